From an optimization exercise on the open Yosys and OpenROAD flow, aimed at small area; shortcuts taken in it are not production practice. Where RTL was checked, it was by simulation tests only, not by an equivalence proof against the original. Order is by start time. A run may have started before the one above it ended, and the first run may already hold edits. The series may have gaps, and a smaller design here may also do less where the tests do not look. For runs 8 and 13 to 18, only the layout was checked, not whether the RTL still works. No activity file was given, so power comes from the tool's default toggle rates.

==> flow/design.v <==
`timescale 1ns/100ps
`default_nettype none
module sgd_top (
    input  wire        clk,
    input  wire        rst_n,
    input  wire        start,
    input  wire [15:0] mini_batch_size,
    input  wire [15:0] number_of_samples,
    input  wire [15:0] number_of_epochs,
    input  wire [4:0]  step_shift,
    input  wire [31:0] sample_features,
    input  wire [31:0] sample_label,
    input  wire        sample_valid,
    output wire        sample_ready,
    output wire [31:0] x_out_data,
    output wire        x_out_valid,
    input  wire        x_out_ready,
    output wire        x_out_last,
    output wire        done
);
    reg  [4:0]  ph;           
    reg         run;          
    reg         insamp;       
    reg         dact;         
    reg         ready_q;
    reg         xz;           
    reg         gact, gupd, gfirst, gfin;
    reg         om, xvalid, done_q;
    reg  [1:0]  widx;
    reg  [15:0] mbs_r, ns_r, ec_r;    
    reg  [15:0] bc_r, sc_r;           
    reg  [4:0]  sh_r;
    reg         rl_s, rl_b, ee, be, first_n;
    reg         bw_s, bw_b, bw_e, one_s, one_b, one_e;
    reg  [31:0] x0, x1, x2, x3;
    reg  [31:0] g0, g1, g2, g3;
    reg  [31:0] fr;               
    reg  [31:0] dl;               
    reg         sgn;              
    reg  [6:0]  lw;               
    reg  [5:0]  cd;               
    reg  [3:0]  cg0, cg1, cg2, cg3;
    reg         bx0, bx1, bx2, bx3;   
    wire p0  = (ph == 5'd0);
    wire p7  = (ph == 5'd7);
    wire p15 = (ph == 5'd15);
    wire p16 = (ph == 5'd16);
    wire p30 = (ph == 5'd30);
    wire p31 = (ph == 5'd31);
    wire [7:1] m;
    assign m[1] = (ph >= 5'd1);
    assign m[2] = (ph >= 5'd2);
    assign m[3] = (ph >= 5'd3);
    assign m[4] = (ph >= 5'd4);
    assign m[5] = (ph >= 5'd5);
    assign m[6] = (ph >= 5'd6);
    assign m[7] = (ph >= 5'd7);
    wire take_start = start & ~run;
    wire fend = p31 | take_start;
    wire d_on = p0 ? (insamp & sample_valid) : dact;
    wire [5:0] phs  = {1'b0, ph} + {1'b0, sh_r};
    wire       tapv = dl[5'd31 - sh_r];
    wire       L    = phs[5] ? sgn : tapv;
    wire [31:0] sf = sample_features;
    wire [7:0]  fa0 = fr[7:0];
    wire [7:0]  fa1 = fr[15:8];
    wire [7:0]  fa2 = fr[23:16];
    wire [7:0]  fa3 = fr[31:24];
    wire gb0 = g0[0] & ~gfirst;
    wire gb1 = g1[0] & ~gfirst;
    wire gb2 = g2[0] & ~gfirst;
    wire gb3 = g3[0] & ~gfirst;
    wire gn0, gn1, gn2, gn3;
    wire [3:0] cg0_n, cg1_n, cg2_n, cg3_n;
    wire upd = gact & gupd;
    wire ci0 = p0 | bx0;
    wire ci1 = p0 | bx1;
    wire ci2 = p0 | bx2;
    wire ci3 = p0 | bx3;
    wire [1:0] su0 = {1'b0, x0[0]} + {1'b0, ~gn0} + {1'b0, ci0};
    wire [1:0] su1 = {1'b0, x1[0]} + {1'b0, ~gn1} + {1'b0, ci1};
    wire [1:0] su2 = {1'b0, x2[0]} + {1'b0, ~gn2} + {1'b0, ci2};
    wire [1:0] su3 = {1'b0, x3[0]} + {1'b0, ~gn3} + {1'b0, ci3};
    wire xe0 = xz ? 1'b0 : (upd ? su0[0] : x0[0]);
    wire xe1 = xz ? 1'b0 : (upd ? su1[0] : x1[0]);
    wire xe2 = xz ? 1'b0 : (upd ? su2[0] : x2[0]);
    wire xe3 = xz ? 1'b0 : (upd ? su3[0] : x3[0]);
    wire [7:1] xw0, xw1, xw2, xw3;
    genvar t;
    generate
        for (t = 1; t < 8; t = t + 1) begin : g_win
            assign xw0[t] = x0[32-t] & m[t];
            assign xw1[t] = x1[32-t] & m[t];
            assign xw2[t] = x2[32-t] & m[t];
            assign xw3[t] = x3[32-t] & m[t];
        end
    endgenerate
    wire bsel = sample_label[ph];
    wire dbit;
    wire [5:0] cd_n;
    wire dc_w1;
    wire dc_w2;
    wire dc_w3;
    wire dc_w4;
    wire dc_w5;
    wire dc_w6;
    wire dc_w7;
    wire dc_w8;
    wire dc_w9;
    wire dc_w10;
    wire dc_w11;
    wire dc_w12;
    wire dc_w13;
    wire dc_w14;
    wire dc_w15;
    wire dc_w16;
    wire dc_w17;
    wire dc_w18;
    wire dc_w19;
    wire dc_w20;
    wire dc_w21;
    wire dc_w22;
    wire dc_w23;
    wire dc_w24;
    wire dc_w25;
    wire dc_w26;
    wire dc_w27;
    wire dc_w28;
    wire dc_w29;
    wire dc_w30;
    wire dc_w31;
    wire dc_w32;
    wire dc_w33;
    wire dc_w34;
    wire dc_w35;
    wire dc_w36;
    wire dc_w37;
    wire dc_w38;
    wire dc_w39;
    wire dc_w40;
    wire dc_w41;
    wire dc_w42;
    wire dc_w43;
    wire dc_w44;
    wire dc_w45;
    wire dc_w46;
    wire dc_w47;
    wire dc_w48;
    wire dc_w49;
    wire dc_w50;
    wire dc_w51;
    wire dc_w52;
    wire dc_w53;
    wire dc_w54;
    wire dc_w55;
    wire dc_w56;
    wire dc_w57;
    wire dc_w58;
    wire dc_w59;
    wire dc_w60;
    wire dc_w61;
    wire dc_w62;
    wire dc_w63;
    wire dc_w64;
    wire dc_w65;
    wire dc_w66;
    wire dc_w67;
    wire dc_w68;
    wire dc_w69;
    wire dc_w70;
    wire dc_w71;
    wire dc_w72;
    wire dc_w73;
    wire dc_w74;
    wire dc_w75;
    wire dc_w76;
    wire dc_w77;
    wire dc_w78;
    wire dc_w79;
    wire dc_w80;
    assign dc_w1 = (sf[0] & xe0) ^ (sf[1] & xw0[1]) ^ (sf[2] & xw0[2]);
    assign dc_w2 = ((sf[0] & xe0) & (sf[1] & xw0[1])) | ((sf[0] & xe0) & (sf[2] & xw0[2])) | ((sf[1] & xw0[1]) & (sf[2] & xw0[2]));
    assign dc_w3 = (sf[3] & xw0[3]) ^ (sf[4] & xw0[4]) ^ (sf[5] & xw0[5]);
    assign dc_w4 = ((sf[3] & xw0[3]) & (sf[4] & xw0[4])) | ((sf[3] & xw0[3]) & (sf[5] & xw0[5])) | ((sf[4] & xw0[4]) & (sf[5] & xw0[5]));
    assign dc_w5 = (sf[6] & xw0[6]) ^ (sf[7] & ~xw0[7] & m[7]) ^ (sf[7] & p7);
    assign dc_w6 = ((sf[6] & xw0[6]) & (sf[7] & ~xw0[7] & m[7])) | ((sf[6] & xw0[6]) & (sf[7] & p7)) | ((sf[7] & ~xw0[7] & m[7]) & (sf[7] & p7));
    assign dc_w7 = (sf[8] & xe1) ^ (sf[9] & xw1[1]) ^ (sf[10] & xw1[2]);
    assign dc_w8 = ((sf[8] & xe1) & (sf[9] & xw1[1])) | ((sf[8] & xe1) & (sf[10] & xw1[2])) | ((sf[9] & xw1[1]) & (sf[10] & xw1[2]));
    assign dc_w9 = (sf[11] & xw1[3]) ^ (sf[12] & xw1[4]) ^ (sf[13] & xw1[5]);
    assign dc_w10 = ((sf[11] & xw1[3]) & (sf[12] & xw1[4])) | ((sf[11] & xw1[3]) & (sf[13] & xw1[5])) | ((sf[12] & xw1[4]) & (sf[13] & xw1[5]));
    assign dc_w11 = (sf[14] & xw1[6]) ^ (sf[15] & ~xw1[7] & m[7]) ^ (sf[15] & p7);
    assign dc_w12 = ((sf[14] & xw1[6]) & (sf[15] & ~xw1[7] & m[7])) | ((sf[14] & xw1[6]) & (sf[15] & p7)) | ((sf[15] & ~xw1[7] & m[7]) & (sf[15] & p7));
    assign dc_w13 = (sf[16] & xe2) ^ (sf[17] & xw2[1]) ^ (sf[18] & xw2[2]);
    assign dc_w14 = ((sf[16] & xe2) & (sf[17] & xw2[1])) | ((sf[16] & xe2) & (sf[18] & xw2[2])) | ((sf[17] & xw2[1]) & (sf[18] & xw2[2]));
    assign dc_w15 = (sf[19] & xw2[3]) ^ (sf[20] & xw2[4]) ^ (sf[21] & xw2[5]);
    assign dc_w16 = ((sf[19] & xw2[3]) & (sf[20] & xw2[4])) | ((sf[19] & xw2[3]) & (sf[21] & xw2[5])) | ((sf[20] & xw2[4]) & (sf[21] & xw2[5]));
    assign dc_w17 = (sf[22] & xw2[6]) ^ (sf[23] & ~xw2[7] & m[7]) ^ (sf[23] & p7);
    assign dc_w18 = ((sf[22] & xw2[6]) & (sf[23] & ~xw2[7] & m[7])) | ((sf[22] & xw2[6]) & (sf[23] & p7)) | ((sf[23] & ~xw2[7] & m[7]) & (sf[23] & p7));
    assign dc_w19 = (sf[24] & xe3) ^ (sf[25] & xw3[1]) ^ (sf[26] & xw3[2]);
    assign dc_w20 = ((sf[24] & xe3) & (sf[25] & xw3[1])) | ((sf[24] & xe3) & (sf[26] & xw3[2])) | ((sf[25] & xw3[1]) & (sf[26] & xw3[2]));
    assign dc_w21 = (sf[27] & xw3[3]) ^ (sf[28] & xw3[4]) ^ (sf[29] & xw3[5]);
    assign dc_w22 = ((sf[27] & xw3[3]) & (sf[28] & xw3[4])) | ((sf[27] & xw3[3]) & (sf[29] & xw3[5])) | ((sf[28] & xw3[4]) & (sf[29] & xw3[5]));
    assign dc_w23 = (sf[30] & xw3[6]) ^ (sf[31] & ~xw3[7] & m[7]) ^ (sf[31] & p7);
    assign dc_w24 = ((sf[30] & xw3[6]) & (sf[31] & ~xw3[7] & m[7])) | ((sf[30] & xw3[6]) & (sf[31] & p7)) | ((sf[31] & ~xw3[7] & m[7]) & (sf[31] & p7));
    assign dc_w25 = ~bsel ^ p0 ^ cd[0];
    assign dc_w26 = (~bsel & p0) | (~bsel & cd[0]) | (p0 & cd[0]);
    assign dc_w27 = dc_w1 ^ dc_w3 ^ dc_w5;
    assign dc_w28 = (dc_w1 & dc_w3) | (dc_w1 & dc_w5) | (dc_w3 & dc_w5);
    assign dc_w29 = dc_w7 ^ dc_w9 ^ dc_w11;
    assign dc_w30 = (dc_w7 & dc_w9) | (dc_w7 & dc_w11) | (dc_w9 & dc_w11);
    assign dc_w31 = dc_w13 ^ dc_w15 ^ dc_w17;
    assign dc_w32 = (dc_w13 & dc_w15) | (dc_w13 & dc_w17) | (dc_w15 & dc_w17);
    assign dc_w33 = dc_w19 ^ dc_w21 ^ dc_w23;
    assign dc_w34 = (dc_w19 & dc_w21) | (dc_w19 & dc_w23) | (dc_w21 & dc_w23);
    assign dc_w35 = dc_w2 ^ dc_w4 ^ dc_w6;
    assign dc_w36 = (dc_w2 & dc_w4) | (dc_w2 & dc_w6) | (dc_w4 & dc_w6);
    assign dc_w37 = dc_w8 ^ dc_w10 ^ dc_w12;
    assign dc_w38 = (dc_w8 & dc_w10) | (dc_w8 & dc_w12) | (dc_w10 & dc_w12);
    assign dc_w39 = dc_w14 ^ dc_w16 ^ dc_w18;
    assign dc_w40 = (dc_w14 & dc_w16) | (dc_w14 & dc_w18) | (dc_w16 & dc_w18);
    assign dc_w41 = dc_w20 ^ dc_w22 ^ dc_w24;
    assign dc_w42 = (dc_w20 & dc_w22) | (dc_w20 & dc_w24) | (dc_w22 & dc_w24);
    assign dc_w43 = dc_w27 ^ dc_w29 ^ dc_w31;
    assign dc_w44 = (dc_w27 & dc_w29) | (dc_w27 & dc_w31) | (dc_w29 & dc_w31);
    assign dc_w45 = dc_w28 ^ dc_w30 ^ dc_w32;
    assign dc_w46 = (dc_w28 & dc_w30) | (dc_w28 & dc_w32) | (dc_w30 & dc_w32);
    assign dc_w47 = dc_w34 ^ dc_w35 ^ dc_w37;
    assign dc_w48 = (dc_w34 & dc_w35) | (dc_w34 & dc_w37) | (dc_w35 & dc_w37);
    assign dc_w49 = dc_w39 ^ dc_w41 ^ dc_w26;
    assign dc_w50 = (dc_w39 & dc_w41) | (dc_w39 & dc_w26) | (dc_w41 & dc_w26);
    assign dc_w51 = dc_w36 ^ dc_w38 ^ dc_w40;
    assign dc_w52 = (dc_w36 & dc_w38) | (dc_w36 & dc_w40) | (dc_w38 & dc_w40);
    assign dc_w53 = dc_w43 ^ dc_w33 ^ dc_w25;
    assign dc_w54 = (dc_w43 & dc_w33) | (dc_w43 & dc_w25) | (dc_w33 & dc_w25);
    assign dc_w55 = dc_w44 ^ dc_w45 ^ dc_w47;
    assign dc_w56 = (dc_w44 & dc_w45) | (dc_w44 & dc_w47) | (dc_w45 & dc_w47);
    assign dc_w57 = dc_w46 ^ dc_w48 ^ dc_w50;
    assign dc_w58 = (dc_w46 & dc_w48) | (dc_w46 & dc_w50) | (dc_w48 & dc_w50);
    assign dc_w59 = dc_w51 ^ dc_w42 ^ cd[2];
    assign dc_w60 = (dc_w51 & dc_w42) | (dc_w51 & cd[2]) | (dc_w42 & cd[2]);
    assign dc_w61 = dc_w54 ^ dc_w55 ^ dc_w49;
    assign dc_w62 = (dc_w54 & dc_w55) | (dc_w54 & dc_w49) | (dc_w55 & dc_w49);
    assign dc_w63 = dc_w56 ^ dc_w57 ^ dc_w59;
    assign dc_w64 = (dc_w56 & dc_w57) | (dc_w56 & dc_w59) | (dc_w57 & dc_w59);
    assign dc_w65 = dc_w58 ^ dc_w60 ^ dc_w52;
    assign dc_w66 = (dc_w58 & dc_w60) | (dc_w58 & dc_w52) | (dc_w60 & dc_w52);
    assign dc_w67 = dc_w64 ^ dc_w65 ^ cd[3];
    assign dc_w68 = (dc_w64 & dc_w65) | (dc_w64 & cd[3]) | (dc_w65 & cd[3]);
    assign dc_w69 = dc_w68 ^ dc_w66 ^ cd[4];
    assign dc_w70 = (dc_w68 & dc_w66) | (dc_w68 & cd[4]) | (dc_w66 & cd[4]);
    assign dc_w71 = dc_w61 ^ cd[1];
    assign dc_w72 = dc_w61 & cd[1];
    assign dc_w73 = dc_w62 ^ dc_w63 ^ dc_w72;
    assign dc_w74 = (dc_w62 & dc_w63) | (dc_w62 & dc_w72) | (dc_w63 & dc_w72);
    assign dc_w75 = dc_w67 ^ dc_w74;
    assign dc_w76 = dc_w67 & dc_w74;
    assign dc_w77 = dc_w69 ^ dc_w76;
    assign dc_w78 = dc_w69 & dc_w76;
    assign dc_w79 = dc_w70 ^ cd[5] ^ dc_w78;
    assign dc_w80 = (dc_w70 & cd[5]) | (dc_w70 & dc_w78) | (cd[5] & dc_w78);
    assign dbit = dc_w53;
    assign cd_n = {dc_w80, dc_w79, dc_w77, dc_w75, dc_w73, dc_w71};
    wire gc0_w1;
    wire gc0_w2;
    wire gc0_w3;
    wire gc0_w4;
    wire gc0_w5;
    wire gc0_w6;
    wire gc0_w7;
    wire gc0_w8;
    wire gc0_w9;
    wire gc0_w10;
    wire gc0_w11;
    wire gc0_w12;
    wire gc0_w13;
    wire gc0_w14;
    wire gc0_w15;
    wire gc0_w16;
    wire gc0_w17;
    wire gc0_w18;
    wire gc0_w19;
    wire gc0_w20;
    wire gc0_w21;
    wire gc0_w22;
    assign gc0_w1 = (fa0[0] & L) ^ (fa0[1] & lw[0] & m[1]) ^ (fa0[2] & lw[1] & m[2]);
    assign gc0_w2 = ((fa0[0] & L) & (fa0[1] & lw[0] & m[1])) | ((fa0[0] & L) & (fa0[2] & lw[1] & m[2])) | ((fa0[1] & lw[0] & m[1]) & (fa0[2] & lw[1] & m[2]));
    assign gc0_w3 = (fa0[3] & lw[2] & m[3]) ^ (fa0[4] & lw[3] & m[4]) ^ (fa0[5] & lw[4] & m[5]);
    assign gc0_w4 = ((fa0[3] & lw[2] & m[3]) & (fa0[4] & lw[3] & m[4])) | ((fa0[3] & lw[2] & m[3]) & (fa0[5] & lw[4] & m[5])) | ((fa0[4] & lw[3] & m[4]) & (fa0[5] & lw[4] & m[5]));
    assign gc0_w5 = (fa0[6] & lw[5] & m[6]) ^ (fa0[7] & ~lw[6] & m[7]) ^ (fa0[7] & p7);
    assign gc0_w6 = ((fa0[6] & lw[5] & m[6]) & (fa0[7] & ~lw[6] & m[7])) | ((fa0[6] & lw[5] & m[6]) & (fa0[7] & p7)) | ((fa0[7] & ~lw[6] & m[7]) & (fa0[7] & p7));
    assign gc0_w7 = gc0_w1 ^ gc0_w3 ^ gc0_w5;
    assign gc0_w8 = (gc0_w1 & gc0_w3) | (gc0_w1 & gc0_w5) | (gc0_w3 & gc0_w5);
    assign gc0_w9 = gc0_w2 ^ gc0_w4 ^ gc0_w6;
    assign gc0_w10 = (gc0_w2 & gc0_w4) | (gc0_w2 & gc0_w6) | (gc0_w4 & gc0_w6);
    assign gc0_w11 = gc0_w7 ^ gb0 ^ cg0[0];
    assign gc0_w12 = (gc0_w7 & gb0) | (gc0_w7 & cg0[0]) | (gb0 & cg0[0]);
    assign gc0_w13 = gc0_w8 ^ gc0_w9 ^ cg0[1];
    assign gc0_w14 = (gc0_w8 & gc0_w9) | (gc0_w8 & cg0[1]) | (gc0_w9 & cg0[1]);
    assign gc0_w15 = gc0_w14 ^ gc0_w10 ^ cg0[2];
    assign gc0_w16 = (gc0_w14 & gc0_w10) | (gc0_w14 & cg0[2]) | (gc0_w10 & cg0[2]);
    assign gc0_w17 = gc0_w12 ^ gc0_w13;
    assign gc0_w18 = gc0_w12 & gc0_w13;
    assign gc0_w19 = gc0_w15 ^ gc0_w18;
    assign gc0_w20 = gc0_w15 & gc0_w18;
    assign gc0_w21 = gc0_w16 ^ cg0[3] ^ gc0_w20;
    assign gc0_w22 = (gc0_w16 & cg0[3]) | (gc0_w16 & gc0_w20) | (cg0[3] & gc0_w20);
    assign gn0 = gc0_w11;
    assign cg0_n = {gc0_w22, gc0_w21, gc0_w19, gc0_w17};
    wire gc1_w1;
    wire gc1_w2;
    wire gc1_w3;
    wire gc1_w4;
    wire gc1_w5;
    wire gc1_w6;
    wire gc1_w7;
    wire gc1_w8;
    wire gc1_w9;
    wire gc1_w10;
    wire gc1_w11;
    wire gc1_w12;
    wire gc1_w13;
    wire gc1_w14;
    wire gc1_w15;
    wire gc1_w16;
    wire gc1_w17;
    wire gc1_w18;
    wire gc1_w19;
    wire gc1_w20;
    wire gc1_w21;
    wire gc1_w22;
    assign gc1_w1 = (fa1[0] & L) ^ (fa1[1] & lw[0] & m[1]) ^ (fa1[2] & lw[1] & m[2]);
    assign gc1_w2 = ((fa1[0] & L) & (fa1[1] & lw[0] & m[1])) | ((fa1[0] & L) & (fa1[2] & lw[1] & m[2])) | ((fa1[1] & lw[0] & m[1]) & (fa1[2] & lw[1] & m[2]));
    assign gc1_w3 = (fa1[3] & lw[2] & m[3]) ^ (fa1[4] & lw[3] & m[4]) ^ (fa1[5] & lw[4] & m[5]);
    assign gc1_w4 = ((fa1[3] & lw[2] & m[3]) & (fa1[4] & lw[3] & m[4])) | ((fa1[3] & lw[2] & m[3]) & (fa1[5] & lw[4] & m[5])) | ((fa1[4] & lw[3] & m[4]) & (fa1[5] & lw[4] & m[5]));
    assign gc1_w5 = (fa1[6] & lw[5] & m[6]) ^ (fa1[7] & ~lw[6] & m[7]) ^ (fa1[7] & p7);
    assign gc1_w6 = ((fa1[6] & lw[5] & m[6]) & (fa1[7] & ~lw[6] & m[7])) | ((fa1[6] & lw[5] & m[6]) & (fa1[7] & p7)) | ((fa1[7] & ~lw[6] & m[7]) & (fa1[7] & p7));
    assign gc1_w7 = gc1_w1 ^ gc1_w3 ^ gc1_w5;
    assign gc1_w8 = (gc1_w1 & gc1_w3) | (gc1_w1 & gc1_w5) | (gc1_w3 & gc1_w5);
    assign gc1_w9 = gc1_w2 ^ gc1_w4 ^ gc1_w6;
    assign gc1_w10 = (gc1_w2 & gc1_w4) | (gc1_w2 & gc1_w6) | (gc1_w4 & gc1_w6);
    assign gc1_w11 = gc1_w7 ^ gb1 ^ cg1[0];
    assign gc1_w12 = (gc1_w7 & gb1) | (gc1_w7 & cg1[0]) | (gb1 & cg1[0]);
    assign gc1_w13 = gc1_w8 ^ gc1_w9 ^ cg1[1];
    assign gc1_w14 = (gc1_w8 & gc1_w9) | (gc1_w8 & cg1[1]) | (gc1_w9 & cg1[1]);
    assign gc1_w15 = gc1_w14 ^ gc1_w10 ^ cg1[2];
    assign gc1_w16 = (gc1_w14 & gc1_w10) | (gc1_w14 & cg1[2]) | (gc1_w10 & cg1[2]);
    assign gc1_w17 = gc1_w12 ^ gc1_w13;
    assign gc1_w18 = gc1_w12 & gc1_w13;
    assign gc1_w19 = gc1_w15 ^ gc1_w18;
    assign gc1_w20 = gc1_w15 & gc1_w18;
    assign gc1_w21 = gc1_w16 ^ cg1[3] ^ gc1_w20;
    assign gc1_w22 = (gc1_w16 & cg1[3]) | (gc1_w16 & gc1_w20) | (cg1[3] & gc1_w20);
    assign gn1 = gc1_w11;
    assign cg1_n = {gc1_w22, gc1_w21, gc1_w19, gc1_w17};
    wire gc2_w1;
    wire gc2_w2;
    wire gc2_w3;
    wire gc2_w4;
    wire gc2_w5;
    wire gc2_w6;
    wire gc2_w7;
    wire gc2_w8;
    wire gc2_w9;
    wire gc2_w10;
    wire gc2_w11;
    wire gc2_w12;
    wire gc2_w13;
    wire gc2_w14;
    wire gc2_w15;
    wire gc2_w16;
    wire gc2_w17;
    wire gc2_w18;
    wire gc2_w19;
    wire gc2_w20;
    wire gc2_w21;
    wire gc2_w22;
    assign gc2_w1 = (fa2[0] & L) ^ (fa2[1] & lw[0] & m[1]) ^ (fa2[2] & lw[1] & m[2]);
    assign gc2_w2 = ((fa2[0] & L) & (fa2[1] & lw[0] & m[1])) | ((fa2[0] & L) & (fa2[2] & lw[1] & m[2])) | ((fa2[1] & lw[0] & m[1]) & (fa2[2] & lw[1] & m[2]));
    assign gc2_w3 = (fa2[3] & lw[2] & m[3]) ^ (fa2[4] & lw[3] & m[4]) ^ (fa2[5] & lw[4] & m[5]);
    assign gc2_w4 = ((fa2[3] & lw[2] & m[3]) & (fa2[4] & lw[3] & m[4])) | ((fa2[3] & lw[2] & m[3]) & (fa2[5] & lw[4] & m[5])) | ((fa2[4] & lw[3] & m[4]) & (fa2[5] & lw[4] & m[5]));
    assign gc2_w5 = (fa2[6] & lw[5] & m[6]) ^ (fa2[7] & ~lw[6] & m[7]) ^ (fa2[7] & p7);
    assign gc2_w6 = ((fa2[6] & lw[5] & m[6]) & (fa2[7] & ~lw[6] & m[7])) | ((fa2[6] & lw[5] & m[6]) & (fa2[7] & p7)) | ((fa2[7] & ~lw[6] & m[7]) & (fa2[7] & p7));
    assign gc2_w7 = gc2_w1 ^ gc2_w3 ^ gc2_w5;
    assign gc2_w8 = (gc2_w1 & gc2_w3) | (gc2_w1 & gc2_w5) | (gc2_w3 & gc2_w5);
    assign gc2_w9 = gc2_w2 ^ gc2_w4 ^ gc2_w6;
    assign gc2_w10 = (gc2_w2 & gc2_w4) | (gc2_w2 & gc2_w6) | (gc2_w4 & gc2_w6);
    assign gc2_w11 = gc2_w7 ^ gb2 ^ cg2[0];
    assign gc2_w12 = (gc2_w7 & gb2) | (gc2_w7 & cg2[0]) | (gb2 & cg2[0]);
    assign gc2_w13 = gc2_w8 ^ gc2_w9 ^ cg2[1];
    assign gc2_w14 = (gc2_w8 & gc2_w9) | (gc2_w8 & cg2[1]) | (gc2_w9 & cg2[1]);
    assign gc2_w15 = gc2_w14 ^ gc2_w10 ^ cg2[2];
    assign gc2_w16 = (gc2_w14 & gc2_w10) | (gc2_w14 & cg2[2]) | (gc2_w10 & cg2[2]);
    assign gc2_w17 = gc2_w12 ^ gc2_w13;
    assign gc2_w18 = gc2_w12 & gc2_w13;
    assign gc2_w19 = gc2_w15 ^ gc2_w18;
    assign gc2_w20 = gc2_w15 & gc2_w18;
    assign gc2_w21 = gc2_w16 ^ cg2[3] ^ gc2_w20;
    assign gc2_w22 = (gc2_w16 & cg2[3]) | (gc2_w16 & gc2_w20) | (cg2[3] & gc2_w20);
    assign gn2 = gc2_w11;
    assign cg2_n = {gc2_w22, gc2_w21, gc2_w19, gc2_w17};
    wire gc3_w1;
    wire gc3_w2;
    wire gc3_w3;
    wire gc3_w4;
    wire gc3_w5;
    wire gc3_w6;
    wire gc3_w7;
    wire gc3_w8;
    wire gc3_w9;
    wire gc3_w10;
    wire gc3_w11;
    wire gc3_w12;
    wire gc3_w13;
    wire gc3_w14;
    wire gc3_w15;
    wire gc3_w16;
    wire gc3_w17;
    wire gc3_w18;
    wire gc3_w19;
    wire gc3_w20;
    wire gc3_w21;
    wire gc3_w22;
    assign gc3_w1 = (fa3[0] & L) ^ (fa3[1] & lw[0] & m[1]) ^ (fa3[2] & lw[1] & m[2]);
    assign gc3_w2 = ((fa3[0] & L) & (fa3[1] & lw[0] & m[1])) | ((fa3[0] & L) & (fa3[2] & lw[1] & m[2])) | ((fa3[1] & lw[0] & m[1]) & (fa3[2] & lw[1] & m[2]));
    assign gc3_w3 = (fa3[3] & lw[2] & m[3]) ^ (fa3[4] & lw[3] & m[4]) ^ (fa3[5] & lw[4] & m[5]);
    assign gc3_w4 = ((fa3[3] & lw[2] & m[3]) & (fa3[4] & lw[3] & m[4])) | ((fa3[3] & lw[2] & m[3]) & (fa3[5] & lw[4] & m[5])) | ((fa3[4] & lw[3] & m[4]) & (fa3[5] & lw[4] & m[5]));
    assign gc3_w5 = (fa3[6] & lw[5] & m[6]) ^ (fa3[7] & ~lw[6] & m[7]) ^ (fa3[7] & p7);
    assign gc3_w6 = ((fa3[6] & lw[5] & m[6]) & (fa3[7] & ~lw[6] & m[7])) | ((fa3[6] & lw[5] & m[6]) & (fa3[7] & p7)) | ((fa3[7] & ~lw[6] & m[7]) & (fa3[7] & p7));
    assign gc3_w7 = gc3_w1 ^ gc3_w3 ^ gc3_w5;
    assign gc3_w8 = (gc3_w1 & gc3_w3) | (gc3_w1 & gc3_w5) | (gc3_w3 & gc3_w5);
    assign gc3_w9 = gc3_w2 ^ gc3_w4 ^ gc3_w6;
    assign gc3_w10 = (gc3_w2 & gc3_w4) | (gc3_w2 & gc3_w6) | (gc3_w4 & gc3_w6);
    assign gc3_w11 = gc3_w7 ^ gb3 ^ cg3[0];
    assign gc3_w12 = (gc3_w7 & gb3) | (gc3_w7 & cg3[0]) | (gb3 & cg3[0]);
    assign gc3_w13 = gc3_w8 ^ gc3_w9 ^ cg3[1];
    assign gc3_w14 = (gc3_w8 & gc3_w9) | (gc3_w8 & cg3[1]) | (gc3_w9 & cg3[1]);
    assign gc3_w15 = gc3_w14 ^ gc3_w10 ^ cg3[2];
    assign gc3_w16 = (gc3_w14 & gc3_w10) | (gc3_w14 & cg3[2]) | (gc3_w10 & cg3[2]);
    assign gc3_w17 = gc3_w12 ^ gc3_w13;
    assign gc3_w18 = gc3_w12 & gc3_w13;
    assign gc3_w19 = gc3_w15 ^ gc3_w18;
    assign gc3_w20 = gc3_w15 & gc3_w18;
    assign gc3_w21 = gc3_w16 ^ cg3[3] ^ gc3_w20;
    assign gc3_w22 = (gc3_w16 & cg3[3]) | (gc3_w16 & gc3_w20) | (cg3[3] & gc3_w20);
    assign gn3 = gc3_w11;
    assign cg3_n = {gc3_w22, gc3_w21, gc3_w19, gc3_w17};
    always @(posedge clk) begin
        dl  <= {dl[30:0], dbit};
        lw  <= {lw[5:0], L};
        if (p31) sgn <= dbit;
        cd  <= fend ? 6'd0 : cd_n;
        cg0 <= fend ? 4'd0 : cg0_n;
        cg1 <= fend ? 4'd0 : cg1_n;
        cg2 <= fend ? 4'd0 : cg2_n;
        cg3 <= fend ? 4'd0 : cg3_n;
        bx0 <= su0[1];
        bx1 <= su1[1];
        bx2 <= su2[1];
        bx3 <= su3[1];
        g0 <= {gact ? gn0 : g0[0], g0[31:1]};
        g1 <= {gact ? gn1 : g1[0], g1[31:1]};
        g2 <= {gact ? gn2 : g2[0], g2[31:1]};
        g3 <= {gact ? gn3 : g3[0], g3[31:1]};
        x0 <= {xe0, x0[31:1]};
        if (!om) begin
            x1 <= {xe1, x1[31:1]};
            x2 <= {xe2, x2[31:1]};
            x3 <= {xe3, x3[31:1]};
        end
    end
    wire final_edge = gact & gfin & p31;
    wire xfer = xvalid & x_out_ready;
    always @(posedge clk) begin
        if (d_on & p31)
            fr <= sample_features;
        else if (final_edge)
            fr <= {xe0, x0[31:1]};
        else if (xfer)
            fr <= (widx == 2'd0) ? x1 : (widx == 2'd1) ? x2 : x3;
    end
    wire cwin = d_on & ~ph[4];
    wire es   = rl_s ? ns_r[0] : sc_r[0];
    wire eb   = rl_b ? mbs_r[0] : bc_r[0];
    wire bws  = p0 | bw_s;
    wire bwb  = p0 | bw_b;
    wire os   = p0 ? es : (one_s & ~es);
    wire ob   = p0 ? eb : (one_b & ~eb);
    wire ewin = d_on & ph[4] & ee;
    wire bwe  = p16 | bw_e;
    wire oe   = p16 ? ec_r[0] : (one_e & ~ec_r[0]);
    wire fin_now = ee & oe;
    always @(posedge clk) begin
        if (take_start) begin
            mbs_r <= mini_batch_size;
            ns_r  <= number_of_samples;
            ec_r  <= number_of_epochs;
            sh_r  <= step_shift;
        end else begin
            mbs_r <= {mbs_r[0], mbs_r[15:1]};
            ns_r  <= {ns_r[0], ns_r[15:1]};
            ec_r  <= {ewin ? (ec_r[0] ^ bwe) : ec_r[0], ec_r[15:1]};
        end
        sc_r  <= {cwin ? (es ^ bws) : sc_r[0], sc_r[15:1]};
        bc_r  <= {cwin ? (eb ^ bwb) : bc_r[0], bc_r[15:1]};
        bw_s  <= bws & ~es;
        bw_b  <= bwb & ~eb;
        bw_e  <= bwe & ~ec_r[0];
        one_s <= os;
        one_b <= ob;
        one_e <= oe;
    end
    always @(posedge clk) begin
        if (!rst_n) begin
            ph      <= 5'd0;
            run     <= 1'b0;
            insamp  <= 1'b0;
            dact    <= 1'b0;
            ready_q <= 1'b0;
            gact    <= 1'b0;
            om      <= 1'b0;
            xvalid  <= 1'b0;
            done_q  <= 1'b0;
        end else begin
            ph      <= take_start ? 5'd0 : ph + 5'd1;
            ready_q <= d_on & p30;
            if (take_start) begin
                run    <= 1'b1;
                insamp <= 1'b1;
                done_q <= 1'b0;
                dact   <= 1'b0;
                gact   <= 1'b0;
                om     <= 1'b0;
            end else begin
                if (p0) dact <= insamp & sample_valid;
                if (p31) begin
                    dact <= 1'b0;
                    gact <= d_on;
                    if (d_on & fin_now) insamp <= 1'b0;
                end
                if (final_edge) begin
                    om     <= 1'b1;
                    xvalid <= 1'b1;
                end else if (xfer & (widx == 2'd3)) begin
                    om     <= 1'b0;
                    xvalid <= 1'b0;
                    done_q <= 1'b1;
                    run    <= 1'b0;
                end
            end
        end
    end
    always @(posedge clk) begin
        if (take_start) begin
            rl_s <= 1'b1;
            rl_b <= 1'b1;
            xz   <= 1'b1;
        end else begin
            if (p31) xz <= 1'b0;
            if (cwin & p15) begin
                rl_s    <= os;
                rl_b    <= os | ob;
                ee      <= os;
                be      <= os | ob;
                first_n <= rl_b;
            end
        end
        if (p31) begin
            gupd   <= be;
            gfirst <= first_n;
            gfin   <= fin_now;
        end
        if (final_edge) widx <= 2'd0;
        else if (xfer) widx <= widx + 2'd1;
    end
    assign sample_ready = ready_q;
    assign x_out_data   = fr;
    assign x_out_valid  = xvalid;
    assign x_out_last   = (widx == 2'd3);
    assign done         = done_q;
endmodule
`default_nettype wire
==> flow/run.sh <==
#!/bin/bash
# synth_recipe.tcl (not shown) runs the flow's synth.tcl, then flattens the netlist and writes it again
# the make line also repeats each setting of config.mk as NAME=value (left out here)
make -C /OpenROAD-flow-scripts/flow DESIGN_CONFIG=/design/flow/config.mk WORK_HOME=/design/flow/orfs CLKGATE_MAP_FILE= SYNTH_SCRIPT=/design/flow/synth_recipe.tcl finish
==> flow/config.mk <==
export PLATFORM = sky130hd
export DESIGN_NAME = sgd_top
export DESIGN_NICKNAME = sgd_top
export VERILOG_FILES = /design/flow/design.v
export SDC_FILE = /design/flow/constraint.sdc
export NUM_CORES = 4
export LEC_CHECK = 0
export CAP_MARGIN = 20
export CORE_MARGIN = 2
export CORE_UTILIZATION = 40
export SLEW_MARGIN = 20
==> flow/constraint.sdc <==
create_clock -name core_clock -period 10.0 [get_ports {clk}]
set_input_delay 2.0000 -clock core_clock [delete_from_list [all_inputs] [get_ports {clk}]]
set_output_delay 2.0000 -clock core_clock [all_outputs]
set_load 0.01 [all_outputs]
==> reports/summary.txt, run 1 <==
Status = complete, no violations
R2R Path Start = sh_r[0]$_DFFE_PP_
Post-CTS setup buffer count = 0
Comb pwr share = 5.7%
DRT Wirelength = 36,000 um
Skew-Pair Late Insertion Delay = 560 ps
Io pins = 158
Most frequent cells in the layout = 329 x dfxtp_1, 271 x nand2_1, 157 x clkdlybuf4s50_1
RSZ-0062 raised after global routing = no
Initial antenna violation count = 2
Post-CTS sizing = 0
R2R depth = 27
Hold Fails Final Rpt = 0
First-pass detailed-route iteration total = 5
Core area = 41,000 um2
Deepest clock path buffer count = 3
Post-detail-place hpwl = 25,500 um
FFs w/ async S/R, synth = 0%
CP required = 10,450 ps
Post-synthesis compound-gate area fraction = 3.84%
Post-DRT Antenna Nets = 0
Htree depth = 2
Root Buffer = clkbuf_16
Clock network power share = 43.6%
Critical path's most frequent cell = fa_1
Vias per cell = 4.77
Register area share after synthesis = 64.6%
First-pass GRT wire length = 56,600 um
Seq cells post-synth = 469
Largest net degree at the start of global routing = 65
CTS tree = built
GRT Total Usage = 17.0%
1st-iter DRT viols = 701
Cts hold-fix bufs = 0
LEAKAGE = 8.80 nW
Mux contribution to synthesized area = 4.58%
Post-synth top area share = 39.4%
WP data arrival = 9600 ps
Synth area leaders = dfxtp_1 39%, edfxtp_1 25%, fa_1 9.2%
Commonest non-fill, non-tap cell in the layout = dfxtp_1
PwrDens = 207 nW/um2
Post-synth top flop = dfxtp_1
Final Cycle Share = 91.5%
Vias in the first global route = 10,200
Number of synthesized flops with an enable pin = 140
Crit Reg-Reg Endpoint = cd[4]$_SDFF_PP0_
Die area = 43,400 um2
WHS Endpoint = g2[3]$_DFF_P_
Slew margin rel. = 51.4%
Hold_sp = g2[4]$_DFF_P_
CP max-delay cell = edfxtp_1
XOR/XNOR Fraction of Synth Area = 0.157%
Grt ovf = 0
Crit path largest cell delay = 720 ps
Worst setup margin = 849 ps
Initial core utilization = 40.8%
YS warnings = 1
Place WS = 827 ps
Port buffer count = 157
GPL Wtd Cong = 0.868
Hold path depth = 0
CP endpoint kind = flip-flop
# setup viols final = 0
Main combinational cell family by area after synthesis = simple AND/OR/NAND/NOR gates
Maximum vdd ir drop = 0.114 mV
WL/cell = 17.3 um
Fmax = 109 MHz
Tightest Pin Transition = 730 ps
Die Span X = 208 um
Setup TNS Final = 0 ps
CTS sink count = 469
Die Ht = 208 um
Power share of the sequential group = 50.7%
Reg clk slew, reported paths = 60 ps
Post-synthesis net count = 1,568
Net Sw Frac = 21.2%
Synth area leader = dfxtp_1
Cells after Synth = 1,342
FF-to-FF setup slack = 850 ps
Crit Path Max Fanout = 11
Worst setup path class = reg2reg
Worst Setup Start Kind = flip-flop
Slew Viols, Final = 0
Simple-gate share of the synthesized area = 12.1%
Mapped cell area = 16,700 um2
Post-synthesis cell type count = 49
Site row count = 74
Vias = 9,910
Hold Crit Class = reg2reg
Avg Cell Area, Syn = 12.5 um2
P_int = 3.34 mW
Post-route minimum period = 9150 ps
Clock Skew = 16.9 ps
Maximum capacitance violations = 0
Adder-Cell Fraction of Synth Area = 11.2%
P&R area growth vs syn = 22.7%
Share of post-route cells with drive strength above 1 = 8.03%
Num CTS Buffers = 47
Total chip power = 4.24 mW
Nets = 1,733
Residual DRC = 0
P_sw = 898 uW
==> cell usage after synthesis (2+ instances only) <==
cell type,instances
a22oi_1,2
mux2_2,3
dfxtp_1,329
xnor2_1,2
buf_2,6
a21oi_1,19
nand2_1,271
o21ai_0,38
a31oi_1,33
nor3b_1,4
nand3_1,18
edfxtp_1,140
or3_1,2
buf_1,4
nor2b_1,2
and3_1,43
buf_6,2
buf_4,4
or2_2,4
and2_1,31
nand2b_1,18
inv_1,91
fa_1,77
nor2_1,53
a21boi_0,6
mux4_2,15
mux2i_1,38
nand4_1,3
clkbuf_1,37
nor3_1,2
ha_1,27
==> registers in the layout (all words and copies together), names as in the netlist, 16 cells and up <==
name and cells:
g1 32, dl 32, ec_r 16, g3 32, g2 32, mbs_r 16, x2 32, sc_r 16
g0 32, fr 32, bc_r 16, x3 32, ns_r 16, x0 32, x1 32
==> routing by layer <==
metal / up-vias / wire length, um / GRT usage [%]
met4: 0 / 1110 / 6.50
met3: 76 / 2110 / 3.52
met2: 250 / 16800 / 27.4
li1: 4761 / - / -
met5: - / 0 / 0
met1: 4823 / 16000 / 22.6
==> how the worst max path moves through the flow <==
stage | end | cells after the start | slack, ps | startpoint
after floorplan | cd[4]$_SDFF_PP0_ | 28 | 1660 | ph[0]$_SDFF_PP0_
after global placement | cd[4]$_SDFF_PP0_ | 26 | 920 | sh_r[0]$_DFFE_PP_
after detailed placement | cd[4]$_SDFF_PP0_ | 28 | 830 | sh_r[0]$_DFFE_PP_
after CTS | cd[4]$_SDFF_PP0_ | 26 | 760 | sh_r[0]$_DFFE_PP_
after global routing | cd[4]$_SDFF_PP0_ | 26 | 270 | sh_r[0]$_DFFE_PP_
final | cd[4]$_SDFF_PP0_ | 27 | 850 | sh_r[0]$_DFFE_PP_
==> worst max-delay path, delay by kind of cell, from the launching register on <==
family | cells | cell delay (ps)
AO/OA/AOI/OAI | 4 | 840
adder cells (fa/ha/maj) | 14 | 5950
buffers and inverters | 4 | 200
flip-flops | 1 | 720
multiplexers | 2 | 1010
AND/OR/NAND/NOR | 3 | 340
==> power by group through the flow <==
stage | Sequential [mW] | Clock (mW) | Combinational (mW)
final | 2.15 | 1.85 | 0.243
after global routing | 2.17 | 1.97 | 0.277
after CTS | 2.15 | 1.90 | 0.246
after detailed placement | 2.19 | 0 | 0.244
after global placement | 2.19 | 0 | 0.239
after floorplan | 2.17 | 0 | 0.148
==> cell families (layout without fill, tap and decap cells) <==
logic type | Yosys count | after routing
other | 0 | 1
xor gates and xnor gates | 3 | 3
muxes | 57 | 57
AOI/OAI and AO/OA | 109 | 109
DFF | 469 | 469
buffers and inverters | 145 | 348
and+or+nand+nor | 455 | 455
adders and majority gates | 104 | 104
==> through the flow <==
stage                     hold WS [ps]  instance area [um2]  util, %  instances
after global routing               328                20500     50.0       2078
after global placement             310                18800     45.9       1990
final                              321                20500     50.0       2078
after CTS                          325                20500     49.9       2077
after detailed placement           312                18800     45.9       1990
after floorplan                    310                16700        -       1342
==> cell type report <==
class	instances	area [um2]
antenna	1	2.50
clock buffer	61	1360
clock inverter	26	305
fill	3553	20500
inverter	92	347
multi-input combinational	728	5370
sequential	469	10800
tap	532	666
timing repair buffer	169	1660
==> run 2, diff against run 1 <==
--- a/flow/config.mk
+++ b/flow/config.mk
@@ -9,3 +9,5 @@
 export CORE_MARGIN = 2
 export CORE_UTILIZATION = 40
+export CTS_BUF_LIST = sky130_fd_sc_hd__clkbuf_4
+export CTS_CLUSTER_SIZE = 30
 export SLEW_MARGIN = 20
==> run 2 against run 1 <==
Against the previous run:
- still clean on timing, DRC and antenna
- die area unchanged
- sequential power about the same
- cell count increased by 6.3%
- area after synthesis unchanged
- synthesized cell count unchanged
- critical path type unchanged
==> reports/summary.txt, run 2 <==
Status = complete, no violations
RSZ-0062 raised after global routing = no
Clock Skew = 50.1 ps (+33.2 ps)
Port buffer count = 157 (unchanged)
Critical path's top delay family = adder cells
Commonest non-fill, non-tap cell in the layout = dfxtp_1
Largest net degree at the start of global routing = 65 (unchanged)
Initial antenna violation count = 4 (+2)
Mapped cell area = 16,700 um2 (unchanged)
Number of synthesized flops with an enable pin = 140 (unchanged)
Synth cell count leaders = 329 x dfxtp_1, 271 x nand2_1, 140 x edfxtp_1
Worst setup path class = reg2reg
PwrDens = 196 nW/um2 (-5.1%)
DRT Wirelength = 36,700 um (+2.0%)
Post-CTS setup buffer count = 0 (unchanged)
Post-detail-place hpwl = 25,500 um (unchanged)
FFs w/ async S/R, synth = 0% (unchanged)
Deepest clock path buffer count = 3 (unchanged)
Dpl cells = 1,990 (unchanged)
CTS tree = built
Share of post-route cells with drive strength above 1 = 13.4% (+5.4 points)
Maximum vdd ir drop = 0.103 mV (-9.0%)
Setup TNS Final = 0 ps (unchanged)
CP required = 10,690 ps (+240 ps)
Post-synthesis net count = 1,568 (unchanged)
R2R Path Start = sh_r[0]$_DFFE_PP_
Slew margin rel. = 51.2% (-0.12 points)
Most frequent cell after synthesis = dfxtp_1
YS warnings = 1 (unchanged)
First-pass GRT wire length = 57,900 um (+2.4%)
Cells after Synth = 1,342 (unchanged)
Fmax = 109 MHz (about the same)
Hold_sp = g3[31]$_DFF_P_
CTS sink count = 469 (unchanged)
Final instance area = 20,400 um2 (-0.58%)
Vias = 10,300 (+4.3%)
CP endpoint kind = flip-flop
FF-to-FF setup slack = 860 ps (about the same)
Io pins = 158 (unchanged)
GPL Wtd Cong = 0.868 (unchanged)
Crit Reg-Reg Endpoint = cd[4]$_SDFF_PP0_
Die Span X = 208 um (unchanged)
Post-DRT Antenna Nets = 0 (unchanged)
Tightest Pin Transition = 732 ps (+1.87 ps)
# setup viols final = 0 (unchanged)
Crit Path Max Fanout = 11 (unchanged)
Initial core utilization = 40.8% (unchanged)
Residual DRC = 0 (unchanged)
1st-iter DRT viols = 586 (-16%)
Post-synth top flop = dfxtp_1
Maximum capacitance violations = 0 (unchanged)
Critical path's most frequent cell = fa_1
First-pass detailed-route iteration total = 6 (+1)
Post-synthesis cell type count = 49 (unchanged)
Synth area leader = dfxtp_1
Hold path depth = 0 (unchanged)
Site row count = 74 (unchanged)
Most frequent cells in the layout = 329 x dfxtp_1, 271 x nand2_1, 169 x clkbuf_4
Reg clk slew, reported paths = 70 ps (about the same)
Worst Setup Start Kind = flip-flop
Skew-Pair Late Insertion Delay = 820 ps (+260 ps)
Avg Cell Area, Syn = 12.5 um2 (unchanged)
Slew Viols, Final = 0 (unchanged)
Post-route minimum period = 9140 ps (-6.24 ps)
WHS Endpoint = g3[30]$_DFF_P_
P&R area growth vs syn = 22.0%
Post-Place Cell Area = 18,800 um2 (unchanged)
Htree depth = 3 (+1)
R2R depth = 27 (unchanged)
Die area = 43,400 um2 (unchanged)
Seq cells post-synth = 469 (unchanged)
GRT Total Usage = 17.4% (+0.41 points)
LEAKAGE = 8.88 nW (+0.94%)
Cts hold-fix bufs = 0 (unchanged)
Core area = 41,000 um2 (unchanged)
WL/cell = 16.6 um (-4.1%)
Final Cycle Share = 91.4% (about the same)
Post-CTS sizing = 0 (unchanged)
Worst path bufs/invs = 4 (unchanged)
Register area share after synthesis = 64.6% (unchanged)
Final std cells w/o fill = 2,209 (+6.3%)
Vias in the first global route = 10,900 (+6.6%)
Grt ovf = 0 (unchanged)
Num CTS Buffers = 114 (+140%)
Hold Crit Class = reg2reg
WP data arrival = 9830 ps (+230 ps)
Root Buffer = clkbuf_4
Hold Fails Final Rpt = 0 (unchanged)
Vias per cell = 4.68 (-1.9%)
Crit path largest cell delay = 710 ps (about the same)
Post-synth top area share = 39.4% (unchanged)
CP max-delay cell = edfxtp_1
Die Ht = 208 um (unchanged)
Synth area leaders = dfxtp_1 39%, edfxtp_1 25%, fa_1 9.2%
Nets = 1,800 (+3.9%)
==> run 2: cell counts after synthesis <==
Identical to the previous run, type by type.
==> run 2: power breakdown <==
part	leakage, nW	switching, mW	total, mW	internal, mW
Clock	0.908	0.750	1.61	0.857
Sequential	4.29	0.0589	2.15	2.09
Combinational	3.68	0.114	0.243	0.130
==> run 2: kinds of logic (layout without fill, tap and decap cells) <==
logic type / count (synthesis) / in the layout / synth area share, %
flip-flops: 469 / 469 / 64.6
AND/OR/NAND/NOR: 455 / 455 / 12.1
buffers and inverters: 145 / 476 / 3.48
AO/OA/AOI/OAI: 109 / 109 / 3.84
adder cells (fa/ha/maj): 104 / 104 / 11.2
multiplexers: 57 / 57 / 4.58
XOR/XNOR: 3 / 3 / 0.157
other: 0 / 4 / 0
==> run 2: worst register-to-register path: cells and delay by family, from the launching register on <==
family / cells / cell delay [ps]
buf+inv: 4 / 200
mux: 2 / 1010
flops: 1 / 710
fa+ha+maj: 14 / 5970
compound gates: 4 / 820
simple gates: 3 / 340
==> run 2: per-layer routing <==
layer / track usage (%) / vias up / routed length [um]
met2: 27.8 / 309 / 17200
met3: 5.21 / 71 / 2610
met1: 22.3 / 4955 / 16000
met4: 6.77 / 0 / 903
met5: 0 / - / 0
li1: - / 4997 / -
==> run 2: worst max path at each step <==
| stage | startpoint | endpoint | slack (ps) | cells past startpoint |
|---|---|---|---|---|
| floorplan | ph[0]$_SDFF_PP0_ | cd[4]$_SDFF_PP0_ | 1660 | 28 |
| global placement | sh_r[0]$_DFFE_PP_ | cd[4]$_SDFF_PP0_ | 920 | 26 |
| detailed placement | sh_r[0]$_DFFE_PP_ | cd[4]$_SDFF_PP0_ | 830 | 28 |
| CTS | sh_r[0]$_DFFE_PP_ | cd[4]$_SDFF_PP0_ | 740 | 26 |
| global route | sh_r[0]$_DFFE_PP_ | cd[4]$_SDFF_PP0_ | 280 | 26 |
| finish | sh_r[0]$_DFFE_PP_ | cd[4]$_SDFF_PP0_ | 860 | 27 |
==> run 2: area by class of cell <==
cell class	instances	area (um2)
timing repair buffer	169	1660
antenna	4	10.0
tap	532	666
inverter	92	347
multi-input combinational	728	5370
clock inverter	46	273
sequential	469	10800
clock buffer	169	1270
fill	3664	20600
==> run 2: per-stage QoR <==
stage	hold slack (ps)	utilization, %	total power, mW	setup WS, ps
after global placement	310	45.9	2.43	919
after global routing	318	49.7	4.21	279
after floorplan	310	-	2.32	1660
after CTS	314	49.6	4.06	741
final	314	49.7	4.00	855
after detailed placement	312	45.9	2.44	827
==> run 3, diff against run 2 <==
==> flow/flow/run.sh (new file) <==
#!/bin/bash
# Standard layout, with single-drive port buffers and a clock tree without dummy loads.
set -euo pipefail
cd "$(dirname "$0")/.."
bash standard.sh \
  BUFFER_PORTS_ARGS="-buffer_cell sky130_fd_sc_hd__buf_1" \
  CTS_ARGS="-sink_clustering_enable -repair_clock_nets -dont_use_dummy_load -buf_list sky130_fd_sc_hd__clkbuf_8 -sink_clustering_size 20 -sink_clustering_max_diameter 45" \
  finish > flow_make.log 2>&1
==> flow/standard.sh (new file) <==
#!/bin/bash
# synth_recipe.tcl (not shown) runs the flow's synth.tcl, then flattens the netlist and writes it again
# the make line also repeats each setting of config.mk as NAME=value (left out here)
make -C /OpenROAD-flow-scripts/flow DESIGN_CONFIG=/design/flow/config.mk WORK_HOME=/design/flow/orfs CLKGATE_MAP_FILE= SYNTH_SCRIPT=/design/flow/synth_recipe.tcl "${@:-finish}"
--- a/flow/config.mk
+++ b/flow/config.mk
@@ -9,5 +9,3 @@
 export CORE_MARGIN = 2
 export CORE_UTILIZATION = 40
-export CTS_BUF_LIST = sky130_fd_sc_hd__clkbuf_4
-export CTS_CLUSTER_SIZE = 30
 export SLEW_MARGIN = 20
removed: flow/run.sh
==> run 3 against run 2 <==
Against the previous run:
- clock skew rose by 53 ps
- sequential share of layout area rose by 5.5 points
- power fell by 16%
- register-to-register slack got worse by 20 ps
- wire length fell by 3.9%
- non-clock buffer count fell by 1
- global-route usage fell by 0.87 points
- still clean
- critical endpoint unchanged
==> reports/summary.txt, run 3 <==
Net Sw Frac = 22.5% (-0.54 points)
Site row count = 74 (unchanged)
1st-iter DRT viols = 710 (+21%)
Worst Setup Start Kind = flip-flop
Mapped cell area = 16,700 um2 (unchanged)
Maximum vdd ir drop = 0.129 mV (+25%)
Grt met2 use = 27.1% (-0.68 points)
Hold_sp = g2[7]$_DFF_P_
Register area share after synthesis = 64.6% (unchanged)
Post-synthesis net count = 1,568 (unchanged)
FF-to-FF setup slack = 830 ps (-20 ps)
Cts hold-fix bufs = 0 (unchanged)
Post-synth top flop = dfxtp_1
R2R depth = 28 (+3.7%)
Avg Cell Area, Syn = 12.5 um2 (unchanged)
DRT Wirelength = 35,300 um (-3.9%)
CP required = 10,460 ps (-230 ps)
Most frequent cell after synthesis = dfxtp_1
Post-Place Cell Area = 17,800 um2 (-5.3%)
Post-CTS setup buffer count = 0 (unchanged)
PwrDens = 181 nW/um2 (-7.7%)
Post-CTS sizing = 0 (unchanged)
Port buffer count = 157 (unchanged)
Io pins = 158 (unchanged)
Maximum capacitance violations = 0 (unchanged)
Vias per cell = 4.82 (+3.1%)
Critical path's most frequent cell = fa_1
CTS tree = built
Adder-Cell Fraction of Synth Area = 11.2% (unchanged)
GR Util met3 = 4.23% (-0.98 points)
Cells after Synth = 1,342 (unchanged)
Power share of the sequential group = 64.3% (+11 points)
Post-DRT Antenna Nets = 0 (unchanged)
Grt ovf = 0 (unchanged)
GRT Total Usage = 16.5% (-0.87 points)
P_sw = 753 uW (-18%)
WHS Endpoint = g2[6]$_DFF_P_
Post-route minimum period = 9170 ps (+24.4 ps)
First-pass GRT wire length = 55,500 um (-4.3%)
Hold Crit Class = reg2reg
Antenna Cells = 0 (-4)
Simple-gate share of the synthesized area = 12.1% (unchanged)
# setup viols final = 0 (unchanged)
CP max-delay cell = edfxtp_1
FFs w/ async S/R, synth = 0% (unchanged)
P&R area growth vs syn = 10.5%
Post-synthesis cell type count = 49 (unchanged)
Initial core utilization = 40.8% (unchanged)
Number of synthesized flops with an enable pin = 140 (unchanged)
WL/cell = 17.4 um (+4.3%)
Deepest clock path buffer count = 3 (unchanged)
Hold Fails Final Rpt = 0 (unchanged)
GPL Wtd Cong = 0.885 (+2.0%)
Seq cells post-synth = 469 (unchanged)
Vias = 9,807 (-5.1%)
WP data arrival = 9630 ps (-200 ps)
Reg clk slew, reported paths = 100 ps (+30 ps)
Slew margin rel. = 36.1% (-15 points)
Most frequent cells in the layout = 329 x dfxtp_1, 271 x nand2_1, 157 x buf_1
Slew Viols, Final = 0 (unchanged)
P_int = 2.59 mW (-16%)
Residual DRC = 0 (unchanged)
Synth area leader = dfxtp_1
Synth cell count leaders = 329 x dfxtp_1, 271 x nand2_1, 140 x edfxtp_1
Main combinational cell family by area after synthesis = simple AND/OR/NAND/NOR gates
Fmax = 109 MHz (-0.27%)
Post-detail-place hpwl = 25,000 um (-1.7%)
XOR/XNOR Fraction of Synth Area = 0.157% (unchanged)
Hold path depth = 0 (unchanged)
Status = complete, no violations
Post-synthesis compound-gate area fraction = 3.84% (unchanged)
Final instance area = 18,500 um2 (-9.4%)
Htree depth = 2 (-1)
Clock network power share = 29.4% (-11 points)
Synth area leaders = dfxtp_1 39%, edfxtp_1 25%, fa_1 9.2%
Core area = 41,000 um2 (unchanged)
Vias in the first global route = 9,959 (-8.4%)
Crit Path Max Fanout = 11 (unchanged)
Setup TNS Final = 0 ps (unchanged)
CP endpoint kind = flip-flop
Crit path largest cell delay = 700 ps (about the same)
Skew-Pair Late Insertion Delay = 640 ps (-180 ps)
Comb pwr share = 6.3% (+0.2 points)
First-pass detailed-route iteration total = 5 (-1)
Commonest non-fill, non-tap cell in the layout = dfxtp_1
LEAKAGE = 7.87 nW (-11%)
Worst setup path class = reg2reg
Busiest layer in global routing = met2
Die Ht = 208 um (unchanged)
Share of post-route cells with drive strength above 1 = 5.79% (-7.7 points)
Die Span X = 208 um (unchanged)
Final std cells w/o fill = 2,034 (-7.9%)
Num CTS Buffers = 45 (-61%)
R2R Path Start = sh_r[0]$_DFFE_PP_
Mux contribution to synthesized area = 4.58% (unchanged)
Dpl cells = 1,989 (-0.050%)
Tightest Pin Transition = 957 ps (+226 ps)
Post-synth top area share = 39.4% (unchanged)
Die area = 43,400 um2 (unchanged)
Largest net degree at the start of global routing = 68 (+4.6%)
Crit Reg-Reg Endpoint = cd[4]$_SDFF_PP0_
Global routing usage on met1 = 21.7% (-0.59 points)
Clock Skew = 103 ps (+52.5 ps)
Final Cycle Share = 91.7% (+0.24 points)
Nets = 1,730 (-3.9%)
RSZ-0062 raised after global routing = no
CTS sink count = 469 (unchanged)
Initial antenna violation count = 1 (-3)
YS warnings = 1 (unchanged)
Root Buffer = clkbuf_8
-- run 3: cell count changes in the layout (fill, tap and decap cells not counted), sizes merged --
cell,delta
clkdlybuf4s50,-157
inv,-1
clkbuf,-124
bufinv,-3
buf,+156
clkinv,-41
clkinvlp,-1
diode,-4
-- run 3: kinds of logic (layout without fill, tap and decap cells) --
| logic type | Yosys count | count (layout) |
|---|---|---|
| DFF | 469 | 469 |
| and+or+nand+nor | 455 | 455 |
| buffers and inverters | 145 | 305 |
| AOI/OAI and AO/OA | 109 | 109 |
| adders and majority gates | 104 | 104 |
| muxes | 57 | 57 |
| xor gates and xnor gates | 3 | 3 |
-- run 3: metrics by stage --
step                utilization, %  total power, mW  hold WS, ps  setup WS (ps)
detailed placement            43.5             2.41          312            724
global route                  45.0             3.50          278            342
global placement              43.5             2.40          312            920
floorplan                        -             2.32          310           1660
CTS                           45.0             3.39          269            707
finish                        45.0             3.34          271            831
-- run 3: how the worst max path moves through the flow --
| stage | start | end | slack [ps] | cells past startpoint |
|---|---|---|---|---|
| after global placement | sh_r[0]$_DFFE_PP_ | cd[4]$_SDFF_PP0_ | 920 | 28 |
| after detailed placement | sh_r[0]$_DFFE_PP_ | cd[4]$_SDFF_PP0_ | 720 | 28 |
| final | sh_r[0]$_DFFE_PP_ | cd[4]$_SDFF_PP0_ | 830 | 28 |
| after floorplan | ph[0]$_SDFF_PP0_ | cd[4]$_SDFF_PP0_ | 1660 | 28 |
| after CTS | sh_r[0]$_DFFE_PP_ | cd[4]$_SDFF_PP0_ | 710 | 28 |
| after global routing | sh_r[0]$_DFFE_PP_ | cd[4]$_SDFF_PP0_ | 340 | 28 |
-- run 3: critical path, delay by kind of cell (launching register included) --
kind                     cells  cell delay, ps
AO/OA/AOI/OAI                4             650
adder cells (fa/ha/maj)     14            6000
buffers and inverters        5             270
flip-flops                   1             700
multiplexers                 2            1020
AND/OR/NAND/NOR              3             430
-- run 3: cell type report --
type | instances | area [um2]
clock buffers | 45 | 619
fillers | 3725 | 22500
inverters | 92 | 347
multi-input cells | 728 | 5370
flip-flops and latches | 469 | 10800
well taps | 532 | 666
repair buffers | 168 | 672
-- run 3: routing by layer --
metal	up-vias	wire [um]
li1	4695	-
met1	4790	15500
met2	261	16500
met3	61	2460
met4	0	807
met5	-	0
-- run 3: power by group through the flow --
stage	registers, mW	logic (mW)	clock network (mW)
floorplan	2.17	0.148	0
global placement	2.19	0.206	0
detailed placement	2.19	0.212	0
CTS	2.15	0.213	1.02
global route	2.17	0.239	1.09
finish	2.15	0.210	0.983
==> run 4, diff against run 3 <==
--- a/flow/config.mk
+++ b/flow/config.mk
@@ -8,4 +8,4 @@
 export CAP_MARGIN = 20
 export CORE_MARGIN = 2
-export CORE_UTILIZATION = 40
+export CORE_UTILIZATION = 65
 export SLEW_MARGIN = 20
==> run 4 against run 3 <==
Against the previous run:
- sequential power about the same
- first-iteration DRC count is 12% higher
- combinational power down 2%
- clock skew shrank 43 ps
- clock power decreased by 7.0%
- maximum frequency down 0.22%
- cell count shrank 10%
- sequential share of layout area increased by 0.97 points
- critical path type unchanged
- highest routed layer unchanged
==> reports/summary.txt, run 4 <==
CP required = 10,430 ps (-30 ps)
Residual DRC = 0 (unchanged)
Maximum vdd ir drop = 0.177 mV (+37%)
Most frequent cell after synthesis = dfxtp_1
Antenna Cells = 0 (unchanged)
Share of post-route cells with drive strength above 1 = 5.61% (-0.18 points)
GR Util met3 = 5.40% (+1.2 points)
Global routing usage on met1 = 36.2% (+14 points)
Die Ht = 164 um (-21%)
Core area = 25,200 um2 (-39%)
Post-synthesis net count = 1,568 (unchanged)
Site row count = 58 (-22%)
GRT Total Usage = 25.1% (+8.6 points)
CTS tree = built
Post-synthesis cell type count = 49 (unchanged)
XOR/XNOR Fraction of Synth Area = 0.157% (unchanged)
Synth area leader = dfxtp_1
Vias per cell = 5.34 (+11%)
Status = complete, no violations
Seq cells post-synth = 469 (unchanged)
Deepest clock path buffer count = 3 (unchanged)
Maximum capacitance violations = 0 (unchanged)
Busiest layer in global routing = met2
Tightest Pin Transition = 854 ps (-104 ps)
CP max-delay cell = edfxtp_1
Final Cycle Share = 91.9% (+0.20 points)
First-pass detailed-route iteration total = 5 (unchanged)
Critical path's top delay family = adder cells
Vias in the first global route = 9,685 (-2.8%)
Final std cells w/o fill = 1,828 (-10%)
Adder-Cell Fraction of Synth Area = 11.2% (unchanged)
LEAKAGE = 7.84 nW (-0.33%)
Commonest non-fill, non-tap cell in the layout = dfxtp_1
Clock Skew = 60.0 ps (-42.6 ps)
WP data arrival = 9610 ps (-20 ps)
Mapped cell area = 16,700 um2 (unchanged)
Die Span X = 164 um (-21%)
P&R area growth vs syn = 8.68%
Crit Path Max Fanout = 11 (unchanged)
Avg Cell Area, Syn = 12.5 um2 (unchanged)
Synth area leaders = dfxtp_1 39%, edfxtp_1 25%, fa_1 9.2%
Post-detail-place hpwl = 23,200 um (-7.4%)
Setup TNS Final = 0 ps (unchanged)
Grt ovf = 0 (unchanged)
Worst setup path class = reg2reg
Post-synth top area share = 39.4% (unchanged)
Dpl cells = 1,787 (-10%)
Largest net degree at the start of global routing = 93 (+37%)
Worst Setup Start Kind = flip-flop
Reg clk slew, reported paths = 100 ps (about the same)
Grt met2 use = 38.4% (+11 points)
YS warnings = 1 (unchanged)
Initial antenna violation count = 1 (unchanged)
Most frequent cells in the layout = 329 x dfxtp_1, 271 x nand2_1, 157 x buf_1
Critical path's most frequent cell = fa_1
Post-synth top flop = dfxtp_1
GPL Wtd Cong = 0.945 (+6.7%)
Crit path largest cell delay = 710 ps (about the same)
1st-iter DRT viols = 794 (+12%)
Post-CTS setup buffer count = 0 (unchanged)
CP endpoint kind = flip-flop
Fmax = 109 MHz (-0.22%)
Cts hold-fix bufs = 0 (unchanged)
Slew margin rel. = 43.1% (+7.0 points)
First-pass GRT wire length = 51,000 um (-8.0%)
Root Buffer = clkbuf_8
CTS sink count = 469 (unchanged)
DRT Wirelength = 32,700 um (-7.4%)
Main combinational cell family by area after synthesis = simple AND/OR/NAND/NOR gates
Io pins = 158 (unchanged)
Register area share after synthesis = 64.6% (unchanged)
Post-route minimum period = 9190 ps (+19.8 ps)
Slew Viols, Final = 0 (unchanged)
Simple-gate share of the synthesized area = 12.1% (unchanged)
Worst path bufs/invs = 4 (-1)
Htree depth = 2 (unchanged)
Synth cell count leaders = 329 x dfxtp_1, 271 x nand2_1, 140 x edfxtp_1
Skew-Pair Late Insertion Delay = 580 ps (-60 ps)
Vias = 9,765 (-0.43%)
Die area = 27,000 um2 (-38%)
Post-DRT Antenna Nets = 0 (unchanged)
FFs w/ async S/R, synth = 0% (unchanged)
RSZ-0062 raised after global routing = no
Nets = 1,726 (-0.23%)
Post-CTS sizing = 0 (unchanged)
Cells after Synth = 1,342 (unchanged)
PwrDens = 180 nW/um2 (-0.57%)
# setup viols final = 0 (unchanged)
Port buffer count = 157 (unchanged)
WL/cell = 17.9 um (+3.0%)
Hold Crit Class = reg2reg
Num CTS Buffers = 41 (-8.9%)
Hold Fails Final Rpt = 0 (unchanged)
Number of synthesized flops with an enable pin = 140 (unchanged)
Mux contribution to synthesized area = 4.58% (unchanged)
Initial core utilization = 66.4% (+26 points)
Post-synthesis compound-gate area fraction = 3.84% (unchanged)
Layout filler cell count = 1,832 (-51%)
run 4: cell counts after synthesis:
No cell type changed its count.
run 4: cell families after synthesis:
logic type,count (synthesis)
compound gates,109
xor+xnor,3
fa+ha+maj,104
buf+inv,145
flops,469
mux,57
simple gates,455
run 4: cell type report:
cell class	instances	area, um2	area share [%]
repair buffers	168	676	3.72
well taps	330	413	2.27
clock buffers	41	564	3.11
flip-flops and latches	469	10800	59.4
inverters	92	347	1.91
multi-input cells	728	5380	29.6
run 4: final timing paths:
kind / end / startpoint / slack [ps] / cells past startpoint
max: cd[4]$_SDFF_PP0_ / sh_r[0]$_DFFE_PP_ / 810 / 27
min: g2[17]$_DFF_P_ / g2[18]$_DFF_P_ / 290 / 0
max reg2reg: cd[4]$_SDFF_PP0_ / sh_r[0]$_DFFE_PP_ / 810 / 27
min reg2reg: g2[17]$_DFF_P_ / g2[18]$_DFF_P_ / 290 / 0
run 4: power by group:
part	switching (mW)	internal (mW)	leakage (nW)
Sequential	0.0611	2.09	4.29
Clock	0.547	0.367	0.295
Combinational	0.108	0.0973	3.25
Total	0.715	2.56	7.84
run 4: stage by stage:
step / cell area (um2) / utilization, % / setup WS [ps] / power [mW] / hold WS (ps)
floorplan: 16700 / - / 1660 / 2.32 / 310
global placement: 17600 / 69.8 / 955 / 2.39 / 310
detailed placement: 17600 / 69.8 / 795 / 2.40 / 312
CTS: 18100 / 72.0 / 789 / 3.30 / 285
global route: 18200 / 72.1 / 399 / 3.41 / 292
finish: 18200 / 72.1 / 811 / 3.27 / 289
run 4: layer usage:
layer	up-vias	part of all wire, %
li1	4697	-
met1	4710	46
met2	287	45
met3	71	7.1
met4	0	2.6
met5	-	0
==> run 5, diff against run 4 <==
==> flow/flow/run.sh (replaced) <==
#!/bin/bash
# Standard layout, with single-drive port buffers and a clock tree without dummy loads.
set -euo pipefail
cd "$(dirname "$0")/.."
bash standard.sh \
  BUFFER_PORTS_ARGS="-buffer_cell sky130_fd_sc_hd__buf_1" \
  CTS_ARGS="-sink_clustering_enable -repair_clock_nets -dont_use_dummy_load -buf_list sky130_fd_sc_hd__clkbuf_4 -sink_clustering_size 12 -sink_clustering_max_diameter 35" \
  finish > flow_make.log 2>&1
==> run 5 against run 4 <==
Against the previous run:
- clock power decreased by 14%
- sequential power about the same
- maximum frequency decreased by 0.33%
- sequential share of layout area increased by 0.49 points
- clock-buffer cell count increased by 14
- synthesized cell count unchanged
- global-route usage increased by 0.061 points
- critical endpoint unchanged
- highest routed layer unchanged
==> reports/summary.txt, run 5 <==
1st-iter DRT viols = 787 (-0.88%)
Die Ht = 164 um (unchanged)
Avg Cell Area, Syn = 12.5 um2 (unchanged)
Post-synth top flop = dfxtp_1
Critical path's top delay family = adder cells
Maximum vdd ir drop = 0.143 mV (-19%)
Post-Place Cell Area = 17,600 um2 (unchanged)
Commonest non-fill, non-tap cell in the layout = dfxtp_1
CP max-delay cell = edfxtp_1
Post-synthesis net count = 1,568 (unchanged)
XOR/XNOR Fraction of Synth Area = 0.157% (unchanged)
Maximum capacitance violations = 0 (unchanged)
PwrDens = 175 nW/um2 (-3.0%)
LEAKAGE = 7.80 nW (-0.53%)
GPL Wtd Cong = 0.945 (unchanged)
Cts hold-fix bufs = 0 (unchanged)
Skew-Pair Late Insertion Delay = 730 ps (+150 ps)
First-pass GRT wire length = 51,400 um (+0.66%)
Worst path bufs/invs = 4 (unchanged)
Post-CTS setup buffer count = 0 (unchanged)
Post-synthesis compound-gate area fraction = 3.84% (unchanged)
Total chip power = 3.15 mW (-3.8%)
Vias in the first global route = 9,757 (+0.74%)
Post-detail-place hpwl = 23,200 um (unchanged)
Reg clk slew, reported paths = 100 ps (about the same)
Initial core utilization = 66.4% (unchanged)
CTS tree = built
Worst setup path class = reg2reg
Hold_sp = g3[9]$_DFF_P_
Final Cycle Share = 92.2% (+0.30 points)
Number of synthesized flops with an enable pin = 140 (unchanged)
Slew margin rel. = 43.0% (-0.082 points)
Io pins = 158 (unchanged)
R2R Path Start = sh_r[0]$_DFFE_PP_
RSZ-0062 raised after global routing = no
Critical Path Stages = 27 (unchanged)
Vias per cell = 5.33 (-0.27%)
GR Util met3 = 5.35% (-0.051 points)
Die area = 27,000 um2 (unchanged)
WL/cell = 17.7 um (-0.73%)
Mux contribution to synthesized area = 4.58% (unchanged)
Register area share after synthesis = 64.6% (unchanged)
YS warnings = 1 (unchanged)
Synth cell count leaders = 329 x dfxtp_1, 271 x nand2_1, 140 x edfxtp_1
Synth area leaders = dfxtp_1 39%, edfxtp_1 25%, fa_1 9.2%
Post-synth top area share = 39.4% (unchanged)
Post-synthesis cell type count = 49 (unchanged)
Share of post-route cells with drive strength above 1 = 6.48% (+0.87 points)
Grt met2 use = 38.6% (+0.17 points)
Hold Fails Final Rpt = 0 (unchanged)
Site row count = 58 (unchanged)
Residual DRC = 0 (unchanged)
Post-route minimum period = 9220 ps (+30.3 ps)
Busiest layer in global routing = met2
Seq cells post-synth = 469 (unchanged)
Core area = 25,200 um2 (unchanged)
Mapped cell area = 16,700 um2 (unchanged)
Num CTS Buffers = 55 (+34%)
Adder-Cell Fraction of Synth Area = 11.2% (unchanged)
Clock Skew = 97.1 ps (+37.1 ps)
R2R depth = 27 (unchanged)
# setup viols final = 0 (unchanged)
Crit path largest cell delay = 720 ps (about the same)
Crit Path Max Fanout = 11 (unchanged)
Tightest Pin Transition = 855 ps (+1.23 ps)
Hold path depth = 0 (unchanged)
Most frequent cell after synthesis = dfxtp_1
First-pass detailed-route iteration total = 5 (unchanged)
DRT Wirelength = 32,700 um (about the same)
Setup TNS Final = 0 ps (unchanged)
CP required = 10,550 ps (+120 ps)
Most frequent cells in the layout = 329 x dfxtp_1, 271 x nand2_1, 157 x buf_1
Vias = 9,819 (+0.55%)
Post-CTS sizing = 0 (unchanged)
CTS sink count = 469 (unchanged)
Grt ovf = 0 (unchanged)
Die Span X = 164 um (unchanged)
Slew Viols, Final = 0 (unchanged)
FF-to-FF setup slack = 780 ps (-30 ps)
Final instance area = 18,000 um2 (-0.82%)
Initial antenna violation count = 2 (+1)
Simple-gate share of the synthesized area = 12.1% (unchanged)
Cells after Synth = 1,342 (unchanged)
Fmax = 108 MHz (-0.33%)
FFs w/ async S/R, synth = 0% (unchanged)
WP data arrival = 9770 ps (+160 ps)
Htree depth = 2 (unchanged)
Root Buffer = clkbuf_4
Worst Setup Start Kind = flip-flop
Global routing usage on met1 = 36.2% (about the same)
Final Core Density = 71.5% (-0.59 points)
P&R area growth vs syn = 7.78%
Largest net degree at the start of global routing = 93 (unchanged)
WHS Endpoint = g3[8]$_DFF_P_
CP endpoint kind = flip-flop
Post-DRT Antenna Nets = 0 (unchanged)
Nets = 1,740 (+0.81%)
Hold Crit Class = reg2reg
Critical path's most frequent cell = fa_1
Status = complete, no violations
Synth area leader = dfxtp_1
Main combinational cell family by area after synthesis = simple AND/OR/NAND/NOR gates
Port buffer count = 157 (unchanged)
Deepest clock path buffer count = 3 (unchanged)
GRT Total Usage = 25.2% (+0.061 points)
Crit Reg-Reg Endpoint = cd[4]$_SDFF_PP0_
run 5: cell counts after synthesis:
No cell type changed its count.
run 5: through the flow:
step	instances	hold WS (ps)	setup slack, ps
6_report	1843	287	781
2_1_floorplan	1342	310	1660
3_5_place_dp	1787	312	795
3_3_place_gp	1787	310	955
5_1_grt	1843	292	353
4_1_cts	1842	294	743
run 5: final cells by class:
class,count,area [um2]
antenna,1,2.50
clock buffer,55,413
fill,1859,7160
inverter,92,347
multi-input combinational,728,5380
sequential,469,10800
tap,330,413
timing repair buffer,168,676
run 5: worst max-delay path by stage:
stage                      startpoint          endpoint  slack (ps)
floorplan            ph[0]$_SDFF_PP0_  cd[4]$_SDFF_PP0_        1660
global placement    sh_r[0]$_DFFE_PP_  cd[4]$_SDFF_PP0_         950
detailed placement  sh_r[0]$_DFFE_PP_  cd[4]$_SDFF_PP0_         800
CTS                 sh_r[0]$_DFFE_PP_  cd[4]$_SDFF_PP0_         740
global route        sh_r[0]$_DFFE_PP_  cd[4]$_SDFF_PP0_         350
finish              sh_r[0]$_DFFE_PP_  cd[4]$_SDFF_PP0_         780
run 5: kinds of logic after synthesis:
| family | Yosys count |
|---|---|
| AOI/OAI and AO/OA | 109 |
| xor gates and xnor gates | 3 |
| adders and majority gates | 104 |
| buffers and inverters | 145 |
| DFF | 469 |
| muxes | 57 |
| and+or+nand+nor | 455 |
run 5: routing by layer:
metal	share of wire, %	vias up	routed length (um)
li1	-	4744	-
met1	45	4688	14700
met2	45	309	14700
met3	7.5	78	2460
met4	2.6	0	866
met5	0	-	0
run 5: power by group:
group / total, mW / internal (mW) / switching (mW)
registers: 2.15 / 2.09 / 0.0608
clock network: 0.789 / 0.252 / 0.537
logic: 0.206 / 0.0975 / 0.108
==> run 6, diff against run 5 <==
==> flow/flow/run.sh (replaced) <==
#!/bin/bash
# Standard layout, with single-drive port buffers and a clock tree without dummy loads.
set -euo pipefail
cd "$(dirname "$0")/.."
bash standard.sh \
  BUFFER_PORTS_ARGS="-buffer_cell sky130_fd_sc_hd__buf_1" \
  CTS_ARGS="-sink_clustering_enable -repair_clock_nets -dont_use_dummy_load -buf_list {sky130_fd_sc_hd__clkbuf_4 sky130_fd_sc_hd__clkbuf_8} -sink_clustering_size 16 -sink_clustering_max_diameter 40" \
  finish > flow_make.log 2>&1
==> run 6 against run 5 <==
Against the previous run:
- global-route usage about the same
- critical path depth did not move
- still clean
- area after synthesis unchanged
- worst setup slack better by 67 ps
- clock power is 24% higher
- largest cell class unchanged
- utilization rose by 0.92 points
- die area did not move
- cell area increased by 1.3%
- critical endpoint unchanged
- register-to-register slack gained 70 ps
- wire length increased by 0.46%
- sequential power barely moved
- via count decreased by 0.39%
==> reports/summary.txt, run 6 <==
Share of post-route cells with drive strength above 1 = 5.98% (-0.50 points)
FF-to-FF setup slack = 850 ps (+70 ps)
Fmax = 109 MHz (+0.73%)
Clock network power share = 29.3% (+4.2 points)
CP endpoint kind = flip-flop
Vias in the first global route = 9,765 (+0.082%)
Hold_sp = g1[31]$_DFF_P_
Vias per cell = 5.33 (+0.10%)
Power share of the sequential group = 64.5% (-3.9 points)
Critical path's most frequent cell = fa_1
GRT Total Usage = 25.2% (about the same)
FFs w/ async S/R, synth = 0% (unchanged)
Site row count = 58 (unchanged)
Avg Cell Area, Syn = 12.5 um2 (unchanged)
Seq cells post-synth = 469 (unchanged)
Place WS = 795 ps (unchanged)
CP required = 10,450 ps (-100 ps)
Initial core utilization = 66.4% (unchanged)
Hold Fails Final Rpt = 0 (unchanged)
Synth area leaders = dfxtp_1 39%, edfxtp_1 25%, fa_1 9.2%
CP max-delay cell = edfxtp_1
Largest net degree at the start of global routing = 93 (unchanged)
Post-synthesis net count = 1,568 (unchanged)
Die Span X = 164 um (unchanged)
Initial antenna violation count = 1 (-1)
1st-iter DRT viols = 803 (+2.0%)
Clock Skew = 42.5 ps (-54.6 ps)
Post-CTS sizing = 0 (unchanged)
Cells after Synth = 1,342 (unchanged)
Skew-Pair Late Insertion Delay = 570 ps (-160 ps)
DRT Wirelength = 32,800 um (+0.46%)
First-pass GRT wire length = 51,400 um (about the same)
Maximum capacitance violations = 0 (unchanged)
R2R Path Start = sh_r[0]$_DFFE_PP_
Most frequent cell after synthesis = dfxtp_1
Post-detail-place hpwl = 23,200 um (unchanged)
Deepest clock path buffer count = 3 (unchanged)
Io pins = 158 (unchanged)
Port buffer count = 157 (unchanged)
Post-synth top flop = dfxtp_1
Post-synthesis cell type count = 49 (unchanged)
Hold Crit Class = reg2reg
Num CTS Buffers = 47 (-15%)
Grt ovf = 0 (unchanged)
Comb pwr share = 6.2% (-0.3 points)
CTS tree = built
Core area = 25,200 um2 (unchanged)
Synth area leader = dfxtp_1
Setup TNS Final = 0 ps (unchanged)
Post-route minimum period = 9150 ps (-66.5 ps)
WHS Endpoint = g1[30]$_DFF_P_
P_int = 2.61 mW (+6.8%)
RSZ-0062 raised after global routing = no
Antenna Cells = 0 (-1)
WL/cell = 17.9 um (+0.96%)
Maximum vdd ir drop = 0.175 mV (+23%)
Worst setup path class = reg2reg
# setup viols final = 0 (unchanged)
Vias = 9,781 (-0.39%)
Htree depth = 2 (unchanged)
Number of synthesized flops with an enable pin = 140 (unchanged)
Crit Path Max Fanout = 11 (unchanged)
Tightest Pin Transition = 848 ps (-7.14 ps)
YS warnings = 1 (unchanged)
Crit Reg-Reg Endpoint = cd[4]$_SDFF_PP0_
Die area = 27,000 um2 (unchanged)
Reg clk slew, reported paths = 80 ps (-20 ps)
Synth cell count leaders = 329 x dfxtp_1, 271 x nand2_1, 140 x edfxtp_1
Worst setup margin = 847 ps (+66.5 ps)
Reg area = 10,800 um2 (unchanged)
Final Cycle Share = 91.5% (-0.67 points)
P_sw = 727 uW (+2.9%)
Root Buffer = clkbuf_8
First-pass detailed-route iteration total = 5 (unchanged)
Net Sw Frac = 21.8% (-0.65 points)
Total chip power = 3.33 mW (+6.0%)
Worst Setup Start Kind = flip-flop
Post-synth top area share = 39.4% (unchanged)
Crit path largest cell delay = 710 ps (about the same)
GPL Wtd Cong = 0.945 (unchanged)
Worst setup startpoint = sh_r[0]$_DFFE_PP_
Status = complete, no violations
WP data arrival = 9600 ps (-170 ps)
Residual DRC = 0 (unchanged)
Post-CTS setup buffer count = 0 (unchanged)
Slew margin rel. = 43.5% (+0.48 points)
PwrDens = 183 nW/um2 (+4.6%)
Hold path depth = 0 (unchanged)
CTS sink count = 469 (unchanged)
Post-DRT Antenna Nets = 0 (unchanged)
Cts hold-fix bufs = 0 (unchanged)
Multi-input logic area = 5380 um2 (unchanged)
Register area share after synthesis = 64.6% (unchanged)
LEAKAGE = 7.88 nW (+1.1%)
P&R area growth vs syn = 9.17%
Die Ht = 164 um (unchanged)
Commonest non-fill, non-tap cell in the layout = dfxtp_1
Mapped cell area = 16,700 um2 (unchanged)
Most frequent cells in the layout = 329 x dfxtp_1, 271 x nand2_1, 157 x buf_1
Slew Viols, Final = 0 (unchanged)
R2R depth = 27 (unchanged)
Nets = 1,732 (-0.46%)
Layout filler cell count = 1,823 (-1.9%)
## run 6: cell count changes in the layout (fill, tap and decap cells not counted)
cell | before | now
clkbuf_4 | 55 | 0
clkbuf_8 | 0 | 47
diode_2 | 1 | 0
## run 6: worst max-delay path by stage
stage          slack, ps                to
2_1_floorplan       1660  cd[4]$_SDFF_PP0_
5_1_grt              400  cd[4]$_SDFF_PP0_
3_3_place_gp         950  cd[4]$_SDFF_PP0_
3_5_place_dp         800  cd[4]$_SDFF_PP0_
4_1_cts              790  cd[4]$_SDFF_PP0_
6_report             850  cd[4]$_SDFF_PP0_
## run 6: area by class of cell
class	count	share of cell area (%)
Clock buffer	47	3.54
Inverter	92	1.90
Multi-Input combinational cell	728	29.5
Sequential cell	469	59.1
Tap cell	330	2.26
Timing Repair Buffer	168	3.70
## run 6: critical path, delay by kind of cell, from the launching register on
family	cells	cell delay, ps
AO/OA/AOI/OAI	4	860
adder cells (fa/ha/maj)	14	5950
buffers and inverters	4	210
flip-flops	1	710
multiplexers	2	1000
AND/OR/NAND/NOR	3	350
## run 6: metrics by stage
step                      hold slack, ps  area (um2)  util (%)  cells
after global placement               310       17600      69.8   1787
after floorplan                      310       16700         -   1342
final                                292       18200      72.5   1834
after detailed placement             312       17600      69.8   1787
after global routing                 303       18200      72.5   1834
after CTS                            290       18200      72.4   1834
## run 6: cells by family (layout without fill, tap and decap cells)
family          count (synthesis)  after routing  synth area share (%)
mux                            57             57                  4.58
fa+ha+maj                     104            104                  11.2
flops                         469            469                  64.6
xor+xnor                        3              3                 0.157
buf+inv                       145            307                  3.48
simple gates                  455            455                  12.1
compound gates                109            109                  3.84
## run 6: power groups by stage
stage	registers [mW]	clock network [mW]	logic, mW
5_1_grt	2.17	1.08	0.235
4_1_cts	2.15	1.00	0.209
6_report	2.15	0.976	0.205
3_3_place_gp	2.19	0	0.201
2_1_floorplan	2.17	0	0.148
3_5_place_dp	2.19	0	0.207
## run 6: layer usage
metal / track usage [%] / vias to the layer above / part of all wire (%)
met4: 8.01 / 0 / 2.7
met2: 38.4 / 316 / 44
met1: 36.7 / 4688 / 46
met5: 0 / - / 0
li1: - / 4709 / -
met3: 5.03 / 68 / 7.4
==> run 7, diff against run 6 <==
==> flow/flow/run.sh (replaced) <==
#!/bin/bash
# The standard layout (standard.sh), with three changes:
#  - synthesis maps the logic with an area-oriented ABC script;
#  - ports are buffered with the smallest buffer;
#  - the clock tree uses small buffers and no dummy loads.
set -euo pipefail
W="$(cd "$(dirname "$0")/.." && pwd)"
cd "$W"
export FLOW_WORK="$W"
export FLOW_ABC_SCRIPT="$W/flow/abc_area.script"
bash standard.sh \
  SYNTH_SCRIPT="$W/flow/synth_area.tcl" \
  BUFFER_PORTS_ARGS="-buffer_cell sky130_fd_sc_hd__buf_1" \
  CTS_ARGS="-sink_clustering_enable -repair_clock_nets -dont_use_dummy_load -buf_list sky130_fd_sc_hd__clkbuf_4 -sink_clustering_size 12 -sink_clustering_max_diameter 35" \
  finish > "$W/flow_make.log" 2>&1
==> flow/flow/abc_area.script (new file) <==
&get -n
&st
&dch
&nf -a
&st
&syn2
&if -g -K 6
&synch2
&nf -a
&st
&dch
&nf -a
&put
topo
stime -c
==> flow/flow/synth_area.tcl (new file) <==
# The standard synthesis (synth_recipe.tcl), with ABC's mapping of the
# logic aimed at area (abc_area.script beside this file) instead of delay.
# Registers, their names and their cells are those of the standard synthesis.
proc abc {args} {
  set i [lsearch -exact $args -script]
  if {$i >= 0} {
    lset args [expr {$i + 1}] $::env(FLOW_ABC_SCRIPT)
  }
  yosys abc {*}$args
}
source $::env(FLOW_WORK)/synth_recipe.tcl
==> run 7 against run 6 <==
Against the previous run:
- critical endpoint unchanged
- cell count decreased by 0.71%
- non-clock buffer count up 2
- flip-flop and latch count unchanged
- largest power group unchanged
- cell area decreased by 1.7%
- area after synthesis down 1.9%
- clock power down 18%
- hold slack worse by 4.3 ps
==> reports/summary.txt, run 7 <==
Deepest clock path buffer count = 3 (unchanged)
Die Span X = 163 um (-0.95%)
Post-CTS setup buffer count = 0 (unchanged)
First-pass GRT wire length = 50,900 um (-0.97%)
Post-route minimum period = 9530 ps (+376 ps)
Cts hold-fix bufs = 0 (unchanged)
Avg Cell Area, Syn = 13.0 um2 (+4.2%)
GRT Total Usage = 25.3% (+0.11 points)
Final std cells w/o fill = 1,821 (-0.71%)
Grt ovf = 0 (unchanged)
Die Ht = 163 um (-0.95%)
Worst Setup Start Kind = flip-flop
Seq cells post-synth = 469 (unchanged)
Synth cell count leaders = 329 x dfxtp_1, 202 x nand2_1, 140 x edfxtp_1
Htree depth = 2 (unchanged)
Post-detail-place hpwl = 23,400 um (+0.87%)
Final instance area = 17,900 um2 (-1.7%)
# setup viols final = 0 (unchanged)
Post-synthesis net count = 1,489 (-5.0%)
CTS sink count = 469 (unchanged)
Status = complete, no violations
Crit Path Max Fanout = 13 (+2)
Clock Skew = 74.4 ps (+31.9 ps)
Site row count = 58 (unchanged)
Register area share after synthesis = 65.8% (+1.3 points)
CP required = 10,600 ps (+150 ps)
Initial core utilization = 65.7% (-0.72 points)
FFs w/ async S/R, synth = 0% (unchanged)
Maximum vdd ir drop = 0.141 mV (-19%)
Cells after Synth = 1,263 (-5.9%)
Post-CTS sizing = 0 (unchanged)
Post-synthesis cell type count = 36 (-27%)
WP data arrival = 10,130 ps (+530 ps)
Vias in the first global route = 9,836 (+0.73%)
YS warnings = 1 (unchanged)
Initial antenna violation count = 2 (+1)
Nets = 1,718 (-0.81%)
Hold Fails Final Rpt = 0 (unchanged)
Final Cycle Share = 95.3% (+3.8 points)
Post-synth top flop = dfxtp_1
Port buffer count = 157 (unchanged)
Maximum capacitance violations = 0 (unchanged)
Reg clk slew, reported paths = 110 ps (+30 ps)
LEAKAGE = 7.29 nW (-7.5%)
Fmax = 105 MHz (-3.9%)
CP endpoint kind = flip-flop
Commonest non-fill, non-tap cell in the layout = dfxtp_1
Synth area leader = dfxtp_1
Root Buffer = clkbuf_4
DR WL met2 = 15,300 um (+5.0%)
PwrDens = 176 nW/um2 (-3.8%)
Number of synthesized flops with an enable pin = 140 (unchanged)
Most frequent cells in the layout = 329 x dfxtp_1, 202 x nand2_1, 157 x buf_1
Critical path's top delay family = adder cells
Largest net degree at the start of global routing = 68 (-27%)
Setup TNS Final = 0 ps (unchanged)
CTS tree = built
CP max-delay cell = edfxtp_1
Skew-Pair Late Insertion Delay = 720 ps (+150 ps)
First-pass detailed-route iteration total = 5 (unchanged)
Share of post-route cells with drive strength above 1 = 5.97% (-0.011 points)
Mapped cell area = 16,400 um2 (-1.9%)
WL/cell = 17.8 um (-0.45%)
Die area = 26,500 um2 (-1.9%)
Synth area leaders = dfxtp_1 40%, edfxtp_1 26%, fa_1 9.4%
Crit path largest cell delay = 750 ps (+40 ps)
Io pins = 158 (unchanged)
Slew Viols, Final = 0 (unchanged)
Dpl cells = 1,763 (-1.3%)
DRT Wirelength = 32,500 um (-1.2%)
Worst setup path class = reg2reg
GPL Wtd Cong = 0.881 (-6.7%)
Most frequent cell after synthesis = dfxtp_1
Slew margin rel. = 40.1% (-3.4 points)
Post-synth top area share = 40.2% (+0.78 points)
RSZ-0062 raised after global routing = no
Critical path's most frequent cell = fa_1
P&R area growth vs syn = 9.47%
Vias per cell = 5.37 (+0.64%)
WHS = 288 ps (-4.26 ps)
Vias = 9,774 (-0.072%)
Num CTS Buffers = 57 (+21%)
M1 wire length = 14,300 um (-4.3%)
Post-DRT Antenna Nets = 0 (unchanged)
Core area = 25,000 um2 (-0.86%)
Hold Crit Class = reg2reg
Residual DRC = 0 (unchanged)
1st-iter DRT viols = 695 (-13%)
Highest metal used = met5
Met3 wire len = 2020 um (-17%)
Post-Place Cell Area = 17,500 um2 (-0.37%)
Tightest Pin Transition = 899 ps (+50.9 ps)
Worst path bufs/invs = 5 (+1)
## run 7: cell count changes after synthesis, sizes merged, moves of 8 or more
cell,change
buf,-16
clkbuf,-37
a31oi,-31
o211ai,+31
inv,-92
clkinv,+94
a21oi,+38
nand2,-69
o21ai,+8
## run 7: cells by family (layout without fill, tap and decap cells)
kind of cell,Yosys count,count (layout),synth area share (%)
AO/OA/AOI/OAI,155,155,5.55
adder cells (fa/ha/maj),104,104,11.5
flip-flops,469,469,65.8
other,0,1,0
XOR/XNOR,1,1,0.0534
buffers and inverters,94,321,2.15
multiplexers,55,55,4.29
AND/OR/NAND/NOR,385,385,10.7
## run 7: path summary, 6_finish.rpt
kind / start / to / slack [ps] / cells after the start
setup reg to reg: sh_r[0]$_DFFE_PP_ / cd[4]$_SDFF_PP0_ / 470 / 29
setup / recovery: sh_r[0]$_DFFE_PP_ / cd[4]$_SDFF_PP0_ / 470 / 29
hold / removal: g2[7]$_DFF_P_ / g2[6]$_DFF_P_ / 290 / 0
hold reg to reg: g2[7]$_DFF_P_ / g2[6]$_DFF_P_ / 290 / 0
## run 7: final cells by class
class,instances,area (um2)
multi-input combinational,700,5270
sequential,469,10800
fill,1842,7020
antenna,1,2.50
tap,330,413
inverter,94,354
clock buffer,57,428
timing repair buffer,170,687
## run 7: metal layers
metal  GRT usage [%]  vias up
met5               0        -
met4            8.09        2
met3            4.13       66
met2            40.8      307
met1            35.7     4671
li1                -     4728
## run 7: where the power goes
part | internal (mW) | leakage (nW) | switching [mW] | total (mW)
logic | 0.0914 | 2.67 | 0.111 | 0.202
registers | 2.09 | 4.35 | 0.0614 | 2.15
clock network | 0.261 | 0.262 | 0.538 | 0.799
total | 2.44 | 7.29 | 0.710 | 3.15
## run 7: through the flow
stage | power (mW) | util [%] | worst slack (ps)
2_1_floorplan | 2.31 | - | 1040
3_3_place_gp | 2.39 | 70.2 | 584
3_5_place_dp | 2.40 | 70.2 | 460
4_1_cts | 3.19 | 71.9 | 396
5_1_grt | 3.29 | 71.9 | 45.9
6_report | 3.15 | 71.9 | 471
==> run 8, diff against run 7 <==
--- a/flow/design.v
+++ b/flow/design.v
@@ -58,5 +58,5 @@
     wire take_start = start & ~run;
     wire fend = p31 | take_start;
-    wire d_on = p0 ? (insamp & sample_valid) : dact;
+    wire d_on = p0 ? (insamp & sample_valid & ~(gact & gupd)) : dact;
     wire [5:0] phs  = {1'b0, ph} + {1'b0, sh_r};
     wire       tapv = dl[5'd31 - sh_r];
@@ -86,4 +86,8 @@
     wire xe2 = xz ? 1'b0 : (upd ? su2[0] : x2[0]);
     wire xe3 = xz ? 1'b0 : (upd ? su3[0] : x3[0]);
+    wire xd0 = x0[0] & ~xz;
+    wire xd1 = x1[0] & ~xz;
+    wire xd2 = x2[0] & ~xz;
+    wire xd3 = x3[0] & ~xz;
     wire [7:1] xw0, xw1, xw2, xw3;
     genvar t;
@@ -179,24 +183,24 @@
     wire dc_w79;
     wire dc_w80;
-    assign dc_w1 = (sf[0] & xe0) ^ (sf[1] & xw0[1]) ^ (sf[2] & xw0[2]);
-    assign dc_w2 = ((sf[0] & xe0) & (sf[1] & xw0[1])) | ((sf[0] & xe0) & (sf[2] & xw0[2])) | ((sf[1] & xw0[1]) & (sf[2] & xw0[2]));
+    assign dc_w1 = (sf[0] & xd0) ^ (sf[1] & xw0[1]) ^ (sf[2] & xw0[2]);
+    assign dc_w2 = ((sf[0] & xd0) & (sf[1] & xw0[1])) | ((sf[0] & xd0) & (sf[2] & xw0[2])) | ((sf[1] & xw0[1]) & (sf[2] & xw0[2]));
     assign dc_w3 = (sf[3] & xw0[3]) ^ (sf[4] & xw0[4]) ^ (sf[5] & xw0[5]);
     assign dc_w4 = ((sf[3] & xw0[3]) & (sf[4] & xw0[4])) | ((sf[3] & xw0[3]) & (sf[5] & xw0[5])) | ((sf[4] & xw0[4]) & (sf[5] & xw0[5]));
     assign dc_w5 = (sf[6] & xw0[6]) ^ (sf[7] & ~xw0[7] & m[7]) ^ (sf[7] & p7);
     assign dc_w6 = ((sf[6] & xw0[6]) & (sf[7] & ~xw0[7] & m[7])) | ((sf[6] & xw0[6]) & (sf[7] & p7)) | ((sf[7] & ~xw0[7] & m[7]) & (sf[7] & p7));
-    assign dc_w7 = (sf[8] & xe1) ^ (sf[9] & xw1[1]) ^ (sf[10] & xw1[2]);
-    assign dc_w8 = ((sf[8] & xe1) & (sf[9] & xw1[1])) | ((sf[8] & xe1) & (sf[10] & xw1[2])) | ((sf[9] & xw1[1]) & (sf[10] & xw1[2]));
+    assign dc_w7 = (sf[8] & xd1) ^ (sf[9] & xw1[1]) ^ (sf[10] & xw1[2]);
+    assign dc_w8 = ((sf[8] & xd1) & (sf[9] & xw1[1])) | ((sf[8] & xd1) & (sf[10] & xw1[2])) | ((sf[9] & xw1[1]) & (sf[10] & xw1[2]));
     assign dc_w9 = (sf[11] & xw1[3]) ^ (sf[12] & xw1[4]) ^ (sf[13] & xw1[5]);
     assign dc_w10 = ((sf[11] & xw1[3]) & (sf[12] & xw1[4])) | ((sf[11] & xw1[3]) & (sf[13] & xw1[5])) | ((sf[12] & xw1[4]) & (sf[13] & xw1[5]));
     assign dc_w11 = (sf[14] & xw1[6]) ^ (sf[15] & ~xw1[7] & m[7]) ^ (sf[15] & p7);
     assign dc_w12 = ((sf[14] & xw1[6]) & (sf[15] & ~xw1[7] & m[7])) | ((sf[14] & xw1[6]) & (sf[15] & p7)) | ((sf[15] & ~xw1[7] & m[7]) & (sf[15] & p7));
-    assign dc_w13 = (sf[16] & xe2) ^ (sf[17] & xw2[1]) ^ (sf[18] & xw2[2]);
-    assign dc_w14 = ((sf[16] & xe2) & (sf[17] & xw2[1])) | ((sf[16] & xe2) & (sf[18] & xw2[2])) | ((sf[17] & xw2[1]) & (sf[18] & xw2[2]));
+    assign dc_w13 = (sf[16] & xd2) ^ (sf[17] & xw2[1]) ^ (sf[18] & xw2[2]);
+    assign dc_w14 = ((sf[16] & xd2) & (sf[17] & xw2[1])) | ((sf[16] & xd2) & (sf[18] & xw2[2])) | ((sf[17] & xw2[1]) & (sf[18] & xw2[2]));
     assign dc_w15 = (sf[19] & xw2[3]) ^ (sf[20] & xw2[4]) ^ (sf[21] & xw2[5]);
     assign dc_w16 = ((sf[19] & xw2[3]) & (sf[20] & xw2[4])) | ((sf[19] & xw2[3]) & (sf[21] & xw2[5])) | ((sf[20] & xw2[4]) & (sf[21] & xw2[5]));
     assign dc_w17 = (sf[22] & xw2[6]) ^ (sf[23] & ~xw2[7] & m[7]) ^ (sf[23] & p7);
     assign dc_w18 = ((sf[22] & xw2[6]) & (sf[23] & ~xw2[7] & m[7])) | ((sf[22] & xw2[6]) & (sf[23] & p7)) | ((sf[23] & ~xw2[7] & m[7]) & (sf[23] & p7));
-    assign dc_w19 = (sf[24] & xe3) ^ (sf[25] & xw3[1]) ^ (sf[26] & xw3[2]);
-    assign dc_w20 = ((sf[24] & xe3) & (sf[25] & xw3[1])) | ((sf[24] & xe3) & (sf[26] & xw3[2])) | ((sf[25] & xw3[1]) & (sf[26] & xw3[2]));
+    assign dc_w19 = (sf[24] & xd3) ^ (sf[25] & xw3[1]) ^ (sf[26] & xw3[2]);
+    assign dc_w20 = ((sf[24] & xd3) & (sf[25] & xw3[1])) | ((sf[24] & xd3) & (sf[26] & xw3[2])) | ((sf[25] & xw3[1]) & (sf[26] & xw3[2]));
     assign dc_w21 = (sf[27] & xw3[3]) ^ (sf[28] & xw3[4]) ^ (sf[29] & xw3[5]);
     assign dc_w22 = ((sf[27] & xw3[3]) & (sf[28] & xw3[4])) | ((sf[27] & xw3[3]) & (sf[29] & xw3[5])) | ((sf[28] & xw3[4]) & (sf[29] & xw3[5]));
@@ -532,5 +536,5 @@
                 om     <= 1'b0;
             end else begin
-                if (p0) dact <= insamp & sample_valid;
+                if (p0) dact <= d_on;
                 if (p31) begin
                     dact <= 1'b0;
==> run 8 against run 7 <==
Against the previous run:
- sequential share of layout area down 0.23 points
- hold slack about the same
- wire length up 2.4%
- maximum frequency up 41%
- still clean on timing, DRC and antenna
- combinational power up 6%
- critical path type unchanged
- highest routed layer is now met4
- area after synthesis up 0.44%
- worst setup slack better by 2800 ps
==> reports/summary.txt, run 8 <==
Core area = 25,000 um2 (+0.29%)
Synth area leader = dfxtp_1
Htree depth = 2 (unchanged)
Cells after Synth = 1,281 (+1.4%)
Reg area = 10,800 um2 (unchanged)
Grt met2 use = 42.3% (+1.6 points)
Final std cells w/o fill = 1,837 (+0.88%)
Port buffer count = 157 (unchanged)
Synth area leaders = dfxtp_1 40%, edfxtp_1 26%, fa_1 9.4%
LEAKAGE = 7.25 nW (-0.53%)
Root Buffer = clkbuf_4
Initial antenna violation count = 2 (unchanged)
XOR/XNOR Fraction of Synth Area = 0.0532% (-0.00024 points)
Status = complete, no violations
Largest net degree at the start of global routing = 68 (unchanged)
Slew margin rel. = 41.5% (+1.5 points)
Site row count = 58 (unchanged)
Global routing usage on met1 = 35.7% (+0.052 points)
Seq cells post-synth = 469 (unchanged)
Post-CTS setup buffer count = 0 (unchanged)
Post-synthesis net count = 1,507 (+1.2%)
First-pass GRT wire length = 52,900 um (+3.9%)
Most frequent cells in the layout = 329 x dfxtp_1, 189 x nand2_1, 157 x buf_1
Vias in the first global route = 10,100 (+2.6%)
Num CTS Buffers = 57 (unchanged)
Post-CTS sizing = 0 (unchanged)
Clock network power share = 25.2% (about the same)
Grt ovf = 0 (unchanged)
P_sw = 738 uW (+3.9%)
PwrDens = 178 nW/um2 (+1.3%)
Comb pwr share = 6.7% (+0.3 points)
Reg clk slew, reported paths = 120 ps (about the same)
Post-DRT Antenna Nets = 0 (unchanged)
CTS tree = built
Worst setup margin = 3220 ps (+2750 ps)
Critical path's top delay family = adder cells
Io pins = 158 (unchanged)
Commonest non-fill, non-tap cell in the layout = dfxtp_1
Clock Skew = 79.0 ps (+4.59 ps)
CP endpoint kind = flip-flop
Hold Fails Final Rpt = 0 (unchanged)
Post-synth top flop = dfxtp_1
Mapped cell area = 16,500 um2 (+0.44%)
Slew Viols, Final = 0 (unchanged)
Final instance area = 18,000 um2 (+0.38%)
YS warnings = 1 (unchanged)
P_int = 2.47 mW (+1.1%)
RSZ-0062 raised after global routing = no
Post-route minimum period = 6780 ps (-2750 ps)
Nets = 1,733 (+0.87%)
Die Ht = 163 um (+0.21%)
GPL Wtd Cong = 0.847 (-4.0%)
WHS = 288 ps (-0.385 ps)
Hold Crit Class = reg2reg
Residual DRC = 0 (unchanged)
1st-iter DRT viols = 767 (+10%)
Setup TNS Final = 0 ps (unchanged)
Multi-input logic area = 5260 um2 (-0.12%)
Synth cell count leaders = 329 x dfxtp_1, 190 x nand2_1, 140 x edfxtp_1
CP max-delay cell = dfxtp_1
WL/cell = 18.1 um (+1.5%)
Die Span X = 163 um (+0.21%)
Mux contribution to synthesized area = 4.61% (+0.32 points)
Maximum capacitance violations = 0 (unchanged)
Net Sw Frac = 23.0% (+0.47 points)
Avg Cell Area, Syn = 12.9 um2 (-0.97%)
GRT Total Usage = 25.9% (+0.63 points)
Worst setup path class = reg2reg
Vias = 9,890 (+1.2%)
Initial core utilization = 65.8% (+0.10 points)
Main combinational cell family by area after synthesis = adder cells
Crit Path Max Fanout = 17 (+4)
Post-synthesis compound-gate area fraction = 5.09% (-0.46 points)
Place WS = 3100 ps (+2640 ps)
Fmax = 148 MHz (+41%)
Number of synthesized flops with an enable pin = 140 (unchanged)
P&R area growth vs syn = 9.39% (about the same)
Post-Place Cell Area = 17,600 um2 (+0.26%)
Most frequent cell after synthesis = dfxtp_1
Deepest clock path buffer count = 3 (unchanged)
First-pass detailed-route iteration total = 5 (unchanged)
Power share of the sequential group = 68.1% (about the same)
Maximum vdd ir drop = 0.132 mV (-6.8%)
Die area = 26,600 um2 (+0.43%)
Cts hold-fix bufs = 0 (unchanged)
Simple-gate share of the synthesized area = 10.6% (-0.077 points)
Post-detail-place hpwl = 23,400 um (about the same)
Worst Setup Start Kind = flip-flop
GR Util met3 = 4.95% (+0.83 points)
WP data arrival = 7370 ps (-2760 ps)
Worst-path cell chain = clkinv_1, ha_1, or3_1, and3_1, fa_1, clkinv_1, fa_1, fa_1, clkinv_1, fa_1, clkinv_1, fa_1, clkinv_1, ha_1, fa_1, ha_1, ha_1, fa_1, and2_0
Skew-Pair Late Insertion Delay = 720 ps (about the same)
Register area share after synthesis = 65.5% (-0.29 points)
Adder-Cell Fraction of Synth Area = 11.4% (-0.051 points)
Crit path largest cell delay = 920 ps (+170 ps)
Busiest layer in global routing = met2
Worst path bufs/invs = 5 (unchanged)
Final Cycle Share = 67.8% (-28 points)
Dpl cells = 1,778 (+0.85%)
Vias per cell = 5.38 (+0.31%)
Post-synthesis cell type count = 36 (unchanged)
Layout filler cell count = 1,813 (-1.6%)
Share of post-route cells with drive strength above 1 = 5.78% (-0.19 points)
Post-synth top area share = 40.0% (-0.18 points)
CTS sink count = 469 (unchanged)
CP required = 10,590 ps (about the same)
FFs w/ async S/R, synth = 0% (unchanged)
DRT Wirelength = 33,200 um (+2.4%)
# setup viols final = 0 (unchanged)
Tightest Pin Transition = 876 ps (-23.2 ps)
Critical path's most frequent cell = fa_1
[run 8: cell types whose count changed after synthesis, moves of 8 or more]
cell,previous run,this run
clkinv_1,94,119
nor2_1,58,67
nand2_1,202,190
nand2b_1,17,9
and3_1,43,34
nand3_1,16,34
[run 8: logic make-up (layout without fill, tap and decap cells)]
logic type	count (synthesis)	in the layout
flip-flops	469	469
AND/OR/NAND/NOR	387	387
AO/OA/AOI/OAI	143	143
buffers and inverters	119	343
adder cells (fa/ha/maj)	104	104
multiplexers	58	58
XOR/XNOR	1	1
other	0	2
[run 8: routing by layer]
| metal | routed length [um] | share of wire (%) |
|---|---|---|
| met2 | 15800 | 48 |
| met5 | 0 | 0 |
| met4 | 697 | 2.1 |
| met3 | 2200 | 6.6 |
| met1 | 14500 | 44 |
[run 8: layout make-up]
class	instances	area share [%]
Sequential cell	469	59.9
Tap cell	330	2.29
Clock buffer	57	2.38
Antenna cell	2	0.0278
Multi-Input combinational cell	693	29.2
Inverter	119	2.49
Timing Repair Buffer	167	3.69
[run 8: worst paths after layout]
path | start | to | slack (ps) | cells after the start
worst max register to register | ph[0]$_SDFF_PP0_ | cd[4]$_SDFF_PP0_ | 3220 | 19
worst min register to register | bc_r[6]$_DFF_P_ | bc_r[5]$_DFF_P_ | 290 | 0
worst min-delay path | bc_r[6]$_DFF_P_ | bc_r[5]$_DFF_P_ | 290 | 0
worst max-delay path | ph[0]$_SDFF_PP0_ | cd[4]$_SDFF_PP0_ | 3220 | 19
[run 8: worst register-to-register path, stage by stage, from the launching register on]
cell	delay, ps
dfxtp_1	920
clkinv_1	230
ha_1	280
or3_1	590
and3_1	310
fa_1	490
clkinv_1	90
fa_1	470
fa_1	550
clkinv_1	80
fa_1	510
clkinv_1	100
fa_1	510
clkinv_1	60
ha_1	180
fa_1	360
ha_1	190
ha_1	190
fa_1	410
and2_0	150
[run 8: power groups by stage]
stage / Combinational (mW) / Clock, mW / Sequential (mW)
finish: 0.214 / 0.809 / 2.18
global route: 0.241 / 0.904 / 2.20
floorplan: 0.142 / 0 / 2.20
global placement: 0.207 / 0 / 2.22
detailed placement: 0.213 / 0 / 2.23
CTS: 0.215 / 0.834 / 2.19
[run 8: through the flow]
step	util, %	total power [mW]
global placement	70.1	2.43
finish	71.9	3.21
detailed placement	70.1	2.44
CTS	71.8	3.24
global route	71.9	3.35
floorplan	-	2.34
==> run 9, diff against run 8 <==
--- a/flow/design.v
+++ b/flow/design.v
@@ -20,11 +20,9 @@
 );
     reg  [4:0]  ph;           
-    reg         run;          
     reg         insamp;       
     reg         dact;         
-    reg         ready_q;
     reg         xz;           
     reg         gact, gupd, gfirst, gfin;
-    reg         om, xvalid, done_q;
+    reg         xvalid, done_q;    
     reg  [1:0]  widx;
     reg  [15:0] mbs_r, ns_r, ec_r;    
@@ -36,5 +34,10 @@
     reg  [31:0] g0, g1, g2, g3;
     reg  [31:0] fr;               
-    reg  [31:0] dl;               
+    reg         dl0;              
+    reg  [15:0] dl16;             
+    reg  [7:0]  dl8;
+    reg  [3:0]  dl4;
+    reg  [1:0]  dl2;
+    reg         dl1;
     reg         sgn;              
     reg  [6:0]  lw;               
@@ -42,10 +45,9 @@
     reg  [3:0]  cg0, cg1, cg2, cg3;
     reg         bx0, bx1, bx2, bx3;   
-    wire p0  = (ph == 5'd0);
+    wire p0  = ~|ph;
     wire p7  = (ph == 5'd7);
     wire p15 = (ph == 5'd15);
     wire p16 = (ph == 5'd16);
-    wire p30 = (ph == 5'd30);
-    wire p31 = (ph == 5'd31);
+    wire p31 = &ph;
     wire [7:1] m;
     assign m[1] = (ph >= 5'd1);
@@ -56,9 +58,15 @@
     assign m[6] = (ph >= 5'd6);
     assign m[7] = (ph >= 5'd7);
+    wire run = insamp | gact | xvalid;
     wire take_start = start & ~run;
     wire fend = p31 | take_start;
     wire d_on = p0 ? (insamp & sample_valid & ~(gact & gupd)) : dact;
+    wire [4:0] nsh = ~sh_r;
+    wire dv16 = nsh[4] ? dl16[15] : dl0;
+    wire dv8  = nsh[3] ? dl8[7]   : dv16;
+    wire dv4  = nsh[2] ? dl4[3]   : dv8;
+    wire dv2  = nsh[1] ? dl2[1]   : dv4;
+    wire tapv = nsh[0] ? dl1      : dv2;
     wire [5:0] phs  = {1'b0, ph} + {1'b0, sh_r};
-    wire       tapv = dl[5'd31 - sh_r];
     wire       L    = phs[5] ? sgn : tapv;
     wire [31:0] sf = sample_features;
@@ -207,61 +215,61 @@
     assign dc_w23 = (sf[30] & xw3[6]) ^ (sf[31] & ~xw3[7] & m[7]) ^ (sf[31] & p7);
     assign dc_w24 = ((sf[30] & xw3[6]) & (sf[31] & ~xw3[7] & m[7])) | ((sf[30] & xw3[6]) & (sf[31] & p7)) | ((sf[31] & ~xw3[7] & m[7]) & (sf[31] & p7));
-    assign dc_w25 = ~bsel ^ p0 ^ cd[0];
-    assign dc_w26 = (~bsel & p0) | (~bsel & cd[0]) | (p0 & cd[0]);
-    assign dc_w27 = dc_w1 ^ dc_w3 ^ dc_w5;
-    assign dc_w28 = (dc_w1 & dc_w3) | (dc_w1 & dc_w5) | (dc_w3 & dc_w5);
-    assign dc_w29 = dc_w7 ^ dc_w9 ^ dc_w11;
-    assign dc_w30 = (dc_w7 & dc_w9) | (dc_w7 & dc_w11) | (dc_w9 & dc_w11);
-    assign dc_w31 = dc_w13 ^ dc_w15 ^ dc_w17;
-    assign dc_w32 = (dc_w13 & dc_w15) | (dc_w13 & dc_w17) | (dc_w15 & dc_w17);
-    assign dc_w33 = dc_w19 ^ dc_w21 ^ dc_w23;
-    assign dc_w34 = (dc_w19 & dc_w21) | (dc_w19 & dc_w23) | (dc_w21 & dc_w23);
-    assign dc_w35 = dc_w2 ^ dc_w4 ^ dc_w6;
-    assign dc_w36 = (dc_w2 & dc_w4) | (dc_w2 & dc_w6) | (dc_w4 & dc_w6);
-    assign dc_w37 = dc_w8 ^ dc_w10 ^ dc_w12;
-    assign dc_w38 = (dc_w8 & dc_w10) | (dc_w8 & dc_w12) | (dc_w10 & dc_w12);
-    assign dc_w39 = dc_w14 ^ dc_w16 ^ dc_w18;
-    assign dc_w40 = (dc_w14 & dc_w16) | (dc_w14 & dc_w18) | (dc_w16 & dc_w18);
-    assign dc_w41 = dc_w20 ^ dc_w22 ^ dc_w24;
-    assign dc_w42 = (dc_w20 & dc_w22) | (dc_w20 & dc_w24) | (dc_w22 & dc_w24);
-    assign dc_w43 = dc_w27 ^ dc_w29 ^ dc_w31;
-    assign dc_w44 = (dc_w27 & dc_w29) | (dc_w27 & dc_w31) | (dc_w29 & dc_w31);
-    assign dc_w45 = dc_w28 ^ dc_w30 ^ dc_w32;
-    assign dc_w46 = (dc_w28 & dc_w30) | (dc_w28 & dc_w32) | (dc_w30 & dc_w32);
-    assign dc_w47 = dc_w34 ^ dc_w35 ^ dc_w37;
-    assign dc_w48 = (dc_w34 & dc_w35) | (dc_w34 & dc_w37) | (dc_w35 & dc_w37);
-    assign dc_w49 = dc_w39 ^ dc_w41 ^ dc_w26;
-    assign dc_w50 = (dc_w39 & dc_w41) | (dc_w39 & dc_w26) | (dc_w41 & dc_w26);
-    assign dc_w51 = dc_w36 ^ dc_w38 ^ dc_w40;
-    assign dc_w52 = (dc_w36 & dc_w38) | (dc_w36 & dc_w40) | (dc_w38 & dc_w40);
-    assign dc_w53 = dc_w43 ^ dc_w33 ^ dc_w25;
-    assign dc_w54 = (dc_w43 & dc_w33) | (dc_w43 & dc_w25) | (dc_w33 & dc_w25);
-    assign dc_w55 = dc_w44 ^ dc_w45 ^ dc_w47;
-    assign dc_w56 = (dc_w44 & dc_w45) | (dc_w44 & dc_w47) | (dc_w45 & dc_w47);
-    assign dc_w57 = dc_w46 ^ dc_w48 ^ dc_w50;
-    assign dc_w58 = (dc_w46 & dc_w48) | (dc_w46 & dc_w50) | (dc_w48 & dc_w50);
-    assign dc_w59 = dc_w51 ^ dc_w42 ^ cd[2];
-    assign dc_w60 = (dc_w51 & dc_w42) | (dc_w51 & cd[2]) | (dc_w42 & cd[2]);
-    assign dc_w61 = dc_w54 ^ dc_w55 ^ dc_w49;
-    assign dc_w62 = (dc_w54 & dc_w55) | (dc_w54 & dc_w49) | (dc_w55 & dc_w49);
-    assign dc_w63 = dc_w56 ^ dc_w57 ^ dc_w59;
-    assign dc_w64 = (dc_w56 & dc_w57) | (dc_w56 & dc_w59) | (dc_w57 & dc_w59);
-    assign dc_w65 = dc_w58 ^ dc_w60 ^ dc_w52;
-    assign dc_w66 = (dc_w58 & dc_w60) | (dc_w58 & dc_w52) | (dc_w60 & dc_w52);
-    assign dc_w67 = dc_w64 ^ dc_w65 ^ cd[3];
-    assign dc_w68 = (dc_w64 & dc_w65) | (dc_w64 & cd[3]) | (dc_w65 & cd[3]);
-    assign dc_w69 = dc_w68 ^ dc_w66 ^ cd[4];
-    assign dc_w70 = (dc_w68 & dc_w66) | (dc_w68 & cd[4]) | (dc_w66 & cd[4]);
-    assign dc_w71 = dc_w61 ^ cd[1];
-    assign dc_w72 = dc_w61 & cd[1];
-    assign dc_w73 = dc_w62 ^ dc_w63 ^ dc_w72;
-    assign dc_w74 = (dc_w62 & dc_w63) | (dc_w62 & dc_w72) | (dc_w63 & dc_w72);
-    assign dc_w75 = dc_w67 ^ dc_w74;
-    assign dc_w76 = dc_w67 & dc_w74;
-    assign dc_w77 = dc_w69 ^ dc_w76;
-    assign dc_w78 = dc_w69 & dc_w76;
-    assign dc_w79 = dc_w70 ^ cd[5] ^ dc_w78;
-    assign dc_w80 = (dc_w70 & cd[5]) | (dc_w70 & dc_w78) | (cd[5] & dc_w78);
-    assign dbit = dc_w53;
+    assign dc_w25 = dc_w1 ^ dc_w3 ^ dc_w5;
+    assign dc_w26 = (dc_w1 & dc_w3) | (dc_w1 & dc_w5) | (dc_w3 & dc_w5);
+    assign dc_w27 = dc_w7 ^ dc_w9 ^ dc_w11;
+    assign dc_w28 = (dc_w7 & dc_w9) | (dc_w7 & dc_w11) | (dc_w9 & dc_w11);
+    assign dc_w29 = dc_w13 ^ dc_w15 ^ dc_w17;
+    assign dc_w30 = (dc_w13 & dc_w15) | (dc_w13 & dc_w17) | (dc_w15 & dc_w17);
+    assign dc_w31 = dc_w19 ^ dc_w21 ^ dc_w23;
+    assign dc_w32 = (dc_w19 & dc_w21) | (dc_w19 & dc_w23) | (dc_w21 & dc_w23);
+    assign dc_w33 = dc_w2 ^ dc_w4 ^ dc_w6;
+    assign dc_w34 = (dc_w2 & dc_w4) | (dc_w2 & dc_w6) | (dc_w4 & dc_w6);
+    assign dc_w35 = dc_w8 ^ dc_w10 ^ dc_w12;
+    assign dc_w36 = (dc_w8 & dc_w10) | (dc_w8 & dc_w12) | (dc_w10 & dc_w12);
+    assign dc_w37 = dc_w14 ^ dc_w16 ^ dc_w18;
+    assign dc_w38 = (dc_w14 & dc_w16) | (dc_w14 & dc_w18) | (dc_w16 & dc_w18);
+    assign dc_w39 = dc_w20 ^ dc_w22 ^ dc_w24;
+    assign dc_w40 = (dc_w20 & dc_w22) | (dc_w20 & dc_w24) | (dc_w22 & dc_w24);
+    assign dc_w41 = dc_w25 ^ dc_w27 ^ dc_w29;
+    assign dc_w42 = (dc_w25 & dc_w27) | (dc_w25 & dc_w29) | (dc_w27 & dc_w29);
+    assign dc_w43 = dc_w31 ^ ~bsel ^ cd[0];
+    assign dc_w44 = (dc_w31 & ~bsel) | (dc_w31 & cd[0]) | (~bsel & cd[0]);
+    assign dc_w45 = dc_w26 ^ dc_w28 ^ dc_w30;
+    assign dc_w46 = (dc_w26 & dc_w28) | (dc_w26 & dc_w30) | (dc_w28 & dc_w30);
+    assign dc_w47 = dc_w32 ^ dc_w33 ^ dc_w35;
+    assign dc_w48 = (dc_w32 & dc_w33) | (dc_w32 & dc_w35) | (dc_w33 & dc_w35);
+    assign dc_w49 = dc_w37 ^ dc_w39 ^ cd[1];
+    assign dc_w50 = (dc_w37 & dc_w39) | (dc_w37 & cd[1]) | (dc_w39 & cd[1]);
+    assign dc_w51 = dc_w34 ^ dc_w36 ^ dc_w38;
+    assign dc_w52 = (dc_w34 & dc_w36) | (dc_w34 & dc_w38) | (dc_w36 & dc_w38);
+    assign dc_w53 = dc_w42 ^ dc_w44 ^ dc_w45;
+    assign dc_w54 = (dc_w42 & dc_w44) | (dc_w42 & dc_w45) | (dc_w44 & dc_w45);
+    assign dc_w55 = dc_w46 ^ dc_w48 ^ dc_w50;
+    assign dc_w56 = (dc_w46 & dc_w48) | (dc_w46 & dc_w50) | (dc_w48 & dc_w50);
+    assign dc_w57 = dc_w51 ^ dc_w40 ^ cd[2];
+    assign dc_w58 = (dc_w51 & dc_w40) | (dc_w51 & cd[2]) | (dc_w40 & cd[2]);
+    assign dc_w59 = dc_w53 ^ dc_w47 ^ dc_w49;
+    assign dc_w60 = (dc_w53 & dc_w47) | (dc_w53 & dc_w49) | (dc_w47 & dc_w49);
+    assign dc_w61 = dc_w54 ^ dc_w55 ^ dc_w57;
+    assign dc_w62 = (dc_w54 & dc_w55) | (dc_w54 & dc_w57) | (dc_w55 & dc_w57);
+    assign dc_w63 = dc_w56 ^ dc_w58 ^ dc_w52;
+    assign dc_w64 = (dc_w56 & dc_w58) | (dc_w56 & dc_w52) | (dc_w58 & dc_w52);
+    assign dc_w65 = dc_w62 ^ dc_w63 ^ cd[3];
+    assign dc_w66 = (dc_w62 & dc_w63) | (dc_w62 & cd[3]) | (dc_w63 & cd[3]);
+    assign dc_w67 = dc_w66 ^ dc_w64 ^ cd[4];
+    assign dc_w68 = (dc_w66 & dc_w64) | (dc_w66 & cd[4]) | (dc_w64 & cd[4]);
+    assign dc_w69 = dc_w41 ^ dc_w43;
+    assign dc_w70 = dc_w41 & dc_w43;
+    assign dc_w71 = dc_w59 ^ dc_w70;
+    assign dc_w72 = dc_w59 & dc_w70;
+    assign dc_w73 = dc_w60 ^ dc_w61 ^ dc_w72;
+    assign dc_w74 = (dc_w60 & dc_w61) | (dc_w60 & dc_w72) | (dc_w61 & dc_w72);
+    assign dc_w75 = dc_w65 ^ dc_w74;
+    assign dc_w76 = dc_w65 & dc_w74;
+    assign dc_w77 = dc_w67 ^ dc_w76;
+    assign dc_w78 = dc_w67 & dc_w76;
+    assign dc_w79 = dc_w68 ^ cd[5] ^ dc_w78;
+    assign dc_w80 = (dc_w68 & cd[5]) | (dc_w68 & dc_w78) | (cd[5] & dc_w78);
+    assign dbit = dc_w69;
     assign cd_n = {dc_w80, dc_w79, dc_w77, dc_w75, dc_w73, dc_w71};
     wire gc0_w1;
@@ -450,8 +458,13 @@
     assign cg3_n = {gc3_w22, gc3_w21, gc3_w19, gc3_w17};
     always @(posedge clk) begin
-        dl  <= {dl[30:0], dbit};
+        dl0  <= dbit;
+        dl16 <= {dl16[14:0], dl0};
+        dl8  <= {dl8[6:0], dv16};
+        dl4  <= {dl4[2:0], dv8};
+        dl2  <= {dl2[0], dv4};
+        dl1  <= dv2;
         lw  <= {lw[5:0], L};
         if (p31) sgn <= dbit;
-        cd  <= fend ? 6'd0 : cd_n;
+        cd  <= fend ? 6'd1 : cd_n;
         cg0 <= fend ? 4'd0 : cg0_n;
         cg1 <= fend ? 4'd0 : cg1_n;
@@ -467,5 +480,5 @@
         g3 <= {gact ? gn3 : g3[0], g3[31:1]};
         x0 <= {xe0, x0[31:1]};
-        if (!om) begin
+        if (!xvalid) begin
             x1 <= {xe1, x1[31:1]};
             x2 <= {xe2, x2[31:1]};
@@ -517,37 +530,27 @@
         if (!rst_n) begin
             ph      <= 5'd0;
-            run     <= 1'b0;
             insamp  <= 1'b0;
             dact    <= 1'b0;
-            ready_q <= 1'b0;
             gact    <= 1'b0;
-            om      <= 1'b0;
             xvalid  <= 1'b0;
             done_q  <= 1'b0;
         end else begin
             ph      <= take_start ? 5'd0 : ph + 5'd1;
-            ready_q <= d_on & p30;
             if (take_start) begin
-                run    <= 1'b1;
                 insamp <= 1'b1;
                 done_q <= 1'b0;
                 dact   <= 1'b0;
                 gact   <= 1'b0;
-                om     <= 1'b0;
             end else begin
-                if (p0) dact <= d_on;
+                dact <= d_on & ~p31;
                 if (p31) begin
-                    dact <= 1'b0;
                     gact <= d_on;
                     if (d_on & fin_now) insamp <= 1'b0;
                 end
                 if (final_edge) begin
-                    om     <= 1'b1;
                     xvalid <= 1'b1;
                 end else if (xfer & (widx == 2'd3)) begin
-                    om     <= 1'b0;
                     xvalid <= 1'b0;
                     done_q <= 1'b1;
-                    run    <= 1'b0;
                 end
             end
@@ -577,5 +580,5 @@
         else if (xfer) widx <= widx + 2'd1;
     end
-    assign sample_ready = ready_q;
+    assign sample_ready = dact & p31;
     assign x_out_data   = fr;
     assign x_out_valid  = xvalid;
==> flow/flow/run.sh (replaced) <==
#!/bin/bash
# The standard layout (standard.sh), with three changes:
#  - synthesis maps the logic with an area-oriented ABC script, and skips
#    the quick ABC pass before the full adders are extracted;
#  - ports are buffered with the smallest buffer;
#  - the clock tree uses small buffers and no dummy loads.
set -euo pipefail
W="$(cd "$(dirname "$0")/.." && pwd)"
cd "$W"
export FLOW_WORK="$W"
export FLOW_ABC_SCRIPT="$W/flow/abc_area.script"
bash standard.sh \
  SYNTH_SCRIPT="$W/flow/synth_area.tcl" SYNTH_ARGS=-noabc \
  BUFFER_PORTS_ARGS="-buffer_cell sky130_fd_sc_hd__buf_1" \
  CTS_ARGS="-sink_clustering_enable -repair_clock_nets -dont_use_dummy_load -buf_list sky130_fd_sc_hd__clkbuf_4 -sink_clustering_size 12 -sink_clustering_max_diameter 35" \
  finish > "$W/flow_make.log" 2>&1
==> run 9 against run 8 <==
Against the previous run:
- largest power group unchanged
- clock-buffer cell count down 2
- sequential power is 4% lower
- utilization rose by 0.27 points
- global-route usage grew 0.21 points
- first-iteration DRC count is 13% lower
- register-to-register slack better by 220 ps
- synthesized cell count fell by 8.4%
- power down 4.8%
- cell count down 6.3%
- cell area shrank 3.1%
- die area decreased by 3.2%
- clock power decreased by 2.5%
==> reports/summary.txt, run 9 <==
Status = complete, no violations
Num CTS Buffers = 55 (-3.5%)
Power share of the sequential group = 68.6% (+0.5 points)
Mapped cell area = 15,900 um2 (-3.3%)
Skew-Pair Late Insertion Delay = 720 ps (about the same)
Register area share after synthesis = 67.4% (+1.8 points)
R2R Path Start = ph[2]$_SDFF_PP0_
Crit Reg-Reg Endpoint = cd[4]$_SDFF_PP0_
DRT Wirelength = 32,700 um (-1.7%)
Vias per cell = 5.50 (+2.3%)
Post-CTS sizing = 0 (unchanged)
Post-synth top area share = 41.0% (+0.98 points)
Initial antenna violation count = 2 (unchanged)
Deepest clock path buffer count = 3 (unchanged)
Cells after Synth = 1,174 (-8.4%)
Clock network power share = 25.8% (+0.6 points)
First-pass GRT wire length = 51,700 um (-2.2%)
WP data arrival = 7120 ps (-250 ps)
Worst-path cell chain = or3_1, or4_1, and3_1, fa_1, fa_1, fa_1, fa_1, fa_1, fa_1, fa_1, ha_1, fa_1, and2_0
# setup viols final = 0 (unchanged)
RSZ-0062 raised after global routing = no
Worst setup path class = reg2reg
Maximum vdd ir drop = 0.123 mV (-6.7%)
Seq cells post-synth = 466 (-0.64%)
Residual DRC = 0 (unchanged)
LEAKAGE = 7.67 nW (+5.8%)
Share of post-route cells with drive strength above 1 = 5.52% (-0.26 points)
Cts hold-fix bufs = 0 (unchanged)
Layout filler cell count = 1,709 (-5.7%)
Post-detail-place hpwl = 22,600 um (-3.4%)
Final instance area = 17,500 um2 (-3.1%)
CTS sink count = 466 (-0.64%)
Synth cell count leaders = 326 x dfxtp_1, 183 x nand2_1, 140 x edfxtp_1
Net Sw Frac = 22.2% (-0.84 points)
P_sw = 676 uW (-8.3%)
1st-iter DRT viols = 671 (-13%)
PwrDens = 175 nW/um2 (-1.8%)
Final Cycle Share = 65.6% (-2.2 points)
Tightest Pin Transition = 1030 ps (+152 ps)
Commonest non-fill, non-tap cell in the layout = dfxtp_1
Hold_sp = dl8[0]$_DFF_P_
Vias = 9,474 (-4.2%)
Comb pwr share = 5.5% (-1.2 points)
Post-route minimum period = 6560 ps (-217 ps)
Post-synthesis net count = 1,400 (-7.1%)
Number of synthesized flops with an enable pin = 140 (unchanged)
Most frequent cells in the layout = 326 x dfxtp_1, 183 x nand2_1, 157 x buf_1
Critical path's most frequent cell = fa_1
YS warnings = 1 (unchanged)
Die Ht = 161 um (-1.6%)
Io pins = 158 (unchanged)
WL/cell = 19.0 um (+4.9%)
Synth area leader = dfxtp_1
Crit path largest cell delay = 750 ps (-170 ps)
WHS = 280 ps (-8.01 ps)
Clock Skew = 96.3 ps (+17.3 ps)
GRT Total Usage = 26.1% (+0.21 points)
Site row count = 57 (-1.7%)
Hold Fails Final Rpt = 0 (unchanged)
Most frequent cell after synthesis = dfxtp_1
FF-to-FF setup slack = 3440 ps (+220 ps)
Crit Path Max Fanout = 21 (+4)
CP max-delay cell = or4_1
Root Buffer = clkbuf_4
Post-Place Cell Area = 17,000 um2 (-3.0%)
Final Core Density = 72.2% (+0.27 points)
Post-synth top flop = dfxtp_1
Core area = 24,200 um2 (-3.4%)
Largest net degree at the start of global routing = 82 (+21%)
Worst Setup Start Kind = flip-flop
WHS Endpoint = dl8[1]$_DFF_P_
Slew margin rel. = 31.5% (-10 points)
Nets = 1,623 (-6.3%)
Total chip power = 3.05 mW (-4.8%)
GPL Wtd Cong = 0.858 (+1.4%)
Slew Viols, Final = 0 (unchanged)
CP endpoint kind = flip-flop
Post-CTS setup buffer count = 0 (unchanged)
P_int = 2.38 mW (-3.8%)
CP required = 10,560 ps (-30 ps)
P&R area growth vs syn = 9.62%
CTS tree = built
Hold Crit Class = reg2reg
Post-DRT Antenna Nets = 0 (unchanged)
Maximum capacitance violations = 0 (unchanged)
FFs w/ async S/R, synth = 0% (unchanged)
Htree depth = 2 (unchanged)
Fmax = 152 MHz (+3.3%)
Port buffer count = 157 (unchanged)
Synth area leaders = dfxtp_1 41%, edfxtp_1 26%, fa_1 9.6%
Die Span X = 161 um (-1.6%)
Avg Cell Area, Syn = 13.6 um2 (+5.5%)
Reg clk slew, reported paths = 110 ps (about the same)
Die area = 25,800 um2 (-3.2%)
R2R depth = 13 (-6)
Initial core utilization = 65.9% (+0.11 points)
Vias in the first global route = 9,617 (-4.7%)
Post-synthesis cell type count = 42 (+17%)
Setup TNS Final = 0 ps (unchanged)
First-pass detailed-route iteration total = 5 (unchanged)
Grt ovf = 0 (unchanged)
Hold path depth = 0 (unchanged)
[run 9: cell count changes after synthesis, moves of 2 or more]
cell	before	now
clkinv_1	119	25
nor2_1	67	58
nor2b_1	1	6
and2_0	35	37
and3_1	34	57
mux4_2	14	6
dfxtp_1	329	326
mux2i_1	42	37
nand2_1	190	183
o21ai_0	45	47
nand3_1	34	7
a21oi_1	50	56
a21o_1	2	5
[run 9: worst max-delay path by stage]
stage	from	end	depth (start not counted)
floorplan	sample_valid	fr[0]$_DFFE_PP_	3
global placement	sample_features[0]	cd[4]$_SDFF_PP0_	12
detailed placement	sample_features[7]	cd[4]$_SDFF_PP0_	12
CTS	ph[2]$_SDFF_PP0_	cd[4]$_SDFF_PP0_	13
global route	ph[0]$_SDFF_PP0_	cd[4]$_SDFF_PP0_	14
finish	ph[2]$_SDFF_PP0_	cd[4]$_SDFF_PP0_	13
[run 9: area by class of cell]
| type | count | area, um2 | area share [%] |
|---|---|---|---|
| multi-input cells | 683 | 5130 | 29.4 |
| well taps | 324 | 405 | 2.32 |
| flip-flops and latches | 466 | 10700 | 61.5 |
| repair buffers | 166 | 677 | 3.88 |
| clock buffers | 55 | 413 | 2.37 |
| diodes | 2 | 5.00 | 0.0287 |
| inverters | 25 | 95.1 | 0.545 |
[run 9: critical path, delay by kind of cell (launching register included)]
kind / cells / cell delay, ps
fa+ha+maj: 9 / 3940
simple gates: 4 / 1880
flops: 1 / 580
[run 9: stage by stage]
step,cells,worst slack [ps]
4_1_cts,1719,3420
3_5_place_dp,1664,3410
6_report,1721,3440
2_1_floorplan,1174,1880
3_3_place_gp,1663,3490
5_1_grt,1720,3160
[run 9: cells by family (layout without fill, tap and decap cells)]
family / after synthesis / count (layout) / synth area share (%)
XOR/XNOR: 1 / 1 / 0.0550
buffers and inverters: 25 / 246 / 0.589
other: 0 / 2 / 0
AND/OR/NAND/NOR: 373 / 373 / 10.9
adder cells (fa/ha/maj): 104 / 104 / 11.8
AO/OA/AOI/OAI: 159 / 159 / 5.92
multiplexers: 46 / 46 / 3.39
flip-flops: 466 / 466 / 67.4
[run 9: layer usage]
layer / global-route usage, % / wire length, um / vias up
li1: - / - / 4503
met1: 36.6 / 14100 / 4557
met2: 41.7 / 15300 / 349
met3: 5.84 / 2570 / 65
met4: 7.86 / 753 / 0
met5: 0 / 0 / -
[run 9: power groups by stage]
stage | logic, mW | registers [mW] | clock network, mW
floorplan | 0.107 | 2.12 | 0
CTS | 0.170 | 2.10 | 0.813
global route | 0.193 | 2.11 | 0.886
detailed placement | 0.168 | 2.14 | 0
finish | 0.169 | 2.09 | 0.789
global placement | 0.162 | 2.13 | 0
==> run 10, diff against run 9 <==
--- a/flow/flow/run.sh
+++ b/flow/flow/run.sh
@@ -13,4 +13,4 @@
   SYNTH_SCRIPT="$W/flow/synth_area.tcl" SYNTH_ARGS=-noabc \
   BUFFER_PORTS_ARGS="-buffer_cell sky130_fd_sc_hd__buf_1" \
-  CTS_ARGS="-sink_clustering_enable -repair_clock_nets -dont_use_dummy_load -buf_list sky130_fd_sc_hd__clkbuf_4 -sink_clustering_size 12 -sink_clustering_max_diameter 35" \
+  CTS_ARGS="-sink_clustering_enable -repair_clock_nets -dont_use_dummy_load -buf_list sky130_fd_sc_hd__clkbuf_4 -sink_clustering_size 10 -sink_clustering_max_diameter 30" \
   finish > "$W/flow_make.log" 2>&1
==> run 10 against run 9 <==
Against the previous run:
- still clean
- sequential power hardly changed
- cell count is 1.0% higher
- global-route usage up 0.37 points
- power grew 3.7%
- synthesized cell count unchanged
- clock power grew 14%
- clock skew decreased by 0.55 ps
==> reports/summary.txt, run 10 <==
PwrDens = 180 nW/um2 (+2.9%)
Register area share after synthesis = 67.4% (unchanged)
FF-to-FF setup slack = 3480 ps (+40 ps)
Synth cell count leaders = 326 x dfxtp_1, 183 x nand2_1, 140 x edfxtp_1
Synth area leaders = dfxtp_1 41%, edfxtp_1 26%, fa_1 9.6%
Crit Reg-Reg Endpoint = cd[4]$_SDFF_PP0_
R2R Path Start = ph[1]$_SDFF_PP0_
Reg area = 10,700 um2 (unchanged)
Initial core utilization = 65.9% (unchanged)
Vias per cell = 5.48 (-0.50%)
WHS Endpoint = g1[21]$_DFF_P_
Slew Viols, Final = 0 (unchanged)
Post-synth top area share = 41.0% (unchanged)
Share of post-route cells with drive strength above 1 = 6.72% (+1.2 points)
FFs w/ async S/R, synth = 0% (unchanged)
First-pass detailed-route iteration total = 5 (unchanged)
Die Ht = 161 um (unchanged)
Reg clk slew, reported paths = 90 ps (-20 ps)
Num CTS Buffers = 73 (+33%)
Mapped cell area = 15,900 um2 (unchanged)
Clock Skew = 95.7 ps (-0.546 ps)
Residual DRC = 0 (unchanged)
Crit Path Max Fanout = 16 (-24%)
Vias in the first global route = 9,829 (+2.2%)
Post-synthesis net count = 1,400 (unchanged)
Synth area leader = dfxtp_1
DRT Wirelength = 33,000 um (+1.1%)
WP data arrival = 7070 ps (-50 ps)
Final Core Density = 72.8% (+0.56 points)
Avg Cell Area, Syn = 13.6 um2 (unchanged)
Fmax = 153 MHz (+0.64%)
Core area = 24,200 um2 (unchanged)
LEAKAGE = 7.76 nW (+1.1%)
Worst setup startpoint = ph[1]$_SDFF_PP0_
Number of synthesized flops with an enable pin = 140 (unchanged)
Dpl cells = 1,664 (unchanged)
Nets = 1,641 (+1.1%)
Post-DRT Antenna Nets = 0 (unchanged)
1st-iter DRT viols = 743 (+11%)
Multi-input logic area = 5130 um2 (unchanged)
Worst Setup Start Kind = flip-flop
CTS tree = built
Htree depth = 3 (+1)
Post-synthesis cell type count = 42 (unchanged)
CP required = 10,550 ps (about the same)
XOR/XNOR Fraction of Synth Area = 0.0550% (unchanged)
Cells after Synth = 1,174 (unchanged)
Initial antenna violation count = 2 (unchanged)
Simple-gate share of the synthesized area = 10.9% (unchanged)
Hold Crit Class = reg2reg
Most frequent cells in the layout = 326 x dfxtp_1, 183 x nand2_1, 157 x buf_1
Cts hold-fix bufs = 0 (unchanged)
WL/cell = 19.0 um (about the same)
Adder-Cell Fraction of Synth Area = 11.8% (unchanged)
# setup viols final = 0 (unchanged)
Status = complete, no violations
Maximum capacitance violations = 0 (unchanged)
Post-detail-place hpwl = 22,600 um (unchanged)
CTS sink count = 466 (unchanged)
GRT Total Usage = 26.5% (+0.37 points)
Die Span X = 161 um (unchanged)
Post-synth top flop = dfxtp_1
Grt ovf = 0 (unchanged)
Deepest clock path buffer count = 3 (unchanged)
Slew margin rel. = 32.5% (+1.0 points)
GPL Wtd Cong = 0.858 (unchanged)
Worst setup path class = reg2reg
CP endpoint kind = flip-flop
Layout filler cell count = 1,682 (-1.6%)
Site row count = 57 (unchanged)
Io pins = 158 (unchanged)
Most frequent cell after synthesis = dfxtp_1
Skew-Pair Late Insertion Delay = 700 ps (-20 ps)
Setup TNS Final = 0 ps (unchanged)
P&R area growth vs syn = 10.5%
Post-CTS sizing = 0 (unchanged)
Post-synthesis compound-gate area fraction = 5.92% (unchanged)
R2R depth = 14 (+1)
RSZ-0062 raised after global routing = no
First-pass GRT wire length = 52,300 um (+1.2%)
Vias = 9,525 (+0.54%)
Post-CTS setup buffer count = 0 (unchanged)
Hold_sp = g1[22]$_DFF_P_
Post-route minimum period = 6520 ps (-41.4 ps)
Commonest non-fill, non-tap cell in the layout = dfxtp_1
Seq cells post-synth = 466 (unchanged)
Place WS = 3410 ps (unchanged)
YS warnings = 1 (unchanged)
Hold path depth = 0 (unchanged)
Maximum vdd ir drop = 0.116 mV (-5.2%)
Final std cells w/o fill = 1,739 (+1.0%)
Mux contribution to synthesized area = 3.39% (unchanged)
Hold Fails Final Rpt = 0 (unchanged)
Worst setup margin = 3480 ps (+41.4 ps)
Main combinational cell family by area after synthesis = adder cells
Port buffer count = 157 (unchanged)
Largest net degree at the start of global routing = 82 (unchanged)
Die area = 25,800 um2 (unchanged)
Final Cycle Share = 65.2% (-0.41 points)
Root Buffer = clkbuf_4
Tightest Pin Transition = 1010 ps (-15.4 ps)
-- run 10: cells by family (layout without fill, tap and decap cells) --
kind of cell | Yosys count | in the layout
AOI/OAI and AO/OA | 159 | 159
xor gates and xnor gates | 1 | 1
adders and majority gates | 104 | 104
buffers and inverters | 25 | 264
DFF | 466 | 466
muxes | 46 | 46
other | 0 | 2
and+or+nand+nor | 373 | 373
-- run 10: metal layers --
metal	track usage, %	part of all wire, %
met1	36.8	43
met2	41.8	47
met3	5.94	7.6
met4	9.42	2.5
met5	0	0
-- run 10: layout make-up --
type / count / share of cell area, %
clock buffers: 73 / 3.12
diodes: 2 / 0.0284
repair buffers: 166 / 3.85
well taps: 324 / 2.30
flip-flops and latches: 466 / 61.0
multi-input cells: 683 / 29.2
inverters: 25 / 0.541
-- run 10: stage by stage --
| step | hold WS (ps) | area (um2) | total power, mW |
|---|---|---|---|
| 3_3_place_gp | 310 | 17000 | 2.30 |
| 6_report | 270 | 17600 | 3.16 |
| 5_1_grt | 270 | 17600 | 3.30 |
| 4_1_cts | 255 | 17600 | 3.19 |
| 2_1_floorplan | 310 | 15900 | 2.23 |
| 3_5_place_dp | 312 | 17000 | 2.31 |
-- run 10: how the worst max path moves through the flow --
| stage | slack [ps] | cells after the start | end |
|---|---|---|---|
| finish | 3480 | 14 | cd[4]$_SDFF_PP0_ |
| global route | 3170 | 14 | cd[4]$_SDFF_PP0_ |
| CTS | 3440 | 14 | cd[4]$_SDFF_PP0_ |
| detailed placement | 3410 | 12 | cd[4]$_SDFF_PP0_ |
| global placement | 3490 | 12 | cd[4]$_SDFF_PP0_ |
| floorplan | 1880 | 3 | fr[0]$_DFFE_PP_ |
-- run 10: power by group --
part | internal [mW] | leakage, nW | total [mW] | switching (mW)
registers | 2.05 | 4.25 | 2.09 | 0.0413
clock network | 0.336 | 0.336 | 0.900 | 0.564
logic | 0.0714 | 3.17 | 0.170 | 0.0981
total | 2.46 | 7.76 | 3.16 | 0.704
-- run 10: critical path, stage by stage, from the launching register on --
cell	delay, ps
dfxtp_1	690
clkinv_1	280
ha_1	260
or4_1	760
and3_1	310
fa_1	500
fa_1	530
fa_1	470
fa_1	460
fa_1	460
fa_1	430
fa_1	460
ha_1	220
fa_1	430
and2_0	140
==> run 11, diff against run 10 <==
--- a/flow/flow/run.sh
+++ b/flow/flow/run.sh
@@ -13,4 +13,4 @@
   SYNTH_SCRIPT="$W/flow/synth_area.tcl" SYNTH_ARGS=-noabc \
   BUFFER_PORTS_ARGS="-buffer_cell sky130_fd_sc_hd__buf_1" \
-  CTS_ARGS="-sink_clustering_enable -repair_clock_nets -dont_use_dummy_load -buf_list sky130_fd_sc_hd__clkbuf_4 -sink_clustering_size 10 -sink_clustering_max_diameter 30" \
+  CTS_ARGS="-sink_clustering_enable -repair_clock_nets -dont_use_dummy_load -buf_list sky130_fd_sc_hd__clkbuf_16 -sink_clustering_size 40 -sink_clustering_max_diameter 60" \
   finish > "$W/flow_make.log" 2>&1
==> run 11 against run 10 <==
Against the previous run:
- sequential share of layout area shrank 0.52 points
- highest routed layer unchanged
- power grew 4.8%
- hold slack gained 29 ps
- first-iteration DRC count shrank 3.9%
- worst setup slack lost 76 ps
- cell area grew 0.85%
- register-to-register slack lost 80 ps
- synthesized cell count is the same
- die area is the same
- critical path depth is the same
- area after synthesis is the same
- clock-buffer cell count shrank 45
==> reports/summary.txt, run 11 <==
Multi-input logic area = 5130 um2 (unchanged)
GPL Wtd Cong = 0.858 (unchanged)
Commonest non-fill, non-tap cell in the layout = dfxtp_1
WP data arrival = 7020 ps (-50 ps)
Post-detail-place hpwl = 22,600 um (unchanged)
Post-synthesis net count = 1,400 (unchanged)
Setup TNS Final = 0 ps (unchanged)
CTS tree = built
Post-DRT Antenna Nets = 0 (unchanged)
CP required = 10,420 ps (-130 ps)
Post-route minimum period = 6600 ps (+75.7 ps)
Post-synthesis cell type count = 42 (unchanged)
GRT Total Usage = 26.3% (-0.24 points)
Slew Viols, Final = 0 (unchanged)
RSZ-0062 raised after global routing = no
Worst Setup Start Kind = flip-flop
Synth area leaders = dfxtp_1 41%, edfxtp_1 26%, fa_1 9.6%
Slew margin rel. = 31.5% (-1.0 points)
Mapped cell area = 15,900 um2 (unchanged)
Highest metal used = met4
DR WL met2 = 15,600 um (+0.99%)
Cts hold-fix bufs = 0 (unchanged)
LEAKAGE = 7.77 nW (+0.12%)
Worst setup path class = reg2reg
Hold Fails Final Rpt = 0 (unchanged)
Port buffer count = 157 (unchanged)
Vias per cell = 5.54 (+1.1%)
Initial core utilization = 65.9% (unchanged)
1st-iter DRT viols = 714 (-3.9%)
Register area share after synthesis = 67.4% (unchanged)
PwrDens = 187 nW/um2 (+3.9%)
# setup viols final = 0 (unchanged)
Synth cell count leaders = 326 x dfxtp_1, 183 x nand2_1, 140 x edfxtp_1
Num CTS Buffers = 28 (-62%)
Vias in the first global route = 9,549 (-2.8%)
Reg area = 10,700 um2 (unchanged)
Deepest clock path buffer count = 3 (unchanged)
DRT Wirelength = 33,300 um (+0.69%)
Met3 wire len = 2700 um (+7.6%)
Grt ovf = 0 (unchanged)
Number of synthesized flops with an enable pin = 140 (unchanged)
Initial antenna violation count = 1 (-1)
Avg Cell Area, Syn = 13.6 um2 (unchanged)
M1 wire length = 14,000 um (-2.1%)
Die area = 25,800 um2 (unchanged)
Site row count = 57 (unchanged)
WL/cell = 19.6 um (+3.4%)
Crit Path Max Fanout = 16 (unchanged)
CTS sink count = 466 (unchanged)
Final Cycle Share = 66.0% (+0.76 points)
Reg clk slew, reported paths = 100 ps (about the same)
Fmax = 152 MHz (-1.1%)
P&R area growth vs syn = 11.4%
Most frequent cells in the layout = 326 x dfxtp_1, 183 x nand2_1, 157 x buf_1
Cells after Synth = 1,174 (unchanged)
Hold Crit Class = reg2reg
Place WS = 3410 ps (unchanged)
YS warnings = 1 (unchanged)
Residual DRC = 0 (unchanged)
Seq cells post-synth = 466 (unchanged)
Total chip power = 3.32 mW (+4.8%)
Share of post-route cells with drive strength above 1 = 3.65% (-3.1 points)
Post-synth top flop = dfxtp_1
Post-CTS sizing = 0 (unchanged)
CP endpoint kind = flip-flop
First-pass detailed-route iteration total = 4 (-1)
Largest net degree at the start of global routing = 82 (unchanged)
Vias = 9,379 (-1.5%)
Most frequent cell after synthesis = dfxtp_1
Skew-Pair Late Insertion Delay = 570 ps (-130 ps)
Final Core Density = 73.4% (+0.62 points)
Synth area leader = dfxtp_1
Layout filler cell count = 1,630 (-3.1%)
Post-synth top area share = 41.0% (unchanged)
Worst setup margin = 3400 ps (-75.7 ps)
FFs w/ async S/R, synth = 0% (unchanged)
Io pins = 158 (unchanged)
Maximum vdd ir drop = 0.173 mV (+49%)
Status = complete, no violations
Clock Skew = 43.8 ps (-51.9 ps)
Core area = 24,200 um2 (unchanged)
Post-CTS setup buffer count = 0 (unchanged)
Maximum capacitance violations = 0 (unchanged)
Tightest Pin Transition = 1020 ps (+10.6 ps)
First-pass GRT wire length = 52,200 um (-0.28%)
Die Ht = 161 um (unchanged)
FF-to-FF setup slack = 3400 ps (-80 ps)
Root Buffer = clkbuf_16
Nets = 1,596 (-2.7%)
Htree depth = 1 (-2)
Die Span X = 161 um (unchanged)
[run 11: area by class of cell]
cell class	count	share of cell area, %
Sequential cell	466	60.5
Multi-Input combinational cell	683	28.9
Clock buffer	28	3.95
Timing Repair Buffer	166	3.81
Tap cell	324	2.28
Inverter	25	0.536
Antenna cell	1	0.0141
[run 11: path summary, 6_finish.rpt]
| kind | startpoint | end | depth (start not counted) |
|---|---|---|---|
| setup / recovery | ph[1]$_SDFF_PP0_ | cd[4]$_SDFF_PP0_ | 14 |
| hold / removal | sc_r[13]$_DFF_P_ | sc_r[12]$_DFF_P_ | 0 |
| hold reg to reg | sc_r[13]$_DFF_P_ | sc_r[12]$_DFF_P_ | 0 |
| setup reg to reg | ph[1]$_SDFF_PP0_ | cd[4]$_SDFF_PP0_ | 14 |
[run 11: metal layers]
metal	vias up	track usage, %
met3	69	6.28
met5	-	0
li1	4425	-
met4	0	7.53
met1	4545	36.1
met2	340	42.4
[run 11: power breakdown]
part           internal, mW  leakage (nW)  switching, mW
clock                 0.495         0.345          0.557
combinational        0.0712          3.17         0.0984
sequential             2.05          4.25         0.0428
[run 11: cells by family (layout without fill, tap and decap cells)]
kind of cell | Yosys count | in the layout | share of synthesized area [%]
xor gates and xnor gates | 1 | 1 | 0.0550
and+or+nand+nor | 373 | 373 | 10.9
muxes | 46 | 46 | 3.39
DFF | 466 | 466 | 67.4
buffers and inverters | 25 | 219 | 0.589
adders and majority gates | 104 | 104 | 11.8
other | 0 | 1 | 0
AOI/OAI and AO/OA | 159 | 159 | 5.92
[run 11: per-stage QoR]
| stage | area (um2) | cells | hold WS (ps) |
|---|---|---|---|
| floorplan | 15900 | 1174 | 310 |
| global placement | 17000 | 1663 | 310 |
| detailed placement | 17000 | 1664 | 312 |
| CTS | 17700 | 1692 | 299 |
| global route | 17700 | 1692 | 296 |
| finish | 17700 | 1693 | 299 |
[run 11: critical path: stages (launching register included)]
cell and delay, ps:
dfxtp_1 700, clkinv_1 280, ha_1 260, or4_1 790
and3_1 330, fa_1 500, fa_1 530, fa_1 470
fa_1 460, fa_1 450, fa_1 430, fa_1 450
ha_1 230, fa_1 440, and2_0 150
==> run 12, diff against run 11 <==
--- a/flow/flow/run.sh
+++ b/flow/flow/run.sh
@@ -13,4 +13,4 @@
   SYNTH_SCRIPT="$W/flow/synth_area.tcl" SYNTH_ARGS=-noabc \
   BUFFER_PORTS_ARGS="-buffer_cell sky130_fd_sc_hd__buf_1" \
-  CTS_ARGS="-sink_clustering_enable -repair_clock_nets -dont_use_dummy_load -buf_list sky130_fd_sc_hd__clkbuf_16 -sink_clustering_size 40 -sink_clustering_max_diameter 60" \
+  CTS_ARGS="-sink_clustering_enable -repair_clock_nets -dont_use_dummy_load -buf_list sky130_fd_sc_hd__clkbuf_8 -sink_clustering_size 16 -sink_clustering_max_diameter 35" \
   finish > "$W/flow_make.log" 2>&1
==> run 12 against run 11 <==
Against the previous run:
- highest routed layer unchanged
- combinational power barely moved
- non-clock buffer count did not move
- largest power group unchanged
- clock skew increased by 20 ps
- synthesized cell count stayed put
- worst setup slack improved by 37 ps
- cell count grew 1.5%
- sequential power barely moved
- clock-buffer cell count is 25 higher
- hold slack worse by 21 ps
- utilization up 0.12 points
- critical path depth shrank 1
==> reports/summary.txt, run 12 <==
Status = complete, no violations
Die Span X = 161 um (unchanged)
Deepest clock path buffer count = 3 (unchanged)
FF-to-FF setup slack = 3440 ps (+40 ps)
P&R area growth vs syn = 11.6%
Post-CTS setup buffer count = 0 (unchanged)
Core area = 24,200 um2 (unchanged)
Critical path endpoint = cd[4]$_SDFF_PP0_
Slew margin rel. = 32.0% (+0.50 points)
1st-iter DRT viols = 675 (-5.5%)
Maximum capacitance violations = 0 (unchanged)
Htree depth = 2 (+1)
Io pins = 158 (unchanged)
Grt ovf = 0 (unchanged)
Post-synth top area share = 41.0% (unchanged)
Synth cell count leaders = 326 x dfxtp_1, 183 x nand2_1, 140 x edfxtp_1
Post-detail-place hpwl = 22,600 um (unchanged)
First-pass detailed-route iteration total = 5 (+1)
FFs w/ async S/R, synth = 0% (unchanged)
Number of synthesized flops with an enable pin = 140 (unchanged)
Worst setup margin = 3440 ps (+37.2 ps)
CTS sink count = 466 (unchanged)
Share of post-route cells with drive strength above 1 = 5.38% (+1.7 points)
Tightest Pin Transition = 1020 ps (-2.95 ps)
Post-synth top flop = dfxtp_1
Cells after Synth = 1,174 (unchanged)
Post-DRT Antenna Nets = 0 (unchanged)
Initial antenna violation count = 1 (unchanged)
Hold Crit Class = reg2reg
Synth area leader = dfxtp_1
Synth area leaders = dfxtp_1 41%, edfxtp_1 26%, fa_1 9.6%
WL/cell = 19.2 um (-2.4%)
# setup viols final = 0 (unchanged)
Skew-Pair Late Insertion Delay = 590 ps (+20 ps)
Site row count = 57 (unchanged)
Setup TNS Final = 0 ps (unchanged)
Residual DRC = 0 (unchanged)
Port buffer count = 157 (unchanged)
Total chip power = 3.31 mW (-0.32%)
Post-synthesis cell type count = 42 (unchanged)
Cts hold-fix bufs = 0 (unchanged)
Vias in the first global route = 9,707 (+1.7%)
Initial core utilization = 65.9% (unchanged)
Commonest non-fill, non-tap cell in the layout = dfxtp_1
Place WS = 3410 ps (unchanged)
Die Ht = 161 um (unchanged)
Post-route minimum period = 6560 ps (-37.3 ps)
CP endpoint kind = flip-flop
Post-synthesis net count = 1,400 (unchanged)
Most frequent cell after synthesis = dfxtp_1
R2R depth = 13 (-1)
WP data arrival = 6980 ps (-40 ps)
Crit Path Max Fanout = 21 (+5)
Fmax = 152 MHz (+0.57%)
First-pass GRT wire length = 52,100 um (-0.11%)
Reg clk slew, reported paths = 80 ps (-20 ps)
DRT Wirelength = 32,900 um (-0.96%)
Maximum vdd ir drop = 0.142 mV (-18%)
Slew Viols, Final = 0 (unchanged)
Worst Setup Start Kind = flip-flop
Crit Reg-Reg Endpoint = cd[4]$_SDFF_PP0_
Post-CTS sizing = 0 (unchanged)
GRT Total Usage = 26.3% (+0.065 points)
Worst setup path class = reg2reg
Nets = 1,621 (+1.6%)
Mapped cell area = 15,900 um2 (unchanged)
Vias = 9,487 (+1.2%)
Clock Skew = 64.3 ps (+20.4 ps)
GPL Wtd Cong = 0.858 (unchanged)
Vias per cell = 5.52 (-0.32%)
Final Cycle Share = 65.6% (-0.37 points)
PwrDens = 186 nW/um2 (-0.48%)
Register area share after synthesis = 67.4% (unchanged)
Layout filler cell count = 1,659 (+1.8%)
Hold Fails Final Rpt = 0 (unchanged)
R2R Path Start = ph[2]$_SDFF_PP0_
LEAKAGE = 7.80 nW (+0.46%)
Seq cells post-synth = 466 (unchanged)
Root Buffer = clkbuf_8
Largest net degree at the start of global routing = 82 (unchanged)
Worst setup startpoint = ph[2]$_SDFF_PP0_
YS warnings = 1 (unchanged)
RSZ-0062 raised after global routing = no
Most frequent cells in the layout = 326 x dfxtp_1, 183 x nand2_1, 157 x buf_1
Die area = 25,800 um2 (unchanged)
Num CTS Buffers = 53 (+89%)
CP required = 10,420 ps (about the same)
CTS tree = built
Avg Cell Area, Syn = 13.6 um2 (unchanged)
## run 12: report_power, final
group          switching, mW  internal (mW)  leakage [nW]
Clock                  0.573          0.468         0.381
Combinational         0.0978         0.0711          3.17
Sequential            0.0422           2.06          4.25
## run 12: critical path: stages (launching register included)
cell	delay, ps
dfxtp_1	570
or3_1	660
or4_1	750
and3_1	320
fa_1	500
fa_1	530
fa_1	470
fa_1	460
fa_1	450
fa_1	420
fa_1	460
ha_1	220
fa_1	430
and2_0	140
## run 12: cells by family after synthesis
family	after synthesis	share of synthesized area (%)
fa+ha+maj	104	11.8
mux	46	3.39
compound gates	159	5.92
simple gates	373	10.9
buf+inv	25	0.589
xor+xnor	1	0.0550
flops	466	67.4
## run 12: metrics by stage
step	util, %	instances	hold slack [ps]	area, um2
floorplan	-	1174	310	15900
global placement	70.4	1663	310	17000
detailed placement	70.5	1664	312	17000
CTS	73.5	1717	278	17800
global route	73.5	1717	289	17800
finish	73.5	1718	279	17800
## run 12: cell type report
type	count	area [um2]	share of cell area, %
clock buffers	53	729	4.10
multi-input cells	683	5130	28.9
diodes	1	2.50	0.0141
flip-flops and latches	466	10700	60.4
repair buffers	166	677	3.81
well taps	324	405	2.28
inverters	25	95.1	0.535
## run 12: how the worst min path moves through the flow
stage | from | end | slack (ps) | cells past startpoint
2_1_floorplan | bc_r[1]$_DFF_P_ | bc_r[0]$_DFF_P_ | 310 | 0
3_3_place_gp | dl8[0]$_DFF_P_ | dl8[1]$_DFF_P_ | 310 | 0
3_5_place_dp | g0[21]$_DFF_P_ | g0[20]$_DFF_P_ | 310 | 0
4_1_cts | dl8[0]$_DFF_P_ | dl8[1]$_DFF_P_ | 280 | 0
5_1_grt | dl8[0]$_DFF_P_ | dl8[1]$_DFF_P_ | 290 | 0
6_report | dl8[0]$_DFF_P_ | dl8[1]$_DFF_P_ | 280 | 0
## run 12: routing by layer
| layer | part of all wire, % | GRT usage (%) | up-vias | wire length [um] |
|---|---|---|---|---|
| met2 | 47 | 42.3 | 349 | 15400 |
| met5 | 0 | 0 | - | 0 |
| li1 | - | - | 4475 | - |
| met4 | 2.4 | 7.74 | 0 | 801 |
| met3 | 7.2 | 5.79 | 66 | 2360 |
| met1 | 44 | 36.6 | 4597 | 14300 |
==> run 13, diff against run 12 <==
--- a/flow/design.v
+++ b/flow/design.v
@@ -44,5 +44,4 @@
     reg  [5:0]  cd;               
     reg  [3:0]  cg0, cg1, cg2, cg3;
-    reg         bx0, bx1, bx2, bx3;   
     wire p0  = ~|ph;
     wire p7  = (ph == 5'd7);
@@ -82,16 +81,12 @@
     wire [3:0] cg0_n, cg1_n, cg2_n, cg3_n;
     wire upd = gact & gupd;
-    wire ci0 = p0 | bx0;
-    wire ci1 = p0 | bx1;
-    wire ci2 = p0 | bx2;
-    wire ci3 = p0 | bx3;
-    wire [1:0] su0 = {1'b0, x0[0]} + {1'b0, ~gn0} + {1'b0, ci0};
-    wire [1:0] su1 = {1'b0, x1[0]} + {1'b0, ~gn1} + {1'b0, ci1};
-    wire [1:0] su2 = {1'b0, x2[0]} + {1'b0, ~gn2} + {1'b0, ci2};
-    wire [1:0] su3 = {1'b0, x3[0]} + {1'b0, ~gn3} + {1'b0, ci3};
-    wire xe0 = xz ? 1'b0 : (upd ? su0[0] : x0[0]);
-    wire xe1 = xz ? 1'b0 : (upd ? su1[0] : x1[0]);
-    wire xe2 = xz ? 1'b0 : (upd ? su2[0] : x2[0]);
-    wire xe3 = xz ? 1'b0 : (upd ? su3[0] : x3[0]);
+    wire xn0 = upd & ~x0[0];
+    wire xn1 = upd & ~x1[0];
+    wire xn2 = upd & ~x2[0];
+    wire xn3 = upd & ~x3[0];
+    wire xe0 = xz ? 1'b0 : (upd ? ~gn0 : x0[0]);
+    wire xe1 = xz ? 1'b0 : (upd ? ~gn1 : x1[0]);
+    wire xe2 = xz ? 1'b0 : (upd ? ~gn2 : x2[0]);
+    wire xe3 = xz ? 1'b0 : (upd ? ~gn3 : x3[0]);
     wire xd0 = x0[0] & ~xz;
     wire xd1 = x1[0] & ~xz;
@@ -295,4 +290,6 @@
     wire gc0_w21;
     wire gc0_w22;
+    wire gc0_w23;
+    wire gc0_w24;
     assign gc0_w1 = (fa0[0] & L) ^ (fa0[1] & lw[0] & m[1]) ^ (fa0[2] & lw[1] & m[2]);
     assign gc0_w2 = ((fa0[0] & L) & (fa0[1] & lw[0] & m[1])) | ((fa0[0] & L) & (fa0[2] & lw[1] & m[2])) | ((fa0[1] & lw[0] & m[1]) & (fa0[2] & lw[1] & m[2]));
@@ -301,22 +298,24 @@
     assign gc0_w5 = (fa0[6] & lw[5] & m[6]) ^ (fa0[7] & ~lw[6] & m[7]) ^ (fa0[7] & p7);
     assign gc0_w6 = ((fa0[6] & lw[5] & m[6]) & (fa0[7] & ~lw[6] & m[7])) | ((fa0[6] & lw[5] & m[6]) & (fa0[7] & p7)) | ((fa0[7] & ~lw[6] & m[7]) & (fa0[7] & p7));
-    assign gc0_w7 = gc0_w1 ^ gc0_w3 ^ gc0_w5;
-    assign gc0_w8 = (gc0_w1 & gc0_w3) | (gc0_w1 & gc0_w5) | (gc0_w3 & gc0_w5);
-    assign gc0_w9 = gc0_w2 ^ gc0_w4 ^ gc0_w6;
-    assign gc0_w10 = (gc0_w2 & gc0_w4) | (gc0_w2 & gc0_w6) | (gc0_w4 & gc0_w6);
-    assign gc0_w11 = gc0_w7 ^ gb0 ^ cg0[0];
-    assign gc0_w12 = (gc0_w7 & gb0) | (gc0_w7 & cg0[0]) | (gb0 & cg0[0]);
-    assign gc0_w13 = gc0_w8 ^ gc0_w9 ^ cg0[1];
-    assign gc0_w14 = (gc0_w8 & gc0_w9) | (gc0_w8 & cg0[1]) | (gc0_w9 & cg0[1]);
-    assign gc0_w15 = gc0_w14 ^ gc0_w10 ^ cg0[2];
-    assign gc0_w16 = (gc0_w14 & gc0_w10) | (gc0_w14 & cg0[2]) | (gc0_w10 & cg0[2]);
-    assign gc0_w17 = gc0_w12 ^ gc0_w13;
-    assign gc0_w18 = gc0_w12 & gc0_w13;
-    assign gc0_w19 = gc0_w15 ^ gc0_w18;
-    assign gc0_w20 = gc0_w15 & gc0_w18;
-    assign gc0_w21 = gc0_w16 ^ cg0[3] ^ gc0_w20;
-    assign gc0_w22 = (gc0_w16 & cg0[3]) | (gc0_w16 & gc0_w20) | (cg0[3] & gc0_w20);
-    assign gn0 = gc0_w11;
-    assign cg0_n = {gc0_w22, gc0_w21, gc0_w19, gc0_w17};
+    assign gc0_w7 = gb0 ^ xn0 ^ cg0[0];
+    assign gc0_w8 = (gb0 & xn0) | (gb0 & cg0[0]) | (xn0 & cg0[0]);
+    assign gc0_w9 = gc0_w1 ^ gc0_w3 ^ gc0_w5;
+    assign gc0_w10 = (gc0_w1 & gc0_w3) | (gc0_w1 & gc0_w5) | (gc0_w3 & gc0_w5);
+    assign gc0_w11 = gc0_w2 ^ gc0_w4 ^ gc0_w6;
+    assign gc0_w12 = (gc0_w2 & gc0_w4) | (gc0_w2 & gc0_w6) | (gc0_w4 & gc0_w6);
+    assign gc0_w13 = gc0_w10 ^ gc0_w11 ^ gc0_w8;
+    assign gc0_w14 = (gc0_w10 & gc0_w11) | (gc0_w10 & gc0_w8) | (gc0_w11 & gc0_w8);
+    assign gc0_w15 = gc0_w14 ^ gc0_w12 ^ cg0[2];
+    assign gc0_w16 = (gc0_w14 & gc0_w12) | (gc0_w14 & cg0[2]) | (gc0_w12 & cg0[2]);
+    assign gc0_w17 = gc0_w9 ^ gc0_w7;
+    assign gc0_w18 = gc0_w9 & gc0_w7;
+    assign gc0_w19 = gc0_w13 ^ cg0[1] ^ gc0_w18;
+    assign gc0_w20 = (gc0_w13 & cg0[1]) | (gc0_w13 & gc0_w18) | (cg0[1] & gc0_w18);
+    assign gc0_w21 = gc0_w15 ^ gc0_w20;
+    assign gc0_w22 = gc0_w15 & gc0_w20;
+    assign gc0_w23 = gc0_w16 ^ cg0[3] ^ gc0_w22;
+    assign gc0_w24 = (gc0_w16 & cg0[3]) | (gc0_w16 & gc0_w22) | (cg0[3] & gc0_w22);
+    assign gn0 = gc0_w17;
+    assign cg0_n = {gc0_w24, gc0_w23, gc0_w21, gc0_w19};
     wire gc1_w1;
     wire gc1_w2;
@@ -341,4 +340,6 @@
     wire gc1_w21;
     wire gc1_w22;
+    wire gc1_w23;
+    wire gc1_w24;
     assign gc1_w1 = (fa1[0] & L) ^ (fa1[1] & lw[0] & m[1]) ^ (fa1[2] & lw[1] & m[2]);
     assign gc1_w2 = ((fa1[0] & L) & (fa1[1] & lw[0] & m[1])) | ((fa1[0] & L) & (fa1[2] & lw[1] & m[2])) | ((fa1[1] & lw[0] & m[1]) & (fa1[2] & lw[1] & m[2]));
@@ -347,22 +348,24 @@
     assign gc1_w5 = (fa1[6] & lw[5] & m[6]) ^ (fa1[7] & ~lw[6] & m[7]) ^ (fa1[7] & p7);
     assign gc1_w6 = ((fa1[6] & lw[5] & m[6]) & (fa1[7] & ~lw[6] & m[7])) | ((fa1[6] & lw[5] & m[6]) & (fa1[7] & p7)) | ((fa1[7] & ~lw[6] & m[7]) & (fa1[7] & p7));
-    assign gc1_w7 = gc1_w1 ^ gc1_w3 ^ gc1_w5;
-    assign gc1_w8 = (gc1_w1 & gc1_w3) | (gc1_w1 & gc1_w5) | (gc1_w3 & gc1_w5);
-    assign gc1_w9 = gc1_w2 ^ gc1_w4 ^ gc1_w6;
-    assign gc1_w10 = (gc1_w2 & gc1_w4) | (gc1_w2 & gc1_w6) | (gc1_w4 & gc1_w6);
-    assign gc1_w11 = gc1_w7 ^ gb1 ^ cg1[0];
-    assign gc1_w12 = (gc1_w7 & gb1) | (gc1_w7 & cg1[0]) | (gb1 & cg1[0]);
-    assign gc1_w13 = gc1_w8 ^ gc1_w9 ^ cg1[1];
-    assign gc1_w14 = (gc1_w8 & gc1_w9) | (gc1_w8 & cg1[1]) | (gc1_w9 & cg1[1]);
-    assign gc1_w15 = gc1_w14 ^ gc1_w10 ^ cg1[2];
-    assign gc1_w16 = (gc1_w14 & gc1_w10) | (gc1_w14 & cg1[2]) | (gc1_w10 & cg1[2]);
-    assign gc1_w17 = gc1_w12 ^ gc1_w13;
-    assign gc1_w18 = gc1_w12 & gc1_w13;
-    assign gc1_w19 = gc1_w15 ^ gc1_w18;
-    assign gc1_w20 = gc1_w15 & gc1_w18;
-    assign gc1_w21 = gc1_w16 ^ cg1[3] ^ gc1_w20;
-    assign gc1_w22 = (gc1_w16 & cg1[3]) | (gc1_w16 & gc1_w20) | (cg1[3] & gc1_w20);
-    assign gn1 = gc1_w11;
-    assign cg1_n = {gc1_w22, gc1_w21, gc1_w19, gc1_w17};
+    assign gc1_w7 = gb1 ^ xn1 ^ cg1[0];
+    assign gc1_w8 = (gb1 & xn1) | (gb1 & cg1[0]) | (xn1 & cg1[0]);
+    assign gc1_w9 = gc1_w1 ^ gc1_w3 ^ gc1_w5;
+    assign gc1_w10 = (gc1_w1 & gc1_w3) | (gc1_w1 & gc1_w5) | (gc1_w3 & gc1_w5);
+    assign gc1_w11 = gc1_w2 ^ gc1_w4 ^ gc1_w6;
+    assign gc1_w12 = (gc1_w2 & gc1_w4) | (gc1_w2 & gc1_w6) | (gc1_w4 & gc1_w6);
+    assign gc1_w13 = gc1_w10 ^ gc1_w11 ^ gc1_w8;
+    assign gc1_w14 = (gc1_w10 & gc1_w11) | (gc1_w10 & gc1_w8) | (gc1_w11 & gc1_w8);
+    assign gc1_w15 = gc1_w14 ^ gc1_w12 ^ cg1[2];
+    assign gc1_w16 = (gc1_w14 & gc1_w12) | (gc1_w14 & cg1[2]) | (gc1_w12 & cg1[2]);
+    assign gc1_w17 = gc1_w9 ^ gc1_w7;
+    assign gc1_w18 = gc1_w9 & gc1_w7;
+    assign gc1_w19 = gc1_w13 ^ cg1[1] ^ gc1_w18;
+    assign gc1_w20 = (gc1_w13 & cg1[1]) | (gc1_w13 & gc1_w18) | (cg1[1] & gc1_w18);
+    assign gc1_w21 = gc1_w15 ^ gc1_w20;
+    assign gc1_w22 = gc1_w15 & gc1_w20;
+    assign gc1_w23 = gc1_w16 ^ cg1[3] ^ gc1_w22;
+    assign gc1_w24 = (gc1_w16 & cg1[3]) | (gc1_w16 & gc1_w22) | (cg1[3] & gc1_w22);
+    assign gn1 = gc1_w17;
+    assign cg1_n = {gc1_w24, gc1_w23, gc1_w21, gc1_w19};
     wire gc2_w1;
     wire gc2_w2;
@@ -387,4 +390,6 @@
     wire gc2_w21;
     wire gc2_w22;
+    wire gc2_w23;
+    wire gc2_w24;
     assign gc2_w1 = (fa2[0] & L) ^ (fa2[1] & lw[0] & m[1]) ^ (fa2[2] & lw[1] & m[2]);
     assign gc2_w2 = ((fa2[0] & L) & (fa2[1] & lw[0] & m[1])) | ((fa2[0] & L) & (fa2[2] & lw[1] & m[2])) | ((fa2[1] & lw[0] & m[1]) & (fa2[2] & lw[1] & m[2]));
@@ -393,22 +398,24 @@
     assign gc2_w5 = (fa2[6] & lw[5] & m[6]) ^ (fa2[7] & ~lw[6] & m[7]) ^ (fa2[7] & p7);
     assign gc2_w6 = ((fa2[6] & lw[5] & m[6]) & (fa2[7] & ~lw[6] & m[7])) | ((fa2[6] & lw[5] & m[6]) & (fa2[7] & p7)) | ((fa2[7] & ~lw[6] & m[7]) & (fa2[7] & p7));
-    assign gc2_w7 = gc2_w1 ^ gc2_w3 ^ gc2_w5;
-    assign gc2_w8 = (gc2_w1 & gc2_w3) | (gc2_w1 & gc2_w5) | (gc2_w3 & gc2_w5);
-    assign gc2_w9 = gc2_w2 ^ gc2_w4 ^ gc2_w6;
-    assign gc2_w10 = (gc2_w2 & gc2_w4) | (gc2_w2 & gc2_w6) | (gc2_w4 & gc2_w6);
-    assign gc2_w11 = gc2_w7 ^ gb2 ^ cg2[0];
-    assign gc2_w12 = (gc2_w7 & gb2) | (gc2_w7 & cg2[0]) | (gb2 & cg2[0]);
-    assign gc2_w13 = gc2_w8 ^ gc2_w9 ^ cg2[1];
-    assign gc2_w14 = (gc2_w8 & gc2_w9) | (gc2_w8 & cg2[1]) | (gc2_w9 & cg2[1]);
-    assign gc2_w15 = gc2_w14 ^ gc2_w10 ^ cg2[2];
-    assign gc2_w16 = (gc2_w14 & gc2_w10) | (gc2_w14 & cg2[2]) | (gc2_w10 & cg2[2]);
-    assign gc2_w17 = gc2_w12 ^ gc2_w13;
-    assign gc2_w18 = gc2_w12 & gc2_w13;
-    assign gc2_w19 = gc2_w15 ^ gc2_w18;
-    assign gc2_w20 = gc2_w15 & gc2_w18;
-    assign gc2_w21 = gc2_w16 ^ cg2[3] ^ gc2_w20;
-    assign gc2_w22 = (gc2_w16 & cg2[3]) | (gc2_w16 & gc2_w20) | (cg2[3] & gc2_w20);
-    assign gn2 = gc2_w11;
-    assign cg2_n = {gc2_w22, gc2_w21, gc2_w19, gc2_w17};
+    assign gc2_w7 = gb2 ^ xn2 ^ cg2[0];
+    assign gc2_w8 = (gb2 & xn2) | (gb2 & cg2[0]) | (xn2 & cg2[0]);
+    assign gc2_w9 = gc2_w1 ^ gc2_w3 ^ gc2_w5;
+    assign gc2_w10 = (gc2_w1 & gc2_w3) | (gc2_w1 & gc2_w5) | (gc2_w3 & gc2_w5);
+    assign gc2_w11 = gc2_w2 ^ gc2_w4 ^ gc2_w6;
+    assign gc2_w12 = (gc2_w2 & gc2_w4) | (gc2_w2 & gc2_w6) | (gc2_w4 & gc2_w6);
+    assign gc2_w13 = gc2_w10 ^ gc2_w11 ^ gc2_w8;
+    assign gc2_w14 = (gc2_w10 & gc2_w11) | (gc2_w10 & gc2_w8) | (gc2_w11 & gc2_w8);
+    assign gc2_w15 = gc2_w14 ^ gc2_w12 ^ cg2[2];
+    assign gc2_w16 = (gc2_w14 & gc2_w12) | (gc2_w14 & cg2[2]) | (gc2_w12 & cg2[2]);
+    assign gc2_w17 = gc2_w9 ^ gc2_w7;
+    assign gc2_w18 = gc2_w9 & gc2_w7;
+    assign gc2_w19 = gc2_w13 ^ cg2[1] ^ gc2_w18;
+    assign gc2_w20 = (gc2_w13 & cg2[1]) | (gc2_w13 & gc2_w18) | (cg2[1] & gc2_w18);
+    assign gc2_w21 = gc2_w15 ^ gc2_w20;
+    assign gc2_w22 = gc2_w15 & gc2_w20;
+    assign gc2_w23 = gc2_w16 ^ cg2[3] ^ gc2_w22;
+    assign gc2_w24 = (gc2_w16 & cg2[3]) | (gc2_w16 & gc2_w22) | (cg2[3] & gc2_w22);
+    assign gn2 = gc2_w17;
+    assign cg2_n = {gc2_w24, gc2_w23, gc2_w21, gc2_w19};
     wire gc3_w1;
     wire gc3_w2;
@@ -433,4 +440,6 @@
     wire gc3_w21;
     wire gc3_w22;
+    wire gc3_w23;
+    wire gc3_w24;
     assign gc3_w1 = (fa3[0] & L) ^ (fa3[1] & lw[0] & m[1]) ^ (fa3[2] & lw[1] & m[2]);
     assign gc3_w2 = ((fa3[0] & L) & (fa3[1] & lw[0] & m[1])) | ((fa3[0] & L) & (fa3[2] & lw[1] & m[2])) | ((fa3[1] & lw[0] & m[1]) & (fa3[2] & lw[1] & m[2]));
@@ -439,22 +448,24 @@
     assign gc3_w5 = (fa3[6] & lw[5] & m[6]) ^ (fa3[7] & ~lw[6] & m[7]) ^ (fa3[7] & p7);
     assign gc3_w6 = ((fa3[6] & lw[5] & m[6]) & (fa3[7] & ~lw[6] & m[7])) | ((fa3[6] & lw[5] & m[6]) & (fa3[7] & p7)) | ((fa3[7] & ~lw[6] & m[7]) & (fa3[7] & p7));
-    assign gc3_w7 = gc3_w1 ^ gc3_w3 ^ gc3_w5;
-    assign gc3_w8 = (gc3_w1 & gc3_w3) | (gc3_w1 & gc3_w5) | (gc3_w3 & gc3_w5);
-    assign gc3_w9 = gc3_w2 ^ gc3_w4 ^ gc3_w6;
-    assign gc3_w10 = (gc3_w2 & gc3_w4) | (gc3_w2 & gc3_w6) | (gc3_w4 & gc3_w6);
-    assign gc3_w11 = gc3_w7 ^ gb3 ^ cg3[0];
-    assign gc3_w12 = (gc3_w7 & gb3) | (gc3_w7 & cg3[0]) | (gb3 & cg3[0]);
-    assign gc3_w13 = gc3_w8 ^ gc3_w9 ^ cg3[1];
-    assign gc3_w14 = (gc3_w8 & gc3_w9) | (gc3_w8 & cg3[1]) | (gc3_w9 & cg3[1]);
-    assign gc3_w15 = gc3_w14 ^ gc3_w10 ^ cg3[2];
-    assign gc3_w16 = (gc3_w14 & gc3_w10) | (gc3_w14 & cg3[2]) | (gc3_w10 & cg3[2]);
-    assign gc3_w17 = gc3_w12 ^ gc3_w13;
-    assign gc3_w18 = gc3_w12 & gc3_w13;
-    assign gc3_w19 = gc3_w15 ^ gc3_w18;
-    assign gc3_w20 = gc3_w15 & gc3_w18;
-    assign gc3_w21 = gc3_w16 ^ cg3[3] ^ gc3_w20;
-    assign gc3_w22 = (gc3_w16 & cg3[3]) | (gc3_w16 & gc3_w20) | (cg3[3] & gc3_w20);
-    assign gn3 = gc3_w11;
-    assign cg3_n = {gc3_w22, gc3_w21, gc3_w19, gc3_w17};
+    assign gc3_w7 = gb3 ^ xn3 ^ cg3[0];
+    assign gc3_w8 = (gb3 & xn3) | (gb3 & cg3[0]) | (xn3 & cg3[0]);
+    assign gc3_w9 = gc3_w1 ^ gc3_w3 ^ gc3_w5;
+    assign gc3_w10 = (gc3_w1 & gc3_w3) | (gc3_w1 & gc3_w5) | (gc3_w3 & gc3_w5);
+    assign gc3_w11 = gc3_w2 ^ gc3_w4 ^ gc3_w6;
+    assign gc3_w12 = (gc3_w2 & gc3_w4) | (gc3_w2 & gc3_w6) | (gc3_w4 & gc3_w6);
+    assign gc3_w13 = gc3_w10 ^ gc3_w11 ^ gc3_w8;
+    assign gc3_w14 = (gc3_w10 & gc3_w11) | (gc3_w10 & gc3_w8) | (gc3_w11 & gc3_w8);
+    assign gc3_w15 = gc3_w14 ^ gc3_w12 ^ cg3[2];
+    assign gc3_w16 = (gc3_w14 & gc3_w12) | (gc3_w14 & cg3[2]) | (gc3_w12 & cg3[2]);
+    assign gc3_w17 = gc3_w9 ^ gc3_w7;
+    assign gc3_w18 = gc3_w9 & gc3_w7;
+    assign gc3_w19 = gc3_w13 ^ cg3[1] ^ gc3_w18;
+    assign gc3_w20 = (gc3_w13 & cg3[1]) | (gc3_w13 & gc3_w18) | (cg3[1] & gc3_w18);
+    assign gc3_w21 = gc3_w15 ^ gc3_w20;
+    assign gc3_w22 = gc3_w15 & gc3_w20;
+    assign gc3_w23 = gc3_w16 ^ cg3[3] ^ gc3_w22;
+    assign gc3_w24 = (gc3_w16 & cg3[3]) | (gc3_w16 & gc3_w22) | (cg3[3] & gc3_w22);
+    assign gn3 = gc3_w17;
+    assign cg3_n = {gc3_w24, gc3_w23, gc3_w21, gc3_w19};
     always @(posedge clk) begin
         dl0  <= dbit;
@@ -471,8 +482,4 @@
         cg2 <= fend ? 4'd0 : cg2_n;
         cg3 <= fend ? 4'd0 : cg3_n;
-        bx0 <= su0[1];
-        bx1 <= su1[1];
-        bx2 <= su2[1];
-        bx3 <= su3[1];
         g0 <= {gact ? gn0 : g0[0], g0[31:1]};
         g1 <= {gact ? gn1 : g1[0], g1[31:1]};
--- a/flow/flow/run.sh
+++ b/flow/flow/run.sh
@@ -13,4 +13,4 @@
   SYNTH_SCRIPT="$W/flow/synth_area.tcl" SYNTH_ARGS=-noabc \
   BUFFER_PORTS_ARGS="-buffer_cell sky130_fd_sc_hd__buf_1" \
-  CTS_ARGS="-sink_clustering_enable -repair_clock_nets -dont_use_dummy_load -buf_list sky130_fd_sc_hd__clkbuf_8 -sink_clustering_size 16 -sink_clustering_max_diameter 35" \
+  CTS_ARGS="-sink_clustering_enable -repair_clock_nets -dont_use_dummy_load -buf_list sky130_fd_sc_hd__clkbuf_4 -sink_clustering_size 12 -sink_clustering_max_diameter 30" \
   finish > "$W/flow_make.log" 2>&1
==> run 13 against run 12 <==
Against the previous run:
- combinational power increased by 4%
- clock power decreased by 13%
- sequential share of layout area increased by 0.56 points
- die area decreased by 0.60%
- hold slack got worse by 29 ps
- worst setup slack got worse by 27 ps
- register-to-register slack got worse by 30 ps
- wire length decreased by 1.7%
- flip-flop and latch count decreased by 4
- global-route usage increased by 0.12 points
- critical endpoint unchanged
- largest cell class unchanged
- largest power group unchanged
==> reports/summary.txt, run 13 <==
Post-synthesis cell type count = 40 (-4.8%)
CP required = 10,530 ps (+110 ps)
Share of post-route cells with drive strength above 1 = 6.79% (+1.4 points)
Die Span X = 160 um (-0.30%)
Power share of the sequential group = 66.0% (+2.6 points)
Most frequent cell after synthesis = dfxtp_1
Site row count = 57 (unchanged)
Mux contribution to synthesized area = 3.88% (+0.50 points)
Crit Path Max Fanout = 19 (-9.5%)
Hold Crit Class = reg2reg
R2R Path Start = ph[1]$_SDFF_PP0_
Post-synth top area share = 40.7% (-0.25 points)
Deepest clock path buffer count = 3 (unchanged)
Die area = 25,600 um2 (-0.60%)
Register area share after synthesis = 67.3% (-0.085 points)
Post-synthesis net count = 1,385 (-1.1%)
Fmax = 152 MHz (-0.41%)
Worst setup path class = reg2reg
CTS tree = built
Post-CTS setup buffer count = 0 (unchanged)
Number of synthesized flops with an enable pin = 140 (unchanged)
Nets = 1,628 (+0.43%)
Num CTS Buffers = 74 (+40%)
Total chip power = 3.19 mW (-3.5%)
WHS = 250 ps (-29.2 ps)
Hold_sp = g3[21]$_DFF_P_
Synth area leader = dfxtp_1
YS warnings = 1 (unchanged)
Grt ovf = 0 (unchanged)
Vias = 9,465 (-0.23%)
Residual DRC = 0 (unchanged)
Net Sw Frac = 22.6% (+1.0 points)
PwrDens = 183 nW/um2 (-1.9%)
Tightest Pin Transition = 912 ps (-107 ps)
Most frequent cells in the layout = 322 x dfxtp_1, 185 x nand2_1, 157 x buf_1
Final Cycle Share = 65.8% (+0.27 points)
Maximum capacitance violations = 0 (unchanged)
First-pass detailed-route iteration total = 5 (unchanged)
WP data arrival = 7110 ps (+130 ps)
Post-route minimum period = 6580 ps (+26.7 ps)
Comb pwr share = 5.5% (+0.4 points)
Vias per cell = 5.49 (-0.64%)
Die Ht = 160 um (-0.30%)
Worst Setup Start Kind = flip-flop
DRT Wirelength = 32,400 um (-1.7%)
Mapped cell area = 15,800 um2 (-0.62%)
Initial core utilization = 65.7% (-0.22 points)
P_sw = 720 uW (+1.0%)
Synth area leaders = dfxtp_1 41%, edfxtp_1 27%, fa_1 9.6%
Largest net degree at the start of global routing = 68 (-17%)
Reg clk slew, reported paths = 110 ps (+30 ps)
Clock Skew = 89.8 ps (+25.5 ps)
Commonest non-fill, non-tap cell in the layout = dfxtp_1
Maximum vdd ir drop = 0.121 mV (-15%)
Htree depth = 3 (+1)
Slew Viols, Final = 0 (unchanged)
Io pins = 158 (unchanged)
GPL Wtd Cong = 0.912 (+6.3%)
Post-DRT Antenna Nets = 0 (unchanged)
Root Buffer = clkbuf_4
CP max-delay cell = dfxtp_1
Post-CTS sizing = 0 (unchanged)
1st-iter DRT viols = 856 (+27%)
Layout filler cell count = 1,771 (+6.8%)
LEAKAGE = 7.76 nW (-0.55%)
Skew-Pair Late Insertion Delay = 720 ps (+130 ps)
Port buffer count = 157 (unchanged)
Place WS = 3390 ps (-29.2 ps)
Cells after Synth = 1,159 (-1.3%)
Post-detail-place hpwl = 22,000 um (-2.6%)
Adder-Cell Fraction of Synth Area = 11.8% (+0.073 points)
Simple-gate share of the synthesized area = 10.8% (-0.11 points)
# setup viols final = 0 (unchanged)
Cts hold-fix bufs = 0 (unchanged)
Seq cells post-synth = 462 (-0.86%)
Initial antenna violation count = 3 (+2)
Post-synthesis compound-gate area fraction = 5.61% (-0.31 points)
Hold Fails Final Rpt = 0 (unchanged)
Critical path's most frequent cell = fa_1
Core area = 24,100 um2 (-0.29%)
Status = complete, no violations
RSZ-0062 raised after global routing = no
Worst-path cell chain = ha_1, and2_0, and3b_1, nor3b_1, fa_1, fa_1, clkinv_1, fa_1, clkinv_1, fa_1, fa_1, ha_1, fa_1, ha_1, ha_1, fa_1, and2_0
Final instance area = 17,500 um2 (-1.7%)
Vias in the first global route = 9,555 (-1.6%)
FFs w/ async S/R, synth = 0% (unchanged)
Worst setup startpoint = ph[1]$_SDFF_PP0_
Synth cell count leaders = 322 x dfxtp_1, 185 x nand2_1, 140 x edfxtp_1
CTS sink count = 462 (-0.86%)
Worst setup margin = 3420 ps (-26.7 ps)
First-pass GRT wire length = 51,800 um (-0.53%)
CP endpoint kind = flip-flop
Avg Cell Area, Syn = 13.7 um2 (+0.67%)
P_int = 2.47 mW (-4.8%)
WL/cell = 18.8 um (-2.1%)
P&R area growth vs syn = 10.4%
Crit path largest cell delay = 780 ps (+30 ps)
Main combinational cell family by area after synthesis = adder cells
Post-synth top flop = dfxtp_1
Setup TNS Final = 0 ps (unchanged)
GRT Total Usage = 26.4% (+0.12 points)
Slew margin rel. = 39.0% (+6.9 points)
Clock network power share = 28.5% (-3.0 points)
XOR/XNOR Fraction of Synth Area = 0.111% (+0.056 points)
Post-Place Cell Area = 16,900 um2 (-0.74%)
==> run 13: cell count changes after synthesis, sizes merged, moves of 5 or more <==
| cell | delta |
|---|---|
| nand2b | -7 |
| and3 | +9 |
| mux2 | +6 |
| clkinv | -5 |
| nor2 | -5 |
| a21oi | -8 |
| and2 | -8 |
==> run 13: layout make-up <==
class	count	area, um2	share of cell area (%)
sequential	462	10700	60.9
multi-input combinational	677	5120	29.3
timing repair buffer	167	664	3.80
clock buffer	74	556	3.18
tap	324	405	2.32
inverter	20	76.3	0.437
antenna	1	2.50	0.0143
==> run 13: worst max-delay path: cells and delay by family, from the launching register on <==
kind / cells / cell delay [ps]
adder cells (fa/ha/maj): 11 / 4100
buffers and inverters: 2 / 160
flip-flops: 1 / 780
AND/OR/NAND/NOR: 4 / 1420
==> run 13: per-layer routing <==
metal,vias to the layer above,part of all wire [%],global-route usage (%),wire length [um]
met1,4530,45,38.6,14500
met2,352,44,39.5,14400
met5,-,0.034,0,11
met4,2,2.3,7.94,729
li1,4519,-,-,-
met3,62,8.4,7.09,2720
==> run 13: final timing paths <==
kind / endpoint / slack (ps) / cells after the start
min reg2reg: g3[20]$_DFF_P_ / 250 / 0
max: cd[4]$_SDFF_PP0_ / 3420 / 17
max reg2reg: cd[4]$_SDFF_PP0_ / 3420 / 17
min: g3[20]$_DFF_P_ / 250 / 0
==> run 13: power by group through the flow <==
stage	clock (mW)	sequential, mW	combinational [mW]
3_5_place_dp	0	2.15	0.176
3_3_place_gp	0	2.14	0.170
4_1_cts	0.939	2.11	0.177
6_report	0.909	2.11	0.176
2_1_floorplan	0	2.13	0.112
5_1_grt	1.02	2.12	0.201
==> run 13: through the flow <==
step	utilization, %	cells
finish	72.5	1725
global route	72.5	1725
CTS	72.5	1724
detailed placement	70.2	1650
global placement	70.2	1650
floorplan	-	1159
==> run 13: kinds of logic after synthesis <==
family,count (synthesis)
buf+inv,20
flops,462
xor+xnor,2
fa+ha+maj,104
simple gates,368
mux,54
compound gates,149
==> run 14, diff against run 13 <==
--- a/flow/flow/run.sh
+++ b/flow/flow/run.sh
@@ -13,4 +13,4 @@
   SYNTH_SCRIPT="$W/flow/synth_area.tcl" SYNTH_ARGS=-noabc \
   BUFFER_PORTS_ARGS="-buffer_cell sky130_fd_sc_hd__buf_1" \
-  CTS_ARGS="-sink_clustering_enable -repair_clock_nets -dont_use_dummy_load -buf_list sky130_fd_sc_hd__clkbuf_4 -sink_clustering_size 12 -sink_clustering_max_diameter 30" \
+  CTS_ARGS="-sink_clustering_enable -repair_clock_nets -dont_use_dummy_load -buf_list sky130_fd_sc_hd__clkbuf_4 -sink_clustering_size 10 -sink_clustering_max_diameter 30" \
   finish > "$W/flow_make.log" 2>&1
--- a/flow/config.mk
+++ b/flow/config.mk
@@ -8,4 +8,4 @@
 export CAP_MARGIN = 20
 export CORE_MARGIN = 2
-export CORE_UTILIZATION = 65
+export CORE_UTILIZATION = 80
 export SLEW_MARGIN = 20
==> run 14 against run 13 <==
Against the previous run:
- power up 0.37%
- sequential share of layout area increased by 0.37 points
- area after synthesis unchanged
- synthesized cell count unchanged
- clock-buffer cell count fell by 5
- flip-flop and latch count did not move
- combinational power rose by 7%
- maximum frequency fell by 2.0%
- first-iteration DRC count up 12%
- die area down 18%
==> reports/summary.txt, run 14 <==
Port buffer count = 157 (unchanged)
GRT Total Usage = 37.1% (+11 points)
Residual DRC = 0 (unchanged)
Post-synth top area share = 40.7% (unchanged)
Vias in the first global route = 10,700 (+12%)
Crit Reg-Reg Endpoint = cd[4]$_SDFF_PP0_
Site row count = 51 (-11%)
Synth area leaders = dfxtp_1 41%, edfxtp_1 27%, fa_1 9.6%
Deepest clock path buffer count = 3 (unchanged)
Avg Cell Area, Syn = 13.7 um2 (unchanged)
XOR/XNOR Fraction of Synth Area = 0.111% (unchanged)
Worst setup margin = 3280 ps (-136 ps)
Largest net degree at the start of global routing = 68 (unchanged)
Hold path depth = 0 (unchanged)
P&R area growth vs syn = 9.76%
Share of post-route cells with drive strength above 1 = 6.38% (-0.41 points)
Setup TNS Final = 0 ps (unchanged)
CTS sink count = 462 (unchanged)
Fmax = 149 MHz (-2.0%)
WL/cell = 22.4 um (+19%)
Die Span X = 145 um (-9.6%)
Post-DRT Antenna Nets = 0 (unchanged)
FF-to-FF setup slack = 3280 ps (-140 ps)
Seq cells post-synth = 462 (unchanged)
Worst Setup Start Kind = flip-flop
Initial core utilization = 81.3% (+16 points)
Main combinational cell family by area after synthesis = adder cells
First-pass detailed-route iteration total = 6 (+1)
Core area = 19,500 um2 (-19%)
Multi-input logic area = 5120 um2 (about the same)
R2R Path Start = ph[0]$_SDFF_PP0_
Cells after Synth = 1,159 (unchanged)
Hold Fails Final Rpt = 0 (unchanged)
WP data arrival = 7230 ps (+120 ps)
Root Buffer = clkbuf_4
Vias = 10,300 (+9.3%)
Maximum vdd ir drop = 0.124 mV (+3.1%)
FFs w/ async S/R, synth = 0% (unchanged)
Place WS = 3320 ps (-67.9 ps)
Status = complete, no violations
Synth cell count leaders = 322 x dfxtp_1, 185 x nand2_1, 140 x edfxtp_1
CP endpoint kind = flip-flop
RSZ-0062 raised after global routing = no
Grt ovf = 0 (unchanged)
# setup viols final = 0 (unchanged)
Slew Viols, Final = 0 (unchanged)
Mapped cell area = 15,800 um2 (unchanged)
Simple-gate share of the synthesized area = 10.8% (unchanged)
DRT Wirelength = 37,200 um (+15%)
Vias per cell = 6.22 (+13%)
Post-Place Cell Area = 16,800 um2 (-0.44%)
Worst setup path class = reg2reg
Clock Skew = 113 ps (+23.0 ps)
Most frequent cell after synthesis = dfxtp_1
Cts hold-fix bufs = 0 (unchanged)
Post-CTS sizing = 0 (unchanged)
GPL Wtd Cong = 0.929 (+1.9%)
Hold_sp = g2[23]$_DFF_P_
Hold Crit Class = reg2reg
YS warnings = 1 (unchanged)
Final Cycle Share = 67.2% (+1.4 points)
Commonest non-fill, non-tap cell in the layout = dfxtp_1
Slew margin rel. = 31.3% (-7.7 points)
Most frequent cells in the layout = 322 x dfxtp_1, 185 x nand2_1, 157 x buf_1
Die Ht = 145 um (-9.6%)
Mux contribution to synthesized area = 3.88% (unchanged)
Final instance area = 17,400 um2 (-0.60%)
Reg clk slew, reported paths = 110 ps (about the same)
Post-synthesis compound-gate area fraction = 5.61% (unchanged)
WHS Endpoint = g2[22]$_DFF_P_
Num CTS Buffers = 69 (-6.8%)
Post-synthesis cell type count = 40 (unchanged)
Post-synthesis net count = 1,385 (unchanged)
Post-detail-place hpwl = 23,800 um (+8.1%)
Io pins = 158 (unchanged)
Synth area leader = dfxtp_1
Number of synthesized flops with an enable pin = 140 (unchanged)
Post-CTS setup buffer count = 0 (unchanged)
Post-synth top flop = dfxtp_1
Htree depth = 3 (unchanged)
Maximum capacitance violations = 0 (unchanged)
Die area = 20,900 um2 (-18%)
Dpl cells = 1,591 (-3.6%)
Layout filler cell count = 798 (-55%)
Adder-Cell Fraction of Synth Area = 11.8% (unchanged)
Reg area = 10,700 um2 (unchanged)
Tightest Pin Transition = 1030 ps (+118 ps)
R2R depth = 14 (-3)
First-pass GRT wire length = 56,900 um (+9.7%)
PwrDens = 184 nW/um2 (+0.97%)
Crit Path Max Fanout = 17 (-2)
Skew-Pair Late Insertion Delay = 720 ps (about the same)
CP required = 10,500 ps (-30 ps)
1st-iter DRT viols = 959 (+12%)
Nets = 1,623 (-0.31%)
Post-route minimum period = 6720 ps (+136 ps)
CTS tree = built
Initial antenna violation count = 3 (unchanged)
Register area share after synthesis = 67.3% (unchanged)
LEAKAGE = 7.73 nW (-0.36%)
Final std cells w/o fill = 1,663 (-3.6%)
==> run 14: layer usage <==
metal  part of all wire (%)  GRT usage (%)
met1                     36           47.1
met2                     47           59.2
met3                     11           10.6
met4                    5.7           19.2
met5                      0              0
==> run 14: worst max-delay path, cell delays in order, from the launching register on <==
cell	delay (ps)
dfxtp_1	810
ha_1	350
and2_0	590
and3b_1	370
nor3b_1	320
fa_1	490
fa_1	500
fa_1	480
fa_1	460
fa_1	470
fa_1	440
fa_1	450
ha_1	220
fa_1	430
and2_0	150
==> run 14: cell families after synthesis <==
logic type / after synthesis
simple gates: 368
fa+ha+maj: 104
compound gates: 149
flops: 462
xor+xnor: 2
buf+inv: 20
mux: 54
==> run 14: report_power, final <==
part | switching (mW) | internal (mW) | leakage [nW]
logic | 0.112 | 0.0764 | 3.23
registers | 0.0569 | 2.06 | 4.19
clock network | 0.582 | 0.318 | 0.317
total | 0.751 | 2.45 | 7.73
==> run 14: cell type report <==
class,instances,area share (%)
inverters,20,0.439
repair buffers,167,3.82
well taps,265,1.91
multi-input cells,677,29.5
flip-flops and latches,462,61.3
diodes,3,0.0432
clock buffers,69,2.98
==> run 14: through the flow <==
stage	hold slack, ps	power (mW)	utilization (%)
floorplan	310	2.24	-
global placement	311	2.31	86.5
detailed placement	312	2.33	86.5
CTS	254	3.21	89.2
global route	248	3.31	89.2
finish	255	3.20	89.3
==> run 14: worst max path at each step <==
stage                                   start          endpoint  slack (ps)  depth (start not counted)
after floorplan           xvalid$_SDFFE_PN0P_  cd[1]$_SDFF_PP0_        3370                          5
after global placement     sample_features[7]  cd[4]$_SDFF_PP0_        3470                         12
after detailed placement   sample_features[7]  cd[4]$_SDFF_PP0_        3320                         12
after CTS                    ph[0]$_SDFF_PP0_  cd[4]$_SDFF_PP0_        3320                         14
after global routing         ph[0]$_SDFF_PP0_  cd[4]$_SDFF_PP0_        3030                         14
final                        ph[0]$_SDFF_PP0_  cd[4]$_SDFF_PP0_        3280                         14
==> run 15, diff against run 14 <==
--- a/flow/design.v
+++ b/flow/design.v
@@ -23,5 +23,5 @@
     reg         dact;         
     reg         xz;           
-    reg         gact, gupd, gfirst, gfin;
+    reg         gact, gupd, gfin;
     reg         xvalid, done_q;    
     reg  [1:0]  widx;
@@ -29,5 +29,5 @@
     reg  [15:0] bc_r, sc_r;           
     reg  [4:0]  sh_r;
-    reg         rl_s, rl_b, ee, be, first_n;
+    reg         rl_s, rl_b, ee, be;
     reg         bw_s, bw_b, bw_e, one_s, one_b, one_e;
     reg  [31:0] x0, x1, x2, x3;
@@ -60,5 +60,5 @@
     wire take_start = start & ~run;
     wire fend = p31 | take_start;
-    wire d_on = p0 ? (insamp & sample_valid & ~(gact & gupd)) : dact;
+    wire d_on = p0 ? (insamp & sample_valid & ~xz & ~(gact & gupd)) : dact;
     wire [4:0] nsh = ~sh_r;
     wire dv16 = nsh[4] ? dl16[15] : dl0;
@@ -74,8 +74,8 @@
     wire [7:0]  fa2 = fr[23:16];
     wire [7:0]  fa3 = fr[31:24];
-    wire gb0 = g0[0] & ~gfirst;
-    wire gb1 = g1[0] & ~gfirst;
-    wire gb2 = g2[0] & ~gfirst;
-    wire gb3 = g3[0] & ~gfirst;
+    wire gb0 = g0[0];
+    wire gb1 = g1[0];
+    wire gb2 = g2[0];
+    wire gb3 = g3[0];
     wire gn0, gn1, gn2, gn3;
     wire [3:0] cg0_n, cg1_n, cg2_n, cg3_n;
@@ -89,8 +89,8 @@
     wire xe2 = xz ? 1'b0 : (upd ? ~gn2 : x2[0]);
     wire xe3 = xz ? 1'b0 : (upd ? ~gn3 : x3[0]);
-    wire xd0 = x0[0] & ~xz;
-    wire xd1 = x1[0] & ~xz;
-    wire xd2 = x2[0] & ~xz;
-    wire xd3 = x3[0] & ~xz;
+    wire xd0 = x0[0];
+    wire xd1 = x1[0];
+    wire xd2 = x2[0];
+    wire xd3 = x3[0];
     wire [7:1] xw0, xw1, xw2, xw3;
     genvar t;
@@ -482,8 +482,8 @@
         cg2 <= fend ? 4'd0 : cg2_n;
         cg3 <= fend ? 4'd0 : cg3_n;
-        g0 <= {gact ? gn0 : g0[0], g0[31:1]};
-        g1 <= {gact ? gn1 : g1[0], g1[31:1]};
-        g2 <= {gact ? gn2 : g2[0], g2[31:1]};
-        g3 <= {gact ? gn3 : g3[0], g3[31:1]};
+        g0 <= {~xz & (gact ? (~gupd & gn0) : g0[0]), g0[31:1]};
+        g1 <= {~xz & (gact ? (~gupd & gn1) : g1[0]), g1[31:1]};
+        g2 <= {~xz & (gact ? (~gupd & gn2) : g2[0]), g2[31:1]};
+        g3 <= {~xz & (gact ? (~gupd & gn3) : g3[0]), g3[31:1]};
         x0 <= {xe0, x0[31:1]};
         if (!xvalid) begin
@@ -576,10 +576,8 @@
                 ee      <= os;
                 be      <= os | ob;
-                first_n <= rl_b;
             end
         end
         if (p31) begin
             gupd   <= be;
-            gfirst <= first_n;
             gfin   <= fin_now;
         end
--- a/flow/flow/run.sh
+++ b/flow/flow/run.sh
@@ -13,4 +13,4 @@
   SYNTH_SCRIPT="$W/flow/synth_area.tcl" SYNTH_ARGS=-noabc \
   BUFFER_PORTS_ARGS="-buffer_cell sky130_fd_sc_hd__buf_1" \
-  CTS_ARGS="-sink_clustering_enable -repair_clock_nets -dont_use_dummy_load -buf_list sky130_fd_sc_hd__clkbuf_4 -sink_clustering_size 10 -sink_clustering_max_diameter 30" \
+  CTS_ARGS="-sink_clustering_enable -repair_clock_nets -dont_use_dummy_load -buf_list sky130_fd_sc_hd__clkbuf_4 -sink_clustering_size 12 -sink_clustering_max_diameter 30" \
   finish > "$W/flow_make.log" 2>&1
--- a/flow/config.mk
+++ b/flow/config.mk
@@ -6,6 +6,6 @@
 export NUM_CORES = 4
 export LEC_CHECK = 0
-export CAP_MARGIN = 20
+export CAP_MARGIN = 5
 export CORE_MARGIN = 2
-export CORE_UTILIZATION = 80
-export SLEW_MARGIN = 20
+export CORE_UTILIZATION = 65
+export SLEW_MARGIN = 5
==> run 15 against run 14 <==
Against the previous run:
- power fell by 1.6%
- cell area rose by 0.43%
- utilization fell by 17 points
- critical path depth rose by 1
- register-to-register slack got worse by 200 ps
- sequential power fell by 3%
- area after synthesis fell by 0.13%
- clock-buffer cell count rose by 5
- clock skew fell by 31 ps
- flip-flop and latch count fell by 2
- largest power group unchanged
==> reports/summary.txt, run 15 <==
Total chip power = 3.15 mW (-1.6%)
DRT Wirelength = 32,700 um (-12%)
Hold Crit Class = reg2reg
Post-synthesis compound-gate area fraction = 5.57% (-0.040 points)
Site row count = 57 (+12%)
Place WS = 3140 ps (-182 ps)
Post-synthesis cell type count = 39 (-2.5%)
Synth area leader = dfxtp_1
Grt ovf = 0 (unchanged)
Post-route minimum period = 6920 ps (+199 ps)
Mux contribution to synthesized area = 3.48% (-0.41 points)
Post-CTS sizing = 0 (unchanged)
CP endpoint kind = flip-flop
CTS sink count = 460 (-0.43%)
Register area share after synthesis = 67.0% (-0.29 points)
Final Cycle Share = 69.2% (+2.0 points)
Post-CTS setup buffer count = 0 (unchanged)
Most frequent cell after synthesis = dfxtp_1
XOR/XNOR Fraction of Synth Area = 0.0554% (-0.055 points)
Number of synthesized flops with an enable pin = 138 (-1.4%)
Seq cells post-synth = 460 (-0.43%)
Die area = 25,600 um2 (+22%)
Core area = 24,100 um2 (+24%)
Crit Path Max Fanout = 16 (-1)
Post-DRT Antenna Nets = 0 (unchanged)
CP max-delay cell = dfxtp_1
Hold Fails Final Rpt = 0 (unchanged)
Nets = 1,628 (+0.31%)
GRT Total Usage = 26.3% (-11 points)
Status = complete, no violations
Post-detail-place hpwl = 22,500 um (-5.5%)
Post-synthesis net count = 1,385 (unchanged)
Htree depth = 3 (unchanged)
Synth cell count leaders = 322 x dfxtp_1, 180 x nand2_1, 138 x edfxtp_1
Critical path's most frequent cell = fa_1
Reg area = 10,600 um2 (-0.56%)
Avg Cell Area, Syn = 13.6 um2 (-0.13%)
Die Ht = 160 um (+11%)
Setup TNS Final = 0 ps (unchanged)
Worst-path cell chain = clkinv_1, ha_1, nor3_1, o21ai_0, and3_1, fa_1, fa_1, fa_1, fa_1, fa_1, fa_1, fa_1, ha_1, fa_1, and2_0
# setup viols final = 0 (unchanged)
FFs w/ async S/R, synth = 0% (unchanged)
Maximum capacitance violations = 0 (unchanged)
Die Span X = 160 um (+11%)
CTS tree = built
Main combinational cell family by area after synthesis = adder cells
Root Buffer = clkbuf_4
Largest net degree at the start of global routing = 67 (-1.5%)
Clock Skew = 81.6 ps (-31.2 ps)
Crit path largest cell delay = 850 ps (+40 ps)
First-pass GRT wire length = 51,500 um (-9.4%)
Vias = 9,523 (-8.0%)
Simple-gate share of the synthesized area = 11.5% (+0.70 points)
LEAKAGE = 7.34 nW (-5.0%)
YS warnings = 1 (unchanged)
Slew margin rel. = 20.1% (-11 points)
Tightest Pin Transition = 1190 ps (+155 ps)
WP data arrival = 7470 ps (+240 ps)
P&R area growth vs syn = 10.4%
Reg clk slew, reported paths = 110 ps (about the same)
First-pass detailed-route iteration total = 5 (-1)
Final Core Density = 72.4% (-17 points)
Vias per cell = 5.52 (-11%)
Fmax = 145 MHz (-2.9%)
Initial antenna violation count = 1 (-2)
Commonest non-fill, non-tap cell in the layout = dfxtp_1
Slew Viols, Final = 0 (unchanged)
Worst setup margin = 3080 ps (-199 ps)
WL/cell = 18.9 um (-15%)
GPL Wtd Cong = 0.916 (-1.5%)
Dpl cells = 1,650 (+3.7%)
Multi-input logic area = 5140 um2 (+0.34%)
Io pins = 158 (unchanged)
Skew-Pair Late Insertion Delay = 690 ps (-30 ps)
Residual DRC = 0 (unchanged)
DR WL met2 = 14,700 um (-17%)
M1 wire length = 14,300 um (+7.8%)
Port buffer count = 157 (unchanged)
Highest metal used = met4
Initial core utilization = 65.6% (-16 points)
Deepest clock path buffer count = 3 (unchanged)
Num CTS Buffers = 74 (+7.2%)
Mapped cell area = 15,800 um2 (-0.13%)
CP required = 10,550 ps (+50 ps)
Vias in the first global route = 9,700 (-9.4%)
Post-synth top area share = 40.8% (+0.055 points)
Synth area leaders = dfxtp_1 41%, edfxtp_1 26%, fa_1 9.6%
Final std cells w/o fill = 1,725 (+3.7%)
Cells after Synth = 1,159 (unchanged)
Maximum vdd ir drop = 0.127 mV (+2.2%)
Most frequent cells in the layout = 322 x dfxtp_1, 180 x nand2_1, 157 x buf_1
Layout filler cell count = 1,765 (+120%)
PwrDens = 181 nW/um2 (-2.0%)
Post-synth top flop = dfxtp_1
1st-iter DRT viols = 803 (-16%)
Cts hold-fix bufs = 0 (unchanged)
Share of post-route cells with drive strength above 1 = 6.79% (+0.41 points)
Adder-Cell Fraction of Synth Area = 11.8% (+0.016 points)
Met3 wire len = 2810 um (-33%)
RSZ-0062 raised after global routing = no
Worst Setup Start Kind = flip-flop
Worst setup path class = reg2reg
-- run 15: layout make-up --
type,count,share of cell area [%]
flip-flops and latches,460,60.7
multi-input cells,676,29.5
repair buffers,167,3.81
clock buffers,74,3.18
well taps,324,2.32
inverters,23,0.502
diodes,1,0.0143
-- run 15: worst paths after layout --
path                         start          endpoint  slack (ps)  cells after the start
setup reg to reg  ph[1]$_SDFF_PP0_  cd[4]$_SDFF_PP0_        3080                     15
hold / removal     dl16[1]$_DFF_P_   dl16[2]$_DFF_P_         270                      0
hold reg to reg    dl16[1]$_DFF_P_   dl16[2]$_DFF_P_         270                      0
setup / recovery  ph[1]$_SDFF_PP0_  cd[4]$_SDFF_PP0_        3080                     15
-- run 15: where the power goes --
part	total, mW	internal [mW]	switching, mW
sequential	2.04	2.00	0.0419
clock	0.900	0.340	0.559
combinational	0.206	0.0904	0.116
-- run 15: cell families (layout without fill, tap and decap cells) --
logic type	after synthesis	in the layout
flops	460	460
mux	47	47
compound gates	127	127
buf+inv	23	264
other cells	0	1
xor+xnor	1	1
fa+ha+maj	104	104
simple gates	397	397
-- run 15: routing by layer --
layer,GRT usage (%),vias up
li1,-,4524
met1,37.5,4577
met2,40.0,354
met3,6.39,68
met4,9.38,0
met5,0,-
-- run 15: metrics by stage --
step	hold WS, ps	cell area (um2)
after floorplan	310	15800
after global placement	311	16900
after detailed placement	312	16900
after global routing	237	17400
after CTS	257	17400
final	270	17400
-- run 15: critical path, delay by kind of cell (launching register included) --
| kind | cells | cell delay [ps] |
|---|---|---|
| DFF | 1 | 850 |
| buffers and inverters | 1 | 510 |
| and+or+nand+nor | 3 | 800 |
| adders and majority gates | 10 | 4210 |
| AOI/OAI and AO/OA | 1 | 450 |
==> run 16, diff against run 15 <==
--- a/flow/config.mk
+++ b/flow/config.mk
@@ -6,6 +6,6 @@
 export NUM_CORES = 4
 export LEC_CHECK = 0
-export CAP_MARGIN = 5
+export CAP_MARGIN = 20
 export CORE_MARGIN = 2
 export CORE_UTILIZATION = 65
-export SLEW_MARGIN = 5
+export SLEW_MARGIN = 20
==> run 16 against run 15 <==
Against the previous run:
- still clean on timing, DRC and antenna
- die area did not move
- clock power barely moved
- wire length barely moved
- combinational power barely moved
- cell area barely moved
- clock skew rose by 1.3 ps
- global-route usage did not move
- highest routed layer unchanged
==> reports/summary.txt, run 16 <==
Status = complete, no violations
Nets = 1,628 (unchanged)
CP required = 10,560 ps (about the same)
CP endpoint kind = flip-flop
WP data arrival = 7410 ps (-60 ps)
Core area = 24,100 um2 (unchanged)
Post-CTS setup buffer count = 0 (unchanged)
Die Span X = 160 um (unchanged)
Seq cells post-synth = 460 (unchanged)
Hold Fails Final Rpt = 0 (unchanged)
Post-detail-place hpwl = 22,500 um (unchanged)
Synth cell count leaders = 322 x dfxtp_1, 180 x nand2_1, 138 x edfxtp_1
Final Cycle Share = 68.5% (-0.71 points)
Site row count = 57 (unchanged)
GRT Total Usage = 26.3% (unchanged)
# setup viols final = 0 (unchanged)
FFs w/ async S/R, synth = 0% (unchanged)
LEAKAGE = 7.35 nW (about the same)
Slew margin rel. = 25.2% (+5.1 points)
Place WS = 3140 ps (unchanged)
Skew-Pair Late Insertion Delay = 700 ps (about the same)
Worst setup path class = reg2reg
P&R area growth vs syn = 10.5% (about the same)
Slew Viols, Final = 0 (unchanged)
Die area = 25,600 um2 (unchanged)
Vias in the first global route = 9,700 (unchanged)
Post-synthesis net count = 1,385 (unchanged)
Post-route minimum period = 6850 ps (-71.1 ps)
Tightest Pin Transition = 1110 ps (-75.6 ps)
Initial core utilization = 65.6% (unchanged)
Crit Path Max Fanout = 16 (unchanged)
Num CTS Buffers = 74 (unchanged)
DRT Wirelength = 32,700 um (about the same)
Avg Cell Area, Syn = 13.6 um2 (unchanged)
Commonest non-fill, non-tap cell in the layout = dfxtp_1
Worst setup margin = 3150 ps (+71.1 ps)
Io pins = 158 (unchanged)
Die Ht = 160 um (unchanged)
Synth area leaders = dfxtp_1 41%, edfxtp_1 26%, fa_1 9.6%
Cts hold-fix bufs = 0 (unchanged)
CP max-delay cell = dfxtp_1
Mapped cell area = 15,800 um2 (unchanged)
PwrDens = 181 nW/um2 (about the same)
Crit path largest cell delay = 850 ps (about the same)
Fmax = 146 MHz (+1.0%)
Residual DRC = 0 (unchanged)
Initial antenna violation count = 1 (unchanged)
Post-synthesis cell type count = 39 (unchanged)
Share of post-route cells with drive strength above 1 = 6.86% (+0.071 points)
FF-to-FF setup slack = 3150 ps (+70 ps)
Maximum vdd ir drop = 0.127 mV (+0.11%)
Synth area leader = dfxtp_1
WHS = 273 ps (+2.40 ps)
Hold Crit Class = reg2reg
WL/cell = 18.9 um (about the same)
Largest net degree at the start of global routing = 67 (unchanged)
Cells after Synth = 1,159 (unchanged)
Worst Setup Start Kind = flip-flop
Post-synth top area share = 40.8% (unchanged)
Vias = 9,516 (-0.074%)
Vias per cell = 5.52 (about the same)
Maximum capacitance violations = 0 (unchanged)
Critical path's most frequent cell = fa_1
CTS tree = built
Reg clk slew, reported paths = 110 ps (about the same)
Post-CTS sizing = 0 (unchanged)
Most frequent cells in the layout = 322 x dfxtp_1, 180 x nand2_1, 157 x buf_1
Number of synthesized flops with an enable pin = 138 (unchanged)
Post-synth top flop = dfxtp_1
Clock Skew = 82.9 ps (+1.30 ps)
First-pass detailed-route iteration total = 5 (unchanged)
Setup TNS Final = 0 ps (unchanged)
Final Core Density = 72.4% (about the same)
First-pass GRT wire length = 51,500 um (unchanged)
Worst-path cell chain = clkinv_1, ha_1, nor3_1, nand3_1, and3_1, fa_1, fa_1, fa_1, fa_1, fa_1, fa_1, fa_1, ha_1, fa_1, and2_0
Deepest clock path buffer count = 3 (unchanged)
Port buffer count = 157 (unchanged)
RSZ-0062 raised after global routing = no
GPL Wtd Cong = 0.916 (unchanged)
Htree depth = 3 (unchanged)
YS warnings = 1 (unchanged)
Register area share after synthesis = 67.0% (unchanged)
Total chip power = 3.15 mW (about the same)
CTS sink count = 460 (unchanged)
Root Buffer = clkbuf_4
1st-iter DRT viols = 779 (-3.0%)
Most frequent cell after synthesis = dfxtp_1
Post-DRT Antenna Nets = 0 (unchanged)
Grt ovf = 0 (unchanged)
[run 16: cell types whose count changed in the layout (fill, tap and decap cells not counted)]
cell	delta
ha_2	-1
ha_4	+1
nor2_1	-1
nor2_2	+1
o21ai_0	-1
o21ai_1	+1
[run 16: logic make-up after synthesis]
group	count (synthesis)	synth area share, %
AO/OA/AOI/OAI	127	5.57
XOR/XNOR	1	0.0554
adder cells (fa/ha/maj)	104	11.8
buffers and inverters	23	0.546
flip-flops	460	67.0
multiplexers	47	3.48
AND/OR/NAND/NOR	397	11.5
[run 16: layer usage]
metal | up-vias | track usage (%) | wire length, um
li1 | 4522 | - | -
met1 | 4599 | 37.5 | 14500
met2 | 335 | 40.0 | 14800
met3 | 60 | 6.39 | 2580
met4 | 0 | 9.38 | 744
met5 | - | 0 | 0
[run 16: critical path: cells and delay by family (launching register included)]
family | cells | cell delay (ps)
adders and majority gates | 10 | 4270
buffers and inverters | 1 | 520
DFF | 1 | 850
and+or+nand+nor | 4 | 1120
[run 16: area by class of cell]
class | instances | area (um2)
Sequential cell | 460 | 10600
Timing Repair Buffer | 167 | 664
Fill cell | 1763 | 6650
Clock buffer | 74 | 556
Tap cell | 324 | 405
Multi-Input combinational cell | 676 | 5150
Inverter | 23 | 87.6
Antenna cell | 1 | 2.50
[run 16: final timing paths]
path                     from               end  depth (start not counted)
max          ph[1]$_SDFF_PP0_  cd[4]$_SDFF_PP0_                         15
max reg2reg  ph[1]$_SDFF_PP0_  cd[4]$_SDFF_PP0_                         15
min reg2reg   dl16[1]$_DFF_P_   dl16[2]$_DFF_P_                          0
min           dl16[1]$_DFF_P_   dl16[2]$_DFF_P_                          0
[run 16: power by group]
| group | leakage (nW) | internal, mW | switching [mW] |
|---|---|---|---|
| combinational | 2.88 | 0.0905 | 0.116 |
| sequential | 4.12 | 2.00 | 0.0420 |
| clock | 0.340 | 0.340 | 0.561 |
[run 16: stage by stage]
step           area, um2  std cells
6_report           17500       1725
5_1_grt            17500       1725
4_1_cts            17400       1724
3_5_place_dp       16900       1650
3_3_place_gp       16900       1650
2_1_floorplan      15800       1159
==> run 17, diff against run 16 <==
==> flow/flow/abc_area.script (replaced) <==
&get -n
&st
&syn2
&dch -f
&nf -a -F 20 -A 20 -E 100
&put
mfs2 -a
&get -n
&st
&dch -f
&nf -a -F 20 -A 20 -E 100
&put
topo
stime -c
==> run 17 against run 16 <==
Against the previous run:
- still clean on timing, DRC and antenna
- hold slack got worse by 37 ps
- power grew 0.94%
- largest power group unchanged
- sequential power is 3% higher
- clock-buffer cell count is 2 lower
- cell area fell by 0.51%
==> reports/summary.txt, run 17 <==
Status = complete, no violations
Nets = 1,613 (-0.92%)
Fmax = 154 MHz (+5.8%)
CP required = 10,500 ps (-60 ps)
YS warnings = 1 (unchanged)
Cells after Synth = 1,144 (-1.3%)
CTS sink count = 460 (unchanged)
First-pass GRT wire length = 51,300 um (-0.54%)
FFs w/ async S/R, synth = 0% (unchanged)
Residual DRC = 0 (unchanged)
Maximum vdd ir drop = 0.120 mV (-5.8%)
Post-synth top flop = dfxtp_1
Core area = 23,600 um2 (-2.0%)
LEAKAGE = 7.46 nW (+1.5%)
Crit Path Max Fanout = 18 (+2)
Vias per cell = 5.49 (-0.57%)
FF-to-FF setup slack = 3530 ps (+380 ps)
1st-iter DRT viols = 707 (-9.2%)
CP max-delay cell = dfxtp_1
Worst-path cell chain = clkinv_1, ha_1, or4_1, and3_1, fa_1, fa_1, fa_1, fa_1, fa_1, fa_1, fa_1, ha_1, fa_1, and2_0
Post-synthesis compound-gate area fraction = 5.52% (-0.042 points)
Hold Crit Class = reg2reg
Dpl cells = 1,632 (-1.1%)
Synth area leaders = dfxtp_1 41%, edfxtp_1 26%, fa_1 9.7%
Cts hold-fix bufs = 0 (unchanged)
Grt ovf = 0 (unchanged)
GRT Total Usage = 26.0% (-0.32 points)
Crit path largest cell delay = 800 ps (-50 ps)
Place WS = 3480 ps (+345 ps)
Adder-Cell Fraction of Synth Area = 11.9% (+0.064 points)
P&R area growth vs syn = 10.5% (about the same)
Die Span X = 160 um (-0.26%)
Seq cells post-synth = 460 (unchanged)
WHS Endpoint = g1[17]$_DFF_P_
# setup viols final = 0 (unchanged)
GPL Wtd Cong = 0.863 (-5.7%)
Critical Path Stages = 14 (-1)
Synth area leader = dfxtp_1
Worst setup path class = reg2reg
Main combinational cell family by area after synthesis = adder cells
Number of synthesized flops with an enable pin = 138 (unchanged)
PwrDens = 183 nW/um2 (+1.5%)
Site row count = 56 (-1.8%)
CP endpoint kind = flip-flop
Htree depth = 3 (unchanged)
Vias in the first global route = 9,800 (+1.0%)
Slew margin rel. = 36.7% (+11 points)
Crit Reg-Reg Endpoint = cd[4]$_SDFF_PP0_
Share of post-route cells with drive strength above 1 = 7.08% (+0.22 points)
Die Ht = 160 um (-0.26%)
Vias = 9,374 (-1.5%)
Tightest Pin Transition = 950 ps (-160 ps)
R2R Path Start = ph[1]$_SDFF_PP0_
WP data arrival = 6980 ps (-430 ps)
Initial antenna violation count = 5 (+4)
Hold_sp = g1[18]$_DFF_P_
Post-synthesis cell type count = 38 (-2.6%)
Maximum capacitance violations = 0 (unchanged)
Root Buffer = clkbuf_4
Simple-gate share of the synthesized area = 10.8% (-0.67 points)
Final Core Density = 73.6% (+1.1 points)
Multi-input logic area = 5080 um2 (-1.4%)
Layout filler cell count = 1,667 (-5.4%)
Initial core utilization = 66.6% (+1.0 points)
Io pins = 158 (unchanged)
Most frequent cell after synthesis = dfxtp_1
Clock Skew = 91.0 ps (+8.13 ps)
Hold Fails Final Rpt = 0 (unchanged)
Critical path's most frequent cell = fa_1
Worst setup margin = 3530 ps (+376 ps)
Mapped cell area = 15,700 um2 (-0.54%)
DRT Wirelength = 31,600 um (-3.3%)
Commonest non-fill, non-tap cell in the layout = dfxtp_1
RSZ-0062 raised after global routing = no
Critical path's top delay family = adder cells
Post-DRT Antenna Nets = 0 (unchanged)
Most frequent cells in the layout = 322 x dfxtp_1, 190 x nand2_1, 157 x buf_1
Hold path depth = 0 (unchanged)
Post-CTS sizing = 0 (unchanged)
Synth cell count leaders = 322 x dfxtp_1, 190 x nand2_1, 138 x edfxtp_1
Slew Viols, Final = 0 (unchanged)
Register area share after synthesis = 67.4% (+0.36 points)
Skew-Pair Late Insertion Delay = 690 ps (about the same)
Post-synthesis net count = 1,370 (-1.1%)
Post-route minimum period = 6470 ps (-376 ps)
Reg area = 10,600 um2 (unchanged)
Post-CTS setup buffer count = 0 (unchanged)
R2R depth = 14 (-1)
Num CTS Buffers = 72 (-2.7%)
First-pass detailed-route iteration total = 5 (unchanged)
Largest net degree at the start of global routing = 77 (+15%)
Post-synth top area share = 41.0% (+0.22 points)
Post-detail-place hpwl = 21,900 um (-2.9%)
XOR/XNOR Fraction of Synth Area = 0.111% (+0.056 points)
Worst Setup Start Kind = flip-flop
Avg Cell Area, Syn = 13.7 um2 (+0.77%)
Port buffer count = 157 (unchanged)
Mux contribution to synthesized area = 3.84% (+0.37 points)
Die area = 25,400 um2 (-0.52%)
Deepest clock path buffer count = 3 (unchanged)
Final Cycle Share = 64.7% (-3.8 points)
Reg clk slew, reported paths = 110 ps (about the same)
WL/cell = 18.5 um (-2.4%)
Worst path bufs/invs = 1 (unchanged)
CTS tree = built
Setup TNS Final = 0 ps (unchanged)
Final std cells w/o fill = 1,709 (-0.93%)
-- run 17: cell types whose count changed in the layout (fill, tap and decap cells not counted), moves of 8 or more --
cell / delta
and3_1: -8
o211ai_1: +33
nor2_1: -36
o31ai_1: -29
o21ai_0: +32
a21oi_1: +29
nand2_1: +10
a211oi_1: -41
-- run 17: layout make-up --
cell class	count	area share (%)
Tap cell	319	2.30
Clock buffer	72	3.11
Multi-Input combinational cell	667	29.3
Antenna cell	5	0.0720
Timing Repair Buffer	169	3.91
Inverter	17	0.375
Sequential cell	460	61.0
-- run 17: logic make-up after synthesis --
kind of cell    after synthesis
fa+ha+maj                   104
xor+xnor                      2
simple gates                367
buf+inv                      17
compound gates              145
flops                       460
mux                          49
-- run 17: metrics by stage --
| step | total power, mW | cell area (um2) | hold slack [ps] |
|---|---|---|---|
| 6_report | 3.18 | 17400 | 236 |
| 5_1_grt | 3.32 | 17400 | 226 |
| 4_1_cts | 3.21 | 17400 | 219 |
| 3_5_place_dp | 2.34 | 16800 | 312 |
| 3_3_place_gp | 2.33 | 16800 | 310 |
| 2_1_floorplan | 2.25 | 15700 | 310 |
-- run 17: worst max-delay path by stage --
stage                              startpoint           endpoint
final                        ph[1]$_SDFF_PP0_   cd[4]$_SDFF_PP0_
after global routing         ph[0]$_SDFF_PP0_   cd[4]$_SDFF_PP0_
after CTS                    ph[1]$_SDFF_PP0_   cd[4]$_SDFF_PP0_
after detailed placement   sample_features[7]   cd[4]$_SDFF_PP0_
after global placement     sample_features[7]   cd[4]$_SDFF_PP0_
after floorplan           xvalid$_SDFFE_PN0P_  gact$_SDFFE_PP0P_
-- run 17: worst register-to-register path: stages, from the launching register on --
cell      delay, ps
dfxtp_1         800
clkinv_1        230
ha_1            250
or4_1           720
and3_1          300
fa_1            510
fa_1            530
fa_1            460
fa_1            460
fa_1            450
fa_1            410
fa_1            450
ha_1            220
fa_1            410
and2_0          130
-- run 17: per-layer routing --
layer | GRT usage [%] | vias up | wire length (um)
met5 | 0 | - | 0
met4 | 10.6 | 0 | 869
met3 | 5.52 | 70 | 2130
met2 | 39.5 | 330 | 14500
met1 | 36.9 | 4516 | 14100
li1 | - | 4458 | -
-- run 17: power breakdown --
| part | internal (mW) | switching, mW | total [mW] |
|---|---|---|---|
| sequential | 2.05 | 0.0512 | 2.10 |
| clock | 0.332 | 0.553 | 0.885 |
| combinational | 0.0780 | 0.117 | 0.195 |
==> run 18, diff against run 17 <==
--- a/flow/flow/run.sh
+++ b/flow/flow/run.sh
@@ -13,4 +13,4 @@
   SYNTH_SCRIPT="$W/flow/synth_area.tcl" SYNTH_ARGS=-noabc \
   BUFFER_PORTS_ARGS="-buffer_cell sky130_fd_sc_hd__buf_1" \
-  CTS_ARGS="-sink_clustering_enable -repair_clock_nets -dont_use_dummy_load -buf_list sky130_fd_sc_hd__clkbuf_4 -sink_clustering_size 12 -sink_clustering_max_diameter 30" \
+  CTS_ARGS="-sink_clustering_enable -repair_clock_nets -dont_use_dummy_load -buf_list sky130_fd_sc_hd__clkbuf_4 -sink_clustering_size 10 -sink_clustering_max_diameter 30" \
   finish > "$W/flow_make.log" 2>&1
--- a/flow/config.mk
+++ b/flow/config.mk
@@ -8,4 +8,4 @@
 export CAP_MARGIN = 20
 export CORE_MARGIN = 2
-export CORE_UTILIZATION = 65
+export CORE_UTILIZATION = 80
 export SLEW_MARGIN = 20
==> run 18 against run 17 <==
Against the previous run:
- global-route usage up 8.5 points
- highest routed layer unchanged
- maximum frequency down 0.44%
- area after synthesis unchanged
- clock power down 2.3%
- clock skew down 14 ps
- cell count down 3.6%
- critical endpoint unchanged
- clock-buffer cell count down 5
==> reports/summary.txt, run 18 <==
YS warnings = 1 (unchanged)
Deepest clock path buffer count = 3 (unchanged)
Largest net degree at the start of global routing = 78 (+1.3%)
Initial core utilization = 81.0% (+14 points)
PwrDens = 184 nW/um2 (+0.50%)
XOR/XNOR Fraction of Synth Area = 0.111% (unchanged)
Most frequent cell after synthesis = dfxtp_1
Power share of the sequential group = 66.3% (+0.2 points)
Post-route minimum period = 6500 ps (+28.9 ps)
Vias per cell = 6.07 (+11%)
Mux contribution to synthesized area = 3.84% (unchanged)
Worst setup path class = reg2reg
Synth area leaders = dfxtp_1 41%, edfxtp_1 26%, fa_1 9.7%
GPL Wtd Cong = 0.915 (+6.0%)
CP endpoint kind = flip-flop
CP max-delay cell = dfxtp_1
RSZ-0062 raised after global routing = no
Seq cells post-synth = 460 (unchanged)
Post-synth top area share = 41.0% (unchanged)
Commonest non-fill, non-tap cell in the layout = dfxtp_1
Layout filler cell count = 846 (-49%)
Slew Viols, Final = 0 (unchanged)
Comb pwr share = 6.5% (+0.4 points)
Avg Cell Area, Syn = 13.7 um2 (unchanged)
CTS sink count = 460 (unchanged)
Skew-Pair Late Insertion Delay = 700 ps (about the same)
Die area = 20,800 um2 (-18%)
Post-DRT Antenna Nets = 0 (unchanged)
Critical path's most frequent cell = fa_1
Htree depth = 3 (unchanged)
1st-iter DRT viols = 866 (+22%)
Port buffer count = 157 (unchanged)
Io pins = 158 (unchanged)
Total chip power = 3.18 mW (-0.15%)
Share of post-route cells with drive strength above 1 = 6.74% (-0.34 points)
Grt ovf = 0 (unchanged)
Hold Crit Class = reg2reg
Cells after Synth = 1,144 (unchanged)
Residual DRC = 0 (unchanged)
Final Core Density = 89.0% (+15 points)
Net Sw Frac = 23.2% (+0.53 points)
P&R area growth vs syn = 9.78%
Global routing usage on met1 = 44.8% (+7.9 points)
Busiest layer in global routing = met2
Tightest Pin Transition = 965 ps (+15.0 ps)
Post-CTS sizing = 0 (unchanged)
Most frequent cells in the layout = 322 x dfxtp_1, 190 x nand2_1, 157 x buf_1
Num CTS Buffers = 67 (-6.9%)
WHS = 284 ps (+47.9 ps)
Worst-path cell chain = clkinv_1, ha_1, or4_1, and3_1, fa_1, fa_1, fa_1, fa_1, fa_1, fa_1, fa_1, ha_1, fa_1, and2_0
CP required = 10,580 ps (+80 ps)
Adder-Cell Fraction of Synth Area = 11.9% (unchanged)
Maximum capacitance violations = 0 (unchanged)
Crit Path Max Fanout = 18 (unchanged)
Synth area leader = dfxtp_1
Setup TNS Final = 0 ps (unchanged)
Vias in the first global route = 10,000 (+2.5%)
LEAKAGE = 7.43 nW (-0.31%)
Status = complete, no violations
Site row count = 51 (-8.9%)
Clock Skew = 76.8 ps (-14.2 ps)
Reg clk slew, reported paths = 100 ps (about the same)
First-pass GRT wire length = 52,700 um (+2.8%)
Worst Setup Start Kind = flip-flop
Die Span X = 144 um (-9.6%)
FFs w/ async S/R, synth = 0% (unchanged)
Post-synth top flop = dfxtp_1
CTS tree = built
P_int = 2.44 mW (-0.84%)
Hold Fails Final Rpt = 0 (unchanged)
Simple-gate share of the synthesized area = 10.8% (unchanged)
Post-detail-place hpwl = 23,500 um (+7.4%)
First-pass detailed-route iteration total = 5 (unchanged)
Final Cycle Share = 65.0% (+0.29 points)
GR Util met3 = 7.72% (+2.2 points)
Die Ht = 144 um (-9.6%)
Main combinational cell family by area after synthesis = adder cells
Post-synthesis net count = 1,370 (unchanged)
GRT Total Usage = 34.4% (+8.5 points)
WP data arrival = 7080 ps (+100 ps)
Fmax = 154 MHz (-0.44%)
Post-CTS setup buffer count = 0 (unchanged)
Number of synthesized flops with an enable pin = 138 (unchanged)
Post-synthesis compound-gate area fraction = 5.52% (unchanged)
Cts hold-fix bufs = 0 (unchanged)
Mapped cell area = 15,700 um2 (unchanged)
Nets = 1,608 (-0.31%)
Grt met2 use = 56.7% (+17 points)
DRT Wirelength = 34,600 um (+9.5%)
# setup viols final = 0 (unchanged)
Slew margin rel. = 35.7% (-1.0 points)
WL/cell = 21.0 um (+14%)
Register area share after synthesis = 67.4% (unchanged)
P_sw = 737 uW (+2.2%)
Synth cell count leaders = 322 x dfxtp_1, 190 x nand2_1, 138 x edfxtp_1
Post-synthesis cell type count = 38 (unchanged)
Initial antenna violation count = 2 (-3)
Crit path largest cell delay = 840 ps (+40 ps)
Vias = 9,998 (+6.7%)
Core area = 19,400 um2 (-18%)
Root Buffer = clkbuf_4
Clock network power share = 27.2% (-0.6 points)
Maximum vdd ir drop = 0.146 mV (+22%)
## run 18: metrics by stage
| step | std cells | setup WS [ps] | area, um2 |
|---|---|---|---|
| after floorplan | 1144 | 3270 | 15700 |
| after global placement | 1578 | 3540 | 16700 |
| after detailed placement | 1578 | 3460 | 16700 |
| after CTS | 1645 | 3530 | 17300 |
| after global routing | 1647 | 3300 | 17300 |
| final | 1647 | 3500 | 17300 |
## run 18: final cells by class
type | instances | area [um2] | share of cell area [%]
repair buffers | 169 | 679 | 3.94
flip-flops and latches | 460 | 10600 | 61.4
multi-input cells | 667 | 5080 | 29.5
clock buffers | 67 | 503 | 2.91
well taps | 265 | 332 | 1.92
diodes | 2 | 5.00 | 0.0290
inverters | 17 | 65.1 | 0.377
## run 18: path summary, 6_finish.rpt
| check | start | end | slack [ps] | depth (start not counted) |
|---|---|---|---|---|
| max | ph[1]$_SDFF_PP0_ | cd[4]$_SDFF_PP0_ | 3500 | 14 |
| min | x0[7]$_DFF_P_ | x0[6]$_DFF_P_ | 280 | 0 |
| max reg2reg | ph[1]$_SDFF_PP0_ | cd[4]$_SDFF_PP0_ | 3500 | 14 |
| min reg2reg | x0[7]$_DFF_P_ | x0[6]$_DFF_P_ | 280 | 0 |
## run 18: critical path: cells and delay by family (launching register included)
family                     cells  cell delay (ps)
buffers and inverters          1              240
and+or+nand+nor                3             1140
adders and majority gates     10             4180
DFF                            1              840
## run 18: per-layer routing
layer | part of all wire (%) | routed length [um] | vias up
met5 | 0 | 0 | -
met4 | 3.9 | 1340 | 0
met3 | 9.2 | 3190 | 126
met2 | 49 | 16800 | 600
met1 | 38 | 13200 | 4829
li1 | - | - | 4443
## run 18: cells by family (layout without fill, tap and decap cells)
| kind of cell | Yosys count | count (layout) |
|---|---|---|
| buffers and inverters | 17 | 253 |
| adder cells (fa/ha/maj) | 104 | 104 |
| XOR/XNOR | 2 | 2 |
| other | 0 | 2 |
| AO/OA/AOI/OAI | 145 | 145 |
| flip-flops | 460 | 460 |
| multiplexers | 49 | 49 |
| AND/OR/NAND/NOR | 367 | 367 |
## run 18: power groups by stage
stage                     clock, mW  sequential [mW]  combinational (mW)
final                         0.865             2.11               0.207
after CTS                     0.874             2.11               0.204
after global routing          0.942             2.12               0.228
after global placement            0             2.14               0.187
after floorplan                   0             2.12               0.128
after detailed placement          0             2.15               0.201
==> run 19, diff against run 18 <==
--- a/flow/design.v
+++ b/flow/design.v
@@ -29,5 +29,5 @@
     reg  [15:0] bc_r, sc_r;           
     reg  [4:0]  sh_r;
-    reg         rl_s, rl_b, ee, be;
+    reg         rl_s, rl_b;
     reg         bw_s, bw_b, bw_e, one_s, one_b, one_e;
     reg  [31:0] x0, x1, x2, x3;
@@ -510,8 +510,8 @@
     wire os   = p0 ? es : (one_s & ~es);
     wire ob   = p0 ? eb : (one_b & ~eb);
-    wire ewin = d_on & ph[4] & ee;
+    wire ewin = d_on & ph[4] & rl_s;
     wire bwe  = p16 | bw_e;
     wire oe   = p16 ? ec_r[0] : (one_e & ~ec_r[0]);
-    wire fin_now = ee & oe;
+    wire fin_now = rl_s & oe;
     always @(posedge clk) begin
         if (take_start) begin
@@ -574,10 +574,8 @@
                 rl_s    <= os;
                 rl_b    <= os | ob;
-                ee      <= os;
-                be      <= os | ob;
             end
         end
         if (p31) begin
-            gupd   <= be;
+            gupd   <= rl_b;
             gfin   <= fin_now;
         end
--- a/flow/flow/run.sh
+++ b/flow/flow/run.sh
@@ -13,4 +13,4 @@
   SYNTH_SCRIPT="$W/flow/synth_area.tcl" SYNTH_ARGS=-noabc \
   BUFFER_PORTS_ARGS="-buffer_cell sky130_fd_sc_hd__buf_1" \
-  CTS_ARGS="-sink_clustering_enable -repair_clock_nets -dont_use_dummy_load -buf_list sky130_fd_sc_hd__clkbuf_4 -sink_clustering_size 10 -sink_clustering_max_diameter 30" \
+  CTS_ARGS="-sink_clustering_enable -repair_clock_nets -dont_use_dummy_load -buf_list sky130_fd_sc_hd__clkbuf_4 -sink_clustering_size 12 -sink_clustering_max_diameter 30" \
   finish > "$W/flow_make.log" 2>&1
--- a/flow/config.mk
+++ b/flow/config.mk
@@ -8,4 +8,4 @@
 export CAP_MARGIN = 20
 export CORE_MARGIN = 2
-export CORE_UTILIZATION = 80
+export CORE_UTILIZATION = 65
 export SLEW_MARGIN = 20
==> run 19 against run 18 <==
Against the previous run:
- cell count is 3.3% higher
- via count decreased by 6.3%
- flip-flop and latch count decreased by 2
- critical endpoint unchanged
- sequential share of layout area fell by 0.41 points
- critical path depth did not move
- power down 0.40%
==> reports/summary.txt, run 19 <==
Status = complete, no violations
Crit Path Max Fanout = 18 (unchanged)
Post-DRT Antenna Nets = 0 (unchanged)
Slew margin rel. = 27.0% (-8.6 points)
Commonest non-fill, non-tap cell in the layout = dfxtp_1
Hold Fails Final Rpt = 0 (unchanged)
WHS = 251 ps (-32.3 ps)
Die area = 25,300 um2 (+22%)
Initial core utilization = 66.5% (-15 points)
Most frequent cell after synthesis = dfxtp_1
Seq cells post-synth = 458 (-0.43%)
Die Span X = 159 um (+10%)
Most frequent cells in the layout = 322 x dfxtp_1, 189 x nand2_1, 157 x buf_1
Hold Crit Class = reg2reg
PwrDens = 183 nW/um2 (-0.51%)
Maximum vdd ir drop = 0.122 mV (-16%)
Mapped cell area = 15,600 um2 (-0.47%)
Post-synthesis cell type count = 36 (-5.3%)
Core area = 23,500 um2 (+21%)
Power share of the sequential group = 66.1% (-0.2 points)
RSZ-0062 raised after global routing = no
CTS tree = built
Nets = 1,608 (unchanged)
Reg clk slew, reported paths = 110 ps (about the same)
Residual DRC = 0 (unchanged)
XOR/XNOR Fraction of Synth Area = 0.112% (+0.00053 points)
Cells after Synth = 1,142 (-0.17%)
Site row count = 56 (+9.8%)
Post-detail-place hpwl = 21,700 um (-7.3%)
CP endpoint kind = flip-flop
Initial antenna violation count = 2 (unchanged)
Main combinational cell family by area after synthesis = adder cells
Fmax = 156 MHz (+1.2%)
Htree depth = 3 (unchanged)
Post-CTS setup buffer count = 0 (unchanged)
First-pass GRT wire length = 51,100 um (-3.1%)
DRT Wirelength = 31,600 um (-8.7%)
# setup viols final = 0 (unchanged)
Maximum capacitance violations = 0 (unchanged)
1st-iter DRT viols = 720 (-17%)
Slew Viols, Final = 0 (unchanged)
WL/cell = 18.6 um (-12%)
GPL Wtd Cong = 0.945 (+3.2%)
Vias per cell = 5.51 (-9.3%)
LEAKAGE = 7.42 nW (-0.14%)
GRT Total Usage = 26.0% (-8.4 points)
Cts hold-fix bufs = 0 (unchanged)
Clock network power share = 27.8% (+0.6 points)
P_sw = 719 uW (-2.5%)
Reg area = 10,500 um2 (-0.57%)
Skew-Pair Late Insertion Delay = 700 ps (about the same)
Root Buffer = clkbuf_4
Post-route minimum period = 6420 ps (-78.1 ps)
Port buffer count = 157 (unchanged)
Post-synth top flop = dfxtp_1
Avg Cell Area, Syn = 13.7 um2 (-0.30%)
Largest net degree at the start of global routing = 70 (-10%)
Vias in the first global route = 9,761 (-2.8%)
First-pass detailed-route iteration total = 5 (unchanged)
Io pins = 158 (unchanged)
CTS sink count = 458 (-0.43%)
Number of synthesized flops with an enable pin = 136 (-1.4%)
Final Cycle Share = 64.2% (-0.78 points)
Simple-gate share of the synthesized area = 10.9% (+0.043 points)
Adder-Cell Fraction of Synth Area = 12.0% (+0.056 points)
Final instance area = 17,300 um2 (+0.11%)
Setup TNS Final = 0 ps (unchanged)
Comb pwr share = 6.1% (-0.4 points)
Die Ht = 159 um (+10%)
Post-synthesis net count = 1,368 (-0.15%)
FFs w/ async S/R, synth = 0% (unchanged)
Synth area leader = dfxtp_1
Deepest clock path buffer count = 3 (unchanged)
Final Core Density = 73.4% (-16 points)
Grt ovf = 0 (unchanged)
Vias = 9,367 (-6.3%)
Post-synth top area share = 41.2% (+0.19 points)
Synth area leaders = dfxtp_1 41%, edfxtp_1 26%, fa_1 9.7%
Worst setup path class = reg2reg
Post-CTS sizing = 0 (unchanged)
Register area share after synthesis = 67.3% (about the same)
Worst Setup Start Kind = flip-flop
Post-Place Cell Area = 16,700 um2 (about the same)
Multi-input logic area = 5080 um2 (about the same)
Synth cell count leaders = 322 x dfxtp_1, 189 x nand2_1, 136 x edfxtp_1
Tightest Pin Transition = 1090 ps (+128 ps)
YS warnings = 1 (unchanged)
Place WS = 3430 ps (-33.1 ps)
Mux contribution to synthesized area = 3.73% (-0.12 points)
Net Sw Frac = 22.7% (-0.50 points)
P_int = 2.45 mW (+0.24%)
Layout filler cell count = 1,671 (+98%)
Post-synthesis compound-gate area fraction = 5.61% (+0.082 points)
Clock Skew = 95.3 ps (+18.5 ps)
WP data arrival = 6960 ps (-120 ps)
CP required = 10,540 ps (-40 ps)
P&R area growth vs syn = 10.4%
Share of post-route cells with drive strength above 1 = 7.03% (+0.29 points)
Worst setup margin = 3580 ps (+78.1 ps)
Num CTS Buffers = 71 (+6.0%)
run 19: final timing paths:
kind / endpoint / slack, ps / start / cells after the start
max: cd[4]$_SDFF_PP0_ / 3580 / ph[1]$_SDFF_PP0_ / 14
min: dl4[1]$_DFF_P_ / 250 / dl4[0]$_DFF_P_ / 0
max reg2reg: cd[4]$_SDFF_PP0_ / 3580 / ph[1]$_SDFF_PP0_ / 14
min reg2reg: dl4[1]$_DFF_P_ / 250 / dl4[0]$_DFF_P_ / 0
run 19: routing by layer:
metal,GRT usage [%],part of all wire [%]
met5,0,0.21
met4,10.8,3.1
met3,6.17,8.6
met2,39.5,45
met1,36.4,43
run 19: layout make-up:
type	instances	share of cell area (%)
flip-flops and latches	458	61.0
well taps	319	2.31
repair buffers	167	3.85
multi-input cells	667	29.4
diodes	2	0.0290
inverters	17	0.377
clock buffers	71	3.09
run 19: power groups by stage:
| stage | Clock [mW] | Sequential, mW | Combinational [mW] |
|---|---|---|---|
| 3_5_place_dp | 0 | 2.13 | 0.193 |
| 4_1_cts | 0.911 | 2.09 | 0.195 |
| 6_report | 0.879 | 2.09 | 0.193 |
| 5_1_grt | 0.982 | 2.11 | 0.220 |
| 2_1_floorplan | 0 | 2.11 | 0.127 |
| 3_3_place_gp | 0 | 2.13 | 0.187 |
run 19: cell families (layout without fill, tap and decap cells):
logic type	Yosys count	after routing
adder cells (fa/ha/maj)	104	104
AO/OA/AOI/OAI	147	147
AND/OR/NAND/NOR	367	367
other	0	2
flip-flops	458	458
multiplexers	47	47
XOR/XNOR	2	2
buffers and inverters	17	255
run 19: per-stage QoR:
stage / power (mW) / cells
after global routing: 3.31 / 1701
after floorplan: 2.24 / 1142
final: 3.16 / 1701
after detailed placement: 2.33 / 1628
after CTS: 3.20 / 1699
after global placement: 2.32 / 1628
run 19: critical path: stages, from the launching register on:
cell and delay, ps:
dfxtp_1 770, clkinv_1 230, ha_1 250, or4_1 710, and3_1 300, fa_1 530, fa_1 530, fa_1 480
fa_1 470, fa_1 460, fa_1 420, fa_1 440, ha_1 220, fa_1 420, and2_0 140
==> run 20, diff against run 19 <==
==> flow/flow/run.sh (replaced) <==
#!/bin/bash
# The standard layout (standard.sh, all its steps), with these changes:
#  - synthesis is synth_recipe.tcl with ABC's logic mapping aimed at area
#    (synth_area.tcl, abc_area.script), and yosys synth's quick ABC pass
#    skipped (-noabc) so the full adders are extracted as written; the
#    registers, their names and cells are those of the standard synthesis;
#  - ports are buffered with sky130_fd_sc_hd__buf_1;
#  - the clock tree uses clkbuf_4 buffers in small clusters, no dummy loads.
# make's output goes to flow_make.log; ORFS's own logs are under orfs/logs.
set -euo pipefail
W="$(cd "$(dirname "$0")/.." && pwd)"
cd "$W"
export FLOW_WORK="$W"
export FLOW_ABC_SCRIPT="$W/flow/abc_area.script"
bash standard.sh \
  SYNTH_SCRIPT="$W/flow/synth_area.tcl" SYNTH_ARGS=-noabc \
  BUFFER_PORTS_ARGS="-buffer_cell sky130_fd_sc_hd__buf_1" \
  CTS_ARGS="-sink_clustering_enable -repair_clock_nets -dont_use_dummy_load -buf_list sky130_fd_sc_hd__clkbuf_4 -sink_clustering_size 10 -sink_clustering_max_diameter 30" \
  finish > "$W/flow_make.log" 2>&1
--- a/flow/config.mk
+++ b/flow/config.mk
@@ -8,4 +8,4 @@
 export CAP_MARGIN = 20
 export CORE_MARGIN = 2
-export CORE_UTILIZATION = 65
+export CORE_UTILIZATION = 80
 export SLEW_MARGIN = 20
==> run 20 against run 19 <==
Against the previous run:
- still clean on timing, DRC and antenna
- first-iteration DRC count up 34%
- cell area down 0.54%
- register-to-register slack worse by 130 ps
- maximum frequency down 2.0%
- worst setup slack worse by 130 ps
- utilization up 15 points
- clock power down 2%
- sequential power about the same
- die area down 18%
- power about the same
- largest power group unchanged
- highest routed layer is now met4
==> reports/summary.txt, run 20 <==
Status = complete, no violations
Critical path endpoint = cd[4]$_SDFF_PP0_
Post-route minimum period = 6550 ps (+128 ps)
Fmax = 153 MHz (-2.0%)
Worst path bufs/invs = 1 (unchanged)
Core area = 19,300 um2 (-18%)
P_int = 2.43 mW (-0.62%)
Setup TNS Final = 0 ps (unchanged)
First-pass GRT wire length = 54,100 um (+5.9%)
Net Sw Frac = 23.2% (+0.53 points)
Synth area leader = dfxtp_1
WL/cell = 21.1 um (+14%)
Vias in the first global route = 10,300 (+5.8%)
1st-iter DRT viols = 968 (+34%)
Hold Crit Class = reg2reg
Largest net degree at the start of global routing = 87 (+24%)
First-pass detailed-route iteration total = 7 (+2)
Post-synth top flop = dfxtp_1
Nets = 1,606 (-0.12%)
CP max-delay cell = dfxtp_1
Crit Path Max Fanout = 17 (-1)
Cells after Synth = 1,142 (unchanged)
PwrDens = 184 nW/um2 (+0.60%)
Comb pwr share = 6.5% (+0.4 points)
Site row count = 51 (-8.9%)
Busiest layer in global routing = met2
GPL Wtd Cong = 0.917 (-2.9%)
Critical path's most frequent cell = fa_1
R2R Path Start = ph[0]$_SDFF_PP0_
Most frequent cell after synthesis = dfxtp_1
Vias per cell = 6.07 (+10%)
P&R area growth vs syn = 9.83%
LEAKAGE = 7.41 nW (-0.24%)
Initial antenna violation count = 1 (-1)
Die Span X = 144 um (-9.6%)
Synth cell count leaders = 322 x dfxtp_1, 189 x nand2_1, 136 x edfxtp_1
FFs w/ async S/R, synth = 0% (unchanged)
Maximum capacitance violations = 0 (unchanged)
Number of synthesized flops with an enable pin = 136 (unchanged)
Post-synth top area share = 41.2% (unchanged)
Clock Skew = 77.5 ps (-17.9 ps)
Worst setup path class = reg2reg
Cts hold-fix bufs = 0 (unchanged)
Tightest Pin Transition = 1100 ps (+12.5 ps)
Num CTS Buffers = 67 (-5.6%)
Deepest clock path buffer count = 3 (unchanged)
Layout filler cell count = 848 (-49%)
# setup viols final = 0 (unchanged)
CTS tree = built
Vias = 9,985 (+6.6%)
Post-synthesis cell type count = 36 (unchanged)
Avg Cell Area, Syn = 13.7 um2 (unchanged)
Worst Setup Start Kind = flip-flop
GR Util met3 = 8.53% (+2.4 points)
RSZ-0062 raised after global routing = no
Post-Place Cell Area = 16,700 um2 (-0.37%)
FF-to-FF setup slack = 3450 ps (-130 ps)
Io pins = 158 (unchanged)
Worst setup startpoint = ph[0]$_SDFF_PP0_
Die area = 20,700 um2 (-18%)
Power share of the sequential group = 66.3% (+0.2 points)
YS warnings = 1 (unchanged)
Critical path's top delay family = adder cells
Synth area leaders = dfxtp_1 41%, edfxtp_1 26%, fa_1 9.7%
Share of post-route cells with drive strength above 1 = 6.75% (-0.28 points)
Root Buffer = clkbuf_4
R2R depth = 15 (+1)
Initial core utilization = 80.9% (+14 points)
Seq cells post-synth = 458 (unchanged)
Crit Reg-Reg Endpoint = cd[4]$_SDFF_PP0_
Hold Fails Final Rpt = 0 (unchanged)
Residual DRC = 0 (unchanged)
Slew Viols, Final = 0 (unchanged)
Grt ovf = 0 (unchanged)
Htree depth = 3 (unchanged)
Post-synthesis net count = 1,368 (unchanged)
Post-detail-place hpwl = 23,100 um (+6.1%)
Post-CTS sizing = 0 (unchanged)
Clock network power share = 27.2% (-0.6 points)
WP data arrival = 7090 ps (+130 ps)
Worst-path cell chain = clkinv_1, ha_1, or3_1, and3_1, fa_1, fa_1, fa_1, fa_1, fa_1, ha_1, fa_1, ha_1, ha_1, fa_1, and2_0
Port buffer count = 157 (unchanged)
CTS sink count = 458 (unchanged)
Reg clk slew, reported paths = 100 ps (about the same)
Most frequent cells in the layout = 322 x dfxtp_1, 189 x nand2_1, 157 x buf_1
Critical Path Stages = 15 (+1)
Mapped cell area = 15,600 um2 (unchanged)
Post-DRT Antenna Nets = 0 (unchanged)
Post-CTS setup buffer count = 0 (unchanged)
Slew margin rel. = 26.3% (-0.69 points)
Commonest non-fill, non-tap cell in the layout = dfxtp_1
Crit path largest cell delay = 890 ps (+120 ps)
DRT Wirelength = 34,700 um (+9.8%)
Global routing usage on met1 = 46.3% (+9.9 points)
Grt met2 use = 54.4% (+15 points)
P_sw = 736 uW (+2.4%)
CP endpoint kind = flip-flop
Skew-Pair Late Insertion Delay = 710 ps (about the same)
Final instance area = 17,200 um2 (-0.54%)
CP required = 10,530 ps (about the same)
Die Ht = 144 um (-9.6%)
GRT Total Usage = 35.2% (+9.2 points)
Register area share after synthesis = 67.3% (unchanged)
Maximum vdd ir drop = 0.119 mV (-3.1%)
Final Cycle Share = 65.5% (+1.3 points)
[run 20: cell counts after synthesis]
Identical to the previous run, type by type.
[run 20: worst reg2reg max path: stages (launching register included)]
cell      delay [ps]
dfxtp_1          890
clkinv_1         290
ha_1             260
or3_1            570
and3_1           300
fa_1             510
fa_1             540
fa_1             460
fa_1             570
fa_1             420
ha_1             230
fa_1             390
ha_1             200
ha_1             210
fa_1             430
and2_0           150
[run 20: cell families (layout without fill, tap and decap cells)]
group / count (synthesis) / after routing / synth area share, %
AO/OA/AOI/OAI: 147 / 147 / 5.61
other: 0 / 2 / 0
adder cells (fa/ha/maj): 104 / 104 / 12.0
XOR/XNOR: 2 / 2 / 0.112
flip-flops: 458 / 458 / 67.3
AND/OR/NAND/NOR: 367 / 367 / 10.9
buffers and inverters: 17 / 253 / 0.408
multiplexers: 47 / 47 / 3.73
[run 20: power by group through the flow]
stage                     logic (mW)  registers, mW  clock network (mW)
after floorplan                0.127           2.11                   0
after global placement         0.184           2.13                   0
after detailed placement       0.196           2.14                   0
after CTS                      0.203           2.10               0.870
after global routing           0.226           2.11               0.944
final                          0.207           2.10               0.860
[run 20: layout make-up]
class / instances / area, um2 / share of cell area (%)
Sequential cell: 458 / 10500 / 61.3
Multi-Input combinational cell: 667 / 5070 / 29.5
Timing Repair Buffer: 169 / 679 / 3.95
Inverter: 17 / 65.1 / 0.379
Tap cell: 265 / 332 / 1.93
Antenna cell: 2 / 5.00 / 0.0291
Clock buffer: 67 / 503 / 2.93
[run 20: metrics by stage]
stage / utilization, % / power (mW) / std cells / hold slack (ps) / worst slack, ps
2_1_floorplan: - / 2.24 / 1142 / 310 / 3280
3_3_place_gp: 86.2 / 2.32 / 1576 / 310 / 3530
3_5_place_dp: 86.2 / 2.33 / 1576 / 312 / 3390
4_1_cts: 88.9 / 3.17 / 1643 / 263 / 3500
5_1_grt: 88.9 / 3.28 / 1645 / 272 / 3140
6_report: 88.9 / 3.17 / 1645 / 290 / 3450
[run 20: worst min-delay path by stage]
| stage | startpoint | endpoint | slack [ps] | cells after the start |
|---|---|---|---|---|
| 2_1_floorplan | bc_r[1]$_DFF_P_ | bc_r[0]$_DFF_P_ | 310 | 0 |
| 3_3_place_gp | dl8[0]$_DFF_P_ | dl8[1]$_DFF_P_ | 310 | 0 |
| 3_5_place_dp | dl16[14]$_DFF_P_ | dl16[15]$_DFF_P_ | 310 | 0 |
| 4_1_cts | dl16[0]$_DFF_P_ | dl16[1]$_DFF_P_ | 260 | 0 |
| 5_1_grt | dl4[0]$_DFF_P_ | dl4[1]$_DFF_P_ | 270 | 0 |
| 6_report | dl16[0]$_DFF_P_ | dl16[1]$_DFF_P_ | 290 | 0 |
[run 20: routing by layer]
metal  vias up  part of all wire (%)
li1       4429                     -
met1      4753                    38
met2       635                    47
met3       168                   9.5
met4         0                   5.5
met5         -                     0
==> run 21, diff against run 20 <==
--- a/flow/design.v
+++ b/flow/design.v
@@ -23,5 +23,5 @@
     reg         dact;         
     reg         xz;           
-    reg         gact, gupd, gfin;
+    reg         gact, gupd;
     reg         xvalid, done_q;    
     reg  [1:0]  widx;
@@ -30,5 +30,5 @@
     reg  [4:0]  sh_r;
     reg         rl_s, rl_b;
-    reg         bw_s, bw_b, bw_e, one_s, one_b, one_e;
+    reg         bw_s, bw_b, one_s, one_b;
     reg  [31:0] x0, x1, x2, x3;
     reg  [31:0] g0, g1, g2, g3;
@@ -493,5 +493,5 @@
         end
     end
-    wire final_edge = gact & gfin & p31;
+    wire final_edge = gact & ~insamp & p31;
     wire xfer = xvalid & x_out_ready;
     always @(posedge clk) begin
@@ -511,6 +511,6 @@
     wire ob   = p0 ? eb : (one_b & ~eb);
     wire ewin = d_on & ph[4] & rl_s;
-    wire bwe  = p16 | bw_e;
-    wire oe   = p16 ? ec_r[0] : (one_e & ~ec_r[0]);
+    wire bwe  = p16 | bw_s;
+    wire oe   = p16 ? ec_r[0] : (one_s & ~ec_r[0]);
     wire fin_now = rl_s & oe;
     always @(posedge clk) begin
@@ -527,10 +527,8 @@
         sc_r  <= {cwin ? (es ^ bws) : sc_r[0], sc_r[15:1]};
         bc_r  <= {cwin ? (eb ^ bwb) : bc_r[0], bc_r[15:1]};
-        bw_s  <= bws & ~es;
+        bw_s  <= ph[4] ? (bwe & ~ec_r[0]) : (bws & ~es);
         bw_b  <= bwb & ~eb;
-        bw_e  <= bwe & ~ec_r[0];
-        one_s <= os;
+        one_s <= ph[4] ? oe : os;
         one_b <= ob;
-        one_e <= oe;
     end
     always @(posedge clk) begin
@@ -578,5 +576,4 @@
         if (p31) begin
             gupd   <= rl_b;
-            gfin   <= fin_now;
         end
         if (final_edge) widx <= 2'd0;
--- a/flow/flow/run.sh
+++ b/flow/flow/run.sh
@@ -16,4 +16,4 @@
   SYNTH_SCRIPT="$W/flow/synth_area.tcl" SYNTH_ARGS=-noabc \
   BUFFER_PORTS_ARGS="-buffer_cell sky130_fd_sc_hd__buf_1" \
-  CTS_ARGS="-sink_clustering_enable -repair_clock_nets -dont_use_dummy_load -buf_list sky130_fd_sc_hd__clkbuf_4 -sink_clustering_size 10 -sink_clustering_max_diameter 30" \
+  CTS_ARGS="-sink_clustering_enable -repair_clock_nets -dont_use_dummy_load -buf_list sky130_fd_sc_hd__clkbuf_8 -sink_clustering_size 20 -sink_clustering_max_diameter 30" \
   finish > "$W/flow_make.log" 2>&1
==> run 21 against run 20 <==
Against the previous run:
- die area down 0.21%
- area after synthesis is 0.22% lower
- flip-flop and latch count shrank 3
- global-route usage increased by 0.69 points
- maximum frequency grew 0.52%
- non-clock buffer count is 1 lower
- cell count decreased by 0.91%
==> reports/summary.txt, run 21 <==
Status = complete, no violations
Setup TNS Final = 0 ps (unchanged)
Critical Path Stages = 14 (-1)
Vias = 10,000 (+0.16%)
Layout filler cell count = 772 (-9.0%)
Met3 wire len = 3430 um (+4.3%)
Critical path endpoint = cd[4]$_SDFF_PP0_
Die Ht = 144 um (-0.10%)
Htree depth = 2 (-1)
Post-detail-place hpwl = 22,900 um (-0.88%)
Register area share after synthesis = 67.0% (-0.30 points)
Core area = 19,300 um2 (unchanged)
Clock network power share = 31.6% (+4.4 points)
Initial core utilization = 80.7% (-0.17 points)
Final Cycle Share = 65.2% (-0.34 points)
Root Buffer = clkbuf_8
Slew Viols, Final = 0 (unchanged)
Vias in the first global route = 10,400 (+0.81%)
CP endpoint kind = flip-flop
Reg area = 10,500 um2 (-0.67%)
Post-CTS setup buffer count = 0 (unchanged)
Post-synthesis net count = 1,367 (-0.073%)
Vias per cell = 6.14 (+1.1%)
Avg Cell Area, Syn = 13.7 um2 (-0.13%)
R2R depth = 14 (-1)
CTS tree = built
WP data arrival = 7000 ps (-90 ps)
Number of synthesized flops with an enable pin = 135 (-0.74%)
Io pins = 158 (unchanged)
Cts hold-fix bufs = 0 (unchanged)
WL/cell = 22.1 um (+4.6%)
Synth area leaders = dfxtp_1 41%, edfxtp_1 26%, fa_1 9.7%
Critical path's most frequent cell = fa_1
First-pass detailed-route iteration total = 5 (-2)
Die Span X = 144 um (-0.10%)
Comb pwr share = 6.2% (-0.3 points)
1st-iter DRT viols = 819 (-15%)
Commonest non-fill, non-tap cell in the layout = dfxtp_1
First-pass GRT wire length = 55,400 um (+2.4%)
Maximum capacitance violations = 0 (unchanged)
Post-CTS sizing = 0 (unchanged)
Crit Reg-Reg Endpoint = cd[4]$_SDFF_PP0_
Share of post-route cells with drive strength above 1 = 5.79% (-0.96 points)
Synth cell count leaders = 320 x dfxtp_1, 189 x nand2_1, 135 x edfxtp_1
P_sw = 768 uW (+4.4%)
Post-synth top flop = dfxtp_1
Place WS = 3450 ps (+59.3 ps)
Worst setup margin = 3480 ps (+34.0 ps)
Total chip power = 3.37 mW (+6.4%)
Skew-Pair Late Insertion Delay = 600 ps (-110 ps)
Deepest clock path buffer count = 3 (unchanged)
Highest metal used = met5
Worst Setup Start Kind = flip-flop
Post-synthesis cell type count = 37 (+2.8%)
Nets = 1,592 (-0.87%)
Grt ovf = 0 (unchanged)
Critical path's top delay family = adder cells
Crit path largest cell delay = 800 ps (-90 ps)
M1 wire length = 13,600 um (+2.1%)
FF-to-FF setup slack = 3480 ps (+30 ps)
PwrDens = 194 nW/um2 (+5.1%)
Site row count = 51 (unchanged)
Largest net degree at the start of global routing = 70 (-20%)
CP max-delay cell = dfxtp_1
Clock Skew = 58.8 ps (-18.6 ps)
Synth area leader = dfxtp_1
R2R Path Start = ph[1]$_SDFF_PP0_
Post-synth top area share = 41.0% (-0.17 points)
Cells after Synth = 1,141 (-0.088%)
Maximum vdd ir drop = 0.180 mV (+52%)
Num CTS Buffers = 55 (-18%)
Power share of the sequential group = 62.2% (-4.1 points)
Crit Path Max Fanout = 18 (+1)
Worst path bufs/invs = 1 (unchanged)
Final Core Density = 90.0% (+1.1 points)
WHS = 289 ps (-0.984 ps)
Most frequent cells in the layout = 320 x dfxtp_1, 189 x nand2_1, 157 x buf_1
P&R area growth vs syn = 11.4%
# setup viols final = 0 (unchanged)
Worst setup path class = reg2reg
Slew margin rel. = 41.1% (+15 points)
YS warnings = 1 (unchanged)
Fmax = 153 MHz (+0.52%)
GRT Total Usage = 35.9% (+0.69 points)
DRT Wirelength = 35,900 um (+3.6%)
LEAKAGE = 7.46 nW (+0.70%)
FFs w/ async S/R, synth = 0% (unchanged)
GPL Wtd Cong = 0.972 (+6.0%)
Die area = 20,600 um2 (-0.21%)
Post-route minimum period = 6520 ps (-34.0 ps)
Post-DRT Antenna Nets = 0 (unchanged)
Reg clk slew, reported paths = 100 ps (about the same)
CP required = 10,480 ps (-50 ps)
Hold Fails Final Rpt = 0 (unchanged)
Worst setup startpoint = ph[1]$_SDFF_PP0_
Mapped cell area = 15,600 um2 (-0.22%)
Seq cells post-synth = 455 (-0.66%)
Net Sw Frac = 22.8% (-0.44 points)
CTS sink count = 455 (-0.66%)
DR WL met2 = 17,300 um (+7.2%)
Multi-input logic area = 5110 um2 (+0.89%)
Hold Crit Class = reg2reg
Tightest Pin Transition = 883 ps (-222 ps)
Initial antenna violation count = 2 (+1)
Most frequent cell after synthesis = dfxtp_1
Worst-path cell chain = clkinv_1, ha_1, or4_1, and3_1, fa_1, fa_1, fa_1, fa_1, fa_1, fa_1, fa_1, ha_1, fa_1, and2_0
Port buffer count = 157 (unchanged)
RSZ-0062 raised after global routing = no
P_int = 2.60 mW (+7.0%)
Residual DRC = 0 (unchanged)
==> run 21: layer usage <==
layer,vias to the layer above,global-route usage [%]
met2,648,58.1
met5,-,0
li1,4392,-
met1,4816,46.6
met4,2,17.0
met3,143,8.13
==> run 21: worst reg2reg max path: cells and delay by family, from the launching register on <==
| family | cells | cell delay [ps] |
|---|---|---|
| adders and majority gates | 10 | 4200 |
| and+or+nand+nor | 3 | 1170 |
| DFF | 1 | 800 |
| buffers and inverters | 1 | 240 |
==> run 21: power by group through the flow <==
stage	Combinational (mW)	Clock [mW]	Sequential (mW)
2_1_floorplan	0.133	0	2.10
3_3_place_gp	0.191	0	2.12
3_5_place_dp	0.202	0	2.13
4_1_cts	0.205	1.07	2.10
5_1_grt	0.232	1.14	2.11
6_report	0.208	1.07	2.10
==> run 21: stage by stage <==
stage          cell area [um2]  instances
2_1_floorplan            15600       1141
3_3_place_gp             16600       1574
3_5_place_dp             16600       1574
4_1_cts                  17400       1629
5_1_grt                  17400       1630
6_report                 17400       1630
==> run 21: worst min-delay path by stage <==
stage                          start  cells after the start          endpoint
floorplan            bc_r[1]$_DFF_P_                      0   bc_r[0]$_DFF_P_
global placement      dl8[0]$_DFF_P_                      0    dl8[1]$_DFF_P_
detailed placement  dl16[14]$_DFF_P_                      0  dl16[15]$_DFF_P_
CTS                   g3[30]$_DFF_P_                      0    g3[29]$_DFF_P_
global route          g3[30]$_DFF_P_                      0    g3[29]$_DFF_P_
finish                g3[30]$_DFF_P_                      0    g3[29]$_DFF_P_
==> run 21: final cells by class <==
type                    count  share of cell area (%)
clock buffers              55                    4.35
well taps                 265                    1.91
inverters                  16                   0.352
repair buffers            168                    3.86
multi-input cells         670                    29.4
flip-flops and latches    455                    60.1
diodes                      1                  0.0144
==> run 21: cells by family after synthesis <==
logic type | after synthesis | share of synthesized area, %
AO/OA/AOI/OAI | 147 | 5.66
XOR/XNOR | 2 | 0.112
adder cells (fa/ha/maj) | 104 | 12.0
buffers and inverters | 16 | 0.385
flip-flops | 455 | 67.0
multiplexers | 49 | 3.88
AND/OR/NAND/NOR | 368 | 11.0
==> run 22, diff against run 21 <==
--- a/flow/flow/run.sh
+++ b/flow/flow/run.sh
@@ -16,4 +16,4 @@
   SYNTH_SCRIPT="$W/flow/synth_area.tcl" SYNTH_ARGS=-noabc \
   BUFFER_PORTS_ARGS="-buffer_cell sky130_fd_sc_hd__buf_1" \
-  CTS_ARGS="-sink_clustering_enable -repair_clock_nets -dont_use_dummy_load -buf_list sky130_fd_sc_hd__clkbuf_8 -sink_clustering_size 20 -sink_clustering_max_diameter 30" \
+  CTS_ARGS="-sink_clustering_enable -repair_clock_nets -dont_use_dummy_load -buf_list sky130_fd_sc_hd__clkbuf_4 -sink_clustering_size 14 -sink_clustering_max_diameter 25" \
   finish > "$W/flow_make.log" 2>&1
==> run 22 against run 21 <==
Against the previous run:
- critical endpoint unchanged
- global-route usage decreased by 1.8 points
- hold slack got worse by 4.2 ps
- clock skew increased by 15 ps
- first-iteration DRC count increased by 2.0%
- sequential share of layout area increased by 0.55 points
- cell area decreased by 0.91%
- critical path type unchanged
==> reports/summary.txt, run 22 <==
Post-synth top area share = 41.0% (unchanged)
Most frequent cells in the layout = 320 x dfxtp_1, 189 x nand2_1, 157 x buf_1
Commonest non-fill, non-tap cell in the layout = dfxtp_1
PwrDens = 186 nW/um2 (-3.9%)
RSZ-0062 raised after global routing = no
P_sw = 737 uW (-4.0%)
Crit Reg-Reg Endpoint = cd[4]$_SDFF_PP0_
Vias per cell = 6.06 (-1.2%)
R2R Path Start = ph[1]$_SDFF_PP0_
Core area = 19,300 um2 (unchanged)
Nets = 1,615 (+1.4%)
Final Cycle Share = 65.1% (-0.13 points)
Die area = 20,600 um2 (unchanged)
Vias = 10,100 (+0.52%)
Clock network power share = 28.4% (-3.2 points)
Setup TNS Final = 0 ps (unchanged)
Root Buffer = clkbuf_4
Comb pwr share = 6.5% (+0.3 points)
Layout filler cell count = 853 (+10%)
Worst Setup Start Kind = flip-flop
WHS Endpoint = dl16[6]$_DFF_P_
Status = complete, no violations
Number of synthesized flops with an enable pin = 135 (unchanged)
Power share of the sequential group = 65.1% (+2.9 points)
Io pins = 158 (unchanged)
Share of post-route cells with drive strength above 1 = 7.35% (+1.6 points)
Maximum capacitance violations = 0 (unchanged)
Post-route minimum period = 6510 ps (-13.3 ps)
Htree depth = 3 (+1)
Synth cell count leaders = 320 x dfxtp_1, 189 x nand2_1, 135 x edfxtp_1
Register area share after synthesis = 67.0% (unchanged)
CTS sink count = 455 (unchanged)
Die Span X = 144 um (unchanged)
Hold_sp = dl16[5]$_DFF_P_
Mapped cell area = 15,600 um2 (unchanged)
Post-synthesis cell type count = 37 (unchanged)
First-pass GRT wire length = 52,700 um (-4.8%)
Cts hold-fix bufs = 0 (unchanged)
Post-CTS setup buffer count = 0 (unchanged)
Initial core utilization = 80.7% (unchanged)
Hold Crit Class = reg2reg
P&R area growth vs syn = 10.4%
Synth area leader = dfxtp_1
GPL Wtd Cong = 0.972 (unchanged)
Die Ht = 144 um (unchanged)
Dpl cells = 1,574 (unchanged)
Final std cells w/o fill = 1,658 (+1.7%)
GRT Total Usage = 34.0% (-1.8 points)
Post-synth top flop = dfxtp_1
DRT Wirelength = 34,000 um (-5.3%)
Vias in the first global route = 10,200 (-1.8%)
FF-to-FF setup slack = 3490 ps (about the same)
R2R depth = 14 (unchanged)
Clock Skew = 73.7 ps (+14.9 ps)
Avg Cell Area, Syn = 13.7 um2 (unchanged)
Residual DRC = 0 (unchanged)
Cells after Synth = 1,141 (unchanged)
Deepest clock path buffer count = 3 (unchanged)
Grt ovf = 0 (unchanged)
Site row count = 51 (unchanged)
Post-CTS sizing = 0 (unchanged)
FFs w/ async S/R, synth = 0% (unchanged)
Largest net degree at the start of global routing = 70 (unchanged)
Synth area leaders = dfxtp_1 41%, edfxtp_1 26%, fa_1 9.7%
Net Sw Frac = 23.0% (+0.17 points)
CP endpoint kind = flip-flop
Fmax = 154 MHz (+0.20%)
# setup viols final = 0 (unchanged)
Post-synthesis net count = 1,367 (unchanged)
Num CTS Buffers = 78 (+42%)
Reg clk slew, reported paths = 110 ps (about the same)
Slew Viols, Final = 0 (unchanged)
CP required = 10,580 ps (+100 ps)
Initial antenna violation count = 5 (+3)
Post-DRT Antenna Nets = 0 (unchanged)
Slew margin rel. = 42.6% (+1.5 points)
WL/cell = 20.5 um (-6.9%)
First-pass detailed-route iteration total = 5 (unchanged)
Seq cells post-synth = 455 (unchanged)
CTS tree = built
Port buffer count = 157 (unchanged)
Crit Path Max Fanout = 18 (unchanged)
Tightest Pin Transition = 860 ps (-22.9 ps)
P_int = 2.47 mW (-5.0%)
Post-detail-place hpwl = 22,900 um (unchanged)
1st-iter DRT viols = 835 (+2.0%)
Worst setup path class = reg2reg
WP data arrival = 7090 ps (+90 ps)
Skew-Pair Late Insertion Delay = 720 ps (+120 ps)
Hold Fails Final Rpt = 0 (unchanged)
YS warnings = 1 (unchanged)
Most frequent cell after synthesis = dfxtp_1
Maximum vdd ir drop = 0.127 mV (-30%)
LEAKAGE = 7.42 nW (-0.49%)
Hold path depth = 0 (unchanged)
-- run 22: how the worst max path moves through the flow --
| stage | startpoint | endpoint | slack [ps] | cells past startpoint |
|---|---|---|---|---|
| after floorplan | xvalid$_SDFFE_PN0P_ | insamp$_SDFFE_PN0P_ | 3140 | 6 |
| after global placement | sample_features[0] | cd[4]$_SDFF_PP0_ | 3550 | 12 |
| after detailed placement | sample_features[7] | cd[4]$_SDFF_PP0_ | 3450 | 12 |
| after CTS | ph[0]$_SDFF_PP0_ | cd[4]$_SDFF_PP0_ | 3560 | 14 |
| after global routing | ph[0]$_SDFF_PP0_ | cd[4]$_SDFF_PP0_ | 3260 | 14 |
| final | ph[1]$_SDFF_PP0_ | cd[4]$_SDFF_PP0_ | 3490 | 14 |
-- run 22: cell families (layout without fill, tap and decap cells) --
kind of cell             count (synthesis)  in the layout  synth area share (%)
flip-flops                             455            455                  67.0
buffers and inverters                   16            262                 0.385
other                                    0              6                     0
adder cells (fa/ha/maj)                104            104                  12.0
AO/OA/AOI/OAI                          147            147                  5.66
AND/OR/NAND/NOR                        368            368                  11.0
XOR/XNOR                                 2              2                 0.112
multiplexers                            49             49                  3.88
-- run 22: area by class of cell --
| type | count | area [um2] | share of cell area [%] |
|---|---|---|---|
| antenna | 6 | 15.0 | 0.0871 |
| clock buffer | 78 | 586 | 3.40 |
| inverter | 16 | 61.3 | 0.356 |
| multi-input combinational | 670 | 5110 | 29.7 |
| sequential | 455 | 10500 | 60.7 |
| tap | 265 | 332 | 1.92 |
| timing repair buffer | 168 | 672 | 3.90 |
-- run 22: routing by layer --
layer,global-route usage [%],wire length (um)
met5,0,0
met4,16.4,1300
met3,8.66,3340
met2,53.3,16200
met1,45.2,13200
-- run 22: critical path, stage by stage, from the launching register on --
cell and delay, ps:
dfxtp_1 790, clkinv_1 240, ha_1 250, or4_1 740, and3_1 310, fa_1 520, fa_1 530, fa_1 460
fa_1 460, fa_1 450, fa_1 410, fa_1 460, ha_1 230, fa_1 430, and2_0 150
-- run 22: per-stage QoR --
| stage | total power, mW | utilization, % | setup WS (ps) | hold WS [ps] | cell area (um2) |
|---|---|---|---|---|---|
| after floorplan | 2.24 | - | 3140 | 310 | 15600 |
| after global placement | 2.31 | 86.0 | 3550 | 310 | 16600 |
| after detailed placement | 2.33 | 86.0 | 3450 | 312 | 16600 |
| after CTS | 3.23 | 89.0 | 3560 | 274 | 17200 |
| after global routing | 3.33 | 89.1 | 3260 | 259 | 17200 |
| final | 3.21 | 89.2 | 3490 | 285 | 17200 |
-- run 22: power groups by stage --
stage	Combinational, mW	Clock, mW	Sequential, mW
after floorplan	0.133	0	2.10
after global placement	0.191	0	2.12
after detailed placement	0.202	0	2.13
after CTS	0.204	0.934	2.09
after global routing	0.231	1.00	2.10
final	0.208	0.913	2.09
==> run 23, diff against run 22 <==
--- a/flow/flow/run.sh
+++ b/flow/flow/run.sh
@@ -16,4 +16,4 @@
   SYNTH_SCRIPT="$W/flow/synth_area.tcl" SYNTH_ARGS=-noabc \
   BUFFER_PORTS_ARGS="-buffer_cell sky130_fd_sc_hd__buf_1" \
-  CTS_ARGS="-sink_clustering_enable -repair_clock_nets -dont_use_dummy_load -buf_list sky130_fd_sc_hd__clkbuf_4 -sink_clustering_size 14 -sink_clustering_max_diameter 25" \
+  CTS_ARGS="-sink_clustering_enable -repair_clock_nets -dont_use_dummy_load -buf_list sky130_fd_sc_hd__clkbuf_4 -sink_clustering_size 10 -sink_clustering_max_diameter 30" \
   finish > "$W/flow_make.log" 2>&1
==> run 23 against run 22 <==
Against the previous run:
- highest routed layer is now met5
- clock-buffer cell count down 17
- critical path depth unchanged
- power down 2.9%
- still clean on timing, DRC and antenna
- largest power group unchanged
==> reports/summary.txt, run 23 <==
Vias in the first global route = 10,200 (+0.15%)
Net Sw Frac = 23.2% (+0.28 points)
Cells after Synth = 1,141 (unchanged)
First-pass detailed-route iteration total = 5 (unchanged)
Nets = 1,598 (-1.1%)
Tightest Pin Transition = 864 ps (+3.89 ps)
Die Span X = 144 um (unchanged)
Final instance area = 17,100 um2 (-0.78%)
Io pins = 158 (unchanged)
Maximum vdd ir drop = 0.135 mV (+6.3%)
Critical path's most frequent cell = fa_1
Synth area leader = dfxtp_1
Reg clk slew, reported paths = 100 ps (about the same)
Post-synthesis net count = 1,367 (unchanged)
YS warnings = 1 (unchanged)
Maximum capacitance violations = 0 (unchanged)
Core area = 19,300 um2 (unchanged)
Fmax = 154 MHz (+0.44%)
Place WS = 3450 ps (unchanged)
Worst Setup Start Kind = flip-flop
Hold Crit Class = reg2reg
Site row count = 51 (unchanged)
Post-detail-place hpwl = 22,900 um (unchanged)
Skew-Pair Late Insertion Delay = 750 ps (+30 ps)
RSZ-0062 raised after global routing = no
CP endpoint kind = flip-flop
Slew Viols, Final = 0 (unchanged)
WP data arrival = 7100 ps (about the same)
Deepest clock path buffer count = 3 (unchanged)
Initial antenna violation count = 4 (-1)
Synth cell count leaders = 320 x dfxtp_1, 189 x nand2_1, 135 x edfxtp_1
Total chip power = 3.12 mW (-2.9%)
Dpl cells = 1,574 (unchanged)
Worst path bufs/invs = 1 (unchanged)
CP required = 10,620 ps (+40 ps)
DRT Wirelength = 34,400 um (+0.94%)
Clock network power share = 26.3% (-2.1 points)
Final Cycle Share = 64.8% (-0.29 points)
Hold Fails Final Rpt = 0 (unchanged)
Hold_sp = g2[3]$_DFF_P_
Setup TNS Final = 0 ps (unchanged)
Die Ht = 144 um (unchanged)
Slew margin rel. = 42.3% (-0.26 points)
Clock Skew = 90.1 ps (+16.4 ps)
Power share of the sequential group = 67.0% (+1.9 points)
1st-iter DRT viols = 843 (+0.96%)
Post-synthesis cell type count = 37 (unchanged)
WHS = 283 ps (-2.03 ps)
Post-route minimum period = 6480 ps (-28.7 ps)
Post-Place Cell Area = 16,600 um2 (unchanged)
Crit Path Max Fanout = 18 (unchanged)
Register area share after synthesis = 67.0% (unchanged)
Post-CTS setup buffer count = 0 (unchanged)
Initial core utilization = 80.7% (unchanged)
CP max-delay cell = dfxtp_1
Largest net degree at the start of global routing = 70 (unchanged)
PwrDens = 182 nW/um2 (-2.1%)
Share of post-route cells with drive strength above 1 = 6.20% (-1.1 points)
P_sw = 725 uW (-1.7%)
Number of synthesized flops with an enable pin = 135 (unchanged)
Final std cells w/o fill = 1,638 (-1.2%)
Post-DRT Antenna Nets = 0 (unchanged)
FFs w/ async S/R, synth = 0% (unchanged)
Vias = 9,901 (-1.5%)
Post-synth top area share = 41.0% (unchanged)
Most frequent cells in the layout = 320 x dfxtp_1, 189 x nand2_1, 157 x buf_1
First-pass GRT wire length = 53,300 um (+1.2%)
Most frequent cell after synthesis = dfxtp_1
Worst-path cell chain = clkinv_1, ha_1, or4_1, and3_1, fa_1, fa_1, fa_1, fa_1, fa_1, fa_1, fa_1, ha_1, fa_1, and2_0
# setup viols final = 0 (unchanged)
Comb pwr share = 6.6% (about the same)
Synth area leaders = dfxtp_1 41%, edfxtp_1 26%, fa_1 9.7%
Seq cells post-synth = 455 (unchanged)
Die area = 20,600 um2 (unchanged)
Status = complete, no violations
P&R area growth vs syn = 9.56%
Final Core Density = 88.5% (-0.70 points)
Critical path's top delay family = adder cells
Residual DRC = 0 (unchanged)
Post-CTS sizing = 0 (unchanged)
Worst setup startpoint = ph[1]$_SDFF_PP0_
Post-synth top flop = dfxtp_1
Avg Cell Area, Syn = 13.7 um2 (unchanged)
CTS tree = built
CTS sink count = 455 (unchanged)
Num CTS Buffers = 61 (-22%)
Crit path largest cell delay = 810 ps (+20 ps)
P_int = 2.39 mW (-3.2%)
Vias per cell = 6.04 (-0.31%)
GPL Wtd Cong = 0.972 (unchanged)
Worst setup path class = reg2reg
Mapped cell area = 15,600 um2 (unchanged)
Root Buffer = clkbuf_4
Commonest non-fill, non-tap cell in the layout = dfxtp_1
Htree depth = 2 (-1)
R2R Path Start = ph[1]$_SDFF_PP0_
GRT Total Usage = 34.4% (+0.40 points)
Worst setup margin = 3520 ps (+28.7 ps)
Grt ovf = 0 (unchanged)
Port buffer count = 157 (unchanged)
LEAKAGE = 7.34 nW (-1.1%)
WL/cell = 21.0 um (+2.2%)
Layout filler cell count = 849 (-0.47%)
Cts hold-fix bufs = 0 (unchanged)
-- run 23: cell types whose count changed in the layout (fill, tap and decap cells not counted) --
cell,delta
clkbuf_4,-17
diode_2,-3
-- run 23: final timing paths --
kind | endpoint | slack (ps) | cells past startpoint
worst max-delay path | cd[4]$_SDFF_PP0_ | 3520 | 14
worst max register to register | cd[4]$_SDFF_PP0_ | 3520 | 14
worst min-delay path | g2[2]$_DFF_P_ | 280 | 0
worst min register to register | g2[2]$_DFF_P_ | 280 | 0
-- run 23: area by class of cell --
type / instances / area, um2 / area share (%)
tap: 265 / 332 / 1.94
sequential: 455 / 10500 / 61.2
multi-input combinational: 670 / 5110 / 29.9
antenna: 3 / 7.51 / 0.0439
inverter: 16 / 61.3 / 0.358
timing repair buffer: 168 / 672 / 3.93
clock buffer: 61 / 458 / 2.68
-- run 23: power by group through the flow --
stage | clock, mW | sequential [mW] | combinational, mW
after floorplan | 0 | 2.10 | 0.133
after global placement | 0 | 2.12 | 0.191
after detailed placement | 0 | 2.13 | 0.202
after CTS | 0.831 | 2.09 | 0.204
after global routing | 0.899 | 2.10 | 0.231
final | 0.821 | 2.09 | 0.207
-- run 23: metal layers --
| layer | GRT usage, % | up-vias | share of wire (%) |
|---|---|---|---|
| met5 | 0 | - | 0.099 |
| met3 | 9.80 | 138 | 10 |
| met2 | 55.0 | 575 | 48 |
| met1 | 44.6 | 4760 | 37 |
| li1 | - | 4426 | - |
| met4 | 15.2 | 2 | 4.4 |
-- run 23: cell families (layout without fill, tap and decap cells) --
group / count (synthesis) / in the layout / share of synthesized area (%)
adder cells (fa/ha/maj): 104 / 104 / 12.0
AND/OR/NAND/NOR: 368 / 368 / 11.0
flip-flops: 455 / 455 / 67.0
buffers and inverters: 16 / 245 / 0.385
multiplexers: 49 / 49 / 3.88
XOR/XNOR: 2 / 2 / 0.112
AO/OA/AOI/OAI: 147 / 147 / 5.66
other: 0 / 3 / 0
==> run 24, diff against run 23 <==
--- a/flow/config.mk
+++ b/flow/config.mk
@@ -9,3 +9,5 @@
 export CORE_MARGIN = 2
 export CORE_UTILIZATION = 80
+export GPL_ROUTABILITY_DRIVEN = 0
+export GPL_TIMING_DRIVEN = 0
 export SLEW_MARGIN = 20
==> run 24 against run 23 <==
Against the previous run:
- via count is 0.34% lower
- maximum frequency is 1.4% lower
- sequential share of layout area is 0.65 points lower
- die area stayed put
- area after synthesis stayed put
- flip-flop and latch count stayed put
- global-route usage hardly changed
- clock power is 5.0% higher
- first-iteration DRC count is 2.0% lower
- power is 1.4% higher
==> reports/summary.txt, run 24 <==
Status = complete, no violations
R2R Path Start = ph[1]$_SDFF_PP0_
P_int = 2.43 mW (+1.6%)
Worst setup path class = reg2reg
Post-CTS sizing = 0 (unchanged)
Adder-Cell Fraction of Synth Area = 12.0% (unchanged)
Slew margin rel. = 31.7% (-11 points)
FF-to-FF setup slack = 3430 ps (-100 ps)
Largest net degree at the start of global routing = 85 (+21%)
First-pass detailed-route iteration total = 5 (unchanged)
Critical path's most frequent cell = fa_1
# setup viols final = 0 (unchanged)
Initial antenna violation count = 3 (-1)
Num CTS Buffers = 68 (+11%)
Number of synthesized flops with an enable pin = 135 (unchanged)
Dpl cells = 1,579 (+0.32%)
WHS = 284 ps (+1.71 ps)
Worst setup startpoint = ph[1]$_SDFF_PP0_
Net Sw Frac = 23.1% (-0.13 points)
CTS tree = built
CTS sink count = 455 (unchanged)
Maximum vdd ir drop = 0.127 mV (-5.9%)
Place WS = 3320 ps (-128 ps)
Post-synthesis cell type count = 37 (unchanged)
Nets = 1,610 (+0.75%)
Avg Cell Area, Syn = 13.7 um2 (unchanged)
Tightest Pin Transition = 1020 ps (+159 ps)
Post-synth top flop = dfxtp_1
Io pins = 158 (unchanged)
XOR/XNOR Fraction of Synth Area = 0.112% (unchanged)
R2R depth = 14 (unchanged)
Final Core Density = 89.4% (+0.95 points)
Post-synthesis net count = 1,367 (unchanged)
Crit Path Max Fanout = 18 (unchanged)
Final Cycle Share = 65.7% (+0.95 points)
Mux contribution to synthesized area = 3.88% (unchanged)
Most frequent cells in the layout = 320 x dfxtp_1, 189 x nand2_1, 157 x buf_1
Vias in the first global route = 10,100 (-1.6%)
Crit path largest cell delay = 820 ps (about the same)
Reg clk slew, reported paths = 90 ps (about the same)
Hold Fails Final Rpt = 0 (unchanged)
Seq cells post-synth = 455 (unchanged)
Post-route minimum period = 6570 ps (+95.3 ps)
Fmax = 152 MHz (-1.4%)
GRT Total Usage = 34.4% (about the same)
Hold Crit Class = reg2reg
Simple-gate share of the synthesized area = 11.0% (unchanged)
Clock Skew = 69.1 ps (-21.0 ps)
Commonest non-fill, non-tap cell in the layout = dfxtp_1
Post-CTS setup buffer count = 0 (unchanged)
Worst setup margin = 3430 ps (-95.3 ps)
Final std cells w/o fill = 1,650 (+0.73%)
Residual DRC = 0 (unchanged)
Initial core utilization = 80.7% (unchanged)
Root Buffer = clkbuf_4
Layout filler cell count = 816 (-3.9%)
Post-synth top area share = 41.0% (unchanged)
DRT Wirelength = 34,100 um (-0.82%)
Setup TNS Final = 0 ps (unchanged)
Cts hold-fix bufs = 0 (unchanged)
Synth area leader = dfxtp_1
Main combinational cell family by area after synthesis = adder cells
Synth cell count leaders = 320 x dfxtp_1, 189 x nand2_1, 135 x edfxtp_1
Slew Viols, Final = 0 (unchanged)
Maximum capacitance violations = 0 (unchanged)
Deepest clock path buffer count = 3 (unchanged)
Crit Reg-Reg Endpoint = cd[4]$_SDFF_PP0_
P_sw = 731 uW (+0.81%)
Die Span X = 144 um (unchanged)
Mapped cell area = 15,600 um2 (unchanged)
Post-detail-place hpwl = 23,300 um (+1.8%)
FFs w/ async S/R, synth = 0% (unchanged)
Core area = 19,300 um2 (unchanged)
Vias per cell = 5.98 (-1.1%)
CP endpoint kind = flip-flop
Htree depth = 3 (+1)
Most frequent cell after synthesis = dfxtp_1
Grt ovf = 0 (unchanged)
CP required = 10,540 ps (-80 ps)
Vias = 9,867 (-0.34%)
Skew-Pair Late Insertion Delay = 690 ps (-60 ps)
Comb pwr share = 6.7% (about the same)
Register area share after synthesis = 67.0% (unchanged)
Die Ht = 144 um (unchanged)
P&R area growth vs syn = 10.7%
RSZ-0062 raised after global routing = no
WL/cell = 20.7 um (-1.5%)
Synth area leaders = dfxtp_1 41%, edfxtp_1 26%, fa_1 9.7%
Post-synthesis compound-gate area fraction = 5.66% (unchanged)
YS warnings = 1 (unchanged)
Cells after Synth = 1,141 (unchanged)
Worst Setup Start Kind = flip-flop
Power share of the sequential group = 66.1% (-0.9 points)
Share of post-route cells with drive strength above 1 = 7.45% (+1.2 points)
Site row count = 51 (unchanged)
Post-DRT Antenna Nets = 0 (unchanged)
Die area = 20,600 um2 (unchanged)
LEAKAGE = 7.44 nW (+1.3%)
Clock network power share = 27.3% (+1.0 points)
Worst-path cell chain = clkinv_1, ha_1, or4_1, and3_1, fa_1, fa_1, fa_1, fa_1, fa_1, fa_1, fa_1, ha_1, fa_1, and2_0
1st-iter DRT viols = 826 (-2.0%)
Port buffer count = 157 (unchanged)
Critical path endpoint = cd[4]$_SDFF_PP0_
First-pass GRT wire length = 52,700 um (-1.3%)
WP data arrival = 7110 ps (about the same)
PwrDens = 183 nW/um2 (+0.31%)
CP max-delay cell = dfxtp_1
run 24: changes by cell type in the layout (fill, tap and decap cells not counted), moves of 2 or more:
| cell | change |
|---|---|
| clkbuf_4 | +7 |
| buf_4 | -4 |
| buf_12 | +3 |
| a2111oi_1 | -2 |
| a2111oi_2 | +2 |
| buf_2 | +2 |
| buf_6 | +2 |
run 24: how the worst min path moves through the flow:
stage,cells past startpoint,to,slack (ps),startpoint
2_1_floorplan,0,bc_r[0]$_DFF_P_,310,bc_r[1]$_DFF_P_
3_3_place_gp,0,g1[30]$_DFF_P_,310,g1[31]$_DFF_P_
3_5_place_dp,0,g2[11]$_DFF_P_,310,g2[12]$_DFF_P_
4_1_cts,0,g3[2]$_DFF_P_,260,g3[3]$_DFF_P_
5_1_grt,0,g2[24]$_DFF_P_,280,g2[25]$_DFF_P_
6_report,0,x0[7]$_DFF_P_,280,x0[8]$_DFF_P_
run 24: final cells by class:
type	count	area [um2]	area share, %
Antenna cell	3	7.51	0.0434
Tap cell	265	332	1.92
Inverter	16	66.3	0.384
Sequential cell	455	10500	60.5
Clock buffer	68	510	2.95
Timing Repair Buffer	173	777	4.49
Multi-Input combinational cell	670	5140	29.7
run 24: metal layers:
| layer | share of wire, % | wire length [um] | GRT usage (%) |
|---|---|---|---|
| met5 | 0 | 0 | 0 |
| met4 | 4.6 | 1570 | 16.1 |
| met3 | 8.2 | 2800 | 6.36 |
| met2 | 49 | 16600 | 55.6 |
| met1 | 39 | 13100 | 46.0 |
run 24: through the flow:
stage                     total power [mW]  area, um2
final                                 3.16      17300
after global routing                  3.27      17300
after CTS                             3.17      17300
after detailed placement              2.33      16800
after global placement                2.31      16500
after floorplan                       2.24      15600
run 24: critical path: cells and delay by family (launching register included):
family | cells | cell delay (ps)
AND/OR/NAND/NOR | 3 | 1120
adder cells (fa/ha/maj) | 10 | 4290
buffers and inverters | 1 | 230
flip-flops | 1 | 820
run 24: power by group through the flow:
| stage | combinational, mW | clock [mW] | sequential, mW |
|---|---|---|---|
| CTS | 0.209 | 0.874 | 2.09 |
| floorplan | 0.133 | 0 | 2.10 |
| finish | 0.211 | 0.862 | 2.09 |
| global placement | 0.188 | 0 | 2.12 |
| global route | 0.233 | 0.938 | 2.10 |
| detailed placement | 0.206 | 0 | 2.13 |
run 24: cells by family (layout without fill, tap and decap cells):
kind of cell	count (synthesis)	after routing
XOR/XNOR	2	2
multiplexers	49	49
adder cells (fa/ha/maj)	104	104
AO/OA/AOI/OAI	147	147
other	0	3
buffers and inverters	16	257
AND/OR/NAND/NOR	368	368
flip-flops	455	455
==> run 25, diff against run 24 <==
--- a/flow/design.v
+++ b/flow/design.v
@@ -24,5 +24,5 @@
     reg         xz;           
     reg         gact, gupd;
-    reg         xvalid, done_q;    
+    reg         xvalid;       
     reg  [1:0]  widx;
     reg  [15:0] mbs_r, ns_r, ec_r;    
@@ -40,5 +40,4 @@
     reg  [1:0]  dl2;
     reg         dl1;
-    reg         sgn;              
     reg  [6:0]  lw;               
     reg  [5:0]  cd;               
@@ -68,5 +67,5 @@
     wire tapv = nsh[0] ? dl1      : dv2;
     wire [5:0] phs  = {1'b0, ph} + {1'b0, sh_r};
-    wire       L    = phs[5] ? sgn : tapv;
+    wire       L    = phs[5] ? lw[0] : tapv;
     wire [31:0] sf = sample_features;
     wire [7:0]  fa0 = fr[7:0];
@@ -476,5 +475,4 @@
         dl1  <= dv2;
         lw  <= {lw[5:0], L};
-        if (p31) sgn <= dbit;
         cd  <= fend ? 6'd1 : cd_n;
         cg0 <= fend ? 4'd0 : cg0_n;
@@ -539,14 +537,15 @@
             gact    <= 1'b0;
             xvalid  <= 1'b0;
-            done_q  <= 1'b0;
+            xz      <= 1'b1;
         end else begin
             ph      <= take_start ? 5'd0 : ph + 5'd1;
             if (take_start) begin
                 insamp <= 1'b1;
-                done_q <= 1'b0;
+                xz     <= 1'b1;
                 dact   <= 1'b0;
                 gact   <= 1'b0;
             end else begin
                 dact <= d_on & ~p31;
+                if (p31 & insamp) xz <= 1'b0;
                 if (p31) begin
                     gact <= d_on;
@@ -557,5 +556,4 @@
                 end else if (xfer & (widx == 2'd3)) begin
                     xvalid <= 1'b0;
-                    done_q <= 1'b1;
                 end
             end
@@ -566,7 +564,5 @@
             rl_s <= 1'b1;
             rl_b <= 1'b1;
-            xz   <= 1'b1;
         end else begin
-            if (p31) xz <= 1'b0;
             if (cwin & p15) begin
                 rl_s    <= os;
@@ -584,5 +580,5 @@
     assign x_out_valid  = xvalid;
     assign x_out_last   = (widx == 2'd3);
-    assign done         = done_q;
+    assign done         = ~run & ~xz;
 endmodule
 `default_nettype wire
--- a/flow/config.mk
+++ b/flow/config.mk
@@ -9,5 +9,3 @@
 export CORE_MARGIN = 2
 export CORE_UTILIZATION = 80
-export GPL_ROUTABILITY_DRIVEN = 0
-export GPL_TIMING_DRIVEN = 0
 export SLEW_MARGIN = 20
==> run 25 against run 24 <==
Against the previous run:
- clock skew rose by 5.1 ps
- cell count decreased by 6.2%
- clock-buffer cell count did not move
- synthesized cell count decreased by 8.4%
- non-clock buffer count fell by 7
- critical path depth stayed put
- clock power grew 2%
- maximum frequency fell by 1.9%
- critical endpoint unchanged
- largest cell class unchanged
- largest power group unchanged
==> reports/summary.txt, run 25 <==
Skew-Pair Late Insertion Delay = 700 ps (about the same)
Number of synthesized flops with an enable pin = 134 (-0.74%)
Post-synthesis net count = 1,271 (-7.0%)
Post-CTS setup buffer count = 0 (unchanged)
First-pass detailed-route iteration total = 5 (unchanged)
Slew Viols, Final = 0 (unchanged)
Htree depth = 3 (unchanged)
PwrDens = 185 nW/um2 (+1.3%)
Post-detail-place hpwl = 23,800 um (+2.3%)
Layout filler cell count = 843 (+3.3%)
Core area = 19,300 um2 (-0.33%)
Worst Setup Start Kind = flip-flop
Avg Cell Area, Syn = 14.9 um2 (+8.9%)
Critical path endpoint = cd[4]$_SDFF_PP0_
Hold Fails Final Rpt = 0 (unchanged)
Final Cycle Share = 67.0% (+1.3 points)
Port buffer count = 157 (unchanged)
Clock Skew = 74.2 ps (+5.07 ps)
Dpl cells = 1,475 (-6.6%)
Fmax = 149 MHz (-1.9%)
RSZ-0062 raised after global routing = no
Io pins = 158 (unchanged)
WL/cell = 23.7 um (+15%)
Final std cells w/o fill = 1,548 (-6.2%)
Residual DRC = 0 (unchanged)
Simple-gate share of the synthesized area = 8.08% (-2.9 points)
CTS sink count = 453 (-0.44%)
Crit Path Max Fanout = 17 (-1)
Synth cell count leaders = 319 x dfxtp_1, 134 x edfxtp_1, 76 x fa_1
Post-DRT Antenna Nets = 0 (unchanged)
Cells after Synth = 1,045 (-8.4%)
Num CTS Buffers = 68 (unchanged)
CP required = 10,530 ps (about the same)
Setup TNS Final = 0 ps (unchanged)
WHS = 291 ps (+6.22 ps)
Die Span X = 143 um (-0.14%)
Synth area leaders = dfxtp_1 41%, edfxtp_1 26%, fa_1 9.8%
Initial core utilization = 80.8% (about the same)
Grt ovf = 0 (unchanged)
FF-to-FF setup slack = 3300 ps (-130 ps)
Post-synthesis cell type count = 44 (+19%)
Worst setup startpoint = ph[0]$_SDFF_PP0_
First-pass GRT wire length = 55,700 um (+5.7%)
Post-synth top area share = 41.0% (about the same)
R2R depth = 14 (unchanged)
YS warnings = 1 (unchanged)
Die area = 20,600 um2 (-0.29%)
Deepest clock path buffer count = 3 (unchanged)
Post-synthesis compound-gate area fraction = 5.35% (-0.31 points)
Most frequent cell after synthesis = dfxtp_1
Commonest non-fill, non-tap cell in the layout = dfxtp_1
Mapped cell area = 15,600 um2 (-0.29%)
DRT Wirelength = 36,800 um (+7.9%)
Adder-Cell Fraction of Synth Area = 12.0% (+0.035 points)
Post-route minimum period = 6700 ps (+129 ps)
Mux contribution to synthesized area = 7.23% (+3.3 points)
Cts hold-fix bufs = 0 (unchanged)
Slew margin rel. = 22.4% (-9.4 points)
Crit Reg-Reg Endpoint = cd[4]$_SDFF_PP0_
Site row count = 51 (unchanged)
Worst setup margin = 3300 ps (-129 ps)
Vias = 9,704 (-1.7%)
Post-synth top flop = dfxtp_1
Worst setup path class = reg2reg
LEAKAGE = 7.10 nW (-4.6%)
CTS tree = built
GPL Wtd Cong = 0.886
P&R area growth vs syn = 9.98%
Reg clk slew, reported paths = 100 ps (about the same)
Seq cells post-synth = 453 (-0.44%)
Status = complete, no violations
Register area share after synthesis = 66.9% (-0.13 points)
Vias per cell = 6.27 (+4.8%)
XOR/XNOR Fraction of Synth Area = 0.113% (+0.00032 points)
Tightest Pin Transition = 1150 ps (+131 ps)
Root Buffer = clkbuf_4
Place WS = 3390 ps (+66.3 ps)
GRT Total Usage = 36.9% (+2.4 points)
# setup viols final = 0 (unchanged)
Most frequent cells in the layout = 319 x dfxtp_1, 157 x buf_1, 134 x edfxtp_1
Main combinational cell family by area after synthesis = adder cells
Die Ht = 143 um (-0.14%)
Nets = 1,507 (-6.4%)
Post-CTS sizing = 0 (unchanged)
FFs w/ async S/R, synth = 0% (unchanged)
CP endpoint kind = flip-flop
Hold Crit Class = reg2reg
1st-iter DRT viols = 805 (-2.5%)
Maximum vdd ir drop = 0.139 mV (+9.9%)
Vias in the first global route = 10,300 (+2.6%)
R2R Path Start = ph[0]$_SDFF_PP0_
Share of post-route cells with drive strength above 1 = 7.19% (-0.26 points)
WP data arrival = 7230 ps (+120 ps)
Final Core Density = 88.8% (-0.57 points)
Synth area leader = dfxtp_1
Initial antenna violation count = 2 (-1)
Largest net degree at the start of global routing = 97 (+14%)
Maximum capacitance violations = 0 (unchanged)
-- run 25: worst min path at each step --
stage / slack, ps / to / cells past startpoint / startpoint
2_1_floorplan: 310 / bc_r[0]$_DFF_P_ / 0 / bc_r[1]$_DFF_P_
3_3_place_gp: 310 / dl8[6]$_DFF_P_ / 0 / dl8[5]$_DFF_P_
3_5_place_dp: 310 / g0[15]$_DFF_P_ / 0 / g0[16]$_DFF_P_
4_1_cts: 280 / g0[11]$_DFF_P_ / 0 / g0[12]$_DFF_P_
5_1_grt: 290 / g0[2]$_DFF_P_ / 0 / g0[3]$_DFF_P_
6_report: 290 / g0[2]$_DFF_P_ / 0 / g0[3]$_DFF_P_
-- run 25: stage by stage --
step / power (mW) / area, um2
final: 3.17 / 17100
after global placement: 2.29 / 16600
after CTS: 3.18 / 17100
after global routing: 3.28 / 17100
after floorplan: 2.22 / 15600
after detailed placement: 2.31 / 16600
-- run 25: cell type report --
cell class	count	area, um2	share of cell area [%]
Sequential cell	453	10400	60.8
Multi-Input combinational cell	578	5150	30.1
Timing Repair Buffer	166	658	3.84
Clock buffer	68	510	2.98
Tap cell	265	332	1.94
Inverter	14	53.8	0.314
Antenna cell	4	10.0	0.0585
-- run 25: per-layer routing --
| layer | wire length (um) | global-route usage, % |
|---|---|---|
| met1 | 13200 | 44.6 |
| met2 | 17900 | 59.7 |
| met3 | 3900 | 11.5 |
| met4 | 1800 | 20.1 |
| met5 | 0 | 0 |
-- run 25: worst max-delay path: stages (launching register included) --
cell and delay (ps):
dfxtp_1 960, ha_1 300, nor3_1 50, a21boi_0 940
and3_1 290, fa_1 440, fa_1 520, fa_1 460
fa_1 460, fa_1 450, fa_1 420, fa_1 480
ha_1 250, fa_1 420, and2_0 140
-- run 25: power breakdown --
group	switching, mW	total, mW	internal, mW
sequential	0.0644	2.09	2.02
clock	0.562	0.877	0.314
combinational	0.119	0.207	0.0883
total	0.746	3.17	2.43
-- run 25: cells by family after synthesis --
| kind of cell | Yosys count |
|---|---|
| muxes | 95 |
| DFF | 453 |
| AOI/OAI and AO/OA | 137 |
| xor gates and xnor gates | 2 |
| adders and majority gates | 104 |
| buffers and inverters | 14 |
| and+or+nand+nor | 240 |
==> run 26, diff against run 25 <==
--- a/flow/design.v
+++ b/flow/design.v
@@ -80,8 +80,4 @@
     wire [3:0] cg0_n, cg1_n, cg2_n, cg3_n;
     wire upd = gact & gupd;
-    wire xn0 = upd & ~x0[0];
-    wire xn1 = upd & ~x1[0];
-    wire xn2 = upd & ~x2[0];
-    wire xn3 = upd & ~x3[0];
     wire xe0 = xz ? 1'b0 : (upd ? ~gn0 : x0[0]);
     wire xe1 = xz ? 1'b0 : (upd ? ~gn1 : x1[0]);
@@ -289,6 +285,4 @@
     wire gc0_w21;
     wire gc0_w22;
-    wire gc0_w23;
-    wire gc0_w24;
     assign gc0_w1 = (fa0[0] & L) ^ (fa0[1] & lw[0] & m[1]) ^ (fa0[2] & lw[1] & m[2]);
     assign gc0_w2 = ((fa0[0] & L) & (fa0[1] & lw[0] & m[1])) | ((fa0[0] & L) & (fa0[2] & lw[1] & m[2])) | ((fa0[1] & lw[0] & m[1]) & (fa0[2] & lw[1] & m[2]));
@@ -297,24 +291,22 @@
     assign gc0_w5 = (fa0[6] & lw[5] & m[6]) ^ (fa0[7] & ~lw[6] & m[7]) ^ (fa0[7] & p7);
     assign gc0_w6 = ((fa0[6] & lw[5] & m[6]) & (fa0[7] & ~lw[6] & m[7])) | ((fa0[6] & lw[5] & m[6]) & (fa0[7] & p7)) | ((fa0[7] & ~lw[6] & m[7]) & (fa0[7] & p7));
-    assign gc0_w7 = gb0 ^ xn0 ^ cg0[0];
-    assign gc0_w8 = (gb0 & xn0) | (gb0 & cg0[0]) | (xn0 & cg0[0]);
-    assign gc0_w9 = gc0_w1 ^ gc0_w3 ^ gc0_w5;
-    assign gc0_w10 = (gc0_w1 & gc0_w3) | (gc0_w1 & gc0_w5) | (gc0_w3 & gc0_w5);
-    assign gc0_w11 = gc0_w2 ^ gc0_w4 ^ gc0_w6;
-    assign gc0_w12 = (gc0_w2 & gc0_w4) | (gc0_w2 & gc0_w6) | (gc0_w4 & gc0_w6);
-    assign gc0_w13 = gc0_w10 ^ gc0_w11 ^ gc0_w8;
-    assign gc0_w14 = (gc0_w10 & gc0_w11) | (gc0_w10 & gc0_w8) | (gc0_w11 & gc0_w8);
-    assign gc0_w15 = gc0_w14 ^ gc0_w12 ^ cg0[2];
-    assign gc0_w16 = (gc0_w14 & gc0_w12) | (gc0_w14 & cg0[2]) | (gc0_w12 & cg0[2]);
-    assign gc0_w17 = gc0_w9 ^ gc0_w7;
-    assign gc0_w18 = gc0_w9 & gc0_w7;
-    assign gc0_w19 = gc0_w13 ^ cg0[1] ^ gc0_w18;
-    assign gc0_w20 = (gc0_w13 & cg0[1]) | (gc0_w13 & gc0_w18) | (cg0[1] & gc0_w18);
-    assign gc0_w21 = gc0_w15 ^ gc0_w20;
-    assign gc0_w22 = gc0_w15 & gc0_w20;
-    assign gc0_w23 = gc0_w16 ^ cg0[3] ^ gc0_w22;
-    assign gc0_w24 = (gc0_w16 & cg0[3]) | (gc0_w16 & gc0_w22) | (cg0[3] & gc0_w22);
-    assign gn0 = gc0_w17;
-    assign cg0_n = {gc0_w24, gc0_w23, gc0_w21, gc0_w19};
+    assign gc0_w7 = gc0_w1 ^ gc0_w3 ^ gc0_w5;
+    assign gc0_w8 = (gc0_w1 & gc0_w3) | (gc0_w1 & gc0_w5) | (gc0_w3 & gc0_w5);
+    assign gc0_w9 = gc0_w2 ^ gc0_w4 ^ gc0_w6;
+    assign gc0_w10 = (gc0_w2 & gc0_w4) | (gc0_w2 & gc0_w6) | (gc0_w4 & gc0_w6);
+    assign gc0_w11 = gc0_w7 ^ gb0 ^ cg0[0];
+    assign gc0_w12 = (gc0_w7 & gb0) | (gc0_w7 & cg0[0]) | (gb0 & cg0[0]);
+    assign gc0_w13 = gc0_w8 ^ gc0_w9 ^ cg0[1];
+    assign gc0_w14 = (gc0_w8 & gc0_w9) | (gc0_w8 & cg0[1]) | (gc0_w9 & cg0[1]);
+    assign gc0_w15 = gc0_w14 ^ gc0_w10 ^ cg0[2];
+    assign gc0_w16 = (gc0_w14 & gc0_w10) | (gc0_w14 & cg0[2]) | (gc0_w10 & cg0[2]);
+    assign gc0_w17 = gc0_w12 ^ gc0_w13;
+    assign gc0_w18 = gc0_w12 & gc0_w13;
+    assign gc0_w19 = gc0_w15 ^ gc0_w18;
+    assign gc0_w20 = gc0_w15 & gc0_w18;
+    assign gc0_w21 = gc0_w16 ^ cg0[3] ^ gc0_w20;
+    assign gc0_w22 = (gc0_w16 & cg0[3]) | (gc0_w16 & gc0_w20) | (cg0[3] & gc0_w20);
+    assign gn0 = gc0_w11;
+    assign cg0_n = {gc0_w22, gc0_w21, gc0_w19, gc0_w17};
     wire gc1_w1;
     wire gc1_w2;
@@ -339,6 +331,4 @@
     wire gc1_w21;
     wire gc1_w22;
-    wire gc1_w23;
-    wire gc1_w24;
     assign gc1_w1 = (fa1[0] & L) ^ (fa1[1] & lw[0] & m[1]) ^ (fa1[2] & lw[1] & m[2]);
     assign gc1_w2 = ((fa1[0] & L) & (fa1[1] & lw[0] & m[1])) | ((fa1[0] & L) & (fa1[2] & lw[1] & m[2])) | ((fa1[1] & lw[0] & m[1]) & (fa1[2] & lw[1] & m[2]));
@@ -347,24 +337,22 @@
     assign gc1_w5 = (fa1[6] & lw[5] & m[6]) ^ (fa1[7] & ~lw[6] & m[7]) ^ (fa1[7] & p7);
     assign gc1_w6 = ((fa1[6] & lw[5] & m[6]) & (fa1[7] & ~lw[6] & m[7])) | ((fa1[6] & lw[5] & m[6]) & (fa1[7] & p7)) | ((fa1[7] & ~lw[6] & m[7]) & (fa1[7] & p7));
-    assign gc1_w7 = gb1 ^ xn1 ^ cg1[0];
-    assign gc1_w8 = (gb1 & xn1) | (gb1 & cg1[0]) | (xn1 & cg1[0]);
-    assign gc1_w9 = gc1_w1 ^ gc1_w3 ^ gc1_w5;
-    assign gc1_w10 = (gc1_w1 & gc1_w3) | (gc1_w1 & gc1_w5) | (gc1_w3 & gc1_w5);
-    assign gc1_w11 = gc1_w2 ^ gc1_w4 ^ gc1_w6;
-    assign gc1_w12 = (gc1_w2 & gc1_w4) | (gc1_w2 & gc1_w6) | (gc1_w4 & gc1_w6);
-    assign gc1_w13 = gc1_w10 ^ gc1_w11 ^ gc1_w8;
-    assign gc1_w14 = (gc1_w10 & gc1_w11) | (gc1_w10 & gc1_w8) | (gc1_w11 & gc1_w8);
-    assign gc1_w15 = gc1_w14 ^ gc1_w12 ^ cg1[2];
-    assign gc1_w16 = (gc1_w14 & gc1_w12) | (gc1_w14 & cg1[2]) | (gc1_w12 & cg1[2]);
-    assign gc1_w17 = gc1_w9 ^ gc1_w7;
-    assign gc1_w18 = gc1_w9 & gc1_w7;
-    assign gc1_w19 = gc1_w13 ^ cg1[1] ^ gc1_w18;
-    assign gc1_w20 = (gc1_w13 & cg1[1]) | (gc1_w13 & gc1_w18) | (cg1[1] & gc1_w18);
-    assign gc1_w21 = gc1_w15 ^ gc1_w20;
-    assign gc1_w22 = gc1_w15 & gc1_w20;
-    assign gc1_w23 = gc1_w16 ^ cg1[3] ^ gc1_w22;
-    assign gc1_w24 = (gc1_w16 & cg1[3]) | (gc1_w16 & gc1_w22) | (cg1[3] & gc1_w22);
-    assign gn1 = gc1_w17;
-    assign cg1_n = {gc1_w24, gc1_w23, gc1_w21, gc1_w19};
+    assign gc1_w7 = gc1_w1 ^ gc1_w3 ^ gc1_w5;
+    assign gc1_w8 = (gc1_w1 & gc1_w3) | (gc1_w1 & gc1_w5) | (gc1_w3 & gc1_w5);
+    assign gc1_w9 = gc1_w2 ^ gc1_w4 ^ gc1_w6;
+    assign gc1_w10 = (gc1_w2 & gc1_w4) | (gc1_w2 & gc1_w6) | (gc1_w4 & gc1_w6);
+    assign gc1_w11 = gc1_w7 ^ gb1 ^ cg1[0];
+    assign gc1_w12 = (gc1_w7 & gb1) | (gc1_w7 & cg1[0]) | (gb1 & cg1[0]);
+    assign gc1_w13 = gc1_w8 ^ gc1_w9 ^ cg1[1];
+    assign gc1_w14 = (gc1_w8 & gc1_w9) | (gc1_w8 & cg1[1]) | (gc1_w9 & cg1[1]);
+    assign gc1_w15 = gc1_w14 ^ gc1_w10 ^ cg1[2];
+    assign gc1_w16 = (gc1_w14 & gc1_w10) | (gc1_w14 & cg1[2]) | (gc1_w10 & cg1[2]);
+    assign gc1_w17 = gc1_w12 ^ gc1_w13;
+    assign gc1_w18 = gc1_w12 & gc1_w13;
+    assign gc1_w19 = gc1_w15 ^ gc1_w18;
+    assign gc1_w20 = gc1_w15 & gc1_w18;
+    assign gc1_w21 = gc1_w16 ^ cg1[3] ^ gc1_w20;
+    assign gc1_w22 = (gc1_w16 & cg1[3]) | (gc1_w16 & gc1_w20) | (cg1[3] & gc1_w20);
+    assign gn1 = gc1_w11;
+    assign cg1_n = {gc1_w22, gc1_w21, gc1_w19, gc1_w17};
     wire gc2_w1;
     wire gc2_w2;
@@ -389,6 +377,4 @@
     wire gc2_w21;
     wire gc2_w22;
-    wire gc2_w23;
-    wire gc2_w24;
     assign gc2_w1 = (fa2[0] & L) ^ (fa2[1] & lw[0] & m[1]) ^ (fa2[2] & lw[1] & m[2]);
     assign gc2_w2 = ((fa2[0] & L) & (fa2[1] & lw[0] & m[1])) | ((fa2[0] & L) & (fa2[2] & lw[1] & m[2])) | ((fa2[1] & lw[0] & m[1]) & (fa2[2] & lw[1] & m[2]));
@@ -397,24 +383,22 @@
     assign gc2_w5 = (fa2[6] & lw[5] & m[6]) ^ (fa2[7] & ~lw[6] & m[7]) ^ (fa2[7] & p7);
     assign gc2_w6 = ((fa2[6] & lw[5] & m[6]) & (fa2[7] & ~lw[6] & m[7])) | ((fa2[6] & lw[5] & m[6]) & (fa2[7] & p7)) | ((fa2[7] & ~lw[6] & m[7]) & (fa2[7] & p7));
-    assign gc2_w7 = gb2 ^ xn2 ^ cg2[0];
-    assign gc2_w8 = (gb2 & xn2) | (gb2 & cg2[0]) | (xn2 & cg2[0]);
-    assign gc2_w9 = gc2_w1 ^ gc2_w3 ^ gc2_w5;
-    assign gc2_w10 = (gc2_w1 & gc2_w3) | (gc2_w1 & gc2_w5) | (gc2_w3 & gc2_w5);
-    assign gc2_w11 = gc2_w2 ^ gc2_w4 ^ gc2_w6;
-    assign gc2_w12 = (gc2_w2 & gc2_w4) | (gc2_w2 & gc2_w6) | (gc2_w4 & gc2_w6);
-    assign gc2_w13 = gc2_w10 ^ gc2_w11 ^ gc2_w8;
-    assign gc2_w14 = (gc2_w10 & gc2_w11) | (gc2_w10 & gc2_w8) | (gc2_w11 & gc2_w8);
-    assign gc2_w15 = gc2_w14 ^ gc2_w12 ^ cg2[2];
-    assign gc2_w16 = (gc2_w14 & gc2_w12) | (gc2_w14 & cg2[2]) | (gc2_w12 & cg2[2]);
-    assign gc2_w17 = gc2_w9 ^ gc2_w7;
-    assign gc2_w18 = gc2_w9 & gc2_w7;
-    assign gc2_w19 = gc2_w13 ^ cg2[1] ^ gc2_w18;
-    assign gc2_w20 = (gc2_w13 & cg2[1]) | (gc2_w13 & gc2_w18) | (cg2[1] & gc2_w18);
-    assign gc2_w21 = gc2_w15 ^ gc2_w20;
-    assign gc2_w22 = gc2_w15 & gc2_w20;
-    assign gc2_w23 = gc2_w16 ^ cg2[3] ^ gc2_w22;
-    assign gc2_w24 = (gc2_w16 & cg2[3]) | (gc2_w16 & gc2_w22) | (cg2[3] & gc2_w22);
-    assign gn2 = gc2_w17;
-    assign cg2_n = {gc2_w24, gc2_w23, gc2_w21, gc2_w19};
+    assign gc2_w7 = gc2_w1 ^ gc2_w3 ^ gc2_w5;
+    assign gc2_w8 = (gc2_w1 & gc2_w3) | (gc2_w1 & gc2_w5) | (gc2_w3 & gc2_w5);
+    assign gc2_w9 = gc2_w2 ^ gc2_w4 ^ gc2_w6;
+    assign gc2_w10 = (gc2_w2 & gc2_w4) | (gc2_w2 & gc2_w6) | (gc2_w4 & gc2_w6);
+    assign gc2_w11 = gc2_w7 ^ gb2 ^ cg2[0];
+    assign gc2_w12 = (gc2_w7 & gb2) | (gc2_w7 & cg2[0]) | (gb2 & cg2[0]);
+    assign gc2_w13 = gc2_w8 ^ gc2_w9 ^ cg2[1];
+    assign gc2_w14 = (gc2_w8 & gc2_w9) | (gc2_w8 & cg2[1]) | (gc2_w9 & cg2[1]);
+    assign gc2_w15 = gc2_w14 ^ gc2_w10 ^ cg2[2];
+    assign gc2_w16 = (gc2_w14 & gc2_w10) | (gc2_w14 & cg2[2]) | (gc2_w10 & cg2[2]);
+    assign gc2_w17 = gc2_w12 ^ gc2_w13;
+    assign gc2_w18 = gc2_w12 & gc2_w13;
+    assign gc2_w19 = gc2_w15 ^ gc2_w18;
+    assign gc2_w20 = gc2_w15 & gc2_w18;
+    assign gc2_w21 = gc2_w16 ^ cg2[3] ^ gc2_w20;
+    assign gc2_w22 = (gc2_w16 & cg2[3]) | (gc2_w16 & gc2_w20) | (cg2[3] & gc2_w20);
+    assign gn2 = gc2_w11;
+    assign cg2_n = {gc2_w22, gc2_w21, gc2_w19, gc2_w17};
     wire gc3_w1;
     wire gc3_w2;
@@ -439,6 +423,4 @@
     wire gc3_w21;
     wire gc3_w22;
-    wire gc3_w23;
-    wire gc3_w24;
     assign gc3_w1 = (fa3[0] & L) ^ (fa3[1] & lw[0] & m[1]) ^ (fa3[2] & lw[1] & m[2]);
     assign gc3_w2 = ((fa3[0] & L) & (fa3[1] & lw[0] & m[1])) | ((fa3[0] & L) & (fa3[2] & lw[1] & m[2])) | ((fa3[1] & lw[0] & m[1]) & (fa3[2] & lw[1] & m[2]));
@@ -447,24 +429,22 @@
     assign gc3_w5 = (fa3[6] & lw[5] & m[6]) ^ (fa3[7] & ~lw[6] & m[7]) ^ (fa3[7] & p7);
     assign gc3_w6 = ((fa3[6] & lw[5] & m[6]) & (fa3[7] & ~lw[6] & m[7])) | ((fa3[6] & lw[5] & m[6]) & (fa3[7] & p7)) | ((fa3[7] & ~lw[6] & m[7]) & (fa3[7] & p7));
-    assign gc3_w7 = gb3 ^ xn3 ^ cg3[0];
-    assign gc3_w8 = (gb3 & xn3) | (gb3 & cg3[0]) | (xn3 & cg3[0]);
-    assign gc3_w9 = gc3_w1 ^ gc3_w3 ^ gc3_w5;
-    assign gc3_w10 = (gc3_w1 & gc3_w3) | (gc3_w1 & gc3_w5) | (gc3_w3 & gc3_w5);
-    assign gc3_w11 = gc3_w2 ^ gc3_w4 ^ gc3_w6;
-    assign gc3_w12 = (gc3_w2 & gc3_w4) | (gc3_w2 & gc3_w6) | (gc3_w4 & gc3_w6);
-    assign gc3_w13 = gc3_w10 ^ gc3_w11 ^ gc3_w8;
-    assign gc3_w14 = (gc3_w10 & gc3_w11) | (gc3_w10 & gc3_w8) | (gc3_w11 & gc3_w8);
-    assign gc3_w15 = gc3_w14 ^ gc3_w12 ^ cg3[2];
-    assign gc3_w16 = (gc3_w14 & gc3_w12) | (gc3_w14 & cg3[2]) | (gc3_w12 & cg3[2]);
-    assign gc3_w17 = gc3_w9 ^ gc3_w7;
-    assign gc3_w18 = gc3_w9 & gc3_w7;
-    assign gc3_w19 = gc3_w13 ^ cg3[1] ^ gc3_w18;
-    assign gc3_w20 = (gc3_w13 & cg3[1]) | (gc3_w13 & gc3_w18) | (cg3[1] & gc3_w18);
-    assign gc3_w21 = gc3_w15 ^ gc3_w20;
-    assign gc3_w22 = gc3_w15 & gc3_w20;
-    assign gc3_w23 = gc3_w16 ^ cg3[3] ^ gc3_w22;
-    assign gc3_w24 = (gc3_w16 & cg3[3]) | (gc3_w16 & gc3_w22) | (cg3[3] & gc3_w22);
-    assign gn3 = gc3_w17;
-    assign cg3_n = {gc3_w24, gc3_w23, gc3_w21, gc3_w19};
+    assign gc3_w7 = gc3_w1 ^ gc3_w3 ^ gc3_w5;
+    assign gc3_w8 = (gc3_w1 & gc3_w3) | (gc3_w1 & gc3_w5) | (gc3_w3 & gc3_w5);
+    assign gc3_w9 = gc3_w2 ^ gc3_w4 ^ gc3_w6;
+    assign gc3_w10 = (gc3_w2 & gc3_w4) | (gc3_w2 & gc3_w6) | (gc3_w4 & gc3_w6);
+    assign gc3_w11 = gc3_w7 ^ gb3 ^ cg3[0];
+    assign gc3_w12 = (gc3_w7 & gb3) | (gc3_w7 & cg3[0]) | (gb3 & cg3[0]);
+    assign gc3_w13 = gc3_w8 ^ gc3_w9 ^ cg3[1];
+    assign gc3_w14 = (gc3_w8 & gc3_w9) | (gc3_w8 & cg3[1]) | (gc3_w9 & cg3[1]);
+    assign gc3_w15 = gc3_w14 ^ gc3_w10 ^ cg3[2];
+    assign gc3_w16 = (gc3_w14 & gc3_w10) | (gc3_w14 & cg3[2]) | (gc3_w10 & cg3[2]);
+    assign gc3_w17 = gc3_w12 ^ gc3_w13;
+    assign gc3_w18 = gc3_w12 & gc3_w13;
+    assign gc3_w19 = gc3_w15 ^ gc3_w18;
+    assign gc3_w20 = gc3_w15 & gc3_w18;
+    assign gc3_w21 = gc3_w16 ^ cg3[3] ^ gc3_w20;
+    assign gc3_w22 = (gc3_w16 & cg3[3]) | (gc3_w16 & gc3_w20) | (cg3[3] & gc3_w20);
+    assign gn3 = gc3_w11;
+    assign cg3_n = {gc3_w22, gc3_w21, gc3_w19, gc3_w17};
     always @(posedge clk) begin
         dl0  <= dbit;
@@ -480,8 +460,8 @@
         cg2 <= fend ? 4'd0 : cg2_n;
         cg3 <= fend ? 4'd0 : cg3_n;
-        g0 <= {~xz & (gact ? (~gupd & gn0) : g0[0]), g0[31:1]};
-        g1 <= {~xz & (gact ? (~gupd & gn1) : g1[0]), g1[31:1]};
-        g2 <= {~xz & (gact ? (~gupd & gn2) : g2[0]), g2[31:1]};
-        g3 <= {~xz & (gact ? (~gupd & gn3) : g3[0]), g3[31:1]};
+        g0 <= {xz | (gact ? gn0 : g0[0]), g0[31:1]};
+        g1 <= {xz | (gact ? gn1 : g1[0]), g1[31:1]};
+        g2 <= {xz | (gact ? gn2 : g2[0]), g2[31:1]};
+        g3 <= {xz | (gact ? gn3 : g3[0]), g3[31:1]};
         x0 <= {xe0, x0[31:1]};
         if (!xvalid) begin
==> run 26 against run 25 <==
Against the previous run:
- still clean
- non-clock buffer count did not move
- register-to-register slack got worse by 80 ps
- via count rose by 5.6%
- synthesized cell count rose by 8.0%
- maximum frequency fell by 1.1%
- critical path type unchanged
- critical endpoint unchanged
==> reports/summary.txt, run 26 <==
DRT Wirelength = 39,300 um (+7.0%)
Comb pwr share = 7.8% (+1.3 points)
Deepest clock path buffer count = 3 (unchanged)
Largest net degree at the start of global routing = 94 (-3.1%)
Synth cell count leaders = 319 x dfxtp_1, 190 x nand2_1, 134 x edfxtp_1
Grt ovf = 0 (unchanged)
Worst setup path class = reg2reg
Clock network power share = 26.0% (-1.6 points)
Total chip power = 3.17 mW (-0.14%)
Site row count = 50 (-2.0%)
Maximum capacitance violations = 0 (unchanged)
Number of synthesized flops with an enable pin = 134 (unchanged)
Vias in the first global route = 10,800 (+4.3%)
Critical path's top delay family = adder cells
Most frequent cells in the layout = 319 x dfxtp_1, 190 x nand2_1, 157 x buf_1
Post-detail-place hpwl = 25,000 um (+4.9%)
Fmax = 148 MHz (-1.1%)
WL/cell = 24.3 um (+2.4%)
Avg Cell Area, Syn = 13.7 um2 (-8.3%)
Crit path largest cell delay = 880 ps (-80 ps)
Vias per cell = 6.33 (+1.0%)
Power share of the sequential group = 66.2% (+0.4 points)
First-pass GRT wire length = 59,400 um (+6.8%)
Initial core utilization = 81.9% (+1.2 points)
YS warnings = 1 (unchanged)
Die Span X = 143 um (-0.43%)
Layout filler cell count = 752 (-11%)
RSZ-0062 raised after global routing = no
Root Buffer = clkbuf_4
Register area share after synthesis = 67.5% (+0.60 points)
Htree depth = 2 (-1)
Worst path bufs/invs = 1 (+1)
Seq cells post-synth = 453 (unchanged)
Post-synthesis net count = 1,351 (+6.3%)
Worst setup startpoint = ph[1]$_SDFF_PP0_
Mapped cell area = 15,400 um2 (-0.88%)
P_sw = 777 uW (+4.1%)
Post-synth top area share = 41.4% (+0.37 points)
Vias = 10,200 (+5.6%)
Post-synth top flop = dfxtp_1
Die Ht = 143 um (-0.43%)
Most frequent cell after synthesis = dfxtp_1
Hold Fails Final Rpt = 0 (unchanged)
First-pass detailed-route iteration total = 6 (+1)
Crit Path Max Fanout = 17 (unchanged)
FFs w/ async S/R, synth = 0% (unchanged)
Crit Reg-Reg Endpoint = cd[4]$_SDFF_PP0_
CTS sink count = 453 (unchanged)
Status = complete, no violations
Commonest non-fill, non-tap cell in the layout = dfxtp_1
Nets = 1,577 (+4.6%)
CP max-delay cell = dfxtp_1
Final Cycle Share = 67.8% (+0.75 points)
Cts hold-fix bufs = 0 (unchanged)
WP data arrival = 7330 ps (+100 ps)
Synth area leader = dfxtp_1
Critical path endpoint = cd[4]$_SDFF_PP0_
Slew Viols, Final = 0 (unchanged)
Worst setup margin = 3220 ps (-75.0 ps)
Maximum vdd ir drop = 0.138 mV (-0.93%)
Residual DRC = 0 (unchanged)
Post-synthesis cell type count = 39 (-11%)
GPL Wtd Cong = 0.928 (+4.8%)
Net Sw Frac = 24.5% (+1.0 points)
CP required = 10,560 ps (+30 ps)
Post-DRT Antenna Nets = 0 (unchanged)
P_int = 2.39 mW (-1.5%)
Slew margin rel. = 23.6% (+1.2 points)
Clock Skew = 100 ps (+25.8 ps)
Worst Setup Start Kind = flip-flop
Setup TNS Final = 0 ps (unchanged)
Post-CTS sizing = 0 (unchanged)
Hold Crit Class = reg2reg
Hold_sp = g2[21]$_DFF_P_
Worst-path cell chain = clkinv_1, ha_1, or4_1, and3_1, fa_1, fa_1, fa_1, fa_1, fa_1, fa_1, fa_1, ha_1, fa_1, and2_0
PwrDens = 188 nW/um2 (+1.3%)
Core area = 18,800 um2 (-2.3%)
Hold path depth = 0 (unchanged)
# setup viols final = 0 (unchanged)
CP endpoint kind = flip-flop
Die area = 20,400 um2 (-0.86%)
R2R Path Start = ph[1]$_SDFF_PP0_
1st-iter DRT viols = 1,136 (+41%)
LEAKAGE = 7.25 nW (+2.1%)
Critical Path Stages = 14 (unchanged)
Num CTS Buffers = 58 (-15%)
P&R area growth vs syn = 9.42%
Share of post-route cells with drive strength above 1 = 5.84% (-1.4 points)
Tightest Pin Transition = 1150 ps (-8.27 ps)
Reg clk slew, reported paths = 110 ps (about the same)
Synth area leaders = dfxtp_1 41%, edfxtp_1 26%, fa_1 9.3%
Critical path's most frequent cell = fa_1
Post-route minimum period = 6780 ps (+75.0 ps)
Initial antenna violation count = 3 (+1)
R2R depth = 14 (unchanged)
Skew-Pair Late Insertion Delay = 750 ps (+50 ps)
Place WS = 3450 ps (+55.9 ps)
Cells after Synth = 1,129 (+8.0%)
Port buffer count = 157 (unchanged)
FF-to-FF setup slack = 3220 ps (-80 ps)
Io pins = 158 (unchanged)
Post-CTS setup buffer count = 0 (unchanged)
GRT Total Usage = 39.8% (+2.9 points)
CTS tree = built
## run 26: cell count changes after synthesis, sizes merged, moves of 3 or more
cell and change:
nand2b -5, fa -4, and2 -8, clkinv +6, o21ai +5, mux2i +4, and3 +8, nor2 -8
nand2 +141, mux2 -46, a21oi +3
## run 26: cells by family after synthesis
family | count (synthesis) | share of synthesized area, %
AO/OA/AOI/OAI | 140 | 5.42
XOR/XNOR | 1 | 0.0568
adder cells (fa/ha/maj) | 100 | 11.6
buffers and inverters | 20 | 0.487
flip-flops | 453 | 67.5
multiplexers | 52 | 4.05
AND/OR/NAND/NOR | 363 | 10.9
## run 26: worst min path at each step
stage	slack, ps	end
floorplan	310	bc_r[0]$_DFF_P_
global placement	310	sc_r[12]$_DFF_P_
detailed placement	310	dl4[2]$_DFF_P_
CTS	270	g2[20]$_DFF_P_
global route	280	bc_r[14]$_DFF_P_
finish	250	g2[20]$_DFF_P_
## run 26: cell type report
class,count,area [um2],share of cell area (%)
sequential,453,10400,61.7
multi-input combinational,656,4960,29.4
tap,260,325,1.93
inverter,20,76.3,0.452
timing repair buffer,166,661,3.91
clock buffer,58,435,2.58
antenna,5,12.5,0.0741
## run 26: per-stage QoR
stage	util (%)	cell area [um2]	hold slack [ps]	instances
2_1_floorplan	-	15400	310	1129
3_3_place_gp	87.2	16400	309	1555
3_5_place_dp	87.2	16400	312	1555
4_1_cts	89.5	16900	271	1613
5_1_grt	89.6	16900	281	1615
6_report	89.7	16900	254	1618
## run 26: power by group through the flow
stage	Clock (mW)	Sequential [mW]	Combinational, mW
final	0.825	2.10	0.246
after global placement	0	2.12	0.205
after detailed placement	0	2.13	0.228
after CTS	0.825	2.09	0.239
after floorplan	0	2.10	0.145
after global routing	0.900	2.11	0.267
## run 26: per-layer routing
layer / part of all wire, % / vias up / wire length, um / GRT usage (%)
met3: 11 / 210 / 4360 / 11.1
met2: 47 / 759 / 18700 / 64.2
li1: - / 4362 / - / -
met1: 34 / 4917 / 13500 / 48.2
met4: 7.2 / 0 / 2850 / 24.1
met5: 0 / - / 0 / 0

==> static timing again, ports no longer ideal <==
In the flow no input, the clock included, has a driving cell. The finished layouts below were timed again as built, in two steps.
Step 1, drivers: a clkbuf_16 drives clk and a buf_2 each remaining input, both assumed.
Step 2, shift: input delay + t, output delay - t, t = (earliest + latest rising clock arrival at the registers) / 2. This alone moves slack from input paths to output paths.
a / b / c = ideal ports / drivers / drivers and shift; a / b = the first two.
run	shift t [ns]	setup slack, ns	hold WS [ns]	worst data-port slew with drivers (ns)
run 1	0.609	0.849 / 0.849 / 0.849	0.321 / 0.321 / 0.321	0.09
run 2	0.835	0.855 / 0.855 / 0.855	0.314 / 0.314 / 0.314	0.09
run 3	0.638	0.831 / 0.831 / 0.831	0.271 / 0.271 / 0.271	0.07
run 4	0.597	0.811 / 0.811 / 0.811	0.289 / 0.289 / 0.289	0.06
run 5	0.734	0.781 / 0.781 / 0.781	0.287 / 0.287 / 0.287	0.06
run 6	0.596	0.847 / 0.847 / 0.847	0.292 / 0.292 / 0.292	0.06
run 7	0.730	0.471 / 0.471 / 0.471	0.288 / 0.288 / 0.288	0.06
run 8	0.722	3.222 / 3.222 / 3.115	0.288 / 0.288 / 0.288	0.08
run 9	0.714	3.439 / 3.439 / 3.409	0.280 / 0.280 / 0.280	0.07
run 10	0.701	3.481 / 3.481 / 3.405	0.270 / 0.270 / 0.270	0.07
run 11	0.597	3.405 / 3.405 / 3.362	0.299 / 0.299 / 0.299	0.07
run 12	0.603	3.442 / 3.442 / 3.382	0.279 / 0.279 / 0.279	0.08
run 13	0.722	3.415 / 3.415 / 3.326	0.250 / 0.250 / 0.250	0.08
run 14	0.708	3.279 / 3.279 / 3.223	0.255 / 0.255 / 0.255	0.08
run 15	0.696	3.080 / 3.080 / 3.080	0.270 / 0.270 / 0.270	0.06
run 16	0.701	3.151 / 3.151 / 3.151	0.273 / 0.273 / 0.273	0.06
run 17	0.693	3.526 / 3.526 / 3.400	0.236 / 0.236 / 0.236	0.08
run 18	0.717	3.497 / 3.497 / 3.460	0.284 / 0.284 / 0.284	0.08
run 19	0.691	3.576 / 3.576 / 3.386	0.251 / 0.251 / 0.251	0.07
run 20	0.713	3.447 / 3.447 / 3.312	0.290 / 0.290 / 0.290	0.07
run 21	0.619	3.481 / 3.481 / 3.366	0.289 / 0.289 / 0.289	0.08
run 22	0.717	3.494 / 3.494 / 3.385	0.285 / 0.285 / 0.285	0.08
run 23	0.736	3.523 / 3.523 / 3.421	0.283 / 0.283 / 0.283	0.08
run 24	0.699	3.428 / 3.428 / 3.206	0.284 / 0.284 / 0.284	0.09
run 25	0.707	3.299 / 3.299 / 3.299	0.291 / 0.291 / 0.291	0.08
run 26	0.742	3.223 / 3.223 / 3.223	0.254 / 0.254 / 0.254	0.14
After both steps every run listed still meets setup and hold. The setup slack of run 24, which loses most, moves by 0.000 ns with the drivers and by -0.222 ns with both steps.
